Context: an optimization exercise on an open-source flow, tuned for small area, a short achievable clock period and few clock cycles per item. The choices shown serve that exercise and are no tape-out recipe. Where RTL was checked, it was by simulation tests only, not by an equivalence proof against the original. The runs stand in the order in which they began. Some may have run side by side, so a run need not build on the results above it, and the first need not be the original design. Not every run is shown, and edits may drop behaviour that the tests do not exercise. No functional check of the RTL was part of runs 2, 3 and 5. No activity file was given, so power comes from the tool's default toggle rates.

`flow/run.sh`:
```
#!/bin/bash
# synth_recipe.tcl (not shown) runs the flow's synth.tcl, then flattens the netlist and writes it again
# the make line also repeats each setting of config.mk as NAME=value (left out here)
make -C /OpenROAD-flow-scripts/flow DESIGN_CONFIG=/design/flow/config.mk WORK_HOME=/design/flow/orfs CLKGATE_MAP_FILE= SYNTH_SCRIPT=/design/flow/synth_recipe.tcl finish
```
`flow/config.mk`:
```
export PLATFORM = sky130hd
export DESIGN_NAME = keyExpansionTop
export DESIGN_NICKNAME = keyExpansionTop
export VERILOG_FILES = /design/flow/design.v
export SDC_FILE = /design/flow/constraint.sdc
export NUM_CORES = 4
export LEC_CHECK = 0
export CAP_MARGIN = 20
export CORE_MARGIN = 2
export CORE_UTILIZATION = 40
export SLEW_MARGIN = 20
```
`flow/constraint.sdc`:
```
create_clock -name core_clock -period 10.0 [get_ports {clock}]
set_input_delay 2.0000 -clock core_clock [delete_from_list [all_inputs] [get_ports {clock}]]
set_output_delay 2.0000 -clock core_clock [all_outputs]
set_load 0.01 [all_outputs]
```
`flow/design.v`:
```
package aesKeyPkg;
	typedef logic [31:0] word32;  
	typedef logic [127:0] aesKey128;  
	typedef logic [1407:0] expandedKey;  
	typedef logic [3:0] roundIndex;
	typedef logic [7:0] rconByte;
	localparam roundIndex numRounds = 4'd10;
	localparam rconByte rconFirst = 8'h01;
	localparam rconByte rconWrap = 8'h1b;  
	typedef struct packed
	{
		logic valid;
		aesKey128 key;
	} loadBeat;
	typedef struct packed
	{
		logic valid;
		roundIndex index;
		aesKey128 key;
	} roundBeat;
	typedef enum logic
	{
		genIdle,
		genRun
	} genState;
endpackage
`timescale 1ns/1ps
module sboxLookup (
	input aesKeyPkg::word32 inWord,
	output aesKeyPkg::word32 outWord
);
	function automatic logic [7:0] subByte(input logic [7:0] inByte);
		logic [127:0] row;
		begin
			case (inByte[7:4])
				4'h0: row = {64'h637c777bf26b6fc5,
					64'h3001672bfed7ab76};
				4'h1: row = {64'hca82c97dfa5947f0,
					64'hadd4a2af9ca472c0};
				4'h2: row = {64'hb7fd9326363ff7cc,
					64'h34a5e5f171d83115};
				4'h3: row = {64'h04c723c31896059a,
					64'h071280e2eb27b275};
				4'h4: row = {64'h09832c1a1b6e5aa0,
					64'h523bd6b329e32f84};
				4'h5: row = {64'h53d100ed20fcb15b,
					64'h6acbbe394a4c58cf};
				4'h6: row = {64'hd0efaafb434d3385,
					64'h45f9027f503c9fa8};
				4'h7: row = {64'h51a3408f929d38f5,
					64'hbcb6da2110fff3d2};
				4'h8: row = {64'hcd0c13ec5f974417,
					64'hc4a77e3d645d1973};
				4'h9: row = {64'h60814fdc222a9088,
					64'h46eeb814de5e0bdb};
				4'ha: row = {64'he0323a0a4906245c,
					64'hc2d3ac629195e479};
				4'hb: row = {64'he7c8376d8dd54ea9,
					64'h6c56f4ea657aae08};
				4'hc: row = {64'hba78252e1ca6b4c6,
					64'he8dd741f4bbd8b8a};
				4'hd: row = {64'h703eb5664803f60e,
					64'h613557b986c11d9e};
				4'he: row = {64'he1f8981169d98e94,
					64'h9b1e87e9ce5528df};
				4'hf: row = {64'h8ca1890dbfe64268,
					64'h41992d0fb054bb16};
			endcase
			subByte = row[{~inByte[3:0], 3'b000} +: 8];
		end
	endfunction
	always_comb
	begin
		for (int b = 0; b < 4; b++)
		begin
			outWord[b * 8 +: 8] = subByte(inWord[b * 8 +: 8]);
		end
	end
endmodule
`timescale 1ns/1ps
module keyLoader (
	input logic clock,
	input logic reset,
	input logic start,
	input aesKeyPkg::aesKey128 cipherKey,
	output aesKeyPkg::loadBeat load
);
	logic loadValid;
	aesKeyPkg::aesKey128 loadKey;
	always_ff @(posedge clock)
	begin
		if (reset)
		begin
			loadValid <= 1'b0;
		end
		else
		begin
			loadValid <= start;  
		end
	end
	always_ff @(posedge clock)
	begin
		if (start)
			loadKey <= cipherKey;
	end
	assign load = {loadValid, loadKey};
endmodule
`timescale 1ns/1ps
module roundKeyGenerator (
	input logic clock,
	input logic reset,
	input aesKeyPkg::loadBeat load,
	output aesKeyPkg::roundBeat round
);
	aesKeyPkg::genState state;
	aesKeyPkg::roundIndex count;  
	aesKeyPkg::rconByte rcon;
	aesKeyPkg::rconByte rconNext;
	aesKeyPkg::aesKey128 keyReg;
	aesKeyPkg::aesKey128 nextKey;
	logic roundValid;
	logic advance;
	aesKeyPkg::word32 lastWord;
	aesKeyPkg::word32 rotWord;
	aesKeyPkg::word32 subWord;
	aesKeyPkg::word32 newWord0;
	aesKeyPkg::word32 newWord1;
	aesKeyPkg::word32 newWord2;
	aesKeyPkg::word32 newWord3;
	assign lastWord = keyReg[31:0];
	assign rotWord = {lastWord[23:0], lastWord[31:24]};  
	sboxLookup sbox (
		.inWord(rotWord),
		.outWord(subWord)
	);
	assign newWord0 = keyReg[127:96] ^ subWord ^ {rcon, 24'h000000};
	assign newWord1 = keyReg[95:64] ^ newWord0;
	assign newWord2 = keyReg[63:32] ^ newWord1;
	assign newWord3 = keyReg[31:0] ^ newWord2;
	assign nextKey = {newWord0, newWord1, newWord2, newWord3};
	assign rconNext = {rcon[6:0], 1'b0} ^ (rcon[7] ? aesKeyPkg::rconWrap : 8'h00);
	assign advance = (state == aesKeyPkg::genRun) && (count != aesKeyPkg::numRounds);
	always_ff @(posedge clock)
	begin
		if (reset)
		begin
			state <= aesKeyPkg::genIdle;
			count <= '0;
			rcon <= aesKeyPkg::rconFirst;
			roundValid <= 1'b0;
		end
		else if (load.valid)
		begin
			state <= aesKeyPkg::genRun;
			count <= '0;
			rcon <= aesKeyPkg::rconFirst;
			roundValid <= 1'b0;
		end
		else
		begin
			case (state)
				aesKeyPkg::genIdle:
				begin
					roundValid <= 1'b0;
				end
				aesKeyPkg::genRun:
				begin
					if (advance)
					begin
						count <= count + 4'd1;
						rcon <= rconNext;
						roundValid <= 1'b1;
					end
					else
					begin
						state <= aesKeyPkg::genIdle;  
						roundValid <= 1'b0;
					end
				end
			endcase
		end
	end
	always_ff @(posedge clock)
	begin
		if (load.valid)
			keyReg <= load.key;  
		else if (advance)
			keyReg <= nextKey;
	end
	assign round = {roundValid, count, keyReg};
endmodule
`timescale 1ns/1ps
module keyScheduleStore (
	input logic clock,
	input logic reset,
	input aesKeyPkg::loadBeat load,
	input aesKeyPkg::roundBeat round,
	output aesKeyPkg::expandedKey keyExp,
	output logic keyExpDone
);
	aesKeyPkg::expandedKey keyExpReg;
	logic doneReg;
	logic [10:0] roundSlot;  
	logic lastRound;
	assign roundSlot = {aesKeyPkg::numRounds - round.index, 7'd0};
	assign lastRound = round.valid && (round.index == aesKeyPkg::numRounds);
	always_ff @(posedge clock)
	begin
		if (reset)
		begin
			keyExpReg <= '0;
			doneReg <= 1'b0;
		end
		else if (load.valid)
		begin
			keyExpReg[1407 -: 128] <= load.key;
			doneReg <= 1'b0;
		end
		else if (round.valid)
		begin
			keyExpReg[roundSlot +: 128] <= round.key;
			if (lastRound)
				doneReg <= 1'b1;
		end
	end
	assign keyExp = keyExpReg;
	assign keyExpDone = doneReg;
endmodule
`timescale 1ns/1ps
module keyExpansionTop (
	input logic clock,
	input logic reset,
	input logic start,
	input aesKeyPkg::aesKey128 cipherKey,
	output aesKeyPkg::expandedKey keyExp,
	output logic keyExpDone
);
	aesKeyPkg::loadBeat load;
	aesKeyPkg::roundBeat round;
	keyLoader loader (
		.clock(clock),
		.reset(reset),
		.start(start),
		.cipherKey(cipherKey),
		.load(load)
	);
	roundKeyGenerator generator (
		.clock(clock),
		.reset(reset),
		.load(load),
		.round(round)
	);
	keyScheduleStore store (
		.clock(clock),
		.reset(reset),
		.load(load),
		.round(round),
		.keyExp(keyExp),
		.keyExpDone(keyExpDone)
	);
endmodule
```
==> summary.md, run 1 <==
| Metric | Value |
|---|---|
| Hold Crit Depth | 2 |
| GRT Resource Usage Total | 40.22% |
| Cell with the most instances after synthesis | dfxtp_1 |
| Area leader, netlist | dfxtp_1 |
| Chip Height | 457.5 um |
| RePlAce Congestion | 1.008 |
| Drt via density | 6.079 |
| Xor-xnor portion of the synthesized cell area | 2.017% |
| Via count | 76160 |
| Final Hold Vio Count | 0 |
| DRT antenna net count | 0 |
| CTS Buffer Depth | 3 |
| Iter 0 DRT Violations | 10980 |
| Worst skew pair latency | 0.90 ns |
| Worst hold slack | 0.4531 ns |
| Post-synthesis compound-gate area fraction | 17.86% |
| Drt first pass iters | 9 |
| Hold buffers post-CTS | 0 |
| List of most frequent post-synthesis cells | dfxtp_1 (1936), nor2_1 (1272), nand2_1 (1096) |
| Post-Synthesis Cells | 8485 |
| Crit Path Category | reg2reg |
| CP Data Arrival Time | 7.29 ns |
| Hold Path Sink | store.keyExpReg[1078] |
| Clock Tree Root | clkbuf_16 |
| Max-slew headroom | 16.55% |
| Worst min-delay path category | reg2reg |
| Sink Count | 2192 |
| Status | finished clean |
| Crit-path cells | buf_4, buf_4, mux4_2, mux2i_1, mux2i_1, xnor2_1, mux2i_1, nand2_1, clkinv_1, ha_1, or3_1, nand3_1, o21ai_0 |
| Gr ovfl total | 0 |
| Post-synthesis simple-gate area fraction | 13.16% |
| CP Launch Type | flop |
| Io pins | 1540 |
| Peak Freq | 152.5 MHz |
| Post_cts resized | 0 |
| Syn-to-layout area delta | 30.57% |
| First-pass GRT wire length | 592800 um |
| Share of layout cells above drive strength 1 | 8.681% |
| H-tree levels | 4 |
| # fillers | 18760 |
| Number of global-route vias before repair | 70290 |
| Max incr delay on CP | 0.85 ns |
| Worst R2R Path Depth | 13 |
| Clock Skew | 0.03270 ns |
| Post-synth EDFFs | 256 |
| Initial antenna violation count | 69 |
| Mapped Area | 82260 um2 |
| Ranking of synthesized cells by area | dfxtp_1 (47%), edfxtp_1 (9.3%), a22oi_1 (8.4%), nor2_1 (5.8%), nand2_1 (5.0%) |
| Async SR Flop Fraction | 0% |
| Reg2Reg Setup Slack | 3.44 ns |
| Mean post-synth cell area | 9.694 um2 |
| Final core occ | 52.50% |
| Top_reg_cell synth | dfxtp_1 |
| Die ar. | 209300 um2 |
| Crit-path max FO | 24 |
| Cell variety after synth | 83 |
| Final max-slew violation count | 0 |
| Crit end category | flop |
| DRC Markers | 0 |
| Worst-Margin Slew | 1.252 ns |
| Yosys warns | 4 |
| Initial Util | 40.21% |
| Clk slew on worst S/H paths | 0.06 ns |
| Nets | 9811 |
| Crit path time final | 6.557 ns |
| Setup TNS | 0 ns |
| Final setup viols | 0 |
| Worst Path Buf+Inv | 3 |
| Area share of fa/ha/maj cells after synthesis | 1.080% |
| Crit-path most repeated cell | mux2i_1 |
| Core box area | 204600 um2 |
| Die X | 457.5 um |
| Top cell type's share of synthesized area | 47.12% |
| Post-CTS Setup Bufs | 0 |
| Mux cell area share after synthesis | 5.006% |
| Cell Pwr Density | 398.3 nW/um2 |
| Leakage | 38.05 nW |
| Port bufs | 1539 |
| Largest net degree at the start of global routing | 189 |
| Crit-path leading delay family | buffers and inverters |
| CTS tree | done |
| Tcrit/Tclk final | 65.57% |
| Sequential share of the synthesized area | 56.46% |
| Post-Route WL | 439400 um |
| Peak supply drop | 0.3063 mV |
| Largest family of logic cells by synthesized area | compound AO/OA/AOI/OAI gates |
| RR Startpoint | generator.keyReg[24] |
| CP max stage cell | clkinv_1 |
| Crit path required time | 10.74 ns |
| Max-cap violations | 0 |
| Drt wl/cell | 35.07 um |
| CTS buffer count | 230 |
| Yosys reg bits | 2192 |
| Cell Rows | 166 |
| Syn_nets | 8687 |
| RSZ-0062 raised after global routing | no |
| Hold path start | store.keyExpReg[1078] |
| HPWL after DPL | 304300 um |
[cell type report]
class | count | area [um2] | area share, %
Sequential cell | 2192 | 46450 | 43.25
Antenna cell | 39 | 97.59 | 0.09087
Clock buffer | 365 | 6974 | 6.494
Inverter | 24 | 102.6 | 0.09553
Timing Repair Buffer | 1767 | 17330 | 16.13
Clock inverter | 61 | 650.6 | 0.6058
Multi-Input combinational cell | 5394 | 32440 | 30.20
Tap cell | 2688 | 3363 | 3.131
[kinds of logic after synthesis]
| family | Yosys count |
|---|---|
| AOI/OAI and AO/OA | 2229 |
| xor gates and xnor gates | 180 |
| adders and majority gates | 71 |
| buffers and inverters | 899 |
| DFF | 2192 |
| muxes | 204 |
| and+or+nand+nor | 2710 |
[metal layers]
layer  vias up  share of wire (%)  track usage [%]
met5         -              0.061           0.5052
met4        22                6.9            24.45
met3       991                 11            12.30
met2      5087                 44            60.26
met1     37920                 38            50.73
li1      32150                  -                -
[power by group]
part / internal [mW] / switching [mW]
combinational: 6.17 / 15.4
sequential: 11.0 / 1.47
clock: 4.95 / 3.76
total: 22.1 / 20.6
[cell usage in the layout, fill, tap and decap left out, types with 33 or more instances in the layout]
master / netlist / routed
a21oi_1: 635 / 635
a221oi_1: 80 / 80
a222oi_1: 52 / 52
a22oi_1: 924 / 924
a31oi_1: 56 / 56
buf_4: 14 / 212
clkbuf_1: 728 / 74
clkbuf_16: 0 / 239
clkbuf_8: 0 / 53
clkdlybuf4s50_1: 0 / 1537
clkinv_2: 0 / 33
dfxtp_1: 1936 / 1935
diode_2: 0 / 39
edfxtp_1: 256 / 256
ha_1: 71 / 71
mux4_2: 145 / 145
nand2_1: 1096 / 1086
nand3_1: 64 / 60
nor2_1: 1272 / 1262
nor3_1: 145 / 143
o21ai_0: 279 / 278
xnor2_1: 103 / 102
xor2_1: 66 / 65
[through the flow]
| stage | instances | cell area [um2] | worst slack (ns) | power, mW |
|---|---|---|---|---|
| 3_3_place_gp | 12060 | 99540 | 3.746 | 33.53 |
| 5_1_grt | 12510 | 107400 | 3.151 | 43.91 |
| 6_report | 12530 | 107400 | 3.443 | 42.77 |
| 3_5_place_dp | 12060 | 99640 | 3.627 | 33.40 |
| 2_1_floorplan | 8485 | 82260 | 4.778 | 23.52 |
| 4_1_cts | 12490 | 107300 | 3.615 | 42.10 |
[tightest hold or removal path, delay by kind of cell (launching register included)]
| family | cells | cell delay, ns |
|---|---|---|
| DFF | 1 | 0.30 |
| and+or+nand+nor | 1 | 0.05 |
| AOI/OAI and AO/OA | 1 | 0.05 |
[how the worst max path moves through the flow]
stage | startpoint | end | slack [ns] | depth (start not counted)
floorplan | loader.loadValid | generator.keyReg[0] | 4.78 | 8
global route | generator.keyReg[8] | flop | 3.15 | 12
CTS | generator.keyReg[24] | flop | 3.62 | 13
global placement | generator.keyReg[24] | flop | 3.75 | 13
finish | generator.keyReg[24] | flop | 3.44 | 13
detailed placement | generator.keyReg[24] | flop | 3.63 | 13
Testbench counts, summed over its fixed seeds: cycles 10,400, keys 800.
==> run 2: changes to the inputs <==
==> flow/design.v (replaced) <==
package aesKeyPkg;
	typedef logic [31:0] word32;  
	typedef logic [127:0] aesKey128;  
	typedef logic [1407:0] expandedKey;  
	typedef logic [3:0] roundIndex;
	typedef logic [7:0] rconByte;
	localparam roundIndex numRounds = 4'd10;
	localparam int numWords = 14;
endpackage
`timescale 1ns/1ps
module sboxLookup (
	input aesKeyPkg::word32 inWord,
	output aesKeyPkg::word32 outWord
);
	for (genvar b = 0; b < 4; b++)
	begin : g_byte
		sboxBP sbox (
			.x(inWord[b * 8 +: 8]),
			.y(outWord[b * 8 +: 8])
		);
	end
endmodule
module sboxBP (
	input logic [7:0] x,
	output logic [7:0] y
);
	logic U0, U1, U2, U3, U4, U5, U6, U7;
	logic T1, T2, T3, T4, T5, T6, T7, T8, T9, T10, T11, T12, T13, T14, T15, T16, T17, T18, T19, T20, T21, T22, T23, T24, T25, T26, T27;
	logic M1, M2, M3, M4, M5, M6, M7, M8, M9, M10, M11, M12, M13, M14, M15, M16, M17, M18, M19, M20, M21, M22, M23, M24, M25, M26, M27, M28, M29, M30, M31, M32, M33, M34, M35, M36, M37, M38, M39, M40, M41, M42, M43, M44, M45, M46, M47, M48, M49, M50, M51, M52, M53, M54, M55, M56, M57, M58, M59, M60, M61, M62, M63;
	logic L0, L1, L2, L3, L4, L5, L6, L7, L8, L9, L10, L11, L12, L13, L14, L15, L16, L17, L18, L19, L20, L21, L22, L23, L24, L25, L26, L27, L28, L29;
	assign {U0, U1, U2, U3, U4, U5, U6, U7} = x;
	assign T1 = U0 ^ U3;
	assign T2 = U0 ^ U5;
	assign T3 = U0 ^ U6;
	assign T4 = U3 ^ U5;
	assign T5 = U4 ^ U6;
	assign T6 = T1 ^ T5;
	assign T7 = U1 ^ U2;
	assign T8 = U7 ^ T6;
	assign T9 = U7 ^ T7;
	assign T10 = T6 ^ T7;
	assign T11 = U1 ^ U5;
	assign T12 = U2 ^ U5;
	assign T13 = T3 ^ T4;
	assign T14 = T6 ^ T11;
	assign T15 = T5 ^ T11;
	assign T16 = T5 ^ T12;
	assign T17 = T9 ^ T16;
	assign T18 = U3 ^ U7;
	assign T19 = T7 ^ T18;
	assign T20 = T1 ^ T19;
	assign T21 = U6 ^ U7;
	assign T22 = T7 ^ T21;
	assign T23 = T2 ^ T22;
	assign T24 = T2 ^ T10;
	assign T25 = T20 ^ T17;
	assign T26 = T3 ^ T16;
	assign T27 = T1 ^ T12;
	assign M1 = T13 & T6;
	assign M2 = T23 & T8;
	assign M3 = T14 ^ M1;
	assign M4 = T19 & U7;
	assign M5 = M4 ^ M1;
	assign M6 = T3 & T16;
	assign M7 = T22 & T9;
	assign M8 = T26 ^ M6;
	assign M9 = T20 & T17;
	assign M10 = M9 ^ M6;
	assign M11 = T1 & T15;
	assign M12 = T4 & T27;
	assign M13 = M12 ^ M11;
	assign M14 = T2 & T10;
	assign M15 = M14 ^ M11;
	assign M16 = M3 ^ M2;
	assign M17 = M5 ^ T24;
	assign M18 = M8 ^ M7;
	assign M19 = M10 ^ M15;
	assign M20 = M16 ^ M13;
	assign M21 = M17 ^ M15;
	assign M22 = M18 ^ M13;
	assign M23 = M19 ^ T25;
	assign M24 = M22 ^ M23;
	assign M25 = M22 & M20;
	assign M26 = M21 ^ M25;
	assign M27 = M20 ^ M21;
	assign M28 = M23 ^ M25;
	assign M29 = M28 & M27;
	assign M30 = M26 & M24;
	assign M31 = M20 & M23;
	assign M32 = M27 & M31;
	assign M33 = M27 ^ M25;
	assign M34 = M21 & M22;
	assign M35 = M24 & M34;
	assign M36 = M24 ^ M25;
	assign M37 = M21 ^ M29;
	assign M38 = M32 ^ M33;
	assign M39 = M23 ^ M30;
	assign M40 = M35 ^ M36;
	assign M41 = M38 ^ M40;
	assign M42 = M37 ^ M39;
	assign M43 = M37 ^ M38;
	assign M44 = M39 ^ M40;
	assign M45 = M42 ^ M41;
	assign M46 = M44 & T6;
	assign M47 = M40 & T8;
	assign M48 = M39 & U7;
	assign M49 = M43 & T16;
	assign M50 = M38 & T9;
	assign M51 = M37 & T17;
	assign M52 = M42 & T15;
	assign M53 = M45 & T27;
	assign M54 = M41 & T10;
	assign M55 = M44 & T13;
	assign M56 = M40 & T23;
	assign M57 = M39 & T19;
	assign M58 = M43 & T3;
	assign M59 = M38 & T22;
	assign M60 = M37 & T20;
	assign M61 = M42 & T1;
	assign M62 = M45 & T4;
	assign M63 = M41 & T2;
	assign L0 = M61 ^ M62;
	assign L1 = M50 ^ M56;
	assign L2 = M46 ^ M48;
	assign L3 = M47 ^ M55;
	assign L4 = M54 ^ M58;
	assign L5 = M49 ^ M61;
	assign L6 = M62 ^ L5;
	assign L7 = M46 ^ L3;
	assign L8 = M51 ^ M59;
	assign L9 = M52 ^ M53;
	assign L10 = M53 ^ L4;
	assign L11 = M60 ^ L2;
	assign L12 = M48 ^ M51;
	assign L13 = M50 ^ L0;
	assign L14 = M52 ^ M61;
	assign L15 = M55 ^ L1;
	assign L16 = M56 ^ L0;
	assign L17 = M57 ^ L1;
	assign L18 = M58 ^ L8;
	assign L19 = M63 ^ L4;
	assign L20 = L0 ^ L1;
	assign L21 = L1 ^ L7;
	assign L22 = L3 ^ L12;
	assign L23 = L18 ^ L2;
	assign L24 = L15 ^ L9;
	assign L25 = L6 ^ L10;
	assign L26 = L7 ^ L9;
	assign L27 = L8 ^ L10;
	assign L28 = L11 ^ L14;
	assign L29 = L11 ^ L17;
	assign y[7] = L6 ^ L24;
	assign y[6] = ~(L16 ^ L26);
	assign y[5] = ~(L19 ^ L28);
	assign y[4] = L6 ^ L21;
	assign y[3] = L20 ^ L22;
	assign y[2] = L25 ^ L29;
	assign y[1] = ~(L13 ^ L27);
	assign y[0] = ~(L6 ^ L23);
endmodule
`timescale 1ns/1ps
module keyLoader (
	input aesKeyPkg::aesKey128 cipherKey,
	output logic [3:0][31:0] loadWords
);
	aesKeyPkg::word32 k0, k1, k2, k3;
	assign {k0, k1, k2, k3} = cipherKey;
	assign loadWords[0] = k3;
	assign loadWords[1] = k2 ^ k3;
	assign loadWords[2] = k1 ^ k3;
	assign loadWords[3] = k0 ^ k1 ^ k2 ^ k3;
endmodule
`timescale 1ns/1ps
module roundKeyGenerator (
	input logic clock,
	input logic reset,
	input logic start,
	output logic shift,  
	output aesKeyPkg::rconByte rcon,  
	output logic done
);
	logic running;
	aesKeyPkg::roundIndex count;  
	always_ff @(posedge clock)
	begin
		if (reset)
		begin
			running <= 1'b0;
			done <= 1'b0;
		end
		else if (start)
		begin
			running <= 1'b1;
			done <= 1'b0;
		end
		else if (running && count == aesKeyPkg::numRounds)
		begin
			running <= 1'b0;
			done <= 1'b1;
		end
	end
	always_ff @(posedge clock)
	begin
		if (start)
			count <= 4'd1;
		else if (running)
			count <= count + 4'd1;
	end
	always_comb
	begin
		case (count)
			4'd1: rcon = 8'h01;
			4'd2: rcon = 8'h02;
			4'd3: rcon = 8'h04;
			4'd4: rcon = 8'h08;
			4'd5: rcon = 8'h10;
			4'd6: rcon = 8'h20;
			4'd7: rcon = 8'h40;
			4'd8: rcon = 8'h80;
			4'd9: rcon = 8'h1b;
			4'd10: rcon = 8'h36;
			default: rcon = 8'h00;
		endcase
	end
	assign shift = running;
endmodule
`timescale 1ns/1ps
module keyScheduleStore (
	input logic clock,
	input logic start,
	input logic shift,
	input logic [3:0][31:0] loadWords,
	input aesKeyPkg::word32 nextWord,
	output logic [13:0][31:0] words
);
	always_ff @(posedge clock)
	begin
		if (start)
		begin
			for (int j = 0; j < 4; j++)
				words[j] <= loadWords[j];
			for (int j = 4; j < 14; j++)
				words[j] <= words[j - 1];
		end
		else if (shift)
		begin
			words[0] <= nextWord;
			for (int j = 1; j < 14; j++)
				words[j] <= words[j - 1];
		end
	end
endmodule
`timescale 1ns/1ps
module keyExpansionTop (
	input logic clock,
	input logic reset,
	input logic start,
	input aesKeyPkg::aesKey128 cipherKey,
	output aesKeyPkg::expandedKey keyExp,
	output logic keyExpDone
);
	logic [3:0][31:0] loadWords;
	logic [13:0][31:0] words;  
	aesKeyPkg::word32 subWord;
	aesKeyPkg::word32 nextWord;
	aesKeyPkg::rconByte rcon;
	logic shift;
	keyLoader loader (
		.cipherKey(cipherKey),
		.loadWords(loadWords)
	);
	roundKeyGenerator control (
		.clock(clock),
		.reset(reset),
		.start(start),
		.shift(shift),
		.rcon(rcon),
		.done(keyExpDone)
	);
	sboxLookup sbox (
		.inWord({words[0][23:0], words[0][31:24]}),
		.outWord(subWord)
	);
	assign nextWord = words[3] ^ subWord ^ {rcon, 24'h000000};
	keyScheduleStore store (
		.clock(clock),
		.start(start),
		.shift(shift),
		.loadWords(loadWords),
		.nextWord(nextWord),
		.words(words)
	);
	for (genvar r = 0; r <= 10; r++)
	begin : g_out
		aesKeyPkg::word32 d0, d1, d2, d3, w2;
		assign d0 = words[10 - r];
		assign d1 = words[11 - r];
		assign d2 = words[12 - r];
		assign d3 = words[13 - r];
		assign w2 = d0 ^ d1;
		assign keyExp[1407 - 128 * r -: 128] = {w2 ^ d2 ^ d3, d0 ^ d2, w2, d0};
	end
endmodule
==> run 2 against run 1 <==
Against the previous run: the flow now stops in I/O pin placement (3_2_place_iop); area after synthesis shrank 55%; synthesized cell count shrank 59%.
==> summary.md, run 2 <==
| Metric | Value |
|---|---|
| Yosys reg bits | 462 |
| Post-Synthesis Cells | 3480 |
| Ranking of synthesized cells by area | edfxtp_1 (37%), xor2_1 (25%), xnor2_1 (10%), buf_4 (7.3%), a21oi_1 (2.1%) |
| Area leader, netlist | edfxtp_1 |
| Mean post-synth cell area | 10.59 um2 |
| Fail Step | I/O pin placement (3_2_place_iop) |
| Sequential share of the synthesized area | 37.27% |
| Post-synth EDFFs | 448 |
| Tool error | [ERROR PPL-0024] Number of IO pins (1540) exceeds maximum number of available positions (1108). Increase the die perimeter from 1230.10um to 2094.40um. |
| Chip Height | 307.5 um |
| List of most frequent post-synthesis cells | xor2_1 (1056), edfxtp_1 (448), xnor2_1 (426) |
| Cell variety after synth | 101 |
| Die X | 307.5 um |
| Top_reg_cell synth | edfxtp_1 |
| Top cell type's share of synthesized area | 36.51% |
| Initial Util | 40.26% |
| Cell with the most instances after synthesis | xor2_1 |
| Syn_nets | 3625 |
| Yosys warns | 2 |
| Mapped Area | 36850 um2 |
| Cell Rows | 111 |
| Status | did not finish |
| Async SR Flop Fraction | 0% |
[run 2: logic make-up after synthesis]
group	after synthesis	share of synthesized area, %
buffers and inverters	557	9.432
multiplexers	47	1.338
AND/OR/NAND/NOR	466	5.965
flip-flops	462	37.27
adder cells (fa/ha/maj)	15	0.5025
AO/OA/AOI/OAI	397	7.093
XOR/XNOR	1536	38.40
==> run 3: changes to the inputs <==
==> flow/design.v (replaced) <==
package aesKeyPkg;
	typedef logic [31:0] word32;  
	typedef logic [127:0] aesKey128;  
	typedef logic [1407:0] expandedKey;  
	typedef logic [3:0] roundIndex;
	typedef logic [7:0] rconByte;
	localparam roundIndex numRounds = 4'd10;
	localparam int numWords = 14;
endpackage
`timescale 1ns/1ps
module sboxLookup(input [31:0] inWord, output [31:0] outWord);
  localparam [2047:0] SBOX = {
		128'h637c777bf26b6fc53001672bfed7ab76, 128'hca82c97dfa5947f0add4a2af9ca472c0,
		128'hb7fd9326363ff7cc34a5e5f171d83115, 128'h04c723c31896059a071280e2eb27b275,
		128'h09832c1a1b6e5aa0523bd6b329e32f84, 128'h53d100ed20fcb15b6acbbe394a4c58cf,
		128'hd0efaafb434d338545f9027f503c9fa8, 128'h51a3408f929d38f5bcb6da2110fff3d2,
		128'hcd0c13ec5f974417c4a77e3d645d1973, 128'h60814fdc222a908846eeb814de5e0bdb,
		128'he0323a0a4906245cc2d3ac629195e479, 128'he7c8376d8dd54ea96c56f4ea657aae08,
		128'hba78252e1ca6b4c6e8dd741f4bbd8b8a, 128'h703eb5664803f60e613557b986c11d9e,
		128'he1f8981169d98e949b1e87e9ce5528df, 128'h8ca1890dbfe6426841992d0fb054bb16};
  genvar b;
  generate for (b=0;b<4;b=b+1) begin : g
    wire [7:0] x = inWord[8*b +: 8];
    assign outWord[8*b +: 8] = SBOX[2047 - 8*x -: 8];
  end endgenerate
endmodule
`timescale 1ns/1ps
module keyLoader (
	input aesKeyPkg::aesKey128 cipherKey,
	output logic [3:0][31:0] loadWords
);
	aesKeyPkg::word32 k0, k1, k2, k3;
	assign {k0, k1, k2, k3} = cipherKey;
	assign loadWords[0] = k3;
	assign loadWords[1] = k2 ^ k3;
	assign loadWords[2] = k1 ^ k3;
	assign loadWords[3] = k0 ^ k1 ^ k2 ^ k3;
endmodule
`timescale 1ns/1ps
module roundKeyGenerator (
	input logic clock,
	input logic reset,
	input logic start,
	output logic shift,  
	output aesKeyPkg::rconByte rcon,  
	output logic done
);
	logic running;
	aesKeyPkg::roundIndex count;  
	always_ff @(posedge clock)
	begin
		if (reset)
		begin
			running <= 1'b0;
			done <= 1'b0;
		end
		else if (start)
		begin
			running <= 1'b1;
			done <= 1'b0;
		end
		else if (running && count == aesKeyPkg::numRounds)
		begin
			running <= 1'b0;
			done <= 1'b1;
		end
	end
	always_ff @(posedge clock)
	begin
		if (start)
			count <= 4'd1;
		else if (running)
			count <= count + 4'd1;
	end
	always_comb
	begin
		case (count)
			4'd1: rcon = 8'h01;
			4'd2: rcon = 8'h02;
			4'd3: rcon = 8'h04;
			4'd4: rcon = 8'h08;
			4'd5: rcon = 8'h10;
			4'd6: rcon = 8'h20;
			4'd7: rcon = 8'h40;
			4'd8: rcon = 8'h80;
			4'd9: rcon = 8'h1b;
			4'd10: rcon = 8'h36;
			default: rcon = 8'h00;
		endcase
	end
	assign shift = running;
endmodule
`timescale 1ns/1ps
module keyScheduleStore (
	input logic clock,
	input logic start,
	input logic shift,
	input logic [3:0][31:0] loadWords,
	input aesKeyPkg::word32 nextWord,
	output logic [13:0][31:0] words
);
	always_ff @(posedge clock)
	begin
		if (start)
		begin
			for (int j = 0; j < 4; j++)
				words[j] <= loadWords[j];
			for (int j = 4; j < 14; j++)
				words[j] <= words[j - 1];
		end
		else if (shift)
		begin
			words[0] <= nextWord;
			for (int j = 1; j < 14; j++)
				words[j] <= words[j - 1];
		end
	end
endmodule
`timescale 1ns/1ps
module keyExpansionTop (
	input logic clock,
	input logic reset,
	input logic start,
	input aesKeyPkg::aesKey128 cipherKey,
	output aesKeyPkg::expandedKey keyExp,
	output logic keyExpDone
);
	logic [3:0][31:0] loadWords;
	logic [13:0][31:0] words;  
	aesKeyPkg::word32 subWord;
	aesKeyPkg::word32 nextWord;
	aesKeyPkg::rconByte rcon;
	logic shift;
	keyLoader loader (
		.cipherKey(cipherKey),
		.loadWords(loadWords)
	);
	roundKeyGenerator control (
		.clock(clock),
		.reset(reset),
		.start(start),
		.shift(shift),
		.rcon(rcon),
		.done(keyExpDone)
	);
	sboxLookup sbox (
		.inWord({words[0][23:0], words[0][31:24]}),
		.outWord(subWord)
	);
	assign nextWord = words[3] ^ subWord ^ {rcon, 24'h000000};
	keyScheduleStore store (
		.clock(clock),
		.start(start),
		.shift(shift),
		.loadWords(loadWords),
		.nextWord(nextWord),
		.words(words)
	);
	for (genvar r = 0; r <= 10; r++)
	begin : g_out
		aesKeyPkg::word32 d0, d1, d2, d3, w2;
		assign d0 = words[10 - r];
		assign d1 = words[11 - r];
		assign d2 = words[12 - r];
		assign d3 = words[13 - r];
		assign w2 = d0 ^ d1;
		assign keyExp[1407 - 128 * r -: 128] = {w2 ^ d2 ^ d3, d0 ^ d2, w2, d0};
	end
endmodule
==> run 3 against run 2 <==
Against the previous run: synthesized cell count up 32%; area after synthesis is 16% higher; the flow again stops in I/O pin placement (3_2_place_iop).
==> summary.md, run 3 <==
| Metric | Value |
|---|---|
| List of most frequent post-synthesis cells | xor2_1 (1006), edfxtp_1 (448), buf_4 (366) |
| Cell Rows | 120 |
| Yosys warns | 2 |
| Mapped Area | 42910 um2 |
| Status | did not finish |
| Syn_nets | 4790 |
| Top_reg_cell synth | edfxtp_1 |
| Sequential share of the synthesized area | 32.00% |
| Initial Util | 40.20% |
| Mean post-synth cell area | 9.342 um2 |
| Chip Height | 331.5 um |
| Async SR Flop Fraction | 0% |
| Fail Step | I/O pin placement (3_2_place_iop) |
| Tool error | [ERROR PPL-0024] Number of IO pins (1540) exceeds maximum number of available positions (1198). Increase the die perimeter from 1326.12um to 2094.40um. |
| Post-synth EDFFs | 448 |
| Yosys reg bits | 462 |
| Cell with the most instances after synthesis | xor2_1 |
| Die X | 331.5 um |
| Area leader, netlist | edfxtp_1 |
| Cell variety after synth | 93 |
| Post-Synthesis Cells | 4593 |
| Ranking of synthesized cells by area | edfxtp_1 (31%), xor2_1 (21%), buf_4 (6.4%), xnor2_1 (5.7%), a21oi_1 (2.9%) |
| Top cell type's share of synthesized area | 31.35% |
## run 3: logic make-up after synthesis
group | after synthesis | share of synthesized area (%)
AND/OR/NAND/NOR | 947 | 11.00
XOR/XNOR | 1287 | 26.27
multiplexers | 85 | 2.872
flip-flops | 462 | 32.00
adder cells (fa/ha/maj) | 66 | 1.924
buffers and inverters | 761 | 10.33
AO/OA/AOI/OAI | 985 | 15.60
==> run 4: changes to the inputs <==
--- a/flow/design.v
+++ b/flow/design.v
@@ -26,15 +26,22 @@
 endmodule
 `timescale 1ns/1ps
 module keyLoader (
-	input aesKeyPkg::aesKey128 cipherKey,
-	output logic [3:0][31:0] loadWords
+	input logic [3:0][31:0] words,  
+	input logic [3:0] round,  
+	input aesKeyPkg::rconByte rcon,
+	output aesKeyPkg::word32 prevWord  
 );
-	aesKeyPkg::word32 k0, k1, k2, k3;
-	assign {k0, k1, k2, k3} = cipherKey;
-	assign loadWords[0] = k3;
-	assign loadWords[1] = k2 ^ k3;
-	assign loadWords[2] = k1 ^ k3;
-	assign loadWords[3] = k0 ^ k1 ^ k2 ^ k3;
+	aesKeyPkg::word32 fix;
+	always_comb
+	begin
+		case (round)
+			4'd1: fix = words[0] ^ words[1] ^ words[2];  
+			4'd2: fix = words[1];  
+			4'd3: fix = words[2];  
+			default: fix = '0;
+		endcase
+	end
+	assign prevWord = words[3] ^ fix ^ {rcon, 24'h000000};
 endmodule
 `timescale 1ns/1ps
 module roundKeyGenerator (
@@ -42,6 +49,7 @@
 	input logic reset,
 	input logic start,
 	output logic shift,  
+	output logic [3:0] round,  
 	output aesKeyPkg::rconByte rcon,  
 	output logic done
 );
@@ -89,6 +97,7 @@
 		endcase
 	end
 	assign shift = running;
+	assign round = count;
 endmodule
 `timescale 1ns/1ps
 module keyScheduleStore (
@@ -125,45 +134,62 @@
 	output aesKeyPkg::expandedKey keyExp,
 	output logic keyExpDone
 );
-	logic [3:0][31:0] loadWords;
 	logic [13:0][31:0] words;  
 	aesKeyPkg::word32 subWord;
+	aesKeyPkg::word32 prevWord;
 	aesKeyPkg::word32 nextWord;
 	aesKeyPkg::rconByte rcon;
+	logic [3:0] round;
 	logic shift;
-	keyLoader loader (
-		.cipherKey(cipherKey),
-		.loadWords(loadWords)
-	);
 	roundKeyGenerator control (
 		.clock(clock),
 		.reset(reset),
 		.start(start),
 		.shift(shift),
+		.round(round),
 		.rcon(rcon),
 		.done(keyExpDone)
+	);
+	keyLoader tap (
+		.words(words[3:0]),
+		.round(round),
+		.rcon(rcon),
+		.prevWord(prevWord)
 	);
 	sboxLookup sbox (
 		.inWord({words[0][23:0], words[0][31:24]}),
 		.outWord(subWord)
 	);
-	assign nextWord = words[3] ^ subWord ^ {rcon, 24'h000000};
+	assign nextWord = prevWord ^ subWord;
 	keyScheduleStore store (
 		.clock(clock),
 		.start(start),
 		.shift(shift),
-		.loadWords(loadWords),
+		.loadWords(cipherKey),  
 		.nextWord(nextWord),
 		.words(words)
 	);
+	aesKeyPkg::word32 a [0:10];
+	aesKeyPkg::word32 b [0:10];
+	aesKeyPkg::word32 c [0:10];
+	aesKeyPkg::word32 d [0:10];
+	assign d[0] = words[10];
+	assign c[0] = words[11];
+	assign b[0] = words[12];
+	assign a[0] = words[13];
+	assign d[1] = words[9];
+	assign c[1] = d[1] ^ d[0];
+	assign b[1] = c[1] ^ c[0];
+	assign a[1] = b[1] ^ b[0];
+	for (genvar r = 2; r <= 10; r++)
+	begin : g_round
+		assign d[r] = words[10 - r];
+		assign c[r] = d[r] ^ d[r - 1];
+		assign b[r] = d[r] ^ d[r - 2];
+		assign a[r] = c[r] ^ c[r - 2];
+	end
 	for (genvar r = 0; r <= 10; r++)
 	begin : g_out
-		aesKeyPkg::word32 d0, d1, d2, d3, w2;
-		assign d0 = words[10 - r];
-		assign d1 = words[11 - r];
-		assign d2 = words[12 - r];
-		assign d3 = words[13 - r];
-		assign w2 = d0 ^ d1;
-		assign keyExp[1407 - 128 * r -: 128] = {w2 ^ d2 ^ d3, d0 ^ d2, w2, d0};
+		assign keyExp[1407 - 128 * r -: 128] = {a[r], b[r], c[r], d[r]};
 	end
 endmodule
--- a/flow/config.mk
+++ b/flow/config.mk
@@ -6,6 +6,6 @@
 export NUM_CORES = 4
 export LEC_CHECK = 0
 export CAP_MARGIN = 20
-export CORE_MARGIN = 2
-export CORE_UTILIZATION = 40
+export CORE_AREA = 2 2 458 458
+export DIE_AREA = 0 0 460 460
 export SLEW_MARGIN = 20
==> run 4 against run 3 <==
Against the previous run: the run now finishes clean; area after synthesis fell by 8.6%; synthesized cell count fell by 12%.
==> summary.md, run 4 <==
| Metric | Value |
|---|---|
| Max FFs per register | 448 |
| Worst r2r dst | store.words[14] |
| Reg2Reg Setup Slack | 5.37 ns |
| Worst min-delay path category | reg2reg |
| Commonest non-fill, non-tap cells in the layout | clkdlybuf4s50_1 (1538), xor2_1 (799), edfxtp_1 (448) |
| Iter 0 DRT Violations | 5715 |
| Leakage | 21.84 nW |
| Crit path required time | 8.00 ns |
| Tcrit/Tclk final | 56.33% |
| Peak supply drop | 0.1374 mV |
| Gr ovfl total | 0 |
| Pwr Total | 21.91 mW |
| Crit-path max FO | 7 |
| Status | finished clean |
| Area leader, netlist | edfxtp_1 |
| Fin worst setup slack | 4.367 ns |
| Via count | 42290 |
| Syn-to-layout area delta | 52.33% |
| # fillers | 21730 |
| Post-route non-filler standard cell count | 8177 |
| CP Data Arrival Time | 3.63 ns |
| Cell Pwr Density | 367.0 nW/um2 |
| Crit-path cells | xor2_1, buf_4, xor2_1, clkdlybuf4s50_1 |
| Clock Tree Root | clkbuf_16 |
| Mapped Area | 39200 um2 |
| HPWL after DPL | 272100 um |
| Yosys reg bits | 462 |
| Post_cts resized | 0 |
| Crit path time final | 5.633 ns |
| Core box area | 206900 um2 |
| Placed insts | 8046 |
| Ranking of synthesized cells by area | edfxtp_1 (34%), xor2_1 (18%), xnor2_1 (5.4%), mux2_2 (2.6%), mux4_2 (2.6%) |
| Largest net degree at the start of global routing | 145 |
| Async SR Flop Fraction | 0% |
| RePlAce Congestion | 1.010 |
| Final max-slew violation count | 0 |
| Crit-path most repeated cell | xor2_1 |
| Commonest non-fill, non-tap cell in the layout | clkdlybuf4s50_1 |
| DP Area | 57470 um2 |
| Max-cap violations | 0 |
| Number of global-route vias before repair | 40140 |
| First-pass GRT wire length | 429600 um |
| DRT antenna net count | 0 |
| Clk slew on worst S/H paths | 0.06 ns |
| Syn_nets | 4250 |
| Final setup viols | 0 |
| RR Startpoint | store.words[1] |
| Final core occ | 28.86% |
| Die ar. | 211600 um2 |
| Sequential share of the synthesized area | 35.03% |
| Initial antenna violation count | 25 |
| Chip Height | 460 um |
| Crit end category | output pin |
| Drt via density | 5.171 |
| Io pins | 1540 |
| Drt first pass iters | 7 |
| Share of layout cells above drive strength 1 | 7.906% |
| CTS Buffer Depth | 3 |
| Hold path start | store.words[405] |
| Post-Synthesis Cells | 4052 |
| Yosys warns | 8 |
| DP Worst Slack | 4.880 ns |
| RSZ-0062 raised after global routing | no |
| Worst hold slack | 0.5052 ns |
| Drt wl/cell | 41.42 um |
| Clock Skew | 0.05133 ns |
| Hold Path Sink | store.words[437] |
| Die X | 460 um |
| Cell Rows | 167 |
| Post-route cell area | 59710 um2 |
| H-tree levels | 3 |
| Crit Path Category | reg2out |
| Worst-Margin Slew | 1.236 ns |
| Final Hold Vio Count | 0 |
| Nets | 5611 |
| Max-slew headroom | 17.35% |
| Hold buffers post-CTS | 0 |
| Worst skew pair latency | 0.74 ns |
| Cell with the most instances after synthesis | xor2_1 |
| Top cell type's share of synthesized area | 34.32% |
| Cell variety after synth | 91 |
| CTS tree | done |
| CP Launch Type | flop |
| Max incr delay on CP | 0.78 ns |
| GRT Resource Usage Total | 30.54% |
| Post-CTS Setup Bufs | 0 |
| Top_reg_cell synth | edfxtp_1 |
| CTS buffer count | 68 |
| Initial Util | 18.95% |
| List of most frequent post-synthesis cells | xor2_1 (812), edfxtp_1 (448), xnor2_1 (241) |
| Sink Count | 462 |
| Port bufs | 1539 |
| Setup TNS | 0 ns |
| Worst R2R Path Depth | 10 |
| Hold Crit Depth | 0 |
| CP max stage cell | clkdlybuf4s50_1 |
| Peak Freq | 177.5 MHz |
| Largest reg by FF count | store.words |
| DRC Markers | 0 |
| Post-Route WL | 338700 um |
| Mean post-synth cell area | 9.674 um2 |
| Post-synth EDFFs | 448 |
run 4: logic make-up (layout without fill, tap and decap cells):
| kind of cell | count (synthesis) | count (layout) | synth area share (%) |
|---|---|---|---|
| buffers and inverters | 489 | 1901 | 5.299 |
| and+or+nand+nor | 916 | 916 | 11.58 |
| AOI/OAI and AO/OA | 889 | 889 | 16.16 |
| muxes | 175 | 175 | 6.196 |
| xor gates and xnor gates | 1054 | 1054 | 23.59 |
| adders and majority gates | 67 | 67 | 2.139 |
| DFF | 462 | 462 | 35.03 |
| other | 0 | 9 | 0 |
run 4: power by group:
group	internal, mW	switching [mW]	total (mW)
Clock	1.41	1.12	2.53
Sequential	2.52	0.630	3.15
Combinational	5.99	10.2	16.2
Total	9.92	12.0	21.9
run 4: how the worst max path moves through the flow:
stage                                start          endpoint  cells after the start
after CTS                  store.words[35]        keyExp[99]                      3
after detailed placement             start  store.words[290]                      4
after global routing      store.words[168]       keyExp[616]                      3
after global placement    store.words[269]       keyExp[877]                      3
final                     store.words[110]       keyExp[238]                      4
after floorplan                      start    store.words[0]                      4
run 4: area by class of cell:
type	count	area [um2]	area share [%]
diodes	9	22.52	0.03772
well taps	2704	3383	5.666
repair buffers	1663	16400	27.47
clock inverters	39	415.4	0.6957
clock buffers	82	1775	2.973
multi-input cells	3101	23540	39.42
inverters	117	439.2	0.7355
flip-flops and latches	462	13730	23.00
run 4: per-layer routing:
layer | routed length (um) | GRT usage [%] | share of wire [%] | vias up
li1 | - | - | - | 17370
met1 | 134200 | 37.58 | 40 | 21700
met2 | 152100 | 47.79 | 45 | 2712
met3 | 29870 | 8.245 | 8.8 | 494
met4 | 22360 | 17.72 | 6.6 | 6
met5 | 44 | 0 | 0.013 | -
run 4: critical path, delay by kind of cell, from the launching register on:
family | cells | cell delay [ns]
DFF | 1 | 0.68
xor gates and xnor gates | 2 | 1.19
buffers and inverters | 2 | 1.04
Testbench counts for the RTL of run 4, summed over its fixed seeds: cycles 8,800, keys 800.
==> run 5: changes to the inputs <==
--- a/flow/design.v
+++ b/flow/design.v
@@ -8,21 +8,155 @@
 	localparam int numWords = 14;
 endpackage
 `timescale 1ns/1ps
-module sboxLookup(input [31:0] inWord, output [31:0] outWord);
-  localparam [2047:0] SBOX = {
-		128'h637c777bf26b6fc53001672bfed7ab76, 128'hca82c97dfa5947f0add4a2af9ca472c0,
-		128'hb7fd9326363ff7cc34a5e5f171d83115, 128'h04c723c31896059a071280e2eb27b275,
-		128'h09832c1a1b6e5aa0523bd6b329e32f84, 128'h53d100ed20fcb15b6acbbe394a4c58cf,
-		128'hd0efaafb434d338545f9027f503c9fa8, 128'h51a3408f929d38f5bcb6da2110fff3d2,
-		128'hcd0c13ec5f974417c4a77e3d645d1973, 128'h60814fdc222a908846eeb814de5e0bdb,
-		128'he0323a0a4906245cc2d3ac629195e479, 128'he7c8376d8dd54ea96c56f4ea657aae08,
-		128'hba78252e1ca6b4c6e8dd741f4bbd8b8a, 128'h703eb5664803f60e613557b986c11d9e,
-		128'he1f8981169d98e949b1e87e9ce5528df, 128'h8ca1890dbfe6426841992d0fb054bb16};
-  genvar b;
-  generate for (b=0;b<4;b=b+1) begin : g
-    wire [7:0] x = inWord[8*b +: 8];
-    assign outWord[8*b +: 8] = SBOX[2047 - 8*x -: 8];
-  end endgenerate
+module sboxLookup (
+	input aesKeyPkg::word32 inWord,
+	output aesKeyPkg::word32 outWord
+);
+	for (genvar b = 0; b < 4; b++)
+	begin : g_byte
+		sboxBP sbox (
+			.x(inWord[b * 8 +: 8]),
+			.y(outWord[b * 8 +: 8])
+		);
+	end
+endmodule
+module sboxBP (
+	input logic [7:0] x,
+	output logic [7:0] y
+);
+	logic U0, U1, U2, U3, U4, U5, U6, U7;
+	logic T1, T2, T3, T4, T5, T6, T7, T8, T9, T10, T11, T12, T13, T14, T15, T16, T17, T18, T19, T20, T21, T22, T23, T24, T25, T26, T27;
+	logic M1, M2, M3, M4, M5, M6, M7, M8, M9, M10, M11, M12, M13, M14, M15, M16, M17, M18, M19, M20, M21, M22, M23, M24, M25, M26, M27, M28, M29, M30, M31, M32, M33, M34, M35, M36, M37, M38, M39, M40, M41, M42, M43, M44, M45, M46, M47, M48, M49, M50, M51, M52, M53, M54, M55, M56, M57, M58, M59, M60, M61, M62, M63;
+	logic L0, L1, L2, L3, L4, L5, L6, L7, L8, L9, L10, L11, L12, L13, L14, L15, L16, L17, L18, L19, L20, L21, L22, L23, L24, L25, L26, L27, L28, L29;
+	assign {U0, U1, U2, U3, U4, U5, U6, U7} = x;
+	assign T1 = U0 ^ U3;
+	assign T2 = U0 ^ U5;
+	assign T3 = U0 ^ U6;
+	assign T4 = U3 ^ U5;
+	assign T5 = U4 ^ U6;
+	assign T6 = T1 ^ T5;
+	assign T7 = U1 ^ U2;
+	assign T8 = U7 ^ T6;
+	assign T9 = U7 ^ T7;
+	assign T10 = T6 ^ T7;
+	assign T11 = U1 ^ U5;
+	assign T12 = U2 ^ U5;
+	assign T13 = T3 ^ T4;
+	assign T14 = T6 ^ T11;
+	assign T15 = T5 ^ T11;
+	assign T16 = T5 ^ T12;
+	assign T17 = T9 ^ T16;
+	assign T18 = U3 ^ U7;
+	assign T19 = T7 ^ T18;
+	assign T20 = T1 ^ T19;
+	assign T21 = U6 ^ U7;
+	assign T22 = T7 ^ T21;
+	assign T23 = T2 ^ T22;
+	assign T24 = T2 ^ T10;
+	assign T25 = T20 ^ T17;
+	assign T26 = T3 ^ T16;
+	assign T27 = T1 ^ T12;
+	assign M1 = T13 & T6;
+	assign M2 = T23 & T8;
+	assign M3 = T14 ^ M1;
+	assign M4 = T19 & U7;
+	assign M5 = M4 ^ M1;
+	assign M6 = T3 & T16;
+	assign M7 = T22 & T9;
+	assign M8 = T26 ^ M6;
+	assign M9 = T20 & T17;
+	assign M10 = M9 ^ M6;
+	assign M11 = T1 & T15;
+	assign M12 = T4 & T27;
+	assign M13 = M12 ^ M11;
+	assign M14 = T2 & T10;
+	assign M15 = M14 ^ M11;
+	assign M16 = M3 ^ M2;
+	assign M17 = M5 ^ T24;
+	assign M18 = M8 ^ M7;
+	assign M19 = M10 ^ M15;
+	assign M20 = M16 ^ M13;
+	assign M21 = M17 ^ M15;
+	assign M22 = M18 ^ M13;
+	assign M23 = M19 ^ T25;
+	assign M24 = M22 ^ M23;
+	assign M25 = M22 & M20;
+	assign M26 = M21 ^ M25;
+	assign M27 = M20 ^ M21;
+	assign M28 = M23 ^ M25;
+	assign M29 = M28 & M27;
+	assign M30 = M26 & M24;
+	assign M31 = M20 & M23;
+	assign M32 = M27 & M31;
+	assign M33 = M27 ^ M25;
+	assign M34 = M21 & M22;
+	assign M35 = M24 & M34;
+	assign M36 = M24 ^ M25;
+	assign M37 = M21 ^ M29;
+	assign M38 = M32 ^ M33;
+	assign M39 = M23 ^ M30;
+	assign M40 = M35 ^ M36;
+	assign M41 = M38 ^ M40;
+	assign M42 = M37 ^ M39;
+	assign M43 = M37 ^ M38;
+	assign M44 = M39 ^ M40;
+	assign M45 = M42 ^ M41;
+	assign M46 = M44 & T6;
+	assign M47 = M40 & T8;
+	assign M48 = M39 & U7;
+	assign M49 = M43 & T16;
+	assign M50 = M38 & T9;
+	assign M51 = M37 & T17;
+	assign M52 = M42 & T15;
+	assign M53 = M45 & T27;
+	assign M54 = M41 & T10;
+	assign M55 = M44 & T13;
+	assign M56 = M40 & T23;
+	assign M57 = M39 & T19;
+	assign M58 = M43 & T3;
+	assign M59 = M38 & T22;
+	assign M60 = M37 & T20;
+	assign M61 = M42 & T1;
+	assign M62 = M45 & T4;
+	assign M63 = M41 & T2;
+	assign L0 = M61 ^ M62;
+	assign L1 = M50 ^ M56;
+	assign L2 = M46 ^ M48;
+	assign L3 = M47 ^ M55;
+	assign L4 = M54 ^ M58;
+	assign L5 = M49 ^ M61;
+	assign L6 = M62 ^ L5;
+	assign L7 = M46 ^ L3;
+	assign L8 = M51 ^ M59;
+	assign L9 = M52 ^ M53;
+	assign L10 = M53 ^ L4;
+	assign L11 = M60 ^ L2;
+	assign L12 = M48 ^ M51;
+	assign L13 = M50 ^ L0;
+	assign L14 = M52 ^ M61;
+	assign L15 = M55 ^ L1;
+	assign L16 = M56 ^ L0;
+	assign L17 = M57 ^ L1;
+	assign L18 = M58 ^ L8;
+	assign L19 = M63 ^ L4;
+	assign L20 = L0 ^ L1;
+	assign L21 = L1 ^ L7;
+	assign L22 = L3 ^ L12;
+	assign L23 = L18 ^ L2;
+	assign L24 = L15 ^ L9;
+	assign L25 = L6 ^ L10;
+	assign L26 = L7 ^ L9;
+	assign L27 = L8 ^ L10;
+	assign L28 = L11 ^ L14;
+	assign L29 = L11 ^ L17;
+	assign y[7] = L6 ^ L24;
+	assign y[6] = ~(L16 ^ L26);
+	assign y[5] = ~(L19 ^ L28);
+	assign y[4] = L6 ^ L21;
+	assign y[3] = L20 ^ L22;
+	assign y[2] = L25 ^ L29;
+	assign y[1] = ~(L13 ^ L27);
+	assign y[0] = ~(L6 ^ L23);
 endmodule
 `timescale 1ns/1ps
 module keyLoader (
==> run 5 against run 4 <==
Against the previous run: first-iteration DRC count down 56%; via count down 30%; core utilization down 3.1 points; critical path type is now reg2reg; still clean.
==> summary.md, run 5 <==
| Metric | Value |
|---|---|
| Post-Route WL | 210900 um |
| Post-route non-filler standard cell count | 7080 |
| Nets | 4468 |
| Clock Skew | 0.03747 ns |
| Syn_nets | 2978 |
| Final max-slew violation count | 0 |
| RePlAce Congestion | 0.9222 |
| Placed insts | 6957 |
| Gr ovfl total | 0 |
| Area leader, netlist | edfxtp_1 |
| Syn-to-layout area delta | 64.02% |
| Io pins | 1540 |
| Crit-path max FO | 20 |
| Worst min-delay path category | reg2reg |
| Crit path required time | 10.42 ns |
| Crit-path cells | xnor2_1, xnor2_1, xnor2_1, ha_1, xor2_1, xnor2_1, xnor3_1, xnor3_1, a22oi_1, a21oi_1, nor4_2, xor2_1, xnor3_1, xnor2_1, mux2_2 |
| Largest reg by FF count | store.words |
| Final Hold Vio Count | 0 |
| Crit-path leading delay family | XOR/XNOR gates |
| Clk slew on worst S/H paths | 0.06 ns |
| Async SR Flop Fraction | 0% |
| Post-CTS Setup Bufs | 0 |
| List of most frequent post-synthesis cells | xor2_1 (869), edfxtp_1 (448), xnor2_1 (410) |
| Worst-Margin Slew | 1.117 ns |
| Ranking of synthesized cells by area | edfxtp_1 (41%), xor2_1 (23%), xnor2_1 (11%), mux2_2 (3.5%), xnor3_1 (1.8%) |
| Die ar. | 211600 um2 |
| Die X | 460 um |
| GRT Resource Usage Total | 18.90% |
| CP Launch Type | flop |
| CTS Buffer Depth | 3 |
| Yosys warns | 8 |
| Commonest non-fill, non-tap cells in the layout | clkdlybuf4s50_1 (1538), xor2_1 (864), edfxtp_1 (448) |
| Initial antenna violation count | 17 |
| Setup TNS | 0 ns |
| Largest net degree at the start of global routing | 122 |
| CP Data Arrival Time | 6.39 ns |
| CP max stage cell | edfxtp_1 |
| Chip Height | 460 um |
| Clock Tree Root | clkbuf_16 |
| Drt wl/cell | 29.80 um |
| Initial Util | 15.69% |
| Cell with the most instances after synthesis | xor2_1 |
| H-tree levels | 3 |
| Top_reg_cell synth | edfxtp_1 |
| Hold buffers post-CTS | 0 |
| Crit-path most repeated cell | xnor2_1 |
| RSZ-0062 raised after global routing | no |
| Iter 0 DRT Violations | 2514 |
| Share of layout cells above drive strength 1 | 6.889% |
| Commonest non-fill, non-tap cell in the layout | clkdlybuf4s50_1 |
| Post-Synthesis Cells | 2832 |
| Drt first pass iters | 8 |
| Max incr delay on CP | 0.93 ns |
| Final setup viols | 0 |
| Mapped Area | 32460 um2 |
| Cell Rows | 167 |
| Sequential share of the synthesized area | 42.31% |
| Port bufs | 1539 |
| DRT antenna net count | 0 |
| Drt via density | 4.154 |
| Max FFs per register | 448 |
| Core box area | 206900 um2 |
| Top cell type's share of synthesized area | 41.45% |
| Yosys reg bits | 462 |
| Crit path time final | 5.963 ns |
| DRC Markers | 0 |
| Tcrit/Tclk final | 59.63% |
| Via count | 29410 |
| Status | finished clean |
| Peak Freq | 167.7 MHz |
| Post_cts resized | 0 |
| Fin worst setup slack | 4.037 ns |
| Post-synth EDFFs | 448 |
| Sink Count | 462 |
| HPWL after DPL | 173300 um |
| CTS buffer count | 67 |
| Number of global-route vias before repair | 28820 |
| First-pass GRT wire length | 272800 um |
| Max-slew headroom | 24.99% |
| CTS tree | done |
| Cell variety after synth | 88 |
| Mean post-synth cell area | 11.46 um2 |
| Crit Path Category | reg2reg |
| Worst Path Buf+Inv | 0 |
| Max-cap violations | 0 |
| Crit end category | flop |
| DP Worst Slack | 4.040 ns |
| Worst skew pair latency | 0.69 ns |
## run 5: cell types whose count changed after synthesis, moves of 56 or more
| cell | change |
|---|---|
| o21ai_0 | -90 |
| nand3_1 | -60 |
| xor2_1 | +57 |
| nand2b_1 | -84 |
| nor3_1 | -56 |
| a21oi_1 | -93 |
| nand2_1 | -121 |
| clkbuf_1 | -89 |
| xnor2_1 | +169 |
| buf_2 | -74 |
| nor2_1 | -95 |
| nor2b_1 | -77 |
## run 5: path summary, 6_finish.rpt
| kind | cells after the start | end | slack [ns] | startpoint |
|---|---|---|---|---|
| max | 15 | store.words[26] | 4.04 | store.words[18] |
| max reg2reg | 15 | store.words[26] | 4.04 | store.words[18] |
| min | 0 | store.words[440] | 0.50 | store.words[408] |
| min reg2reg | 0 | store.words[440] | 0.50 | store.words[408] |
## run 5: kinds of logic after synthesis
logic type	count (synthesis)	synth area share, %
muxes	115	3.944
AOI/OAI and AO/OA	321	6.947
adders and majority gates	17	0.6399
xor gates and xnor gates	1335	38.24
buffers and inverters	251	3.130
DFF	462	42.31
and+or+nand+nor	331	4.784
## run 5: area by class of cell
class | count | area (um2)
Inverter | 84 | 315.3
Sequential cell | 462 | 13730
Multi-Input combinational cell | 2119 | 17790
Fill cell | 21960 | 153600
Clock buffer | 80 | 1747
Tap cell | 2704 | 3383
Antenna cell | 7 | 17.52
Clock inverter | 36 | 452.9
Timing Repair Buffer | 1588 | 15800
## run 5: stage by stage
stage / utilization, % / cell area (um2) / hold WS (ns)
global route: 25.73 / 53230 / 0.5160
floorplan: - / 32460 / 0.5186
global placement: 24.64 / 50980 / 0.4870
CTS: 25.71 / 53180 / 0.5017
detailed placement: 24.65 / 50980 / 0.4887
finish: 25.74 / 53240 / 0.4989
## run 5: routing by layer
layer / wire [um] / GRT usage [%]
met1: 86110 / 23.10
met2: 100500 / 31.30
met3: 14420 / 4.567
met4: 9916 / 8.543
met5: 0 / 0
Power of run 5 is not shown: default switching activity piles up to over one toggle a cycle in this logic, so the estimate is an artifact.
==> run 6: changes to the inputs <==
==> flow/design.v: back to that of run 4 <==
==> flow/flow/run.sh (new file) <==
#!/bin/bash
# The standard layout, with the smallest buffer on every input and output
# port instead of the one buffer_ports picks by default.
set -euo pipefail
bash standard.sh "BUFFER_PORTS_ARGS=-buffer_cell sky130_fd_sc_hd__buf_1" finish > standard_flow.log 2>&1
==> flow/standard.sh (new file) <==
#!/bin/bash
# synth_recipe.tcl (not shown) runs the flow's synth.tcl, then flattens the netlist and writes it again
# the make line also repeats each setting of config.mk as NAME=value (left out here)
make -C /OpenROAD-flow-scripts/flow DESIGN_CONFIG=/design/flow/config.mk WORK_HOME=/design/flow/orfs CLKGATE_MAP_FILE= SYNTH_SCRIPT=/design/flow/synth_recipe.tcl "${@:-finish}"
removed: flow/run.sh
==> run 6 against run 5 <==
Against the previous run: critical path type is now reg2out; core utilization shrank 1.6 points; critical endpoint is now keyExp[505]; area after synthesis is 21% higher; maximum frequency is 9.8% higher.
==> summary.md, run 6 <==
| Metric | Value |
|---|---|
| Status | finished clean |
| Cell with the most instances after synthesis | xor2_1 |
| Final setup viols | 0 |
| Yosys reg bits | 462 |
| # fillers | 22660 |
| Post-synth EDFFs | 448 |
| Setup TNS | 0 ns |
| Port bufs | 1539 |
| Crit path time final | 5.429 ns |
| Peak supply drop | 0.1807 mV |
| CP Data Arrival Time | 3.43 ns |
| DP Area | 47920 um2 |
| Yosys warns | 8 |
| DRT antenna net count | 0 |
| Clock Skew | 0.07403 ns |
| Crit Path Category | reg2out |
| Iter 0 DRT Violations | 6283 |
| Largest net degree at the start of global routing | 146 |
| DRC Markers | 0 |
| Initial antenna violation count | 28 |
| Cell variety after synth | 91 |
| Tcrit/Tclk final | 54.29% |
| Worst skew pair latency | 0.76 ns |
| RSZ-0062 raised after global routing | no |
| Hold buffers post-CTS | 0 |
| Final max-slew violation count | 0 |
| Multi-input logic area | 23570 um2 |
| First-pass GRT wire length | 415700 um |
| Max FFs per register | 448 |
| Share of layout cells above drive strength 1 | 7.919% |
| Clk slew on worst S/H paths | 0.06 ns |
| List of most frequent post-synthesis cells | xor2_1 (812), edfxtp_1 (448), xnor2_1 (241) |
| Drt first pass iters | 7 |
| Worst-Margin Slew | 1.251 ns |
| Largest reg by FF count | store.words |
| CP Launch Type | flop |
| Register area | 13730 um2 |
| H-tree levels | 2 |
| Io pins | 1540 |
| Mapped Area | 39200 um2 |
| Number of global-route vias before repair | 39150 |
| RePlAce Congestion | 1.056 |
| Leakage | 17.54 nW |
| Area leader, netlist | edfxtp_1 |
| Crit-path max FO | 7 |
| Top cell type's share of synthesized area | 34.32% |
| Clock Tree Root | clkbuf_16 |
| Async SR Flop Fraction | 0% |
| GRT Resource Usage Total | 29.56% |
| Die ar. | 211600 um2 |
| Mean post-synth cell area | 9.674 um2 |
| Post-route cell area | 49950 um2 |
| Sink Count | 462 |
| Post-Route WL | 330500 um |
| Top_reg_cell synth | edfxtp_1 |
| Worst min-delay path category | reg2reg |
| Syn-to-layout area delta | 27.42% |
| Nets | 5606 |
| Worst hold slack | 0.5011 ns |
| Post-CTS Setup Bufs | 0 |
| Max-cap violations | 0 |
| Cell Pwr Density | 392.9 nW/um2 |
| Pwr Total | 19.62 mW |
| Ranking of synthesized cells by area | edfxtp_1 (34%), xor2_1 (18%), xnor2_1 (5.4%), mux2_2 (2.6%), mux4_2 (2.6%) |
| Core box area | 206900 um2 |
| Post-Synthesis Cells | 4052 |
| Commonest non-fill, non-tap cells in the layout | buf_1 (1535), xor2_1 (796), edfxtp_1 (448) |
| Syn_nets | 4250 |
| Final Hold Vio Count | 0 |
| Drt via density | 5.276 |
| HPWL after DPL | 264800 um |
| Commonest non-fill, non-tap cell in the layout | buf_1 |
| Cell Rows | 167 |
| Chip Height | 460 um |
| Placed insts | 8050 |
| Via count | 43120 |
| Sequential share of the synthesized area | 35.03% |
| CTS buffer count | 60 |
| CTS tree | done |
| Post-route non-filler standard cell count | 8173 |
| Drt wl/cell | 40.44 um |
| Initial Util | 18.95% |
| Crit end category | output pin |
| Max-slew headroom | 16.59% |
| Die X | 460 um |
| Gr ovfl total | 0 |
| Peak Freq | 184.2 MHz |
| Crit path required time | 8.00 ns |
| CTS Buffer Depth | 3 |
| Post_cts resized | 0 |
==> run 6: through the flow <==
| stage | setup WS, ns | utilization, % |
|---|---|---|
| 6_report | 4.571 | 24.14 |
| 5_1_grt | 4.600 | 24.14 |
| 4_1_cts | 4.610 | 24.12 |
| 3_5_place_dp | 4.985 | 23.17 |
| 3_3_place_gp | 4.994 | 23.12 |
| 2_1_floorplan | 1.142 | - |
==> run 6: path summary, 6_finish.rpt <==
check,startpoint,endpoint,slack [ns],cells past startpoint
setup reg to reg,store.words[1],store.words[8],5.13,10
setup / recovery,store.words[121],keyExp[505],4.57,3
hold reg to reg,store.words[405],store.words[437],0.50,0
hold / removal,store.words[405],store.words[437],0.50,0
==> run 6: logic make-up after synthesis <==
| group | count (synthesis) | share of synthesized area [%] |
|---|---|---|
| AOI/OAI and AO/OA | 889 | 16.16 |
| xor gates and xnor gates | 1054 | 23.59 |
| adders and majority gates | 67 | 2.139 |
| buffers and inverters | 489 | 5.299 |
| DFF | 462 | 35.03 |
| muxes | 175 | 6.196 |
| and+or+nand+nor | 916 | 11.58 |
==> run 6: layout make-up <==
type / instances / share of cell area, %
inverter: 117 / 0.8793
sequential: 462 / 27.50
multi-input combinational: 3101 / 47.18
timing repair buffer: 1666 / 13.66
antenna: 14 / 0.07014
tap: 2704 / 6.774
clock inverter: 44 / 0.8943
clock buffer: 65 / 3.044
==> run 6: where the power goes <==
part	internal [mW]	switching, mW
Combinational	4.04	10.1
Sequential	2.52	0.705
Clock	1.24	1.05
Total	7.79	11.8
==> run 6: layer usage <==
| layer | track usage [%] | part of all wire, % | vias up |
|---|---|---|---|
| met4 | 18.27 | 7.0 | 6 |
| met1 | 35.45 | 38 | 21930 |
| li1 | - | - | 17350 |
| met2 | 45.46 | 44 | 3285 |
| met3 | 9.753 | 11 | 540 |
| met5 | 0.9414 | 0.092 | - |
==> run 6: worst max-delay path, stage by stage (launching register included) <==
cell      delay, ns
edfxtp_1       0.93
xor2_1         0.83
xor2_1         0.38
buf_1          0.49
Testbench counts for the RTL of run 6, summed over its fixed seeds: cycles 8,800, keys 800.
==> run 7: changes to the inputs <==
--- a/flow/config.mk
+++ b/flow/config.mk
@@ -8,4 +8,5 @@
 export CAP_MARGIN = 20
 export CORE_AREA = 2 2 458 458
 export DIE_AREA = 0 0 460 460
+export SETUP_SLACK_MARGIN = 5
 export SLEW_MARGIN = 20
==> run 7 against run 6 <==
Against the previous run: still clean; sequential share of layout area down 0.33 points; hold slack improved by 0.010 ns; register-to-register slack gained 0.50 ns; final area rose by 1.2%; critical path depth is the same; largest cell class unchanged; highest routed layer unchanged.
==> summary.md, run 7 <==
| Metric | Value |
|---|---|
| Final core occ | 24.44% |
| Max-slew headroom | 16.92% |
| RSZ-0062 raised after global routing | yes |
| Crit Path Category | reg2out |
| Ranking of synthesized cells by area | edfxtp_1 (34%), xor2_1 (18%), xnor2_1 (5.4%), mux2_2 (2.6%), mux4_2 (2.6%) |
| Cell Pwr Density | 398.8 nW/um2 |
| CP max stage cell | edfxtp_1 |
| CP Launch Type | flop |
| DP Worst Slack | 4.971 ns |
| Nets | 5637 |
| List of most frequent post-synthesis cells | xor2_1 (812), edfxtp_1 (448), xnor2_1 (241) |
| Max FFs per register | 448 |
| Worst r2r dst | store.words[8] |
| RePlAce Congestion | 1.042 |
| Async SR Flop Fraction | 0% |
| Final Hold Vio Count | 0 |
| Cell with the most instances after synthesis | xor2_1 |
| Die ar. | 211600 um2 |
| Clock Tree Root | clkbuf_16 |
| Sequential share of the synthesized area | 35.03% |
| Cell Rows | 167 |
| Worst-Margin Slew | 1.242 ns |
| Sink Count | 462 |
| Hold buffers post-CTS | 0 |
| Initial Util | 18.95% |
| Die X | 460 um |
| Largest reg by FF count | store.words |
| Post-route non-filler standard cell count | 8215 |
| CTS buffer count | 68 |
| CTS tree | done |
| Iter 0 DRT Violations | 6060 |
| Worst R2R Path Depth | 10 |
| Post-Synthesis Cells | 4052 |
| Commonest non-fill, non-tap cell in the layout | buf_1 |
| Port bufs | 1539 |
| # fillers | 22680 |
| First-pass GRT wire length | 429300 um |
| Drt first pass iters | 9 |
| Initial antenna violation count | 51 |
| Crit-path max FO | 6 |
| Placed insts | 8068 |
| Peak Freq | 197.7 MHz |
| Post-route cell area | 50560 um2 |
| Core box area | 206900 um2 |
| Drt wl/cell | 41.87 um |
| Worst min-delay path category | reg2reg |
| Fin worst setup slack | 4.942 ns |
| Gr ovfl total | 0 |
| Crit-path cells | xor2_2, xor2_1, buf_1 |
| Crit path required time | 8.00 ns |
| Cell variety after synth | 91 |
| Mean post-synth cell area | 9.674 um2 |
| Top_reg_cell synth | edfxtp_1 |
| Reg2Reg Setup Slack | 5.63 ns |
| Mapped Area | 39200 um2 |
| DRT antenna net count | 0 |
| CP Data Arrival Time | 3.06 ns |
| Final max-slew violation count | 0 |
| Peak supply drop | 0.2141 mV |
| Status | finished clean |
| Worst hold slack | 0.5114 ns |
| Largest net degree at the start of global routing | 150 |
| Tcrit/Tclk final | 50.58% |
| Max incr delay on CP | 0.65 ns |
| Crit path from | store.words[273] |
| Area leader, netlist | edfxtp_1 |
| Share of layout cells above drive strength 1 | 8.690% |
| HPWL after DPL | 277200 um |
| Setup TNS | 0 ns |
| Drt via density | 5.258 |
| DP Area | 48000 um2 |
| Crit end category | output pin |
| Clock Skew | 0.03947 ns |
| Yosys warns | 8 |
| Worst skew pair latency | 0.71 ns |
| Post-Route WL | 344000 um |
| Final setup viols | 0 |
| GRT Resource Usage Total | 30.90% |
| Chip Height | 460 um |
| Pwr Total | 20.16 mW |
| Io pins | 1540 |
| Commonest non-fill, non-tap cells in the layout | buf_1 (1527), xor2_1 (791), edfxtp_1 (448) |
| CTS Buffer Depth | 3 |
| Post-synth EDFFs | 448 |
| Max-cap violations | 0 |
| Syn_nets | 4250 |
| Leakage | 17.84 nW |
| H-tree levels | 3 |
| Yosys reg bits | 462 |
| Worst Setup EP | keyExp[753] |
| Top cell type's share of synthesized area | 34.32% |
| Via count | 43200 |
| Syn-to-layout area delta | 28.98% |
| Clk slew on worst S/H paths | 0.05 ns |
| Number of global-route vias before repair | 39180 |
| DRC Markers | 0 |
| Crit path time final | 5.058 ns |
| RR Startpoint | store.words[0] |
[run 7: what timing repair did]
action	in CTS	in global routing
setup buffers	4	0
endpoints found under the setup margin	22	11
resized for setup	24	11
[run 7: critical path, delay by kind of cell, from the launching register on]
kind / cells / cell delay (ns)
DFF: 1 / 0.65
xor gates and xnor gates: 2 / 1.14
buffers and inverters: 1 / 0.54
[run 7: how the worst min path moves through the flow]
stage          slack, ns  cells past startpoint               end        startpoint
6_report            0.51                      0  store.words[441]  store.words[409]
5_1_grt             0.51                      0  store.words[432]  store.words[400]
4_1_cts             0.51                      0  store.words[432]  store.words[400]
3_5_place_dp        0.50                      0  store.words[432]  store.words[400]
3_3_place_gp        0.48                      0  store.words[442]  store.words[410]
2_1_floorplan       0.52                      0  store.words[128]   store.words[96]
[run 7: logic make-up after synthesis]
kind of cell	count (synthesis)	share of synthesized area, %
AOI/OAI and AO/OA	889	16.16
muxes	175	6.196
and+or+nand+nor	916	11.58
buffers and inverters	489	5.299
adders and majority gates	67	2.139
DFF	462	35.03
xor gates and xnor gates	1054	23.59
[run 7: layout make-up]
class | instances | area, um2 | area share [%]
Inverter | 117 | 439.2 | 0.8687
Multi-Input combinational cell | 3101 | 23690 | 46.86
Clock inverter | 41 | 486.7 | 0.9627
Timing Repair Buffer | 1689 | 7008 | 13.86
Clock buffer | 79 | 1763 | 3.487
Antenna cell | 22 | 55.05 | 0.1089
Sequential cell | 462 | 13730 | 27.16
Tap cell | 2704 | 3383 | 6.692
[run 7: layer usage]
metal	track usage, %	vias up	wire length [um]
li1	-	17420	-
met1	36.46	22090	128200
met2	46.21	3076	147800
met3	9.729	591	35120
met4	24.49	12	32740
met5	0	-	83
[run 7: where the power goes]
part           internal [mW]  total (mW)  leakage [nW]  switching [mW]
Sequential              2.52        3.17          4.63           0.652
Clock                   1.50        2.60          1.09            1.10
Combinational           4.08        14.4          12.1            10.3
Total                   8.10        20.2          17.8            12.1
==> run 8: changes to the inputs <==
==> flow/flow/run.sh (replaced) <==
#!/bin/bash
# The standard layout, with the smallest buffer on every input and output
# port instead of the one buffer_ports picks by default, and gate sizing
# free to change a cell's footprint.
set -euo pipefail
bash standard.sh "BUFFER_PORTS_ARGS=-buffer_cell sky130_fd_sc_hd__buf_1" MATCH_CELL_FOOTPRINT=0  finish > standard_flow.log 2>&1
==> run 8 against run 7 <==
Against the previous run: still clean on timing, DRC and antenna; maximum frequency rose by 0.85%; flip-flop and latch count did not move; routed wire length fell by 2.1%; total power fell by 1.8%; synthesized cell count did not move.
==> summary.md, run 8 <==
| Metric | Value |
|---|---|
| Status | finished clean |
| DRC Markers | 0 |
| Initial Util | 18.95% |
| Mapped Area | 39200 um2 |
| Worst skew pair latency | 0.73 ns |
| Mean post-synth cell area | 9.674 um2 |
| Commonest non-fill, non-tap cell in the layout | buf_1 |
| CTS tree | done |
| Initial antenna violation count | 28 |
| Cell Pwr Density | 393.4 nW/um2 |
| Pwr Total | 19.79 mW |
| Area leader, netlist | edfxtp_1 |
| Final core occ | 24.32% |
| Share of layout cells above drive strength 1 | 8.634% |
| Largest reg by FF count | store.words |
| Via count | 42830 |
| Top_reg_cell synth | edfxtp_1 |
| Crit path time final | 5.015 ns |
| Setup TNS | 0 ns |
| CTS Buffer Depth | 3 |
| Cell variety after synth | 91 |
| Max FFs per register | 448 |
| HPWL after DPL | 270800 um |
| Worst-Margin Slew | 1.205 ns |
| Cell with the most instances after synthesis | xor2_1 |
| Drt first pass iters | 6 |
| Tcrit/Tclk final | 50.15% |
| Nets | 5636 |
| Crit-path leading delay family | XOR/XNOR gates |
| Final setup viols | 0 |
| Commonest non-fill, non-tap cells in the layout | buf_1 (1528), xor2_1 (789), edfxtp_1 (448) |
| Peak Freq | 199.4 MHz |
| CP max stage cell | edfxtp_1 |
| Clk slew on worst S/H paths | 0.06 ns |
| Yosys warns | 8 |
| Crit-path max FO | 6 |
| Core box area | 206900 um2 |
| Final max-slew violation count | 0 |
| Die X | 460 um |
| Crit Path Category | reg2out |
| GRT Resource Usage Total | 30.30% |
| Iter 0 DRT Violations | 5885 |
| Max incr delay on CP | 0.81 ns |
| Post-route non-filler standard cell count | 8209 |
| Top cell type's share of synthesized area | 34.32% |
| Syn-to-layout area delta | 28.35% |
| Worst hold slack | 0.5048 ns |
| Sequential share of the synthesized area | 35.03% |
| Placed insts | 8061 |
| Chip Height | 460 um |
| Max-cap violations | 0 |
| Post-route cell area | 50310 um2 |
| Gr ovfl total | 0 |
| Syn_nets | 4250 |
| Largest net degree at the start of global routing | 108 |
| CTS buffer count | 66 |
| Port bufs | 1539 |
| RePlAce Congestion | 1.026 |
| Drt wl/cell | 41.04 um |
| Yosys reg bits | 462 |
| Clock Tree Root | clkbuf_16 |
| RSZ-0062 raised after global routing | no |
| DRT antenna net count | 0 |
| List of most frequent post-synthesis cells | xor2_1 (812), edfxtp_1 (448), xnor2_1 (241) |
| Max-slew headroom | 17.60% |
| Register area | 13730 um2 |
| DP Area | 47970 um2 |
| # fillers | 22710 |
| Hold buffers post-CTS | 0 |
| CP Data Arrival Time | 3.01 ns |
| Post-Synthesis Cells | 4052 |
| Leakage | 17.73 nW |
| Drt via density | 5.218 |
| Post-Route WL | 336900 um |
| Crit-path cells | xor2_2, xor2_1, buf_1 |
| Io pins | 1540 |
| H-tree levels | 3 |
| First-pass GRT wire length | 424100 um |
| Cell Rows | 167 |
| DP Worst Slack | 4.744 ns |
| Post-synth EDFFs | 448 |
| Ranking of synthesized cells by area | edfxtp_1 (34%), xor2_1 (18%), xnor2_1 (5.4%), mux2_2 (2.6%), mux4_2 (2.6%) |
| Die ar. | 211600 um2 |
| Worst Path Buf+Inv | 1 |
| Number of global-route vias before repair | 39340 |
| Peak supply drop | 0.1502 mV |
| Crit path required time | 8.00 ns |
| Multi-input logic area | 23650 um2 |
| Clock Skew | 0.04022 ns |
| Crit end category | output pin |
| Fin worst setup slack | 4.985 ns |
| Final Hold Vio Count | 0 |
| Async SR Flop Fraction | 0% |
| Sink Count | 462 |
| Worst min-delay path category | reg2reg |
| CP Launch Type | flop |
[run 8: layout make-up]
cell class	instances	area share, %
Inverter	117	0.8729
Clock buffer	72	3.327
Tap cell	2704	6.724
Timing Repair Buffer	1690	13.94
Clock inverter	48	0.7535
Sequential cell	462	27.30
Multi-Input combinational cell	3101	47.01
Antenna cell	15	0.07460
[run 8: cells by family (layout without fill, tap and decap cells)]
group	after synthesis	after routing	synth area share (%)
AO/OA/AOI/OAI	889	889	16.16
adder cells (fa/ha/maj)	67	67	2.139
buffers and inverters	489	1927	5.299
AND/OR/NAND/NOR	916	916	11.58
flip-flops	462	462	35.03
multiplexers	175	175	6.196
XOR/XNOR	1054	1054	23.59
other	0	15	0
[run 8: metal layers]
| metal | vias up | global-route usage, % | part of all wire (%) | wire length, um |
|---|---|---|---|---|
| li1 | 17460 | - | - | - |
| met1 | 21900 | 37.27 | 39 | 132100 |
| met2 | 2941 | 46.98 | 44 | 149700 |
| met3 | 533 | 8.885 | 9.6 | 32200 |
| met4 | 6 | 17.22 | 6.7 | 22630 |
| met5 | - | 0.7118 | 0.071 | 240 |
[run 8: final timing paths]
kind | from | end | slack (ns) | depth (start not counted)
setup / recovery | store.words[197] | keyExp[741] | 4.99 | 3
hold / removal | store.words[412] | store.words[444] | 0.50 | 0
setup reg to reg | store.words[1] | store.words[8] | 5.16 | 9
hold reg to reg | store.words[412] | store.words[444] | 0.50 | 0
[run 8: power by group]
| group | internal, mW | switching, mW |
|---|---|---|
| Combinational | 4.05 | 10.2 |
| Clock | 1.26 | 1.09 |
| Sequential | 2.52 | 0.665 |
[run 8: what timing repair did]
item,in CTS,in global routing
gates cloned,0,0
setup buffers,13,0
setup endpoints to repair,22,2
endpoints found under the hold margin,0,0
resized for setup,24,2
==> run 9: changes to the inputs <==
==> flow/flow/run.sh (replaced) <==
#!/bin/bash
# The standard layout, with the smallest buffer on every input and output
# port instead of the one buffer_ports picks by default, and gate sizing
# free to change a cell's footprint.
set -euo pipefail
bash standard.sh "BUFFER_PORTS_ARGS=-buffer_cell sky130_fd_sc_hd__buf_1" MATCH_CELL_FOOTPRINT=0 SETUP_SLACK_MARGIN=6 finish > standard_flow.log 2>&1
--- a/flow/config.mk
+++ b/flow/config.mk
@@ -8,5 +8,4 @@
 export CAP_MARGIN = 20
 export CORE_AREA = 2 2 458 458
 export DIE_AREA = 0 0 460 460
-export SETUP_SLACK_MARGIN = 5
 export SLEW_MARGIN = 20
==> run 9 against run 8 <==
Against the previous run: final area grew 43%; critical path depth grew 3; via count grew 16%; register-to-register slack gained 0.86 ns; hold slack gained 0.011 ns; synthesized cell count is the same; critical endpoint is now keyExp[233]; global-route usage grew 2.9 points; clock power is essentially flat; routed wire length grew 11%; flip-flop and latch count is the same.
==> summary.md, run 9 <==
| Metric | Value |
|---|---|
| DRC Markers | 0 |
| Multi-input logic area | 30540 um2 |
| Final max-slew violation count | 0 |
| # fillers | 20550 |
| Crit path from | store.words[105] |
| Max-slew headroom | 14.43% |
| Worst min-delay path category | reg2reg |
| Worst skew pair latency | 0.73 ns |
| Async SR Flop Fraction | 0% |
| Crit path required time | 8.00 ns |
| Fin worst setup slack | 5.807 ns |
| Crit Path Category | reg2out |
| CP max stage cell | edfxtp_1 |
| Yosys reg bits | 462 |
| Post-Synthesis Cells | 4052 |
| Tcrit/Tclk final | 41.93% |
| Cell Rows | 167 |
| CTS tree | done |
| Worst Setup EP | keyExp[233] |
| HPWL after DPL | 270800 um |
| Crit end category | output pin |
| CP Launch Type | flop |
| Io pins | 1540 |
| Die X | 460 um |
| Clk slew on worst S/H paths | 0.06 ns |
| Syn_nets | 4250 |
| Largest reg by FF count | store.words |
| Cell variety after synth | 91 |
| CTS buffer count | 66 |
| Gr ovfl total | 0 |
| H-tree levels | 3 |
| Initial Util | 18.95% |
| Iter 0 DRT Violations | 6719 |
| Reg2Reg Setup Slack | 6.02 ns |
| Largest net degree at the start of global routing | 98 |
| CTS Buffer Depth | 3 |
| RSZ-0062 raised after global routing | yes |
| DP Worst Slack | 4.744 ns |
| Nets | 6894 |
| Post-Route WL | 373300 um |
| Drt first pass iters | 8 |
| Share of layout cells above drive strength 1 | 39.30% |
| Via count | 49480 |
| Drt via density | 5.226 |
| Sequential share of the synthesized area | 35.03% |
| Clock Tree Root | clkbuf_16 |
| Cell with the most instances after synthesis | xor2_1 |
| Syn-to-layout area delta | 83.06% |
| Crit path time final | 4.193 ns |
| Hold buffers post-CTS | 0 |
| Top cell type's share of synthesized area | 34.32% |
| Initial antenna violation count | 30 |
| Sink Count | 462 |
| Ranking of synthesized cells by area | edfxtp_1 (34%), xor2_1 (18%), xnor2_1 (5.4%), mux2_2 (2.6%), mux4_2 (2.6%) |
| Setup TNS | 0 ns |
| Max-cap violations | 0 |
| Worst hold slack | 0.5159 ns |
| Yosys warns | 8 |
| Number of global-route vias before repair | 45780 |
| Mean post-synth cell area | 9.674 um2 |
| DRT antenna net count | 0 |
| Commonest non-fill, non-tap cells in the layout | buf_1 (1105), buf_4 (964), xor2_1 (478) |
| RePlAce Congestion | 1.026 |
| CP Data Arrival Time | 2.19 ns |
| Status | finished clean |
| Cell Pwr Density | 338.5 nW/um2 |
| Final Hold Vio Count | 0 |
| Core box area | 206900 um2 |
| Worst-Margin Slew | 1.274 ns |
| Crit-path max FO | 4 |
| Crit-path cells | buf_6, buf_12, xor2_4, buf_12, xor2_4, buf_6 |
| Peak Freq | 238.5 MHz |
| Port bufs | 1539 |
| Worst R2R Path Depth | 11 |
| Max incr delay on CP | 0.37 ns |
| Post-synth EDFFs | 448 |
| Mapped Area | 39200 um2 |
| Top_reg_cell synth | edfxtp_1 |
| Area leader, netlist | edfxtp_1 |
| Max FFs per register | 448 |
| Final setup viols | 0 |
| Drt wl/cell | 39.43 um |
| First-pass GRT wire length | 466100 um |
| RR Startpoint | store.words[8] |
| Leakage | 28.40 nW |
| Post-route non-filler standard cell count | 9468 |
| Chip Height | 460 um |
| GRT Resource Usage Total | 33.20% |
| List of most frequent post-synthesis cells | xor2_1 (812), edfxtp_1 (448), xnor2_1 (241) |
| Worst r2r dst | store.words[21] |
| Clock Skew | 0.04023 ns |
| Register area | 13730 um2 |
| Peak supply drop | 0.1420 mV |
| Die ar. | 211600 um2 |
| Placed insts | 8061 |
| Commonest non-fill, non-tap cell in the layout | buf_1 |
-- run 9: worst min-delay path by stage --
stage	from	end	slack, ns	depth (start not counted)
detailed placement	store.words[407]	store.words[439]	0.49	0
finish	store.words[411]	store.words[443]	0.52	0
global route	store.words[400]	store.words[432]	0.52	0
global placement	store.words[410]	store.words[442]	0.48	0
CTS	store.words[412]	store.words[444]	0.51	0
floorplan	store.words[96]	store.words[128]	0.52	0
-- run 9: metal layers --
| layer | vias to the layer above | share of wire (%) | global-route usage, % |
|---|---|---|---|
| met5 | - | 0.082 | 0.9185 |
| met2 | 3828 | 43 | 50.18 |
| li1 | 19790 | - | - |
| met1 | 24970 | 37 | 39.70 |
| met4 | 10 | 8.9 | 22.84 |
| met3 | 886 | 11 | 10.95 |
-- run 9: metrics by stage --
stage / power, mW / area, um2 / utilization (%)
2_1_floorplan: 10.58 / 39230 / -
3_3_place_gp: 17.33 / 47890 / 23.15
3_5_place_dp: 17.09 / 47970 / 23.19
4_1_cts: 22.89 / 67740 / 32.74
5_1_grt: 24.94 / 71730 / 34.68
6_report: 24.29 / 71760 / 34.69
-- run 9: area by class of cell --
class                           count  area share (%)
Sequential cell                   462           19.14
Multi-Input combinational cell   3101           42.56
Tap cell                         2704           4.715
Clock inverter                     48          0.5283
Timing Repair Buffer             2948           30.05
Inverter                          117          0.6207
Clock buffer                       72           2.333
Antenna cell                       16         0.05580
-- run 9: report_power, final --
group	leakage [nW]	switching (mW)	total, mW	internal, mW
Combinational	22.8	12.0	19.1	7.02
Clock	0.980	1.12	2.38	1.26
Sequential	4.63	0.335	2.85	2.51
-- run 9: critical path: cells and delay by family, from the launching register on --
kind      cells  cell delay [ns]
buf+inv       4             0.60
flops         1             0.37
xor+xnor      2             0.49
-- run 9: logic make-up after synthesis --
family          count (synthesis)  synth area share, %
simple gates                  916                11.58
mux                           175                6.196
xor+xnor                     1054                23.59
compound gates                889                16.16
flops                         462                35.03
buf+inv                       489                5.299
fa+ha+maj                      67                2.139
-- run 9: timing repair --
item | 4_1_cts | 5_1_grt
pin swaps | 211 | 192
setup buffers | 1022 | 212
resized for setup | 1760 | 569
endpoints found under the setup margin | 1178 | 541
gates cloned | 30 | 6
==> run 10: changes to the inputs <==
--- a/flow/design.v
+++ b/flow/design.v
@@ -111,18 +111,14 @@
 	always_ff @(posedge clock)
 	begin
 		if (start)
-		begin
-			for (int j = 0; j < 4; j++)
-				words[j] <= loadWords[j];
-			for (int j = 4; j < 14; j++)
-				words[j] <= words[j - 1];
-		end
+			words[3:0] <= loadWords;
 		else if (shift)
-		begin
-			words[0] <= nextWord;
-			for (int j = 1; j < 14; j++)
-				words[j] <= words[j - 1];
-		end
+			words[3:0] <= {words[2:0], nextWord};
+	end
+	always_ff @(posedge clock)
+	begin
+		if (shift)
+			words[13:4] <= words[12:3];
 	end
 endmodule
 `timescale 1ns/1ps
@@ -180,7 +176,7 @@
 	assign d[1] = words[9];
 	assign c[1] = d[1] ^ d[0];
 	assign b[1] = c[1] ^ c[0];
-	assign a[1] = b[1] ^ b[0];
+	assign a[1] = c[1] ^ (b[0] ^ c[0]);
 	for (genvar r = 2; r <= 10; r++)
 	begin : g_round
 		assign d[r] = words[10 - r];
==> run 10 against run 9 <==
Against the previous run: synthesized cell count decreased by 1.4%; core utilization decreased by 0.83 points; sequential share of layout area increased by 0.47 points; worst setup slack got worse by 0.064 ns; hold slack got worse by 0.015 ns; register-to-register slack got worse by 0.02 ns; die area unchanged; first-iteration DRC count decreased by 0.92%; largest power group unchanged.
==> summary.md, run 10 <==
| Metric | Value |
|---|---|
| Post-Synthesis Cells | 3995 |
| Commonest non-fill, non-tap cell in the layout | buf_1 |
| Peak supply drop | 0.1487 mV |
| H-tree levels | 3 |
| Die X | 460 um |
| Worst skew pair latency | 0.72 ns |
| Peak Freq | 234.9 MHz |
| Final Hold Vio Count | 0 |
| Chip Height | 460 um |
| Largest reg by FF count | store.words |
| Cell with the most instances after synthesis | xor2_1 |
| CP Data Arrival Time | 2.26 ns |
| Drt wl/cell | 35.04 um |
| Post-synthesis simple-gate area fraction | 10.64% |
| Crit path time final | 4.257 ns |
| Crit path required time | 8.00 ns |
| Largest net degree at the start of global routing | 92 |
| Syn_nets | 4193 |
| Crit Path Category | reg2out |
| Max-cap violations | 0 |
| Die ar. | 211600 um2 |
| RSZ-0062 raised after global routing | yes |
| Status | finished clean |
| CTS tree | done |
| Post-synth EDFFs | 448 |
| Register area | 13740 um2 |
| Port bufs | 1539 |
| Core box area | 206900 um2 |
| HPWL after DPL | 232700 um |
| Mean post-synth cell area | 9.725 um2 |
| Cell variety after synth | 98 |
| Nets | 6768 |
| Area leader, netlist | edfxtp_1 |
| Xor-xnor portion of the synthesized cell area | 24.19% |
| Share of layout cells above drive strength 1 | 38.18% |
| Top_reg_cell synth | edfxtp_1 |
| CTS buffer count | 67 |
| Drt first pass iters | 8 |
| Gr ovfl total | 0 |
| Commonest non-fill, non-tap cells in the layout | buf_1 (1159), buf_4 (945), xor2_1 (474) |
| Sink Count | 462 |
| DP Worst Slack | 5.182 ns |
| Top cell type's share of synthesized area | 34.63% |
| Mapped Area | 38850 um2 |
| Crit-path max FO | 2 |
| Area share of fa/ha/maj cells after synthesis | 2.158% |
| GRT Resource Usage Total | 28.82% |
| Crit end category | output pin |
| RePlAce Congestion | 1.027 |
| Post-route cell area | 70050 um2 |
| Tcrit/Tclk final | 42.57% |
| Post-synthesis compound-gate area fraction | 16.25% |
| Final core occ | 33.86% |
| DRT antenna net count | 0 |
| Mux cell area share after synthesis | 5.777% |
| Multi-input logic area | 29980 um2 |
| CTS Buffer Depth | 3 |
| Ranking of synthesized cells by area | edfxtp_1 (35%), xor2_1 (18%), xnor2_1 (6.0%), mux2_2 (2.7%), mux4_2 (2.4%) |
| Io pins | 1540 |
| Fin worst setup slack | 5.743 ns |
| List of most frequent post-synthesis cells | xor2_1 (807), edfxtp_1 (448), xnor2_1 (266) |
| Via count | 48120 |
| DRC Markers | 0 |
| Largest family of logic cells by synthesized area | XOR/XNOR gates |
| Final max-slew violation count | 0 |
| Clk slew on worst S/H paths | 0.07 ns |
| Sequential share of the synthesized area | 35.35% |
| Drt via density | 5.156 |
| Cell Rows | 167 |
| # fillers | 20620 |
| Post-Route WL | 327000 um |
| Cell Pwr Density | 301.8 nW/um2 |
| Number of global-route vias before repair | 44200 |
| Clock Tree Root | clkbuf_16 |
| Worst min-delay path category | reg2reg |
| Max FFs per register | 448 |
| Clock Skew | 0.03354 ns |
| First-pass GRT wire length | 414600 um |
| Leakage | 27.29 nW |
| Reg2Reg Setup Slack | 6.00 ns |
| Final setup viols | 0 |
| DP Area | 47360 um2 |
| Yosys reg bits | 462 |
| Syn-to-layout area delta | 80.29% |
| Setup TNS | 0 ns |
| CP Launch Type | flop |
| Max-slew headroom | 30.41% |
| Iter 0 DRT Violations | 6657 |
| Worst-Margin Slew | 1.042 ns |
| Yosys warns | 8 |
| Async SR Flop Fraction | 0% |
| Initial antenna violation count | 12 |
| Pwr Total | 21.14 mW |
| Initial Util | 18.78% |
## run 10: changes by cell type after synthesis, sizes merged, moves of 11 or more
cell | before | now
nor2 | 183 | 163
nor2b | 84 | 54
mux2i | 39 | 25
o21ai | 183 | 221
and3 | 25 | 14
xnor2 | 241 | 266
a21o | 6 | 20
o31ai | 33 | 21
a211o | 8 | 23
a2111oi | 9 | 20
a21oi | 145 | 184
## run 10: routing by layer
layer	global-route usage, %	up-vias	wire, um
met2	44.66	3789	144700
li1	-	19370	-
met3	8.248	777	35330
met4	16.74	10	23710
met5	0.5281	-	356
met1	35.52	24170	122900
## run 10: report_power, final
| part | leakage [nW] | total [mW] | switching [mW] | internal [mW] |
|---|---|---|---|---|
| logic | 21.7 | 15.8 | 10.1 | 5.77 |
| registers | 4.46 | 2.70 | 0.268 | 2.43 |
| clock network | 1.08 | 2.60 | 1.10 | 1.50 |
| total | 27.3 | 21.1 | 11.4 | 9.70 |
## run 10: final timing paths
check	from	end	cells after the start
max	store.words[260]	keyExp[740]	6
min	store.words[405]	store.words[437]	0
max reg2reg	store.words[16]	store.words[28]	12
min reg2reg	store.words[405]	store.words[437]	0
## run 10: per-stage QoR
| stage | hold slack [ns] | std cells |
|---|---|---|
| after global routing | 0.5177 | 9325 |
| final | 0.5006 | 9332 |
| after detailed placement | 0.4872 | 7992 |
| after floorplan | 0.5186 | 3995 |
| after CTS | 0.5010 | 9101 |
| after global placement | 0.4804 | 7990 |
## run 10: cell type report
class	count	share of cell area (%)
Antenna cell	10	0.03572
Clock buffer	77	2.508
Clock inverter	40	0.6805
Inverter	114	0.6520
Multi-Input combinational cell	3051	42.80
Sequential cell	462	19.61
Tap cell	2704	4.830
Timing Repair Buffer	2874	28.88
## run 10: kinds of logic (layout without fill, tap and decap cells)
kind of cell	Yosys count	count (layout)
buffers and inverters	482	3105
adder cells (fa/ha/maj)	67	67
other	0	10
XOR/XNOR	1073	1073
AND/OR/NAND/NOR	830	830
multiplexers	159	159
flip-flops	462	462
AO/OA/AOI/OAI	922	922
## run 10: critical path: stages, from the launching register on
cell,delay [ns]
edfxtp_1,0.48
buf_6,0.18
xor2_4,0.19
buf_12,0.17
buf_6,0.12
xor2_2,0.20
buf_2,0.17
## run 10: repair_timing
action | in CTS | in global routing
cloned | 18 | 3
setup buffers | 974 | 218
hold buffers | 0 | 0
setup endpoints to repair | 705 | 428
pin swaps | 214 | 186
resized for setup | 1488 | 574
Testbench counts for the RTL of run 10, summed over its fixed seeds: cycles 8,800, keys 800.
==> run 11: changes to the inputs <==
==> flow/flow/run.sh (replaced) <==
#!/bin/bash
# The standard layout, with the smallest buffer on every input and output
# port instead of the one buffer_ports picks by default, and gate sizing
# free to change a cell's footprint.
set -euo pipefail
bash standard.sh "BUFFER_PORTS_ARGS=-buffer_cell sky130_fd_sc_hd__buf_1" MATCH_CELL_FOOTPRINT=0  finish > standard_flow.log 2>&1
--- a/flow/config.mk
+++ b/flow/config.mk
@@ -6,6 +6,7 @@
 export NUM_CORES = 4
 export LEC_CHECK = 0
 export CAP_MARGIN = 20
-export CORE_AREA = 2 2 458 458
-export DIE_AREA = 0 0 460 460
+export CORE_AREA = 2 2 428 428
+export DIE_AREA = 0 0 430 430
+export SETUP_SLACK_MARGIN = 5
 export SLEW_MARGIN = 20
==> run 11 against run 10 <==
Against the previous run: still clean; largest cell class unchanged; critical path type unchanged; global-route usage up 2.4 points; highest routed layer unchanged; clock skew is 0.0070 ns higher; synthesized cell count did not move.
==> summary.md, run 11 <==
| Metric | Value |
|---|---|
| Worst skew pair latency | 0.69 ns |
| CTS Buffer Depth | 3 |
| Sink Count | 462 |
| Nets | 5534 |
| Core box area | 180500 um2 |
| Tcrit/Tclk final | 50.90% |
| # fillers | 19690 |
| Clk network pwr share | 13.8% |
| Initial Util | 21.52% |
| List of most frequent post-synthesis cells | xor2_1 (807), edfxtp_1 (448), xnor2_1 (266) |
| Final max-slew violation count | 0 |
| Chip Height | 430 um |
| Crit Path Category | reg2out |
| Max FFs per register | 448 |
| RePlAce Congestion | 1.055 |
| Top_reg_cell synth | edfxtp_1 |
| Mean post-synth cell area | 9.725 um2 |
| Max incr delay on CP | 1.03 ns |
| Worst-Margin Slew | 1.341 ns |
| Post-synth EDFFs | 448 |
| DP Area | 46720 um2 |
| Area leader, netlist | edfxtp_1 |
| Sequential share of power | 16.2% |
| Die X | 430 um |
| Largest reg by FF count | store.words |
| Commonest non-fill, non-tap cells in the layout | buf_1 (1527), xor2_1 (798), edfxtp_1 (448) |
| Top cell type's share of synthesized area | 34.63% |
| Drt first pass iters | 9 |
| CTS tree | done |
| Max-slew headroom | 10.30% |
| Sequential share of the synthesized area | 35.35% |
| Post-Synthesis Cells | 3995 |
| Int Pwr | 7.650 mW |
| Crit path required time | 8.00 ns |
| Post-Route WL | 303800 um |
| CTS buffer count | 67 |
| Clock Skew | 0.04049 ns |
| Drt wl/cell | 39.14 um |
| Largest net degree at the start of global routing | 116 |
| Cell with the most instances after synthesis | xor2_1 |
| CP Data Arrival Time | 3.09 ns |
| Share of layout cells above drive strength 1 | 7.962% |
| RSZ-0062 raised after global routing | no |
| Number of global-route vias before repair | 38490 |
| Cell Pwr Density | 369.0 nW/um2 |
| Cell Rows | 156 |
| Via count | 41600 |
| First-pass GRT wire length | 389600 um |
| DRC Markers | 0 |
| Initial antenna violation count | 14 |
| Async SR Flop Fraction | 0% |
| Max-cap violations | 0 |
| Post-route cell area | 49070 um2 |
| H-tree levels | 3 |
| Die ar. | 184900 um2 |
| Drt via density | 5.359 |
| Sw frac | 57.75% |
| DRT antenna net count | 0 |
| Leakage | 17.22 nW |
| Ranking of synthesized cells by area | edfxtp_1 (35%), xor2_1 (18%), xnor2_1 (6.0%), mux2_2 (2.7%), mux4_2 (2.4%) |
| Cell variety after synth | 98 |
| Yosys warns | 8 |
| Peak supply drop | 0.1627 mV |
| Worst min-delay path category | reg2reg |
| Peak Freq | 196.5 MHz |
| Clk slew on worst S/H paths | 0.06 ns |
| CP max stage cell | xor2_1 |
| Io pins | 1540 |
| Syn-to-layout area delta | 26.30% |
| Crit-path max FO | 7 |
| Clock Tree Root | clkbuf_16 |
| Mapped Area | 38850 um2 |
| Commonest non-fill, non-tap cell in the layout | buf_1 |
| Syn_nets | 4193 |
| Yosys reg bits | 462 |
| Port bufs | 1539 |
| Final Hold Vio Count | 0 |
| Gr ovfl total | 0 |
| Crit-path cells | xor2_1, buf_1 |
| Switching pwr | 10.46 mW |
| Logic pwr share | 69.9% |
| Status | finished clean |
| GRT Resource Usage Total | 31.18% |
| Setup TNS | 0 ns |
| CP Launch Type | flop |
| Crit end category | output pin |
| HPWL after DPL | 245100 um |
| Final setup viols | 0 |
| Crit path time final | 5.090 ns |
| Iter 0 DRT Violations | 5669 |
==> run 11: cell counts after synthesis <==
Identical to the previous run, type by type.
==> run 11: final timing paths <==
kind                    start               end  slack [ns]  depth (start not counted)
min reg2reg  store.words[413]  store.words[445]        0.50                          0
min          store.words[413]  store.words[445]        0.50                          0
max reg2reg    store.words[9]   store.words[22]        5.10                         11
max          store.words[111]       keyExp[431]        4.91                          2
==> run 11: per-stage QoR <==
step / std cells / setup slack (ns) / hold WS (ns) / utilization, % / total power, mW
4_1_cts: 7756 / 5.000 / 0.5017 / 27.16 / 17.86
6_report: 7762 / 4.910 / 0.4985 / 27.18 / 18.11
5_1_grt: 7761 / 5.007 / 0.5111 / 27.18 / 18.72
2_1_floorplan: 3995 / 5.084 / 0.5186 / - / 10.08
3_5_place_dp: 7632 / 5.029 / 0.4881 / 25.88 / 15.27
3_3_place_gp: 7628 / 4.778 / 0.4801 / 25.84 / 15.55
==> run 11: what timing repair did <==
action | CTS | global route
hold buffers | 0 | 0
setup buffers | 3 | 2
gates resized for setup | 7 | 1
setup endpoints to repair | 10 | 2
==> run 11: routing by layer <==
| metal | GRT usage (%) | vias up | share of wire, % |
|---|---|---|---|
| met5 | 0 | - | 0.0076 |
| met1 | 39.30 | 21290 | 40 |
| li1 | - | 17040 | - |
| met4 | 15.61 | 4 | 5.7 |
| met3 | 10.31 | 445 | 11 |
| met2 | 47.44 | 2816 | 44 |
==> run 11: cell families after synthesis <==
family	share of synthesized area, %
xor gates and xnor gates	24.19
AOI/OAI and AO/OA	16.25
and+or+nand+nor	10.64
buffers and inverters	5.636
DFF	35.35
muxes	5.777
adders and majority gates	2.158
==> run 11: power by group through the flow <==
stage                     registers [mW]  clock network, mW  logic [mW]
after floorplan                     2.86                  0        7.23
after global placement              2.96                  0        12.6
after detailed placement            2.97                  0        12.3
after CTS                           2.93               2.56        12.4
after global routing                2.95               2.62        13.2
final                               2.94               2.50        12.7
==> run 11: cell type report <==
| class | instances | area, um2 | share of cell area [%] |
|---|---|---|---|
| tap | 2370 | 2965 | 6.043 |
| inverter | 114 | 427.9 | 0.8720 |
| clock inverter | 36 | 359.1 | 0.7318 |
| antenna | 4 | 10.01 | 0.02040 |
| multi-input combinational | 3051 | 23080 | 47.04 |
| clock buffer | 85 | 1872 | 3.815 |
| sequential | 462 | 13740 | 27.99 |
| timing repair buffer | 1640 | 6618 | 13.49 |
==> run 11: critical path: cells and delay by family, from the launching register on <==
family,cells,cell delay (ns)
DFF,1,0.81
buffers and inverters,1,0.54
xor gates and xnor gates,1,1.03
==> run 12: changes to the inputs <==
==> flow/flow/run.sh (replaced) <==
#!/bin/bash
# The standard layout, with the smallest buffer on every input and output
# port instead of the one buffer_ports picks by default, and gate sizing
# free to change a cell's footprint.
set -euo pipefail
bash standard.sh "BUFFER_PORTS_ARGS=-buffer_cell sky130_fd_sc_hd__buf_1" MATCH_CELL_FOOTPRINT=0 "IO_CONSTRAINTS=$(pwd)/flow/pins.tcl" finish > standard_flow.log 2>&1
==> flow/flow/pins.tcl (new file) <==
# generated by gen/mkpins.py: one edge region per bit slice
set_io_pin_constraint -region bottom:6.00-62.00 -pin_names [list {keyExp[1376]} {keyExp[1344]} {keyExp[1312]} {keyExp[1280]} {keyExp[1248]} {keyExp[1216]} {keyExp[1184]} {keyExp[1152]} {keyExp[1120]} {keyExp[1088]} {keyExp[1056]} {keyExp[1024]} {keyExp[992]} {keyExp[960]} {keyExp[928]} {keyExp[896]} {keyExp[864]} {keyExp[832]} {keyExp[800]} {keyExp[768]} {keyExp[736]} {keyExp[704]} {keyExp[672]} {keyExp[640]} {keyExp[608]} {keyExp[576]} {keyExp[544]} {keyExp[512]} {keyExp[480]} {keyExp[448]} {keyExp[416]} {keyExp[384]} {keyExp[352]} {keyExp[320]} {keyExp[288]} {keyExp[256]} {keyExp[224]} {keyExp[192]} {keyExp[160]} {keyExp[128]} {keyExp[96]} {keyExp[64]} {keyExp[32]} {keyExp[0]} {cipherKey[96]} {cipherKey[64]} {cipherKey[32]} {cipherKey[0]}]
set_io_pin_constraint -region bottom:62.00-118.00 -pin_names [list {keyExp[1377]} {keyExp[1345]} {keyExp[1313]} {keyExp[1281]} {keyExp[1249]} {keyExp[1217]} {keyExp[1185]} {keyExp[1153]} {keyExp[1121]} {keyExp[1089]} {keyExp[1057]} {keyExp[1025]} {keyExp[993]} {keyExp[961]} {keyExp[929]} {keyExp[897]} {keyExp[865]} {keyExp[833]} {keyExp[801]} {keyExp[769]} {keyExp[737]} {keyExp[705]} {keyExp[673]} {keyExp[641]} {keyExp[609]} {keyExp[577]} {keyExp[545]} {keyExp[513]} {keyExp[481]} {keyExp[449]} {keyExp[417]} {keyExp[385]} {keyExp[353]} {keyExp[321]} {keyExp[289]} {keyExp[257]} {keyExp[225]} {keyExp[193]} {keyExp[161]} {keyExp[129]} {keyExp[97]} {keyExp[65]} {keyExp[33]} {keyExp[1]} {cipherKey[97]} {cipherKey[65]} {cipherKey[33]} {cipherKey[1]}]
set_io_pin_constraint -region bottom:118.00-174.00 -pin_names [list {keyExp[1378]} {keyExp[1346]} {keyExp[1314]} {keyExp[1282]} {keyExp[1250]} {keyExp[1218]} {keyExp[1186]} {keyExp[1154]} {keyExp[1122]} {keyExp[1090]} {keyExp[1058]} {keyExp[1026]} {keyExp[994]} {keyExp[962]} {keyExp[930]} {keyExp[898]} {keyExp[866]} {keyExp[834]} {keyExp[802]} {keyExp[770]} {keyExp[738]} {keyExp[706]} {keyExp[674]} {keyExp[642]} {keyExp[610]} {keyExp[578]} {keyExp[546]} {keyExp[514]} {keyExp[482]} {keyExp[450]} {keyExp[418]} {keyExp[386]} {keyExp[354]} {keyExp[322]} {keyExp[290]} {keyExp[258]} {keyExp[226]} {keyExp[194]} {keyExp[162]} {keyExp[130]} {keyExp[98]} {keyExp[66]} {keyExp[34]} {keyExp[2]} {cipherKey[98]} {cipherKey[66]} {cipherKey[34]} {cipherKey[2]}]
set_io_pin_constraint -region bottom:174.00-230.00 -pin_names [list {keyExp[1379]} {keyExp[1347]} {keyExp[1315]} {keyExp[1283]} {keyExp[1251]} {keyExp[1219]} {keyExp[1187]} {keyExp[1155]} {keyExp[1123]} {keyExp[1091]} {keyExp[1059]} {keyExp[1027]} {keyExp[995]} {keyExp[963]} {keyExp[931]} {keyExp[899]} {keyExp[867]} {keyExp[835]} {keyExp[803]} {keyExp[771]} {keyExp[739]} {keyExp[707]} {keyExp[675]} {keyExp[643]} {keyExp[611]} {keyExp[579]} {keyExp[547]} {keyExp[515]} {keyExp[483]} {keyExp[451]} {keyExp[419]} {keyExp[387]} {keyExp[355]} {keyExp[323]} {keyExp[291]} {keyExp[259]} {keyExp[227]} {keyExp[195]} {keyExp[163]} {keyExp[131]} {keyExp[99]} {keyExp[67]} {keyExp[35]} {keyExp[3]} {cipherKey[99]} {cipherKey[67]} {cipherKey[35]} {cipherKey[3]}]
set_io_pin_constraint -region bottom:230.00-286.00 -pin_names [list {keyExp[1380]} {keyExp[1348]} {keyExp[1316]} {keyExp[1284]} {keyExp[1252]} {keyExp[1220]} {keyExp[1188]} {keyExp[1156]} {keyExp[1124]} {keyExp[1092]} {keyExp[1060]} {keyExp[1028]} {keyExp[996]} {keyExp[964]} {keyExp[932]} {keyExp[900]} {keyExp[868]} {keyExp[836]} {keyExp[804]} {keyExp[772]} {keyExp[740]} {keyExp[708]} {keyExp[676]} {keyExp[644]} {keyExp[612]} {keyExp[580]} {keyExp[548]} {keyExp[516]} {keyExp[484]} {keyExp[452]} {keyExp[420]} {keyExp[388]} {keyExp[356]} {keyExp[324]} {keyExp[292]} {keyExp[260]} {keyExp[228]} {keyExp[196]} {keyExp[164]} {keyExp[132]} {keyExp[100]} {keyExp[68]} {keyExp[36]} {keyExp[4]} {cipherKey[100]} {cipherKey[68]} {cipherKey[36]} {cipherKey[4]}]
set_io_pin_constraint -region bottom:286.00-342.00 -pin_names [list {keyExp[1381]} {keyExp[1349]} {keyExp[1317]} {keyExp[1285]} {keyExp[1253]} {keyExp[1221]} {keyExp[1189]} {keyExp[1157]} {keyExp[1125]} {keyExp[1093]} {keyExp[1061]} {keyExp[1029]} {keyExp[997]} {keyExp[965]} {keyExp[933]} {keyExp[901]} {keyExp[869]} {keyExp[837]} {keyExp[805]} {keyExp[773]} {keyExp[741]} {keyExp[709]} {keyExp[677]} {keyExp[645]} {keyExp[613]} {keyExp[581]} {keyExp[549]} {keyExp[517]} {keyExp[485]} {keyExp[453]} {keyExp[421]} {keyExp[389]} {keyExp[357]} {keyExp[325]} {keyExp[293]} {keyExp[261]} {keyExp[229]} {keyExp[197]} {keyExp[165]} {keyExp[133]} {keyExp[101]} {keyExp[69]} {keyExp[37]} {keyExp[5]} {cipherKey[101]} {cipherKey[69]} {cipherKey[37]} {cipherKey[5]}]
set_io_pin_constraint -region bottom:342.00-398.00 -pin_names [list {keyExp[1382]} {keyExp[1350]} {keyExp[1318]} {keyExp[1286]} {keyExp[1254]} {keyExp[1222]} {keyExp[1190]} {keyExp[1158]} {keyExp[1126]} {keyExp[1094]} {keyExp[1062]} {keyExp[1030]} {keyExp[998]} {keyExp[966]} {keyExp[934]} {keyExp[902]} {keyExp[870]} {keyExp[838]} {keyExp[806]} {keyExp[774]} {keyExp[742]} {keyExp[710]} {keyExp[678]} {keyExp[646]} {keyExp[614]} {keyExp[582]} {keyExp[550]} {keyExp[518]} {keyExp[486]} {keyExp[454]} {keyExp[422]} {keyExp[390]} {keyExp[358]} {keyExp[326]} {keyExp[294]} {keyExp[262]} {keyExp[230]} {keyExp[198]} {keyExp[166]} {keyExp[134]} {keyExp[102]} {keyExp[70]} {keyExp[38]} {keyExp[6]} {cipherKey[102]} {cipherKey[70]} {cipherKey[38]} {cipherKey[6]}]
set_io_pin_constraint -region bottom:398.00-454.00 -pin_names [list {keyExp[1383]} {keyExp[1351]} {keyExp[1319]} {keyExp[1287]} {keyExp[1255]} {keyExp[1223]} {keyExp[1191]} {keyExp[1159]} {keyExp[1127]} {keyExp[1095]} {keyExp[1063]} {keyExp[1031]} {keyExp[999]} {keyExp[967]} {keyExp[935]} {keyExp[903]} {keyExp[871]} {keyExp[839]} {keyExp[807]} {keyExp[775]} {keyExp[743]} {keyExp[711]} {keyExp[679]} {keyExp[647]} {keyExp[615]} {keyExp[583]} {keyExp[551]} {keyExp[519]} {keyExp[487]} {keyExp[455]} {keyExp[423]} {keyExp[391]} {keyExp[359]} {keyExp[327]} {keyExp[295]} {keyExp[263]} {keyExp[231]} {keyExp[199]} {keyExp[167]} {keyExp[135]} {keyExp[103]} {keyExp[71]} {keyExp[39]} {keyExp[7]} {cipherKey[103]} {cipherKey[71]} {cipherKey[39]} {cipherKey[7]}]
set_io_pin_constraint -region right:6.00-62.00 -pin_names [list {keyExp[1384]} {keyExp[1352]} {keyExp[1320]} {keyExp[1288]} {keyExp[1256]} {keyExp[1224]} {keyExp[1192]} {keyExp[1160]} {keyExp[1128]} {keyExp[1096]} {keyExp[1064]} {keyExp[1032]} {keyExp[1000]} {keyExp[968]} {keyExp[936]} {keyExp[904]} {keyExp[872]} {keyExp[840]} {keyExp[808]} {keyExp[776]} {keyExp[744]} {keyExp[712]} {keyExp[680]} {keyExp[648]} {keyExp[616]} {keyExp[584]} {keyExp[552]} {keyExp[520]} {keyExp[488]} {keyExp[456]} {keyExp[424]} {keyExp[392]} {keyExp[360]} {keyExp[328]} {keyExp[296]} {keyExp[264]} {keyExp[232]} {keyExp[200]} {keyExp[168]} {keyExp[136]} {keyExp[104]} {keyExp[72]} {keyExp[40]} {keyExp[8]} {cipherKey[104]} {cipherKey[72]} {cipherKey[40]} {cipherKey[8]}]
set_io_pin_constraint -region right:62.00-118.00 -pin_names [list {keyExp[1385]} {keyExp[1353]} {keyExp[1321]} {keyExp[1289]} {keyExp[1257]} {keyExp[1225]} {keyExp[1193]} {keyExp[1161]} {keyExp[1129]} {keyExp[1097]} {keyExp[1065]} {keyExp[1033]} {keyExp[1001]} {keyExp[969]} {keyExp[937]} {keyExp[905]} {keyExp[873]} {keyExp[841]} {keyExp[809]} {keyExp[777]} {keyExp[745]} {keyExp[713]} {keyExp[681]} {keyExp[649]} {keyExp[617]} {keyExp[585]} {keyExp[553]} {keyExp[521]} {keyExp[489]} {keyExp[457]} {keyExp[425]} {keyExp[393]} {keyExp[361]} {keyExp[329]} {keyExp[297]} {keyExp[265]} {keyExp[233]} {keyExp[201]} {keyExp[169]} {keyExp[137]} {keyExp[105]} {keyExp[73]} {keyExp[41]} {keyExp[9]} {cipherKey[105]} {cipherKey[73]} {cipherKey[41]} {cipherKey[9]}]
set_io_pin_constraint -region right:118.00-174.00 -pin_names [list {keyExp[1386]} {keyExp[1354]} {keyExp[1322]} {keyExp[1290]} {keyExp[1258]} {keyExp[1226]} {keyExp[1194]} {keyExp[1162]} {keyExp[1130]} {keyExp[1098]} {keyExp[1066]} {keyExp[1034]} {keyExp[1002]} {keyExp[970]} {keyExp[938]} {keyExp[906]} {keyExp[874]} {keyExp[842]} {keyExp[810]} {keyExp[778]} {keyExp[746]} {keyExp[714]} {keyExp[682]} {keyExp[650]} {keyExp[618]} {keyExp[586]} {keyExp[554]} {keyExp[522]} {keyExp[490]} {keyExp[458]} {keyExp[426]} {keyExp[394]} {keyExp[362]} {keyExp[330]} {keyExp[298]} {keyExp[266]} {keyExp[234]} {keyExp[202]} {keyExp[170]} {keyExp[138]} {keyExp[106]} {keyExp[74]} {keyExp[42]} {keyExp[10]} {cipherKey[106]} {cipherKey[74]} {cipherKey[42]} {cipherKey[10]}]
set_io_pin_constraint -region right:174.00-230.00 -pin_names [list {keyExp[1387]} {keyExp[1355]} {keyExp[1323]} {keyExp[1291]} {keyExp[1259]} {keyExp[1227]} {keyExp[1195]} {keyExp[1163]} {keyExp[1131]} {keyExp[1099]} {keyExp[1067]} {keyExp[1035]} {keyExp[1003]} {keyExp[971]} {keyExp[939]} {keyExp[907]} {keyExp[875]} {keyExp[843]} {keyExp[811]} {keyExp[779]} {keyExp[747]} {keyExp[715]} {keyExp[683]} {keyExp[651]} {keyExp[619]} {keyExp[587]} {keyExp[555]} {keyExp[523]} {keyExp[491]} {keyExp[459]} {keyExp[427]} {keyExp[395]} {keyExp[363]} {keyExp[331]} {keyExp[299]} {keyExp[267]} {keyExp[235]} {keyExp[203]} {keyExp[171]} {keyExp[139]} {keyExp[107]} {keyExp[75]} {keyExp[43]} {keyExp[11]} {cipherKey[107]} {cipherKey[75]} {cipherKey[43]} {cipherKey[11]}]
set_io_pin_constraint -region right:230.00-286.00 -pin_names [list {keyExp[1388]} {keyExp[1356]} {keyExp[1324]} {keyExp[1292]} {keyExp[1260]} {keyExp[1228]} {keyExp[1196]} {keyExp[1164]} {keyExp[1132]} {keyExp[1100]} {keyExp[1068]} {keyExp[1036]} {keyExp[1004]} {keyExp[972]} {keyExp[940]} {keyExp[908]} {keyExp[876]} {keyExp[844]} {keyExp[812]} {keyExp[780]} {keyExp[748]} {keyExp[716]} {keyExp[684]} {keyExp[652]} {keyExp[620]} {keyExp[588]} {keyExp[556]} {keyExp[524]} {keyExp[492]} {keyExp[460]} {keyExp[428]} {keyExp[396]} {keyExp[364]} {keyExp[332]} {keyExp[300]} {keyExp[268]} {keyExp[236]} {keyExp[204]} {keyExp[172]} {keyExp[140]} {keyExp[108]} {keyExp[76]} {keyExp[44]} {keyExp[12]} {cipherKey[108]} {cipherKey[76]} {cipherKey[44]} {cipherKey[12]}]
set_io_pin_constraint -region right:286.00-342.00 -pin_names [list {keyExp[1389]} {keyExp[1357]} {keyExp[1325]} {keyExp[1293]} {keyExp[1261]} {keyExp[1229]} {keyExp[1197]} {keyExp[1165]} {keyExp[1133]} {keyExp[1101]} {keyExp[1069]} {keyExp[1037]} {keyExp[1005]} {keyExp[973]} {keyExp[941]} {keyExp[909]} {keyExp[877]} {keyExp[845]} {keyExp[813]} {keyExp[781]} {keyExp[749]} {keyExp[717]} {keyExp[685]} {keyExp[653]} {keyExp[621]} {keyExp[589]} {keyExp[557]} {keyExp[525]} {keyExp[493]} {keyExp[461]} {keyExp[429]} {keyExp[397]} {keyExp[365]} {keyExp[333]} {keyExp[301]} {keyExp[269]} {keyExp[237]} {keyExp[205]} {keyExp[173]} {keyExp[141]} {keyExp[109]} {keyExp[77]} {keyExp[45]} {keyExp[13]} {cipherKey[109]} {cipherKey[77]} {cipherKey[45]} {cipherKey[13]}]
set_io_pin_constraint -region right:342.00-398.00 -pin_names [list {keyExp[1390]} {keyExp[1358]} {keyExp[1326]} {keyExp[1294]} {keyExp[1262]} {keyExp[1230]} {keyExp[1198]} {keyExp[1166]} {keyExp[1134]} {keyExp[1102]} {keyExp[1070]} {keyExp[1038]} {keyExp[1006]} {keyExp[974]} {keyExp[942]} {keyExp[910]} {keyExp[878]} {keyExp[846]} {keyExp[814]} {keyExp[782]} {keyExp[750]} {keyExp[718]} {keyExp[686]} {keyExp[654]} {keyExp[622]} {keyExp[590]} {keyExp[558]} {keyExp[526]} {keyExp[494]} {keyExp[462]} {keyExp[430]} {keyExp[398]} {keyExp[366]} {keyExp[334]} {keyExp[302]} {keyExp[270]} {keyExp[238]} {keyExp[206]} {keyExp[174]} {keyExp[142]} {keyExp[110]} {keyExp[78]} {keyExp[46]} {keyExp[14]} {cipherKey[110]} {cipherKey[78]} {cipherKey[46]} {cipherKey[14]}]
set_io_pin_constraint -region right:398.00-454.00 -pin_names [list {keyExp[1391]} {keyExp[1359]} {keyExp[1327]} {keyExp[1295]} {keyExp[1263]} {keyExp[1231]} {keyExp[1199]} {keyExp[1167]} {keyExp[1135]} {keyExp[1103]} {keyExp[1071]} {keyExp[1039]} {keyExp[1007]} {keyExp[975]} {keyExp[943]} {keyExp[911]} {keyExp[879]} {keyExp[847]} {keyExp[815]} {keyExp[783]} {keyExp[751]} {keyExp[719]} {keyExp[687]} {keyExp[655]} {keyExp[623]} {keyExp[591]} {keyExp[559]} {keyExp[527]} {keyExp[495]} {keyExp[463]} {keyExp[431]} {keyExp[399]} {keyExp[367]} {keyExp[335]} {keyExp[303]} {keyExp[271]} {keyExp[239]} {keyExp[207]} {keyExp[175]} {keyExp[143]} {keyExp[111]} {keyExp[79]} {keyExp[47]} {keyExp[15]} {cipherKey[111]} {cipherKey[79]} {cipherKey[47]} {cipherKey[15]}]
set_io_pin_constraint -region top:398.00-454.00 -pin_names [list {keyExp[1392]} {keyExp[1360]} {keyExp[1328]} {keyExp[1296]} {keyExp[1264]} {keyExp[1232]} {keyExp[1200]} {keyExp[1168]} {keyExp[1136]} {keyExp[1104]} {keyExp[1072]} {keyExp[1040]} {keyExp[1008]} {keyExp[976]} {keyExp[944]} {keyExp[912]} {keyExp[880]} {keyExp[848]} {keyExp[816]} {keyExp[784]} {keyExp[752]} {keyExp[720]} {keyExp[688]} {keyExp[656]} {keyExp[624]} {keyExp[592]} {keyExp[560]} {keyExp[528]} {keyExp[496]} {keyExp[464]} {keyExp[432]} {keyExp[400]} {keyExp[368]} {keyExp[336]} {keyExp[304]} {keyExp[272]} {keyExp[240]} {keyExp[208]} {keyExp[176]} {keyExp[144]} {keyExp[112]} {keyExp[80]} {keyExp[48]} {keyExp[16]} {cipherKey[112]} {cipherKey[80]} {cipherKey[48]} {cipherKey[16]}]
set_io_pin_constraint -region top:342.00-398.00 -pin_names [list {keyExp[1393]} {keyExp[1361]} {keyExp[1329]} {keyExp[1297]} {keyExp[1265]} {keyExp[1233]} {keyExp[1201]} {keyExp[1169]} {keyExp[1137]} {keyExp[1105]} {keyExp[1073]} {keyExp[1041]} {keyExp[1009]} {keyExp[977]} {keyExp[945]} {keyExp[913]} {keyExp[881]} {keyExp[849]} {keyExp[817]} {keyExp[785]} {keyExp[753]} {keyExp[721]} {keyExp[689]} {keyExp[657]} {keyExp[625]} {keyExp[593]} {keyExp[561]} {keyExp[529]} {keyExp[497]} {keyExp[465]} {keyExp[433]} {keyExp[401]} {keyExp[369]} {keyExp[337]} {keyExp[305]} {keyExp[273]} {keyExp[241]} {keyExp[209]} {keyExp[177]} {keyExp[145]} {keyExp[113]} {keyExp[81]} {keyExp[49]} {keyExp[17]} {cipherKey[113]} {cipherKey[81]} {cipherKey[49]} {cipherKey[17]}]
set_io_pin_constraint -region top:286.00-342.00 -pin_names [list {keyExp[1394]} {keyExp[1362]} {keyExp[1330]} {keyExp[1298]} {keyExp[1266]} {keyExp[1234]} {keyExp[1202]} {keyExp[1170]} {keyExp[1138]} {keyExp[1106]} {keyExp[1074]} {keyExp[1042]} {keyExp[1010]} {keyExp[978]} {keyExp[946]} {keyExp[914]} {keyExp[882]} {keyExp[850]} {keyExp[818]} {keyExp[786]} {keyExp[754]} {keyExp[722]} {keyExp[690]} {keyExp[658]} {keyExp[626]} {keyExp[594]} {keyExp[562]} {keyExp[530]} {keyExp[498]} {keyExp[466]} {keyExp[434]} {keyExp[402]} {keyExp[370]} {keyExp[338]} {keyExp[306]} {keyExp[274]} {keyExp[242]} {keyExp[210]} {keyExp[178]} {keyExp[146]} {keyExp[114]} {keyExp[82]} {keyExp[50]} {keyExp[18]} {cipherKey[114]} {cipherKey[82]} {cipherKey[50]} {cipherKey[18]}]
set_io_pin_constraint -region top:230.00-286.00 -pin_names [list {keyExp[1395]} {keyExp[1363]} {keyExp[1331]} {keyExp[1299]} {keyExp[1267]} {keyExp[1235]} {keyExp[1203]} {keyExp[1171]} {keyExp[1139]} {keyExp[1107]} {keyExp[1075]} {keyExp[1043]} {keyExp[1011]} {keyExp[979]} {keyExp[947]} {keyExp[915]} {keyExp[883]} {keyExp[851]} {keyExp[819]} {keyExp[787]} {keyExp[755]} {keyExp[723]} {keyExp[691]} {keyExp[659]} {keyExp[627]} {keyExp[595]} {keyExp[563]} {keyExp[531]} {keyExp[499]} {keyExp[467]} {keyExp[435]} {keyExp[403]} {keyExp[371]} {keyExp[339]} {keyExp[307]} {keyExp[275]} {keyExp[243]} {keyExp[211]} {keyExp[179]} {keyExp[147]} {keyExp[115]} {keyExp[83]} {keyExp[51]} {keyExp[19]} {cipherKey[115]} {cipherKey[83]} {cipherKey[51]} {cipherKey[19]}]
set_io_pin_constraint -region top:174.00-230.00 -pin_names [list {keyExp[1396]} {keyExp[1364]} {keyExp[1332]} {keyExp[1300]} {keyExp[1268]} {keyExp[1236]} {keyExp[1204]} {keyExp[1172]} {keyExp[1140]} {keyExp[1108]} {keyExp[1076]} {keyExp[1044]} {keyExp[1012]} {keyExp[980]} {keyExp[948]} {keyExp[916]} {keyExp[884]} {keyExp[852]} {keyExp[820]} {keyExp[788]} {keyExp[756]} {keyExp[724]} {keyExp[692]} {keyExp[660]} {keyExp[628]} {keyExp[596]} {keyExp[564]} {keyExp[532]} {keyExp[500]} {keyExp[468]} {keyExp[436]} {keyExp[404]} {keyExp[372]} {keyExp[340]} {keyExp[308]} {keyExp[276]} {keyExp[244]} {keyExp[212]} {keyExp[180]} {keyExp[148]} {keyExp[116]} {keyExp[84]} {keyExp[52]} {keyExp[20]} {cipherKey[116]} {cipherKey[84]} {cipherKey[52]} {cipherKey[20]}]
set_io_pin_constraint -region top:118.00-174.00 -pin_names [list {keyExp[1397]} {keyExp[1365]} {keyExp[1333]} {keyExp[1301]} {keyExp[1269]} {keyExp[1237]} {keyExp[1205]} {keyExp[1173]} {keyExp[1141]} {keyExp[1109]} {keyExp[1077]} {keyExp[1045]} {keyExp[1013]} {keyExp[981]} {keyExp[949]} {keyExp[917]} {keyExp[885]} {keyExp[853]} {keyExp[821]} {keyExp[789]} {keyExp[757]} {keyExp[725]} {keyExp[693]} {keyExp[661]} {keyExp[629]} {keyExp[597]} {keyExp[565]} {keyExp[533]} {keyExp[501]} {keyExp[469]} {keyExp[437]} {keyExp[405]} {keyExp[373]} {keyExp[341]} {keyExp[309]} {keyExp[277]} {keyExp[245]} {keyExp[213]} {keyExp[181]} {keyExp[149]} {keyExp[117]} {keyExp[85]} {keyExp[53]} {keyExp[21]} {cipherKey[117]} {cipherKey[85]} {cipherKey[53]} {cipherKey[21]}]
set_io_pin_constraint -region top:62.00-118.00 -pin_names [list {keyExp[1398]} {keyExp[1366]} {keyExp[1334]} {keyExp[1302]} {keyExp[1270]} {keyExp[1238]} {keyExp[1206]} {keyExp[1174]} {keyExp[1142]} {keyExp[1110]} {keyExp[1078]} {keyExp[1046]} {keyExp[1014]} {keyExp[982]} {keyExp[950]} {keyExp[918]} {keyExp[886]} {keyExp[854]} {keyExp[822]} {keyExp[790]} {keyExp[758]} {keyExp[726]} {keyExp[694]} {keyExp[662]} {keyExp[630]} {keyExp[598]} {keyExp[566]} {keyExp[534]} {keyExp[502]} {keyExp[470]} {keyExp[438]} {keyExp[406]} {keyExp[374]} {keyExp[342]} {keyExp[310]} {keyExp[278]} {keyExp[246]} {keyExp[214]} {keyExp[182]} {keyExp[150]} {keyExp[118]} {keyExp[86]} {keyExp[54]} {keyExp[22]} {cipherKey[118]} {cipherKey[86]} {cipherKey[54]} {cipherKey[22]}]
set_io_pin_constraint -region top:6.00-62.00 -pin_names [list {keyExp[1399]} {keyExp[1367]} {keyExp[1335]} {keyExp[1303]} {keyExp[1271]} {keyExp[1239]} {keyExp[1207]} {keyExp[1175]} {keyExp[1143]} {keyExp[1111]} {keyExp[1079]} {keyExp[1047]} {keyExp[1015]} {keyExp[983]} {keyExp[951]} {keyExp[919]} {keyExp[887]} {keyExp[855]} {keyExp[823]} {keyExp[791]} {keyExp[759]} {keyExp[727]} {keyExp[695]} {keyExp[663]} {keyExp[631]} {keyExp[599]} {keyExp[567]} {keyExp[535]} {keyExp[503]} {keyExp[471]} {keyExp[439]} {keyExp[407]} {keyExp[375]} {keyExp[343]} {keyExp[311]} {keyExp[279]} {keyExp[247]} {keyExp[215]} {keyExp[183]} {keyExp[151]} {keyExp[119]} {keyExp[87]} {keyExp[55]} {keyExp[23]} {cipherKey[119]} {cipherKey[87]} {cipherKey[55]} {cipherKey[23]}]
set_io_pin_constraint -region left:398.00-454.00 -pin_names [list {keyExp[1400]} {keyExp[1368]} {keyExp[1336]} {keyExp[1304]} {keyExp[1272]} {keyExp[1240]} {keyExp[1208]} {keyExp[1176]} {keyExp[1144]} {keyExp[1112]} {keyExp[1080]} {keyExp[1048]} {keyExp[1016]} {keyExp[984]} {keyExp[952]} {keyExp[920]} {keyExp[888]} {keyExp[856]} {keyExp[824]} {keyExp[792]} {keyExp[760]} {keyExp[728]} {keyExp[696]} {keyExp[664]} {keyExp[632]} {keyExp[600]} {keyExp[568]} {keyExp[536]} {keyExp[504]} {keyExp[472]} {keyExp[440]} {keyExp[408]} {keyExp[376]} {keyExp[344]} {keyExp[312]} {keyExp[280]} {keyExp[248]} {keyExp[216]} {keyExp[184]} {keyExp[152]} {keyExp[120]} {keyExp[88]} {keyExp[56]} {keyExp[24]} {cipherKey[120]} {cipherKey[88]} {cipherKey[56]} {cipherKey[24]}]
set_io_pin_constraint -region left:342.00-398.00 -pin_names [list {keyExp[1401]} {keyExp[1369]} {keyExp[1337]} {keyExp[1305]} {keyExp[1273]} {keyExp[1241]} {keyExp[1209]} {keyExp[1177]} {keyExp[1145]} {keyExp[1113]} {keyExp[1081]} {keyExp[1049]} {keyExp[1017]} {keyExp[985]} {keyExp[953]} {keyExp[921]} {keyExp[889]} {keyExp[857]} {keyExp[825]} {keyExp[793]} {keyExp[761]} {keyExp[729]} {keyExp[697]} {keyExp[665]} {keyExp[633]} {keyExp[601]} {keyExp[569]} {keyExp[537]} {keyExp[505]} {keyExp[473]} {keyExp[441]} {keyExp[409]} {keyExp[377]} {keyExp[345]} {keyExp[313]} {keyExp[281]} {keyExp[249]} {keyExp[217]} {keyExp[185]} {keyExp[153]} {keyExp[121]} {keyExp[89]} {keyExp[57]} {keyExp[25]} {cipherKey[121]} {cipherKey[89]} {cipherKey[57]} {cipherKey[25]}]
set_io_pin_constraint -region left:286.00-342.00 -pin_names [list {keyExp[1402]} {keyExp[1370]} {keyExp[1338]} {keyExp[1306]} {keyExp[1274]} {keyExp[1242]} {keyExp[1210]} {keyExp[1178]} {keyExp[1146]} {keyExp[1114]} {keyExp[1082]} {keyExp[1050]} {keyExp[1018]} {keyExp[986]} {keyExp[954]} {keyExp[922]} {keyExp[890]} {keyExp[858]} {keyExp[826]} {keyExp[794]} {keyExp[762]} {keyExp[730]} {keyExp[698]} {keyExp[666]} {keyExp[634]} {keyExp[602]} {keyExp[570]} {keyExp[538]} {keyExp[506]} {keyExp[474]} {keyExp[442]} {keyExp[410]} {keyExp[378]} {keyExp[346]} {keyExp[314]} {keyExp[282]} {keyExp[250]} {keyExp[218]} {keyExp[186]} {keyExp[154]} {keyExp[122]} {keyExp[90]} {keyExp[58]} {keyExp[26]} {cipherKey[122]} {cipherKey[90]} {cipherKey[58]} {cipherKey[26]}]
set_io_pin_constraint -region left:230.00-286.00 -pin_names [list {keyExp[1403]} {keyExp[1371]} {keyExp[1339]} {keyExp[1307]} {keyExp[1275]} {keyExp[1243]} {keyExp[1211]} {keyExp[1179]} {keyExp[1147]} {keyExp[1115]} {keyExp[1083]} {keyExp[1051]} {keyExp[1019]} {keyExp[987]} {keyExp[955]} {keyExp[923]} {keyExp[891]} {keyExp[859]} {keyExp[827]} {keyExp[795]} {keyExp[763]} {keyExp[731]} {keyExp[699]} {keyExp[667]} {keyExp[635]} {keyExp[603]} {keyExp[571]} {keyExp[539]} {keyExp[507]} {keyExp[475]} {keyExp[443]} {keyExp[411]} {keyExp[379]} {keyExp[347]} {keyExp[315]} {keyExp[283]} {keyExp[251]} {keyExp[219]} {keyExp[187]} {keyExp[155]} {keyExp[123]} {keyExp[91]} {keyExp[59]} {keyExp[27]} {cipherKey[123]} {cipherKey[91]} {cipherKey[59]} {cipherKey[27]}]
set_io_pin_constraint -region left:174.00-230.00 -pin_names [list {keyExp[1404]} {keyExp[1372]} {keyExp[1340]} {keyExp[1308]} {keyExp[1276]} {keyExp[1244]} {keyExp[1212]} {keyExp[1180]} {keyExp[1148]} {keyExp[1116]} {keyExp[1084]} {keyExp[1052]} {keyExp[1020]} {keyExp[988]} {keyExp[956]} {keyExp[924]} {keyExp[892]} {keyExp[860]} {keyExp[828]} {keyExp[796]} {keyExp[764]} {keyExp[732]} {keyExp[700]} {keyExp[668]} {keyExp[636]} {keyExp[604]} {keyExp[572]} {keyExp[540]} {keyExp[508]} {keyExp[476]} {keyExp[444]} {keyExp[412]} {keyExp[380]} {keyExp[348]} {keyExp[316]} {keyExp[284]} {keyExp[252]} {keyExp[220]} {keyExp[188]} {keyExp[156]} {keyExp[124]} {keyExp[92]} {keyExp[60]} {keyExp[28]} {cipherKey[124]} {cipherKey[92]} {cipherKey[60]} {cipherKey[28]}]
set_io_pin_constraint -region left:118.00-174.00 -pin_names [list {keyExp[1405]} {keyExp[1373]} {keyExp[1341]} {keyExp[1309]} {keyExp[1277]} {keyExp[1245]} {keyExp[1213]} {keyExp[1181]} {keyExp[1149]} {keyExp[1117]} {keyExp[1085]} {keyExp[1053]} {keyExp[1021]} {keyExp[989]} {keyExp[957]} {keyExp[925]} {keyExp[893]} {keyExp[861]} {keyExp[829]} {keyExp[797]} {keyExp[765]} {keyExp[733]} {keyExp[701]} {keyExp[669]} {keyExp[637]} {keyExp[605]} {keyExp[573]} {keyExp[541]} {keyExp[509]} {keyExp[477]} {keyExp[445]} {keyExp[413]} {keyExp[381]} {keyExp[349]} {keyExp[317]} {keyExp[285]} {keyExp[253]} {keyExp[221]} {keyExp[189]} {keyExp[157]} {keyExp[125]} {keyExp[93]} {keyExp[61]} {keyExp[29]} {cipherKey[125]} {cipherKey[93]} {cipherKey[61]} {cipherKey[29]}]
set_io_pin_constraint -region left:62.00-118.00 -pin_names [list {keyExp[1406]} {keyExp[1374]} {keyExp[1342]} {keyExp[1310]} {keyExp[1278]} {keyExp[1246]} {keyExp[1214]} {keyExp[1182]} {keyExp[1150]} {keyExp[1118]} {keyExp[1086]} {keyExp[1054]} {keyExp[1022]} {keyExp[990]} {keyExp[958]} {keyExp[926]} {keyExp[894]} {keyExp[862]} {keyExp[830]} {keyExp[798]} {keyExp[766]} {keyExp[734]} {keyExp[702]} {keyExp[670]} {keyExp[638]} {keyExp[606]} {keyExp[574]} {keyExp[542]} {keyExp[510]} {keyExp[478]} {keyExp[446]} {keyExp[414]} {keyExp[382]} {keyExp[350]} {keyExp[318]} {keyExp[286]} {keyExp[254]} {keyExp[222]} {keyExp[190]} {keyExp[158]} {keyExp[126]} {keyExp[94]} {keyExp[62]} {keyExp[30]} {cipherKey[126]} {cipherKey[94]} {cipherKey[62]} {cipherKey[30]}]
set_io_pin_constraint -region left:6.00-62.00 -pin_names [list {keyExp[1407]} {keyExp[1375]} {keyExp[1343]} {keyExp[1311]} {keyExp[1279]} {keyExp[1247]} {keyExp[1215]} {keyExp[1183]} {keyExp[1151]} {keyExp[1119]} {keyExp[1087]} {keyExp[1055]} {keyExp[1023]} {keyExp[991]} {keyExp[959]} {keyExp[927]} {keyExp[895]} {keyExp[863]} {keyExp[831]} {keyExp[799]} {keyExp[767]} {keyExp[735]} {keyExp[703]} {keyExp[671]} {keyExp[639]} {keyExp[607]} {keyExp[575]} {keyExp[543]} {keyExp[511]} {keyExp[479]} {keyExp[447]} {keyExp[415]} {keyExp[383]} {keyExp[351]} {keyExp[319]} {keyExp[287]} {keyExp[255]} {keyExp[223]} {keyExp[191]} {keyExp[159]} {keyExp[127]} {keyExp[95]} {keyExp[63]} {keyExp[31]} {cipherKey[127]} {cipherKey[95]} {cipherKey[63]} {cipherKey[31]}]
--- a/flow/config.mk
+++ b/flow/config.mk
@@ -5,8 +5,9 @@
 export SDC_FILE = /design/flow/constraint.sdc
 export NUM_CORES = 4
 export LEC_CHECK = 0
+export ABC_AREA = 1
 export CAP_MARGIN = 20
-export CORE_AREA = 2 2 428 428
-export DIE_AREA = 0 0 430 430
+export CORE_AREA = 2 2 458 458
+export DIE_AREA = 0 0 460 460
 export SETUP_SLACK_MARGIN = 5
 export SLEW_MARGIN = 20
==> run 12 against run 11 <==
Against the previous run: the flow now stops in I/O pin placement (3_2_place_iop); synthesized cell count is 20% higher; area after synthesis decreased by 3.0%.
==> summary.md, run 12 <==
| Metric | Value |
|---|---|
| List of most frequent post-synthesis cells | nand3_1 (1148), nand2_1 (1125), xor2_1 (966) |
| Tool error | [ERROR PPL-0111] 16 constraint(s) does not have available slots for the pins. |
| Async SR Flop Fraction | 0% |
| Die X | 460 um |
| Sequential share of the synthesized area | 36.44% |
| Ranking of synthesized cells by area | edfxtp_1 (36%), xor2_1 (22%), nand3_1 (15%), nand2_1 (11%), ha_1 (2.2%) |
| Mapped Area | 37690 um2 |
| Cell with the most instances after synthesis | nand3_1 |
| Cell variety after synth | 35 |
| Fail Step | I/O pin placement (3_2_place_iop) |
| Status | did not finish |
| Area leader, netlist | edfxtp_1 |
| Cell Rows | 167 |
| Yosys warns | 8 |
| Post-synth EDFFs | 448 |
| Top_reg_cell synth | edfxtp_1 |
| Post-Synthesis Cells | 4787 |
| Chip Height | 460 um |
| Mean post-synth cell area | 7.874 um2 |
| Initial Util | 18.22% |
| Top cell type's share of synthesized area | 35.69% |
| Yosys reg bits | 462 |
| Syn_nets | 4985 |
==> run 12: cell count changes after synthesis, sizes merged, moves of 49 or more <==
| cell | before | now |
|---|---|---|
| clkbuf | 193 | 128 |
| nand2 | 231 | 1139 |
| a211oi | 50 | 1 |
| xnor2 | 266 | 1 |
| nand2b | 87 | 0 |
| inv | 105 | 231 |
| mux2 | 92 | 0 |
| nor2b | 54 | 0 |
| o21ai | 221 | 124 |
| nor3 | 83 | 4 |
| nand3 | 81 | 1148 |
| a21oi | 184 | 98 |
| xor2 | 807 | 966 |
==> run 12: logic make-up after synthesis <==
logic type      count (synthesis)  share of synthesized area (%)
compound gates                275                          3.940
xor+xnor                      967                          22.47
fa+ha+maj                      67                          2.224
buf+inv                       560                          6.301
flops                         462                          36.44
simple gates                 2456                          28.63
==> run 13: changes to the inputs <==
==> flow/flow/run.sh (replaced) <==
#!/bin/bash
# The standard layout, with the smallest buffer on every input and output
# port instead of the one buffer_ports picks by default, and gate sizing
# free to change a cell's footprint.
set -euo pipefail
bash standard.sh "BUFFER_PORTS_ARGS=-buffer_cell sky130_fd_sc_hd__buf_1" MATCH_CELL_FOOTPRINT=0  finish > standard_flow.log 2>&1
removed: flow/flow/pins.tcl
==> run 13 against run 12 <==
Against the previous run: the run now finishes clean; synthesized cell count stayed put; area after synthesis stayed put.
==> summary.md, run 13 <==
| Metric | Value |
|---|---|
| Max FFs per register | 448 |
| Initial Util | 18.22% |
| Worst Path Buf+Inv | 1 |
| Clk network pwr share | 20.0% |
| Crit-path max FO | 6 |
| Async SR Flop Fraction | 0% |
| Sequential share of the synthesized area | 36.44% |
| Syn_nets | 4985 |
| Largest reg by FF count | store.words |
| Final Hold Vio Count | 0 |
| Max-cap violations | 0 |
| Commonest non-fill, non-tap cells in the layout | buf_1 (1534), nand3_1 (1148), nand2_1 (1123) |
| Int Pwr | 5.779 mW |
| Cell with the most instances after synthesis | nand3_1 |
| RR Startpoint | control.running |
| Crit-path cells | xor2_1, xor2_1, buf_1 |
| Share of layout cells above drive strength 1 | 4.265% |
| Core box area | 206900 um2 |
| Max-slew headroom | 25.29% |
| GRT Resource Usage Total | 27.61% |
| Number of global-route vias before repair | 39210 |
| RePlAce Congestion | 1.064 |
| Gr ovfl total | 0 |
| Hold buffers post-CTS | 0 |
| Max incr delay on CP | 0.78 ns |
| Yosys reg bits | 462 |
| Worst skew pair latency | 0.71 ns |
| Via count | 44020 |
| Clock Tree Root | clkbuf_16 |
| Syn-to-layout area delta | 29.03% |
| Die ar. | 211600 um2 |
| Hold path start | control.done |
| Post-Synthesis Cells | 4787 |
| Sw frac | 56.41% |
| Top_reg_cell synth | edfxtp_1 |
| Io pins | 1540 |
| Worst min-delay path category | reg2reg |
| Crit-path leading delay family | XOR/XNOR gates |
| H-tree levels | 3 |
| Placed insts | 8787 |
| Post-route cell area | 48630 um2 |
| Drt via density | 4.927 |
| Peak supply drop | 0.1274 mV |
| Initial antenna violation count | 28 |
| DRC Markers | 0 |
| Crit path time final | 5.050 ns |
| Drt first pass iters | 9 |
| Chip Height | 460 um |
| Cell Rows | 167 |
| Nets | 6356 |
| Yosys warns | 8 |
| Iter 0 DRT Violations | 6394 |
| Clock Skew | 0.02801 ns |
| Status | finished clean |
| HPWL after DPL | 247400 um |
| Setup TNS | 0 ns |
| Final max-slew violation count | 0 |
| Worst hold slack | 0.4628 ns |
| List of most frequent post-synthesis cells | nand3_1 (1148), nand2_1 (1125), xor2_1 (966) |
| Largest net degree at the start of global routing | 86 |
| Clk slew on worst S/H paths | 0.06 ns |
| Area leader, netlist | edfxtp_1 |
| Port bufs | 1539 |
| DRT antenna net count | 0 |
| CTS tree | done |
| Cell Pwr Density | 272.6 nW/um2 |
| RSZ-0062 raised after global routing | no |
| Final setup viols | 0 |
| Cell variety after synth | 35 |
| First-pass GRT wire length | 391500 um |
| Commonest non-fill, non-tap cell in the layout | buf_1 |
| Crit end category | output pin |
| Sequential share of power | 20.8% |
| Mapped Area | 37690 um2 |
| Tcrit/Tclk final | 50.50% |
| Post-Route WL | 308000 um |
| Sink Count | 462 |
| CTS Buffer Depth | 3 |
| Mean post-synth cell area | 7.874 um2 |
| Drt wl/cell | 34.47 um |
| CP Data Arrival Time | 3.05 ns |
| Crit path from | store.words[278] |
| Switching pwr | 7.478 mW |
| Leakage | 19.73 nW |
| Crit path required time | 8.00 ns |
| Ranking of synthesized cells by area | edfxtp_1 (36%), xor2_1 (22%), nand3_1 (15%), nand2_1 (11%), ha_1 (2.2%) |
| Top cell type's share of synthesized area | 35.69% |
| Post-route non-filler standard cell count | 8935 |
| Peak Freq | 198.0 MHz |
| Die X | 460 um |
| CTS buffer count | 69 |
| Crit Path Category | reg2out |
| Worst-Margin Slew | 1.117 ns |
| CP Launch Type | flop |
| Post-synth EDFFs | 448 |
| Logic pwr share | 59.2% |
| CP max stage cell | xor2_1 |
| Crit-path most repeated cell | xor2_1 |
| DP Area | 46090 um2 |
[run 13: final cells by class]
| cell class | instances | area [um2] |
|---|---|---|
| inverters | 241 | 910.9 |
| repair buffers | 1618 | 6406 |
| well taps | 2704 | 3383 |
| clock inverters | 54 | 583.1 |
| clock buffers | 72 | 1738 |
| repair inverters | 1 | 5.005 |
| multi-input cells | 3765 | 21830 |
| flip-flops and latches | 462 | 13740 |
| fillers | 23200 | 158200 |
| diodes | 18 | 45.04 |
[run 13: stage by stage]
| stage | total power [mW] | utilization, % | setup slack [ns] |
|---|---|---|---|
| after global placement | 10.47 | 22.25 | 5.221 |
| after detailed placement | 10.40 | 22.28 | 5.197 |
| final | 13.26 | 23.51 | 4.950 |
| after global routing | 13.87 | 23.50 | 4.990 |
| after floorplan | 6.947 | - | 5.065 |
| after CTS | 13.13 | 23.45 | 4.844 |
[run 13: kinds of logic after synthesis]
kind of cell / Yosys count / synth area share [%]
AND/OR/NAND/NOR: 2456 / 28.63
XOR/XNOR: 967 / 22.47
buffers and inverters: 560 / 6.301
flip-flops: 462 / 36.44
AO/OA/AOI/OAI: 275 / 3.940
adder cells (fa/ha/maj): 67 / 2.224
[run 13: routing by layer]
layer  vias to the layer above  routed length (um)  GRT usage (%)
li1                      18720                   -              -
met1                     21430              115900          32.91
met2                      3304              130800          40.95
met3                       547               44850          14.40
met4                        26               15490          11.77
met5                         -                 997          1.998
[run 13: power by group through the flow]
stage / Combinational (mW) / Sequential [mW] / Clock [mW]
CTS: 7.65 / 2.75 / 2.72
finish: 7.85 / 2.75 / 2.65
global placement: 7.69 / 2.79 / 0
global route: 8.33 / 2.77 / 2.77
detailed placement: 7.61 / 2.79 / 0
floorplan: 4.25 / 2.70 / 0
[run 13: worst register-to-register path, stage by stage, from the launching register on]
cell and delay [ns]:
dfxtp_4 1.02, buf_4 0.86, buf_4 0.75, buf_4 0.92
[run 13: path summary, 6_finish.rpt]
check,to,slack (ns),cells after the start
setup / recovery,keyExp[886],4.95,3
hold / removal,control.done,0.46,2
setup reg to reg,store.words[367],6.01,3
hold reg to reg,control.done,0.46,2
[run 13: what timing repair did]
item                                    in CTS  in global routing
resized for setup                           17                  9
cloned                                       1                  0
endpoints found under the setup margin      13                  9
setup buffers                                0                  3
==> run 14: changes to the inputs <==
==> flow/flow/run.sh (replaced) <==
#!/bin/bash
# The standard layout, with the smallest buffer on every input and output
# port instead of the one buffer_ports picks by default, and gate sizing
# free to change a cell's footprint.
set -euo pipefail
bash standard.sh "BUFFER_PORTS_ARGS=-buffer_cell sky130_fd_sc_hd__buf_1" MATCH_CELL_FOOTPRINT=0 "IO_CONSTRAINTS=$(pwd)/flow/pins.tcl" "PLACE_PINS_ARGS=-min_distance 1 -min_distance_in_tracks" finish > standard_flow.log 2>&1
==> flow/flow/pins.tcl: back to that of run 12 <==
==> run 14 against run 13 <==
Against the previous run: routed wire length fell by 47%; combinational power fell by 15%; register-to-register slack improved by 0.13 ns; non-clock buffer count fell by 19; critical path depth rose by 2; final area fell by 1.6%; synthesized cell count did not move; core utilization fell by 0.38 points; maximum frequency rose by 7.2%; global-route usage fell by 13 points; critical endpoint is now keyExp[105].
==> summary.md, run 14 <==
| Metric | Value |
|---|---|
| Port bufs | 1539 |
| Clock Skew | 0.03511 ns |
| Crit-path most repeated cell | nand2_1 |
| Mapped Area | 37690 um2 |
| Die ar. | 211600 um2 |
| Via count | 40710 |
| Share of layout cells above drive strength 1 | 3.159% |
| CTS buffer count | 60 |
| Syn-to-layout area delta | 26.92% |
| CTS tree | done |
| Worst min-delay path category | reg2reg |
| Final max-slew violation count | 0 |
| Yosys reg bits | 462 |
| Worst-Margin Slew | 1.038 ns |
| Iter 0 DRT Violations | 4838 |
| Final core occ | 23.13% |
| Worst hold slack | 0.4710 ns |
| Mean post-synth cell area | 7.874 um2 |
| Crit path time final | 4.709 ns |
| Worst Path Buf+Inv | 2 |
| Syn_nets | 4985 |
| Crit end category | output pin |
| DRT antenna net count | 0 |
| Post-Synthesis Cells | 4787 |
| Post-route non-filler standard cell count | 8884 |
| Crit path required time | 8.00 ns |
| Chip Height | 460 um |
| DRC Markers | 0 |
| Cell Pwr Density | 240.6 nW/um2 |
| Hold buffers post-CTS | 0 |
| Top_reg_cell synth | edfxtp_1 |
| Commonest non-fill, non-tap cell in the layout | buf_1 |
| Max incr delay on CP | 0.79 ns |
| Cell with the most instances after synthesis | nand3_1 |
| Tcrit/Tclk final | 47.09% |
| Initial antenna violation count | 4 |
| Sink Count | 462 |
| HPWL after DPL | 118800 um |
| Met1 Resource Use GR | 18.87% |
| Max-cap violations | 0 |
| Max FFs per register | 448 |
| Commonest non-fill, non-tap cells in the layout | buf_1 (1538), nand3_1 (1148), nand2_1 (1123) |
| First-pass GRT wire length | 232100 um |
| Largest net degree at the start of global routing | 113 |
| Setup TNS | 0 ns |
| Post-CTS Setup Bufs | 0 |
| Io pins | 1540 |
| Cell Rows | 167 |
| Final setup viols | 0 |
| List of most frequent post-synthesis cells | nand3_1 (1148), nand2_1 (1125), xor2_1 (966) |
| CTS Buffer Depth | 3 |
| Top cell type's share of synthesized area | 35.69% |
| CP Launch Type | flop |
| Drt via density | 4.583 |
| RSZ-0062 raised after global routing | no |
| RePlAce Congestion | 0.9995 |
| Peak supply drop | 0.1264 mV |
| Crit-path max FO | 16 |
| # fillers | 22920 |
| Clock Tree Root | clkbuf_16 |
| Gr ovfl total | 0 |
| Status | finished clean |
| Yosys warns | 8 |
| Peak Freq | 212.4 MHz |
| Ranking of synthesized cells by area | edfxtp_1 (36%), xor2_1 (22%), nand3_1 (15%), nand2_1 (11%), ha_1 (2.2%) |
| Max-slew headroom | 30.54% |
| Area leader, netlist | edfxtp_1 |
| Nets | 6327 |
| Core box area | 206900 um2 |
| Pwr Total | 11.51 mW |
| CP Data Arrival Time | 2.71 ns |
| Post-Route WL | 164000 um |
| Drt wl/cell | 18.46 um |
| Die X | 460 um |
| Initial Util | 18.22% |
| Async SR Flop Fraction | 0% |
| CP max stage cell | edfxtp_1 |
| Cell variety after synth | 35 |
| Placed insts | 8770 |
| Worst skew pair latency | 0.70 ns |
| Crit-path cells | inv_1, nand2_1, nand2_1, xor2_1, buf_1 |
| Met3 global-route usage | 2.882% |
| GRT Resource Usage Total | 14.15% |
| Sequential share of the synthesized area | 36.44% |
| Largest reg by FF count | store.words |
| Drt first pass iters | 10 |
| Global routing's busiest layer | met2 |
| Clk slew on worst S/H paths | 0.06 ns |
| Crit-path leading delay family | flip-flops |
| H-tree levels | 2 |
| Crit Path Category | reg2out |
| Final Hold Vio Count | 0 |
| GRT met2 Usage | 21.95% |
| Leakage | 19.41 nW |
| Post-synth EDFFs | 448 |
| Number of global-route vias before repair | 35880 |
run 14: tightest hold or removal path: stages (launching register included):
cell and delay, ns:
dfxtp_1 0.31, inv_1 0.05, a211oi_1 0.06
run 14: area by class of cell:
cell class              instances  area, um2  share of cell area [%]
clock inverters                35      334.1                  0.6983
diodes                          7      17.52                 0.03662
repair buffers               1599       6267                   13.10
flip-flops and latches        462      13740                   28.72
multi-input cells            3765      21630                   45.22
clock buffers                  71       1564                   3.269
well taps                    2704       3383                   7.072
inverters                     241      904.6                   1.891
run 14: logic make-up (layout without fill, tap and decap cells):
group / after synthesis / in the layout / share of synthesized area, %
and+or+nand+nor: 2456 / 2456 / 28.63
DFF: 462 / 462 / 36.44
adders and majority gates: 67 / 67 / 2.224
buffers and inverters: 560 / 1946 / 6.301
AOI/OAI and AO/OA: 275 / 275 / 3.940
xor gates and xnor gates: 967 / 967 / 22.47
other: 0 / 7 / 0
run 14: what timing repair did:
item	4_1_cts	5_1_grt
setup endpoints to repair	0	1
hold endpoints to repair	0	0
gates resized for setup	0	1
run 14: worst paths after layout:
kind,startpoint,endpoint,slack [ns],depth (start not counted)
max reg2reg,store.words[17],store.words[31],6.14,16
max,store.words[9],keyExp[105],5.29,5
min,control.done,control.done,0.47,2
min reg2reg,control.done,control.done,0.47,2
run 14: per-stage QoR:
step | worst slack (ns) | instance area [um2]
after floorplan | 5.065 | 37700
after global placement | 5.653 | 45880
after detailed placement | 5.643 | 45890
after CTS | 5.050 | 47790
after global routing | 5.032 | 47820
final | 5.291 | 47840
run 14: power by group:
part / switching [mW] / leakage, nW / internal (mW) / total (mW)
clock: 0.903 / 0.925 / 1.26 / 2.16
combinational: 4.79 / 14.0 / 1.90 / 6.70
sequential: 0.294 / 4.47 / 2.36 / 2.65
run 14: routing by layer:
layer	vias to the layer above	wire length (um)
li1	18650	-
met1	18830	69370
met2	2803	71460
met3	424	15940
met4	0	7217
met5	-	0
==> run 15: changes to the inputs <==
==> flow/flow/run.sh (replaced) <==
#!/bin/bash
# The standard layout, with the smallest buffer on every input and output
# port instead of the one buffer_ports picks by default, and gate sizing
# free to change a cell's footprint.
set -euo pipefail
bash standard.sh "BUFFER_PORTS_ARGS=-buffer_cell sky130_fd_sc_hd__buf_1" MATCH_CELL_FOOTPRINT=0 SETUP_SLACK_MARGIN=6.2 "IO_CONSTRAINTS=$(pwd)/flow/pins.tcl" "PLACE_PINS_ARGS=-min_distance 1 -min_distance_in_tracks" finish > standard_flow.log 2>&1
--- a/flow/config.mk
+++ b/flow/config.mk
@@ -9,5 +9,4 @@
 export CAP_MARGIN = 20
 export CORE_AREA = 2 2 458 458
 export DIE_AREA = 0 0 460 460
-export SETUP_SLACK_MARGIN = 5
 export SLEW_MARGIN = 20
==> run 15 against run 14 <==
Against the previous run: area after synthesis is the same; hold slack got worse by 0.0069 ns; clock-buffer cell count rose by 1; routed wire length rose by 28%; combinational power up 33%; global-route usage is 3.4 points higher; core utilization up 7.7 points; clock power shrank 5%; clock skew grew 0.011 ns; final cell count up 13%; largest power group unchanged; highest routed layer is now met5.
==> summary.md, run 15 <==
| Metric | Value |
|---|---|
| HPWL after DPL | 119500 um |
| Core box area | 206900 um2 |
| Register area | 13740 um2 |
| Mapped Area | 37690 um2 |
| Crit-path max FO | 2 |
| Final max-slew violation count | 0 |
| Area leader, netlist | edfxtp_1 |
| H-tree levels | 2 |
| # fillers | 20970 |
| Drt first pass iters | 7 |
| Syn-to-layout area delta | 69.34% |
| Crit end category | output pin |
| Tcrit/Tclk final | 40.79% |
| Sink Count | 462 |
| Commonest non-fill, non-tap cells in the layout | nand3_1 (1147), nand2_1 (1057), buf_1 (903) |
| Max-cap violations | 0 |
| Hold buffers post-CTS | 0 |
| Max FFs per register | 448 |
| Reg2Reg Setup Slack | 6.18 ns |
| Cell with the most instances after synthesis | nand3_1 |
| Top cell type's share of synthesized area | 35.69% |
| DR WL met3 | 21830 um |
| Status | finished clean |
| Crit-path cells | xor2_2, xor2_1, xor2_1, buf_2 |
| Cell Rows | 167 |
| Yosys warns | 8 |
| List of most frequent post-synthesis cells | nand3_1 (1148), nand2_1 (1125), xor2_1 (966) |
| Crit path required time | 8.00 ns |
| CP Data Arrival Time | 2.08 ns |
| Crit path time final | 4.079 ns |
| Yosys reg bits | 462 |
| Top_reg_cell synth | edfxtp_1 |
| Number of global-route vias before repair | 44210 |
| Final setup viols | 0 |
| CP max stage cell | edfxtp_1 |
| RSZ-0062 raised after global routing | yes |
| Largest net degree at the start of global routing | 104 |
| CTS Buffer Depth | 3 |
| DRC Markers | 0 |
| Leakage | 28.22 nW |
| RePlAce Congestion | 0.9925 |
| Final core occ | 30.85% |
| Cell variety after synth | 35 |
| Post-synth EDFFs | 448 |
| Port bufs | 1539 |
| Sequential share of the synthesized area | 36.44% |
| Crit-path most repeated cell | xor2_1 |
| Drt wl/cell | 20.91 um |
| Post-Synthesis Cells | 4787 |
| Clock Tree Root | clkbuf_16 |
| CP Launch Type | flop |
| Chip Height | 460 um |
| Setup TNS | 0 ns |
| Crit Path Category | reg2out |
| Largest reg by FF count | store.words |
| Io pins | 1540 |
| Peak Freq | 245.2 MHz |
| Max incr delay on CP | 0.48 ns |
| Max-slew headroom | 35.26% |
| Worst skew pair latency | 0.70 ns |
| DR WL met2 | 95540 um |
| Clk slew on worst S/H paths | 0.06 ns |
| Mean post-synth cell area | 7.874 um2 |
| Iter 0 DRT Violations | 5902 |
| Share of layout cells above drive strength 1 | 32.72% |
| CTS buffer count | 58 |
| M1 WL | 80690 um |
| Top layer in use | met5 |
| Peak supply drop | 0.1205 mV |
| Worst min-delay path category | reg2reg |
| Post-Route WL | 209600 um |
| Die X | 460 um |
| Syn_nets | 4985 |
| First-pass GRT wire length | 284400 um |
| Die ar. | 211600 um2 |
| GRT Resource Usage Total | 17.51% |
| Ranking of synthesized cells by area | edfxtp_1 (36%), xor2_1 (22%), nand3_1 (15%), nand2_1 (11%), ha_1 (2.2%) |
| Multi-input logic area | 25630 um2 |
| Commonest non-fill, non-tap cell in the layout | nand3_1 |
| Drt via density | 4.760 |
| Clock Skew | 0.04569 ns |
| Initial antenna violation count | 11 |
| CTS tree | done |
| Worst-Margin Slew | 0.9711 ns |
| Gr ovfl total | 0 |
| Via count | 47700 |
| Cell Pwr Density | 212.9 nW/um2 |
| Nets | 7464 |
| Final Hold Vio Count | 0 |
| DRT antenna net count | 0 |
| Initial Util | 18.22% |
| Async SR Flop Fraction | 0% |
run 15: worst paths after layout:
| check | depth (start not counted) | from | end |
|---|---|---|---|
| worst min-delay path | 2 | control.done | control.done |
| worst min register to register | 2 | control.done | control.done |
| worst max register to register | 29 | store.words[62] | store.words[94] |
| worst max-delay path | 4 | store.words[299] | keyExp[1259] |
run 15: power breakdown:
| group | internal, mW | switching, mW |
|---|---|---|
| Combinational | 3.23 | 5.70 |
| Clock | 1.14 | 0.917 |
| Sequential | 2.36 | 0.250 |
run 15: logic make-up after synthesis:
| family | share of synthesized area, % |
|---|---|
| buffers and inverters | 6.301 |
| AND/OR/NAND/NOR | 28.63 |
| AO/OA/AOI/OAI | 3.940 |
| adder cells (fa/ha/maj) | 2.224 |
| flip-flops | 36.44 |
| XOR/XNOR | 22.47 |
run 15: metrics by stage:
stage / total power, mW / cells / hold slack [ns] / instance area (um2) / setup WS, ns
after floorplan: 6.946 / 4787 / 0.4737 / 37720 / 6.097
after CTS: 12.88 / 9765 / 0.4679 / 59610 / 5.938
final: 13.59 / 10020 / 0.4641 / 63830 / 5.921
after global routing: 14.30 / 10020 / 0.4866 / 63810 / 5.850
after global placement: 9.303 / 8766 / 0.4528 / 45880 / 5.196
after detailed placement: 9.233 / 8766 / 0.4569 / 45880 / 5.196
run 15: what timing repair did:
action                                  in CTS  in global routing
pin swaps                                  353                269
endpoints found under the setup margin     737                680
setup buffers                              859                249
resized for setup                         1494                827
cloned                                      35                  1
run 15: final cells by class:
type | instances | share of cell area (%)
antenna | 7 | 0.02744
clock buffer | 72 | 2.356
clock inverter | 33 | 0.4077
inverter | 241 | 1.762
multi-input combinational | 3766 | 40.16
sequential | 462 | 21.52
tap | 2704 | 5.301
timing repair buffer | 2731 | 28.37
timing repair inverter | 6 | 0.09606
run 15: worst max-delay path: cells and delay by family, from the launching register on:
| family | cells | cell delay, ns |
|---|---|---|
| buffers and inverters | 1 | 0.17 |
| DFF | 1 | 0.48 |
| xor gates and xnor gates | 3 | 0.76 |
run 15: layer usage:
layer / vias up / GRT usage (%)
li1: 20660 / -
met1: 22400 / 21.89
met2: 3734 / 28.32
met3: 904 / 4.107
met4: 4 / 8.320
met5: - / 0
==> run 16: changes to the inputs <==
==> flow/flow/run.sh (replaced) <==
#!/bin/bash
# The standard layout, with the smallest buffer on every input and output
# port instead of the one buffer_ports picks by default, and gate sizing
# free to change a cell's footprint.
set -euo pipefail
bash standard.sh "BUFFER_PORTS_ARGS=-buffer_cell sky130_fd_sc_hd__buf_1" MATCH_CELL_FOOTPRINT=0 "IO_CONSTRAINTS=$(pwd)/flow/pins.tcl" "PLACE_PINS_ARGS=-min_distance 1 -min_distance_in_tracks" finish > standard_flow.log 2>&1
--- a/flow/config.mk
+++ b/flow/config.mk
@@ -8,5 +8,9 @@
 export ABC_AREA = 1
 export CAP_MARGIN = 20
 export CORE_AREA = 2 2 458 458
+export CTS_BUF_LIST = sky130_fd_sc_hd__clkbuf_8
+export CTS_CLUSTER_DIAMETER = 80
+export CTS_CLUSTER_SIZE = 30
 export DIE_AREA = 0 0 460 460
+export SETUP_SLACK_MARGIN = 5
 export SLEW_MARGIN = 20
==> run 16 against run 15 <==
Against the previous run: maximum frequency shrank 15%; still clean; final cell count decreased by 12%; critical path type unchanged; via count decreased by 15%; critical endpoint is now keyExp[102]; global-route usage down 3.4 points; sequential share of layout area is 7.6 points higher.
==> summary.md, run 16 <==
| Metric | Value |
|---|---|
| Post-Route WL | 163500 um |
| Cell with the most instances after synthesis | nand3_1 |
| Crit path required time | 8.00 ns |
| Mean post-synth cell area | 7.874 um2 |
| Worst Setup EP | keyExp[102] |
| Final max-slew violation count | 0 |
| Crit end category | output pin |
| Setup TNS | 0 ns |
| RePlAce Congestion | 0.9995 |
| Ranking of synthesized cells by area | edfxtp_1 (36%), xor2_1 (22%), nand3_1 (15%), nand2_1 (11%), ha_1 (2.2%) |
| CP max stage cell | clkinv_1 |
| CTS buffer count | 47 |
| Largest net degree at the start of global routing | 113 |
| Io pins | 1540 |
| Drt wl/cell | 18.43 um |
| # fillers | 22960 |
| Worst R2R Path Depth | 16 |
| Met1 Resource Use GR | 18.78% |
| Cell depth of the worst setup path | 6 |
| Cell Pwr Density | 231.2 nW/um2 |
| Clk network pwr share | 14.3% |
| Tcrit/Tclk final | 48.00% |
| Syn-to-layout area delta | 25.10% |
| First-pass GRT wire length | 231000 um |
| Crit Path Category | reg2out |
| Crit path time final | 4.800 ns |
| Worst r2r dst | store.words[31] |
| Clk slew on worst S/H paths | 0.11 ns |
| Post-route non-filler standard cell count | 8868 |
| Die X | 460 um |
| Worst min-delay path category | reg2reg |
| Port bufs | 1539 |
| Max-cap violations | 0 |
| Cell Rows | 167 |
| Nets | 6316 |
| Crit-path most repeated cell | nand2_1 |
| Drt via density | 4.575 |
| Top cell type's share of synthesized area | 35.69% |
| List of most frequent post-synthesis cells | nand3_1 (1148), nand2_1 (1125), xor2_1 (966) |
| Clock Tree Root | clkbuf_8 |
| Mapped Area | 37690 um2 |
| Sw frac | 54.84% |
| Cell variety after synth | 35 |
| Post-synthesis compound-gate area fraction | 3.940% |
| Max incr delay on CP | 0.62 ns |
| Commonest non-fill, non-tap cell in the layout | buf_1 |
| Area share of fa/ha/maj cells after synthesis | 2.224% |
| Xor-xnor portion of the synthesized cell area | 22.47% |
| Post-synth EDFFs | 448 |
| DRT antenna net count | 0 |
| Largest reg by FF count | store.words |
| Post-synthesis simple-gate area fraction | 28.63% |
| Gr ovfl total | 0 |
| Final setup viols | 0 |
| Crit-path leading delay family | buffers and inverters |
| RR Startpoint | store.words[17] |
| RSZ-0062 raised after global routing | no |
| Logic pwr share | 61.5% |
| Max FFs per register | 448 |
| CP Data Arrival Time | 2.80 ns |
| Sink Count | 462 |
| GRT met2 Usage | 21.88% |
| Met3 global-route usage | 2.907% |
| Post-Synthesis Cells | 4787 |
| Int Pwr | 4.923 mW |
| CTS tree | done |
| Initial antenna violation count | 4 |
| Crit-path max FO | 22 |
| Final Hold Vio Count | 0 |
| Async SR Flop Fraction | 0% |
| Commonest non-fill, non-tap cells in the layout | buf_1 (1538), nand3_1 (1148), nand2_1 (1123) |
| Crit path from | store.words[6] |
| Reg2Reg Setup Slack | 6.11 ns |
| Die ar. | 211600 um2 |
| Chip Height | 460 um |
| Top_reg_cell synth | edfxtp_1 |
| Yosys reg bits | 462 |
| Syn_nets | 4985 |
| Mux cell area share after synthesis | 0% |
| Area leader, netlist | edfxtp_1 |
| DRC Markers | 0 |
| Via count | 40570 |
| Number of global-route vias before repair | 35710 |
| GRT Resource Usage Total | 14.08% |
| Core box area | 206900 um2 |
| Hold buffers post-CTS | 0 |
| Status | finished clean |
| Yosys warns | 8 |
| Worst Path Buf+Inv | 3 |
| Post-route cell area | 47150 um2 |
| Switching pwr | 5.979 mW |
| Global routing's busiest layer | met2 |
| Share of layout cells above drive strength 1 | 3.168% |
| Worst-Margin Slew | 1.304 ns |
| CTS Buffer Depth | 3 |
| Worst skew pair latency | 0.79 ns |
| Drt first pass iters | 8 |
| DP Area | 45890 um2 |
| Peak Freq | 208.3 MHz |
| Leakage | 19.07 nW |
| HPWL after DPL | 118800 um |
| Clock Skew | 0.05701 ns |
| Iter 0 DRT Violations | 4634 |
| Sequential share of power | 24.1% |
| Sequential share of the synthesized area | 36.44% |
| Placed insts | 8770 |
| Initial Util | 18.22% |
| Largest family of logic cells by synthesized area | simple AND/OR/NAND/NOR gates |
| Crit-path cells | buf_4, clkinv_1, nand2_1, nand2_1, xor2_1, buf_1 |
| Peak supply drop | 0.1142 mV |
| Max-slew headroom | 12.78% |
| H-tree levels | 2 |
| CP Launch Type | flop |
| Worst hold slack | 0.4759 ns |
-- run 16: cell count changes in the layout (fill, tap and decap cells not counted), moves of 83 or more --
cell       delta
buf_1       +635
buf_2       -461
buf_4       -749
buf_6       -403
clkbuf_16    -83
clkbuf_2     -92
xor2_1      +333
xor2_2      -237
xor2_4       -96
-- run 16: metrics by stage --
step                      power [mW]  worst slack [ns]  util, %
after CTS                      10.87             5.071    22.77
after floorplan                6.947             5.065        -
after detailed placement       9.216             5.643    22.18
after global routing           11.65             5.003    22.78
final                          10.90             5.200    22.79
after global placement         9.276             5.653    22.18
-- run 16: cell type report --
class                           count  area [um2]  area share, %
Tap cell                         2704        3383          7.175
Sequential cell                   462       13740          29.13
Antenna cell                        9       22.52        0.04776
Inverter                          241       904.6          1.919
Timing Repair Buffer             1601        6270          13.30
Clock inverter                     38       543.0          1.152
Clock buffer                       48       660.6          1.401
Multi-Input combinational cell   3765       21630          45.87
-- run 16: how the worst min path moves through the flow --
stage                       startpoint           end  slack, ns  depth (start not counted)
after detailed placement  control.done  control.done       0.47                          2
after global placement    control.done  control.done       0.48                          2
after global routing      control.done  control.done       0.49                          2
after CTS                 control.done  control.done       0.48                          2
after floorplan           control.done  control.done       0.47                          2
final                     control.done  control.done       0.48                          2
-- run 16: kinds of logic (layout without fill, tap and decap cells) --
group,count (synthesis),in the layout
buffers and inverters,560,1928
AND/OR/NAND/NOR,2456,2456
AO/OA/AOI/OAI,275,275
other,0,9
adder cells (fa/ha/maj),67,67
XOR/XNOR,967,967
flip-flops,462,462
-- run 16: routing by layer --
layer	vias up	share of wire (%)
met1	18880	43
met3	401	9.5
met5	-	0
met4	0	4.2
met2	2685	44
li1	18610	-
-- run 16: worst reg2reg max path, cell delays in order, from the launching register on --
cell      delay (ns)
edfxtp_1        0.33
buf_4           0.31
inv_1           0.48
ha_1            0.50
inv_1           0.14
nand2_1         0.40
nand2_1         0.17
o21ai_0         0.20
nand2_1         0.06
nand2_1         0.09
nand2_1         0.07
nand2_1         0.06
nand3_1         0.40
nand2_1         0.18
nand2_1         0.06
nand3_1         0.12
nand2_1         0.06
-- run 16: repair_timing --
item,in CTS,in global routing
gates resized for setup,1,0
setup endpoints to repair,2,1
setup buffers,1,1
-- run 16: power by group through the flow --
| stage | combinational [mW] | clock (mW) | sequential [mW] |
|---|---|---|---|
| after detailed placement | 6.52 | 0 | 2.69 |
| after CTS | 6.56 | 1.67 | 2.64 |
| final | 6.71 | 1.56 | 2.63 |
| after global routing | 7.27 | 1.72 | 2.67 |
| after floorplan | 4.25 | 0 | 2.70 |
| after global placement | 6.59 | 0 | 2.69 |
==> run 17: changes to the inputs <==
==> flow/flow/run.sh (replaced) <==
#!/bin/bash
# The standard layout, with the smallest buffer on every input and output
# port instead of the one buffer_ports picks by default, and gate sizing
# free to change a cell's footprint.
set -euo pipefail
bash standard.sh "BUFFER_PORTS_ARGS=-buffer_cell sky130_fd_sc_hd__buf_1" MATCH_CELL_FOOTPRINT=0 SETUP_SLACK_MARGIN=5.6 "IO_CONSTRAINTS=$(pwd)/flow/pins.tcl" "PLACE_PINS_ARGS=-min_distance 1 -min_distance_in_tracks" finish > standard_flow.log 2>&1
--- a/flow/config.mk
+++ b/flow/config.mk
@@ -8,9 +8,5 @@
 export ABC_AREA = 1
 export CAP_MARGIN = 20
 export CORE_AREA = 2 2 458 458
-export CTS_BUF_LIST = sky130_fd_sc_hd__clkbuf_8
-export CTS_CLUSTER_DIAMETER = 80
-export CTS_CLUSTER_SIZE = 30
 export DIE_AREA = 0 0 460 460
-export SETUP_SLACK_MARGIN = 5
 export SLEW_MARGIN = 20
==> run 17 against run 16 <==
Against the previous run: hold slack got worse by 0.014 ns; first-iteration DRC count rose by 12%; synthesized cell count did not move; clock skew fell by 0.031 ns; clock-buffer cell count rose by 26; still clean; critical path depth fell by 2.
==> summary.md, run 17 <==
| Metric | Value |
|---|---|
| Clock Skew | 0.02611 ns |
| Switching pwr | 6.040 mW |
| Clk slew on worst S/H paths | 0.06 ns |
| Number of global-route vias before repair | 36370 |
| Core box area | 206900 um2 |
| Io pins | 1540 |
| Mapped Area | 37690 um2 |
| Max-slew headroom | 33.27% |
| Cell Rows | 167 |
| Post-Route WL | 165800 um |
| GRT Resource Usage Total | 14.30% |
| Worst hold slack | 0.4617 ns |
| Yosys reg bits | 462 |
| Final max-slew violation count | 0 |
| Post-Synthesis Cells | 4787 |
| CTS buffer count | 60 |
| Commonest non-fill, non-tap cells in the layout | buf_1 (1538), nand3_1 (1148), nand2_1 (1123) |
| Cell variety after synth | 35 |
| Status | finished clean |
| Worst skew pair latency | 0.67 ns |
| Hold buffers post-CTS | 0 |
| Peak supply drop | 0.1346 mV |
| Nets | 6339 |
| Top_reg_cell synth | edfxtp_1 |
| Cell Pwr Density | 240.8 nW/um2 |
| H-tree levels | 2 |
| Gr ovfl total | 0 |
| Final setup viols | 0 |
| Commonest non-fill, non-tap cell in the layout | buf_1 |
| Post-synth EDFFs | 448 |
| Tcrit/Tclk final | 42.28% |
| DRT antenna net count | 0 |
| Leakage | 19.47 nW |
| RePlAce Congestion | 0.9651 |
| Iter 0 DRT Violations | 5171 |
| Via count | 40830 |
| Setup TNS | 0 ns |
| Chip Height | 460 um |
| Initial antenna violation count | 11 |
| DRC Markers | 0 |
| Crit-path max FO | 40 |
| Logic pwr share | 58.6% |
| Yosys warns | 8 |
| Top cell type's share of synthesized area | 35.69% |
| CP Launch Type | flop |
| Crit path time final | 4.228 ns |
| Port bufs | 1539 |
| Pwr Total | 11.56 mW |
| Sink Count | 462 |
| Max FFs per register | 448 |
| Share of layout cells above drive strength 1 | 3.393% |
| Peak Freq | 236.5 MHz |
| Int Pwr | 5.520 mW |
| Sw frac | 52.25% |
| HPWL after DPL | 119100 um |
| # fillers | 22860 |
| Worst-Margin Slew | 0.9976 ns |
| Area leader, netlist | edfxtp_1 |
| Crit path required time | 8.00 ns |
| Initial Util | 18.22% |
| RSZ-0062 raised after global routing | no |
| Sequential share of the synthesized area | 36.44% |
| Ranking of synthesized cells by area | edfxtp_1 (36%), xor2_1 (22%), nand3_1 (15%), nand2_1 (11%), ha_1 (2.2%) |
| Worst min-delay path category | reg2reg |
| Max-cap violations | 0 |
| Mean post-synth cell area | 7.874 um2 |
| CTS Buffer Depth | 3 |
| List of most frequent post-synthesis cells | nand3_1 (1148), nand2_1 (1125), xor2_1 (966) |
| Syn-to-layout area delta | 27.34% |
| Final Hold Vio Count | 0 |
| Drt wl/cell | 18.63 um |
| First-pass GRT wire length | 234700 um |
| Die X | 460 um |
| Async SR Flop Fraction | 0% |
| CTS tree | done |
| Drt first pass iters | 6 |
| Crit end category | output pin |
| Cell with the most instances after synthesis | nand3_1 |
| Clock Tree Root | clkbuf_16 |
| Clk network pwr share | 18.5% |
| Die ar. | 211600 um2 |
| Largest reg by FF count | store.words |
| Largest net degree at the start of global routing | 111 |
| Syn_nets | 4985 |
| Crit Path Category | reg2out |
| Sequential share of power | 22.9% |
| CP Data Arrival Time | 2.23 ns |
| Drt via density | 4.589 |
run 17: cell types whose count changed in the layout (fill, tap and decap cells not counted), moves of 4 or more:
cell / delta
buf_12: +4
clkbuf_1: +11
buf_6: +7
inv_12: -5
clkinv_1: +10
diode_2: -6
clkinv_8: -6
clkinv_2: +7
clkbuf_16: +61
clkbuf_8: -45
run 17: logic make-up after synthesis:
| family | after synthesis | share of synthesized area [%] |
|---|---|---|
| adders and majority gates | 67 | 2.224 |
| AOI/OAI and AO/OA | 275 | 3.940 |
| xor gates and xnor gates | 967 | 22.47 |
| and+or+nand+nor | 2456 | 28.63 |
| DFF | 462 | 36.44 |
| buffers and inverters | 560 | 6.301 |
run 17: repair_timing:
item,4_1_cts,5_1_grt
setup buffers,12,5
setup endpoints to repair,23,10
gates cloned,1,0
gates resized for setup,13,8
run 17: area by class of cell:
class	count	area, um2	area share (%)
repair buffers	1610	6412	13.36
multi-input cells	3765	21620	45.05
flip-flops and latches	462	13740	28.62
diodes	3	7.507	0.01564
clock buffers	74	1595	3.324
well taps	2704	3383	7.049
repair inverters	1	5.005	0.01043
inverters	241	934.6	1.947
clock inverters	37	297.8	0.6204
run 17: stage by stage:
| stage | worst slack (ns) | std cells | utilization, % | cell area (um2) |
|---|---|---|---|---|
| 2_1_floorplan | 5.725 | 4787 | - | 37700 |
| 3_3_place_gp | 5.388 | 8765 | 22.17 | 45860 |
| 3_5_place_dp | 5.391 | 8765 | 22.17 | 45860 |
| 4_1_cts | 5.604 | 8889 | 23.17 | 47930 |
| 5_1_grt | 5.602 | 8895 | 23.20 | 47990 |
| 6_report | 5.772 | 8897 | 23.20 | 48000 |
run 17: worst max-delay path, cell delays in order, from the launching register on:
cell	delay, ns
edfxtp_1	0.41
buf_4	0.48
xor2_1	0.26
xor2_1	0.19
buf_1	0.19
run 17: power by group through the flow:
stage	combinational (mW)	sequential [mW]	clock, mW
2_1_floorplan	4.25	2.70	0
3_3_place_gp	6.56	2.73	0
3_5_place_dp	6.49	2.74	0
4_1_cts	6.63	2.65	2.24
5_1_grt	7.33	2.68	2.31
6_report	6.78	2.65	2.14
run 17: final timing paths:
kind	slack, ns	depth (start not counted)	end	start
max reg2reg	6.04	8	store.words[6]	control.count[3]
max	5.77	4	keyExp[117]	store.words[21]
min reg2reg	0.46	2	control.done	control.done
min	0.46	2	control.done	control.done
run 17: per-layer routing:
metal | GRT usage (%) | vias to the layer above | wire length, um
met2 | 22.54 | 2783 | 74010
li1 | - | 18670 | -
met3 | 3.428 | 407 | 17190
met1 | 18.86 | 18970 | 69000
met4 | 5.258 | 6 | 5537
met5 | 0 | - | 41
==> run 18: changes to the inputs <==
==> flow/flow/run.sh (replaced) <==
#!/bin/bash
# The standard layout, with the smallest buffer on every input and output
# port instead of the one buffer_ports picks by default, and gate sizing
# free to change a cell's footprint.
set -euo pipefail
bash standard.sh "BUFFER_PORTS_ARGS=-buffer_cell sky130_fd_sc_hd__buf_1" MATCH_CELL_FOOTPRINT=0 SETUP_SLACK_MARGIN=5.8 "IO_CONSTRAINTS=$(pwd)/flow/pins.tcl" "PLACE_PINS_ARGS=-min_distance 1 -min_distance_in_tracks" finish > standard_flow.log 2>&1
==> run 18 against run 17 <==
Against the previous run: sequential power about the same; still clean on timing, DRC and antenna; hold slack better by 0.0031 ns; highest routed layer unchanged; first-iteration DRC count down 4.1%; flip-flop and latch count unchanged; final area up 1.4%; via count up 0.77%; area after synthesis unchanged.
==> summary.md, run 18 <==
| Metric | Value |
|---|---|
| Leakage | 19.75 nW |
| Sequential share of the synthesized area | 36.44% |
| Port bufs | 1539 |
| Int Pwr | 5.616 mW |
| Async SR Flop Fraction | 0% |
| Max-cap violations | 0 |
| CTS buffer count | 60 |
| CP Data Arrival Time | 2.12 ns |
| Via count | 41150 |
| Gr ovfl total | 0 |
| Chip Height | 460 um |
| RePlAce Congestion | 0.9990 |
| Commonest non-fill, non-tap cell in the layout | buf_1 |
| Sw frac | 52.01% |
| Worst-Margin Slew | 0.9787 ns |
| Cell variety after synth | 35 |
| Crit-path leading delay family | XOR/XNOR gates |
| Placed insts | 8774 |
| Clk network pwr share | 18.6% |
| Die X | 460 um |
| Yosys reg bits | 462 |
| Max-slew headroom | 34.53% |
| Hold buffers post-CTS | 0 |
| DP Worst Slack | 5.526 ns |
| Top cell type's share of synthesized area | 35.69% |
| DRC Markers | 0 |
| Crit-path most repeated cell | xor2_1 |
| Largest net degree at the start of global routing | 101 |
| Initial Util | 18.22% |
| Final setup viols | 0 |
| Nets | 6371 |
| Crit-path cells | xor2_2, xor2_1, xor2_1, buf_1 |
| Post-Route WL | 166100 um |
| Met1 Resource Use GR | 18.78% |
| Setup TNS | 0 ns |
| Peak Freq | 242.8 MHz |
| First-pass GRT wire length | 234000 um |
| Crit Path Category | reg2out |
| Clock Skew | 0.03799 ns |
| HPWL after DPL | 118300 um |
| Top_reg_cell synth | edfxtp_1 |
| Tcrit/Tclk final | 41.18% |
| Switching pwr | 6.086 mW |
| Worst min-delay path category | reg2reg |
| Area leader, netlist | edfxtp_1 |
| Peak supply drop | 0.1423 mV |
| Drt first pass iters | 6 |
| Met3 global-route usage | 3.321% |
| Final max-slew violation count | 0 |
| Iter 0 DRT Violations | 4961 |
| DRT antenna net count | 0 |
| List of most frequent post-synthesis cells | nand3_1 (1148), nand2_1 (1125), xor2_1 (966) |
| Worst skew pair latency | 0.68 ns |
| Crit-path max FO | 5 |
| CP max stage cell | edfxtp_1 |
| Drt via density | 4.609 |
| Io pins | 1540 |
| Worst Path Buf+Inv | 1 |
| Logic pwr share | 58.7% |
| CTS Buffer Depth | 3 |
| Syn-to-layout area delta | 29.17% |
| Cell Pwr Density | 240.4 nW/um2 |
| Post-Synthesis Cells | 4787 |
| GRT met2 Usage | 22.23% |
| Global routing's busiest layer | met2 |
| Share of layout cells above drive strength 1 | 4.645% |
| Mean post-synth cell area | 7.874 um2 |
| Initial antenna violation count | 8 |
| Yosys warns | 8 |
| Post-synth EDFFs | 448 |
| Clk slew on worst S/H paths | 0.07 ns |
| Status | finished clean |
| Crit end category | output pin |
| Sequential share of power | 22.7% |
| GRT Resource Usage Total | 14.26% |
| Syn_nets | 4985 |
| Core box area | 206900 um2 |
| CP Launch Type | flop |
| Max incr delay on CP | 0.50 ns |
| Cell with the most instances after synthesis | nand3_1 |
| RSZ-0062 raised after global routing | yes |
| Crit path time final | 4.118 ns |
| Post-route non-filler standard cell count | 8928 |
| Clock Tree Root | clkbuf_16 |
| H-tree levels | 2 |
| Max FFs per register | 448 |
| Drt wl/cell | 18.60 um |
| Mapped Area | 37690 um2 |
| Final Hold Vio Count | 0 |
| CTS tree | done |
| Crit path required time | 8.00 ns |
| Cell Rows | 167 |
| Die ar. | 211600 um2 |
| Fin worst setup slack | 5.882 ns |
| Largest reg by FF count | store.words |
| Commonest non-fill, non-tap cells in the layout | buf_1 (1536), nand3_1 (1148), nand2_1 (1123) |
| Number of global-route vias before repair | 36640 |
| Ranking of synthesized cells by area | edfxtp_1 (36%), xor2_1 (22%), nand3_1 (15%), nand2_1 (11%), ha_1 (2.2%) |
| Sink Count | 462 |
==> run 18: routing by layer <==
metal	share of wire [%]	wire, um
met1	41	68510
met2	44	72320
met3	11	17800
met4	4.4	7389
met5	0.020	34
==> run 18: power by group through the flow <==
| stage | clock network [mW] | registers, mW | logic [mW] |
|---|---|---|---|
| 2_1_floorplan | 0 | 2.70 | 4.25 |
| 6_report | 2.18 | 2.65 | 6.87 |
| 4_1_cts | 2.28 | 2.65 | 6.65 |
| 3_5_place_dp | 0 | 2.71 | 6.49 |
| 3_3_place_gp | 0 | 2.70 | 6.55 |
| 5_1_grt | 2.35 | 2.68 | 7.40 |
==> run 18: cell type report <==
type                    instances  area [um2]
diodes                          2       5.005
clock buffers                  64        1538
clock inverters                47       406.6
fillers                     22830      158200
inverters                     241       970.9
multi-input cells            3765       21860
flip-flops and latches        462       13740
well taps                    2704        3383
repair buffers               1642        6777
repair inverters                1       5.005
==> run 18: path summary, 6_finish.rpt <==
kind | cells after the start | startpoint | end | slack, ns
worst min register to register | 2 | control.done | control.done | 0.46
worst max-delay path | 4 | store.words[315] | keyExp[1275] | 5.88
worst min-delay path | 2 | control.done | control.done | 0.46
worst max register to register | 14 | store.words[24] | store.words[3] | 6.10
==> run 18: per-stage QoR <==
stage | hold slack (ns) | power (mW) | util (%) | cell area, um2
global route | 0.4809 | 12.43 | 23.53 | 48680
global placement | 0.4596 | 9.259 | 22.20 | 45910
finish | 0.4648 | 11.70 | 23.54 | 48690
floorplan | 0.4737 | 6.946 | - | 37710
CTS | 0.4663 | 11.58 | 23.33 | 48260
detailed placement | 0.4513 | 9.203 | 22.20 | 45920
==> run 18: logic make-up after synthesis <==
kind of cell             count (synthesis)  synth area share (%)
XOR/XNOR                               967                 22.47
adder cells (fa/ha/maj)                 67                 2.224
buffers and inverters                  560                 6.301
flip-flops                             462                 36.44
AND/OR/NAND/NOR                       2456                 28.63
AO/OA/AOI/OAI                          275                 3.940
==> run 18: timing repair <==
| action | in CTS | in global routing |
|---|---|---|
| gates cloned | 3 | 2 |
| setup endpoints to repair | 41 | 44 |
| pin swaps | 0 | 2 |
| gates resized for setup | 64 | 40 |
| setup buffers | 15 | 21 |
==> run 18: worst min-delay path: stages (launching register included) <==
cell      delay (ns)
dfxtp_1         0.31
inv_1           0.05
a211oi_1        0.06
==> run 19: changes to the inputs <==
==> flow/flow/run.sh (replaced) <==
#!/bin/bash
# The standard layout, with the smallest buffer on every input and output
# port instead of the one buffer_ports picks by default, and gate sizing
# free to change a cell's footprint.
set -euo pipefail
bash standard.sh "BUFFER_PORTS_ARGS=-buffer_cell sky130_fd_sc_hd__buf_1" MATCH_CELL_FOOTPRINT=0 SETUP_SLACK_MARGIN=5.6 "IO_CONSTRAINTS=$(pwd)/flow/pins.tcl" "PLACE_PINS_ARGS=-min_distance 1 -min_distance_in_tracks" finish > standard_flow.log 2>&1
==> flow/flow/pins.tcl (replaced) <==
# generated by gen/mkpins.py: one edge region per bit slice
set_io_pin_constraint -region bottom:6.00-59.50 -pin_names [list {keyExp[1376]} {keyExp[1344]} {keyExp[1312]} {keyExp[1280]} {keyExp[1248]} {keyExp[1216]} {keyExp[1184]} {keyExp[1152]} {keyExp[1120]} {keyExp[1088]} {keyExp[1056]} {keyExp[1024]} {keyExp[992]} {keyExp[960]} {keyExp[928]} {keyExp[896]} {keyExp[864]} {keyExp[832]} {keyExp[800]} {keyExp[768]} {keyExp[736]} {keyExp[704]} {keyExp[672]} {keyExp[640]} {keyExp[608]} {keyExp[576]} {keyExp[544]} {keyExp[512]} {keyExp[480]} {keyExp[448]} {keyExp[416]} {keyExp[384]} {keyExp[352]} {keyExp[320]} {keyExp[288]} {keyExp[256]} {keyExp[224]} {keyExp[192]} {keyExp[160]} {keyExp[128]} {keyExp[96]} {keyExp[64]} {keyExp[32]} {keyExp[0]} {cipherKey[96]} {cipherKey[64]} {cipherKey[32]} {cipherKey[0]}]
set_io_pin_constraint -region bottom:59.50-113.00 -pin_names [list {keyExp[1377]} {keyExp[1345]} {keyExp[1313]} {keyExp[1281]} {keyExp[1249]} {keyExp[1217]} {keyExp[1185]} {keyExp[1153]} {keyExp[1121]} {keyExp[1089]} {keyExp[1057]} {keyExp[1025]} {keyExp[993]} {keyExp[961]} {keyExp[929]} {keyExp[897]} {keyExp[865]} {keyExp[833]} {keyExp[801]} {keyExp[769]} {keyExp[737]} {keyExp[705]} {keyExp[673]} {keyExp[641]} {keyExp[609]} {keyExp[577]} {keyExp[545]} {keyExp[513]} {keyExp[481]} {keyExp[449]} {keyExp[417]} {keyExp[385]} {keyExp[353]} {keyExp[321]} {keyExp[289]} {keyExp[257]} {keyExp[225]} {keyExp[193]} {keyExp[161]} {keyExp[129]} {keyExp[97]} {keyExp[65]} {keyExp[33]} {keyExp[1]} {cipherKey[97]} {cipherKey[65]} {cipherKey[33]} {cipherKey[1]}]
set_io_pin_constraint -region bottom:113.00-166.50 -pin_names [list {keyExp[1378]} {keyExp[1346]} {keyExp[1314]} {keyExp[1282]} {keyExp[1250]} {keyExp[1218]} {keyExp[1186]} {keyExp[1154]} {keyExp[1122]} {keyExp[1090]} {keyExp[1058]} {keyExp[1026]} {keyExp[994]} {keyExp[962]} {keyExp[930]} {keyExp[898]} {keyExp[866]} {keyExp[834]} {keyExp[802]} {keyExp[770]} {keyExp[738]} {keyExp[706]} {keyExp[674]} {keyExp[642]} {keyExp[610]} {keyExp[578]} {keyExp[546]} {keyExp[514]} {keyExp[482]} {keyExp[450]} {keyExp[418]} {keyExp[386]} {keyExp[354]} {keyExp[322]} {keyExp[290]} {keyExp[258]} {keyExp[226]} {keyExp[194]} {keyExp[162]} {keyExp[130]} {keyExp[98]} {keyExp[66]} {keyExp[34]} {keyExp[2]} {cipherKey[98]} {cipherKey[66]} {cipherKey[34]} {cipherKey[2]}]
set_io_pin_constraint -region bottom:166.50-220.00 -pin_names [list {keyExp[1379]} {keyExp[1347]} {keyExp[1315]} {keyExp[1283]} {keyExp[1251]} {keyExp[1219]} {keyExp[1187]} {keyExp[1155]} {keyExp[1123]} {keyExp[1091]} {keyExp[1059]} {keyExp[1027]} {keyExp[995]} {keyExp[963]} {keyExp[931]} {keyExp[899]} {keyExp[867]} {keyExp[835]} {keyExp[803]} {keyExp[771]} {keyExp[739]} {keyExp[707]} {keyExp[675]} {keyExp[643]} {keyExp[611]} {keyExp[579]} {keyExp[547]} {keyExp[515]} {keyExp[483]} {keyExp[451]} {keyExp[419]} {keyExp[387]} {keyExp[355]} {keyExp[323]} {keyExp[291]} {keyExp[259]} {keyExp[227]} {keyExp[195]} {keyExp[163]} {keyExp[131]} {keyExp[99]} {keyExp[67]} {keyExp[35]} {keyExp[3]} {cipherKey[99]} {cipherKey[67]} {cipherKey[35]} {cipherKey[3]}]
set_io_pin_constraint -region bottom:220.00-273.50 -pin_names [list {keyExp[1380]} {keyExp[1348]} {keyExp[1316]} {keyExp[1284]} {keyExp[1252]} {keyExp[1220]} {keyExp[1188]} {keyExp[1156]} {keyExp[1124]} {keyExp[1092]} {keyExp[1060]} {keyExp[1028]} {keyExp[996]} {keyExp[964]} {keyExp[932]} {keyExp[900]} {keyExp[868]} {keyExp[836]} {keyExp[804]} {keyExp[772]} {keyExp[740]} {keyExp[708]} {keyExp[676]} {keyExp[644]} {keyExp[612]} {keyExp[580]} {keyExp[548]} {keyExp[516]} {keyExp[484]} {keyExp[452]} {keyExp[420]} {keyExp[388]} {keyExp[356]} {keyExp[324]} {keyExp[292]} {keyExp[260]} {keyExp[228]} {keyExp[196]} {keyExp[164]} {keyExp[132]} {keyExp[100]} {keyExp[68]} {keyExp[36]} {keyExp[4]} {cipherKey[100]} {cipherKey[68]} {cipherKey[36]} {cipherKey[4]}]
set_io_pin_constraint -region bottom:273.50-327.00 -pin_names [list {keyExp[1381]} {keyExp[1349]} {keyExp[1317]} {keyExp[1285]} {keyExp[1253]} {keyExp[1221]} {keyExp[1189]} {keyExp[1157]} {keyExp[1125]} {keyExp[1093]} {keyExp[1061]} {keyExp[1029]} {keyExp[997]} {keyExp[965]} {keyExp[933]} {keyExp[901]} {keyExp[869]} {keyExp[837]} {keyExp[805]} {keyExp[773]} {keyExp[741]} {keyExp[709]} {keyExp[677]} {keyExp[645]} {keyExp[613]} {keyExp[581]} {keyExp[549]} {keyExp[517]} {keyExp[485]} {keyExp[453]} {keyExp[421]} {keyExp[389]} {keyExp[357]} {keyExp[325]} {keyExp[293]} {keyExp[261]} {keyExp[229]} {keyExp[197]} {keyExp[165]} {keyExp[133]} {keyExp[101]} {keyExp[69]} {keyExp[37]} {keyExp[5]} {cipherKey[101]} {cipherKey[69]} {cipherKey[37]} {cipherKey[5]}]
set_io_pin_constraint -region bottom:327.00-380.50 -pin_names [list {keyExp[1382]} {keyExp[1350]} {keyExp[1318]} {keyExp[1286]} {keyExp[1254]} {keyExp[1222]} {keyExp[1190]} {keyExp[1158]} {keyExp[1126]} {keyExp[1094]} {keyExp[1062]} {keyExp[1030]} {keyExp[998]} {keyExp[966]} {keyExp[934]} {keyExp[902]} {keyExp[870]} {keyExp[838]} {keyExp[806]} {keyExp[774]} {keyExp[742]} {keyExp[710]} {keyExp[678]} {keyExp[646]} {keyExp[614]} {keyExp[582]} {keyExp[550]} {keyExp[518]} {keyExp[486]} {keyExp[454]} {keyExp[422]} {keyExp[390]} {keyExp[358]} {keyExp[326]} {keyExp[294]} {keyExp[262]} {keyExp[230]} {keyExp[198]} {keyExp[166]} {keyExp[134]} {keyExp[102]} {keyExp[70]} {keyExp[38]} {keyExp[6]} {cipherKey[102]} {cipherKey[70]} {cipherKey[38]} {cipherKey[6]}]
set_io_pin_constraint -region bottom:380.50-434.00 -pin_names [list {keyExp[1383]} {keyExp[1351]} {keyExp[1319]} {keyExp[1287]} {keyExp[1255]} {keyExp[1223]} {keyExp[1191]} {keyExp[1159]} {keyExp[1127]} {keyExp[1095]} {keyExp[1063]} {keyExp[1031]} {keyExp[999]} {keyExp[967]} {keyExp[935]} {keyExp[903]} {keyExp[871]} {keyExp[839]} {keyExp[807]} {keyExp[775]} {keyExp[743]} {keyExp[711]} {keyExp[679]} {keyExp[647]} {keyExp[615]} {keyExp[583]} {keyExp[551]} {keyExp[519]} {keyExp[487]} {keyExp[455]} {keyExp[423]} {keyExp[391]} {keyExp[359]} {keyExp[327]} {keyExp[295]} {keyExp[263]} {keyExp[231]} {keyExp[199]} {keyExp[167]} {keyExp[135]} {keyExp[103]} {keyExp[71]} {keyExp[39]} {keyExp[7]} {cipherKey[103]} {cipherKey[71]} {cipherKey[39]} {cipherKey[7]}]
set_io_pin_constraint -region right:6.00-59.50 -pin_names [list {keyExp[1384]} {keyExp[1352]} {keyExp[1320]} {keyExp[1288]} {keyExp[1256]} {keyExp[1224]} {keyExp[1192]} {keyExp[1160]} {keyExp[1128]} {keyExp[1096]} {keyExp[1064]} {keyExp[1032]} {keyExp[1000]} {keyExp[968]} {keyExp[936]} {keyExp[904]} {keyExp[872]} {keyExp[840]} {keyExp[808]} {keyExp[776]} {keyExp[744]} {keyExp[712]} {keyExp[680]} {keyExp[648]} {keyExp[616]} {keyExp[584]} {keyExp[552]} {keyExp[520]} {keyExp[488]} {keyExp[456]} {keyExp[424]} {keyExp[392]} {keyExp[360]} {keyExp[328]} {keyExp[296]} {keyExp[264]} {keyExp[232]} {keyExp[200]} {keyExp[168]} {keyExp[136]} {keyExp[104]} {keyExp[72]} {keyExp[40]} {keyExp[8]} {cipherKey[104]} {cipherKey[72]} {cipherKey[40]} {cipherKey[8]}]
set_io_pin_constraint -region right:59.50-113.00 -pin_names [list {keyExp[1385]} {keyExp[1353]} {keyExp[1321]} {keyExp[1289]} {keyExp[1257]} {keyExp[1225]} {keyExp[1193]} {keyExp[1161]} {keyExp[1129]} {keyExp[1097]} {keyExp[1065]} {keyExp[1033]} {keyExp[1001]} {keyExp[969]} {keyExp[937]} {keyExp[905]} {keyExp[873]} {keyExp[841]} {keyExp[809]} {keyExp[777]} {keyExp[745]} {keyExp[713]} {keyExp[681]} {keyExp[649]} {keyExp[617]} {keyExp[585]} {keyExp[553]} {keyExp[521]} {keyExp[489]} {keyExp[457]} {keyExp[425]} {keyExp[393]} {keyExp[361]} {keyExp[329]} {keyExp[297]} {keyExp[265]} {keyExp[233]} {keyExp[201]} {keyExp[169]} {keyExp[137]} {keyExp[105]} {keyExp[73]} {keyExp[41]} {keyExp[9]} {cipherKey[105]} {cipherKey[73]} {cipherKey[41]} {cipherKey[9]}]
set_io_pin_constraint -region right:113.00-166.50 -pin_names [list {keyExp[1386]} {keyExp[1354]} {keyExp[1322]} {keyExp[1290]} {keyExp[1258]} {keyExp[1226]} {keyExp[1194]} {keyExp[1162]} {keyExp[1130]} {keyExp[1098]} {keyExp[1066]} {keyExp[1034]} {keyExp[1002]} {keyExp[970]} {keyExp[938]} {keyExp[906]} {keyExp[874]} {keyExp[842]} {keyExp[810]} {keyExp[778]} {keyExp[746]} {keyExp[714]} {keyExp[682]} {keyExp[650]} {keyExp[618]} {keyExp[586]} {keyExp[554]} {keyExp[522]} {keyExp[490]} {keyExp[458]} {keyExp[426]} {keyExp[394]} {keyExp[362]} {keyExp[330]} {keyExp[298]} {keyExp[266]} {keyExp[234]} {keyExp[202]} {keyExp[170]} {keyExp[138]} {keyExp[106]} {keyExp[74]} {keyExp[42]} {keyExp[10]} {cipherKey[106]} {cipherKey[74]} {cipherKey[42]} {cipherKey[10]}]
set_io_pin_constraint -region right:166.50-220.00 -pin_names [list {keyExp[1387]} {keyExp[1355]} {keyExp[1323]} {keyExp[1291]} {keyExp[1259]} {keyExp[1227]} {keyExp[1195]} {keyExp[1163]} {keyExp[1131]} {keyExp[1099]} {keyExp[1067]} {keyExp[1035]} {keyExp[1003]} {keyExp[971]} {keyExp[939]} {keyExp[907]} {keyExp[875]} {keyExp[843]} {keyExp[811]} {keyExp[779]} {keyExp[747]} {keyExp[715]} {keyExp[683]} {keyExp[651]} {keyExp[619]} {keyExp[587]} {keyExp[555]} {keyExp[523]} {keyExp[491]} {keyExp[459]} {keyExp[427]} {keyExp[395]} {keyExp[363]} {keyExp[331]} {keyExp[299]} {keyExp[267]} {keyExp[235]} {keyExp[203]} {keyExp[171]} {keyExp[139]} {keyExp[107]} {keyExp[75]} {keyExp[43]} {keyExp[11]} {cipherKey[107]} {cipherKey[75]} {cipherKey[43]} {cipherKey[11]}]
set_io_pin_constraint -region right:220.00-273.50 -pin_names [list {keyExp[1388]} {keyExp[1356]} {keyExp[1324]} {keyExp[1292]} {keyExp[1260]} {keyExp[1228]} {keyExp[1196]} {keyExp[1164]} {keyExp[1132]} {keyExp[1100]} {keyExp[1068]} {keyExp[1036]} {keyExp[1004]} {keyExp[972]} {keyExp[940]} {keyExp[908]} {keyExp[876]} {keyExp[844]} {keyExp[812]} {keyExp[780]} {keyExp[748]} {keyExp[716]} {keyExp[684]} {keyExp[652]} {keyExp[620]} {keyExp[588]} {keyExp[556]} {keyExp[524]} {keyExp[492]} {keyExp[460]} {keyExp[428]} {keyExp[396]} {keyExp[364]} {keyExp[332]} {keyExp[300]} {keyExp[268]} {keyExp[236]} {keyExp[204]} {keyExp[172]} {keyExp[140]} {keyExp[108]} {keyExp[76]} {keyExp[44]} {keyExp[12]} {cipherKey[108]} {cipherKey[76]} {cipherKey[44]} {cipherKey[12]}]
set_io_pin_constraint -region right:273.50-327.00 -pin_names [list {keyExp[1389]} {keyExp[1357]} {keyExp[1325]} {keyExp[1293]} {keyExp[1261]} {keyExp[1229]} {keyExp[1197]} {keyExp[1165]} {keyExp[1133]} {keyExp[1101]} {keyExp[1069]} {keyExp[1037]} {keyExp[1005]} {keyExp[973]} {keyExp[941]} {keyExp[909]} {keyExp[877]} {keyExp[845]} {keyExp[813]} {keyExp[781]} {keyExp[749]} {keyExp[717]} {keyExp[685]} {keyExp[653]} {keyExp[621]} {keyExp[589]} {keyExp[557]} {keyExp[525]} {keyExp[493]} {keyExp[461]} {keyExp[429]} {keyExp[397]} {keyExp[365]} {keyExp[333]} {keyExp[301]} {keyExp[269]} {keyExp[237]} {keyExp[205]} {keyExp[173]} {keyExp[141]} {keyExp[109]} {keyExp[77]} {keyExp[45]} {keyExp[13]} {cipherKey[109]} {cipherKey[77]} {cipherKey[45]} {cipherKey[13]}]
set_io_pin_constraint -region right:327.00-380.50 -pin_names [list {keyExp[1390]} {keyExp[1358]} {keyExp[1326]} {keyExp[1294]} {keyExp[1262]} {keyExp[1230]} {keyExp[1198]} {keyExp[1166]} {keyExp[1134]} {keyExp[1102]} {keyExp[1070]} {keyExp[1038]} {keyExp[1006]} {keyExp[974]} {keyExp[942]} {keyExp[910]} {keyExp[878]} {keyExp[846]} {keyExp[814]} {keyExp[782]} {keyExp[750]} {keyExp[718]} {keyExp[686]} {keyExp[654]} {keyExp[622]} {keyExp[590]} {keyExp[558]} {keyExp[526]} {keyExp[494]} {keyExp[462]} {keyExp[430]} {keyExp[398]} {keyExp[366]} {keyExp[334]} {keyExp[302]} {keyExp[270]} {keyExp[238]} {keyExp[206]} {keyExp[174]} {keyExp[142]} {keyExp[110]} {keyExp[78]} {keyExp[46]} {keyExp[14]} {cipherKey[110]} {cipherKey[78]} {cipherKey[46]} {cipherKey[14]}]
set_io_pin_constraint -region right:380.50-434.00 -pin_names [list {keyExp[1391]} {keyExp[1359]} {keyExp[1327]} {keyExp[1295]} {keyExp[1263]} {keyExp[1231]} {keyExp[1199]} {keyExp[1167]} {keyExp[1135]} {keyExp[1103]} {keyExp[1071]} {keyExp[1039]} {keyExp[1007]} {keyExp[975]} {keyExp[943]} {keyExp[911]} {keyExp[879]} {keyExp[847]} {keyExp[815]} {keyExp[783]} {keyExp[751]} {keyExp[719]} {keyExp[687]} {keyExp[655]} {keyExp[623]} {keyExp[591]} {keyExp[559]} {keyExp[527]} {keyExp[495]} {keyExp[463]} {keyExp[431]} {keyExp[399]} {keyExp[367]} {keyExp[335]} {keyExp[303]} {keyExp[271]} {keyExp[239]} {keyExp[207]} {keyExp[175]} {keyExp[143]} {keyExp[111]} {keyExp[79]} {keyExp[47]} {keyExp[15]} {cipherKey[111]} {cipherKey[79]} {cipherKey[47]} {cipherKey[15]}]
set_io_pin_constraint -region top:380.50-434.00 -pin_names [list {keyExp[1392]} {keyExp[1360]} {keyExp[1328]} {keyExp[1296]} {keyExp[1264]} {keyExp[1232]} {keyExp[1200]} {keyExp[1168]} {keyExp[1136]} {keyExp[1104]} {keyExp[1072]} {keyExp[1040]} {keyExp[1008]} {keyExp[976]} {keyExp[944]} {keyExp[912]} {keyExp[880]} {keyExp[848]} {keyExp[816]} {keyExp[784]} {keyExp[752]} {keyExp[720]} {keyExp[688]} {keyExp[656]} {keyExp[624]} {keyExp[592]} {keyExp[560]} {keyExp[528]} {keyExp[496]} {keyExp[464]} {keyExp[432]} {keyExp[400]} {keyExp[368]} {keyExp[336]} {keyExp[304]} {keyExp[272]} {keyExp[240]} {keyExp[208]} {keyExp[176]} {keyExp[144]} {keyExp[112]} {keyExp[80]} {keyExp[48]} {keyExp[16]} {cipherKey[112]} {cipherKey[80]} {cipherKey[48]} {cipherKey[16]}]
set_io_pin_constraint -region top:327.00-380.50 -pin_names [list {keyExp[1393]} {keyExp[1361]} {keyExp[1329]} {keyExp[1297]} {keyExp[1265]} {keyExp[1233]} {keyExp[1201]} {keyExp[1169]} {keyExp[1137]} {keyExp[1105]} {keyExp[1073]} {keyExp[1041]} {keyExp[1009]} {keyExp[977]} {keyExp[945]} {keyExp[913]} {keyExp[881]} {keyExp[849]} {keyExp[817]} {keyExp[785]} {keyExp[753]} {keyExp[721]} {keyExp[689]} {keyExp[657]} {keyExp[625]} {keyExp[593]} {keyExp[561]} {keyExp[529]} {keyExp[497]} {keyExp[465]} {keyExp[433]} {keyExp[401]} {keyExp[369]} {keyExp[337]} {keyExp[305]} {keyExp[273]} {keyExp[241]} {keyExp[209]} {keyExp[177]} {keyExp[145]} {keyExp[113]} {keyExp[81]} {keyExp[49]} {keyExp[17]} {cipherKey[113]} {cipherKey[81]} {cipherKey[49]} {cipherKey[17]}]
set_io_pin_constraint -region top:273.50-327.00 -pin_names [list {keyExp[1394]} {keyExp[1362]} {keyExp[1330]} {keyExp[1298]} {keyExp[1266]} {keyExp[1234]} {keyExp[1202]} {keyExp[1170]} {keyExp[1138]} {keyExp[1106]} {keyExp[1074]} {keyExp[1042]} {keyExp[1010]} {keyExp[978]} {keyExp[946]} {keyExp[914]} {keyExp[882]} {keyExp[850]} {keyExp[818]} {keyExp[786]} {keyExp[754]} {keyExp[722]} {keyExp[690]} {keyExp[658]} {keyExp[626]} {keyExp[594]} {keyExp[562]} {keyExp[530]} {keyExp[498]} {keyExp[466]} {keyExp[434]} {keyExp[402]} {keyExp[370]} {keyExp[338]} {keyExp[306]} {keyExp[274]} {keyExp[242]} {keyExp[210]} {keyExp[178]} {keyExp[146]} {keyExp[114]} {keyExp[82]} {keyExp[50]} {keyExp[18]} {cipherKey[114]} {cipherKey[82]} {cipherKey[50]} {cipherKey[18]}]
set_io_pin_constraint -region top:220.00-273.50 -pin_names [list {keyExp[1395]} {keyExp[1363]} {keyExp[1331]} {keyExp[1299]} {keyExp[1267]} {keyExp[1235]} {keyExp[1203]} {keyExp[1171]} {keyExp[1139]} {keyExp[1107]} {keyExp[1075]} {keyExp[1043]} {keyExp[1011]} {keyExp[979]} {keyExp[947]} {keyExp[915]} {keyExp[883]} {keyExp[851]} {keyExp[819]} {keyExp[787]} {keyExp[755]} {keyExp[723]} {keyExp[691]} {keyExp[659]} {keyExp[627]} {keyExp[595]} {keyExp[563]} {keyExp[531]} {keyExp[499]} {keyExp[467]} {keyExp[435]} {keyExp[403]} {keyExp[371]} {keyExp[339]} {keyExp[307]} {keyExp[275]} {keyExp[243]} {keyExp[211]} {keyExp[179]} {keyExp[147]} {keyExp[115]} {keyExp[83]} {keyExp[51]} {keyExp[19]} {cipherKey[115]} {cipherKey[83]} {cipherKey[51]} {cipherKey[19]}]
set_io_pin_constraint -region top:166.50-220.00 -pin_names [list {keyExp[1396]} {keyExp[1364]} {keyExp[1332]} {keyExp[1300]} {keyExp[1268]} {keyExp[1236]} {keyExp[1204]} {keyExp[1172]} {keyExp[1140]} {keyExp[1108]} {keyExp[1076]} {keyExp[1044]} {keyExp[1012]} {keyExp[980]} {keyExp[948]} {keyExp[916]} {keyExp[884]} {keyExp[852]} {keyExp[820]} {keyExp[788]} {keyExp[756]} {keyExp[724]} {keyExp[692]} {keyExp[660]} {keyExp[628]} {keyExp[596]} {keyExp[564]} {keyExp[532]} {keyExp[500]} {keyExp[468]} {keyExp[436]} {keyExp[404]} {keyExp[372]} {keyExp[340]} {keyExp[308]} {keyExp[276]} {keyExp[244]} {keyExp[212]} {keyExp[180]} {keyExp[148]} {keyExp[116]} {keyExp[84]} {keyExp[52]} {keyExp[20]} {cipherKey[116]} {cipherKey[84]} {cipherKey[52]} {cipherKey[20]}]
set_io_pin_constraint -region top:113.00-166.50 -pin_names [list {keyExp[1397]} {keyExp[1365]} {keyExp[1333]} {keyExp[1301]} {keyExp[1269]} {keyExp[1237]} {keyExp[1205]} {keyExp[1173]} {keyExp[1141]} {keyExp[1109]} {keyExp[1077]} {keyExp[1045]} {keyExp[1013]} {keyExp[981]} {keyExp[949]} {keyExp[917]} {keyExp[885]} {keyExp[853]} {keyExp[821]} {keyExp[789]} {keyExp[757]} {keyExp[725]} {keyExp[693]} {keyExp[661]} {keyExp[629]} {keyExp[597]} {keyExp[565]} {keyExp[533]} {keyExp[501]} {keyExp[469]} {keyExp[437]} {keyExp[405]} {keyExp[373]} {keyExp[341]} {keyExp[309]} {keyExp[277]} {keyExp[245]} {keyExp[213]} {keyExp[181]} {keyExp[149]} {keyExp[117]} {keyExp[85]} {keyExp[53]} {keyExp[21]} {cipherKey[117]} {cipherKey[85]} {cipherKey[53]} {cipherKey[21]}]
set_io_pin_constraint -region top:59.50-113.00 -pin_names [list {keyExp[1398]} {keyExp[1366]} {keyExp[1334]} {keyExp[1302]} {keyExp[1270]} {keyExp[1238]} {keyExp[1206]} {keyExp[1174]} {keyExp[1142]} {keyExp[1110]} {keyExp[1078]} {keyExp[1046]} {keyExp[1014]} {keyExp[982]} {keyExp[950]} {keyExp[918]} {keyExp[886]} {keyExp[854]} {keyExp[822]} {keyExp[790]} {keyExp[758]} {keyExp[726]} {keyExp[694]} {keyExp[662]} {keyExp[630]} {keyExp[598]} {keyExp[566]} {keyExp[534]} {keyExp[502]} {keyExp[470]} {keyExp[438]} {keyExp[406]} {keyExp[374]} {keyExp[342]} {keyExp[310]} {keyExp[278]} {keyExp[246]} {keyExp[214]} {keyExp[182]} {keyExp[150]} {keyExp[118]} {keyExp[86]} {keyExp[54]} {keyExp[22]} {cipherKey[118]} {cipherKey[86]} {cipherKey[54]} {cipherKey[22]}]
set_io_pin_constraint -region top:6.00-59.50 -pin_names [list {keyExp[1399]} {keyExp[1367]} {keyExp[1335]} {keyExp[1303]} {keyExp[1271]} {keyExp[1239]} {keyExp[1207]} {keyExp[1175]} {keyExp[1143]} {keyExp[1111]} {keyExp[1079]} {keyExp[1047]} {keyExp[1015]} {keyExp[983]} {keyExp[951]} {keyExp[919]} {keyExp[887]} {keyExp[855]} {keyExp[823]} {keyExp[791]} {keyExp[759]} {keyExp[727]} {keyExp[695]} {keyExp[663]} {keyExp[631]} {keyExp[599]} {keyExp[567]} {keyExp[535]} {keyExp[503]} {keyExp[471]} {keyExp[439]} {keyExp[407]} {keyExp[375]} {keyExp[343]} {keyExp[311]} {keyExp[279]} {keyExp[247]} {keyExp[215]} {keyExp[183]} {keyExp[151]} {keyExp[119]} {keyExp[87]} {keyExp[55]} {keyExp[23]} {cipherKey[119]} {cipherKey[87]} {cipherKey[55]} {cipherKey[23]}]
set_io_pin_constraint -region left:380.50-434.00 -pin_names [list {keyExp[1400]} {keyExp[1368]} {keyExp[1336]} {keyExp[1304]} {keyExp[1272]} {keyExp[1240]} {keyExp[1208]} {keyExp[1176]} {keyExp[1144]} {keyExp[1112]} {keyExp[1080]} {keyExp[1048]} {keyExp[1016]} {keyExp[984]} {keyExp[952]} {keyExp[920]} {keyExp[888]} {keyExp[856]} {keyExp[824]} {keyExp[792]} {keyExp[760]} {keyExp[728]} {keyExp[696]} {keyExp[664]} {keyExp[632]} {keyExp[600]} {keyExp[568]} {keyExp[536]} {keyExp[504]} {keyExp[472]} {keyExp[440]} {keyExp[408]} {keyExp[376]} {keyExp[344]} {keyExp[312]} {keyExp[280]} {keyExp[248]} {keyExp[216]} {keyExp[184]} {keyExp[152]} {keyExp[120]} {keyExp[88]} {keyExp[56]} {keyExp[24]} {cipherKey[120]} {cipherKey[88]} {cipherKey[56]} {cipherKey[24]}]
set_io_pin_constraint -region left:327.00-380.50 -pin_names [list {keyExp[1401]} {keyExp[1369]} {keyExp[1337]} {keyExp[1305]} {keyExp[1273]} {keyExp[1241]} {keyExp[1209]} {keyExp[1177]} {keyExp[1145]} {keyExp[1113]} {keyExp[1081]} {keyExp[1049]} {keyExp[1017]} {keyExp[985]} {keyExp[953]} {keyExp[921]} {keyExp[889]} {keyExp[857]} {keyExp[825]} {keyExp[793]} {keyExp[761]} {keyExp[729]} {keyExp[697]} {keyExp[665]} {keyExp[633]} {keyExp[601]} {keyExp[569]} {keyExp[537]} {keyExp[505]} {keyExp[473]} {keyExp[441]} {keyExp[409]} {keyExp[377]} {keyExp[345]} {keyExp[313]} {keyExp[281]} {keyExp[249]} {keyExp[217]} {keyExp[185]} {keyExp[153]} {keyExp[121]} {keyExp[89]} {keyExp[57]} {keyExp[25]} {cipherKey[121]} {cipherKey[89]} {cipherKey[57]} {cipherKey[25]}]
set_io_pin_constraint -region left:273.50-327.00 -pin_names [list {keyExp[1402]} {keyExp[1370]} {keyExp[1338]} {keyExp[1306]} {keyExp[1274]} {keyExp[1242]} {keyExp[1210]} {keyExp[1178]} {keyExp[1146]} {keyExp[1114]} {keyExp[1082]} {keyExp[1050]} {keyExp[1018]} {keyExp[986]} {keyExp[954]} {keyExp[922]} {keyExp[890]} {keyExp[858]} {keyExp[826]} {keyExp[794]} {keyExp[762]} {keyExp[730]} {keyExp[698]} {keyExp[666]} {keyExp[634]} {keyExp[602]} {keyExp[570]} {keyExp[538]} {keyExp[506]} {keyExp[474]} {keyExp[442]} {keyExp[410]} {keyExp[378]} {keyExp[346]} {keyExp[314]} {keyExp[282]} {keyExp[250]} {keyExp[218]} {keyExp[186]} {keyExp[154]} {keyExp[122]} {keyExp[90]} {keyExp[58]} {keyExp[26]} {cipherKey[122]} {cipherKey[90]} {cipherKey[58]} {cipherKey[26]}]
set_io_pin_constraint -region left:220.00-273.50 -pin_names [list {keyExp[1403]} {keyExp[1371]} {keyExp[1339]} {keyExp[1307]} {keyExp[1275]} {keyExp[1243]} {keyExp[1211]} {keyExp[1179]} {keyExp[1147]} {keyExp[1115]} {keyExp[1083]} {keyExp[1051]} {keyExp[1019]} {keyExp[987]} {keyExp[955]} {keyExp[923]} {keyExp[891]} {keyExp[859]} {keyExp[827]} {keyExp[795]} {keyExp[763]} {keyExp[731]} {keyExp[699]} {keyExp[667]} {keyExp[635]} {keyExp[603]} {keyExp[571]} {keyExp[539]} {keyExp[507]} {keyExp[475]} {keyExp[443]} {keyExp[411]} {keyExp[379]} {keyExp[347]} {keyExp[315]} {keyExp[283]} {keyExp[251]} {keyExp[219]} {keyExp[187]} {keyExp[155]} {keyExp[123]} {keyExp[91]} {keyExp[59]} {keyExp[27]} {cipherKey[123]} {cipherKey[91]} {cipherKey[59]} {cipherKey[27]}]
set_io_pin_constraint -region left:166.50-220.00 -pin_names [list {keyExp[1404]} {keyExp[1372]} {keyExp[1340]} {keyExp[1308]} {keyExp[1276]} {keyExp[1244]} {keyExp[1212]} {keyExp[1180]} {keyExp[1148]} {keyExp[1116]} {keyExp[1084]} {keyExp[1052]} {keyExp[1020]} {keyExp[988]} {keyExp[956]} {keyExp[924]} {keyExp[892]} {keyExp[860]} {keyExp[828]} {keyExp[796]} {keyExp[764]} {keyExp[732]} {keyExp[700]} {keyExp[668]} {keyExp[636]} {keyExp[604]} {keyExp[572]} {keyExp[540]} {keyExp[508]} {keyExp[476]} {keyExp[444]} {keyExp[412]} {keyExp[380]} {keyExp[348]} {keyExp[316]} {keyExp[284]} {keyExp[252]} {keyExp[220]} {keyExp[188]} {keyExp[156]} {keyExp[124]} {keyExp[92]} {keyExp[60]} {keyExp[28]} {cipherKey[124]} {cipherKey[92]} {cipherKey[60]} {cipherKey[28]}]
set_io_pin_constraint -region left:113.00-166.50 -pin_names [list {keyExp[1405]} {keyExp[1373]} {keyExp[1341]} {keyExp[1309]} {keyExp[1277]} {keyExp[1245]} {keyExp[1213]} {keyExp[1181]} {keyExp[1149]} {keyExp[1117]} {keyExp[1085]} {keyExp[1053]} {keyExp[1021]} {keyExp[989]} {keyExp[957]} {keyExp[925]} {keyExp[893]} {keyExp[861]} {keyExp[829]} {keyExp[797]} {keyExp[765]} {keyExp[733]} {keyExp[701]} {keyExp[669]} {keyExp[637]} {keyExp[605]} {keyExp[573]} {keyExp[541]} {keyExp[509]} {keyExp[477]} {keyExp[445]} {keyExp[413]} {keyExp[381]} {keyExp[349]} {keyExp[317]} {keyExp[285]} {keyExp[253]} {keyExp[221]} {keyExp[189]} {keyExp[157]} {keyExp[125]} {keyExp[93]} {keyExp[61]} {keyExp[29]} {cipherKey[125]} {cipherKey[93]} {cipherKey[61]} {cipherKey[29]}]
set_io_pin_constraint -region left:59.50-113.00 -pin_names [list {keyExp[1406]} {keyExp[1374]} {keyExp[1342]} {keyExp[1310]} {keyExp[1278]} {keyExp[1246]} {keyExp[1214]} {keyExp[1182]} {keyExp[1150]} {keyExp[1118]} {keyExp[1086]} {keyExp[1054]} {keyExp[1022]} {keyExp[990]} {keyExp[958]} {keyExp[926]} {keyExp[894]} {keyExp[862]} {keyExp[830]} {keyExp[798]} {keyExp[766]} {keyExp[734]} {keyExp[702]} {keyExp[670]} {keyExp[638]} {keyExp[606]} {keyExp[574]} {keyExp[542]} {keyExp[510]} {keyExp[478]} {keyExp[446]} {keyExp[414]} {keyExp[382]} {keyExp[350]} {keyExp[318]} {keyExp[286]} {keyExp[254]} {keyExp[222]} {keyExp[190]} {keyExp[158]} {keyExp[126]} {keyExp[94]} {keyExp[62]} {keyExp[30]} {cipherKey[126]} {cipherKey[94]} {cipherKey[62]} {cipherKey[30]}]
set_io_pin_constraint -region left:6.00-59.50 -pin_names [list {keyExp[1407]} {keyExp[1375]} {keyExp[1343]} {keyExp[1311]} {keyExp[1279]} {keyExp[1247]} {keyExp[1215]} {keyExp[1183]} {keyExp[1151]} {keyExp[1119]} {keyExp[1087]} {keyExp[1055]} {keyExp[1023]} {keyExp[991]} {keyExp[959]} {keyExp[927]} {keyExp[895]} {keyExp[863]} {keyExp[831]} {keyExp[799]} {keyExp[767]} {keyExp[735]} {keyExp[703]} {keyExp[671]} {keyExp[639]} {keyExp[607]} {keyExp[575]} {keyExp[543]} {keyExp[511]} {keyExp[479]} {keyExp[447]} {keyExp[415]} {keyExp[383]} {keyExp[351]} {keyExp[319]} {keyExp[287]} {keyExp[255]} {keyExp[223]} {keyExp[191]} {keyExp[159]} {keyExp[127]} {keyExp[95]} {keyExp[63]} {keyExp[31]} {cipherKey[127]} {cipherKey[95]} {cipherKey[63]} {cipherKey[31]}]
--- a/flow/config.mk
+++ b/flow/config.mk
@@ -7,6 +7,6 @@
 export LEC_CHECK = 0
 export ABC_AREA = 1
 export CAP_MARGIN = 20
-export CORE_AREA = 2 2 458 458
-export DIE_AREA = 0 0 460 460
+export CORE_AREA = 2 2 438 438
+export DIE_AREA = 0 0 440 440
 export SLEW_MARGIN = 20
==> run 19 against run 18 <==
Against the previous run: clock power is 2% lower; global-route usage grew 1.5 points; total power shrank 0.98%; sequential power hardly changed; core utilization is 1.7 points higher; die area shrank 8.5%; clock-buffer cell count up 4; clock skew shrank 0.0037 ns.
==> summary.md, run 19 <==
| Metric | Value |
|---|---|
| Reg2Reg Setup Slack | 6.26 ns |
| Iter 0 DRT Violations | 5172 |
| Final max-slew violation count | 0 |
| Gr ovfl total | 0 |
| Leakage | 19.43 nW |
| Crit path time final | 4.288 ns |
| Top cell type's share of synthesized area | 35.69% |
| Max-cap violations | 0 |
| Async SR Flop Fraction | 0% |
| GRT Resource Usage Total | 15.75% |
| First-pass GRT wire length | 236600 um |
| Placed insts | 8573 |
| Crit path required time | 8.00 ns |
| Clock Tree Root | clkbuf_16 |
| Mapped Area | 37690 um2 |
| Post-Route WL | 168200 um |
| Syn-to-layout area delta | 26.70% |
| Worst r2r dst | store.words[5] |
| H-tree levels | 2 |
| Status | finished clean |
| Peak Freq | 233.2 MHz |
| CTS Buffer Depth | 3 |
| Number of global-route vias before repair | 36870 |
| CTS tree | done |
| Hold path start | control.done |
| DP Worst Slack | 5.676 ns |
| List of most frequent post-synthesis cells | nand3_1 (1148), nand2_1 (1125), xor2_1 (966) |
| Core box area | 189600 um2 |
| Hold Path Sink | control.done |
| Worst R2R Path Depth | 14 |
| Setup TNS | 0 ns |
| Cell Rows | 160 |
| RR Startpoint | store.words[25] |
| RePlAce Congestion | 0.9821 |
| Commonest non-fill, non-tap cell in the layout | buf_1 |
| Max FFs per register | 448 |
| Syn_nets | 4985 |
| Tcrit/Tclk final | 42.88% |
| Fin worst setup slack | 5.712 ns |
| Via count | 41530 |
| Cell with the most instances after synthesis | nand3_1 |
| Share of layout cells above drive strength 1 | 3.478% |
| Drt wl/cell | 19.34 um |
| Final setup viols | 0 |
| Post-route non-filler standard cell count | 8698 |
| Drt via density | 4.774 |
| Largest net degree at the start of global routing | 118 |
| Hold Crit Depth | 2 |
| Post-route cell area | 47750 um2 |
| Die X | 440 um |
| Final Hold Vio Count | 0 |
| Io pins | 1540 |
| DRC Markers | 0 |
| Crit Path Category | reg2out |
| DP Area | 45640 um2 |
| Sequential share of the synthesized area | 36.44% |
| Die ar. | 193600 um2 |
| Crit end category | output pin |
| Worst skew pair latency | 0.69 ns |
| Area leader, netlist | edfxtp_1 |
| Nets | 6331 |
| Largest reg by FF count | store.words |
| Ranking of synthesized cells by area | edfxtp_1 (36%), xor2_1 (22%), nand3_1 (15%), nand2_1 (11%), ha_1 (2.2%) |
| Mean post-synth cell area | 7.874 um2 |
| Peak supply drop | 0.1479 mV |
| Chip Height | 440 um |
| Worst min-delay path category | reg2reg |
| Crit-path max FO | 58 |
| CTS buffer count | 59 |
| Top_reg_cell synth | edfxtp_1 |
| Post-Synthesis Cells | 4787 |
| Yosys reg bits | 462 |
| HPWL after DPL | 122000 um |
| Post-synth EDFFs | 448 |
| Initial antenna violation count | 6 |
| Drt first pass iters | 24 |
| Cell variety after synth | 35 |
| Worst-Margin Slew | 1.110 ns |
| Clk slew on worst S/H paths | 0.06 ns |
| Port bufs | 1539 |
| Commonest non-fill, non-tap cells in the layout | buf_1 (1538), nand3_1 (1148), nand2_1 (1123) |
| Sink Count | 462 |
| CP Data Arrival Time | 2.29 ns |
| RSZ-0062 raised after global routing | yes |
| Cell Pwr Density | 242.6 nW/um2 |
| Yosys warns | 8 |
| DRT antenna net count | 0 |
| Max-slew headroom | 25.54% |
| Clock Skew | 0.03426 ns |
| CP Launch Type | flop |
| Initial Util | 19.88% |
[run 19: power by group]
| group | switching (mW) | internal [mW] | total, mW |
|---|---|---|---|
| registers | 0.292 | 2.36 | 2.65 |
| logic | 4.88 | 1.93 | 6.81 |
| clock network | 0.926 | 1.20 | 2.13 |
[run 19: what timing repair did]
action                     4_1_cts  5_1_grt
pin swaps                        0        0
resized for setup               25       18
gates cloned                     1        0
setup buffers                    6        3
setup endpoints to repair       25       14
hold buffers                     0        0
hold endpoints to repair         0        0
[run 19: how the worst max path moves through the flow]
stage                          startpoint        endpoint  slack [ns]
after detailed placement  store.words[12]     keyExp[108]        5.68
after global routing      store.words[12]     keyExp[108]        5.56
after floorplan           control.running  store.words[0]        5.72
final                     store.words[20]     keyExp[116]        5.71
after CTS                 store.words[12]     keyExp[108]        5.46
after global placement    store.words[12]     keyExp[108]        5.63
[run 19: cell families after synthesis]
logic type / Yosys count / synth area share, %
flops: 462 / 36.44
buf+inv: 560 / 6.301
xor+xnor: 967 / 22.47
fa+ha+maj: 67 / 2.224
compound gates: 275 / 3.940
simple gates: 2456 / 28.63
[run 19: area by class of cell]
class / count / area (um2)
Fill cell: 20580 / 141800
Clock buffer: 68 / 1520
Clock inverter: 42 / 392.9
Tap cell: 2511 / 3142
Timing Repair Buffer: 1603 / 6345
Inverter: 241 / 958.4
Antenna cell: 5 / 12.51
Multi-Input combinational cell: 3765 / 21640
Sequential cell: 462 / 13740
Timing Repair inverter: 1 / 5.005
[run 19: per-layer routing]
metal  share of wire (%)  vias up  global-route usage, %
met3                 9.4      464                  3.002
met4                 4.3        0                  6.993
met5                   0        -                      0
li1                    -    18640                      -
met2                  45     2960                  24.72
met1                  42    19460                  20.91
[run 19: through the flow]
step	total power, mW	hold WS [ns]	utilization, %
global route	12.32	0.4952	25.19
detailed placement	9.274	0.4517	24.07
CTS	11.53	0.4648	25.14
floorplan	6.946	0.4737	-
finish	11.59	0.4662	25.19
global placement	9.318	0.4551	24.07
[run 19: worst max-delay path, cell delays in order (launching register included)]
cell	delay [ns]
edfxtp_1	0.33
buf_4	0.55
xor2_1	0.26
xor2_1	0.18
buf_1	0.18
==> run 20: changes to the inputs <==
==> flow/flow/pins.tcl: back to that of run 12 <==
--- a/flow/config.mk
+++ b/flow/config.mk
@@ -7,6 +7,7 @@
 export LEC_CHECK = 0
 export ABC_AREA = 1
 export CAP_MARGIN = 20
-export CORE_AREA = 2 2 438 438
-export DIE_AREA = 0 0 440 440
+export CORE_AREA = 2 2 458 458
+export CTS_BUF_LIST = sky130_fd_sc_hd__clkbuf_8
+export DIE_AREA = 0 0 460 460
 export SLEW_MARGIN = 20
==> run 20 against run 19 <==
Against the previous run: final area up 1.5%; maximum frequency up 0.29%; core utilization down 1.8 points; register-to-register slack worse by 0.26 ns; non-clock buffer count up 22; area after synthesis unchanged; largest cell class unchanged; critical path depth unchanged; critical path type unchanged; first-iteration DRC count up 2.4%; synthesized cell count unchanged; combinational power up 0.7%.
==> summary.md, run 20 <==
| Metric | Value |
|---|---|
| Fin worst setup slack | 5.725 ns |
| Crit end category | output pin |
| Ranking of synthesized cells by area | edfxtp_1 (36%), xor2_1 (22%), nand3_1 (15%), nand2_1 (11%), ha_1 (2.2%) |
| Register area | 13740 um2 |
| Gr ovfl total | 0 |
| CP Launch Type | flop |
| Async SR Flop Fraction | 0% |
| Commonest non-fill, non-tap cells in the layout | buf_1 (1538), nand3_1 (1148), nand2_1 (1123) |
| Mapped Area | 37690 um2 |
| Yosys warns | 8 |
| Worst hold slack | 0.4608 ns |
| Cell Pwr Density | 240.2 nW/um2 |
| Io pins | 1540 |
| Mean post-synth cell area | 7.874 um2 |
| Syn-to-layout area delta | 28.62% |
| Leakage | 19.74 nW |
| Top cell type's share of synthesized area | 35.69% |
| Max FFs per register | 448 |
| CTS tree | done |
| CTS Buffer Depth | 3 |
| Tcrit/Tclk final | 42.75% |
| Share of layout cells above drive strength 1 | 4.723% |
| Drt via density | 4.599 |
| Crit Path Category | reg2out |
| Drt first pass iters | 9 |
| Cell with the most instances after synthesis | nand3_1 |
| Crit path time final | 4.275 ns |
| Top_reg_cell synth | edfxtp_1 |
| Commonest non-fill, non-tap cell in the layout | buf_1 |
| Drt wl/cell | 18.71 um |
| Max-slew headroom | 22.04% |
| Core box area | 206900 um2 |
| Iter 0 DRT Violations | 5294 |
| Crit path required time | 8.00 ns |
| DRC Markers | 0 |
| Cell variety after synth | 35 |
| Status | finished clean |
| # fillers | 22850 |
| CP Data Arrival Time | 2.28 ns |
| Yosys reg bits | 462 |
| Chip Height | 460 um |
| Final Hold Vio Count | 0 |
| Setup TNS | 0 ns |
| Worst min-delay path category | reg2reg |
| Initial Util | 18.22% |
| Final setup viols | 0 |
| Multi-input logic area | 21800 um2 |
| Max-cap violations | 0 |
| Syn_nets | 4985 |
| Port bufs | 1539 |
| Via count | 41270 |
| Largest net degree at the start of global routing | 111 |
| RePlAce Congestion | 0.9651 |
| List of most frequent post-synthesis cells | nand3_1 (1148), nand2_1 (1125), xor2_1 (966) |
| Initial antenna violation count | 10 |
| Peak supply drop | 0.1029 mV |
| Clock Skew | 0.05696 ns |
| Crit-path max FO | 5 |
| Worst skew pair latency | 0.83 ns |
| Die X | 460 um |
| Peak Freq | 233.9 MHz |
| RSZ-0062 raised after global routing | yes |
| HPWL after DPL | 119100 um |
| Clock Tree Root | clkbuf_8 |
| Cell Rows | 167 |
| Final core occ | 23.44% |
| First-pass GRT wire length | 236100 um |
| DRT antenna net count | 0 |
| DP Worst Slack | 5.391 ns |
| CTS buffer count | 94 |
| Final max-slew violation count | 0 |
| Sink Count | 462 |
| Worst-Margin Slew | 1.165 ns |
| Sequential share of the synthesized area | 36.44% |
| Post-Route WL | 168000 um |
| Number of global-route vias before repair | 36690 |
| H-tree levels | 3 |
| Clk slew on worst S/H paths | 0.06 ns |
| Post-synth EDFFs | 448 |
| Die ar. | 211600 um2 |
| Post-Synthesis Cells | 4787 |
| Largest reg by FF count | store.words |
| GRT Resource Usage Total | 14.47% |
| Area leader, netlist | edfxtp_1 |
| Nets | 6388 |
run 20: cell types whose count changed in the layout (fill, tap and decap cells not counted), sizes merged:
cell and delta:
buf +20, clkinvlp -3, clkbuf +28, diode -1, bufinv +6, clkinv +22, inv +12
run 20: cell type report:
cell class              instances  share of cell area, %
flip-flops and latches        462                  28.34
repair inverters                1                0.01032
diodes                          4                0.02065
clock inverters                79                  1.363
well taps                    2704                  6.979
clock buffers                  94                  2.669
multi-input cells            3765                  44.97
inverters                     241                  1.967
repair buffers               1625                  13.68
run 20: critical path, cell delays in order (launching register included):
cell      delay (ns)
edfxtp_1        0.52
xor2_2          0.30
xor2_1          0.27
xor2_1          0.19
buf_1           0.18
run 20: kinds of logic after synthesis:
logic type / share of synthesized area (%)
AO/OA/AOI/OAI: 3.940
XOR/XNOR: 22.47
adder cells (fa/ha/maj): 2.224
buffers and inverters: 6.301
flip-flops: 36.44
AND/OR/NAND/NOR: 28.63
run 20: through the flow:
stage	cell area [um2]	cells	power, mW
floorplan	37700	4787	6.946
global placement	45860	8765	9.289
detailed placement	45860	8765	9.232
CTS	48250	8956	11.57
global route	48470	8972	12.39
finish	48480	8975	11.65
run 20: worst paths after layout:
check                   startpoint             end  slack (ns)  cells after the start
setup reg to reg  control.count[3]  store.words[7]        6.00                      8
setup / recovery  store.words[292]    keyExp[1252]        5.72                      4
hold reg to reg       control.done    control.done        0.46                      2
hold / removal        control.done    control.done        0.46                      2
run 20: routing by layer:
layer / vias up / track usage (%) / share of wire (%)
li1: 18750 / - / -
met1: 19130 / 18.90 / 41
met2: 2909 / 22.68 / 44
met3: 474 / 3.638 / 11
met4: 6 / 5.830 / 3.7
met5: - / 0 / 0.023
run 20: power breakdown:
group / switching [mW] / internal [mW]
sequential: 0.295 / 2.36
clock: 0.983 / 1.15
combinational: 4.88 / 1.98
run 20: what timing repair did:
action,in CTS,in global routing
pin swaps,0,1
setup buffers,17,13
endpoints found under the setup margin,57,21
hold buffers,0,0
cloned,1,2
resized for setup,63,15
==> run 21: changes to the inputs <==
--- a/flow/design.v
+++ b/flow/design.v
@@ -27,21 +27,34 @@
 `timescale 1ns/1ps
 module keyLoader (
 	input logic [3:0][31:0] words,  
-	input logic [3:0] round,  
-	input aesKeyPkg::rconByte rcon,
-	output aesKeyPkg::word32 prevWord  
-);
-	aesKeyPkg::word32 fix;
+	input logic [2:0] step,
+	input aesKeyPkg::rconByte rconOdd,
+	input aesKeyPkg::rconByte rconEven,
+	output aesKeyPkg::word32 prevOdd,  
+	output aesKeyPkg::word32 prevEven  
+);
+	aesKeyPkg::word32 fixOdd, fixEven;
 	always_comb
 	begin
-		case (round)
-			4'd1: fix = words[0] ^ words[1] ^ words[2];  
-			4'd2: fix = words[1];  
-			4'd3: fix = words[2];  
-			default: fix = '0;
+		fixOdd = '0;
+		fixEven = '0;
+		case (step)
+			3'd1:
+			begin
+				fixOdd = words[0] ^ words[1] ^ words[2];  
+				fixEven = words[0];  
+			end
+			3'd2:
+			begin
+				fixOdd = words[2];  
+			end
+			default:
+			begin
+			end
 		endcase
 	end
-	assign prevWord = words[3] ^ fix ^ {rcon, 24'h000000};
+	assign prevOdd = words[3] ^ fixOdd ^ {rconOdd, 24'h000000};
+	assign prevEven = words[2] ^ fixEven ^ {rconEven, 24'h000000};
 endmodule
 `timescale 1ns/1ps
 module roundKeyGenerator (
@@ -49,12 +62,13 @@
 	input logic reset,
 	input logic start,
 	output logic shift,  
-	output logic [3:0] round,  
-	output aesKeyPkg::rconByte rcon,  
+	output logic [2:0] step,  
+	output aesKeyPkg::rconByte rconOdd,  
+	output aesKeyPkg::rconByte rconEven,  
 	output logic done
 );
 	logic running;
-	aesKeyPkg::roundIndex count;  
+	logic [2:0] count;
 	always_ff @(posedge clock)
 	begin
 		if (reset)
@@ -67,7 +81,7 @@
 			running <= 1'b1;
 			done <= 1'b0;
 		end
-		else if (running && count == aesKeyPkg::numRounds)
+		else if (running && count == 3'd5)
 		begin
 			running <= 1'b0;
 			done <= 1'b1;
@@ -76,28 +90,23 @@
 	always_ff @(posedge clock)
 	begin
 		if (start)
-			count <= 4'd1;
+			count <= 3'd1;
 		else if (running)
-			count <= count + 4'd1;
+			count <= count + 3'd1;
 	end
 	always_comb
 	begin
 		case (count)
-			4'd1: rcon = 8'h01;
-			4'd2: rcon = 8'h02;
-			4'd3: rcon = 8'h04;
-			4'd4: rcon = 8'h08;
-			4'd5: rcon = 8'h10;
-			4'd6: rcon = 8'h20;
-			4'd7: rcon = 8'h40;
-			4'd8: rcon = 8'h80;
-			4'd9: rcon = 8'h1b;
-			4'd10: rcon = 8'h36;
-			default: rcon = 8'h00;
+			3'd1: {rconOdd, rconEven} = 16'h0102;
+			3'd2: {rconOdd, rconEven} = 16'h0408;
+			3'd3: {rconOdd, rconEven} = 16'h1020;
+			3'd4: {rconOdd, rconEven} = 16'h4080;
+			3'd5: {rconOdd, rconEven} = 16'h1b36;
+			default: {rconOdd, rconEven} = 16'h0000;
 		endcase
 	end
 	assign shift = running;
-	assign round = count;
+	assign step = count;
 endmodule
 `timescale 1ns/1ps
 module keyScheduleStore (
@@ -105,7 +114,8 @@
 	input logic start,
 	input logic shift,
 	input logic [3:0][31:0] loadWords,
-	input aesKeyPkg::word32 nextWord,
+	input aesKeyPkg::word32 nextOdd,  
+	input aesKeyPkg::word32 nextEven,  
 	output logic [13:0][31:0] words
 );
 	always_ff @(posedge clock)
@@ -113,12 +123,12 @@
 		if (start)
 			words[3:0] <= loadWords;
 		else if (shift)
-			words[3:0] <= {words[2:0], nextWord};
+			words[3:0] <= {words[1:0], nextOdd, nextEven};
 	end
 	always_ff @(posedge clock)
 	begin
 		if (shift)
-			words[13:4] <= words[12:3];
+			words[13:4] <= words[11:2];
 	end
 endmodule
 `timescale 1ns/1ps
@@ -131,38 +141,47 @@
 	output logic keyExpDone
 );
 	logic [13:0][31:0] words;  
-	aesKeyPkg::word32 subWord;
-	aesKeyPkg::word32 prevWord;
-	aesKeyPkg::word32 nextWord;
-	aesKeyPkg::rconByte rcon;
-	logic [3:0] round;
+	aesKeyPkg::word32 subOdd, subEven;
+	aesKeyPkg::word32 prevOdd, prevEven;
+	aesKeyPkg::word32 nextOdd, nextEven;
+	aesKeyPkg::rconByte rconOdd, rconEven;
+	logic [2:0] step;
 	logic shift;
 	roundKeyGenerator control (
 		.clock(clock),
 		.reset(reset),
 		.start(start),
 		.shift(shift),
-		.round(round),
-		.rcon(rcon),
+		.step(step),
+		.rconOdd(rconOdd),
+		.rconEven(rconEven),
 		.done(keyExpDone)
 	);
 	keyLoader tap (
 		.words(words[3:0]),
-		.round(round),
-		.rcon(rcon),
-		.prevWord(prevWord)
-	);
-	sboxLookup sbox (
+		.step(step),
+		.rconOdd(rconOdd),
+		.rconEven(rconEven),
+		.prevOdd(prevOdd),
+		.prevEven(prevEven)
+	);
+	sboxLookup sboxOdd (
 		.inWord({words[0][23:0], words[0][31:24]}),
-		.outWord(subWord)
-	);
-	assign nextWord = prevWord ^ subWord;
+		.outWord(subOdd)
+	);
+	assign nextOdd = prevOdd ^ subOdd;
+	sboxLookup sboxEven (
+		.inWord({nextOdd[23:0], nextOdd[31:24]}),
+		.outWord(subEven)
+	);
+	assign nextEven = prevEven ^ subEven;
 	keyScheduleStore store (
 		.clock(clock),
 		.start(start),
 		.shift(shift),
 		.loadWords(cipherKey),  
-		.nextWord(nextWord),
+		.nextOdd(nextOdd),
+		.nextEven(nextEven),
 		.words(words)
 	);
 	aesKeyPkg::word32 a [0:10];
==> flow/flow/run.sh (replaced) <==
#!/bin/bash
# The standard layout, with the smallest buffer on every input and output
# port instead of the one buffer_ports picks by default, and gate sizing
# free to change a cell's footprint.
set -euo pipefail
bash standard.sh "BUFFER_PORTS_ARGS=-buffer_cell sky130_fd_sc_hd__buf_1" MATCH_CELL_FOOTPRINT=0 SETUP_SLACK_MARGIN=4.6 "IO_CONSTRAINTS=$(pwd)/flow/pins.tcl" "PLACE_PINS_ARGS=-min_distance 1 -min_distance_in_tracks" finish > standard_flow.log 2>&1
--- a/flow/config.mk
+++ b/flow/config.mk
@@ -8,6 +8,5 @@
 export ABC_AREA = 1
 export CAP_MARGIN = 20
 export CORE_AREA = 2 2 458 458
-export CTS_BUF_LIST = sky130_fd_sc_hd__clkbuf_8
 export DIE_AREA = 0 0 460 460
 export SLEW_MARGIN = 20
==> run 21 against run 20 <==
Against the previous run: critical path type is now reg2reg; final cell count rose by 25%; highest routed layer unchanged; synthesized cell count rose by 52%; maximum frequency fell by 18%; hold slack improved by 0.061 ns; largest cell class unchanged; critical endpoint is now store.words[23]; clock-buffer cell count fell by 29; first-iteration DRC count rose by 68%; still clean; final area rose by 23%; global-route usage rose by 8.3 points.
==> summary.md, run 21 <==
| Metric | Value |
|---|---|
| Status | finished clean |
| # fillers | 22890 |
| Crit Path Category | reg2reg |
| Worst min-delay path category | reg2reg |
| Syn_nets | 7514 |
| Register area | 13560 um2 |
| Multi-input logic area | 32980 um2 |
| Io pins | 1540 |
| Die ar. | 211600 um2 |
| Xor-xnor portion of the synthesized cell area | 18.35% |
| Ranking of synthesized cells by area | edfxtp_1 (27%), nand3_1 (18%), xor2_1 (17%), nand2_1 (15%), ha_1 (2.9%) |
| Area share of fa/ha/maj cells after synthesis | 2.895% |
| RSZ-0062 raised after global routing | yes |
| HPWL after DPL | 188800 um |
| Mux cell area share after synthesis | 0% |
| Yosys warns | 8 |
| Crit path required time | 10.44 ns |
| Area leader, netlist | edfxtp_1 |
| Iter 0 DRT Violations | 8905 |
| Worst-Margin Slew | 1.045 ns |
| Die X | 460 um |
| Gr ovfl total | 0 |
| Post-Route WL | 259400 um |
| Clock Skew | 0.03401 ns |
| Largest family of logic cells by synthesized area | simple AND/OR/NAND/NOR gates |
| Top cell type's share of synthesized area | 26.84% |
| Hold buffers post-CTS | 0 |
| First-pass GRT wire length | 367200 um |
| Commonest non-fill, non-tap cells in the layout | nand2_1 (1946), nand3_1 (1831), buf_1 (1538) |
| Post-Synthesis Cells | 7267 |
| Via count | 59250 |
| Post-synthesis simple-gate area fraction | 37.09% |
| Max-cap violations | 0 |
| CTS Buffer Depth | 3 |
| GRT Resource Usage Total | 22.80% |
| H-tree levels | 2 |
| Chip Height | 460 um |
| Final max-slew violation count | 0 |
| Cell variety after synth | 51 |
| Largest reg by FF count | store.words |
| Max FFs per register | 448 |
| Crit path time final | 5.209 ns |
| Commonest non-fill, non-tap cell in the layout | nand2_1 |
| CP Data Arrival Time | 5.65 ns |
| Mapped Area | 50130 um2 |
| Async SR Flop Fraction | 0% |
| CTS buffer count | 59 |
| Cell Rows | 167 |
| Cell with the most instances after synthesis | nand2_1 |
| Number of global-route vias before repair | 53580 |
| Crit-path max FO | 35 |
| RePlAce Congestion | 1.037 |
| List of most frequent post-synthesis cells | nand2_1 (1970), nand3_1 (1837), xor2_1 (988) |
| CTS tree | done |
| Largest net degree at the start of global routing | 126 |
| Post-synthesis compound-gate area fraction | 6.989% |
| Max-slew headroom | 29.91% |
| Initial Util | 24.23% |
| Drt first pass iters | 12 |
| Clock Tree Root | clkbuf_16 |
| Top_reg_cell synth | edfxtp_1 |
| Drt via density | 5.271 |
| Initial antenna violation count | 20 |
| Sink Count | 453 |
| Crit end category | flop |
| Clk slew on worst S/H paths | 0.07 ns |
| Syn-to-layout area delta | 19.42% |
| DRC Markers | 0 |
| DP Area | 57470 um2 |
| Final Hold Vio Count | 0 |
| Final setup viols | 0 |
| Peak Freq | 192.0 MHz |
| Port bufs | 1539 |
| Core box area | 206900 um2 |
| Worst skew pair latency | 0.72 ns |
| CP Launch Type | flop |
| Share of layout cells above drive strength 1 | 4.723% |
| Post-route cell area | 59860 um2 |
| Post-synth EDFFs | 448 |
| Sequential share of the synthesized area | 27.04% |
| Mean post-synth cell area | 6.898 um2 |
| Setup TNS | 0 ns |
| Yosys reg bits | 453 |
| Drt wl/cell | 23.08 um |
| DRT antenna net count | 0 |
| Tcrit/Tclk final | 52.09% |
| Nets | 8731 |
## run 21: cell count changes in the layout (fill, tap and decap cells not counted), sizes merged, moves of 48 or more
cell    previous run  this run
nand2           1139      2056
nand3           1148      1842
nor2             139       274
o21ai            124       250
a21oi             98       185
inv              248       332
o211ai            31        87
ha                67       116
xnor2              1        49
## run 21: final timing paths
path / from / endpoint / slack (ns) / depth (start not counted)
max: store.words[0] / store.words[23] / 4.79 / 24
min reg2reg: control.count[0] / control.count[0] / 0.52 / 1
min: control.count[0] / control.count[0] / 0.52 / 1
max reg2reg: store.words[0] / store.words[23] / 4.79 / 24
## run 21: logic make-up after synthesis
| kind of cell | Yosys count |
|---|---|
| flip-flops | 453 |
| XOR/XNOR | 1044 |
| AO/OA/AOI/OAI | 610 |
| adder cells (fa/ha/maj) | 116 |
| AND/OR/NAND/NOR | 4224 |
| buffers and inverters | 820 |
## run 21: final cells by class
class | count | area share (%)
clock inverter | 44 | 0.7817
inverter | 344 | 2.253
clock buffer | 65 | 2.575
sequential | 453 | 22.65
multi-input combinational | 5994 | 55.08
tap | 2704 | 5.652
antenna | 5 | 0.02090
timing repair buffer | 1632 | 10.99
## run 21: stage by stage
stage | hold slack [ns] | utilization (%) | setup WS, ns | instances
2_1_floorplan | 0.4715 | - | 4.923 | 7267
3_3_place_gp | 0.4909 | 27.78 | 3.652 | 11120
3_5_place_dp | 0.5076 | 27.78 | 3.750 | 11120
4_1_cts | 0.5203 | 28.80 | 4.582 | 11230
5_1_grt | 0.5495 | 28.94 | 4.585 | 11240
6_report | 0.5218 | 28.94 | 4.791 | 11240
## run 21: worst max-delay path: stages (launching register included)
cell and delay, ns:
edfxtp_1 0.37, clkinv_2 0.31, ha_2 0.42, nor2_1 0.40, nand2_1 0.14, nand2_1 0.08
nand2_1 0.13, nand2_1 0.14, o21ai_0 0.15, nand3_1 0.17, nand2_1 0.11, nand2_1 0.26
nand3_1 0.13, nand2_2 0.10, buf_6 0.33, inv_1 0.28, buf_4 0.32, a21oi_1 0.15
nand2_1 0.09, nand2_1 0.11, nand2_1 0.06, nand3_1 0.15, nand3_1 0.09, nand3_1 0.30
nand2_1 0.08
## run 21: what timing repair did
action	4_1_cts	5_1_grt
pin swaps	0	0
resized for setup	18	64
endpoints found under the setup margin	32	32
setup buffers	3	6
gates cloned	0	0
## run 21: layer usage
| metal | track usage [%] | vias to the layer above | part of all wire [%] |
|---|---|---|---|
| met5 | 0 | - | 0.032 |
| met4 | 9.712 | 12 | 4.6 |
| met3 | 5.180 | 680 | 11 |
| met2 | 34.92 | 4255 | 43 |
| met1 | 30.57 | 27470 | 41 |
| li1 | - | 26840 | - |
Testbench counts for the RTL of run 21, summed over its fixed seeds: cycles 4,800, keys 800.
Power of run 21 is not shown: default switching activity piles up to over one toggle a cycle in this logic, so the estimate is an artifact.
==> run 22: changes to the inputs <==
==> flow/flow/run.sh (replaced) <==
#!/bin/bash
# The standard layout, with the smallest buffer on every input and output
# port instead of the one buffer_ports picks by default, gate sizing free
# to change a cell's footprint, and timing repair aimed below the period.
set -euo pipefail
bash standard.sh "BUFFER_PORTS_ARGS=-buffer_cell sky130_fd_sc_hd__buf_1" MATCH_CELL_FOOTPRINT=0 SETUP_SLACK_MARGIN=4.6 finish > standard_flow.log 2>&1
removed: flow/flow/pins.tcl
==> run 22 against run 21 <==
Against the previous run: still clean on timing, DRC and antenna; clock-buffer cell count up 8; core utilization up 0.43 points; maximum frequency down 5.9%; largest cell class unchanged.
==> summary.md, run 22 <==
| Metric | Value |
|---|---|
| Status | finished clean |
| Crit-path most repeated cell | xor2_1 |
| Placed insts | 11190 |
| Final Hold Vio Count | 0 |
| Syn-to-layout area delta | 21.18% |
| Crit-path max FO | 5 |
| Commonest non-fill, non-tap cells in the layout | nand2_1 (1939), nand3_1 (1832), buf_1 (1535) |
| Worst-Margin Slew | 1.377 ns |
| Top cell type's share of synthesized area | 26.84% |
| Yosys warns | 8 |
| Via count | 63880 |
| Yosys reg bits | 453 |
| Final core occ | 29.36% |
| Peak Freq | 180.6 MHz |
| Commonest non-fill, non-tap cell in the layout | nand2_1 |
| Area leader, netlist | edfxtp_1 |
| Sequential share of the synthesized area | 27.04% |
| Iter 0 DRT Violations | 11440 |
| Ranking of synthesized cells by area | edfxtp_1 (27%), nand3_1 (18%), xor2_1 (17%), nand2_1 (15%), ha_1 (2.9%) |
| Crit Path Category | reg2out |
| Gr ovfl total | 0 |
| Die X | 460 um |
| Tcrit/Tclk final | 55.38% |
| HPWL after DPL | 326000 um |
| Mapped Area | 50130 um2 |
| Clock Skew | 0.04949 ns |
| Largest reg by FF count | store.words |
| CTS Buffer Depth | 3 |
| Core box area | 206900 um2 |
| H-tree levels | 3 |
| Fin worst setup slack | 4.462 ns |
| Max-slew headroom | 7.860% |
| DP Worst Slack | 4.134 ns |
| Io pins | 1540 |
| Max-cap violations | 0 |
| Crit path time final | 5.538 ns |
| Hold buffers post-CTS | 0 |
| Global routing's busiest layer | met2 |
| Register area | 13560 um2 |
| Worst skew pair latency | 0.74 ns |
| Initial Util | 24.23% |
| GRT met2 Usage | 51.11% |
| Chip Height | 460 um |
| Multi-input logic area | 33160 um2 |
| Final max-slew violation count | 0 |
| Final setup viols | 0 |
| Nets | 8805 |
| First-pass GRT wire length | 533200 um |
| Clk slew on worst S/H paths | 0.06 ns |
| Drt via density | 5.634 |
| List of most frequent post-synthesis cells | nand2_1 (1970), nand3_1 (1837), xor2_1 (988) |
| Post-Synthesis Cells | 7267 |
| Initial antenna violation count | 57 |
| CP Data Arrival Time | 3.54 ns |
| Largest net degree at the start of global routing | 90 |
| Crit end category | output pin |
| Number of global-route vias before repair | 56430 |
| Sink Count | 453 |
| Share of layout cells above drive strength 1 | 5.807% |
| Max FFs per register | 448 |
| Die ar. | 211600 um2 |
| Worst Path Buf+Inv | 1 |
| Post-route non-filler standard cell count | 11340 |
| Worst min-delay path category | reg2reg |
| Crit path required time | 8.00 ns |
| CP Launch Type | flop |
| Crit-path leading delay family | flip-flops |
| Met3 global-route usage | 20.04% |
| DRT antenna net count | 0 |
| Syn_nets | 7514 |
| Async SR Flop Fraction | 0% |
| GRT Resource Usage Total | 36.96% |
| Post-synth EDFFs | 448 |
| Mean post-synth cell area | 6.898 um2 |
| CTS buffer count | 66 |
| CTS tree | done |
| Post-Route WL | 413400 um |
| Setup TNS | 0 ns |
| Drt first pass iters | 7 |
| Cell Rows | 167 |
| Drt wl/cell | 36.46 um |
| CP max stage cell | edfxtp_1 |
| Crit-path cells | xor2_1, xor2_1, buf_1 |
| Top_reg_cell synth | edfxtp_1 |
| RePlAce Congestion | 1.090 |
| RSZ-0062 raised after global routing | yes |
| DRC Markers | 0 |
| Cell with the most instances after synthesis | nand2_1 |
| Max incr delay on CP | 1.12 ns |
| Met1 Resource Use GR | 46.41% |
| Port bufs | 1539 |
| Clock Tree Root | clkbuf_16 |
| Cell variety after synth | 51 |
| # fillers | 23300 |
[run 22: changes by cell type in the layout (fill, tap and decap cells not counted), moves of 6 or more]
cell,change
clkinv_2,-6
buf_4,+71
xor2_1,-15
nand2_1,-7
diode_2,+19
xor2_2,+11
[run 22: final cells by class]
cell class | count | share of cell area (%)
Sequential cell | 453 | 22.32
Clock inverter | 48 | 0.8795
Antenna cell | 24 | 0.09887
Multi-Input combinational cell | 5994 | 54.59
Tap cell | 2704 | 5.570
Inverter | 344 | 2.171
Clock buffer | 73 | 2.762
Timing Repair Buffer | 1699 | 11.61
[run 22: logic make-up after synthesis]
group / after synthesis / share of synthesized area (%)
adder cells (fa/ha/maj): 116 / 2.895
XOR/XNOR: 1044 / 18.35
AO/OA/AOI/OAI: 610 / 6.989
flip-flops: 453 / 27.04
buffers and inverters: 820 / 7.645
AND/OR/NAND/NOR: 4224 / 37.09
[run 22: path summary, 6_finish.rpt]
check / to / slack (ns) / startpoint / depth (start not counted)
min reg2reg: control.done / 0.52 / control.done / 2
max reg2reg: store.words[9] / 4.65 / store.words[26] / 25
min: control.done / 0.52 / control.done / 2
max: keyExp[867] / 4.46 / store.words[291] / 3
[run 22: worst register-to-register path, cell delays in order (launching register included)]
cell	delay (ns)
edfxtp_1	0.32
buf_4	0.49
inv_4	0.34
nand2_2	0.34
nand3_1	0.33
nand2_1	0.15
nand2_1	0.06
nand2_1	0.08
nand2_1	0.07
nand3_1	0.11
nand3_1	0.22
nand2_1	0.17
nand2_1	0.06
nand2_1	0.27
ha_1	0.31
nand3_1	0.44
nand3_1	0.47
nand3_1	0.12
nand2_1	0.08
nand2_1	0.05
nand2_1	0.09
nand2_1	0.11
nand3_1	0.21
nand3_1	0.10
nand3_1	0.09
nand2_1	0.05
[run 22: layer usage]
layer | up-vias | wire (um)
li1 | 27010 | -
met1 | 31260 | 160700
met2 | 4841 | 163900
met3 | 741 | 65380
met4 | 40 | 21920
met5 | - | 1468
[run 22: stage by stage]
| step | hold WS, ns | cell area [um2] |
|---|---|---|
| after CTS | 0.5182 | 60400 |
| after detailed placement | 0.5026 | 58080 |
| after global placement | 0.4906 | 58050 |
| final | 0.5185 | 60740 |
| after floorplan | 0.4715 | 50130 |
| after global routing | 0.5411 | 60720 |
[run 22: timing repair]
item | in CTS | in global routing
setup endpoints to repair | 31 | 34
gates resized for setup | 24 | 52
pin swaps | 1 | 0
setup buffers | 4 | 4
Power of run 22 is left out for the same reason.
==> run 23: changes to the inputs <==
==> flow/flow/run.sh (replaced) <==
#!/bin/bash
# The standard layout, with the smallest buffer on every input and output
# port instead of the one buffer_ports picks by default, and gate sizing
# free to change a cell's footprint.
set -euo pipefail
bash standard.sh "BUFFER_PORTS_ARGS=-buffer_cell sky130_fd_sc_hd__buf_1" MATCH_CELL_FOOTPRINT=0 SETUP_SLACK_MARGIN=5.0 "IO_CONSTRAINTS=$(pwd)/flow/pins.tcl" "PLACE_PINS_ARGS=-min_distance 1 -min_distance_in_tracks" finish > standard_flow.log 2>&1
==> flow/flow/pins.tcl: back to that of run 12 <==
==> run 23 against run 22 <==
Against the previous run: sequential share of layout area increased by 0.15 points; largest cell class unchanged; final cell count shrank 0.63%; clock-buffer cell count unchanged; die area unchanged; core utilization is 0.19 points lower; final area decreased by 0.65%; global-route usage fell by 14 points; flip-flop and latch count did not move; first-iteration DRC count is 25% lower.
==> summary.md, run 23 <==
| Metric | Value |
|---|---|
| Final setup viols | 0 |
| CP Data Arrival Time | 5.31 ns |
| List of most frequent post-synthesis cells | nand2_1 (1970), nand3_1 (1837), xor2_1 (988) |
| HPWL after DPL | 185000 um |
| Syn_nets | 7514 |
| Max incr delay on CP | 0.42 ns |
| Commonest non-fill, non-tap cell in the layout | nand2_1 |
| Largest reg by FF count | store.words |
| DRC Markers | 0 |
| Crit end category | flop |
| Clock Skew | 0.03870 ns |
| Post-Route WL | 256200 um |
| GRT Resource Usage Total | 22.47% |
| Cell Rows | 167 |
| Mapped Area | 50130 um2 |
| Worst Path Buf+Inv | 4 |
| Port bufs | 1539 |
| Worst R2R Path Depth | 27 |
| Post-synth EDFFs | 448 |
| RePlAce Congestion | 1.065 |
| First-pass GRT wire length | 363400 um |
| Max FFs per register | 448 |
| Hold path start | control.count[0] |
| Status | finished clean |
| Max-cap violations | 0 |
| Sequential share of the synthesized area | 27.04% |
| Peak Freq | 206.8 MHz |
| Clock Tree Root | clkbuf_16 |
| Cell variety after synth | 51 |
| Post-route cell area | 60350 um2 |
| Crit path required time | 10.47 ns |
| Chip Height | 460 um |
| Cell with the most instances after synthesis | nand2_1 |
| Largest net degree at the start of global routing | 94 |
| Initial Util | 24.23% |
| DP Area | 57490 um2 |
| Commonest non-fill, non-tap cells in the layout | nand2_1 (1921), nand3_1 (1820), buf_1 (1538) |
| Crit-path max FO | 13 |
| Worst min-delay path category | reg2reg |
| Core box area | 206900 um2 |
| Crit-path leading delay family | simple AND/OR/NAND/NOR gates |
| Drt wl/cell | 22.74 um |
| Drt first pass iters | 9 |
| Worst hold slack | 0.5162 ns |
| Gr ovfl total | 0 |
| Worst-Margin Slew | 0.9438 ns |
| Worst r2r dst | store.words[19] |
| Via count | 59640 |
| Mean post-synth cell area | 6.898 um2 |
| Hold buffers post-CTS | 0 |
| CTS Buffer Depth | 3 |
| H-tree levels | 2 |
| Nets | 8752 |
| Yosys warns | 8 |
| Ranking of synthesized cells by area | edfxtp_1 (27%), nand3_1 (18%), xor2_1 (17%), nand2_1 (15%), ha_1 (2.9%) |
| Hold Crit Depth | 1 |
| Async SR Flop Fraction | 0% |
| Top cell type's share of synthesized area | 26.84% |
| Area leader, netlist | edfxtp_1 |
| Max-slew headroom | 37.08% |
| Yosys reg bits | 453 |
| Hold Path Sink | control.count[0] |
| Io pins | 1540 |
| Final max-slew violation count | 0 |
| Crit Path Category | reg2reg |
| RR Startpoint | store.words[0] |
| CTS buffer count | 59 |
| Post-Synthesis Cells | 7267 |
| Tcrit/Tclk final | 48.37% |
| Drt via density | 5.293 |
| Worst skew pair latency | 0.71 ns |
| Sink Count | 453 |
| Syn-to-layout area delta | 20.38% |
| Final Hold Vio Count | 0 |
| Die ar. | 211600 um2 |
| Crit path time final | 4.837 ns |
| CP max stage cell | ha_1 |
| CP Launch Type | flop |
| Top_reg_cell synth | edfxtp_1 |
| Setup TNS | 0 ns |
| Die X | 460 um |
| DRT antenna net count | 0 |
| Clk slew on worst S/H paths | 0.07 ns |
| Initial antenna violation count | 19 |
| Share of layout cells above drive strength 1 | 5.471% |
| Iter 0 DRT Violations | 8562 |
| CTS tree | done |
| Reg2Reg Setup Slack | 5.16 ns |
| RSZ-0062 raised after global routing | no |
| Number of global-route vias before repair | 53910 |
## run 23: cell counts after synthesis
Identical to the previous run, type by type.
## run 23: how the worst max path moves through the flow
stage	from	to	slack [ns]	cells after the start
6_report	store.words[0]	store.words[19]	5.16	27
5_1_grt	store.words[1]	store.words[23]	4.99	25
4_1_cts	control.count[1]	store.words[12]	5.00	19
3_5_place_dp	store.words[8]	store.words[27]	3.86	22
3_3_place_gp	store.words[8]	store.words[27]	3.89	22
2_1_floorplan	control.running	store.words[0]	5.51	2
## run 23: metrics by stage
stage / setup WS [ns] / cells / utilization, %
after floorplan: 5.507 / 7267 / -
after global placement: 3.891 / 11120 / 27.79
after detailed placement: 3.861 / 11120 / 27.79
after CTS: 5.000 / 11240 / 28.86
after global routing: 4.985 / 11260 / 29.16
final: 5.163 / 11270 / 29.17
## run 23: layout make-up
class                   instances  area [um2]
diodes                          9       22.52
clock buffers                  73        1572
clock inverters                37       297.8
fillers                     22880      146500
inverters                     344        1360
multi-input cells            5995       33330
flip-flops and latches        453       13560
well taps                    2704        3383
repair buffers               1651        6814
repair inverters                1       7.507
## run 23: logic make-up after synthesis
family / after synthesis / synth area share (%)
xor gates and xnor gates: 1044 / 18.35
adders and majority gates: 116 / 2.895
DFF: 453 / 27.04
and+or+nand+nor: 4224 / 37.09
buffers and inverters: 820 / 7.645
AOI/OAI and AO/OA: 610 / 6.989
## run 23: what timing repair did
action,in CTS,in global routing
setup buffers,13,13
resized for setup,68,126
cloned,0,2
pin swaps,0,1
endpoints found under the setup margin,33,32
## run 23: metal layers
| metal | vias up | track usage (%) | wire length (um) |
|---|---|---|---|
| met2 | 4406 | 34.56 | 110400 |
| met3 | 688 | 5.216 | 28790 |
| li1 | 26860 | - | - |
| met5 | - | 0 | 58 |
| met4 | 10 | 10.01 | 12730 |
| met1 | 27680 | 29.78 | 104300 |
## run 23: worst reg2reg max path: cells and delay by family (launching register included)
family / cells / cell delay, ns
adders and majority gates: 2 / 0.84
DFF: 1 / 0.40
buffers and inverters: 4 / 0.70
and+or+nand+nor: 21 / 2.70
Power of run 23 is left out for the same reason.
==> run 24: changes to the inputs <==
==> flow/flow/pins.tcl (replaced) <==
# generated by gen/mkpins.py: one edge region per bit slice
set_io_pin_constraint -region bottom:6.00-62.00 -pin_names [list {keyExp[1376]} {keyExp[1344]} {keyExp[1312]} {keyExp[1280]} {keyExp[1248]} {keyExp[1216]} {keyExp[1184]} {keyExp[1152]} {keyExp[1120]} {keyExp[1088]} {keyExp[1056]} {keyExp[1024]} {keyExp[992]} {keyExp[960]} {keyExp[928]} {keyExp[896]} {keyExp[864]} {keyExp[832]} {keyExp[800]} {keyExp[768]} {keyExp[736]} {keyExp[704]} {keyExp[672]} {keyExp[640]} {keyExp[608]} {keyExp[576]} {keyExp[544]} {keyExp[512]} {keyExp[480]} {keyExp[448]} {keyExp[416]} {keyExp[384]} {keyExp[352]} {keyExp[320]} {keyExp[288]} {keyExp[256]} {keyExp[224]} {keyExp[192]} {keyExp[160]} {keyExp[128]} {keyExp[96]} {keyExp[64]} {keyExp[32]} {keyExp[0]} {cipherKey[96]} {cipherKey[64]} {cipherKey[32]} {cipherKey[0]}]
set_io_pin_constraint -region bottom:62.00-118.00 -pin_names [list {keyExp[1377]} {keyExp[1345]} {keyExp[1313]} {keyExp[1281]} {keyExp[1249]} {keyExp[1217]} {keyExp[1185]} {keyExp[1153]} {keyExp[1121]} {keyExp[1089]} {keyExp[1057]} {keyExp[1025]} {keyExp[993]} {keyExp[961]} {keyExp[929]} {keyExp[897]} {keyExp[865]} {keyExp[833]} {keyExp[801]} {keyExp[769]} {keyExp[737]} {keyExp[705]} {keyExp[673]} {keyExp[641]} {keyExp[609]} {keyExp[577]} {keyExp[545]} {keyExp[513]} {keyExp[481]} {keyExp[449]} {keyExp[417]} {keyExp[385]} {keyExp[353]} {keyExp[321]} {keyExp[289]} {keyExp[257]} {keyExp[225]} {keyExp[193]} {keyExp[161]} {keyExp[129]} {keyExp[97]} {keyExp[65]} {keyExp[33]} {keyExp[1]} {cipherKey[97]} {cipherKey[65]} {cipherKey[33]} {cipherKey[1]}]
set_io_pin_constraint -region bottom:118.00-174.00 -pin_names [list {keyExp[1378]} {keyExp[1346]} {keyExp[1314]} {keyExp[1282]} {keyExp[1250]} {keyExp[1218]} {keyExp[1186]} {keyExp[1154]} {keyExp[1122]} {keyExp[1090]} {keyExp[1058]} {keyExp[1026]} {keyExp[994]} {keyExp[962]} {keyExp[930]} {keyExp[898]} {keyExp[866]} {keyExp[834]} {keyExp[802]} {keyExp[770]} {keyExp[738]} {keyExp[706]} {keyExp[674]} {keyExp[642]} {keyExp[610]} {keyExp[578]} {keyExp[546]} {keyExp[514]} {keyExp[482]} {keyExp[450]} {keyExp[418]} {keyExp[386]} {keyExp[354]} {keyExp[322]} {keyExp[290]} {keyExp[258]} {keyExp[226]} {keyExp[194]} {keyExp[162]} {keyExp[130]} {keyExp[98]} {keyExp[66]} {keyExp[34]} {keyExp[2]} {cipherKey[98]} {cipherKey[66]} {cipherKey[34]} {cipherKey[2]}]
set_io_pin_constraint -region bottom:174.00-230.00 -pin_names [list {keyExp[1379]} {keyExp[1347]} {keyExp[1315]} {keyExp[1283]} {keyExp[1251]} {keyExp[1219]} {keyExp[1187]} {keyExp[1155]} {keyExp[1123]} {keyExp[1091]} {keyExp[1059]} {keyExp[1027]} {keyExp[995]} {keyExp[963]} {keyExp[931]} {keyExp[899]} {keyExp[867]} {keyExp[835]} {keyExp[803]} {keyExp[771]} {keyExp[739]} {keyExp[707]} {keyExp[675]} {keyExp[643]} {keyExp[611]} {keyExp[579]} {keyExp[547]} {keyExp[515]} {keyExp[483]} {keyExp[451]} {keyExp[419]} {keyExp[387]} {keyExp[355]} {keyExp[323]} {keyExp[291]} {keyExp[259]} {keyExp[227]} {keyExp[195]} {keyExp[163]} {keyExp[131]} {keyExp[99]} {keyExp[67]} {keyExp[35]} {keyExp[3]} {cipherKey[99]} {cipherKey[67]} {cipherKey[35]} {cipherKey[3]}]
set_io_pin_constraint -region bottom:230.00-286.00 -pin_names [list {keyExp[1380]} {keyExp[1348]} {keyExp[1316]} {keyExp[1284]} {keyExp[1252]} {keyExp[1220]} {keyExp[1188]} {keyExp[1156]} {keyExp[1124]} {keyExp[1092]} {keyExp[1060]} {keyExp[1028]} {keyExp[996]} {keyExp[964]} {keyExp[932]} {keyExp[900]} {keyExp[868]} {keyExp[836]} {keyExp[804]} {keyExp[772]} {keyExp[740]} {keyExp[708]} {keyExp[676]} {keyExp[644]} {keyExp[612]} {keyExp[580]} {keyExp[548]} {keyExp[516]} {keyExp[484]} {keyExp[452]} {keyExp[420]} {keyExp[388]} {keyExp[356]} {keyExp[324]} {keyExp[292]} {keyExp[260]} {keyExp[228]} {keyExp[196]} {keyExp[164]} {keyExp[132]} {keyExp[100]} {keyExp[68]} {keyExp[36]} {keyExp[4]} {cipherKey[100]} {cipherKey[68]} {cipherKey[36]} {cipherKey[4]}]
set_io_pin_constraint -region bottom:286.00-342.00 -pin_names [list {keyExp[1381]} {keyExp[1349]} {keyExp[1317]} {keyExp[1285]} {keyExp[1253]} {keyExp[1221]} {keyExp[1189]} {keyExp[1157]} {keyExp[1125]} {keyExp[1093]} {keyExp[1061]} {keyExp[1029]} {keyExp[997]} {keyExp[965]} {keyExp[933]} {keyExp[901]} {keyExp[869]} {keyExp[837]} {keyExp[805]} {keyExp[773]} {keyExp[741]} {keyExp[709]} {keyExp[677]} {keyExp[645]} {keyExp[613]} {keyExp[581]} {keyExp[549]} {keyExp[517]} {keyExp[485]} {keyExp[453]} {keyExp[421]} {keyExp[389]} {keyExp[357]} {keyExp[325]} {keyExp[293]} {keyExp[261]} {keyExp[229]} {keyExp[197]} {keyExp[165]} {keyExp[133]} {keyExp[101]} {keyExp[69]} {keyExp[37]} {keyExp[5]} {cipherKey[101]} {cipherKey[69]} {cipherKey[37]} {cipherKey[5]}]
set_io_pin_constraint -region bottom:342.00-398.00 -pin_names [list {keyExp[1382]} {keyExp[1350]} {keyExp[1318]} {keyExp[1286]} {keyExp[1254]} {keyExp[1222]} {keyExp[1190]} {keyExp[1158]} {keyExp[1126]} {keyExp[1094]} {keyExp[1062]} {keyExp[1030]} {keyExp[998]} {keyExp[966]} {keyExp[934]} {keyExp[902]} {keyExp[870]} {keyExp[838]} {keyExp[806]} {keyExp[774]} {keyExp[742]} {keyExp[710]} {keyExp[678]} {keyExp[646]} {keyExp[614]} {keyExp[582]} {keyExp[550]} {keyExp[518]} {keyExp[486]} {keyExp[454]} {keyExp[422]} {keyExp[390]} {keyExp[358]} {keyExp[326]} {keyExp[294]} {keyExp[262]} {keyExp[230]} {keyExp[198]} {keyExp[166]} {keyExp[134]} {keyExp[102]} {keyExp[70]} {keyExp[38]} {keyExp[6]} {cipherKey[102]} {cipherKey[70]} {cipherKey[38]} {cipherKey[6]}]
set_io_pin_constraint -region bottom:398.00-454.00 -pin_names [list {keyExp[1383]} {keyExp[1351]} {keyExp[1319]} {keyExp[1287]} {keyExp[1255]} {keyExp[1223]} {keyExp[1191]} {keyExp[1159]} {keyExp[1127]} {keyExp[1095]} {keyExp[1063]} {keyExp[1031]} {keyExp[999]} {keyExp[967]} {keyExp[935]} {keyExp[903]} {keyExp[871]} {keyExp[839]} {keyExp[807]} {keyExp[775]} {keyExp[743]} {keyExp[711]} {keyExp[679]} {keyExp[647]} {keyExp[615]} {keyExp[583]} {keyExp[551]} {keyExp[519]} {keyExp[487]} {keyExp[455]} {keyExp[423]} {keyExp[391]} {keyExp[359]} {keyExp[327]} {keyExp[295]} {keyExp[263]} {keyExp[231]} {keyExp[199]} {keyExp[167]} {keyExp[135]} {keyExp[103]} {keyExp[71]} {keyExp[39]} {keyExp[7]} {cipherKey[103]} {cipherKey[71]} {cipherKey[39]} {cipherKey[7]}]
set_io_pin_constraint -region right:6.00-62.00 -pin_names [list {keyExp[1392]} {keyExp[1360]} {keyExp[1328]} {keyExp[1296]} {keyExp[1264]} {keyExp[1232]} {keyExp[1200]} {keyExp[1168]} {keyExp[1136]} {keyExp[1104]} {keyExp[1072]} {keyExp[1040]} {keyExp[1008]} {keyExp[976]} {keyExp[944]} {keyExp[912]} {keyExp[880]} {keyExp[848]} {keyExp[816]} {keyExp[784]} {keyExp[752]} {keyExp[720]} {keyExp[688]} {keyExp[656]} {keyExp[624]} {keyExp[592]} {keyExp[560]} {keyExp[528]} {keyExp[496]} {keyExp[464]} {keyExp[432]} {keyExp[400]} {keyExp[368]} {keyExp[336]} {keyExp[304]} {keyExp[272]} {keyExp[240]} {keyExp[208]} {keyExp[176]} {keyExp[144]} {keyExp[112]} {keyExp[80]} {keyExp[48]} {keyExp[16]} {cipherKey[112]} {cipherKey[80]} {cipherKey[48]} {cipherKey[16]}]
set_io_pin_constraint -region right:62.00-118.00 -pin_names [list {keyExp[1393]} {keyExp[1361]} {keyExp[1329]} {keyExp[1297]} {keyExp[1265]} {keyExp[1233]} {keyExp[1201]} {keyExp[1169]} {keyExp[1137]} {keyExp[1105]} {keyExp[1073]} {keyExp[1041]} {keyExp[1009]} {keyExp[977]} {keyExp[945]} {keyExp[913]} {keyExp[881]} {keyExp[849]} {keyExp[817]} {keyExp[785]} {keyExp[753]} {keyExp[721]} {keyExp[689]} {keyExp[657]} {keyExp[625]} {keyExp[593]} {keyExp[561]} {keyExp[529]} {keyExp[497]} {keyExp[465]} {keyExp[433]} {keyExp[401]} {keyExp[369]} {keyExp[337]} {keyExp[305]} {keyExp[273]} {keyExp[241]} {keyExp[209]} {keyExp[177]} {keyExp[145]} {keyExp[113]} {keyExp[81]} {keyExp[49]} {keyExp[17]} {cipherKey[113]} {cipherKey[81]} {cipherKey[49]} {cipherKey[17]}]
set_io_pin_constraint -region right:118.00-174.00 -pin_names [list {keyExp[1394]} {keyExp[1362]} {keyExp[1330]} {keyExp[1298]} {keyExp[1266]} {keyExp[1234]} {keyExp[1202]} {keyExp[1170]} {keyExp[1138]} {keyExp[1106]} {keyExp[1074]} {keyExp[1042]} {keyExp[1010]} {keyExp[978]} {keyExp[946]} {keyExp[914]} {keyExp[882]} {keyExp[850]} {keyExp[818]} {keyExp[786]} {keyExp[754]} {keyExp[722]} {keyExp[690]} {keyExp[658]} {keyExp[626]} {keyExp[594]} {keyExp[562]} {keyExp[530]} {keyExp[498]} {keyExp[466]} {keyExp[434]} {keyExp[402]} {keyExp[370]} {keyExp[338]} {keyExp[306]} {keyExp[274]} {keyExp[242]} {keyExp[210]} {keyExp[178]} {keyExp[146]} {keyExp[114]} {keyExp[82]} {keyExp[50]} {keyExp[18]} {cipherKey[114]} {cipherKey[82]} {cipherKey[50]} {cipherKey[18]}]
set_io_pin_constraint -region right:174.00-230.00 -pin_names [list {keyExp[1395]} {keyExp[1363]} {keyExp[1331]} {keyExp[1299]} {keyExp[1267]} {keyExp[1235]} {keyExp[1203]} {keyExp[1171]} {keyExp[1139]} {keyExp[1107]} {keyExp[1075]} {keyExp[1043]} {keyExp[1011]} {keyExp[979]} {keyExp[947]} {keyExp[915]} {keyExp[883]} {keyExp[851]} {keyExp[819]} {keyExp[787]} {keyExp[755]} {keyExp[723]} {keyExp[691]} {keyExp[659]} {keyExp[627]} {keyExp[595]} {keyExp[563]} {keyExp[531]} {keyExp[499]} {keyExp[467]} {keyExp[435]} {keyExp[403]} {keyExp[371]} {keyExp[339]} {keyExp[307]} {keyExp[275]} {keyExp[243]} {keyExp[211]} {keyExp[179]} {keyExp[147]} {keyExp[115]} {keyExp[83]} {keyExp[51]} {keyExp[19]} {cipherKey[115]} {cipherKey[83]} {cipherKey[51]} {cipherKey[19]}]
set_io_pin_constraint -region right:230.00-286.00 -pin_names [list {keyExp[1396]} {keyExp[1364]} {keyExp[1332]} {keyExp[1300]} {keyExp[1268]} {keyExp[1236]} {keyExp[1204]} {keyExp[1172]} {keyExp[1140]} {keyExp[1108]} {keyExp[1076]} {keyExp[1044]} {keyExp[1012]} {keyExp[980]} {keyExp[948]} {keyExp[916]} {keyExp[884]} {keyExp[852]} {keyExp[820]} {keyExp[788]} {keyExp[756]} {keyExp[724]} {keyExp[692]} {keyExp[660]} {keyExp[628]} {keyExp[596]} {keyExp[564]} {keyExp[532]} {keyExp[500]} {keyExp[468]} {keyExp[436]} {keyExp[404]} {keyExp[372]} {keyExp[340]} {keyExp[308]} {keyExp[276]} {keyExp[244]} {keyExp[212]} {keyExp[180]} {keyExp[148]} {keyExp[116]} {keyExp[84]} {keyExp[52]} {keyExp[20]} {cipherKey[116]} {cipherKey[84]} {cipherKey[52]} {cipherKey[20]}]
set_io_pin_constraint -region right:286.00-342.00 -pin_names [list {keyExp[1397]} {keyExp[1365]} {keyExp[1333]} {keyExp[1301]} {keyExp[1269]} {keyExp[1237]} {keyExp[1205]} {keyExp[1173]} {keyExp[1141]} {keyExp[1109]} {keyExp[1077]} {keyExp[1045]} {keyExp[1013]} {keyExp[981]} {keyExp[949]} {keyExp[917]} {keyExp[885]} {keyExp[853]} {keyExp[821]} {keyExp[789]} {keyExp[757]} {keyExp[725]} {keyExp[693]} {keyExp[661]} {keyExp[629]} {keyExp[597]} {keyExp[565]} {keyExp[533]} {keyExp[501]} {keyExp[469]} {keyExp[437]} {keyExp[405]} {keyExp[373]} {keyExp[341]} {keyExp[309]} {keyExp[277]} {keyExp[245]} {keyExp[213]} {keyExp[181]} {keyExp[149]} {keyExp[117]} {keyExp[85]} {keyExp[53]} {keyExp[21]} {cipherKey[117]} {cipherKey[85]} {cipherKey[53]} {cipherKey[21]}]
set_io_pin_constraint -region right:342.00-398.00 -pin_names [list {keyExp[1398]} {keyExp[1366]} {keyExp[1334]} {keyExp[1302]} {keyExp[1270]} {keyExp[1238]} {keyExp[1206]} {keyExp[1174]} {keyExp[1142]} {keyExp[1110]} {keyExp[1078]} {keyExp[1046]} {keyExp[1014]} {keyExp[982]} {keyExp[950]} {keyExp[918]} {keyExp[886]} {keyExp[854]} {keyExp[822]} {keyExp[790]} {keyExp[758]} {keyExp[726]} {keyExp[694]} {keyExp[662]} {keyExp[630]} {keyExp[598]} {keyExp[566]} {keyExp[534]} {keyExp[502]} {keyExp[470]} {keyExp[438]} {keyExp[406]} {keyExp[374]} {keyExp[342]} {keyExp[310]} {keyExp[278]} {keyExp[246]} {keyExp[214]} {keyExp[182]} {keyExp[150]} {keyExp[118]} {keyExp[86]} {keyExp[54]} {keyExp[22]} {cipherKey[118]} {cipherKey[86]} {cipherKey[54]} {cipherKey[22]}]
set_io_pin_constraint -region right:398.00-454.00 -pin_names [list {keyExp[1399]} {keyExp[1367]} {keyExp[1335]} {keyExp[1303]} {keyExp[1271]} {keyExp[1239]} {keyExp[1207]} {keyExp[1175]} {keyExp[1143]} {keyExp[1111]} {keyExp[1079]} {keyExp[1047]} {keyExp[1015]} {keyExp[983]} {keyExp[951]} {keyExp[919]} {keyExp[887]} {keyExp[855]} {keyExp[823]} {keyExp[791]} {keyExp[759]} {keyExp[727]} {keyExp[695]} {keyExp[663]} {keyExp[631]} {keyExp[599]} {keyExp[567]} {keyExp[535]} {keyExp[503]} {keyExp[471]} {keyExp[439]} {keyExp[407]} {keyExp[375]} {keyExp[343]} {keyExp[311]} {keyExp[279]} {keyExp[247]} {keyExp[215]} {keyExp[183]} {keyExp[151]} {keyExp[119]} {keyExp[87]} {keyExp[55]} {keyExp[23]} {cipherKey[119]} {cipherKey[87]} {cipherKey[55]} {cipherKey[23]}]
set_io_pin_constraint -region top:398.00-454.00 -pin_names [list {keyExp[1384]} {keyExp[1352]} {keyExp[1320]} {keyExp[1288]} {keyExp[1256]} {keyExp[1224]} {keyExp[1192]} {keyExp[1160]} {keyExp[1128]} {keyExp[1096]} {keyExp[1064]} {keyExp[1032]} {keyExp[1000]} {keyExp[968]} {keyExp[936]} {keyExp[904]} {keyExp[872]} {keyExp[840]} {keyExp[808]} {keyExp[776]} {keyExp[744]} {keyExp[712]} {keyExp[680]} {keyExp[648]} {keyExp[616]} {keyExp[584]} {keyExp[552]} {keyExp[520]} {keyExp[488]} {keyExp[456]} {keyExp[424]} {keyExp[392]} {keyExp[360]} {keyExp[328]} {keyExp[296]} {keyExp[264]} {keyExp[232]} {keyExp[200]} {keyExp[168]} {keyExp[136]} {keyExp[104]} {keyExp[72]} {keyExp[40]} {keyExp[8]} {cipherKey[104]} {cipherKey[72]} {cipherKey[40]} {cipherKey[8]}]
set_io_pin_constraint -region top:342.00-398.00 -pin_names [list {keyExp[1385]} {keyExp[1353]} {keyExp[1321]} {keyExp[1289]} {keyExp[1257]} {keyExp[1225]} {keyExp[1193]} {keyExp[1161]} {keyExp[1129]} {keyExp[1097]} {keyExp[1065]} {keyExp[1033]} {keyExp[1001]} {keyExp[969]} {keyExp[937]} {keyExp[905]} {keyExp[873]} {keyExp[841]} {keyExp[809]} {keyExp[777]} {keyExp[745]} {keyExp[713]} {keyExp[681]} {keyExp[649]} {keyExp[617]} {keyExp[585]} {keyExp[553]} {keyExp[521]} {keyExp[489]} {keyExp[457]} {keyExp[425]} {keyExp[393]} {keyExp[361]} {keyExp[329]} {keyExp[297]} {keyExp[265]} {keyExp[233]} {keyExp[201]} {keyExp[169]} {keyExp[137]} {keyExp[105]} {keyExp[73]} {keyExp[41]} {keyExp[9]} {cipherKey[105]} {cipherKey[73]} {cipherKey[41]} {cipherKey[9]}]
set_io_pin_constraint -region top:286.00-342.00 -pin_names [list {keyExp[1386]} {keyExp[1354]} {keyExp[1322]} {keyExp[1290]} {keyExp[1258]} {keyExp[1226]} {keyExp[1194]} {keyExp[1162]} {keyExp[1130]} {keyExp[1098]} {keyExp[1066]} {keyExp[1034]} {keyExp[1002]} {keyExp[970]} {keyExp[938]} {keyExp[906]} {keyExp[874]} {keyExp[842]} {keyExp[810]} {keyExp[778]} {keyExp[746]} {keyExp[714]} {keyExp[682]} {keyExp[650]} {keyExp[618]} {keyExp[586]} {keyExp[554]} {keyExp[522]} {keyExp[490]} {keyExp[458]} {keyExp[426]} {keyExp[394]} {keyExp[362]} {keyExp[330]} {keyExp[298]} {keyExp[266]} {keyExp[234]} {keyExp[202]} {keyExp[170]} {keyExp[138]} {keyExp[106]} {keyExp[74]} {keyExp[42]} {keyExp[10]} {cipherKey[106]} {cipherKey[74]} {cipherKey[42]} {cipherKey[10]}]
set_io_pin_constraint -region top:230.00-286.00 -pin_names [list {keyExp[1387]} {keyExp[1355]} {keyExp[1323]} {keyExp[1291]} {keyExp[1259]} {keyExp[1227]} {keyExp[1195]} {keyExp[1163]} {keyExp[1131]} {keyExp[1099]} {keyExp[1067]} {keyExp[1035]} {keyExp[1003]} {keyExp[971]} {keyExp[939]} {keyExp[907]} {keyExp[875]} {keyExp[843]} {keyExp[811]} {keyExp[779]} {keyExp[747]} {keyExp[715]} {keyExp[683]} {keyExp[651]} {keyExp[619]} {keyExp[587]} {keyExp[555]} {keyExp[523]} {keyExp[491]} {keyExp[459]} {keyExp[427]} {keyExp[395]} {keyExp[363]} {keyExp[331]} {keyExp[299]} {keyExp[267]} {keyExp[235]} {keyExp[203]} {keyExp[171]} {keyExp[139]} {keyExp[107]} {keyExp[75]} {keyExp[43]} {keyExp[11]} {cipherKey[107]} {cipherKey[75]} {cipherKey[43]} {cipherKey[11]}]
set_io_pin_constraint -region top:174.00-230.00 -pin_names [list {keyExp[1388]} {keyExp[1356]} {keyExp[1324]} {keyExp[1292]} {keyExp[1260]} {keyExp[1228]} {keyExp[1196]} {keyExp[1164]} {keyExp[1132]} {keyExp[1100]} {keyExp[1068]} {keyExp[1036]} {keyExp[1004]} {keyExp[972]} {keyExp[940]} {keyExp[908]} {keyExp[876]} {keyExp[844]} {keyExp[812]} {keyExp[780]} {keyExp[748]} {keyExp[716]} {keyExp[684]} {keyExp[652]} {keyExp[620]} {keyExp[588]} {keyExp[556]} {keyExp[524]} {keyExp[492]} {keyExp[460]} {keyExp[428]} {keyExp[396]} {keyExp[364]} {keyExp[332]} {keyExp[300]} {keyExp[268]} {keyExp[236]} {keyExp[204]} {keyExp[172]} {keyExp[140]} {keyExp[108]} {keyExp[76]} {keyExp[44]} {keyExp[12]} {cipherKey[108]} {cipherKey[76]} {cipherKey[44]} {cipherKey[12]}]
set_io_pin_constraint -region top:118.00-174.00 -pin_names [list {keyExp[1389]} {keyExp[1357]} {keyExp[1325]} {keyExp[1293]} {keyExp[1261]} {keyExp[1229]} {keyExp[1197]} {keyExp[1165]} {keyExp[1133]} {keyExp[1101]} {keyExp[1069]} {keyExp[1037]} {keyExp[1005]} {keyExp[973]} {keyExp[941]} {keyExp[909]} {keyExp[877]} {keyExp[845]} {keyExp[813]} {keyExp[781]} {keyExp[749]} {keyExp[717]} {keyExp[685]} {keyExp[653]} {keyExp[621]} {keyExp[589]} {keyExp[557]} {keyExp[525]} {keyExp[493]} {keyExp[461]} {keyExp[429]} {keyExp[397]} {keyExp[365]} {keyExp[333]} {keyExp[301]} {keyExp[269]} {keyExp[237]} {keyExp[205]} {keyExp[173]} {keyExp[141]} {keyExp[109]} {keyExp[77]} {keyExp[45]} {keyExp[13]} {cipherKey[109]} {cipherKey[77]} {cipherKey[45]} {cipherKey[13]}]
set_io_pin_constraint -region top:62.00-118.00 -pin_names [list {keyExp[1390]} {keyExp[1358]} {keyExp[1326]} {keyExp[1294]} {keyExp[1262]} {keyExp[1230]} {keyExp[1198]} {keyExp[1166]} {keyExp[1134]} {keyExp[1102]} {keyExp[1070]} {keyExp[1038]} {keyExp[1006]} {keyExp[974]} {keyExp[942]} {keyExp[910]} {keyExp[878]} {keyExp[846]} {keyExp[814]} {keyExp[782]} {keyExp[750]} {keyExp[718]} {keyExp[686]} {keyExp[654]} {keyExp[622]} {keyExp[590]} {keyExp[558]} {keyExp[526]} {keyExp[494]} {keyExp[462]} {keyExp[430]} {keyExp[398]} {keyExp[366]} {keyExp[334]} {keyExp[302]} {keyExp[270]} {keyExp[238]} {keyExp[206]} {keyExp[174]} {keyExp[142]} {keyExp[110]} {keyExp[78]} {keyExp[46]} {keyExp[14]} {cipherKey[110]} {cipherKey[78]} {cipherKey[46]} {cipherKey[14]}]
set_io_pin_constraint -region top:6.00-62.00 -pin_names [list {keyExp[1391]} {keyExp[1359]} {keyExp[1327]} {keyExp[1295]} {keyExp[1263]} {keyExp[1231]} {keyExp[1199]} {keyExp[1167]} {keyExp[1135]} {keyExp[1103]} {keyExp[1071]} {keyExp[1039]} {keyExp[1007]} {keyExp[975]} {keyExp[943]} {keyExp[911]} {keyExp[879]} {keyExp[847]} {keyExp[815]} {keyExp[783]} {keyExp[751]} {keyExp[719]} {keyExp[687]} {keyExp[655]} {keyExp[623]} {keyExp[591]} {keyExp[559]} {keyExp[527]} {keyExp[495]} {keyExp[463]} {keyExp[431]} {keyExp[399]} {keyExp[367]} {keyExp[335]} {keyExp[303]} {keyExp[271]} {keyExp[239]} {keyExp[207]} {keyExp[175]} {keyExp[143]} {keyExp[111]} {keyExp[79]} {keyExp[47]} {keyExp[15]} {cipherKey[111]} {cipherKey[79]} {cipherKey[47]} {cipherKey[15]}]
set_io_pin_constraint -region left:398.00-454.00 -pin_names [list {keyExp[1400]} {keyExp[1368]} {keyExp[1336]} {keyExp[1304]} {keyExp[1272]} {keyExp[1240]} {keyExp[1208]} {keyExp[1176]} {keyExp[1144]} {keyExp[1112]} {keyExp[1080]} {keyExp[1048]} {keyExp[1016]} {keyExp[984]} {keyExp[952]} {keyExp[920]} {keyExp[888]} {keyExp[856]} {keyExp[824]} {keyExp[792]} {keyExp[760]} {keyExp[728]} {keyExp[696]} {keyExp[664]} {keyExp[632]} {keyExp[600]} {keyExp[568]} {keyExp[536]} {keyExp[504]} {keyExp[472]} {keyExp[440]} {keyExp[408]} {keyExp[376]} {keyExp[344]} {keyExp[312]} {keyExp[280]} {keyExp[248]} {keyExp[216]} {keyExp[184]} {keyExp[152]} {keyExp[120]} {keyExp[88]} {keyExp[56]} {keyExp[24]} {cipherKey[120]} {cipherKey[88]} {cipherKey[56]} {cipherKey[24]}]
set_io_pin_constraint -region left:342.00-398.00 -pin_names [list {keyExp[1401]} {keyExp[1369]} {keyExp[1337]} {keyExp[1305]} {keyExp[1273]} {keyExp[1241]} {keyExp[1209]} {keyExp[1177]} {keyExp[1145]} {keyExp[1113]} {keyExp[1081]} {keyExp[1049]} {keyExp[1017]} {keyExp[985]} {keyExp[953]} {keyExp[921]} {keyExp[889]} {keyExp[857]} {keyExp[825]} {keyExp[793]} {keyExp[761]} {keyExp[729]} {keyExp[697]} {keyExp[665]} {keyExp[633]} {keyExp[601]} {keyExp[569]} {keyExp[537]} {keyExp[505]} {keyExp[473]} {keyExp[441]} {keyExp[409]} {keyExp[377]} {keyExp[345]} {keyExp[313]} {keyExp[281]} {keyExp[249]} {keyExp[217]} {keyExp[185]} {keyExp[153]} {keyExp[121]} {keyExp[89]} {keyExp[57]} {keyExp[25]} {cipherKey[121]} {cipherKey[89]} {cipherKey[57]} {cipherKey[25]}]
set_io_pin_constraint -region left:286.00-342.00 -pin_names [list {keyExp[1402]} {keyExp[1370]} {keyExp[1338]} {keyExp[1306]} {keyExp[1274]} {keyExp[1242]} {keyExp[1210]} {keyExp[1178]} {keyExp[1146]} {keyExp[1114]} {keyExp[1082]} {keyExp[1050]} {keyExp[1018]} {keyExp[986]} {keyExp[954]} {keyExp[922]} {keyExp[890]} {keyExp[858]} {keyExp[826]} {keyExp[794]} {keyExp[762]} {keyExp[730]} {keyExp[698]} {keyExp[666]} {keyExp[634]} {keyExp[602]} {keyExp[570]} {keyExp[538]} {keyExp[506]} {keyExp[474]} {keyExp[442]} {keyExp[410]} {keyExp[378]} {keyExp[346]} {keyExp[314]} {keyExp[282]} {keyExp[250]} {keyExp[218]} {keyExp[186]} {keyExp[154]} {keyExp[122]} {keyExp[90]} {keyExp[58]} {keyExp[26]} {cipherKey[122]} {cipherKey[90]} {cipherKey[58]} {cipherKey[26]}]
set_io_pin_constraint -region left:230.00-286.00 -pin_names [list {keyExp[1403]} {keyExp[1371]} {keyExp[1339]} {keyExp[1307]} {keyExp[1275]} {keyExp[1243]} {keyExp[1211]} {keyExp[1179]} {keyExp[1147]} {keyExp[1115]} {keyExp[1083]} {keyExp[1051]} {keyExp[1019]} {keyExp[987]} {keyExp[955]} {keyExp[923]} {keyExp[891]} {keyExp[859]} {keyExp[827]} {keyExp[795]} {keyExp[763]} {keyExp[731]} {keyExp[699]} {keyExp[667]} {keyExp[635]} {keyExp[603]} {keyExp[571]} {keyExp[539]} {keyExp[507]} {keyExp[475]} {keyExp[443]} {keyExp[411]} {keyExp[379]} {keyExp[347]} {keyExp[315]} {keyExp[283]} {keyExp[251]} {keyExp[219]} {keyExp[187]} {keyExp[155]} {keyExp[123]} {keyExp[91]} {keyExp[59]} {keyExp[27]} {cipherKey[123]} {cipherKey[91]} {cipherKey[59]} {cipherKey[27]}]
set_io_pin_constraint -region left:174.00-230.00 -pin_names [list {keyExp[1404]} {keyExp[1372]} {keyExp[1340]} {keyExp[1308]} {keyExp[1276]} {keyExp[1244]} {keyExp[1212]} {keyExp[1180]} {keyExp[1148]} {keyExp[1116]} {keyExp[1084]} {keyExp[1052]} {keyExp[1020]} {keyExp[988]} {keyExp[956]} {keyExp[924]} {keyExp[892]} {keyExp[860]} {keyExp[828]} {keyExp[796]} {keyExp[764]} {keyExp[732]} {keyExp[700]} {keyExp[668]} {keyExp[636]} {keyExp[604]} {keyExp[572]} {keyExp[540]} {keyExp[508]} {keyExp[476]} {keyExp[444]} {keyExp[412]} {keyExp[380]} {keyExp[348]} {keyExp[316]} {keyExp[284]} {keyExp[252]} {keyExp[220]} {keyExp[188]} {keyExp[156]} {keyExp[124]} {keyExp[92]} {keyExp[60]} {keyExp[28]} {cipherKey[124]} {cipherKey[92]} {cipherKey[60]} {cipherKey[28]}]
set_io_pin_constraint -region left:118.00-174.00 -pin_names [list {keyExp[1405]} {keyExp[1373]} {keyExp[1341]} {keyExp[1309]} {keyExp[1277]} {keyExp[1245]} {keyExp[1213]} {keyExp[1181]} {keyExp[1149]} {keyExp[1117]} {keyExp[1085]} {keyExp[1053]} {keyExp[1021]} {keyExp[989]} {keyExp[957]} {keyExp[925]} {keyExp[893]} {keyExp[861]} {keyExp[829]} {keyExp[797]} {keyExp[765]} {keyExp[733]} {keyExp[701]} {keyExp[669]} {keyExp[637]} {keyExp[605]} {keyExp[573]} {keyExp[541]} {keyExp[509]} {keyExp[477]} {keyExp[445]} {keyExp[413]} {keyExp[381]} {keyExp[349]} {keyExp[317]} {keyExp[285]} {keyExp[253]} {keyExp[221]} {keyExp[189]} {keyExp[157]} {keyExp[125]} {keyExp[93]} {keyExp[61]} {keyExp[29]} {cipherKey[125]} {cipherKey[93]} {cipherKey[61]} {cipherKey[29]}]
set_io_pin_constraint -region left:62.00-118.00 -pin_names [list {keyExp[1406]} {keyExp[1374]} {keyExp[1342]} {keyExp[1310]} {keyExp[1278]} {keyExp[1246]} {keyExp[1214]} {keyExp[1182]} {keyExp[1150]} {keyExp[1118]} {keyExp[1086]} {keyExp[1054]} {keyExp[1022]} {keyExp[990]} {keyExp[958]} {keyExp[926]} {keyExp[894]} {keyExp[862]} {keyExp[830]} {keyExp[798]} {keyExp[766]} {keyExp[734]} {keyExp[702]} {keyExp[670]} {keyExp[638]} {keyExp[606]} {keyExp[574]} {keyExp[542]} {keyExp[510]} {keyExp[478]} {keyExp[446]} {keyExp[414]} {keyExp[382]} {keyExp[350]} {keyExp[318]} {keyExp[286]} {keyExp[254]} {keyExp[222]} {keyExp[190]} {keyExp[158]} {keyExp[126]} {keyExp[94]} {keyExp[62]} {keyExp[30]} {cipherKey[126]} {cipherKey[94]} {cipherKey[62]} {cipherKey[30]}]
set_io_pin_constraint -region left:6.00-62.00 -pin_names [list {keyExp[1407]} {keyExp[1375]} {keyExp[1343]} {keyExp[1311]} {keyExp[1279]} {keyExp[1247]} {keyExp[1215]} {keyExp[1183]} {keyExp[1151]} {keyExp[1119]} {keyExp[1087]} {keyExp[1055]} {keyExp[1023]} {keyExp[991]} {keyExp[959]} {keyExp[927]} {keyExp[895]} {keyExp[863]} {keyExp[831]} {keyExp[799]} {keyExp[767]} {keyExp[735]} {keyExp[703]} {keyExp[671]} {keyExp[639]} {keyExp[607]} {keyExp[575]} {keyExp[543]} {keyExp[511]} {keyExp[479]} {keyExp[447]} {keyExp[415]} {keyExp[383]} {keyExp[351]} {keyExp[319]} {keyExp[287]} {keyExp[255]} {keyExp[223]} {keyExp[191]} {keyExp[159]} {keyExp[127]} {keyExp[95]} {keyExp[63]} {keyExp[31]} {cipherKey[127]} {cipherKey[95]} {cipherKey[63]} {cipherKey[31]}]
==> run 24 against run 23 <==
Against the previous run: non-clock buffer count is 4 lower; area after synthesis stayed put; critical path depth is 2 higher; register-to-register slack worse by 0.04 ns; clock skew is 0.0022 ns lower; first-iteration DRC count is 2.0% lower; sequential share of layout area is 0.14 points lower; hold slack better by 0.022 ns; final cell count hardly changed; die area stayed put; flip-flop and latch count stayed put; largest cell class unchanged; highest routed layer unchanged.
==> summary.md, run 24 <==
| Metric | Value |
|---|---|
| Post-synth EDFFs | 448 |
| Post-Synthesis Cells | 7267 |
| Hold Crit Depth | 0 |
| Cell Rows | 167 |
| Chip Height | 460 um |
| Yosys warns | 8 |
| DRT antenna net count | 0 |
| Crit-path leading delay family | simple AND/OR/NAND/NOR gates |
| Initial Util | 24.23% |
| Share of layout cells above drive strength 1 | 5.691% |
| Commonest non-fill, non-tap cell in the layout | nand2_1 |
| Crit-path most repeated cell | nand2_1 |
| Hold path start | store.words[336] |
| List of most frequent post-synthesis cells | nand2_1 (1970), nand3_1 (1837), xor2_1 (988) |
| H-tree levels | 3 |
| Commonest non-fill, non-tap cells in the layout | nand2_1 (1922), nand3_1 (1813), buf_1 (1538) |
| Initial antenna violation count | 21 |
| Port bufs | 1539 |
| CP max stage cell | edfxtp_1 |
| Drt via density | 5.294 |
| Iter 0 DRT Violations | 8388 |
| Clk slew on worst S/H paths | 0.07 ns |
| DRC Markers | 0 |
| Syn_nets | 7514 |
| Final setup viols | 0 |
| Status | finished clean |
| Crit end category | flop |
| Clock Skew | 0.03653 ns |
| CP Launch Type | flop |
| Die ar. | 211600 um2 |
| Max FFs per register | 448 |
| Nets | 8755 |
| Sequential share of the synthesized area | 27.04% |
| Post-Route WL | 261400 um |
| Core box area | 206900 um2 |
| RR Startpoint | store.words[0] |
| CTS Buffer Depth | 3 |
| Cell variety after synth | 51 |
| Largest reg by FF count | store.words |
| Setup TNS | 0 ns |
| DP Area | 57560 um2 |
| Peak Freq | 205.2 MHz |
| Multi-input logic area | 33420 um2 |
| Io pins | 1540 |
| Worst min-delay path category | reg2reg |
| Worst skew pair latency | 0.71 ns |
| Crit-path max FO | 14 |
| RSZ-0062 raised after global routing | no |
| Worst R2R Path Depth | 29 |
| Final max-slew violation count | 0 |
| Drt wl/cell | 23.19 um |
| Gr ovfl total | 0 |
| Syn-to-layout area delta | 21.12% |
| Clock Tree Root | clkbuf_16 |
| Via count | 59670 |
| Top cell type's share of synthesized area | 26.84% |
| Crit Path Category | reg2reg |
| CTS buffer count | 66 |
| Max-cap violations | 0 |
| Largest net degree at the start of global routing | 96 |
| CP Data Arrival Time | 5.30 ns |
| Hold buffers post-CTS | 0 |
| # fillers | 22750 |
| Area leader, netlist | edfxtp_1 |
| Crit path required time | 10.43 ns |
| Cell with the most instances after synthesis | nand2_1 |
| CTS tree | done |
| First-pass GRT wire length | 369700 um |
| Drt first pass iters | 7 |
| Reg2Reg Setup Slack | 5.13 ns |
| Async SR Flop Fraction | 0% |
| RePlAce Congestion | 1.050 |
| GRT Resource Usage Total | 23.03% |
| Mean post-synth cell area | 6.898 um2 |
| Max-slew headroom | 33.67% |
| Mapped Area | 50130 um2 |
| Tcrit/Tclk final | 48.73% |
| HPWL after DPL | 191700 um |
| Number of global-route vias before repair | 54000 |
| Hold Path Sink | store.words[400] |
| Final Hold Vio Count | 0 |
| Worst r2r dst | store.words[19] |
| Top_reg_cell synth | edfxtp_1 |
| Max incr delay on CP | 0.34 ns |
| Ranking of synthesized cells by area | edfxtp_1 (27%), nand3_1 (18%), xor2_1 (17%), nand2_1 (15%), ha_1 (2.9%) |
| Worst Path Buf+Inv | 4 |
| Yosys reg bits | 453 |
| Register area | 13560 um2 |
| Post-route cell area | 60720 um2 |
| Worst-Margin Slew | 0.9879 ns |
| Sink Count | 453 |
| Die X | 460 um |
| Crit path time final | 4.873 ns |
==> run 24: how the worst max path moves through the flow <==
stage / start / depth (start not counted) / to / slack (ns)
floorplan: control.running / 2 / store.words[0] / 5.51
global placement: store.words[16] / 23 / store.words[1] / 3.51
detailed placement: store.words[16] / 25 / store.words[5] / 3.63
CTS: store.words[16] / 26 / store.words[5] / 4.99
global route: store.words[26] / 26 / store.words[9] / 4.99
finish: store.words[0] / 29 / store.words[19] / 5.13
==> run 24: cell families (layout without fill, tap and decap cells) <==
kind of cell	after synthesis	after routing	synth area share, %
AND/OR/NAND/NOR	4224	4225	37.09
flip-flops	453	453	27.04
XOR/XNOR	1044	1044	18.35
buffers and inverters	820	2109	7.645
adder cells (fa/ha/maj)	116	116	2.895
AO/OA/AOI/OAI	610	610	6.989
other	0	9	0
==> run 24: final cells by class <==
cell class	count	share of cell area, %
timing repair inverter	1	0.008243
multi-input combinational	5995	55.04
timing repair buffer	1647	11.18
inverter	344	2.244
clock inverter	40	0.7357
sequential	453	22.33
antenna	9	0.03709
tap	2704	5.572
clock buffer	77	2.858
==> run 24: through the flow <==
step | cells | hold slack [ns] | worst slack [ns] | util (%)
floorplan | 7267 | 0.4715 | 5.507 | -
CTS | 11250 | 0.5425 | 4.986 | 29.04
finish | 11270 | 0.5386 | 5.127 | 29.35
global route | 11260 | 0.5611 | 4.993 | 29.34
global placement | 11130 | 0.4942 | 3.513 | 27.83
detailed placement | 11130 | 0.5297 | 3.628 | 27.83
==> run 24: layer usage <==
layer	global-route usage [%]	wire [um]	part of all wire, %	up-vias
li1	-	-	-	26870
met2	34.86	112400	43	4483
met4	10.95	13060	5.0	12
met3	5.914	29620	11	720
met5	0	92	0.035	-
met1	30.38	106200	41	27590
==> run 24: repair_timing <==
action                     in CTS  in global routing
setup endpoints to repair      34                 32
pin swaps                       0                  2
cloned                          0                  2
gates resized for setup        83                140
setup buffers                   3                 10
hold endpoints to repair        0                  0
Power of run 24 is left out for the same reason.
==> run 25: changes to the inputs <==
==> flow/flow/run.sh (replaced) <==
#!/bin/bash
# The standard layout, with the smallest buffer on every input and output
# port instead of the one buffer_ports picks by default, and gate sizing
# free to change a cell's footprint.
set -euo pipefail
bash standard.sh "BUFFER_PORTS_ARGS=-buffer_cell sky130_fd_sc_hd__buf_1" MATCH_CELL_FOOTPRINT=0 SETUP_SLACK_MARGIN=5.8 "IO_CONSTRAINTS=$(pwd)/flow/pins.tcl" "PLACE_PINS_ARGS=-min_distance 1 -min_distance_in_tracks" finish > standard_flow.log 2>&1
==> flow/flow/pins.tcl: back to that of run 12 <==
==> run 25 against run 24 <==
Against the previous run: sequential share of layout area decreased by 2.4 points; global-route usage increased by 0.71 points; critical path depth decreased by 2; via count increased by 4.5%; worst setup slack improved by 0.70 ns; still clean on timing, DRC and antenna; hold slack got worse by 0.021 ns; area after synthesis unchanged; clock-buffer cell count decreased by 9; first-iteration DRC count increased by 5.8%; maximum frequency increased by 17%; synthesized cell count unchanged.
==> summary.md, run 25 <==
| Metric | Value |
|---|---|
| Status | finished clean |
| Max-cap violations | 0 |
| Syn-to-layout area delta | 35.54% |
| Final max-slew violation count | 0 |
| Worst-Margin Slew | 1.022 ns |
| H-tree levels | 2 |
| HPWL after DPL | 190000 um |
| Crit Path Category | reg2reg |
| Chip Height | 460 um |
| CP Data Arrival Time | 4.63 ns |
| Tcrit/Tclk final | 41.75% |
| Iter 0 DRT Violations | 8872 |
| DP Area | 57470 um2 |
| Post-route non-filler standard cell count | 11600 |
| Crit end category | flop |
| CTS buffer count | 60 |
| Io pins | 1540 |
| Top_reg_cell synth | edfxtp_1 |
| Share of layout cells above drive strength 1 | 14.76% |
| Cell with the most instances after synthesis | nand2_1 |
| RSZ-0062 raised after global routing | yes |
| Post-synth EDFFs | 448 |
| First-pass GRT wire length | 381800 um |
| Post-Route WL | 278600 um |
| Number of global-route vias before repair | 55300 |
| Gr ovfl total | 0 |
| Crit path time final | 4.175 ns |
| Post-Synthesis Cells | 7267 |
| Port bufs | 1539 |
| Clock Tree Root | clkbuf_16 |
| Commonest non-fill, non-tap cell in the layout | nand2_1 |
| Max-slew headroom | 31.40% |
| DRC Markers | 0 |
| CP Launch Type | flop |
| Sink Count | 453 |
| Cell variety after synth | 51 |
| CTS Buffer Depth | 3 |
| Drt first pass iters | 8 |
| Drt via density | 5.374 |
| Placed insts | 11120 |
| Commonest non-fill, non-tap cells in the layout | nand2_1 (1780), nand3_1 (1663), buf_1 (1538) |
| Peak Freq | 239.5 MHz |
| Crit-path max FO | 10 |
| Core box area | 206900 um2 |
| Die X | 460 um |
| Max FFs per register | 448 |
| Mean post-synth cell area | 6.898 um2 |
| CTS tree | done |
| Clock Skew | 0.02884 ns |
| # fillers | 22280 |
| Final setup viols | 0 |
| Clk slew on worst S/H paths | 0.06 ns |
| Syn_nets | 7514 |
| Final Hold Vio Count | 0 |
| Worst min-delay path category | reg2reg |
| Post-route cell area | 67940 um2 |
| Initial Util | 24.23% |
| Drt wl/cell | 24.02 um |
| Cell Rows | 167 |
| Setup TNS | 0 ns |
| Mapped Area | 50130 um2 |
| Top cell type's share of synthesized area | 26.84% |
| Sequential share of the synthesized area | 27.04% |
| Largest reg by FF count | store.words |
| RePlAce Congestion | 1.048 |
| Via count | 62350 |
| Nets | 9088 |
| Worst skew pair latency | 0.70 ns |
| Yosys reg bits | 453 |
| Async SR Flop Fraction | 0% |
| Crit path required time | 10.45 ns |
| Yosys warns | 8 |
| Worst hold slack | 0.5179 ns |
| DRT antenna net count | 0 |
| Largest net degree at the start of global routing | 79 |
| Area leader, netlist | edfxtp_1 |
| Initial antenna violation count | 16 |
| Die ar. | 211600 um2 |
| Ranking of synthesized cells by area | edfxtp_1 (27%), nand3_1 (18%), xor2_1 (17%), nand2_1 (15%), ha_1 (2.9%) |
| GRT Resource Usage Total | 23.75% |
| List of most frequent post-synthesis cells | nand2_1 (1970), nand3_1 (1837), xor2_1 (988) |
==> run 25: cell counts after synthesis <==
No cell type changed its count.
==> run 25: kinds of logic (layout without fill, tap and decap cells) <==
group | Yosys count | in the layout | synth area share (%)
flops | 453 | 453 | 27.04
buf+inv | 820 | 2425 | 7.645
fa+ha+maj | 116 | 116 | 2.895
simple gates | 4224 | 4240 | 37.09
compound gates | 610 | 610 | 6.989
other cells | 0 | 9 | 0
xor+xnor | 1044 | 1044 | 18.35
==> run 25: worst paths after layout <==
| check | from | end | slack (ns) | depth (start not counted) |
|---|---|---|---|---|
| setup / recovery | store.words[16] | store.words[5] | 5.82 | 27 |
| hold / removal | control.done | control.done | 0.52 | 2 |
| setup reg to reg | store.words[16] | store.words[5] | 5.82 | 27 |
| hold reg to reg | control.done | control.done | 0.52 | 2 |
==> run 25: per-layer routing <==
layer	track usage (%)	wire [um]	vias to the layer above
met5	0	93	-
met4	11.29	16210	14
met3	5.533	32170	932
met2	36.01	118700	4768
met1	31.62	111500	29040
li1	-	-	27590
==> run 25: per-stage QoR <==
stage | utilization [%] | setup slack [ns]
floorplan | - | 5.725
global placement | 27.77 | 3.674
detailed placement | 27.78 | 3.720
CTS | 30.58 | 5.754
global route | 32.84 | 5.708
finish | 32.84 | 5.825
==> run 25: layout make-up <==
class,instances,area (um2),share of cell area (%)
clock inverter,41,345.3,0.5083
antenna,9,22.52,0.03315
sequential,453,13560,19.95
timing repair inverter,4,31.28,0.04604
multi-input combinational,6010,37200,54.76
tap,2704,3383,4.980
clock buffer,68,1553,2.285
timing repair buffer,1968,10310,15.17
inverter,344,1536,2.261
==> run 25: worst max-delay path, cell delays in order, from the launching register on <==
cell and delay (ns):
edfxtp_1 0.44, clkinvlp_4 0.31, ha_4 0.47, inv_4 0.08, nand2_2 0.10, nand2_2 0.10, o21ai_2 0.16, nand2_1 0.07
nand2_1 0.07, nand3_2 0.12, nand3_4 0.14, nand2_4 0.07, nand2_2 0.08, nand2_4 0.12, buf_4 0.16, ha_1 0.23
inv_2 0.10, nand2_4 0.14, nand2_1 0.09, inv_1 0.05, nor2_1 0.15, o21ai_2 0.11, nand3_1 0.11, nand3_1 0.09
nand3_2 0.09, nand3b_1 0.09, nand3_1 0.10, nand2_1 0.06
==> run 25: timing repair <==
item                       4_1_cts  5_1_grt
hold buffers                     0        0
resized for setup              618      568
setup buffers                  128      190
setup endpoints to repair      117       91
pin swaps                       31       96
gates cloned                    18       28
Power of run 25 is left out for the same reason.
==> run 26: changes to the inputs <==
==> flow/flow/run.sh (replaced) <==
#!/bin/bash
# The standard layout, with the smallest buffer on every input and output
# port instead of the one buffer_ports picks by default, and gate sizing
# free to change a cell's footprint.
set -euo pipefail
bash standard.sh "BUFFER_PORTS_ARGS=-buffer_cell sky130_fd_sc_hd__buf_1" MATCH_CELL_FOOTPRINT=0 SETUP_SLACK_MARGIN=5.4 "IO_CONSTRAINTS=$(pwd)/flow/pins.tcl" "PLACE_PINS_ARGS=-min_distance 1 -min_distance_in_tracks" finish > standard_flow.log 2>&1
==> flow/flow/pins.tcl: back to that of run 24 <==
==> run 26 against run 25 <==
Against the previous run: still clean on timing, DRC and antenna; final area is 8.0% lower; core utilization decreased by 2.6 points; clock skew rose by 0.0083 ns; critical path type unchanged.
==> summary.md, run 26 <==
| Metric | Value |
|---|---|
| Crit-path max FO | 16 |
| Sequential share of the synthesized area | 27.04% |
| Final Hold Vio Count | 0 |
| Die X | 460 um |
| Worst Path Buf+Inv | 3 |
| List of most frequent post-synthesis cells | nand2_1 (1970), nand3_1 (1837), xor2_1 (988) |
| Max FFs per register | 448 |
| Top_reg_cell synth | edfxtp_1 |
| Clock Tree Root | clkbuf_16 |
| Post-synth EDFFs | 448 |
| Yosys reg bits | 453 |
| Largest family of logic cells by synthesized area | simple AND/OR/NAND/NOR gates |
| Mapped Area | 50130 um2 |
| Crit end category | flop |
| Cell variety after synth | 51 |
| Post-synthesis simple-gate area fraction | 37.09% |
| Via count | 60390 |
| First-pass GRT wire length | 371200 um |
| Post-Route WL | 265600 um |
| Cell with the most instances after synthesis | nand2_1 |
| Share of layout cells above drive strength 1 | 8.051% |
| Peak Freq | 217.1 MHz |
| M1 WL | 107100 um |
| Final max-slew violation count | 0 |
| Number of global-route vias before repair | 54170 |
| DP Area | 57560 um2 |
| Gr ovfl total | 0 |
| H-tree levels | 3 |
| Port bufs | 1539 |
| Worst skew pair latency | 0.71 ns |
| HPWL after DPL | 191700 um |
| Top layer in use | met5 |
| Initial Util | 24.23% |
| DRC Markers | 0 |
| Mean post-synth cell area | 6.898 um2 |
| CTS Buffer Depth | 3 |
| Worst min-delay path category | reg2reg |
| Max-slew headroom | 33.54% |
| DR WL met3 | 30370 um |
| Async SR Flop Fraction | 0% |
| Die ar. | 211600 um2 |
| Largest net degree at the start of global routing | 96 |
| Commonest non-fill, non-tap cells in the layout | nand2_1 (1879), nand3_1 (1775), buf_1 (1538) |
| Iter 0 DRT Violations | 9023 |
| Final setup viols | 0 |
| Mux cell area share after synthesis | 0% |
| Clk slew on worst S/H paths | 0.05 ns |
| Commonest non-fill, non-tap cell in the layout | nand2_1 |
| RePlAce Congestion | 1.050 |
| Drt wl/cell | 23.42 um |
| Syn-to-layout area delta | 24.63% |
| Area share of fa/ha/maj cells after synthesis | 2.895% |
| Post-synthesis compound-gate area fraction | 6.989% |
| Placed insts | 11130 |
| Drt via density | 5.323 |
| CP Launch Type | flop |
| Top cell type's share of synthesized area | 26.84% |
| Drt first pass iters | 9 |
| Area leader, netlist | edfxtp_1 |
| Max-cap violations | 0 |
| Xor-xnor portion of the synthesized cell area | 18.35% |
| Cell Rows | 167 |
| CP max stage cell | nor2_1 |
| Chip Height | 460 um |
| Crit path required time | 10.43 ns |
| Sink Count | 453 |
| DRT antenna net count | 0 |
| Nets | 8831 |
| Crit path time final | 4.605 ns |
| CP Data Arrival Time | 5.04 ns |
| Core box area | 206900 um2 |
| CTS tree | done |
| Clock Skew | 0.03714 ns |
| Post-route cell area | 62470 um2 |
| Crit Path Category | reg2reg |
| Yosys warns | 8 |
| Post-route non-filler standard cell count | 11340 |
| Crit-path cells | buf_8, ha_1, inv_1, nor2_1, nor2_1, nand2_1, nand3_1, nand3_1, nand3_1, nand3_1, nand3_2, nand2_8, buf_4, nand3_1, nand4_1, nand3_2, nand3_1, nand3_1, nand2_1, nand2_1, nand3_1, nand2_1 |
| RSZ-0062 raised after global routing | yes |
| Initial antenna violation count | 23 |
| Largest reg by FF count | store.words |
| Tcrit/Tclk final | 46.05% |
| Hold buffers post-CTS | 0 |
| Max incr delay on CP | 0.51 ns |
| CTS buffer count | 66 |
| GRT Resource Usage Total | 23.11% |
| Worst-Margin Slew | 0.9898 ns |
| Crit-path leading delay family | simple AND/OR/NAND/NOR gates |
| Io pins | 1540 |
| DR WL met2 | 113300 um |
| Setup TNS | 0 ns |
| Syn_nets | 7514 |
| Post-Synthesis Cells | 7267 |
| Crit-path most repeated cell | nand3_1 |
| Ranking of synthesized cells by area | edfxtp_1 (27%), nand3_1 (18%), xor2_1 (17%), nand2_1 (15%), ha_1 (2.9%) |
| Status | finished clean |
run 26: kinds of logic after synthesis:
logic type | after synthesis
buffers and inverters | 820
AOI/OAI and AO/OA | 610
xor gates and xnor gates | 1044
DFF | 453
and+or+nand+nor | 4224
adders and majority gates | 116
run 26: area by class of cell:
type,count,area (um2)
Antenna cell,7,17.52
Clock buffer,77,1735
Clock inverter,40,446.7
Fill cell,22630,144400
Inverter,344,1426
Multi-Input combinational cell,6006,34400
Sequential cell,453,13560
Tap cell,2704,3383
Timing Repair Buffer,1712,7503
Timing Repair inverter,1,5.005
run 26: stage by stage:
stage	setup WS [ns]	util, %	hold slack [ns]
2_1_floorplan	5.507	-	0.4715
3_3_place_gp	3.513	27.83	0.4942
3_5_place_dp	3.628	27.83	0.5297
4_1_cts	5.359	29.38	0.5425
5_1_grt	5.204	30.20	0.5611
6_report	5.395	30.20	0.5387
run 26: worst reg2reg max path, stage by stage, from the launching register on:
cell	delay [ns]
edfxtp_1	0.36
buf_8	0.24
ha_1	0.33
inv_1	0.10
nor2_1	0.51
nor2_1	0.23
nand2_1	0.15
nand3_1	0.09
nand3_1	0.10
nand3_1	0.11
nand3_1	0.18
nand3_2	0.31
nand2_8	0.25
buf_4	0.22
nand3_1	0.20
nand4_1	0.15
nand3_2	0.18
nand3_1	0.18
nand3_1	0.11
nand2_1	0.09
nand2_1	0.05
nand3_1	0.14
nand2_1	0.07
run 26: path summary, 6_finish.rpt:
| kind | start | to | slack [ns] | cells past startpoint |
|---|---|---|---|---|
| hold reg to reg | store.words[336] | store.words[400] | 0.54 | 0 |
| setup reg to reg | store.words[25] | store.words[10] | 5.39 | 22 |
| setup / recovery | store.words[25] | store.words[10] | 5.39 | 22 |
| hold / removal | store.words[336] | store.words[400] | 0.54 | 0 |
run 26: per-layer routing:
layer | GRT usage (%) | vias up
met3 | 5.664 | 809
li1 | - | 27030
met5 | 0 | -
met4 | 10.95 | 12
met1 | 30.66 | 27930
met2 | 34.99 | 4610
run 26: timing repair:
action                     4_1_cts  5_1_grt
gates resized for setup        224      268
gates cloned                     2       12
setup buffers                   14       63
setup endpoints to repair       44       34
pin swaps                        3       33
Power of run 26 is left out for the same reason.
==> run 27: changes to the inputs <==
==> flow/flow/pins.tcl: back to that of run 12 <==
==> run 27 against run 26 <==
Against the previous run: still clean on timing, DRC and antenna; register-to-register slack better by 0.09 ns; maximum frequency up 2.0%; critical path depth down 6; critical path type unchanged.
==> summary.md, run 27 <==
| Metric | Value |
|---|---|
| Status | finished clean |
| List of most frequent post-synthesis cells | nand2_1 (1970), nand3_1 (1837), xor2_1 (988) |
| Mean post-synth cell area | 6.898 um2 |
| DRC Markers | 0 |
| CTS buffer count | 59 |
| Crit Path Category | reg2reg |
| Post-Route WL | 258300 um |
| Drt first pass iters | 8 |
| GRT met2 Usage | 34.58% |
| CP Data Arrival Time | 4.97 ns |
| RePlAce Congestion | 1.065 |
| Max-slew headroom | 36.03% |
| Nets | 8800 |
| Chip Height | 460 um |
| CTS tree | done |
| Port bufs | 1539 |
| Max-cap violations | 0 |
| Syn-to-layout area delta | 23.35% |
| Cell variety after synth | 51 |
| Syn_nets | 7514 |
| Final max-slew violation count | 0 |
| Async SR Flop Fraction | 0% |
| Cell with the most instances after synthesis | nand2_1 |
| Hold path start | control.count[0] |
| Via count | 60220 |
| Drt wl/cell | 22.82 um |
| Commonest non-fill, non-tap cells in the layout | nand2_1 (1888), nand3_1 (1785), buf_1 (1538) |
| H-tree levels | 2 |
| Initial antenna violation count | 22 |
| Die X | 460 um |
| Yosys warns | 8 |
| Hold buffers post-CTS | 0 |
| Commonest non-fill, non-tap cell in the layout | nand2_1 |
| Top_reg_cell synth | edfxtp_1 |
| Crit path required time | 10.46 ns |
| Clk slew on worst S/H paths | 0.06 ns |
| Peak Freq | 221.4 MHz |
| Worst hold slack | 0.5155 ns |
| First-pass GRT wire length | 364100 um |
| Sequential share of the synthesized area | 27.04% |
| Iter 0 DRT Violations | 8976 |
| Initial Util | 24.23% |
| DRT antenna net count | 0 |
| Yosys reg bits | 453 |
| Worst-Margin Slew | 0.9595 ns |
| Crit path time final | 4.517 ns |
| Max FFs per register | 448 |
| Clock Tree Root | clkbuf_16 |
| Setup TNS | 0 ns |
| Post-Synthesis Cells | 7267 |
| Worst min-delay path category | reg2reg |
| Gr ovfl total | 0 |
| Sink Count | 453 |
| Share of layout cells above drive strength 1 | 7.254% |
| Top cell type's share of synthesized area | 26.84% |
| Largest reg by FF count | store.words |
| Worst skew pair latency | 0.72 ns |
| Global routing's busiest layer | met2 |
| Final Hold Vio Count | 0 |
| Final setup viols | 0 |
| Tcrit/Tclk final | 45.17% |
| Crit path from | store.words[22] |
| Clock Skew | 0.03940 ns |
| Ranking of synthesized cells by area | edfxtp_1 (27%), nand3_1 (18%), xor2_1 (17%), nand2_1 (15%), ha_1 (2.9%) |
| Cell Rows | 167 |
| RSZ-0062 raised after global routing | yes |
| HPWL after DPL | 185000 um |
| Crit end category | flop |
| # fillers | 22760 |
| Drt via density | 5.322 |
| Core box area | 206900 um2 |
| GRT Resource Usage Total | 22.52% |
| CP Launch Type | flop |
| CTS Buffer Depth | 3 |
| Io pins | 1540 |
| RR Startpoint | store.words[22] |
| Met3 global-route usage | 5.286% |
| Area leader, netlist | edfxtp_1 |
| Die ar. | 211600 um2 |
| Mapped Area | 50130 um2 |
| Number of global-route vias before repair | 54080 |
| Met1 Resource Use GR | 29.78% |
| Largest net degree at the start of global routing | 94 |
| Crit-path max FO | 22 |
| Post-synth EDFFs | 448 |
==> run 27: cell counts after synthesis <==
Identical to the previous run, type by type.
==> run 27: path summary, 6_finish.rpt <==
| path | endpoint | slack [ns] | cells past startpoint |
|---|---|---|---|
| setup reg to reg | store.words[26] | 5.48 | 16 |
| hold reg to reg | control.count[0] | 0.52 | 1 |
| hold / removal | control.count[0] | 0.52 | 1 |
| setup / recovery | store.words[26] | 5.48 | 16 |
==> run 27: layer usage <==
metal | part of all wire (%) | vias up
met3 | 11 | 774
met1 | 41 | 28040
met5 | 0.022 | -
met4 | 5.2 | 10
met2 | 43 | 4396
li1 | - | 26990
==> run 27: cell type report <==
cell class	count	area, um2	area share [%]
multi-input combinational	6001	34190	55.29
sequential	453	13560	21.92
timing repair buffer	1692	7393	11.96
tap	2704	3383	5.472
clock buffer	73	1572	2.542
inverter	344	1408	2.276
clock inverter	37	297.8	0.4816
antenna	9	22.52	0.03642
timing repair inverter	2	15.01	0.02428
==> run 27: what timing repair did <==
action | 4_1_cts | 5_1_grt
gates resized for setup | 181 | 269
setup buffers | 23 | 42
gates cloned | 1 | 10
pin swaps | 1 | 18
setup endpoints to repair | 41 | 33
==> run 27: critical path, stage by stage (launching register included) <==
cell        delay, ns
edfxtp_1         0.40
buf_4            0.27
xnor2_1          0.56
inv_1            0.12
nor2_1           0.31
o22ai_1          0.19
xor2_2           0.49
nand3_1          0.14
nand2_1          0.09
buf_4            0.36
clkinvlp_4       0.47
nand3_1          0.29
nand2_1          0.09
nand3_1          0.13
nand3_1          0.09
nand3_1          0.12
nand2_1          0.06
==> run 27: stage by stage <==
stage | cells | area [um2] | util, % | worst slack (ns)
after floorplan | 7267 | 50140 | - | 5.507
after global placement | 11120 | 57490 | 27.79 | 3.891
after detailed placement | 11120 | 57490 | 27.79 | 3.861
after CTS | 11250 | 60240 | 29.12 | 5.363
after global routing | 11310 | 61810 | 29.88 | 5.365
final | 11320 | 61830 | 29.89 | 5.483
==> run 27: kinds of logic (layout without fill, tap and decap cells) <==
family                   Yosys count  in the layout  share of synthesized area, %
buffers and inverters            820           2148                         7.645
flip-flops                       453            453                         27.04
other                              0              9                             0
adder cells (fa/ha/maj)          116            116                         2.895
AND/OR/NAND/NOR                 4224           4231                         37.09
AO/OA/AOI/OAI                    610            610                         6.989
XOR/XNOR                        1044           1044                         18.35
Power of run 27 is left out for the same reason.
==> run 28: changes to the inputs <==
--- a/flow/config.mk
+++ b/flow/config.mk
@@ -9,4 +9,5 @@
 export CAP_MARGIN = 20
 export CORE_AREA = 2 2 458 458
 export DIE_AREA = 0 0 460 460
+export PLACE_DENSITY = 0.75
 export SLEW_MARGIN = 20
==> run 28 against run 27 <==
Against the previous run: clock skew rose by 0.00051 ns; core utilization rose by 0.11 points; via count rose by 0.38%; largest cell class unchanged.
==> summary.md, run 28 <==
| Metric | Value |
|---|---|
| Drt via density | 5.344 |
| Max FFs per register | 448 |
| Yosys reg bits | 453 |
| Crit path from | store.words[5] |
| Crit path required time | 8.00 ns |
| Via count | 60450 |
| Post-Synthesis Cells | 7267 |
| Share of layout cells above drive strength 1 | 7.709% |
| Port bufs | 1539 |
| Nets | 8797 |
| Cell variety after synth | 51 |
| Yosys warns | 8 |
| Commonest non-fill, non-tap cells in the layout | nand2_1 (1881), nand3_1 (1781), buf_1 (1538) |
| Iter 0 DRT Violations | 8661 |
| DRC Markers | 0 |
| Cell Rows | 167 |
| Syn-to-layout area delta | 23.79% |
| Max-slew headroom | 18.42% |
| Async SR Flop Fraction | 0% |
| Largest reg by FF count | store.words |
| Post-route non-filler standard cell count | 11310 |
| Initial antenna violation count | 12 |
| Die X | 460 um |
| Worst min-delay path category | reg2reg |
| # fillers | 22650 |
| Register area | 13560 um2 |
| Core box area | 206900 um2 |
| CTS buffer count | 60 |
| DR WL met2 | 113100 um |
| DRT antenna net count | 0 |
| Worst R2R Path Depth | 25 |
| Crit path time final | 4.525 ns |
| Crit Path Category | reg2out |
| GRT Resource Usage Total | 22.80% |
| Final Hold Vio Count | 0 |
| Mean post-synth cell area | 6.898 um2 |
| Clock Skew | 0.03991 ns |
| RePlAce Congestion | 1.045 |
| Tcrit/Tclk final | 45.25% |
| H-tree levels | 2 |
| Top layer in use | met5 |
| Final max-slew violation count | 0 |
| Clk slew on worst S/H paths | 0.06 ns |
| Commonest non-fill, non-tap cell in the layout | nand2_1 |
| First-pass GRT wire length | 368200 um |
| Top cell type's share of synthesized area | 26.84% |
| Syn_nets | 7514 |
| RR Startpoint | store.words[0] |
| HPWL after DPL | 188100 um |
| Reg2Reg Setup Slack | 5.52 ns |
| Final setup viols | 0 |
| Cell with the most instances after synthesis | nand2_1 |
| M1 WL | 109000 um |
| Sequential share of the synthesized area | 27.04% |
| Crit-path max FO | 41 |
| DP Worst Slack | 4.114 ns |
| Clock Tree Root | clkbuf_16 |
| CP Launch Type | flop |
| Area leader, netlist | edfxtp_1 |
| Top_reg_cell synth | edfxtp_1 |
| Drt wl/cell | 23.32 um |
| DP Area | 57500 um2 |
| Post-synth EDFFs | 448 |
| Post-route cell area | 62050 um2 |
| Largest net degree at the start of global routing | 91 |
| Setup TNS | 0 ns |
| Chip Height | 460 um |
| Ranking of synthesized cells by area | edfxtp_1 (27%), nand3_1 (18%), xor2_1 (17%), nand2_1 (15%), ha_1 (2.9%) |
| Worst skew pair latency | 0.72 ns |
| List of most frequent post-synthesis cells | nand2_1 (1970), nand3_1 (1837), xor2_1 (988) |
| Hold buffers post-CTS | 0 |
| Mapped Area | 50130 um2 |
| Io pins | 1540 |
| Die ar. | 211600 um2 |
| Worst r2r dst | store.words[22] |
| Post-Route WL | 263800 um |
| Sink Count | 453 |
| Fin worst setup slack | 5.475 ns |
| CTS Buffer Depth | 3 |
| DR WL met3 | 27810 um |
| Worst-Margin Slew | 1.215 ns |
| Drt first pass iters | 30 |
| CP Data Arrival Time | 2.53 ns |
| Worst Setup EP | keyExp[101] |
| Status | finished clean |
| Placed insts | 11120 |
| Max-cap violations | 0 |
| Gr ovfl total | 0 |
| RSZ-0062 raised after global routing | yes |
| Crit end category | output pin |
| Multi-input logic area | 34330 um2 |
| CTS tree | done |
| Peak Freq | 221.0 MHz |
| Number of global-route vias before repair | 54210 |
| Initial Util | 24.23% |
-- run 28: how the worst min path moves through the flow --
stage	start	endpoint	slack (ns)	cells past startpoint
floorplan	control.count[0]	control.count[0]	0.47	1
global placement	control.count[0]	control.count[0]	0.49	1
detailed placement	control.count[0]	control.count[0]	0.51	1
CTS	control.count[0]	control.count[0]	0.52	1
global route	store.words[341]	store.words[405]	0.56	0
finish	control.count[0]	control.count[0]	0.52	1
-- run 28: cell families (layout without fill, tap and decap cells) --
kind of cell | Yosys count | after routing | synth area share (%)
AND/OR/NAND/NOR | 4224 | 4231 | 37.09
XOR/XNOR | 1044 | 1044 | 18.35
buffers and inverters | 820 | 2146 | 7.645
AO/OA/AOI/OAI | 610 | 610 | 6.989
flip-flops | 453 | 453 | 27.04
adder cells (fa/ha/maj) | 116 | 116 | 2.895
other | 0 | 6 | 0
-- run 28: through the flow --
stage	util (%)	hold slack, ns
2_1_floorplan	-	0.4715
3_3_place_gp	27.79	0.4885
3_5_place_dp	27.79	0.5106
4_1_cts	29.26	0.5238
5_1_grt	29.99	0.5606
6_report	30.00	0.5211
-- run 28: area by class of cell --
| type | instances | area share (%) |
|---|---|---|
| antenna | 6 | 0.02420 |
| clock buffer | 69 | 2.508 |
| clock inverter | 43 | 0.6069 |
| inverter | 344 | 2.311 |
| multi-input combinational | 6001 | 55.32 |
| sequential | 453 | 21.85 |
| tap | 2704 | 5.452 |
| timing repair buffer | 1689 | 11.92 |
| timing repair inverter | 1 | 0.01210 |
-- run 28: critical path, cell delays in order, from the launching register on --
cell and delay, ns:
edfxtp_1 0.32, buf_4 0.46, xor2_1 0.65, xor2_1 0.19, buf_1 0.16
-- run 28: layer usage --
metal	vias to the layer above	track usage (%)
met5	-	0
met4	4	10.62
met3	813	4.232
met2	4471	34.96
met1	28160	30.80
li1	27000	-
-- run 28: repair_timing --
action | 4_1_cts | 5_1_grt
setup buffers | 28 | 26
gates cloned | 2 | 12
resized for setup | 224 | 261
pin swaps | 4 | 19
setup endpoints to repair | 42 | 44
Power of run 28 is left out for the same reason.
==> run 29: changes to the inputs <==
--- a/flow/design.v
+++ b/flow/design.v
@@ -121,7 +121,7 @@
 	always_ff @(posedge clock)
 	begin
 		if (start)
-			words[3:0] <= loadWords;
+			words[3:0] <= {loadWords[3:1], nextEven};
 		else if (shift)
 			words[3:0] <= {words[1:0], nextOdd, nextEven};
 	end
@@ -174,7 +174,7 @@
 		.inWord({nextOdd[23:0], nextOdd[31:24]}),
 		.outWord(subEven)
 	);
-	assign nextEven = prevEven ^ subEven;
+	assign nextEven = (start ? cipherKey[31:0] : prevEven) ^ (subEven & {32{!start}});
 	keyScheduleStore store (
 		.clock(clock),
 		.start(start),
@@ -195,7 +195,7 @@
 	assign d[1] = words[9];
 	assign c[1] = d[1] ^ d[0];
 	assign b[1] = c[1] ^ c[0];
-	assign a[1] = c[1] ^ (b[0] ^ c[0]);
+	assign a[1] = b[1] ^ b[0];
 	for (genvar r = 2; r <= 10; r++)
 	begin : g_round
 		assign d[r] = words[10 - r];
==> run 29 against run 28 <==
Against the previous run: critical path depth up 17; routed wire length down 2.4%; flip-flop and latch count unchanged; final area up 0.31%; clock-buffer cell count up 5; maximum frequency up 0.43%; global-route usage down 0.48 points.
==> summary.md, run 29 <==
| Metric | Value |
|---|---|
| Drt wl/cell | 22.33 um |
| Area leader, netlist | edfxtp_1 |
| First-pass GRT wire length | 363000 um |
| Number of global-route vias before repair | 54960 |
| Mean post-synth cell area | 6.788 um2 |
| Share of layout cells above drive strength 1 | 6.647% |
| H-tree levels | 2 |
| List of most frequent post-synthesis cells | nand2_1 (2041), nand3_1 (1776), xor2_1 (917) |
| Sequential share of the synthesized area | 26.64% |
| Final max-slew violation count | 0 |
| Ranking of synthesized cells by area | edfxtp_1 (26%), nand3_1 (17%), xor2_1 (16%), nand2_1 (15%), inv_1 (3.1%) |
| Drt first pass iters | 9 |
| Port bufs | 1539 |
| DRC Markers | 0 |
| Yosys warns | 8 |
| Tcrit/Tclk final | 45.06% |
| Mapped Area | 50880 um2 |
| # fillers | 22500 |
| Max FFs per register | 448 |
| Final Hold Vio Count | 0 |
| CTS tree | done |
| Syn-to-layout area delta | 22.35% |
| Worst skew pair latency | 0.71 ns |
| Top cell type's share of synthesized area | 26.44% |
| Iter 0 DRT Violations | 9700 |
| Drt via density | 5.354 |
| HPWL after DPL | 185900 um |
| GRT Resource Usage Total | 22.32% |
| Clock Skew | 0.02369 ns |
| Multi-input logic area | 34200 um2 |
| Crit Path Category | reg2reg |
| Crit path time final | 4.506 ns |
| Hold buffers post-CTS | 0 |
| Max-cap violations | 0 |
| Crit path required time | 10.42 ns |
| Initial antenna violation count | 5 |
| Io pins | 1540 |
| Peak Freq | 221.9 MHz |
| RePlAce Congestion | 1.076 |
| CP Data Arrival Time | 4.92 ns |
| Cell with the most instances after synthesis | nand2_1 |
| Cell Rows | 167 |
| Largest reg by FF count | store.words |
| Clock Tree Root | clkbuf_16 |
| Commonest non-fill, non-tap cells in the layout | nand2_1 (1959), nand3_1 (1739), buf_1 (1538) |
| Largest net degree at the start of global routing | 88 |
| RSZ-0062 raised after global routing | yes |
| Sink Count | 453 |
| Status | finished clean |
| Final setup viols | 0 |
| Yosys reg bits | 453 |
| CTS buffer count | 58 |
| Top_reg_cell synth | edfxtp_1 |
| Post-Route WL | 257300 um |
| Die X | 460 um |
| CP Launch Type | flop |
| Post-synth EDFFs | 448 |
| Post-Synthesis Cells | 7495 |
| Syn_nets | 7741 |
| Crit-path max FO | 34 |
| Async SR Flop Fraction | 0% |
| CTS Buffer Depth | 3 |
| Chip Height | 460 um |
| Worst-Margin Slew | 1.057 ns |
| Via count | 61700 |
| Worst min-delay path category | reg2reg |
| DRT antenna net count | 0 |
| Cell variety after synth | 51 |
| Commonest non-fill, non-tap cell in the layout | nand2_1 |
| Gr ovfl total | 0 |
| Core box area | 206900 um2 |
| Clk slew on worst S/H paths | 0.06 ns |
| Die ar. | 211600 um2 |
| Register area | 13560 um2 |
| Crit end category | flop |
| Initial Util | 24.59% |
| Max-slew headroom | 29.01% |
| Setup TNS | 0 ns |
| Worst hold slack | 0.4690 ns |
| Nets | 9018 |
==> run 29: cell types whose count changed in the layout (fill, tap and decap cells not counted), sizes merged, moves of 29 or more <==
cell / change
nor2: +60
nand2: +58
xnor2: +30
nand4: +39
o211ai: +29
o21ai: +41
xor2: -71
nand3: -62
inv: +122
==> run 29: cell type report <==
cell class,instances,area share [%]
inverter,460,2.943
antenna,4,0.01608
clock inverter,30,0.4463
sequential,453,21.78
clock buffer,74,2.531
timing repair inverter,1,0.01206
timing repair buffer,1700,11.89
tap,2704,5.435
multi-input combinational,6098,54.94
==> run 29: worst paths after layout <==
path	startpoint	endpoint	slack, ns	cells past startpoint
setup / recovery	store.words[10]	store.words[25]	5.49	21
hold / removal	control.done	control.done	0.47	1
setup reg to reg	store.words[10]	store.words[25]	5.49	21
hold reg to reg	control.done	control.done	0.47	1
==> run 29: worst max-delay path: stages (launching register included) <==
cell      delay [ns]
edfxtp_1        0.37
buf_8           0.31
nand2_1         0.45
nand3_1         0.31
nand3_1         0.09
nand3_1         0.13
nand3_1         0.14
nand3_2         0.17
nand2_1         0.10
nand2_1         0.16
nand2_8         0.16
ha_1            0.39
nand2_2         0.27
nand2_1         0.15
inv_1           0.20
nand2_1         0.07
nand3_1         0.09
nand3_1         0.08
nand3_1         0.09
nand3_1         0.15
nand4_1         0.13
nand2_1         0.16
==> run 29: cells by family (layout without fill, tap and decap cells) <==
family                     count (synthesis)  in the layout  share of synthesized area, %
xor gates and xnor gates                1003           1003                         17.40
buffers and inverters                    950           2265                         8.536
DFF                                      453            453                         26.64
and+or+nand+nor                         4308           4314                         37.11
other                                      0              4                             0
adders and majority gates                115            115                         2.828
AOI/OAI and AO/OA                        666            666                         7.481
==> run 29: timing repair <==
| action | CTS | global route |
|---|---|---|
| setup buffers | 16 | 35 |
| pin swaps | 1 | 12 |
| endpoints found under the setup margin | 45 | 37 |
| gates cloned | 1 | 9 |
| gates resized for setup | 200 | 202 |
==> run 29: per-stage QoR <==
stage	cells	utilization [%]	worst slack, ns	area (um2)
finish	11520	30.09	5.494	62240
global route	11520	30.09	5.370	62240
CTS	11480	29.50	5.365	61020
detailed placement	11360	28.19	3.786	58310
global placement	11360	28.19	3.669	58310
floorplan	7495	-	5.507	50890
==> run 29: routing by layer <==
layer,global-route usage [%],share of wire (%)
met2,34.56,43
met4,9.636,4.8
met3,4.378,11
met1,30.01,41
met5,0,0.014
Testbench counts for the RTL of run 29, summed over its fixed seeds: cycles 4,800, keys 800.
Power of run 29 is left out for the same reason.
==> run 30: changes to the inputs <==
==> flow/flow/run.sh (replaced) <==
#!/bin/bash
# The standard layout, with the smallest buffer on every input and output
# port instead of the one buffer_ports picks by default, and gate sizing
# free to change a cell's footprint.
set -euo pipefail
bash standard.sh "BUFFER_PORTS_ARGS=-buffer_cell sky130_fd_sc_hd__buf_1" MATCH_CELL_FOOTPRINT=0 SETUP_SLACK_MARGIN=5.6 "IO_CONSTRAINTS=$(pwd)/flow/pins.tcl" "PLACE_PINS_ARGS=-min_distance 1 -min_distance_in_tracks" finish > standard_flow.log 2>&1
==> run 30 against run 29 <==
Against the previous run: still clean on timing, DRC and antenna; register-to-register slack better by 0.16 ns; clock-buffer cell count rose by 2; flip-flop and latch count stayed put; synthesized cell count stayed put; hold slack improved by 0.0074 ns; final cell count is 0.41% higher; die area unchanged; first-iteration DRC count down 5.7%; worst setup slack better by 0.16 ns; critical endpoint is now store.words[21].
==> summary.md, run 30 <==
| Metric | Value |
|---|---|
| DR WL met2 | 114800 um |
| Final setup viols | 0 |
| Yosys reg bits | 453 |
| Die X | 460 um |
| Cell Rows | 167 |
| Worst-Margin Slew | 1.061 ns |
| CTS Buffer Depth | 3 |
| Mean post-synth cell area | 6.788 um2 |
| Post-synth EDFFs | 448 |
| Largest net degree at the start of global routing | 85 |
| Crit end category | flop |
| Worst min-delay path category | reg2reg |
| Area leader, netlist | edfxtp_1 |
| Area share of fa/ha/maj cells after synthesis | 2.828% |
| Via count | 61890 |
| Xor-xnor portion of the synthesized cell area | 17.40% |
| Gr ovfl total | 0 |
| Nets | 9061 |
| Io pins | 1540 |
| Max FFs per register | 448 |
| Mapped Area | 50880 um2 |
| Syn_nets | 7741 |
| GRT Resource Usage Total | 22.98% |
| Commonest non-fill, non-tap cells in the layout | nand2_1 (1911), nand3_1 (1725), buf_1 (1538) |
| CP Data Arrival Time | 4.80 ns |
| Status | finished clean |
| Port bufs | 1539 |
| Hold Crit Depth | 1 |
| Clk slew on worst S/H paths | 0.06 ns |
| Setup TNS | 0 ns |
| Max-slew headroom | 29.56% |
| Crit-path max FO | 19 |
| Max-cap violations | 0 |
| Top_reg_cell synth | edfxtp_1 |
| DRC Markers | 0 |
| Cell with the most instances after synthesis | nand2_1 |
| Crit Path Category | reg2reg |
| Commonest non-fill, non-tap cell in the layout | nand2_1 |
| DR WL met3 | 27760 um |
| Cell variety after synth | 51 |
| Drt first pass iters | 9 |
| RSZ-0062 raised after global routing | yes |
| Hold Path Sink | control.done |
| List of most frequent post-synthesis cells | nand2_1 (2041), nand3_1 (1776), xor2_1 (917) |
| Yosys warns | 8 |
| Drt via density | 5.349 |
| HPWL after DPL | 190200 um |
| # fillers | 22460 |
| H-tree levels | 2 |
| Top cell type's share of synthesized area | 26.44% |
| Syn-to-layout area delta | 25.44% |
| Worst R2R Path Depth | 21 |
| Register area | 13560 um2 |
| Post-synthesis simple-gate area fraction | 37.11% |
| Worst skew pair latency | 0.72 ns |
| Crit path time final | 4.345 ns |
| Sequential share of the synthesized area | 26.64% |
| Ranking of synthesized cells by area | edfxtp_1 (26%), nand3_1 (17%), xor2_1 (16%), nand2_1 (15%), inv_1 (3.1%) |
| Final Hold Vio Count | 0 |
| Top layer in use | met5 |
| First-pass GRT wire length | 372500 um |
| Final max-slew violation count | 0 |
| Post-Synthesis Cells | 7495 |
| Peak Freq | 230.2 MHz |
| Largest reg by FF count | store.words |
| CTS buffer count | 58 |
| Chip Height | 460 um |
| Tcrit/Tclk final | 43.45% |
| DRT antenna net count | 0 |
| Reg2Reg Setup Slack | 5.66 ns |
| Drt wl/cell | 22.94 um |
| Die ar. | 211600 um2 |
| Post-Route WL | 265500 um |
| Iter 0 DRT Violations | 9144 |
| RR Startpoint | store.words[1] |
| Hold path start | control.done |
| Multi-input logic area | 34940 um2 |
| Core box area | 206900 um2 |
| Sink Count | 453 |
| Share of layout cells above drive strength 1 | 8.519% |
| Initial antenna violation count | 9 |
| CP Launch Type | flop |
| Clock Tree Root | clkbuf_16 |
| Largest family of logic cells by synthesized area | simple AND/OR/NAND/NOR gates |
| Initial Util | 24.59% |
| Post-synthesis compound-gate area fraction | 7.481% |
| Clock Skew | 0.02593 ns |
| Number of global-route vias before repair | 55800 |
| Worst r2r dst | store.words[21] |
| Crit path required time | 10.46 ns |
| RePlAce Congestion | 1.070 |
| Mux cell area share after synthesis | 0% |
| CTS tree | done |
| M1 WL | 110000 um |
| Async SR Flop Fraction | 0% |
## run 30: cell counts after synthesis
No cell type changed its count.
## run 30: how the worst max path moves through the flow
stage                                 from         endpoint  slack, ns  cells past startpoint
after floorplan            control.running   store.words[0]       5.72                      2
after global placement     store.words[17]   store.words[1]       4.04                     21
after detailed placement   store.words[17]   store.words[2]       4.10                     23
after CTS                  store.words[17]   store.words[2]       5.57                     21
after global routing      control.count[0]   store.words[5]       5.49                     21
final                       store.words[1]  store.words[21]       5.66                     21
## run 30: area by class of cell
cell class,count,area share [%]
Sequential cell,453,21.24
Tap cell,2704,5.302
Inverter,460,2.970
Timing Repair inverter,2,0.01961
Antenna cell,4,0.01569
Clock inverter,32,0.5784
Multi-Input combinational cell,6102,54.75
Timing Repair Buffer,1738,12.59
Clock buffer,76,2.527
## run 30: worst max-delay path, stage by stage (launching register included)
cell and delay (ns):
edfxtp_1 0.41, buf_12 0.17, clkinvlp_4 0.13, buf_4 0.19, ha_2 0.28, nor2_4 0.07
buf_12 0.15, buf_4 0.13, o21ai_1 0.28, o21ai_0 0.17, o21ai_1 0.18, nand3_1 0.11
nand3_1 0.11, nand2_2 0.25, xnor2_2 0.19, buf_4 0.33, clkinvlp_4 0.19, buf_12 0.18
nand3_1 0.08, nand3_1 0.21, nand4_1 0.17, nand2_1 0.06
## run 30: metal layers
| metal | vias up | global-route usage, % |
|---|---|---|
| met5 | - | 0 |
| met4 | 2 | 9.636 |
| met3 | 822 | 4.174 |
| met2 | 4512 | 35.58 |
| met1 | 28850 | 31.21 |
| li1 | 27710 | - |
## run 30: stage by stage
| stage | util (%) | cell area, um2 | cells | hold WS (ns) | setup slack [ns] |
|---|---|---|---|---|---|
| after floorplan | - | 50900 | 7495 | 0.4715 | 5.725 |
| after global placement | 28.19 | 58310 | 11350 | 0.4517 | 4.041 |
| after detailed placement | 28.19 | 58310 | 11350 | 0.4684 | 4.102 |
| after CTS | 30.01 | 62080 | 11510 | 0.4828 | 5.575 |
| after global routing | 30.85 | 63810 | 11570 | 0.4884 | 5.490 |
| final | 30.85 | 63820 | 11570 | 0.4764 | 5.656 |
## run 30: cell families after synthesis
kind of cell	Yosys count
buf+inv	950
fa+ha+maj	115
xor+xnor	1003
flops	453
simple gates	4308
compound gates	666
## run 30: what timing repair did
| item | in CTS | in global routing |
|---|---|---|
| pin swaps | 10 | 20 |
| setup buffers | 45 | 41 |
| hold buffers | 0 | 0 |
| setup endpoints to repair | 84 | 70 |
| cloned | 5 | 15 |
| resized for setup | 340 | 296 |
Power of run 30 is left out for the same reason.
==> run 31: changes to the inputs <==
==> flow/flow/run.sh (replaced) <==
#!/bin/bash
# The standard layout (standard.sh), with these changes to how it is made:
# - the smallest buffer (buf_1) on every input and output port, in place of
#   the one buffer_ports picks by default;
# - gate sizing free to change a cell's footprint;
# - timing repair aimed at a setup slack of 5.6 ns (a shorter period);
set -euo pipefail
bash standard.sh "BUFFER_PORTS_ARGS=-buffer_cell sky130_fd_sc_hd__buf_1" MATCH_CELL_FOOTPRINT=0 SETUP_SLACK_MARGIN=5.6 "IO_CONSTRAINTS=$(pwd)/flow/pins.tcl" "PLACE_PINS_ARGS=-min_distance 1 -min_distance_in_tracks" finish > standard_flow.log 2>&1
==> run 31 against run 30 <==
Against the previous run: still clean on timing, DRC and antenna; via count did not move; non-clock buffer count unchanged; final area is the same; critical path depth unchanged; area after synthesis unchanged; hold slack unchanged; clock-buffer cell count did not move; sequential share of layout area unchanged; worst setup slack unchanged; final cell count unchanged; die area is the same; core utilization is the same; critical endpoint unchanged.
==> summary.md, run 31 <==
| Metric | Value |
|---|---|
| Clock Tree Root | clkbuf_16 |
| Status | finished clean |
| Io pins | 1540 |
| Setup TNS | 0 ns |
| DP Area | 58310 um2 |
| Crit-path most repeated cell | nand3_1 |
| Post-synth EDFFs | 448 |
| Crit Path Category | reg2reg |
| Clk slew on worst S/H paths | 0.06 ns |
| Crit-path max FO | 19 |
| Iter 0 DRT Violations | 9144 |
| CTS Buffer Depth | 3 |
| CP Data Arrival Time | 4.80 ns |
| Largest net degree at the start of global routing | 85 |
| Syn_nets | 7741 |
| Cell with the most instances after synthesis | nand2_1 |
| Chip Height | 460 um |
| Die ar. | 211600 um2 |
| Drt via density | 5.349 |
| Async SR Flop Fraction | 0% |
| Final setup viols | 0 |
| Max-cap violations | 0 |
| HPWL after DPL | 190200 um |
| RSZ-0062 raised after global routing | yes |
| # fillers | 22460 |
| Top cell type's share of synthesized area | 26.44% |
| First-pass GRT wire length | 372500 um |
| DRC Markers | 0 |
| Crit-path cells | buf_12, clkinvlp_4, buf_4, ha_2, nor2_4, buf_12, buf_4, o21ai_1, o21ai_0, o21ai_1, nand3_1, nand3_1, nand2_2, xnor2_2, buf_4, clkinvlp_4, buf_12, nand3_1, nand3_1, nand4_1, nand2_1 |
| Mean post-synth cell area | 6.788 um2 |
| Clock Skew | 0.02593 ns |
| Initial Util | 24.59% |
| Worst r2r dst | store.words[21] |
| Mapped Area | 50880 um2 |
| Port bufs | 1539 |
| Via count | 61890 |
| Crit path required time | 10.46 ns |
| GRT Resource Usage Total | 22.98% |
| CTS tree | done |
| Post-route cell area | 63820 um2 |
| Tcrit/Tclk final | 43.45% |
| Ranking of synthesized cells by area | edfxtp_1 (26%), nand3_1 (17%), xor2_1 (16%), nand2_1 (15%), inv_1 (3.1%) |
| CP Launch Type | flop |
| Crit path time final | 4.345 ns |
| CP max stage cell | edfxtp_1 |
| Gr ovfl total | 0 |
| Crit end category | flop |
| Worst-Margin Slew | 1.061 ns |
| Worst min-delay path category | reg2reg |
| Largest reg by FF count | store.words |
| DRT antenna net count | 0 |
| Nets | 9061 |
| Core box area | 206900 um2 |
| Max-slew headroom | 29.56% |
| CTS buffer count | 58 |
| Cell variety after synth | 51 |
| Max incr delay on CP | 0.41 ns |
| Sequential share of the synthesized area | 26.64% |
| Post-Route WL | 265500 um |
| Commonest non-fill, non-tap cell in the layout | nand2_1 |
| Worst R2R Path Depth | 21 |
| Area leader, netlist | edfxtp_1 |
| Post-Synthesis Cells | 7495 |
| Hold path start | control.done |
| Final Hold Vio Count | 0 |
| Max FFs per register | 448 |
| Die X | 460 um |
| Cell Rows | 167 |
| Peak Freq | 230.2 MHz |
| RePlAce Congestion | 1.070 |
| Initial antenna violation count | 9 |
| Worst skew pair latency | 0.72 ns |
| Drt wl/cell | 22.94 um |
| Reg2Reg Setup Slack | 5.66 ns |
| Drt first pass iters | 9 |
| Hold Crit Depth | 1 |
| Yosys reg bits | 453 |
| H-tree levels | 2 |
| Yosys warns | 8 |
| List of most frequent post-synthesis cells | nand2_1 (2041), nand3_1 (1776), xor2_1 (917) |
| Commonest non-fill, non-tap cells in the layout | nand2_1 (1911), nand3_1 (1725), buf_1 (1538) |
| Share of layout cells above drive strength 1 | 8.519% |
| RR Startpoint | store.words[1] |
| Hold Path Sink | control.done |
| Final max-slew violation count | 0 |
| Number of global-route vias before repair | 55800 |
| Syn-to-layout area delta | 25.44% |
| Top_reg_cell synth | edfxtp_1 |
| Sink Count | 453 |
-- run 31: cell counts in the layout (fill, tap and decap cells not counted) --
Identical to the previous run, type by type.
-- run 31: layout make-up --
| type | count | area (um2) | share of cell area, % |
|---|---|---|---|
| well taps | 2704 | 3383 | 5.302 |
| repair inverters | 2 | 12.51 | 0.01961 |
| clock inverters | 32 | 369.1 | 0.5784 |
| diodes | 4 | 10.01 | 0.01569 |
| inverters | 460 | 1896 | 2.970 |
| clock buffers | 76 | 1613 | 2.527 |
| flip-flops and latches | 453 | 13560 | 21.24 |
| repair buffers | 1738 | 8035 | 12.59 |
| multi-input cells | 6102 | 34940 | 54.75 |
-- run 31: what timing repair did --
item,4_1_cts,5_1_grt
resized for setup,340,296
hold buffers,0,0
endpoints found under the hold margin,0,0
pin swaps,10,20
endpoints found under the setup margin,84,70
setup buffers,45,41
cloned,5,15
-- run 31: through the flow --
stage / worst slack [ns] / hold WS [ns] / cells / util, %
6_report: 5.656 / 0.4764 / 11570 / 30.85
3_3_place_gp: 4.041 / 0.4517 / 11350 / 28.19
5_1_grt: 5.490 / 0.4884 / 11570 / 30.85
2_1_floorplan: 5.725 / 0.4715 / 7495 / -
3_5_place_dp: 4.102 / 0.4684 / 11350 / 28.19
4_1_cts: 5.575 / 0.4828 / 11510 / 30.01
-- run 31: cell families (layout without fill, tap and decap cells) --
logic type | after synthesis | in the layout | share of synthesized area (%)
other cells | 0 | 4 | 0
buf+inv | 950 | 2308 | 8.536
compound gates | 666 | 666 | 7.481
fa+ha+maj | 115 | 115 | 2.828
xor+xnor | 1003 | 1003 | 17.40
flops | 453 | 453 | 26.64
simple gates | 4308 | 4318 | 37.11
-- run 31: worst max path at each step --
stage / from / endpoint / slack, ns / depth (start not counted)
floorplan: control.running / store.words[0] / 5.72 / 2
global placement: store.words[17] / store.words[1] / 4.04 / 21
detailed placement: store.words[17] / store.words[2] / 4.10 / 23
CTS: store.words[17] / store.words[2] / 5.57 / 21
global route: control.count[0] / store.words[5] / 5.49 / 21
finish: store.words[1] / store.words[21] / 5.66 / 21
-- run 31: worst max-delay path, delay by kind of cell (launching register included) --
family	cells	cell delay, ns
adders and majority gates	1	0.28
xor gates and xnor gates	1	0.19
AOI/OAI and AO/OA	3	0.63
buffers and inverters	8	1.47
DFF	1	0.41
and+or+nand+nor	8	1.06
-- run 31: metal layers --
layer,routed length (um),GRT usage [%],vias up
met2,114800,35.58,4512
met5,13,0,-
met1,110000,31.21,28850
met4,12890,9.636,2
met3,27760,4.174,822
li1,-,-,27710
Power of run 31 is left out for the same reason.

## separate check: timing with driven ports
Ports are ideal in the flow. The routed layouts listed here were re-timed in OpenROAD.
Step 1: set_driving_cell puts a clkbuf_16 on clock and a buf_2 on each other input, an assumption about the parent block.
Step 2 times the ports against the registers' clock, not the clock port: input delays grow and output delays shrink by t, the midpoint of the rising clock arrivals with the driver on.
Three values: ideal ports, drivers, drivers and shift; two values: the first two.
run	t, ns	setup WS [ns]	worst setup path at the end	worst register clock-pin slew, ns
run 1	0.991	3.443 / 3.443 / 3.443	register to register	0.07 / 0.07
run 4	0.814	4.367 / 4.266 / 4.893	input to register	0.08 / 0.08
run 5	0.763	4.037 / 4.037 / 4.037	register to register	0.07 / 0.07
run 6	0.810	4.571 / 4.490 / 5.063	input to register	0.07 / 0.07
run 7	0.787	4.942 / 4.842 / 4.947	input to register	0.08 / 0.08
run 8	0.806	4.985 / 4.884 / 4.886	input to register	0.07 / 0.07
run 9	0.807	5.807 / 5.705 / 5.347	input to register	0.07 / 0.07
run 10	0.793	5.743 / 5.650 / 5.400	input to register	0.07 / 0.07
run 11	0.770	4.910 / 4.818 / 5.097	register to register	0.06 / 0.06
run 13	0.799	4.950 / 4.849 / 5.473	input to register	0.07 / 0.07
run 14	0.752	5.291 / 5.215 / 5.708	input to register	0.07 / 0.07
run 15	0.748	5.921 / 5.849 / 5.706	input to register	0.07 / 0.07
run 16	0.824	5.200 / 5.127 / 5.731	input to register	0.12 / 0.12
run 17	0.738	5.772 / 5.699 / 5.509	input to register	0.07 / 0.07
run 18	0.723	5.882 / 5.814 / 5.547	input to register	0.07 / 0.07
run 19	0.741	5.712 / 5.646 / 5.798	input to register	0.07 / 0.07
run 20	0.869	5.725 / 5.655 / 5.530	input to register	0.08 / 0.08
run 21	0.775	4.791 / 4.791 / 4.791	register to register	0.07 / 0.07
run 22	0.788	4.462 / 4.394 / 4.649	register to register	0.08 / 0.08
run 23	0.771	5.163 / 5.163 / 5.021	input to register	0.08 / 0.08
run 24	0.778	5.127 / 5.127 / 5.127	register to register	0.07 / 0.07
run 25	0.768	5.825 / 5.794 / 5.460	input to register	0.07 / 0.07
run 26	0.782	5.395 / 5.386 / 5.395	register to register	0.07 / 0.07
run 27	0.777	5.483 / 5.483 / 5.003	input to register	0.07 / 0.07
run 28	0.770	5.475 / 5.408 / 4.900	input to register	0.07 / 0.07
run 29	0.774	5.494 / 5.418 / 5.465	input to register	0.07 / 0.07
run 30	0.792	5.655 / 5.596 / 5.228	input to register	0.08 / 0.08
run 31	0.792	5.655 / 5.596 / 5.228	input to register	0.08 / 0.08
After both steps setup and hold are still met in every run listed. For run 28, which loses most, drivers alone change the setup slack by -0.067 ns; drivers and shift together by -0.575 ns.
